This is an optimization exercise on Yosys and OpenROAD, whose aim is small area and a short achievable clock period, not a production implementation.
RTL that was checked went through simulation tests only; none was proved equivalent to the original.
Order is by start time. A run may have started before the one above it ended, and the first run may already hold edits.
Not every run is shown, and edits may drop behaviour that the tests do not exercise.
The RTL of runs 2 to 12, 16 to 21, 28, 32 and 37 was laid out without a check of its function.
Power figures rest on the tool's default switching activity, not on a simulated workload.

$ cat flow/config.mk
export PLATFORM = sky130hd
export DESIGN_NAME = multichannel_strike_peak_detector
export DESIGN_NICKNAME = multichannel_strike_peak_detector
export VERILOG_FILES = /design/flow/design.v
export SDC_FILE = /design/flow/constraint.sdc
export NUM_CORES = 4
export LEC_CHECK = 0
export CAP_MARGIN = 20
export CORE_MARGIN = 2
export CORE_UTILIZATION = 40
export SLEW_MARGIN = 20
$ cat flow/constraint.sdc
create_clock -name core_clock -period 6.5 [get_ports {clk}]
set_input_delay 1.3000 -clock core_clock [delete_from_list [all_inputs] [get_ports {clk}]]
set_output_delay 1.3000 -clock core_clock [all_outputs]
set_load 0.01 [all_outputs]
$ cat flow/design.v
package mspd_pkg;
  localparam int CHANNELS = 4;
  localparam int IN_CH    = 4;
  localparam int LANES    = (CHANNELS < IN_CH) ? CHANNELS : IN_CH;
  localparam int SAMPLE_W = 10;
  localparam int PEAK_W   = 10;
  localparam int CH_W     = 2;
  localparam int TIME_W   = 32;
  localparam int THR_W    = 10;
  localparam int WIN_W    = 16;
  localparam int CFG_W    = 16;
  localparam logic [SAMPLE_W:0] MID_RAIL = 11'd512;
  localparam logic [THR_W-1:0] THRESHOLD_RESET = 10'd80;
  localparam logic [WIN_W-1:0] WINDOW_RESET    = 16'd20;
  localparam logic REG_THRESHOLD = 1'b0;
  localparam logic REG_WINDOW    = 1'b1;
  localparam logic OP_SAMPLE = 1'b0;
  localparam logic OP_POLL   = 1'b1;
  typedef struct packed {
    logic              done;
    logic [PEAK_W-1:0] peak;
  } lane_fin_t;
  typedef struct packed {
    logic              valid;
    logic [CH_W-1:0]   channel;
    logic [PEAK_W-1:0] peak;
  } result_t;
endpackage
module mspd_lane (
  input  logic                            clk,
  input  logic                            rst_n,
  input  logic                            sample_en,
  input  logic [mspd_pkg::SAMPLE_W-1:0]   sample,
  input  logic [mspd_pkg::TIME_W-1:0]     now_ms,
  input  logic [mspd_pkg::THR_W-1:0]      threshold,
  input  logic [mspd_pkg::WIN_W-1:0]      window,
  output mspd_pkg::lane_fin_t             fin
);
  logic                           active_r, active_nxt;
  logic [mspd_pkg::PEAK_W-1:0]    peak_r, peak_nxt;
  logic [mspd_pkg::TIME_W-1:0]    start_r, start_nxt;
  logic [mspd_pkg::SAMPLE_W:0]    s_ext;
  logic [mspd_pkg::SAMPLE_W:0]    dev_wide;
  logic [mspd_pkg::PEAK_W-1:0]    dev;
  logic [mspd_pkg::PEAK_W-1:0]    pk;
  logic [mspd_pkg::TIME_W-1:0]    elapsed;
  logic                           expired;
  assign s_ext    = {1'b0, sample};
  assign dev_wide = (s_ext >= mspd_pkg::MID_RAIL) ? (s_ext - mspd_pkg::MID_RAIL)
                                                  : (mspd_pkg::MID_RAIL - s_ext);
  assign dev      = dev_wide[mspd_pkg::PEAK_W-1:0];
  assign pk       = (dev > peak_r) ? dev : peak_r;
  assign elapsed  = now_ms - start_r;
  assign expired  = elapsed >= {{(mspd_pkg::TIME_W-mspd_pkg::WIN_W){1'b0}}, window};
  always_comb begin
    active_nxt = active_r;
    peak_nxt   = peak_r;
    start_nxt  = start_r;
    fin.done   = 1'b0;
    fin.peak   = pk;
    if (sample_en) begin
      if (!active_r) begin
        if ({1'b0, dev} >= {1'b0, threshold}) begin
          active_nxt = 1'b1;
          peak_nxt   = dev;
          start_nxt  = now_ms;
        end
      end else if (expired) begin
        fin.done   = 1'b1;
        active_nxt = 1'b0;
        peak_nxt   = '0;
      end else begin
        peak_nxt = pk;
      end
    end
  end
  always_ff @(posedge clk) begin
    if (!rst_n) begin
      active_r <= 1'b0;
      peak_r   <= '0;
      start_r  <= '0;
    end else begin
      active_r <= active_nxt;
      peak_r   <= peak_nxt;
      start_r  <= start_nxt;
    end
  end
endmodule
module mspd_merge (
  input  logic                                      clk,
  input  logic                                      rst_n,
  input  logic                                      sample_en,
  input  logic                                      poll_en,
  input  logic                                      op,
  input  logic [mspd_pkg::LANES-1:0]                 fin_done,
  input  logic [mspd_pkg::LANES*mspd_pkg::PEAK_W-1:0] fin_peak,
  output mspd_pkg::result_t                         res,
  output logic                                      pending
);
  logic                         pend_r, pend_nxt;
  logic [mspd_pkg::CH_W-1:0]    ch_r, ch_nxt;
  logic [mspd_pkg::PEAK_W-1:0]  pk_r, pk_nxt;
  logic                         win_found;
  logic [mspd_pkg::CH_W-1:0]    win_ch;
  logic [mspd_pkg::PEAK_W-1:0]  win_peak;
  always_comb begin
    win_found = 1'b0;
    win_ch    = '0;
    win_peak  = '0;
    for (int i = 0; i < mspd_pkg::LANES; i++) begin
      if (fin_done[i] && !win_found) begin
        win_found = 1'b1;
        win_ch    = mspd_pkg::CH_W'(i);
        win_peak  = fin_peak[i*mspd_pkg::PEAK_W +: mspd_pkg::PEAK_W];
      end
    end
  end
  always_comb begin
    pend_nxt = pend_r;
    ch_nxt   = ch_r;
    pk_nxt   = pk_r;
    if (sample_en && !pend_r && win_found) begin
      pend_nxt = 1'b1;
      ch_nxt   = win_ch;
      pk_nxt   = win_peak;
    end else if (poll_en) begin
      pend_nxt = 1'b0;
    end
  end
  always_comb begin
    res.valid   = (op == mspd_pkg::OP_POLL) && pend_r;
    res.channel = res.valid ? ch_r : '0;
    res.peak    = res.valid ? pk_r : '0;
  end
  assign pending = pend_r;
  always_ff @(posedge clk) begin
    if (!rst_n) begin
      pend_r <= 1'b0;
      ch_r   <= '0;
      pk_r   <= '0;
    end else begin
      pend_r <= pend_nxt;
      ch_r   <= ch_nxt;
      pk_r   <= pk_nxt;
    end
  end
endmodule
module multichannel_strike_peak_detector (
  input  logic                              clk,
  input  logic                              rst_n,
  input  logic                              cfg_we,
  input  logic                              cfg_index,
  input  logic [mspd_pkg::CFG_W-1:0]        cfg_wdata,
  input  logic                              in_valid,
  output logic                              in_ready,
  input  logic                              in_op,
  input  logic [mspd_pkg::SAMPLE_W-1:0]     in_sample_ch0,
  input  logic [mspd_pkg::SAMPLE_W-1:0]     in_sample_ch1,
  input  logic [mspd_pkg::SAMPLE_W-1:0]     in_sample_ch2,
  input  logic [mspd_pkg::SAMPLE_W-1:0]     in_sample_ch3,
  input  logic [mspd_pkg::TIME_W-1:0]       in_now_ms,
  output logic                              out_valid,
  input  logic                              out_ready,
  output logic                              out_event_valid,
  output logic [mspd_pkg::CH_W-1:0]         out_event_channel,
  output logic [mspd_pkg::PEAK_W-1:0]       out_event_peak
);
  logic [mspd_pkg::THR_W-1:0]  thr_r;
  logic [mspd_pkg::WIN_W-1:0]  win_r;
  logic                        in_acc;
  logic                        sample_en;
  logic                        poll_en;
  logic                        pending;
  logic [mspd_pkg::SAMPLE_W-1:0]             samples [mspd_pkg::IN_CH];
  logic [mspd_pkg::LANES-1:0]                 fin_done;
  logic [mspd_pkg::LANES*mspd_pkg::PEAK_W-1:0] fin_peak;
  mspd_pkg::result_t                         res;
  logic                        out_valid_r;
  mspd_pkg::result_t           out_r;
  assign samples[0] = in_sample_ch0;
  assign samples[1] = in_sample_ch1;
  assign samples[2] = in_sample_ch2;
  assign samples[3] = in_sample_ch3;
  assign in_ready  = !out_valid_r || out_ready;
  assign in_acc    = in_valid && in_ready;
  assign sample_en = in_acc && (in_op == mspd_pkg::OP_SAMPLE);
  assign poll_en   = in_acc && (in_op == mspd_pkg::OP_POLL);
  always_ff @(posedge clk) begin
    if (!rst_n) begin
      thr_r <= mspd_pkg::THRESHOLD_RESET;
      win_r <= mspd_pkg::WINDOW_RESET;
    end else if (cfg_we) begin
      unique case (cfg_index)
        mspd_pkg::REG_THRESHOLD: thr_r <= cfg_wdata[mspd_pkg::THR_W-1:0];
        mspd_pkg::REG_WINDOW:    win_r <= cfg_wdata[mspd_pkg::WIN_W-1:0];
        default: ;
      endcase
    end
  end
  for (genvar g = 0; g < mspd_pkg::LANES; g++) begin : g_lane
    mspd_pkg::lane_fin_t fin;
    assign fin_done[g] = fin.done;
    assign fin_peak[g*mspd_pkg::PEAK_W +: mspd_pkg::PEAK_W] = fin.peak;
    mspd_lane u_lane (
      .clk       (clk),
      .rst_n     (rst_n),
      .sample_en (sample_en),
      .sample    (samples[g]),
      .now_ms    (in_now_ms),
      .threshold (thr_r),
      .window    (win_r),
      .fin       (fin)
    );
  end
  mspd_merge u_merge (
    .clk       (clk),
    .rst_n     (rst_n),
    .sample_en (sample_en),
    .poll_en   (poll_en),
    .op        (in_op),
    .fin_done  (fin_done),
    .fin_peak  (fin_peak),
    .res       (res),
    .pending   (pending)
  );
  always_ff @(posedge clk) begin
    if (!rst_n) begin
      out_valid_r <= 1'b0;
    end else if (in_acc) begin
      out_valid_r <= 1'b1;
    end else if (out_ready) begin
      out_valid_r <= 1'b0;
    end
    if (in_acc) begin
      out_r <= res;
    end
  end
  assign out_valid         = out_valid_r;
  assign out_event_valid   = out_r.valid;
  assign out_event_channel = out_r.channel;
  assign out_event_peak    = out_r.peak;
endmodule
$ cat flow/run.sh
#!/bin/bash
# synth_recipe.tcl (not shown) runs the flow's synth.tcl, then flattens the netlist and writes it again
# the make line also repeats each setting of config.mk as NAME=value (left out here)
make -C /OpenROAD-flow-scripts/flow DESIGN_CONFIG=/design/flow/config.mk WORK_HOME=/design/flow/orfs CLKGATE_MAP_FILE= SYNTH_SCRIPT=/design/flow/synth_recipe.tcl finish
==> results of run 1 <==
==> registers in the layout, summed over array words and instances, names as in the netlist <==
register / cells
out_valid_r: 1
thr_r: 10
u_merge.ch_r: 2
g_lane.u_lane.active_r: 4
u_merge.pk_r: 10
g_lane.u_lane.start_r: 128
g_lane.u_lane.peak_r: 40
out_r: 13
u_merge.pend_r: 1
win_r: 16
==> path summary, 6_finish.rpt <==
kind | cells past startpoint | to | slack (ns)
worst max-delay path | 26 | g_lane[0].u_lane.peak_r[7]$_SDFFE_PN0P_ | 0.32
worst max register to register | 24 | g_lane[0].u_lane.peak_r[7]$_SDFFE_PN0P_ | 1.25
worst min-delay path | 2 | thr_r[3]$_SDFFE_PN0P_ | 0.46
worst min register to register | 2 | thr_r[3]$_SDFFE_PN0P_ | 0.46
==> routing by layer <==
layer / global-route usage (%) / up-vias / share of wire, %
li1: - / 10270 / -
met1: 31.61 / 9645 / 45
met2: 44.18 / 423 / 47
met3: 2.152 / 114 / 3.5
met4: 9.138 / 0 / 4.0
met5: 0 / - / 0
==> cell type report <==
cell class | instances | area share [%]
timing repair buffer | 327 | 11.05
clock inverter | 17 | 0.7362
clock buffer | 39 | 3.156
tap | 688 | 3.377
multi-input combinational | 2122 | 59.98
sequential | 225 | 18.18
inverter | 239 | 3.529
==> power groups by stage <==
stage / clock, mW / combinational [mW] / sequential, mW
final: 1.68 / 2.03 / 1.51
after global routing: 1.78 / 2.25 / 1.52
after CTS: 1.73 / 1.99 / 1.51
after detailed placement: 0 / 1.98 / 1.54
after global placement: 0 / 1.95 / 1.54
after floorplan: 0 / 1.31 / 1.53
==> kinds of logic after synthesis <==
family	Yosys count	share of synthesized area, %
mux	138	6.584
simple gates	828	18.92
buf+inv	354	6.720
fa+ha+maj	276	16.48
xor+xnor	107	4.524
flops	225	21.93
compound gates	771	24.83
==> critical path, cell delays in order <==
cell             delay, ns
clkdlybuf4s50_1       0.48
inv_1                 0.06
buf_4                 0.15
ha_1                  0.23
fa_1                  0.38
nand2b_1              0.19
a21oi_2               0.16
o21ai_0               0.12
or2_2                 0.33
o21bai_1              0.17
xor2_1                0.19
ha_1                  0.26
nand4_1               0.18
buf_4                 0.14
nor4_1                0.04
a32oi_1               0.35
nand2b_1              0.11
or4b_2                0.63
a21oi_1               0.17
and3_1                0.19
and4b_2               0.27
a31oi_1               0.09
o21a_1                0.15
nor2_2                0.10
buf_6                 0.16
a22o_1                0.14
==> through the flow <==
| step | worst slack (ns) | cells | setup TNS (ns) | utilization (%) |
|---|---|---|---|---|
| after floorplan | 0.5159 | 2699 | 0 | - |
| after global placement | -0.4183 | 3594 | -11.49 | 46.25 |
| after detailed placement | -0.5423 | 3594 | -17.14 | 46.25 |
| after CTS | 0.03735 | 3650 | 0 | 48.14 |
| after global routing | -0.004036 | 3657 | -0.004036 | 48.61 |
| final | 0.3158 | 3657 | 0 | 48.61 |
==> placed cells by master, fill, tap and decap left out, types with 18 or more instances in the layout <==
cell type / count
o211ai_1: 26
nand3_1: 77
a22oi_1: 24
buf_4: 206
a31oi_1: 24
dfxtp_1: 212
ha_1: 269
xor2_1: 56
clkbuf_16: 30
o21ai_1: 19
nor2_1: 254
o21bai_1: 21
nor2b_1: 25
mux2i_1: 130
a21oi_1: 204
nand2_1: 220
inv_1: 238
o21ai_0: 124
and3_1: 25
nand4_1: 45
nor3_1: 35
clkdlybuf4s50_1: 107
nand2b_1: 32
o21a_1: 44
o2111ai_1: 18
a21o_1: 78
xnor2_1: 49
a211oi_1: 28
nor4_1: 20
==> timing repair <==
| action | 4_1_cts | 5_1_grt |
|---|---|---|
| setup buffers | 0 | 4 |
| resized for setup | 0 | 42 |
| endpoints found under the setup margin | 0 | 43 |
==> reports/qor_table.md, run 1 <==
| Group | Item | Value |
|---|---|---|
| run status | Outcome | no timing/DRC/antenna violations |
| final layout | Share of post-route cells with drive strength above 1 | 11.96% |
| floorplan | Die Outline Area | 54680 um2 |
| timing | Final hold vios | 0 |
| synth | Net Count, Synth | 3070 |
| synth | Proportion of register bits with asynchronous set or reset after synthesis | 0% |
| setup path | Req. time, crit path | 7.03 ns |
| synth | Most numerous cell types in the synthesized netlist | ha_1 (272), nor2_1 (255), inv_1 (238) |
| route | Vias per inst | 5.593 |
| floorplan | Floorplan row count | 84 |
| place | Port buffer count | 109 |
| setup path | Critical path launch point | in_now_ms[0] |
| pwr | Reg power frac | 29.0% |
| setup path | Crit start category | input port |
| cts | CTS tree | built |
| route | Iter 0 DRT Violations | 1231 |
| floorplan | Die extent in y | 233.8 um |
| floorplan | Core region area | 52450 um2 |
| setup path | Maximum fanout encountered on the critical timing path | 10 |
| cts | # H-tree levels | 1 |
| pwr | Power spent charging and discharging nets | 1.884 mW |
| global route | Antenna violations before repair | 0 |
| synth | Cell area after synthesis | 21130 um2 |
| place | Cell area reported after detailed placement | 24260 um2 |
| global route | Largest net degree at the start of global routing | 105 |
| final layout | Multi-input logic area | 15290 um2 |
| place | RePlAce Congestion | 0.9255 |
| global route | Final global-route overflow total | 0 |
| final layout | Post-layout nets | 3316 |
| timing | Pin slew with the least headroom to its limit | 0.9984 ns |
| pwr | Sw frac | 36.05% |
| setup path | Source of the worst register-to-register timing path | g_lane[0].u_lane.start_r[3]$_SDFFE_PN0P_ |
| route | Wire length per cell after detailed routing | 18.93 um |
| run | Max-cap violations | 0 |
| floorplan | Boundary Pins | 110 |
| hold path | Path class of the lowest-slack min-delay path | flop to flop |
| timing | Post-route minimum period | 6.184 ns |
| synth | Cell count after synthesis | 2699 |
| floorplan | Die span in x | 233.8 um |
| route | Antenna-violating nets left | 0 |
| route | Via count | 20450 |
| synth | Number of flops mapped to enable cells by yosys | 13 |
| cts | Number of buffers on the longest clock path | 3 |
| place | Detailed Place HPWL | 55130 um |
| cts | Later-pin clock latency in the skew report | 0.60 ns |
| global route | Total global-route track usage | 25.00% |
| pwr | Largest vdd supply drop | 195.7 uV |
| final layout | Number of antenna repair diodes | 0 |
| global route | Vias in the first global route | 20070 |
| timing | Share of the cycle needed by the critical path after routing | 95.14% |
| pwr | Final total power | 5.226 mW |
| synth | Fraction of the yosys area taken by sequential cells | 21.93% |
| final layout | Syn-to-layout area delta | 20.65% |
| synth | Most common cell in the netlist | ha_1 |
| global route | Wire length of the first global-routing pass | 108200 um |
| timing | # setup viols final | 0 |
| route | Number of detailed-routing iterations run before antenna repair | 6 |
| cts | Clock slew at the register clock pins of the worst setup and hold paths | 0.06 ns |
| pwr | Leakage power total | 10.57 nW |
| cts | Number of clock sinks | 225 |
| timing | Maximum clock skew at final layout | 0.02519 ns |
| timing | Hold Worst Slack | 0.4575 ns |
| synth | Most area-consuming cells after synthesis | dfxtp_1 (20%), ha_1 (16%), mux2i_1 (6.2%) |
| final layout | FILL cells | 5104 |
| pwr | Power density of the placed cells | 205.0 nW/um2 |
| synth | Most used flip-flop cell after synthesis | dfxtp_1 |
| timing | F_max | 161.7 MHz |
| synth | Cell type with the largest total area after synthesis | dfxtp_1 |
| final layout | Post-route standard cell area excluding fillers | 25490 um2 |
| pwr | P_int | 3.342 mW |
| timing | Relative slew margins | 32.83% |
| synth | Cell variety after synth | 117 |
| setup path | Crit Path Category | input port to flop |
| synth | Post-synthesis register bit count | 225 |
| setup path | Kind of capture point of the worst setup path | flop |
| final layout | Sequential Area | 4634 um2 |
| synth | Synth warnings | 5 |
| route | DRT Wirelength | 69210 um |
| hold path | Startpoint of the tightest hold check path | thr_r[3]$_SDFFE_PN0P_ |
| setup path | Signal arrival time at the worst endpoint | 6.72 ns |
| floorplan | Initial core utilization | 40.29% |
| timing | Final Max Tran Viols | 0 |
| pwr | Clock network power share | 32.2% |
| pwr | Combinational fraction of design power | 38.8% |
| synth | Synth Area per Inst | 7.829 um2 |
| cts | Number of hold buffers added after CTS | 0 |
| cts | Root buffer cell | clkbuf_16 |
| route | Count of unresolved DRC violations after routing | 0 |
| cts | CTS Buf Count | 30 |
| synth | Portion of synthesized cell area occupied by the leading cell type | 20.08% |
==> run 2: changes to the inputs <==
==> flow/design.v (replaced) <==
package mspd_pkg;
  localparam int CHANNELS = 4;
  localparam int IN_CH    = 4;
  localparam int LANES    = (CHANNELS < IN_CH) ? CHANNELS : IN_CH;
  localparam int SAMPLE_W = 10;
  localparam int PEAK_W   = 10;
  localparam int CH_W     = 2;
  localparam int TIME_W   = 32;
  localparam int THR_W    = 10;
  localparam int WIN_W    = 16;
  localparam int CFG_W    = 16;
  localparam logic [SAMPLE_W:0] MID_RAIL = 11'd512;
  localparam logic [THR_W-1:0] THRESHOLD_RESET = 10'd80;
  localparam logic [WIN_W-1:0] WINDOW_RESET    = 16'd20;
  localparam logic REG_THRESHOLD = 1'b0;
  localparam logic REG_WINDOW    = 1'b1;
  localparam logic OP_SAMPLE = 1'b0;
  localparam logic OP_POLL   = 1'b1;
  typedef struct packed {
    logic              done;
    logic [PEAK_W-1:0] peak;
  } lane_fin_t;
  typedef struct packed {
    logic              valid;
    logic [CH_W-1:0]   channel;
    logic [PEAK_W-1:0] peak;
  } result_t;
endpackage
module mspd_lane (
  input  logic                            clk,
  input  logic                            rst_n,
  input  logic                            sample_en,
  input  logic [mspd_pkg::SAMPLE_W-1:0]   sample,
  input  logic [mspd_pkg::TIME_W-1:0]     now_ms,
  input  logic [10:0]                     thr2m1,     
  input  logic                            thr_zero,
  input  logic [mspd_pkg::WIN_W-1:0]      window,
  output logic                            fin,        
  output logic [mspd_pkg::PEAK_W-1:0]     fin_key     
);
  logic                           active_r;
  logic [mspd_pkg::PEAK_W-1:0]    peak_r;
  logic [mspd_pkg::TIME_W-1:0]    start_r;
  logic [mspd_pkg::PEAK_W-1:0]    key;
  logic                           gt;
  logic                           trig;
  logic [mspd_pkg::TIME_W-1:0]    elapsed;
  logic                           expired;
  assign key     = {sample[8:0] ^ {9{~sample[9]}}, ~sample[9]};
  assign gt      = key > peak_r;
  assign trig    = thr_zero || ({1'b0, key} >= thr2m1);
  assign elapsed = now_ms - start_r;
  assign expired = (elapsed[31:16] != 16'd0) || (elapsed[15:0] >= window);
  assign fin     = active_r && expired;
  assign fin_key = gt ? key : peak_r;
  always_ff @(posedge clk) begin
    if (!rst_n)
      active_r <= 1'b0;
    else if (sample_en)
      active_r <= active_r ? !expired : trig;
  end
  always_ff @(posedge clk) begin
    if (!active_r)
      start_r <= now_ms;
    if (!active_r || (sample_en && gt))
      peak_r <= key;
  end
endmodule
module mspd_merge (
  input  logic                                       clk,
  input  logic                                       rst_n,
  input  logic                                       in_acc,
  input  logic                                       op,
  input  logic [mspd_pkg::LANES-1:0]                 fin,
  input  logic [mspd_pkg::LANES*mspd_pkg::PEAK_W-1:0] fin_key,
  output logic                                       pending,
  output logic [mspd_pkg::CH_W-1:0]                  slot_ch,
  output logic [mspd_pkg::PEAK_W-1:0]                slot_key
);
  logic [mspd_pkg::CH_W-1:0]    win_ch;
  logic [mspd_pkg::PEAK_W-1:0]  win_key;
  always_comb begin
    win_ch  = '0;
    win_key = fin_key[0 +: mspd_pkg::PEAK_W];
    for (int i = mspd_pkg::LANES - 1; i > 0; i--) begin
      if (fin[i]) begin
        win_ch  = mspd_pkg::CH_W'(i);
        win_key = fin_key[i*mspd_pkg::PEAK_W +: mspd_pkg::PEAK_W];
      end
    end
    if (fin[0]) begin
      win_ch  = '0;
      win_key = fin_key[0 +: mspd_pkg::PEAK_W];
    end
  end
  always_ff @(posedge clk) begin
    if (!rst_n)
      pending <= 1'b0;
    else if (in_acc)
      pending <= (op == mspd_pkg::OP_POLL) ? 1'b0 : (pending || (|fin));
  end
  always_ff @(posedge clk) begin
    if (in_acc && !pending) begin
      slot_ch  <= win_ch;
      slot_key <= win_key;
    end
  end
endmodule
module multichannel_strike_peak_detector (
  input  logic                              clk,
  input  logic                              rst_n,
  input  logic                              cfg_we,
  input  logic                              cfg_index,
  input  logic [mspd_pkg::CFG_W-1:0]        cfg_wdata,
  input  logic                              in_valid,
  output logic                              in_ready,
  input  logic                              in_op,
  input  logic [mspd_pkg::SAMPLE_W-1:0]     in_sample_ch0,
  input  logic [mspd_pkg::SAMPLE_W-1:0]     in_sample_ch1,
  input  logic [mspd_pkg::SAMPLE_W-1:0]     in_sample_ch2,
  input  logic [mspd_pkg::SAMPLE_W-1:0]     in_sample_ch3,
  input  logic [mspd_pkg::TIME_W-1:0]       in_now_ms,
  output logic                              out_valid,
  input  logic                              out_ready,
  output logic                              out_event_valid,
  output logic [mspd_pkg::CH_W-1:0]         out_event_channel,
  output logic [mspd_pkg::PEAK_W-1:0]       out_event_peak
);
  logic [mspd_pkg::THR_W-1:0]  thr_r;
  logic [mspd_pkg::WIN_W-1:0]  win_r;
  logic [10:0]                 thr2m1;
  logic                        thr_zero;
  logic                        in_acc;
  logic                        sample_en;
  logic                        pending;
  logic [mspd_pkg::SAMPLE_W-1:0]               samples [mspd_pkg::IN_CH];
  logic [mspd_pkg::LANES-1:0]                  fin;
  logic [mspd_pkg::LANES*mspd_pkg::PEAK_W-1:0] fin_key;
  logic [mspd_pkg::CH_W-1:0]                   slot_ch;
  logic [mspd_pkg::PEAK_W-1:0]                 slot_key;
  logic                        out_valid_r;
  logic                        ev_r;
  assign samples[0] = in_sample_ch0;
  assign samples[1] = in_sample_ch1;
  assign samples[2] = in_sample_ch2;
  assign samples[3] = in_sample_ch3;
  assign in_ready  = !out_valid_r || out_ready;
  assign in_acc    = in_valid && in_ready;
  assign sample_en = in_acc && (in_op == mspd_pkg::OP_SAMPLE);
  always_ff @(posedge clk) begin
    if (!rst_n) begin
      thr_r <= mspd_pkg::THRESHOLD_RESET;
      win_r <= mspd_pkg::WINDOW_RESET;
    end else if (cfg_we) begin
      if (cfg_index == mspd_pkg::REG_WINDOW)
        win_r <= cfg_wdata[mspd_pkg::WIN_W-1:0];
      else
        thr_r <= cfg_wdata[mspd_pkg::THR_W-1:0];
    end
  end
  assign thr2m1   = {thr_r, 1'b0} - 11'd1;
  assign thr_zero = (thr_r == '0);
  for (genvar g = 0; g < mspd_pkg::LANES; g++) begin : g_lane
    mspd_lane u_lane (
      .clk       (clk),
      .rst_n     (rst_n),
      .sample_en (sample_en),
      .sample    (samples[g]),
      .now_ms    (in_now_ms),
      .thr2m1    (thr2m1),
      .thr_zero  (thr_zero),
      .window    (win_r),
      .fin       (fin[g]),
      .fin_key   (fin_key[g*mspd_pkg::PEAK_W +: mspd_pkg::PEAK_W])
    );
  end
  mspd_merge u_merge (
    .clk      (clk),
    .rst_n    (rst_n),
    .in_acc   (in_acc),
    .op       (in_op),
    .fin      (fin),
    .fin_key  (fin_key),
    .pending  (pending),
    .slot_ch  (slot_ch),
    .slot_key (slot_key)
  );
  always_ff @(posedge clk) begin
    if (!rst_n) begin
      out_valid_r <= 1'b0;
    end else if (in_acc) begin
      out_valid_r <= 1'b1;
    end else if (out_ready) begin
      out_valid_r <= 1'b0;
    end
    if (in_acc) begin
      ev_r <= (in_op == mspd_pkg::OP_POLL) && pending;
    end
  end
  assign out_valid         = out_valid_r;
  assign out_event_valid   = ev_r;
  assign out_event_channel = ev_r ? slot_ch : '0;
  assign out_event_peak    = ev_r ? ({1'b0, slot_key[9:1]} + {9'd0, slot_key[0]}) : '0;
endmodule
==> run 2 against run 1 <==
  * Still clean
  * Sequential share of layout area is 8.2 points higher
  * Count of clock-buffer cells in the layout is 2 lower
  * Hold slack hardly changed
  * Flip-flop and latch count is 12 lower
  * Global-route usage is 2.1 points lower
  * Critical path depth is 1 lower
  * Critical path type unchanged
  * Critical endpoint is now u_merge.slot_key[3]$_DFFE_PP_
  * Highest routed layer unchanged
==> reports/qor_table.md, run 2 <==
| Group | Item | Value | Change |
|---|---|---|---|
| run status | Outcome | no timing/DRC/antenna violations | unchanged |
| floorplan | Boundary Pins | 110 | unchanged |
| floorplan | Initial core utilization | 40.29% | about the same |
| global route | Total global-route track usage | 22.90% | was 25.00% |
| global route | Antenna violations before repair | 0 | unchanged |
| final layout | Number of antenna repair diodes | 0 | unchanged |
| global route | Met2 Resource Use GR | 35.73% | was 44.18% |
| pwr | Clock network power share | 27.7% | was 32.2% |
| synth | Post-synthesis register bit count | 213 | was 225 |
| route | Iter 0 DRT Violations | 1361 | was 1231 |
| final layout | FILL cells | 4551 | was 5104 |
| route | DRT Wirelength | 57950 um | was 69210 um |
| floorplan | Die extent in y | 222.6 um | was 233.8 um |
| global route | Wire length of the first global-routing pass | 90600 um | was 108200 um |
| synth | Synth warnings | 5 | unchanged |
| cts | Clock slew at the register clock pins of the worst setup and hold paths | 0.06 ns | about the same |
| floorplan | Core region area | 47450 um2 | was 52450 um2 |
| place | Detailed Place HPWL | 45760 um | was 55130 um |
| synth | Most area-consuming cells after synthesis | edfxtp_1 (28%), ha_1 (17%), a21oi_1 (5.2%) | was dfxtp_1 (20%), ha_1 (16%), mux2i_1 (6.2%) |
| cts | Root buffer cell | clkbuf_16 | unchanged |
| synth | Number of flops mapped to enable cells by yosys | 181 | was 13 |
| timing | # setup viols final | 0 | unchanged |
| timing | Setup repair after global routing missed its margin | true |  |
| setup path | Crit start category | input port | unchanged |
| synth | Synth Area per Inst | 8.733 um2 | was 7.829 um2 |
| setup path | Kind of capture point of the worst setup path | flop | unchanged |
| setup path | Maximum fanout encountered on the critical timing path | 9 | was 10 |
| synth | Most common cell in the netlist | ha_1 | unchanged |
| setup path | Source of the worst register-to-register timing path | g_lane[0].u_lane.start_r[4]$_DFFE_PN_ | was g_lane[0].u_lane.start_r[3]$_SDFFE_PN0P_ |
| route | Wire length per cell after detailed routing | 19.01 um | was 18.93 um |
| timing | Final Max Tran Viols | 0 | unchanged |
| final layout | Post-layout nets | 2778 | was 3316 |
| place | Cell area reported after detailed placement | 21870 um2 | was 24260 um2 |
| synth | Cell area after synthesis | 19120 um2 | was 21130 um2 |
| global route | Gr busiest metal | met2 | unchanged |
| pwr | Combinational fraction of design power | 41.4% | was 38.8% |
| timing | Relative slew margins | 34.05% | was 32.83% |
| cts | CTS tree | built | unchanged |
| floorplan | Die Outline Area | 49560 um2 | was 54680 um2 |
| cts | # H-tree levels | 1 | unchanged |
| synth | Cell variety after synth | 83 | was 117 |
| synth | Net Count, Synth | 2555 | was 3070 |
| place | Number of instances in the placed design | 2994 | was 3594 |
| final layout | Largest registers ranked by flip-flop count | g_lane.u_lane.start_r x128, g_lane.u_lane.peak_r x40, win_r x16 | unchanged |
| cts | Number of buffers on the longest clock path | 3 | unchanged |
| pwr | P_int | 3.508 mW | was 3.342 mW |
| synth | Cell type with the largest total area after synthesis | edfxtp_1 | was dfxtp_1 |
| final layout | Top register by number of flip-flops | g_lane.u_lane.start_r | unchanged |
| hold path | Hold path depth | 2 | unchanged |
| route | Antenna-violating nets left | 0 | unchanged |
| place | RePlAce Congestion | 0.9450 | was 0.9255 |
| final layout | Layout Cells excl Fill | 3049 | was 3657 |
| pwr | Sw frac | 36.43% | was 36.05% |
| cts | Number of hold buffers added after CTS | 0 | unchanged |
| final layout | Top library cells by usage in the layout, fill and taps aside | ha_1 (264), inv_1 (233), nand2_1 (208), a21oi_1 (196), edfxtp_1 (181) | was ha_1 (269), nor2_1 (254), inv_1 (238), nand2_1 (220), dfxtp_1 (212) |
| setup path | Req. time, crit path | 6.82 ns | was 7.03 ns |
| setup path | Number of cells on the worst reg-to-reg path | 26 | was 24 |
| synth | Fraction of the yosys area taken by sequential cells | 31.78% | was 21.93% |
| final layout | Most common library cell in the layout ignoring fill and taps | ha_1 | unchanged |
| floorplan | Floorplan row count | 80 | was 84 |
| cts | Later-pin clock latency in the skew report | 0.57 ns | was 0.60 ns |
| timing | Share of the cycle needed by the critical path after routing | 97.43% | was 95.14% |
| setup path | Critical R2R Capture | u_merge.slot_key[5]$_DFFE_PP_ | was g_lane[0].u_lane.peak_r[7]$_SDFFE_PN0P_ |
| final layout | Syn-to-layout area delta | 20.28% | was 20.65% |
| global route | GR Layer Usage met1 | 32.68% | was 31.61% |
| hold path | Path class of the lowest-slack min-delay path | flop to flop | unchanged |
| synth | Portion of synthesized cell area occupied by the leading cell type | 28.43% | was 20.08% |
| global route | Vias in the first global route | 16360 | was 20070 |
| floorplan | Die span in x | 222.6 um | was 233.8 um |
| timing | Post-route minimum period | 6.333 ns | was 6.184 ns |
| final layout | Number of flip-flops in the largest register | 128 | unchanged |
| route | Via count | 17230 | was 20450 |
| synth | Most numerous cell types in the synthesized netlist | ha_1 (267), inv_1 (233), nand2_1 (209) | was ha_1 (272), nor2_1 (255), inv_1 (238) |
| final layout | Final core occ | 48.46% | was 48.61% |
| pwr | Final total power | 5.518 mW | was 5.226 mW |
| setup path | Minimum setup slack among reg-to-reg paths | 1.05 ns | was 1.25 ns |
| setup path | Signal arrival time at the worst endpoint | 6.65 ns | was 6.72 ns |
| route | Number of detailed-routing iterations run before antenna repair | 5 | was 6 |
| synth | Proportion of register bits with asynchronous set or reset after synthesis | 0% | unchanged |
| global route | Largest net degree at the start of global routing | 34 | was 105 |
| final layout | Share of post-route cells with drive strength above 1 | 10.52% | was 11.96% |
| hold path | Startpoint of the tightest hold check path | win_r[11]$_SDFFE_PN0P_ | was thr_r[3]$_SDFFE_PN0P_ |
| timing | Pin slew with the least headroom to its limit | 0.9857 ns | was 0.9984 ns |
| pwr | Reg power frac | 30.9% | was 29.0% |
| run | Max-cap violations | 0 | unchanged |
| synth | Most used flip-flop cell after synthesis | edfxtp_1 | was dfxtp_1 |
| cts | CTS Buf Count | 28 | was 30 |
| timing | F_max | 157.9 MHz | was 161.7 MHz |
| place | Port buffer count | 109 | unchanged |
| pwr | Power density of the placed cells | 240.0 nW/um2 | was 205.0 nW/um2 |
| timing | Maximum clock skew at final layout | 0.01061 ns | was 0.02519 ns |
| route | Count of unresolved DRC violations after routing | 0 | unchanged |
| timing | Final hold vios | 0 | unchanged |
| setup path | Crit Path Category | input port to flop | unchanged |
| final layout | Post-route standard cell area excluding fillers | 22990 um2 | was 25490 um2 |
| cts | Number of clock sinks | 213 | was 225 |
| global route | Final global-route overflow total | 0 | unchanged |
| pwr | Largest vdd supply drop | 221.7 uV | was 195.7 uV |
| pwr | Leakage power total | 9.829 nW | was 10.57 nW |
| pwr | Power spent charging and discharging nets | 2.010 mW | was 1.884 mW |
| hold path | Hold endpoint | win_r[11]$_SDFFE_PN0P_ | was thr_r[3]$_SDFFE_PN0P_ |
| route | Vias per inst | 5.651 | was 5.593 |
| synth | Cell count after synthesis | 2189 | was 2699 |
| global route | Met3 track utilization from global routing | 3.372% | was 2.152% |
## run 2: cell types whose count changed in the layout (fill, tap and decap cells not counted), moves of 29 or more
cell,previous run,this run
dfxtp_1,212,32
edfxtp_1,13,181
nor2_1,254,132
mux2i_1,130,19
buf_4,206,140
xnor2_1,49,95
nand3_1,77,44
a21o_1,78,49
## run 2: metal layers
metal	up-vias	routed length [um]
met5	-	0
met4	0	1793
met3	99	3421
met2	485	25370
met1	8183	27360
li1	8464	-
## run 2: cell type report
| class | count | area [um2] | area share (%) |
|---|---|---|---|
| Clock inverter | 15 | 93.84 | 0.4081 |
| Multi-Input combinational cell | 1677 | 12040 | 52.38 |
| Tap cell | 615 | 769.5 | 3.347 |
| Inverter | 234 | 878.3 | 3.820 |
| Sequential cell | 213 | 6076 | 26.42 |
| Clock buffer | 37 | 820.8 | 3.570 |
| Timing Repair Buffer | 258 | 2312 | 10.06 |
## run 2: kinds of logic after synthesis
| family | after synthesis | share of synthesized area (%) |
|---|---|---|
| AOI/OAI and AO/OA | 635 | 21.29 |
| DFF | 213 | 31.78 |
| and+or+nand+nor | 617 | 15.70 |
| xor gates and xnor gates | 123 | 5.635 |
| adders and majority gates | 271 | 17.89 |
| buffers and inverters | 299 | 6.002 |
| muxes | 31 | 1.695 |
## run 2: stage by stage
step / hold WS, ns / setup slack [ns] / TNS, ns
after floorplan: 0.4363 / 0.5544 / 0
after global placement: 0.4484 / -0.5745 / -6.045
after detailed placement: 0.4507 / -0.6581 / -6.954
after CTS: 0.4576 / 0.02285 / 0
after global routing: 0.4830 / -0.02981 / -0.1381
final: 0.4576 / 0.1667 / 0
## run 2: worst max path at each step
stage	startpoint	to	slack [ns]	cells after the start
after floorplan	in_now_ms[4]	u_merge.slot_key[1]$_DFFE_PP_	0.55	25
after global placement	in_now_ms[4]	u_merge.slot_key[3]$_DFFE_PP_	-0.57	26
after detailed placement	in_now_ms[1]	u_merge.slot_key[3]$_DFFE_PP_	-0.66	26
after CTS	in_now_ms[1]	u_merge.slot_key[3]$_DFFE_PP_	0.02	26
after global routing	in_now_ms[4]	u_merge.slot_key[3]$_DFFE_PP_	-0.03	26
final	in_now_ms[0]	u_merge.slot_key[3]$_DFFE_PP_	0.17	25
## run 2: worst max-delay path, cell delays in order
cell	delay, ns
clkdlybuf4s50_1	0.48
inv_1	0.06
buf_4	0.14
ha_1	0.22
fa_1	0.40
nand2b_1	0.18
a21o_1	0.19
buf_4	0.14
a211o_1	0.30
nand2_2	0.10
xor2_1	0.17
ha_1	0.27
a21oi_1	0.13
nand2_1	0.08
a21oi_2	0.13
o21ai_0	0.10
nor4_1	0.34
o2111ai_2	0.21
a2111oi_2	0.40
nand4_1	0.22
o31a_1	0.36
buf_12	0.18
mux2i_2	0.18
a221oi_2	0.08
mux2_2	0.28
## run 2: power groups by stage
stage	clock network, mW	logic [mW]	registers (mW)
after floorplan	0	1.46	1.71
final	1.53	2.28	1.71
after global routing	1.60	2.54	1.72
after detailed placement	0	2.20	1.73
after CTS	1.56	2.22	1.71
after global placement	0	2.15	1.73
## run 2: what timing repair did
| item | in CTS | in global routing |
|---|---|---|
| pin swaps | 0 | 25 |
| cloned | 0 | 1 |
| endpoints found under the setup margin | 8 | 14 |
| gates resized for setup | 2 | 42 |
| setup buffers | 0 | 2 |
==> run 3: changes to the inputs <==
--- a/flow/design.v
+++ b/flow/design.v
@@ -35,5 +35,6 @@
   input  logic [10:0]                     thr2m1,     
   input  logic                            thr_zero,
-  input  logic [mspd_pkg::WIN_W-1:0]      window,
+  input  logic [15:0]                     lo_m_win,   
+  input  logic                            lo_wrap,    
   output logic                            fin,        
   output logic [mspd_pkg::PEAK_W-1:0]     fin_key     
@@ -45,11 +46,20 @@
   logic                           gt;
   logic                           trig;
-  logic [mspd_pkg::TIME_W-1:0]    elapsed;
   logic                           expired;
   assign key     = {sample[8:0] ^ {9{~sample[9]}}, ~sample[9]};
-  assign gt      = key > peak_r;
-  assign trig    = thr_zero || ({1'b0, key} >= thr2m1);
-  assign elapsed = now_ms - start_r;
-  assign expired = (elapsed[31:16] != 16'd0) || (elapsed[15:0] >= window);
+  mspd_cmp #(.W(10)) u_gt   (.a(key),          .b(peak_r),        .ci(1'b0), .y(gt));
+  logic ge_thr;
+  mspd_cmp #(.W(11)) u_trig (.a({1'b0, key}),  .b(thr2m1),        .ci(1'b1), .y(ge_thr));
+  assign trig    = thr_zero || ge_thr;
+  logic        c1, c2, lt, hz;
+  logic [15:0] ah, ch;
+  mspd_cmp #(.W(16)) u_c1 (.a(now_ms[15:0]),  .b(start_r[15:0]), .ci(1'b1), .y(c1));
+  mspd_cmp #(.W(16)) u_c2 (.a(start_r[15:0]), .b(lo_m_win),      .ci(1'b0), .y(c2));
+  assign lt  = lo_wrap ? (c1 || c2) : (c1 && c2);
+  assign ah  = now_ms[31:16];
+  assign ch  = ~start_r[31:16];
+  assign hz  = ((ah[0] ^ ch[0]) == c1) &&
+               (((ah[15:1] ^ ch[15:1]) ^ (ah[14:0] | ch[14:0])) == 15'd0);
+  assign expired = !(hz && lt);
   assign fin     = active_r && expired;
   assign fin_key = gt ? key : peak_r;
@@ -66,4 +76,40 @@
       peak_r <= key;
   end
+endmodule
+module mspd_cmp #(
+  parameter int W = 16
+) (
+  input  logic [W-1:0] a,
+  input  logic [W-1:0] b,
+  input  logic         ci,
+  output logic         y
+);
+  localparam int L = $clog2(W + 1);
+  localparam int N = 1 << L;
+  logic [N-1:0] g [L+1];
+  logic [N-1:0] p [L+1];
+  for (genvar i = 0; i < N; i++) begin : g_leaf
+    if (i == 0) begin : g_ci
+      assign g[0][i] = ci;
+      assign p[0][i] = 1'b0;
+    end else if (i <= W) begin : g_bit
+      assign g[0][i] = a[i-1] & ~b[i-1];
+      assign p[0][i] = a[i-1] | ~b[i-1];
+    end else begin : g_pad
+      assign g[0][i] = 1'b0;
+      assign p[0][i] = 1'b1;
+    end
+  end
+  for (genvar k = 1; k <= L; k++) begin : g_lvl
+    for (genvar i = 0; i < (N >> k); i++) begin : g_node
+      assign g[k][i] = g[k-1][2*i+1] | (p[k-1][2*i+1] & g[k-1][2*i]);
+      assign p[k][i] = p[k-1][2*i+1] & p[k-1][2*i];
+    end
+    if ((N >> k) < N) begin : g_fill
+      assign g[k][N-1:(N >> k)] = '0;
+      assign p[k][N-1:(N >> k)] = '0;
+    end
+  end
+  assign y = g[L][0];
 endmodule
 module mspd_merge (
@@ -161,4 +207,6 @@
   assign thr2m1   = {thr_r, 1'b0} - 11'd1;
   assign thr_zero = (thr_r == '0);
+  logic [16:0] lo_m_win;
+  assign lo_m_win = {1'b0, in_now_ms[15:0]} - {1'b0, win_r};
   for (genvar g = 0; g < mspd_pkg::LANES; g++) begin : g_lane
     mspd_lane u_lane (
@@ -170,5 +218,6 @@
       .thr2m1    (thr2m1),
       .thr_zero  (thr_zero),
-      .window    (win_r),
+      .lo_m_win  (lo_m_win[15:0]),
+      .lo_wrap   (lo_m_win[16]),
       .fin       (fin[g]),
       .fin_key   (fin_key[g*mspd_pkg::PEAK_W +: mspd_pkg::PEAK_W])
--- a/flow/config.mk
+++ b/flow/config.mk
@@ -8,4 +8,6 @@
 export CAP_MARGIN = 20
 export CORE_MARGIN = 2
-export CORE_UTILIZATION = 40
+export CORE_UTILIZATION = 60
+export CTS_BUF_LIST = sky130_fd_sc_hd__clkbuf_4
+export GPL_TIMING_DRIVEN = 0
 export SLEW_MARGIN = 20
==> run 3 against run 2 <==
  * Hold slack improved by 0.0070 ns
  * Synthesized cell count shrank 38%
  * Flip-flop and latch count unchanged
  * Final cell count fell by 40%
  * Global-route usage grew 6.2 points
  * Design area down 30%
  * Clock power down about 20%
  * Largest cell class unchanged
  * Still clean on timing, DRC and antenna
  * Critical path depth shrank 5
  * Wire length down 39%
  * Register-to-register slack gained 0.39 ns
  * Power shrank 25%
==> reports/qor_table.md, run 3 <==
| Group | Item | Value | Change |
|---|---|---|---|
| run status | Outcome | no timing/DRC/antenna violations | unchanged |
| timing | Final hold vios | 0 | unchanged |
| final layout | Most common library cell in the layout ignoring fill and taps | edfxtp_1 | was ha_1 |
| hold path | Hold path depth | 2 | unchanged |
| cts | Number of hold buffers added after CTS | 0 | unchanged |
| cts | # H-tree levels | 2 | was 1 |
| route | DRT Wirelength | 35350 um | was 57950 um |
| synth | Post-synthesis simple-gate area fraction | 12.20% | was 15.70% |
| global route | Antenna violations before repair | 1 | was 0 |
| timing | F_max | 165.7 MHz | was 157.9 MHz |
| route | Count of unresolved DRC violations after routing | 0 | unchanged |
| global route | Wire length of the first global-routing pass | 55600 um | was 90600 um |
| timing | Worst setup slack after layout | 0.4637 ns | was 0.1667 ns |
| timing | Setup repair after global routing missed its margin | false | was true |
| final layout | Top register by number of flip-flops | g_lane.u_lane.start_r | unchanged |
| place | Number of instances in the placed design | 1739 | was 2994 |
| global route | Final global-route overflow total | 0 | unchanged |
| synth | Fraction of the yosys area taken by sequential cells | 43.94% | was 31.78% |
| pwr | Largest vdd supply drop | 194.9 uV | was 221.7 uV |
| cts | Number of clock sinks | 213 | unchanged |
| timing | # setup viols final | 0 | unchanged |
| floorplan | Die extent in y | 155.8 um | was 222.6 um |
| timing | Maximum clock skew at final layout | 0.03090 ns | was 0.01061 ns |
| cts | CTS tree | built | unchanged |
| setup path | Crit-path max cell delay | 0.57 ns | was 0.48 ns |
| timing | Post-route minimum period | 6.036 ns | was 6.333 ns |
| setup path | Critical R2R Capture | u_merge.slot_key[0]$_DFFE_PP_ | was u_merge.slot_key[5]$_DFFE_PP_ |
| final layout | Largest registers ranked by flip-flop count | g_lane.u_lane.start_r x128, g_lane.u_lane.peak_r x40, win_r x16 | unchanged |
| place | RePlAce Congestion | 0.9283 | was 0.9450 |
| setup path | Source of the worst register-to-register timing path | win_r[0]$_SDFFE_PN0P_ | was g_lane[0].u_lane.start_r[4]$_DFFE_PN_ |
| synth | Net Count, Synth | 1522 | was 2555 |
| final layout | Layout Cells excl Fill | 1842 | was 3049 |
| route | Antenna-violating nets left | 0 | unchanged |
| floorplan | Initial core utilization | 61.07% | was 40.29% |
| pwr | Leakage power total | 6.136 nW | was 9.829 nW |
| global route | Vias in the first global route | 10640 | was 16360 |
| route | Vias per inst | 6.078 | was 5.651 |
| run | Max-cap violations | 0 | unchanged |
| floorplan | Die Outline Area | 24280 um2 | was 49560 um2 |
| setup path | Kind of capture point of the worst setup path | flop | unchanged |
| hold path | Startpoint of the tightest hold check path | win_r[8]$_SDFFE_PN0P_ | was win_r[11]$_SDFFE_PN0P_ |
| synth | Cell variety after synth | 87 | was 83 |
| timing | Final Max Tran Viols | 0 | unchanged |
| route | Wire length per cell after detailed routing | 19.19 um | was 19.01 um |
| cts | Number of buffers on the longest clock path | 3 | unchanged |
| timing | Pin slew with the least headroom to its limit | 1.026 ns | was 0.9857 ns |
| floorplan | Core region area | 22640 um2 | was 47450 um2 |
| place | Detailed Place HPWL | 26910 um | was 45760 um |
| synth | Most common cell in the netlist | edfxtp_1 | was ha_1 |
| synth | Number of flops mapped to enable cells by yosys | 181 | unchanged |
| setup path | Buffers plus inverters on the worst setup path | 5 | unchanged |
| setup path | Family of cells with the greatest summed delay on the critical path | compound AO/OA/AOI/OAI gates | unchanged |
| synth | Most used flip-flop cell after synthesis | edfxtp_1 | unchanged |
| setup path | Crit start category | input port | unchanged |
| synth | Synth Area per Inst | 10.27 um2 | was 8.733 um2 |
| cts | Number of cells upsized or downsized after cts | 0 | was 2 |
| setup path | Maximum fanout encountered on the critical timing path | 10 | was 9 |
| synth | Cell type with the largest total area after synthesis | edfxtp_1 | unchanged |
| cts | Setup Buffers After CTS | 0 | unchanged |
| floorplan | Die span in x | 155.8 um | was 222.6 um |
| cts | Root buffer cell | clkbuf_4 | was clkbuf_16 |
| setup path | Critical Path, Cell by Cell | clkdlybuf4s50_1 > inv_1 > ha_1 > inv_1 > fa_1 > a211oi_2 > o21a_1 > o21ai_1 > xnor2_1 > clkbuf_1 > or4b_1 > o2111ai_1 > a211oi_1 > o31ai_1 > a31o_1 > clkbuf_1 > a211oi_1 > a21oi_2 > nor4_1 > a221o_1 |  |
| route | Iter 0 DRT Violations | 1041 | was 1361 |
| timing | Setup TNS | 0 ns | unchanged |
| synth | Arithmetic-cell share of the synthesized area counting full adders, half adders and majority gates | 13.21% | was 17.89% |
| final layout | FILL cells | 1751 | was 4551 |
| timing | Relative slew margins | 31.16% | was 34.05% |
| synth | Compound-Gate Fraction of Synth Area | 17.38% | was 21.29% |
| setup path | Req. time, crit path | 6.92 ns | was 6.82 ns |
| setup path | Cell at the slowest stage of the critical path | clkdlybuf4s50_1 | unchanged |
| global route | Largest net degree at the start of global routing | 34 | unchanged |
| place | Setup slack after placement | -0.1049 ns | was -0.6581 ns |
| route | Number of detailed-routing iterations run before antenna repair | 5 | unchanged |
| floorplan | Floorplan row count | 55 | was 80 |
| hold path | Hold endpoint | win_r[8]$_SDFFE_PN0P_ | was win_r[11]$_SDFFE_PN0P_ |
| synth | Post-synthesis register bit count | 213 | unchanged |
| final layout | Number of flip-flops in the largest register | 128 | unchanged |
| synth | Portion of synthesized cell area occupied by the leading cell type | 39.31% | was 28.43% |
| synth | Synth warnings | 14 | was 5 |
| synth | Proportion of register bits with asynchronous set or reset after synthesis | 0% | unchanged |
| route | Via count | 11200 | was 17230 |
| setup path | Signal arrival time at the worst endpoint | 6.46 ns | was 6.65 ns |
| setup path | Number of cells on the worst reg-to-reg path | 18 | was 26 |
| final layout | Post-route standard cell area excluding fillers | 16030 um2 | was 22990 um2 |
| setup path | Crit Path Category | input port to flop | unchanged |
| pwr | Power density of the placed cells | 256.9 nW/um2 | was 240.0 nW/um2 |
| cts | CTS Buf Count | 56 | was 28 |
| synth | Most numerous cell types in the synthesized netlist | edfxtp_1 (181), nand2_1 (119), inv_1 (108) | was ha_1 (267), inv_1 (233), nand2_1 (209) |
| timing | Share of the cycle needed by the critical path after routing | 92.87% | was 97.43% |
| global route | Total global-route track usage | 29.14% | was 22.90% |
| synth | Cell area after synthesis | 13830 um2 | was 19120 um2 |
| place | Cell area reported after detailed placement | 15280 um2 | was 21870 um2 |
| final layout | Syn-to-layout area delta | 15.94% | was 20.28% |
| place | Port buffer count | 104 | was 109 |
| hold path | Path class of the lowest-slack min-delay path | flop to flop | unchanged |
| synth | Parity-gate share of the synthesized area counting xor and xnor cells | 7.664% | was 5.635% |
| synth | Largest family of logic cells by synthesized area | compound AO/OA/AOI/OAI gates | unchanged |
| synth | Most area-consuming cells after synthesis | edfxtp_1 (39%), ha_1 (7.1%), xnor2_1 (4.9%) | was edfxtp_1 (28%), ha_1 (17%), a21oi_1 (5.2%) |
| final layout | Post-layout nets | 1687 | was 2778 |
| cts | Later-pin clock latency in the skew report | 0.68 ns | was 0.57 ns |
| cts | Clock slew at the register clock pins of the worst setup and hold paths | 0.07 ns | was 0.06 ns |
| final layout | Share of post-route cells with drive strength above 1 | 9.319% | was 10.52% |
| final layout | Top library cells by usage in the layout, fill and taps aside | edfxtp_1 (181), nand2_1 (119), inv_1 (104), clkdlybuf4s50_1 (104), ha_1 (79) | was ha_1 (264), inv_1 (233), nand2_1 (208), a21oi_1 (196), edfxtp_1 (181) |
| floorplan | Boundary Pins | 110 | unchanged |
| synth | Cell count after synthesis | 1347 | was 2189 |
| synth | Share of cell area taken by muxes after synthesis | 1.258% | was 1.695% |
| setup path | Minimum setup slack among reg-to-reg paths | 1.44 ns | was 1.05 ns |
==> run 3: cell count changes in the layout (fill, tap and decap cells not counted), moves of 35 or more <==
cell / previous run / this run
a21o_1: 49 / 5
a21oi_1: 196 / 75
buf_4: 140 / 4
clkbuf_4: 1 / 75
ha_1: 264 / 79
inv_1: 233 / 104
maj3_1: 0 / 57
nand2_1: 208 / 119
nor2_1: 132 / 58
o21a_1: 42 / 7
o21ai_0: 131 / 39
==> run 3: per-stage QoR <==
step                hold slack, ns  power [mW]  utilization (%)
global route                0.4962       4.329            70.81
detailed placement          0.4585       2.902            67.49
CTS                         0.4670       4.125            70.80
global placement            0.4532       2.872            67.25
finish                      0.4646       4.119            70.81
floorplan                   0.4435       2.524                -
==> run 3: routing by layer <==
layer / share of wire (%) / track usage, % / vias to the layer above
met2: 45 / 46.17 / 437
met4: 2.6 / 9.043 / 0
met1: 44 / 40.78 / 5279
met5: 0 / 0 / -
li1: - / - / 5408
met3: 7.7 / 5.583 / 71
==> run 3: worst max path at each step <==
stage	from	endpoint	slack, ns	cells past startpoint
5_1_grt	in_now_ms[0]	u_merge.slot_key[0]$_DFFE_PP_	0.17	19
3_5_place_dp	in_now_ms[0]	u_merge.slot_key[0]$_DFFE_PP_	-0.10	19
6_report	in_now_ms[0]	u_merge.slot_key[0]$_DFFE_PP_	0.46	20
2_1_floorplan	in_now_ms[0]	u_merge.slot_key[0]$_DFFE_PP_	1.36	16
4_1_cts	in_now_ms[0]	u_merge.slot_key[0]$_DFFE_PP_	0.61	19
3_3_place_gp	in_now_ms[0]	u_merge.slot_key[0]$_DFFE_PP_	-0.09	19
==> run 3: report_power, final <==
group / total (mW) / switching, mW / internal, mW
registers: 1.76 / 0.102 / 1.66
clock network: 1.22 / 0.565 / 0.657
logic: 1.14 / 0.650 / 0.487
total: 4.12 / 1.32 / 2.80
==> run 3: kinds of logic (layout without fill, tap and decap cells) <==
kind of cell,count (synthesis),after routing
buf+inv,150,359
compound gates,343,343
mux,17,17
flops,213,213
simple gates,344,344
xor+xnor,121,121
other cells,0,1
fa+ha+maj,159,159
==> run 3: area by class of cell <==
cell class                      instances  area [um2]  area share [%]
Inverter                              112       420.4           2.622
Antenna cell                            1       2.502         0.01561
Timing Repair Buffer                  107        1096           6.837
Tap cell                              285       356.6           2.224
Clock inverter                         27       186.4           1.163
Buffer                                 38       180.2           1.124
Multi-Input combinational cell        984        7151           44.60
Sequential cell                       213        6076           37.90
Clock buffer                           75       563.0           3.512
==> run 3: worst reg2reg max path, delay by kind of cell, from the launching register on <==
kind | cells | cell delay (ns)
compound gates | 10 | 2.38
simple gates | 2 | 0.69
buf+inv | 3 | 0.66
fa+ha+maj | 2 | 0.59
flops | 1 | 0.34
xor+xnor | 1 | 0.15
==> run 4: changes to the inputs <==
--- a/flow/config.mk
+++ b/flow/config.mk
@@ -8,6 +8,4 @@
 export CAP_MARGIN = 20
 export CORE_MARGIN = 2
-export CORE_UTILIZATION = 60
-export CTS_BUF_LIST = sky130_fd_sc_hd__clkbuf_4
-export GPL_TIMING_DRIVEN = 0
+export CORE_UTILIZATION = 40
 export SLEW_MARGIN = 20
==> run 4 against run 3 <==
  * Flip-flop and latch count stayed put
  * Final cell count is 5.5% higher
  * Clock skew is 0.0072 ns lower
  * Clock power is 7% higher
  * Design area is 1.3% higher
==> reports/qor_table.md, run 4 <==
| Group | Item | Value | Change |
|---|---|---|---|
| final layout | Share of post-route cells with drive strength above 1 | 6.855% | was 9.319% |
| synth | Fraction of the yosys area taken by sequential cells | 43.94% | unchanged |
| setup path | Maximum fanout encountered on the critical timing path | 13 | was 10 |
| cts | Number of clock sinks | 213 | unchanged |
| final layout | Most common library cell in the layout ignoring fill and taps | edfxtp_1 | unchanged |
| final layout | Number of flip-flops in the largest register | 128 | unchanged |
| cts | Number of buffers on the longest clock path | 3 | unchanged |
| synth | Synth Area per Inst | 10.27 um2 | unchanged |
| route | Via count | 10880 | was 11200 |
| pwr | Power density of the placed cells | 258.6 nW/um2 | was 256.9 nW/um2 |
| cts | Clock slew at the register clock pins of the worst setup and hold paths | 0.05 ns | was 0.07 ns |
| global route | Largest net degree at the start of global routing | 35 | was 34 |
| timing | Final hold vios | 0 | unchanged |
| floorplan | Core region area | 34290 um2 | was 22640 um2 |
| route | DRT Wirelength | 38010 um | was 35350 um |
| setup path | Kind of capture point of the worst setup path | flop | unchanged |
| synth | Synth warnings | 14 | unchanged |
| place | Detailed Place HPWL | 29160 um | was 26910 um |
| route | Vias per inst | 5.598 | was 6.078 |
| timing | F_max | 175.5 MHz | was 165.7 MHz |
| timing | Maximum clock skew at final layout | 0.02368 ns | was 0.03090 ns |
| timing | Setup TNS | 0 ns | unchanged |
| final layout | Top register by number of flip-flops | g_lane.u_lane.start_r | unchanged |
| global route | Vias in the first global route | 10580 | was 10640 |
| cts | Later-pin clock latency in the skew report | 0.53 ns | was 0.68 ns |
| cts | CTS tree | built | unchanged |
| setup path | Req. time, crit path | 6.79 ns | was 6.92 ns |
| cts | CTS Buf Count | 25 | was 56 |
| hold path | Path class of the lowest-slack min-delay path | flop to flop | unchanged |
| run status | Outcome | no timing/DRC/antenna violations | unchanged |
| global route | Total global-route track usage | 20.95% | was 29.14% |
| final layout | Largest registers ranked by flip-flop count | g_lane.u_lane.start_r x128, g_lane.u_lane.peak_r x40, win_r x16 | unchanged |
| timing | Hold Worst Slack | 0.4649 ns | was 0.4646 ns |
| final layout | Syn-to-layout area delta | 17.46% | was 15.94% |
| cts | Number of hold buffers added after CTS | 0 | unchanged |
| pwr | Final total power | 4.199 mW | was 4.119 mW |
| route | Count of unresolved DRC violations after routing | 0 | unchanged |
| route | Wire length per cell after detailed routing | 19.56 um | was 19.19 um |
| synth | Proportion of register bits with asynchronous set or reset after synthesis | 0% | unchanged |
| timing | Final Max Tran Viols | 0 | unchanged |
| run | Max-cap violations | 0 | unchanged |
| cts | Number of cells upsized or downsized after cts | 0 | unchanged |
| cts | # H-tree levels | 1 | was 2 |
| synth | Cell variety after synth | 87 | unchanged |
| global route | Wire length of the first global-routing pass | 59400 um | was 55600 um |
| synth | Most common cell in the netlist | edfxtp_1 | unchanged |
| timing | Pin slew with the least headroom to its limit | 1.019 ns | was 1.026 ns |
| floorplan | Floorplan row count | 68 | was 55 |
| timing | Setup repair after global routing missed its margin | false | unchanged |
| synth | Most numerous cell types in the synthesized netlist | edfxtp_1 (181), nand2_1 (119), inv_1 (108) | unchanged |
| cts | Root buffer cell | clkbuf_16 | was clkbuf_4 |
| setup path | Crit Path Category | input port to flop | unchanged |
| setup path | Signal arrival time at the worst endpoint | 5.99 ns | was 6.46 ns |
| place | RePlAce Congestion | 0.8984 | was 0.9283 |
| route | Number of detailed-routing iterations run before antenna repair | 8 | was 5 |
| floorplan | Die extent in y | 189.9 um | was 155.8 um |
| synth | Most used flip-flop cell after synthesis | edfxtp_1 | unchanged |
| cts | Setup Buffers After CTS | 0 | unchanged |
| route | Iter 0 DRT Violations | 872 | was 1041 |
| synth | Most area-consuming cells after synthesis | edfxtp_1 (39%), ha_1 (7.1%), xnor2_1 (4.9%) | unchanged |
| floorplan | Boundary Pins | 110 | unchanged |
| synth | Post-synthesis register bit count | 213 | unchanged |
| floorplan | Die span in x | 189.9 um | was 155.8 um |
| floorplan | Initial core utilization | 40.33% | was 61.07% |
| final layout | Top library cells by usage in the layout, fill and taps aside | edfxtp_1 (181), nand2_1 (119), inv_1 (108), clkdlybuf4s50_1 (108), ha_1 (79) | was edfxtp_1 (181), nand2_1 (119), inv_1 (104), clkdlybuf4s50_1 (104), ha_1 (79) |
| synth | Parity-gate share of the synthesized area counting xor and xnor cells | 7.664% | unchanged |
| synth | Compound-Gate Fraction of Synth Area | 17.38% | unchanged |
| timing | Share of the cycle needed by the critical path after routing | 87.67% | was 92.87% |
| synth | Portion of synthesized cell area occupied by the leading cell type | 39.31% | unchanged |
| synth | Number of flops mapped to enable cells by yosys | 181 | unchanged |
| synth | Share of cell area taken by muxes after synthesis | 1.258% | unchanged |
| synth | Cell count after synthesis | 1347 | unchanged |
| final layout | Post-layout nets | 1646 | was 1687 |
| setup path | Crit start category | input port | unchanged |
| final layout | Final core occ | 47.37% | was 70.81% |
| pwr | Largest vdd supply drop | 207.2 uV | was 194.9 uV |
| synth | Cell type with the largest total area after synthesis | edfxtp_1 | unchanged |
| synth | Arithmetic-cell share of the synthesized area counting full adders, half adders and majority gates | 13.21% | unchanged |
| route | Antenna-violating nets left | 0 | unchanged |
| pwr | Leakage power total | 6.084 nW | was 6.136 nW |
| global route | Final global-route overflow total | 0 | unchanged |
| final layout | Number of antenna repair diodes | 0 | was 1 |
| synth | Net Count, Synth | 1522 | unchanged |
| timing | Post-route minimum period | 5.699 ns | was 6.036 ns |
| timing | Relative slew margins | 31.80% | was 31.16% |
| synth | Cell area after synthesis | 13830 um2 | unchanged |
| timing | # setup viols final | 0 | unchanged |
| synth | Post-synthesis simple-gate area fraction | 12.20% | unchanged |
| synth | Largest family of logic cells by synthesized area | compound AO/OA/AOI/OAI gates | unchanged |
| place | Port buffer count | 109 | was 104 |
| global route | Antenna violations before repair | 0 | was 1 |
| floorplan | Die Outline Area | 36070 um2 | was 24280 um2 |
-- run 4: layout make-up --
class | count | area (um2)
Fill cell | 3137 | 18050
Multi-Input combinational cell | 984 | 7151
Sequential cell | 213 | 6076
Timing Repair Buffer | 135 | 1281
Clock buffer | 30 | 644.4
Tap cell | 455 | 569.3
Inverter | 112 | 420.4
Clock inverter | 14 | 98.84
-- run 4: per-layer routing --
layer  vias up  routed length, um  global-route usage [%]
met3        61               2018                   2.435
li1       5289                  -                       -
met5         -                  0                       0
met4         0                922                   5.337
met1      5208              17490                   29.43
met2       319              17580                   34.42
-- run 4: worst paths after layout --
path	startpoint	end	slack, ns	depth (start not counted)
max reg2reg	win_r[0]$_SDFFE_PN0P_	u_merge.slot_key[4]$_DFFE_PP_	1.70	15
min	win_r[9]$_SDFFE_PN0P_	win_r[9]$_SDFFE_PN0P_	0.46	2
max	in_now_ms[1]	u_merge.slot_key[4]$_DFFE_PP_	0.80	14
min reg2reg	win_r[9]$_SDFFE_PN0P_	win_r[9]$_SDFFE_PN0P_	0.46	2
-- run 4: cell families after synthesis --
group	after synthesis
adders and majority gates	159
AOI/OAI and AO/OA	343
DFF	213
muxes	17
buffers and inverters	150
and+or+nand+nor	344
xor gates and xnor gates	121
-- run 4: through the flow --
step	instance area [um2]	setup slack, ns	instances
after floorplan	13830	1.357	1347
after global placement	15500	0.4304	1899
after detailed placement	15500	0.2459	1899
after CTS	16250	0.7893	1943
after global routing	16240	0.5539	1943
final	16240	0.8013	1943
-- run 4: where the power goes --
part	internal [mW]	leakage, nW	total, mW	switching (mW)
logic	0.492	3.59	1.13	0.639
clock network	0.743	0.364	1.30	0.555
registers	1.66	2.13	1.77	0.112
total	2.89	6.08	4.20	1.31
-- run 4: worst max-delay path: stages --
cell,delay [ns]
clkdlybuf4s50_1,0.56
fa_1,0.65
o21ai_0,0.12
maj3_1,0.36
maj3_1,0.37
maj3_1,0.38
maj3_2,0.32
maj3_2,0.31
o211ai_1,0.21
a32o_2,0.46
inv_2,0.13
nand4_1,0.28
o221ai_1,0.18
o32ai_1,0.35
==> run 5: changes to the inputs <==
--- a/flow/design.v
+++ b/flow/design.v
@@ -38,5 +38,5 @@
   input  logic                            lo_wrap,    
   output logic                            fin,        
-  output logic [mspd_pkg::PEAK_W-1:0]     fin_key     
+  output logic [mspd_pkg::PEAK_W-1:0]     peak        
 );
   logic                           active_r;
@@ -63,5 +63,5 @@
   assign expired = !(hz && lt);
   assign fin     = active_r && expired;
-  assign fin_key = gt ? key : peak_r;
+  assign peak    = peak_r;
   always_ff @(posedge clk) begin
     if (!rst_n)
@@ -116,36 +116,42 @@
   input  logic                                       clk,
   input  logic                                       rst_n,
-  input  logic                                       in_acc,
-  input  logic                                       op,
+  input  logic                                       sample_acc,
+  input  logic                                       poll_acc,
   input  logic [mspd_pkg::LANES-1:0]                 fin,
-  input  logic [mspd_pkg::LANES*mspd_pkg::PEAK_W-1:0] fin_key,
-  output logic                                       pending,
+  input  logic [mspd_pkg::LANES*mspd_pkg::PEAK_W-1:0] peak,
+  output logic                                       full,
   output logic [mspd_pkg::CH_W-1:0]                  slot_ch,
   output logic [mspd_pkg::PEAK_W-1:0]                slot_key
 );
+  logic                         pend_r;
+  logic [mspd_pkg::LANES-1:0]   fin_r;
   logic [mspd_pkg::CH_W-1:0]    win_ch;
   logic [mspd_pkg::PEAK_W-1:0]  win_key;
+  assign full = pend_r || (|fin_r);
   always_comb begin
     win_ch  = '0;
-    win_key = fin_key[0 +: mspd_pkg::PEAK_W];
+    win_key = peak[0 +: mspd_pkg::PEAK_W];
     for (int i = mspd_pkg::LANES - 1; i > 0; i--) begin
-      if (fin[i]) begin
+      if (fin_r[i]) begin
         win_ch  = mspd_pkg::CH_W'(i);
-        win_key = fin_key[i*mspd_pkg::PEAK_W +: mspd_pkg::PEAK_W];
+        win_key = peak[i*mspd_pkg::PEAK_W +: mspd_pkg::PEAK_W];
       end
     end
-    if (fin[0]) begin
+    if (fin_r[0]) begin
       win_ch  = '0;
-      win_key = fin_key[0 +: mspd_pkg::PEAK_W];
-    end
-  end
-  always_ff @(posedge clk) begin
-    if (!rst_n)
-      pending <= 1'b0;
-    else if (in_acc)
-      pending <= (op == mspd_pkg::OP_POLL) ? 1'b0 : (pending || (|fin));
-  end
-  always_ff @(posedge clk) begin
-    if (in_acc && !pending) begin
+      win_key = peak[0 +: mspd_pkg::PEAK_W];
+    end
+  end
+  always_ff @(posedge clk) begin
+    if (!rst_n) begin
+      pend_r <= 1'b0;
+      fin_r  <= '0;
+    end else begin
+      pend_r <= full && !poll_acc;
+      fin_r  <= (sample_acc && !full) ? fin : '0;
+    end
+  end
+  always_ff @(posedge clk) begin
+    if (|fin_r) begin
       slot_ch  <= win_ch;
       slot_key <= win_key;
@@ -179,8 +185,9 @@
   logic                        in_acc;
   logic                        sample_en;
-  logic                        pending;
+  logic                        poll_en;
+  logic                        full;
   logic [mspd_pkg::SAMPLE_W-1:0]               samples [mspd_pkg::IN_CH];
   logic [mspd_pkg::LANES-1:0]                  fin;
-  logic [mspd_pkg::LANES*mspd_pkg::PEAK_W-1:0] fin_key;
+  logic [mspd_pkg::LANES*mspd_pkg::PEAK_W-1:0] peak;
   logic [mspd_pkg::CH_W-1:0]                   slot_ch;
   logic [mspd_pkg::PEAK_W-1:0]                 slot_key;
@@ -194,4 +201,5 @@
   assign in_acc    = in_valid && in_ready;
   assign sample_en = in_acc && (in_op == mspd_pkg::OP_SAMPLE);
+  assign poll_en   = in_acc && (in_op == mspd_pkg::OP_POLL);
   always_ff @(posedge clk) begin
     if (!rst_n) begin
@@ -221,17 +229,17 @@
       .lo_wrap   (lo_m_win[16]),
       .fin       (fin[g]),
-      .fin_key   (fin_key[g*mspd_pkg::PEAK_W +: mspd_pkg::PEAK_W])
+      .peak      (peak[g*mspd_pkg::PEAK_W +: mspd_pkg::PEAK_W])
     );
   end
   mspd_merge u_merge (
-    .clk      (clk),
-    .rst_n    (rst_n),
-    .in_acc   (in_acc),
-    .op       (in_op),
-    .fin      (fin),
-    .fin_key  (fin_key),
-    .pending  (pending),
-    .slot_ch  (slot_ch),
-    .slot_key (slot_key)
+    .clk        (clk),
+    .rst_n      (rst_n),
+    .sample_acc (sample_en),
+    .poll_acc   (poll_en),
+    .fin        (fin),
+    .peak       (peak),
+    .full       (full),
+    .slot_ch    (slot_ch),
+    .slot_key   (slot_key)
   );
   always_ff @(posedge clk) begin
@@ -244,5 +252,5 @@
     end
     if (in_acc) begin
-      ev_r <= (in_op == mspd_pkg::OP_POLL) && pending;
+      ev_r <= (in_op == mspd_pkg::OP_POLL) && full;
     end
   end
==> run 5 against run 4 <==
  * Still clean on timing, DRC and antenna
  * Hold slack got worse by 0.0060 ns
  * Combinational power fell by 14%
  * Sequential share of layout area grew 0.92 points
  * Design area decreased by 1.1%
  * Count of clock-buffer cells in the layout grew 5
  * Maximum frequency grew 17%
  * Clock skew is 0.013 ns lower
  * Final cell count down 1.6%
  * Utilization rose by 0.53 points
  * Flip-flop and latch count up 4
  * Synthesized area decreased by 1.3%
  * Via count decreased by 3.3%
  * Critical path type unchanged
  * Largest cell class unchanged
==> reports/qor_table.md, run 5 <==
| Group | Item | Value | Change |
|---|---|---|---|
| synth | Post-synthesis register bit count | 217 | was 213 |
| final layout | Largest registers ranked by flip-flop count | g_lane.u_lane.start_r x128, g_lane.u_lane.peak_r x40, win_r x16 | unchanged |
| floorplan | Initial core utilization | 40.68% | was 40.33% |
| timing | F_max | 206.1 MHz | was 175.5 MHz |
| pwr | Leakage power total | 5.996 nW | was 6.084 nW |
| timing | Final Max Tran Viols | 0 | unchanged |
| final layout | Post-layout nets | 1620 | was 1646 |
| final layout | Top register by number of flip-flops | g_lane.u_lane.start_r | unchanged |
| synth | Synth Area per Inst | 10.18 um2 | was 10.27 um2 |
| floorplan | Floorplan row count | 67 | was 68 |
| cts | Number of hold buffers added after CTS | 0 | unchanged |
| synth | Proportion of register bits with asynchronous set or reset after synthesis | 0% | unchanged |
| final layout | Number of antenna repair diodes | 0 | unchanged |
| place | Detailed Place HPWL | 27560 um | was 29160 um |
| synth | Number of flops mapped to enable cells by yosys | 181 | unchanged |
| global route | Wire length of the first global-routing pass | 56000 um | was 59400 um |
| synth | Most numerous cell types in the synthesized netlist | edfxtp_1 (181), nand2_1 (118), inv_1 (102) | was edfxtp_1 (181), nand2_1 (119), inv_1 (108) |
| place | RePlAce Congestion | 0.8877 | was 0.8984 |
| synth | Fraction of the yosys area taken by sequential cells | 45.13% | was 43.94% |
| route | Via count | 10520 | was 10880 |
| cts | Number of cells upsized or downsized after cts | 0 | unchanged |
| route | Count of unresolved DRC violations after routing | 0 | unchanged |
| global route | Final global-route overflow total | 0 | unchanged |
| pwr | Largest vdd supply drop | 177.7 uV | was 207.2 uV |
| timing | # setup viols final | 0 | unchanged |
| setup path | Critical Path, Cell by Cell | clkdlybuf4s50_1 > inv_1 > o21ai_0 > o22ai_1 > maj3_2 > maj3_2 > o21ai_1 > a211oi_1 > maj3_2 > maj3_2 > maj3_2 > o21ai_1 | was clkdlybuf4s50_1 > fa_1 > o21ai_0 > maj3_1 > maj3_1 > maj3_1 > maj3_2 > maj3_2 > o211ai_1 > a32o_2 > inv_2 > nand4_1 > o221ai_1 > o32ai_1 |
| cts | Later-pin clock latency in the skew report | 0.53 ns | about the same |
| synth | Cell count after synthesis | 1340 | was 1347 |
| place | Cell area reported after detailed placement | 15180 um2 | was 15500 um2 |
| floorplan | Core region area | 33530 um2 | was 34290 um2 |
| setup path | Kind of capture point of the worst setup path | flop | unchanged |
| setup path | Buffers plus inverters on the worst setup path | 2 | unchanged |
| timing | Setup TNS | 0 ns | unchanged |
| cts | Root buffer cell | clkbuf_16 | unchanged |
| final layout | Top library cells by usage in the layout, fill and taps aside | edfxtp_1 (181), nand2_1 (118), clkdlybuf4s50_1 (109), inv_1 (102), a21oi_1 (90) | was edfxtp_1 (181), nand2_1 (119), inv_1 (108), clkdlybuf4s50_1 (108), ha_1 (79) |
| floorplan | Boundary Pins | 110 | unchanged |
| route | DRT Wirelength | 36010 um | was 38010 um |
| synth | Cell variety after synth | 84 | was 87 |
| setup path | Crit start category | input port | unchanged |
| cts | CTS Buf Count | 25 | unchanged |
| route | Iter 0 DRT Violations | 921 | was 872 |
| timing | Relative slew margins | 40.93% | was 31.80% |
| cts | Setup Buffers After CTS | 0 | unchanged |
| final layout | Sequential Area | 6156 um2 | was 6076 um2 |
| final layout | Most common library cell in the layout ignoring fill and taps | edfxtp_1 | unchanged |
| setup path | Family of cells with the greatest summed delay on the critical path | adder cells | unchanged |
| timing | Maximum clock skew at final layout | 0.01048 ns | was 0.02368 ns |
| setup path | Crit Path Category | input port to flop | unchanged |
| floorplan | Die span in x | 188.7 um | was 189.9 um |
| global route | Antenna violations before repair | 0 | unchanged |
| setup path | Maximum fanout encountered on the critical timing path | 16 | was 13 |
| floorplan | Die extent in y | 188.7 um | was 189.9 um |
| setup path | Req. time, crit path | 6.65 ns | was 6.79 ns |
| synth | Cell type with the largest total area after synthesis | edfxtp_1 | unchanged |
| cts | CTS tree | built | unchanged |
| timing | Post-route minimum period | 4.852 ns | was 5.699 ns |
| hold path | Path class of the lowest-slack min-delay path | flop to flop | unchanged |
| final layout | Number of flip-flops in the largest register | 128 | unchanged |
| cts | # H-tree levels | 1 | unchanged |
| global route | Total global-route track usage | 19.90% | was 20.95% |
| route | Total met2 wirelength after detailed routing | 16930 um | was 17580 um |
| run | Max-cap violations | 0 | unchanged |
| cts | Number of clock sinks | 217 | was 213 |
| synth | Synth warnings | 14 | unchanged |
| synth | Most common cell in the netlist | edfxtp_1 | unchanged |
| global route | Largest net degree at the start of global routing | 34 | was 35 |
| final layout | Post-route standard cell area excluding fillers | 16060 um2 | was 16240 um2 |
| floorplan | Die Outline Area | 35590 um2 | was 36070 um2 |
| setup path | Library cell appearing most often on the critical path | maj3_2 | was maj3_1 |
| timing | Share of the cycle needed by the critical path after routing | 74.65% | was 87.67% |
| timing | Final hold vios | 0 | unchanged |
| final layout | FILL cells | 3131 | was 3137 |
| timing | Pin slew with the least headroom to its limit | 0.8806 ns | was 1.019 ns |
| synth | Most used flip-flop cell after synthesis | edfxtp_1 | unchanged |
| synth | Net Count, Synth | 1515 | was 1522 |
| run status | Outcome | no timing/DRC/antenna violations | unchanged |
| route | Wire length per cell after detailed routing | 18.83 um | was 19.56 um |
| synth | Portion of synthesized cell area occupied by the leading cell type | 39.85% | was 39.31% |
| route | Sum of routed wire segments on met1 | 16380 um | was 17490 um |
| synth | Most area-consuming cells after synthesis | edfxtp_1 (40%), ha_1 (7.2%), dfxtp_1 (5.3%) | was edfxtp_1 (39%), ha_1 (7.1%), xnor2_1 (4.9%) |
| route | Antenna-violating nets left | 0 | unchanged |
| route | Uppermost routed layer | met4 | unchanged |
| final layout | Syn-to-layout area delta | 17.74% | was 17.46% |
| final layout | Multi-input logic area | 6927 um2 | was 7151 um2 |
| pwr | Power density of the placed cells | 263.8 nW/um2 | was 258.6 nW/um2 |
| cts | Clock slew at the register clock pins of the worst setup and hold paths | 0.05 ns | about the same |
| setup path | Crit-path max cell delay | 0.91 ns | was 0.65 ns |
| global route | Vias in the first global route | 10350 | was 10580 |
| final layout | Share of post-route cells with drive strength above 1 | 5.806% | was 6.855% |
| setup path | Cell at the slowest stage of the critical path | clkdlybuf4s50_1 | was fa_1 |
| route | Vias per inst | 5.501 | was 5.598 |
| synth | Cell area after synthesis | 13640 um2 | was 13830 um2 |
| place | Port buffer count | 109 | unchanged |
| timing | Setup repair after global routing missed its margin | false | unchanged |
| setup path | Signal arrival time at the worst endpoint | 5.00 ns | was 5.99 ns |
| route | Met3 wirelength from detailed routing | 1723 um | was 2018 um |
| route | Number of detailed-routing iterations run before antenna repair | 7 | was 8 |
| cts | Number of buffers on the longest clock path | 3 | unchanged |
## run 5: changes by cell type after synthesis, moves of 9 or more
cell      previous run  this run
a21oi_1             75        90
o221ai_1            15         4
o21ai_0             41        62
mux2i_1             14         2
nor2_1              58        78
a21boi_0            29         6
a31oi_1              4        13
maj3_1              57        47
a211oi_1            11        20
## run 5: cell type report
class	count	share of cell area, %
multi-input combinational	980	43.13
timing repair buffer	117	7.167
sequential	217	38.33
clock buffer	35	4.441
clock inverter	11	1.013
inverter	104	2.431
tap	448	3.490
## run 5: power breakdown
group / leakage, nW / internal (mW) / total [mW] / switching (mW)
Combinational: 3.40 / 0.422 / 0.974 / 0.552
Clock: 0.435 / 0.923 / 1.48 / 0.559
Sequential: 2.16 / 1.67 / 1.78 / 0.109
## run 5: kinds of logic (layout without fill, tap and decap cells)
| family | Yosys count | count (layout) | synth area share, % |
|---|---|---|---|
| DFF | 217 | 217 | 45.13 |
| adders and majority gates | 141 | 141 | 12.00 |
| muxes | 2 | 2 | 0.1468 |
| xor gates and xnor gates | 125 | 125 | 8.411 |
| and+or+nand+nor | 364 | 364 | 13.02 |
| buffers and inverters | 143 | 267 | 4.091 |
| AOI/OAI and AO/OA | 348 | 348 | 17.21 |
## run 5: worst paths after layout
path / startpoint / to / slack (ns) / cells after the start
min: win_r[1]$_SDFFE_PN0P_ / win_r[1]$_SDFFE_PN0P_ / 0.46 / 2
max reg2reg: thr_r[0]$_SDFFE_PN0P_ / g_lane[1].u_lane.active_r$_SDFFE_PN0P_ / 2.54 / 13
min reg2reg: win_r[1]$_SDFFE_PN0P_ / win_r[1]$_SDFFE_PN0P_ / 0.46 / 2
max: in_sample_ch0[9] / g_lane[0].u_lane.peak_r[2]$_DFFE_PP_ / 1.65 / 12
## run 5: metal layers
metal / vias up / GRT usage, %
met1: 4957 / 26.88
met5: - / 0
li1: 5183 / -
met2: 308 / 33.39
met3: 70 / 2.403
met4: 0 / 6.190
## run 5: tightest hold or removal path: cells and delay by family (launching register included)
| family | cells | cell delay, ns |
|---|---|---|
| flip-flops | 1 | 0.31 |
| AO/OA/AOI/OAI | 1 | 0.05 |
| AND/OR/NAND/NOR | 1 | 0.05 |
## run 5: per-stage QoR
stage | hold WS [ns] | worst slack [ns] | power, mW | utilization, % | instances
2_1_floorplan | 0.4363 | 2.099 | 2.448 | - | 1340
3_3_place_gp | 0.4468 | 1.189 | 2.763 | 45.28 | 1866
3_5_place_dp | 0.4481 | 1.134 | 2.779 | 45.28 | 1866
4_1_cts | 0.4560 | 1.686 | 4.270 | 47.90 | 1912
5_1_grt | 0.4755 | 1.351 | 4.450 | 47.90 | 1912
6_report | 0.4589 | 1.648 | 4.237 | 47.90 | 1912
==> run 6: changes to the inputs <==
--- a/flow/config.mk
+++ b/flow/config.mk
@@ -9,3 +9,4 @@
 export CORE_MARGIN = 2
 export CORE_UTILIZATION = 40
+export SETUP_SLACK_MARGIN = 1.5
 export SLEW_MARGIN = 20
==> run 6 against run 5 <==
  * Highest routed layer unchanged
  * Count of clock-buffer cells in the layout did not move
  * Sequential share of layout area barely moved
  * Still clean
  * Worst setup slack improved by 0.16 ns
  * Final cell count did not move
  * Design area barely moved
  * Clock power barely moved
  * Global-route usage did not move
  * Utilization barely moved
  * Largest power group unchanged
  * Critical endpoint is now g_lane[0].u_lane.active_r$_SDFFE_PN0P_
  * Maximum frequency rose by 3.3%
  * Via count rose by 0.59%
  * Hold slack barely moved
==> reports/qor_table.md, run 6 <==
| Group | Item | Value | Change |
|---|---|---|---|
| place | Detailed Place HPWL | 27560 um | unchanged |
| route | Sum of routed wire segments on met1 | 16230 um | was 16380 um |
| timing | Relative slew margins | 40.91% | was 40.93% |
| synth | Arithmetic-cell share of the synthesized area counting full adders, half adders and majority gates | 12.00% | unchanged |
| timing | Final hold vios | 0 | unchanged |
| global route | Wire length of the first global-routing pass | 56000 um | unchanged |
| synth | Synth warnings | 14 | unchanged |
| synth | Most common cell in the netlist | edfxtp_1 | unchanged |
| run status | Outcome | no timing/DRC/antenna violations | unchanged |
| synth | Net Count, Synth | 1515 | unchanged |
| synth | Post-synthesis register bit count | 217 | unchanged |
| final layout | Post-route standard cell area excluding fillers | 16070 um2 | was 16060 um2 |
| floorplan | Die span in x | 188.7 um | unchanged |
| route | Total met2 wirelength after detailed routing | 16980 um | was 16930 um |
| setup path | Crit start category | input port | unchanged |
| synth | Fraction of the yosys area taken by sequential cells | 45.13% | unchanged |
| route | Iter 0 DRT Violations | 878 | was 921 |
| final layout | Number of antenna repair diodes | 0 | unchanged |
| floorplan | Die extent in y | 188.7 um | unchanged |
| synth | Cell variety after synth | 84 | unchanged |
| setup path | Kind of capture point of the worst setup path | flop | unchanged |
| final layout | Top library cells by usage in the layout, fill and taps aside | edfxtp_1 (181), nand2_1 (118), clkdlybuf4s50_1 (108), inv_1 (102), a21oi_1 (90) | was edfxtp_1 (181), nand2_1 (118), clkdlybuf4s50_1 (109), inv_1 (102), a21oi_1 (90) |
| route | Uppermost routed layer | met4 | unchanged |
| setup path | Maximum fanout encountered on the critical timing path | 10 | was 16 |
| route | Number of detailed-routing iterations run before antenna repair | 8 | was 7 |
| route | Wire length per cell after detailed routing | 18.87 um | was 18.83 um |
| route | Via count | 10580 | was 10520 |
| final layout | Largest registers ranked by flip-flop count | g_lane.u_lane.start_r x128, g_lane.u_lane.peak_r x40, win_r x16 | unchanged |
| timing | Final Max Tran Viols | 0 | unchanged |
| timing | Pin slew with the least headroom to its limit | 0.8810 ns | was 0.8806 ns |
| synth | Number of flops mapped to enable cells by yosys | 181 | unchanged |
| setup path | Signal arrival time at the worst endpoint | 5.11 ns | was 5.00 ns |
| pwr | Largest vdd supply drop | 182.7 uV | was 177.7 uV |
| route | Met3 wirelength from detailed routing | 1877 um | was 1723 um |
| synth | Share of cell area taken by muxes after synthesis | 0.1468% | unchanged |
| floorplan | Die Outline Area | 35590 um2 | unchanged |
| route | DRT Wirelength | 36080 um | was 36010 um |
| cts | CTS Buf Count | 25 | unchanged |
| synth | Cell type with the largest total area after synthesis | edfxtp_1 | unchanged |
| timing | F_max | 212.9 MHz | was 206.1 MHz |
| pwr | Power density of the placed cells | 263.7 nW/um2 | was 263.8 nW/um2 |
| synth | Parity-gate share of the synthesized area counting xor and xnor cells | 8.411% | unchanged |
| synth | Post-synthesis simple-gate area fraction | 13.02% | unchanged |
| floorplan | Floorplan row count | 67 | unchanged |
| timing | Maximum clock skew at final layout | 0.01112 ns | was 0.01048 ns |
| cts | Setup Buffers After CTS | 0 | unchanged |
| synth | Most numerous cell types in the synthesized netlist | edfxtp_1 (181), nand2_1 (118), inv_1 (102) | unchanged |
| cts | Number of buffers on the longest clock path | 3 | unchanged |
| cts | CTS tree | built | unchanged |
| hold path | Hold path depth | 2 | unchanged |
| place | RePlAce Congestion | 0.8877 | unchanged |
| global route | Final global-route overflow total | 0 | unchanged |
| final layout | Final core occ | 47.94% | was 47.90% |
| global route | Total global-route track usage | 19.90% | unchanged |
| final layout | Number of flip-flops in the largest register | 128 | unchanged |
| place | Cell area reported after detailed placement | 15180 um2 | unchanged |
| cts | Number of clock sinks | 217 | unchanged |
| timing | # setup viols final | 0 | unchanged |
| synth | Proportion of register bits with asynchronous set or reset after synthesis | 0% | unchanged |
| synth | Cell area after synthesis | 13640 um2 | unchanged |
| final layout | Syn-to-layout area delta | 17.84% | was 17.74% |
| synth | Most area-consuming cells after synthesis | edfxtp_1 (40%), ha_1 (7.2%), dfxtp_1 (5.3%) | unchanged |
| final layout | Most common library cell in the layout ignoring fill and taps | edfxtp_1 | unchanged |
| floorplan | Initial core utilization | 40.68% | unchanged |
| synth | Portion of synthesized cell area occupied by the leading cell type | 39.85% | unchanged |
| timing | Share of the cycle needed by the critical path after routing | 72.25% | was 74.65% |
| final layout | FILL cells | 3133 | was 3131 |
| run | Max-cap violations | 0 | unchanged |
| synth | Cell count after synthesis | 1340 | unchanged |
| cts | Clock slew at the register clock pins of the worst setup and hold paths | 0.06 ns | was 0.05 ns |
| final layout | Top register by number of flip-flops | g_lane.u_lane.start_r | unchanged |
| synth | Synth Area per Inst | 10.18 um2 | unchanged |
| final layout | Share of post-route cells with drive strength above 1 | 5.943% | was 5.806% |
| route | Vias per inst | 5.533 | was 5.501 |
| timing | Post-route minimum period | 4.697 ns | was 4.852 ns |
| pwr | Leakage power total | 6.011 nW | was 5.996 nW |
| floorplan | Core region area | 33530 um2 | unchanged |
| setup path | Req. time, crit path | 6.91 ns | was 6.65 ns |
| hold path | Path class of the lowest-slack min-delay path | flop to flop | unchanged |
| setup path | Number of cells on the worst reg-to-reg path | 13 | unchanged |
| synth | Most used flip-flop cell after synthesis | edfxtp_1 | unchanged |
| place | Port buffer count | 109 | unchanged |
| cts | Root buffer cell | clkbuf_16 | unchanged |
| cts | # H-tree levels | 1 | unchanged |
| final layout | Post-layout nets | 1620 | unchanged |
| cts | Later-pin clock latency in the skew report | 0.53 ns | about the same |
| global route | Antenna violations before repair | 0 | unchanged |
| timing | Setup repair after global routing missed its margin | false | unchanged |
| setup path | Crit Path Category | input port to flop | unchanged |
| floorplan | Boundary Pins | 110 | unchanged |
| global route | Vias in the first global route | 10350 | unchanged |
| route | Count of unresolved DRC violations after routing | 0 | unchanged |
| timing | Setup TNS | 0 ns | unchanged |
| timing | Hold Worst Slack | 0.4589 ns | about the same |
| route | Antenna-violating nets left | 0 | unchanged |
| synth | Compound-Gate Fraction of Synth Area | 17.21% | unchanged |
| global route | Largest net degree at the start of global routing | 34 | unchanged |
| synth | Largest family of logic cells by synthesized area | compound AO/OA/AOI/OAI gates | unchanged |
## run 6: cell counts after synthesis
No cell type changed its count.
## run 6: path summary, 6_finish.rpt
kind | start | endpoint | slack [ns]
max | in_now_ms[3] | g_lane[0].u_lane.active_r$_SDFFE_PN0P_ | 1.80
min | win_r[1]$_SDFFE_PN0P_ | win_r[1]$_SDFFE_PN0P_ | 0.46
max reg2reg | thr_r[0]$_SDFFE_PN0P_ | g_lane[1].u_lane.active_r$_SDFFE_PN0P_ | 2.55
min reg2reg | win_r[1]$_SDFFE_PN0P_ | win_r[1]$_SDFFE_PN0P_ | 0.46
## run 6: power by group
| part | switching [mW] | total, mW | internal, mW |
|---|---|---|---|
| clock network | 0.559 | 1.48 | 0.923 |
| logic | 0.553 | 0.975 | 0.422 |
| registers | 0.109 | 1.78 | 1.67 |
## run 6: kinds of logic after synthesis
group,Yosys count
and+or+nand+nor,364
adders and majority gates,141
DFF,217
muxes,2
xor gates and xnor gates,125
AOI/OAI and AO/OA,348
buffers and inverters,143
## run 6: final cells by class
cell class / instances / area (um2) / share of cell area, %
Tap cell: 448 / 560.5 / 3.487
Multi-Input combinational cell: 980 / 6938 / 43.16
Inverter: 104 / 390.4 / 2.429
Clock buffer: 35 / 713.2 / 4.437
Timing Repair Buffer: 117 / 1154 / 7.177
Sequential cell: 217 / 6156 / 38.30
Clock inverter: 11 / 162.7 / 1.012
## run 6: what timing repair did
| item | 4_1_cts | 5_1_grt |
|---|---|---|
| resized for setup | 0 | 3 |
| hold buffers | 0 | 0 |
| endpoints found under the setup margin | 0 | 13 |
## run 6: critical path, cell delays in order
cell             delay [ns]
clkdlybuf4s50_1        0.58
ha_1                   0.51
a21o_1                 0.27
a21oi_2                0.29
a31oi_1                0.18
o31ai_2                0.35
a21oi_1                0.13
maj3_2                 0.32
maj3_1                 0.37
maj3_2                 0.31
a31oi_1                0.22
o21ai_1                0.15
o311a_1                0.13
## run 6: per-layer routing
metal,GRT usage [%],vias up
met1,26.88,4998
met4,6.190,0
met5,0,-
met3,2.403,70
met2,33.39,328
li1,-,5184
## run 6: stage by stage
stage | power (mW) | std cells | setup slack, ns
floorplan | 2.448 | 1340 | 2.099
global placement | 2.763 | 1866 | 1.189
detailed placement | 2.779 | 1866 | 1.134
CTS | 4.270 | 1912 | 1.686
global route | 4.452 | 1912 | 1.536
finish | 4.238 | 1912 | 1.804
==> run 7: changes to the inputs <==
--- a/flow/config.mk
+++ b/flow/config.mk
@@ -6,7 +6,7 @@
 export NUM_CORES = 4
 export LEC_CHECK = 0
+export ABC_AREA = 1
 export CAP_MARGIN = 20
 export CORE_MARGIN = 2
 export CORE_UTILIZATION = 40
-export SETUP_SLACK_MARGIN = 1.5
 export SLEW_MARGIN = 20
==> run 7 against run 6 <==
  * Critical path type is now flop to primary output
  * Die area is 3.1% higher
  * Count of clock-buffer cells in the layout is 4 lower
  * Wire length is 6.9% higher
  * Final cell count is 25% higher
==> reports/qor_table.md, run 7 <==
| Group | Item | Value | Change |
|---|---|---|---|
| final layout | Syn-to-layout area delta | 17.67% | was 17.84% |
| route | Count of unresolved DRC violations after routing | 0 | unchanged |
| setup path | Minimum setup slack among reg-to-reg paths | 3.74 ns | was 2.55 ns |
| timing | Relative slew margins | 56.96% | was 40.91% |
| hold path | Hold endpoint | win_r[10]$_SDFFE_PN0P_ | was win_r[1]$_SDFFE_PN0P_ |
| setup path | Family of cells with the greatest summed delay on the critical path | buffers and inverters | was compound AO/OA/AOI/OAI gates |
| route | DRT Wirelength | 38570 um | was 36080 um |
| pwr | Clock network power share | 33.7% | was 35.0% |
| global route | Wire length of the first global-routing pass | 60550 um | was 56000 um |
| floorplan | Core region area | 34630 um2 | was 33530 um2 |
| pwr | Largest vdd supply drop | 202.4 uV | was 182.7 uV |
| setup path | Critical Path, Cell by Cell | ha_1 > ha_1 > nand2_1 > inv_1 > nand2_1 > nor2_1 > nand3_1 > inv_1 > nand2_1 > o21ai_0 > a21oi_1 > clkdlybuf4s50_1 | was clkdlybuf4s50_1 > ha_1 > a21o_1 > a21oi_2 > a31oi_1 > o31ai_2 > a21oi_1 > maj3_2 > maj3_1 > maj3_2 > a31oi_1 > o21ai_1 > o311a_1 |
| route | Number of detailed-routing iterations run before antenna repair | 5 | was 8 |
| final layout | Largest registers ranked by flip-flop count | g_lane.u_lane.start_r x128, g_lane.u_lane.peak_r x40, win_r x16 | unchanged |
| cts | Setup Buffers After CTS | 0 | unchanged |
| route | Wire length per cell after detailed routing | 16.20 um | was 18.87 um |
| route | Iter 0 DRT Violations | 938 | was 878 |
| setup path | Cell at the slowest stage of the critical path | clkdlybuf4s50_1 | unchanged |
| timing | Setup repair after global routing missed its margin | false | unchanged |
| run | Max-cap violations | 0 | unchanged |
| cts | Number of hold buffers added after CTS | 0 | unchanged |
| synth | Most used flip-flop cell after synthesis | edfxtp_1 | unchanged |
| floorplan | Floorplan row count | 68 | was 67 |
| timing | Post-route minimum period | 3.821 ns | was 4.697 ns |
| setup path | Crit-path max cell delay | 0.54 ns | was 0.58 ns |
| timing | Maximum clock skew at final layout | 0.009685 ns | was 0.01112 ns |
| final layout | Most common library cell in the layout ignoring fill and taps | nand2_1 | was edfxtp_1 |
| setup path | Source of the worst register-to-register timing path | win_r[0]$_SDFFE_PN0P_ | was thr_r[0]$_SDFFE_PN0P_ |
| setup path | Buffers plus inverters on the worst setup path | 3 | was 1 |
| pwr | P_int | 2.909 mW | was 3.018 mW |
| final layout | FILL cells | 3363 | was 3133 |
| synth | Cell type with the largest total area after synthesis | edfxtp_1 | unchanged |
| place | Number of instances in the placed design | 2332 | was 1866 |
| timing | Final hold vios | 0 | unchanged |
| route | Via count | 12130 | was 10580 |
| floorplan | Die Outline Area | 36690 um2 | was 35590 um2 |
| global route | Total global-route track usage | 20.99% | was 19.90% |
| cts | CTS tree | built | unchanged |
| final layout | Post-layout nets | 2080 | was 1620 |
| global route | Final global-route overflow total | 0 | unchanged |
| final layout | Number of flip-flops in the largest register | 128 | unchanged |
| floorplan | Initial core utilization | 40.63% | was 40.68% |
| hold path | Path class of the lowest-slack min-delay path | flop to flop | unchanged |
| setup path | Maximum fanout encountered on the critical timing path | 3 | was 10 |
| timing | Setup TNS | 0 ns | unchanged |
| pwr | Reg power frac | 40.9% | was 42.0% |
| synth | Synth warnings | 14 | unchanged |
| pwr | Leakage power total | 7.563 nW | was 6.011 nW |
| global route | Antenna violations before repair | 1 | was 0 |
| cts | Number of buffers on the longest clock path | 3 | unchanged |
| pwr | Sw frac | 31.45% | was 28.80% |
| place | RePlAce Congestion | 0.9205 | was 0.8877 |
| setup path | Crit start category | flop | was input port |
| synth | Cell count after synthesis | 1777 | was 1340 |
| cts | Root buffer cell | clkbuf_16 | unchanged |
| pwr | Combinational fraction of design power | 25.4% | was 23.0% |
| setup path | Crit Path Category | flop to primary output | was input port to flop |
| cts | Clock slew at the register clock pins of the worst setup and hold paths | 0.06 ns | about the same |
| floorplan | Die extent in y | 191.6 um | was 188.7 um |
| floorplan | Die span in x | 191.6 um | was 188.7 um |
| setup path | Kind of capture point of the worst setup path | primary output | was flop |
| synth | Fraction of the yosys area taken by sequential cells | 43.75% | was 45.13% |
| timing | Hold Worst Slack | 0.4643 ns | was 0.4589 ns |
| place | Port buffer count | 109 | unchanged |
| synth | Most area-consuming cells after synthesis | edfxtp_1 (39%), nand2_1 (12%), inv_1 (7.8%) | was edfxtp_1 (40%), ha_1 (7.2%), dfxtp_1 (5.3%) |
| floorplan | Boundary Pins | 110 | unchanged |
| timing | Final Max Tran Viols | 0 | unchanged |
| run status | Outcome | no timing/DRC/antenna violations | unchanged |
| final layout | Sequential Area | 6156 um2 | unchanged |
| synth | Most common cell in the netlist | nand2_1 | was edfxtp_1 |
| global route | Largest net degree at the start of global routing | 35 | was 34 |
| setup path | Library cell appearing most often on the critical path | nand2_1 |  |
| hold path | Hold path depth | 2 | unchanged |
| route | Antenna-violating nets left | 0 | unchanged |
| final layout | Share of post-route cells with drive strength above 1 | 4.104% | was 5.943% |
| cts | Number of clock sinks | 217 | unchanged |
| global route | Vias in the first global route | 11520 | was 10350 |
| cts | Number of cells upsized or downsized after cts | 0 | unchanged |
| pwr | Power density of the placed cells | 256.3 nW/um2 | was 263.7 nW/um2 |
| setup path | Critical R2R Capture | u_merge.fin_r[2]$_SDFF_PN0_ | was g_lane[1].u_lane.active_r$_SDFFE_PN0P_ |
| synth | Proportion of register bits with asynchronous set or reset after synthesis | 0% | unchanged |
| final layout | Top register by number of flip-flops | g_lane.u_lane.start_r | unchanged |
| setup path | Number of cells on the worst reg-to-reg path | 17 | was 13 |
| setup path | Signal arrival time at the worst endpoint | 2.52 ns | was 5.11 ns |
| final layout | Top library cells by usage in the layout, fill and taps aside | nand2_1 (445), inv_1 (292), edfxtp_1 (181), nand3_1 (140), nor2_1 (130) | was edfxtp_1 (181), nand2_1 (118), clkdlybuf4s50_1 (108), inv_1 (102), a21oi_1 (90) |
| timing | Share of the cycle needed by the critical path after routing | 58.78% | was 72.25% |
| synth | Synth Area per Inst | 7.918 um2 | was 10.18 um2 |
| final layout | Layout Cells excl Fill | 2381 | was 1912 |
| timing | # setup viols final | 0 | unchanged |
| synth | Cell area after synthesis | 14070 um2 | was 13640 um2 |
| synth | Portion of synthesized cell area occupied by the leading cell type | 38.63% | was 39.85% |
| cts | # H-tree levels | 1 | unchanged |
| synth | Number of flops mapped to enable cells by yosys | 181 | unchanged |
| synth | Post-synthesis register bit count | 217 | unchanged |
| route | Vias per inst | 5.094 | was 5.533 |
| synth | Most numerous cell types in the synthesized netlist | nand2_1 (445), inv_1 (292), edfxtp_1 (181) | was edfxtp_1 (181), nand2_1 (118), inv_1 (102) |
| cts | CTS Buf Count | 26 | was 25 |
| pwr | Power spent charging and discharging nets | 1.335 mW | was 1.221 mW |
| timing | Pin slew with the least headroom to its limit | 0.6437 ns | was 0.8810 ns |
| synth | Net Count, Synth | 1952 | was 1515 |
| setup path | Req. time, crit path | 5.20 ns | was 6.91 ns |
| synth | Cell variety after synth | 45 | was 84 |
| timing | F_max | 261.7 MHz | was 212.9 MHz |
| hold path | Startpoint of the tightest hold check path | win_r[10]$_SDFFE_PN0P_ | was win_r[1]$_SDFFE_PN0P_ |
| place | Detailed Place HPWL | 30290 um | was 27560 um |
| cts | Later-pin clock latency in the skew report | 0.54 ns | was 0.53 ns |
| final layout | Multi-input logic area | 6734 um2 | was 6938 um2 |
-- run 7: cell types whose count changed after synthesis, sizes merged, moves of 12 or more --
cell    change
nand2     +333
inv       +192
nand3     +117
maj3       -61
nor2       +57
xnor2      -51
o21ai      +44
nor2b      -23
nand2b     -22
nand3b     +14
a22oi      -13
and2       -13
a211oi     -12
-- run 7: metrics by stage --
step                setup slack, ns  utilization [%]  instance area (um2)  power (mW)
floorplan                     3.075                -                14070       2.472
global placement              2.135            45.40                15720       2.826
global route                  2.426            47.81                16560       4.492
detailed placement            2.168            45.40                15720       2.839
CTS                           2.647            47.80                16550       4.280
finish                        2.680            47.81                16560       4.243
-- run 7: area by class of cell --
class,instances,area share (%)
Multi-Input combinational cell,1248,40.67
Sequential cell,217,37.18
Timing Repair Buffer,118,6.998
Inverter,294,6.666
Clock buffer,31,4.043
Tap cell,455,3.439
Clock inverter,17,0.9825
Antenna cell,1,0.01511
-- run 7: logic make-up (layout without fill, tap and decap cells) --
family	Yosys count	after routing	share of synthesized area, %
DFF	217	217	43.75
xor gates and xnor gates	63	63	3.975
other	0	1	0
adders and majority gates	80	80	7.168
buffers and inverters	312	460	8.386
AOI/OAI and AO/OA	289	289	11.82
and+or+nand+nor	816	816	24.90
-- run 7: metal layers --
layer	GRT usage (%)	part of all wire, %	up-vias
met4	5.000	2.3	0
met5	0	0	-
li1	-	-	6214
met2	35.68	47	291
met1	28.48	46	5577
met3	2.478	4.8	46
-- run 7: worst max path at each step --
stage	start	to	slack [ns]	cells after the start
6_report	u_merge.slot_key[0]$_DFFE_PP_	out_event_peak[8]	2.68	12
2_1_floorplan	in_sample_ch0[9]	g_lane[0].u_lane.peak_r[0]$_DFFE_PP_	3.07	9
5_1_grt	in_now_ms[5]	u_merge.fin_r[1]$_SDFF_PN0_	2.43	19
3_5_place_dp	in_now_ms[9]	u_merge.fin_r[1]$_SDFF_PN0_	2.17	18
4_1_cts	u_merge.slot_key[0]$_DFFE_PP_	out_event_peak[8]	2.65	12
3_3_place_gp	in_now_ms[9]	u_merge.fin_r[2]$_SDFF_PN0_	2.14	17
-- run 7: worst reg2reg max path, delay by kind of cell (launching register included) --
kind | cells | cell delay, ns
buffers and inverters | 1 | 0.08
adder cells (fa/ha/maj) | 2 | 0.64
flip-flops | 1 | 0.39
AND/OR/NAND/NOR | 14 | 1.52
-- run 7: power by group through the flow --
stage               Clock [mW]  Combinational [mW]  Sequential [mW]
floorplan                    0               0.730             1.74
global placement             0                1.06             1.76
detailed placement           0                1.07             1.76
CTS                       1.46                1.08             1.74
global route              1.52                1.22             1.75
finish                    1.43                1.08             1.74
==> run 8: changes to the inputs <==
==> flow/flow/run.sh (new file) <==
#!/bin/bash
# standard layout, with the port buffers made of buf_2 cells instead of the
# resizer's default pick (a delay buffer)
set -euo pipefail
export BUFFER_PORTS_ARGS="-buffer_cell sky130_fd_sc_hd__buf_2"
bash standard.sh > standard.log 2>&1
==> flow/standard.sh (new file) <==
#!/bin/bash
# synth_recipe.tcl (not shown) runs the flow's synth.tcl, then flattens the netlist and writes it again
# the make line also repeats each setting of config.mk as NAME=value (left out here)
make -C /OpenROAD-flow-scripts/flow DESIGN_CONFIG=/design/flow/config.mk WORK_HOME=/design/flow/orfs CLKGATE_MAP_FILE= SYNTH_SCRIPT=/design/flow/synth_recipe.tcl "${@:-finish}"
removed: flow/run.sh
==> run 8 against run 7 <==
  * Critical endpoint unchanged
  * Wire length rose by 0.69%
  * Non-clock buffer count fell by 1
  * Via count rose by 1.0%
  * Clock power barely moved
  * Sequential share of layout area rose by 1.3 points
  * Register-to-register slack barely moved
  * Worst setup slack improved by 0.40 ns
  * Utilization fell by 1.6 points
  * Count of clock-buffer cells in the layout rose by 4
  * Combinational power fell by 4%
  * Synthesized area did not move
  * Flip-flop and latch count did not move
==> reports/qor_table.md, run 8 <==
| Group | Item | Value | Change |
|---|---|---|---|
| cts | Setup Buffers After CTS | 0 | unchanged |
| route | Wire length per cell after detailed routing | 16.33 um | was 16.20 um |
| cts | Number of clock sinks | 217 | unchanged |
| cts | CTS tree | built | unchanged |
| timing | Setup TNS | 0 ns | unchanged |
| timing | Share of the cycle needed by the critical path after routing | 52.68% | was 58.78% |
| timing | Relative slew margins | 58.36% | was 56.96% |
| run status | Outcome | no timing/DRC/antenna violations | unchanged |
| setup path | Crit start category | flop | unchanged |
| final layout | Post-layout nets | 2079 | was 2080 |
| cts | Root buffer cell | clkbuf_16 | unchanged |
| final layout | Most common library cell in the layout ignoring fill and taps | nand2_1 | unchanged |
| setup path | Crit-path max cell delay | 0.37 ns | was 0.54 ns |
| cts | Number of cells upsized or downsized after cts | 0 | unchanged |
| timing | Post-route minimum period | 3.424 ns | was 3.821 ns |
| final layout | Top register by number of flip-flops | g_lane.u_lane.start_r | unchanged |
| final layout | FILL cells | 3456 | was 3363 |
| final layout | Largest registers ranked by flip-flop count | g_lane.u_lane.start_r x128, g_lane.u_lane.peak_r x40, win_r x16 | unchanged |
| timing | F_max | 292.1 MHz | was 261.7 MHz |
| global route | Vias in the first global route | 11560 | was 11520 |
| place | Port buffer count | 109 | unchanged |
| pwr | Final total power | 4.206 mW | was 4.243 mW |
| final layout | Number of antenna repair diodes | 0 | was 1 |
| route | Via count | 12260 | was 12130 |
| setup path | Crit Path Category | flop to primary output | unchanged |
| route | Antenna-violating nets left | 0 | unchanged |
| pwr | Largest vdd supply drop | 218.6 uV | was 202.4 uV |
| cts | # H-tree levels | 1 | unchanged |
| global route | Largest net degree at the start of global routing | 35 | unchanged |
| setup path | Cell at the slowest stage of the critical path | edfxtp_1 | was clkdlybuf4s50_1 |
| timing | Final hold vios | 0 | unchanged |
| synth | Cell area after synthesis | 14070 um2 | unchanged |
| synth | Post-synthesis register bit count | 217 | unchanged |
| route | Count of unresolved DRC violations after routing | 0 | unchanged |
| synth | Net Count, Synth | 1952 | unchanged |
| synth | Most common cell in the netlist | nand2_1 | unchanged |
| cts | Number of hold buffers added after CTS | 0 | unchanged |
| synth | Portion of synthesized cell area occupied by the leading cell type | 38.63% | unchanged |
| pwr | Leakage power total | 7.579 nW | was 7.563 nW |
| timing | Worst setup slack after layout | 3.076 ns | was 2.680 ns |
| timing | Setup repair after global routing missed its margin | false | unchanged |
| setup path | Library cell appearing most often on the critical path | nand2_1 | unchanged |
| setup path | Signal arrival time at the worst endpoint | 2.12 ns | was 2.52 ns |
| global route | Total global-route track usage | 21.25% | was 20.99% |
| floorplan | Core region area | 34630 um2 | unchanged |
| cts | Clock slew at the register clock pins of the worst setup and hold paths | 0.06 ns | about the same |
| timing | Maximum clock skew at final layout | 0.01586 ns | was 0.009685 ns |
| setup path | Kind of capture point of the worst setup path | primary output | unchanged |
| route | DRT Wirelength | 38840 um | was 38570 um |
| synth | Cell variety after synth | 45 | unchanged |
| final layout | Syn-to-layout area delta | 13.72% | was 17.67% |
| floorplan | Initial core utilization | 40.63% | unchanged |
| synth | Number of flops mapped to enable cells by yosys | 181 | unchanged |
| synth | Cell type with the largest total area after synthesis | edfxtp_1 | unchanged |
| synth | Most area-consuming cells after synthesis | edfxtp_1 (39%), nand2_1 (12%), inv_1 (7.8%) | unchanged |
| synth | Cell count after synthesis | 1777 | unchanged |
| setup path | Maximum fanout encountered on the critical timing path | 3 | unchanged |
| place | RePlAce Congestion | 0.9299 | was 0.9205 |
| timing | Final Max Tran Viols | 0 | unchanged |
| route | Vias per inst | 5.151 | was 5.094 |
| global route | Wire length of the first global-routing pass | 61070 um | was 60550 um |
| setup path | Critical Path, Cell by Cell | ha_1 > ha_1 > nand2_1 > inv_1 > nand2_1 > nor2_1 > nand3_1 > inv_1 > nand2_1 > o21ai_0 > a21oi_1 > buf_2 | was ha_1 > ha_1 > nand2_1 > inv_1 > nand2_1 > nor2_1 > nand3_1 > inv_1 > nand2_1 > o21ai_0 > a21oi_1 > clkdlybuf4s50_1 |
| global route | Antenna violations before repair | 0 | was 1 |
| synth | Most used flip-flop cell after synthesis | edfxtp_1 | unchanged |
| place | Setup slack after placement | 2.595 ns | was 2.168 ns |
| floorplan | Boundary Pins | 110 | unchanged |
| place | Detailed Place HPWL | 30540 um | was 30290 um |
| final layout | Final core occ | 46.21% | was 47.81% |
| floorplan | Floorplan row count | 68 | unchanged |
| run | Max-cap violations | 0 | unchanged |
| hold path | Path class of the lowest-slack min-delay path | flop to flop | unchanged |
| timing | Pin slew with the least headroom to its limit | 0.6225 ns | was 0.6437 ns |
| cts | Number of buffers on the longest clock path | 3 | unchanged |
| final layout | Share of post-route cells with drive strength above 1 | 9.979% | was 4.104% |
| floorplan | Die extent in y | 191.6 um | unchanged |
| synth | Most numerous cell types in the synthesized netlist | nand2_1 (445), inv_1 (292), edfxtp_1 (181) | unchanged |
| global route | Final global-route overflow total | 0 | unchanged |
| pwr | Power density of the placed cells | 262.9 nW/um2 | was 256.3 nW/um2 |
| synth | Synth warnings | 14 | unchanged |
| setup path | Req. time, crit path | 5.20 ns | about the same |
| synth | Fraction of the yosys area taken by sequential cells | 43.75% | unchanged |
| route | Number of detailed-routing iterations run before antenna repair | 6 | was 5 |
| final layout | Top library cells by usage in the layout, fill and taps aside | nand2_1 (445), inv_1 (292), edfxtp_1 (181), nand3_1 (140), nor2_1 (130) | unchanged |
| final layout | Number of flip-flops in the largest register | 128 | unchanged |
| timing | # setup viols final | 0 | unchanged |
| synth | Synth Area per Inst | 7.918 um2 | unchanged |
| floorplan | Die span in x | 191.6 um | unchanged |
| floorplan | Die Outline Area | 36690 um2 | unchanged |
| route | Iter 0 DRT Violations | 811 | was 938 |
| cts | CTS Buf Count | 26 | unchanged |
| synth | Proportion of register bits with asynchronous set or reset after synthesis | 0% | unchanged |
| cts | Later-pin clock latency in the skew report | 0.55 ns | was 0.54 ns |
run 8: cell count changes in the layout (fill, tap and decap cells not counted):
| cell | before | now |
|---|---|---|
| clkbuf_8 | 0 | 2 |
| clkinvlp_4 | 0 | 2 |
| buf_4 | 9 | 8 |
| buf_2 | 0 | 109 |
| clkinv_1 | 10 | 3 |
| bufinv_16 | 3 | 2 |
| diode_2 | 1 | 0 |
| clkinv_2 | 2 | 5 |
| clkdlybuf4s50_1 | 109 | 0 |
| clkbuf_1 | 5 | 7 |
| clkinv_4 | 1 | 0 |
run 8: layout make-up:
class	instances	area [um2]	area share, %
flip-flops and latches	217	6156	38.47
repair buffers	117	605.6	3.785
clock inverters	13	127.6	0.7976
clock buffers	35	704.4	4.403
well taps	455	569.3	3.558
inverters	294	1104	6.897
multi-input cells	1248	6734	42.09
run 8: cell families after synthesis:
logic type / after synthesis / synth area share (%)
AOI/OAI and AO/OA: 289 / 11.82
xor gates and xnor gates: 63 / 3.975
adders and majority gates: 80 / 7.168
and+or+nand+nor: 816 / 24.90
DFF: 217 / 43.75
buffers and inverters: 312 / 8.386
run 8: critical path, delay by kind of cell, from the launching register on:
kind                       cells  cell delay (ns)
buffers and inverters          3             0.23
DFF                            1             0.37
adders and majority gates      2             0.43
and+or+nand+nor                5             0.34
AOI/OAI and AO/OA              2             0.21
run 8: final timing paths:
path,from,to,slack [ns],depth (start not counted)
setup reg to reg,win_r[12]$_SDFFE_PN0P_,u_merge.fin_r[2]$_SDFF_PN0_,3.75,16
setup / recovery,u_merge.slot_key[0]$_DFFE_PP_,out_event_peak[8],3.08,12
hold reg to reg,win_r[7]$_SDFFE_PN0P_,win_r[7]$_SDFFE_PN0P_,0.46,2
hold / removal,win_r[7]$_SDFFE_PN0P_,win_r[7]$_SDFFE_PN0P_,0.46,2
run 8: through the flow:
step	hold slack, ns	std cells	cell area (um2)
2_1_floorplan	0.4331	1777	14070
3_3_place_gp	0.4532	2331	15170
5_1_grt	0.4817	2379	16000
3_5_place_dp	0.4570	2331	15170
4_1_cts	0.4641	2379	16000
6_report	0.4648	2379	16000
run 8: metal layers:
metal  GRT usage (%)  wire length (um)
met1           28.48             17480
met2           35.37             17900
met3           2.772              2170
met4           7.101              1288
met5               0                 0
run 8: where the power goes:
part,switching [mW],internal [mW]
Sequential,0.0713,1.67
Clock,0.588,0.838
Combinational,0.683,0.359
Total,1.34,2.86
==> run 9: changes to the inputs <==
--- a/flow/design.v
+++ b/flow/design.v
@@ -122,5 +122,5 @@
   output logic                                       full,
   output logic [mspd_pkg::CH_W-1:0]                  slot_ch,
-  output logic [mspd_pkg::PEAK_W-1:0]                slot_key
+  output logic [mspd_pkg::PEAK_W-1:0]                slot_peak
 );
   logic                         pend_r;
@@ -154,6 +154,6 @@
   always_ff @(posedge clk) begin
     if (|fin_r) begin
-      slot_ch  <= win_ch;
-      slot_key <= win_key;
+      slot_ch   <= win_ch;
+      slot_peak <= {1'b0, win_key[9:1]} + {9'd0, win_key[0]};
     end
   end
@@ -191,5 +191,5 @@
   logic [mspd_pkg::LANES*mspd_pkg::PEAK_W-1:0] peak;
   logic [mspd_pkg::CH_W-1:0]                   slot_ch;
-  logic [mspd_pkg::PEAK_W-1:0]                 slot_key;
+  logic [mspd_pkg::PEAK_W-1:0]                 slot_peak;
   logic                        out_valid_r;
   logic                        ev_r;
@@ -241,5 +241,5 @@
     .full       (full),
     .slot_ch    (slot_ch),
-    .slot_key   (slot_key)
+    .slot_peak  (slot_peak)
   );
   always_ff @(posedge clk) begin
@@ -258,4 +258,4 @@
   assign out_event_valid   = ev_r;
   assign out_event_channel = ev_r ? slot_ch : '0;
-  assign out_event_peak    = ev_r ? ({1'b0, slot_key[9:1]} + {9'd0, slot_key[0]}) : '0;
-endmodule
+  assign out_event_peak    = ev_r ? slot_peak : '0;
+endmodule
--- a/flow/config.mk
+++ b/flow/config.mk
@@ -10,3 +10,5 @@
 export CORE_MARGIN = 2
 export CORE_UTILIZATION = 40
+export CTS_CLUSTER_DIAMETER = 100
+export CTS_CLUSTER_SIZE = 24
 export SLEW_MARGIN = 20
==> run 9 against run 8 <==
  * Die area is 0.33% lower
  * Synthesized area is 0.34% lower
  * Sequential power hardly changed
  * First-iteration DRC count is 1.5% higher
  * Critical path type is now input port to flop
  * Critical endpoint is now u_merge.fin_r[1]$_SDFF_PN0_
  * Highest routed layer is now met5
==> reports/qor_table.md, run 9 <==
| Group | Item | Value | Change |
|---|---|---|---|
| synth | Most numerous cell types in the synthesized netlist | nand2_1 (414), inv_1 (288), edfxtp_1 (181) | was nand2_1 (445), inv_1 (292), edfxtp_1 (181) |
| timing | Setup repair after global routing missed its margin | false | unchanged |
| timing | Post-route minimum period | 3.367 ns | was 3.424 ns |
| place | Detailed Place HPWL | 31010 um | was 30540 um |
| setup path | Crit Path Category | input port to flop | was flop to primary output |
| setup path | Kind of capture point of the worst setup path | flop | was primary output |
| synth | Fraction of the yosys area taken by sequential cells | 43.90% | was 43.75% |
| synth | Proportion of register bits with asynchronous set or reset after synthesis | 0% | unchanged |
| timing | Final Max Tran Viols | 0 | unchanged |
| floorplan | Die extent in y | 191.2 um | was 191.6 um |
| timing | Maximum clock skew at final layout | 0.01979 ns | was 0.01586 ns |
| final layout | Sequential Area | 6156 um2 | unchanged |
| global route | Final global-route overflow total | 0 | unchanged |
| timing | # setup viols final | 0 | unchanged |
| floorplan | Initial core utilization | 40.59% | was 40.63% |
| setup path | Source of the worst register-to-register timing path | thr_r[0]$_SDFFE_PN0P_ | was win_r[12]$_SDFFE_PN0P_ |
| synth | Net Count, Synth | 1918 | was 1952 |
| route | Number of detailed-routing iterations run before antenna repair | 5 | was 6 |
| final layout | Most common library cell in the layout ignoring fill and taps | nand2_1 | unchanged |
| timing | F_max | 297.0 MHz | was 292.1 MHz |
| setup path | Critical R2R Capture | g_lane[2].u_lane.active_r$_SDFFE_PN0P_ | was u_merge.fin_r[2]$_SDFF_PN0_ |
| run | Max-cap violations | 0 | unchanged |
| pwr | Combinational fraction of design power | 27.3% | was 24.8% |
| cts | Root buffer cell | clkbuf_16 | unchanged |
| hold path | Hold path depth | 2 | unchanged |
| setup path | Number of cells on the worst reg-to-reg path | 15 | was 16 |
| setup path | Signal arrival time at the worst endpoint | 3.76 ns | was 2.12 ns |
| timing | Pin slew with the least headroom to its limit | 0.8589 ns | was 0.6225 ns |
| place | Port buffer count | 109 | unchanged |
| floorplan | Die Outline Area | 36570 um2 | was 36690 um2 |
| hold path | Hold endpoint | win_r[10]$_SDFFE_PN0P_ | was win_r[7]$_SDFFE_PN0P_ |
| timing | Share of the cycle needed by the critical path after routing | 51.79% | was 52.68% |
| synth | Most common cell in the netlist | nand2_1 | unchanged |
| pwr | P_int | 2.555 mW | was 2.864 mW |
| cts | Number of buffers on the longest clock path | 3 | unchanged |
| pwr | Power density of the placed cells | 247.8 nW/um2 | was 262.9 nW/um2 |
| global route | Largest net degree at the start of global routing | 34 | was 35 |
| place | Setup slack after placement | 2.662 ns | was 2.595 ns |
| setup path | Req. time, crit path | 6.89 ns | was 5.20 ns |
| cts | Later-pin clock latency in the skew report | 0.50 ns | was 0.55 ns |
| run status | Outcome | no timing/DRC/antenna violations | unchanged |
| synth | Portion of synthesized cell area occupied by the leading cell type | 38.76% | was 38.63% |
| final layout | Multi-input logic area | 6694 um2 | was 6734 um2 |
| pwr | Largest vdd supply drop | 211.1 uV | was 218.6 uV |
| pwr | Leakage power total | 7.386 nW | was 7.579 nW |
| final layout | Top register by number of flip-flops | g_lane.u_lane.start_r | unchanged |
| route | Vias per inst | 5.202 | was 5.151 |
| synth | Post-synthesis register bit count | 217 | unchanged |
| final layout | Largest registers ranked by flip-flop count | g_lane.u_lane.start_r x128, g_lane.u_lane.peak_r x40, win_r x16 | unchanged |
| final layout | FILL cells | 3495 | was 3456 |
| cts | Number of clock sinks | 217 | unchanged |
| global route | Wire length of the first global-routing pass | 62150 um | was 61070 um |
| floorplan | Boundary Pins | 110 | unchanged |
| route | Via count | 12080 | was 12260 |
| final layout | Final core occ | 45.21% | was 46.21% |
| global route | Total global-route track usage | 21.81% | was 21.25% |
| hold path | Path class of the lowest-slack min-delay path | flop to flop | unchanged |
| cts | Number of cells upsized or downsized after cts | 0 | unchanged |
| pwr | Clock network power share | 27.6% | was 33.9% |
| cts | Setup Buffers After CTS | 0 | unchanged |
| route | Count of unresolved DRC violations after routing | 0 | unchanged |
| pwr | Power spent charging and discharging nets | 1.315 mW | was 1.342 mW |
| synth | Cell type with the largest total area after synthesis | edfxtp_1 | unchanged |
| final layout | Syn-to-layout area delta | 11.38% | was 13.72% |
| synth | Synth warnings | 14 | unchanged |
| timing | Relative slew margins | 42.33% | was 58.36% |
| timing | Setup TNS | 0 ns | unchanged |
| cts | Clock slew at the register clock pins of the worst setup and hold paths | 0.10 ns | was 0.06 ns |
| global route | Antenna violations before repair | 1 | was 0 |
| setup path | Minimum setup slack among reg-to-reg paths | 3.67 ns | was 3.75 ns |
| setup path | Crit start category | input port | was flop |
| synth | Number of flops mapped to enable cells by yosys | 181 | unchanged |
| place | RePlAce Congestion | 0.9048 | was 0.9299 |
| global route | Vias in the first global route | 11650 | was 11560 |
| cts | # H-tree levels | 1 | unchanged |
| synth | Synth Area per Inst | 8.045 um2 | was 7.918 um2 |
| cts | Number of hold buffers added after CTS | 0 | unchanged |
| route | Antenna-violating nets left | 0 | unchanged |
| synth | Cell variety after synth | 47 | was 45 |
| timing | Final hold vios | 0 | unchanged |
| final layout | Number of antenna repair diodes | 0 | unchanged |
| final layout | Post-layout nets | 2033 | was 2079 |
| floorplan | Core region area | 34540 um2 | was 34630 um2 |
| pwr | Reg power frac | 45.0% | was 41.3% |
| cts | CTS tree | built | unchanged |
| route | DRT Wirelength | 39440 um | was 38840 um |
| route | Iter 0 DRT Violations | 823 | was 811 |
| final layout | Share of post-route cells with drive strength above 1 | 10.02% | was 9.979% |
| floorplan | Floorplan row count | 68 | unchanged |
| synth | Most area-consuming cells after synthesis | edfxtp_1 (39%), nand2_1 (11%), inv_1 (7.7%) | was edfxtp_1 (39%), nand2_1 (12%), inv_1 (7.8%) |
| synth | Most used flip-flop cell after synthesis | edfxtp_1 | unchanged |
| synth | Cell area after synthesis | 14020 um2 | was 14070 um2 |
| timing | Worst setup slack after layout | 3.133 ns | was 3.076 ns |
| cts | CTS Buf Count | 15 | was 26 |
| final layout | Number of flip-flops in the largest register | 128 | unchanged |
| route | Wire length per cell after detailed routing | 16.99 um | was 16.33 um |
| setup path | Maximum fanout encountered on the critical timing path | 5 | was 3 |
| pwr | Sw frac | 33.98% | was 31.90% |
| hold path | Startpoint of the tightest hold check path | win_r[10]$_SDFFE_PN0P_ | was win_r[7]$_SDFFE_PN0P_ |
| floorplan | Die span in x | 191.2 um | was 191.6 um |
| synth | Cell count after synthesis | 1743 | was 1777 |
| final layout | Top library cells by usage in the layout, fill and taps aside | nand2_1 (414), inv_1 (288), edfxtp_1 (181), nand3_1 (135), nor2_1 (132) | was nand2_1 (445), inv_1 (292), edfxtp_1 (181), nand3_1 (140), nor2_1 (130) |
## run 9: cell types whose count changed after synthesis, moves of 4 or more
cell      before  now
a21oi_1       85   76
nand2_1      445  414
a21oi_2        1    5
nand4_1       21   14
inv_1        292  288
clkbuf_1      13    9
or2_2         16    4
nand2_2        8   24
xnor2_1       24   36
nor4_1         7   11
nand3_1      140  135
xor2_1        38   49
nand3b_1      17    3
a211oi_1       9    2
## run 9: power by group through the flow
stage                     sequential (mW)  clock, mW  combinational [mW]
final                                1.74       1.07                1.06
after floorplan                      1.74          0               0.744
after global routing                 1.76       1.14                1.21
after detailed placement             1.77          0                1.05
after CTS                            1.74       1.10                1.06
after global placement               1.77          0                1.04
## run 9: metrics by stage
stage / area, um2 / hold slack [ns] / std cells / total power [mW]
detailed placement: 15100 / 0.4533 / 2296 / 2.823
global placement: 15100 / 0.4467 / 2296 / 2.808
floorplan: 14020 / 0.4331 / 1743 / 2.487
global route: 15620 / 0.4987 / 2321 / 4.104
CTS: 15620 / 0.4652 / 2321 / 3.894
finish: 15620 / 0.4602 / 2321 / 3.870
## run 9: cells by family (layout without fill, tap and decap cells)
| group | Yosys count | in the layout | share of synthesized area [%] |
|---|---|---|---|
| flip-flops | 217 | 217 | 43.90 |
| buffers and inverters | 309 | 432 | 8.361 |
| XOR/XNOR | 86 | 86 | 5.425 |
| AND/OR/NAND/NOR | 769 | 769 | 23.49 |
| adder cells (fa/ha/maj) | 80 | 80 | 7.192 |
| AO/OA/AOI/OAI | 282 | 282 | 11.64 |
## run 9: worst max-delay path by stage
stage / startpoint / to / cells after the start
finish: in_now_ms[0] / u_merge.fin_r[1]$_SDFF_PN0_ / 21
global route: in_now_ms[0] / u_merge.fin_r[2]$_SDFF_PN0_ / 21
detailed placement: in_now_ms[0] / u_merge.fin_r[1]$_SDFF_PN0_ / 21
CTS: in_now_ms[0] / u_merge.fin_r[3]$_SDFF_PN0_ / 24
floorplan: in_sample_ch1[9] / g_lane[1].u_lane.peak_r[0]$_DFFE_PP_ / 9
global placement: in_now_ms[0] / u_merge.fin_r[2]$_SDFF_PN0_ / 21
## run 9: layout make-up
| cell class | count | share of cell area [%] |
|---|---|---|
| sequential | 217 | 39.42 |
| tap | 455 | 3.645 |
| clock buffer | 17 | 2.452 |
| inverter | 293 | 7.042 |
| timing repair buffer | 114 | 3.733 |
| multi-input combinational | 1217 | 42.86 |
| clock inverter | 8 | 0.8492 |
## run 9: routing by layer
| metal | track usage [%] | routed length, um | vias up |
|---|---|---|---|
| li1 | - | - | 6045 |
| met1 | 30.40 | 18590 | 5665 |
| met2 | 36.11 | 18040 | 310 |
| met3 | 2.093 | 1806 | 53 |
| met4 | 5.976 | 995 | 2 |
| met5 | 0 | 12 | - |
## run 9: worst max-delay path: stages
cell and delay, ns:
buf_2 0.13, inv_1 0.12, ha_1 0.16, inv_1 0.09
fa_1 0.45, nand2_1 0.10, nand2_2 0.08, nand3_2 0.11
nand2_2 0.08, nand2_2 0.10, nand3_1 0.17, nand3_1 0.16
nand2_1 0.09, nor2_2 0.12, nand3_1 0.07, nand3_1 0.12
nand2_1 0.07, nand2_1 0.05, nand2_1 0.06, nand2_1 0.06
nor2_1 0.04
==> run 10: changes to the inputs <==
--- a/flow/config.mk
+++ b/flow/config.mk
@@ -12,3 +12,4 @@
 export CTS_CLUSTER_DIAMETER = 100
 export CTS_CLUSTER_SIZE = 24
+export SETUP_SLACK_MARGIN = 3.3
 export SLEW_MARGIN = 20
==> run 10 against run 9 <==
  * Die area unchanged
  * Synthesized area is the same
  * Worst setup slack improved by 0.28 ns
  * Global-route usage fell by 0.57 points
  * Still clean
  * Count of clock-buffer cells in the layout is 3 higher
  * Register-to-register slack improved by 0.06 ns
  * Via count shrank 0.32%
  * Final cell count about the same
  * Sequential power is essentially flat
  * Non-clock buffer count increased by 3
==> reports/qor_table.md, run 10 <==
| Group | Item | Value | Change |
|---|---|---|---|
| timing | Relative slew margins | 51.83% | was 42.33% |
| route | Antenna-violating nets left | 0 | unchanged |
| global route | Final global-route overflow total | 0 | unchanged |
| route | Via count | 12040 | was 12080 |
| synth | Most area-consuming cells after synthesis | edfxtp_1 (39%), nand2_1 (11%), inv_1 (7.7%) | unchanged |
| cts | Later-pin clock latency in the skew report | 0.50 ns | about the same |
| synth | Most numerous cell types in the synthesized netlist | nand2_1 (414), inv_1 (288), edfxtp_1 (181) | unchanged |
| timing | Share of the cycle needed by the critical path after routing | 47.41% | was 51.79% |
| synth | Proportion of register bits with asynchronous set or reset after synthesis | 0% | unchanged |
| timing | Setup TNS | 0 ns | unchanged |
| final layout | FILL cells | 3481 | was 3495 |
| global route | Largest net degree at the start of global routing | 35 | was 34 |
| route | Iter 0 DRT Violations | 920 | was 823 |
| final layout | Most common library cell in the layout ignoring fill and taps | nand2_1 | unchanged |
| setup path | Number of cells on the worst reg-to-reg path | 12 | was 15 |
| synth | Post-synthesis register bit count | 217 | unchanged |
| pwr | Sw frac | 34.03% | was 33.98% |
| setup path | Critical Path, Cell by Cell | clkbuf_4 > ha_4 > nand2_1 > nor2_2 > nand3_1 > nand4_1 > nand2_2 > nand2_1 > nand2_1 > nor2_2 > nand3_1 > nand3_1 > nand2_1 > nand2_1 > nand2_2 > nand2_1 > nor2_1 | was buf_2 > inv_1 > ha_1 > inv_1 > fa_1 > nand2_1 > nand2_2 > nand3_2 > nand2_2 > nand2_2 > nand3_1 > nand3_1 > nand2_1 > nor2_2 > nand3_1 > nand3_1 > nand2_1 > nand2_1 > nand2_1 > nand2_1 > nor2_1 |
| global route | Total global-route track usage | 21.23% | was 21.81% |
| cts | CTS Buf Count | 14 | was 15 |
| setup path | Critical path launch point | in_now_ms[9] | was in_now_ms[0] |
| floorplan | Boundary Pins | 110 | unchanged |
| pwr | Leakage power total | 7.481 nW | was 7.386 nW |
| place | Port buffer count | 109 | unchanged |
| global route | Wire length of the first global-routing pass | 60480 um | was 62150 um |
| setup path | Cell at the slowest stage of the critical path | ha_4 | was fa_1 |
| cts | Number of buffers on the longest clock path | 3 | unchanged |
| route | DRT Wirelength | 39260 um | was 39440 um |
| floorplan | Die span in x | 191.2 um | unchanged |
| timing | F_max | 324.5 MHz | was 297.0 MHz |
| setup path | Logic depth of the worst path, buffers included | 17 | was 21 |
| hold path | Path class of the lowest-slack min-delay path | flop to flop | unchanged |
| global route | Antenna violations before repair | 0 | was 1 |
| cts | Clock slew at the register clock pins of the worst setup and hold paths | 0.09 ns | was 0.10 ns |
| setup path | Minimum setup slack among reg-to-reg paths | 3.73 ns | was 3.67 ns |
| setup path | Library cell appearing most often on the critical path | nand2_1 | unchanged |
| place | Detailed Place HPWL | 30760 um | was 31010 um |
| timing | Final Max Tran Viols | 0 | unchanged |
| final layout | Number of flip-flops in the largest register | 128 | unchanged |
| floorplan | Initial core utilization | 40.59% | unchanged |
| synth | Synth Area per Inst | 8.045 um2 | unchanged |
| timing | Pin slew with the least headroom to its limit | 0.7174 ns | was 0.8589 ns |
| pwr | Largest vdd supply drop | 252.8 uV | was 211.1 uV |
| cts | Root buffer cell | clkbuf_16 | unchanged |
| pwr | Reg power frac | 45.2% | was 45.0% |
| final layout | Share of post-route cells with drive strength above 1 | 12.96% | was 10.02% |
| route | Number of detailed-routing iterations run before antenna repair | 5 | unchanged |
| timing | Final hold vios | 0 | unchanged |
| timing | # setup viols final | 0 | unchanged |
| synth | Cell area after synthesis | 14020 um2 | unchanged |
| final layout | Top library cells by usage in the layout, fill and taps aside | nand2_1 (406), inv_1 (285), edfxtp_1 (181), nor2_1 (129), nand3_1 (120) | was nand2_1 (414), inv_1 (288), edfxtp_1 (181), nand3_1 (135), nor2_1 (132) |
| timing | Post-route minimum period | 3.082 ns | was 3.367 ns |
| setup path | Crit-path max cell delay | 0.33 ns | was 0.45 ns |
| pwr | Combinational fraction of design power | 29.0% | was 27.3% |
| floorplan | Die Outline Area | 36570 um2 | unchanged |
| run status | Outcome | no timing/DRC/antenna violations | unchanged |
| floorplan | Die extent in y | 191.2 um | unchanged |
| route | Vias per inst | 5.181 | was 5.202 |
| setup path | Kind of capture point of the worst setup path | flop | unchanged |
| pwr | Clock network power share | 25.8% | was 27.6% |
| final layout | Largest registers ranked by flip-flop count | g_lane.u_lane.start_r x128, g_lane.u_lane.peak_r x40, win_r x16 | unchanged |
| cts | CTS tree | built | unchanged |
| timing | Hold Worst Slack | 0.4731 ns | was 0.4602 ns |
| route | Count of unresolved DRC violations after routing | 0 | unchanged |
| synth | Synth warnings | 14 | unchanged |
| final layout | Number of antenna repair diodes | 0 | unchanged |
| timing | Setup repair after global routing missed its margin | true | was false |
| cts | # H-tree levels | 1 | unchanged |
| pwr | Power spent charging and discharging nets | 1.310 mW | was 1.315 mW |
| setup path | Req. time, crit path | 6.90 ns | was 6.89 ns |
| pwr | P_int | 2.539 mW | was 2.555 mW |
| synth | Portion of synthesized cell area occupied by the leading cell type | 38.76% | unchanged |
| floorplan | Core region area | 34540 um2 | unchanged |
| pwr | Final total power | 3.849 mW | was 3.870 mW |
| setup path | Buffers plus inverters on the worst setup path | 1 | was 3 |
| synth | Cell variety after synth | 47 | unchanged |
| timing | Maximum clock skew at final layout | 0.02487 ns | was 0.01979 ns |
| synth | Net Count, Synth | 1918 | unchanged |
| final layout | Top register by number of flip-flops | g_lane.u_lane.start_r | unchanged |
| setup path | Worst setup path end | u_merge.fin_r[3]$_SDFF_PN0_ | was u_merge.fin_r[1]$_SDFF_PN0_ |
| setup path | Crit start category | input port | unchanged |
| synth | Number of flops mapped to enable cells by yosys | 181 | unchanged |
| synth | Most used flip-flop cell after synthesis | edfxtp_1 | unchanged |
| pwr | Power density of the placed cells | 240.0 nW/um2 | was 247.8 nW/um2 |
| setup path | Critical R2R Capture | u_merge.slot_peak[8]$_DFFE_PP_ | was g_lane[2].u_lane.active_r$_SDFFE_PN0P_ |
| setup path | Maximum fanout encountered on the critical timing path | 13 | was 5 |
| run | Max-cap violations | 0 | unchanged |
| route | Wire length per cell after detailed routing | 16.90 um | was 16.99 um |
| setup path | Signal arrival time at the worst endpoint | 3.48 ns | was 3.76 ns |
| synth | Cell type with the largest total area after synthesis | edfxtp_1 | unchanged |
| final layout | Post-layout nets | 2035 | was 2033 |
| setup path | Crit Path Category | input port to flop | unchanged |
| floorplan | Floorplan row count | 68 | unchanged |
| setup path | Family of cells with the greatest summed delay on the critical path | simple AND/OR/NAND/NOR gates | unchanged |
| final layout | Syn-to-layout area delta | 14.36% | was 11.38% |
| synth | Cell count after synthesis | 1743 | unchanged |
| place | RePlAce Congestion | 0.9433 | was 0.9048 |
| setup path | Source of the worst register-to-register timing path | u_merge.fin_r[2]$_SDFF_PN0_ | was thr_r[0]$_SDFFE_PN0P_ |
| global route | Vias in the first global route | 11390 | was 11650 |
| cts | Number of clock sinks | 217 | unchanged |
| synth | Most common cell in the netlist | nand2_1 | unchanged |
| synth | Fraction of the yosys area taken by sequential cells | 43.90% | unchanged |
## run 10: power by group through the flow
stage          clock network [mW]  logic [mW]  registers (mW)
2_1_floorplan                   0       0.749            1.74
6_report                    0.992        1.12            1.74
3_3_place_gp                    0        1.05            1.77
5_1_grt                      1.06        1.26            1.76
4_1_cts                      1.03        1.07            1.74
3_5_place_dp                    0        1.06            1.77
## run 10: kinds of logic (layout without fill, tap and decap cells)
logic type / after synthesis / in the layout / share of synthesized area [%]
buf+inv: 309 / 434 / 8.361
compound gates: 282 / 282 / 11.64
flops: 217 / 217 / 43.90
xor+xnor: 86 / 86 / 5.425
fa+ha+maj: 80 / 80 / 7.192
simple gates: 769 / 769 / 23.49
## run 10: timing repair
item,in CTS,in global routing
setup endpoints to repair,2,18
setup buffers,2,1
pin swaps,1,13
gates resized for setup,6,74
hold buffers,0,0
## run 10: tightest hold or removal path: stages, from the launching register on
cell     delay [ns]
dfxtp_1        0.31
inv_1          0.07
a21oi_1        0.06
## run 10: how the worst min path moves through the flow
stage,start,to,slack (ns),depth (start not counted)
floorplan,win_r[10]$_SDFFE_PN0P_,win_r[10]$_SDFFE_PN0P_,0.43,2
CTS,win_r[10]$_SDFFE_PN0P_,win_r[10]$_SDFFE_PN0P_,0.47,2
global placement,win_r[15]$_SDFFE_PN0P_,win_r[15]$_SDFFE_PN0P_,0.46,2
detailed placement,win_r[15]$_SDFFE_PN0P_,win_r[15]$_SDFFE_PN0P_,0.46,2
finish,win_r[15]$_SDFFE_PN0P_,win_r[15]$_SDFFE_PN0P_,0.47,2
global route,win_r[15]$_SDFFE_PN0P_,win_r[15]$_SDFFE_PN0P_,0.51,2
## run 10: metrics by stage
stage / utilization (%) / std cells / setup slack, ns / instance area, um2
final: 46.42 / 2323 / 3.418 / 16040
after global routing: 46.42 / 2323 / 3.212 / 16040
after CTS: 45.39 / 2322 / 3.301 / 15680
after detailed placement: 43.88 / 2296 / 2.664 / 15160
after global placement: 43.88 / 2296 / 2.696 / 15160
after floorplan: - / 1743 / 3.270 / 14080
## run 10: area by class of cell
class	instances	area, um2	share of cell area, %
clock buffer	20	435.4	2.715
inverter	293	1119	6.976
timing repair buffer	117	616.8	3.847
multi-input combinational	1217	7094	44.24
clock inverter	4	45.04	0.2809
tap	455	569.3	3.550
sequential	217	6156	38.39
## run 10: layer usage
metal  track usage (%)  vias to the layer above  part of all wire (%)
met1             28.88                     5643                    45
met4             4.941                        0                   2.2
li1                  -                     6052                     -
met5                 0                        -                     0
met2             36.57                      296                    48
met3             1.854                       45                   4.4
==> run 11: changes to the inputs <==
--- a/flow/config.mk
+++ b/flow/config.mk
@@ -12,4 +12,4 @@
 export CTS_CLUSTER_DIAMETER = 100
 export CTS_CLUSTER_SIZE = 24
-export SETUP_SLACK_MARGIN = 3.3
+export SETUP_SLACK_MARGIN = 3.7
 export SLEW_MARGIN = 20
==> run 11 against run 10 <==
  * Still clean
  * Final cell count grew 0.56%
  * Die area did not move
  * Combinational power increased by 6%
  * Critical path depth up 1
==> reports/qor_table.md, run 11 <==
| Group | Item | Value | Change |
|---|---|---|---|
| timing | Final Max Tran Viols | 0 | unchanged |
| final layout | FILL cells | 3401 | was 3481 |
| place | Cell area reported after detailed placement | 15210 um2 | was 15160 um2 |
| route | Wire length per cell after detailed routing | 16.88 um | was 16.90 um |
| synth | Most used flip-flop cell after synthesis | edfxtp_1 | unchanged |
| setup path | Critical path launch point | in_now_ms[0] | was in_now_ms[9] |
| setup path | Kind of capture point of the worst setup path | flop | unchanged |
| synth | Cell variety after synth | 47 | unchanged |
| pwr | Power density of the placed cells | 231.1 nW/um2 | was 240.0 nW/um2 |
| final layout | Largest registers ranked by flip-flop count | g_lane.u_lane.start_r x128, g_lane.u_lane.peak_r x40, win_r x16 | unchanged |
| cts | Clock slew at the register clock pins of the worst setup and hold paths | 0.10 ns | was 0.09 ns |
| place | Detailed Place HPWL | 30900 um | was 30760 um |
| floorplan | Die extent in y | 191.2 um | unchanged |
| timing | F_max | 317.4 MHz | was 324.5 MHz |
| floorplan | Floorplan row count | 68 | unchanged |
| synth | Most numerous cell types in the synthesized netlist | nand2_1 (414), inv_1 (288), edfxtp_1 (181) | unchanged |
| floorplan | Die span in x | 191.2 um | unchanged |
| global route | Final global-route overflow total | 0 | unchanged |
| floorplan | Initial core utilization | 40.59% | unchanged |
| setup path | Req. time, crit path | 6.91 ns | was 6.90 ns |
| floorplan | Die Outline Area | 36570 um2 | unchanged |
| synth | Cell count after synthesis | 1743 | unchanged |
| synth | Portion of synthesized cell area occupied by the leading cell type | 38.76% | unchanged |
| final layout | Multi-input logic area | 7403 um2 | was 7094 um2 |
| floorplan | Core region area | 34540 um2 | unchanged |
| cts | Number of clock sinks | 217 | unchanged |
| route | Iter 0 DRT Violations | 960 | was 920 |
| final layout | Top library cells by usage in the layout, fill and taps aside | nand2_1 (385), inv_1 (281), edfxtp_1 (181), nor2_1 (123), nand3_1 (113) | was nand2_1 (406), inv_1 (285), edfxtp_1 (181), nor2_1 (129), nand3_1 (120) |
| run | Max-cap violations | 0 | unchanged |
| timing | Post-route minimum period | 3.150 ns | was 3.082 ns |
| synth | Number of flops mapped to enable cells by yosys | 181 | unchanged |
| synth | Fraction of the yosys area taken by sequential cells | 43.90% | unchanged |
| setup path | Crit start category | input port | unchanged |
| timing | Relative slew margins | 45.42% | was 51.83% |
| setup path | Critical R2R Capture | g_lane[2].u_lane.active_r$_SDFFE_PN0P_ | was u_merge.slot_peak[8]$_DFFE_PP_ |
| setup path | Minimum setup slack among reg-to-reg paths | 3.68 ns | was 3.73 ns |
| route | Antenna-violating nets left | 0 | unchanged |
| setup path | Signal arrival time at the worst endpoint | 3.56 ns | was 3.48 ns |
| global route | Largest net degree at the start of global routing | 33 | was 35 |
| synth | Post-synthesis register bit count | 217 | unchanged |
| synth | Synth warnings | 14 | unchanged |
| cts | CTS tree | built | unchanged |
| final layout | Sequential Area | 6156 um2 | unchanged |
| final layout | Most common library cell in the layout ignoring fill and taps | nand2_1 | unchanged |
| final layout | Syn-to-layout area delta | 17.08% | was 14.36% |
| final layout | Post-layout nets | 2047 | was 2035 |
| timing | # setup viols final | 0 | unchanged |
| route | Number of detailed-routing iterations run before antenna repair | 6 | was 5 |
| synth | Most common cell in the netlist | nand2_1 | unchanged |
| setup path | Source of the worst register-to-register timing path | thr_r[0]$_SDFFE_PN0P_ | was u_merge.fin_r[2]$_SDFF_PN0_ |
| timing | Pin slew with the least headroom to its limit | 0.8179 ns | was 0.7174 ns |
| final layout | Final core occ | 47.53% | was 46.42% |
| timing | Setup TNS | 0 ns | unchanged |
| route | Vias per inst | 5.180 | was 5.181 |
| route | DRT Wirelength | 39440 um | was 39260 um |
| cts | Root buffer cell | clkbuf_16 | unchanged |
| run status | Outcome | no timing/DRC/antenna violations | unchanged |
| hold path | Path class of the lowest-slack min-delay path | flop to flop | unchanged |
| timing | Final hold vios | 0 | unchanged |
| setup path | Crit Path Category | input port to flop | unchanged |
| final layout | Number of flip-flops in the largest register | 128 | unchanged |
| route | Via count | 12100 | was 12040 |
| timing | Maximum clock skew at final layout | 0.02570 ns | was 0.02487 ns |
| final layout | Share of post-route cells with drive strength above 1 | 16.13% | was 12.96% |
| route | Count of unresolved DRC violations after routing | 0 | unchanged |
| floorplan | Boundary Pins | 110 | unchanged |
| final layout | Layout Cells excl Fill | 2336 | was 2323 |
| synth | Cell area after synthesis | 14020 um2 | unchanged |
| cts | Number of hold buffers added after CTS | 0 | unchanged |
| global route | Antenna violations before repair | 1 | was 0 |
| setup path | Worst setup path end | g_lane[2].u_lane.active_r$_SDFFE_PN0P_ | was u_merge.fin_r[3]$_SDFF_PN0_ |
| synth | Net Count, Synth | 1918 | unchanged |
| setup path | Number of cells on the worst reg-to-reg path | 15 | was 12 |
| synth | Synth Area per Inst | 8.045 um2 | unchanged |
| cts | CTS Buf Count | 13 | was 14 |
| pwr | Largest vdd supply drop | 155.1 uV | was 252.8 uV |
| cts | # H-tree levels | 1 | unchanged |
| global route | Vias in the first global route | 11460 | was 11390 |
| timing | Share of the cycle needed by the critical path after routing | 48.47% | was 47.41% |
| synth | Cell type with the largest total area after synthesis | edfxtp_1 | unchanged |
| final layout | Top register by number of flip-flops | g_lane.u_lane.start_r | unchanged |
| place | Number of instances in the placed design | 2295 | was 2296 |
| pwr | Leakage power total | 7.579 nW | was 7.481 nW |
| global route | Wire length of the first global-routing pass | 61550 um | was 60480 um |
| cts | Number of buffers on the longest clock path | 3 | unchanged |
| place | Port buffer count | 109 | unchanged |
| global route | Total global-route track usage | 21.50% | was 21.23% |
| place | RePlAce Congestion | 0.9415 | was 0.9433 |
| timing | Setup repair after global routing missed its margin | true | unchanged |
| synth | Proportion of register bits with asynchronous set or reset after synthesis | 0% | unchanged |
| setup path | Maximum fanout encountered on the critical timing path | 6 | was 13 |
| final layout | Post-route standard cell area excluding fillers | 16420 um2 | was 16040 um2 |
| pwr | Final total power | 3.794 mW | was 3.849 mW |
| cts | Later-pin clock latency in the skew report | 0.49 ns | was 0.50 ns |
| synth | Most area-consuming cells after synthesis | edfxtp_1 (39%), nand2_1 (11%), inv_1 (7.7%) | unchanged |
-- run 11: changes by cell type in the layout (fill, tap and decap cells not counted), moves of 5 or more --
cell / change
nand3_1: -7
nand3_2: +6
nand2_2: +17
buf_2: -9
nor2_1: -6
nand2_1: -21
buf_4: +11
xor2_1: -5
-- run 11: repair_timing --
action | in CTS | in global routing
setup endpoints to repair | 20 | 39
pin swaps | 24 | 29
gates resized for setup | 62 | 88
setup buffers | 9 | 8
hold endpoints to repair | 0 | 0
-- run 11: worst min-delay path by stage --
stage / from / to / slack (ns) / depth (start not counted)
after floorplan: win_r[10]$_SDFFE_PN0P_ / win_r[10]$_SDFFE_PN0P_ / 0.43 / 2
after global placement: win_r[9]$_SDFFE_PN0P_ / win_r[9]$_SDFFE_PN0P_ / 0.45 / 2
after detailed placement: win_r[3]$_SDFFE_PN0P_ / win_r[3]$_SDFFE_PN0P_ / 0.46 / 2
after CTS: win_r[3]$_SDFFE_PN0P_ / win_r[3]$_SDFFE_PN0P_ / 0.48 / 2
after global routing: win_r[9]$_SDFFE_PN0P_ / win_r[9]$_SDFFE_PN0P_ / 0.51 / 2
final: win_r[9]$_SDFFE_PN0P_ / win_r[9]$_SDFFE_PN0P_ / 0.49 / 2
-- run 11: worst max-delay path, cell delays in order --
cell     delay, ns
buf_12        0.12
inv_16        0.04
ha_4          0.12
inv_4         0.03
fa_2          0.43
nand2_2       0.11
nand2_4       0.08
nand3_4       0.09
nand2_4       0.08
nand2_4       0.10
nand2_4       0.08
nand2_8       0.12
nand2_4       0.05
a21oi_4       0.25
nand4_1       0.13
a21oi_1       0.21
nand2_2       0.09
a21oi_2       0.14
-- run 11: routing by layer --
layer	track usage [%]	routed length [um]	up-vias	share of wire [%]
li1	-	-	6070	-
met1	30.87	18260	5638	46
met2	35.37	18050	343	46
met3	1.891	2340	50	5.9
met4	4.379	796	0	2.0
met5	0	0	-	0
-- run 11: kinds of logic (layout without fill, tap and decap cells) --
family,after synthesis,count (layout),synth area share [%]
AND/OR/NAND/NOR,769,769,23.49
buffers and inverters,309,444,8.361
AO/OA/AOI/OAI,282,282,11.64
flip-flops,217,217,43.90
XOR/XNOR,86,86,5.425
adder cells (fa/ha/maj),80,80,7.192
other,0,3,0
-- run 11: area by class of cell --
cell class                      instances  area share (%)
Antenna cell                            3         0.04573
Clock buffer                           18           2.096
Inverter                              293           6.813
Tap cell                              455           3.468
Sequential cell                       217           37.50
Multi-Input combinational cell       1217           45.10
Clock inverter                          3          0.1753
Timing Repair Buffer                  130           4.809
-- run 11: power by group --
group	switching [mW]	internal, mW
combinational	0.769	0.424
sequential	0.0759	1.67
clock	0.477	0.383
total	1.32	2.47
-- run 11: through the flow --
stage               worst slack, ns  hold slack, ns
detailed placement            2.672          0.4637
CTS                           3.427          0.4820
global placement              2.717          0.4511
global route                  3.258          0.5103
floorplan                     3.270          0.4331
finish                        3.350          0.4934
==> run 12: changes to the inputs <==
--- a/flow/config.mk
+++ b/flow/config.mk
@@ -12,4 +12,4 @@
 export CTS_CLUSTER_DIAMETER = 100
 export CTS_CLUSTER_SIZE = 24
-export SETUP_SLACK_MARGIN = 3.7
+export SETUP_SLACK_MARGIN = 3.5
 export SLEW_MARGIN = 20
==> run 12 against run 11 <==
  * Still clean on timing, DRC and antenna
  * First-iteration DRC count fell by 14%
  * Power grew 4.7%
  * Highest routed layer unchanged
  * Clock skew is 0.0045 ns higher
  * Flip-flop and latch count unchanged
  * Utilization about the same
  * Count of clock-buffer cells in the layout down 2
  * Sequential share of layout area hardly changed
  * Maximum frequency up 4.7%
  * Combinational power hardly changed
  * Clock power is 24% higher
  * Global-route usage fell by 0.12 points
  * Hold slack barely moved
==> reports/qor_table.md, run 12 <==
| Group | Item | Value | Change |
|---|---|---|---|
| cts | # H-tree levels | 1 | unchanged |
| floorplan | Die span in x | 191.2 um | unchanged |
| place | Detailed Place HPWL | 30880 um | was 30900 um |
| final layout | Top register by number of flip-flops | g_lane.u_lane.start_r | unchanged |
| cts | Later-pin clock latency in the skew report | 0.51 ns | was 0.49 ns |
| cts | CTS tree | built | unchanged |
| timing | Setup TNS | 0 ns | unchanged |
| timing | # setup viols final | 0 | unchanged |
| synth | Most numerous cell types in the synthesized netlist | nand2_1 (414), inv_1 (288), edfxtp_1 (181) | unchanged |
| final layout | Post-route standard cell area excluding fillers | 16410 um2 | was 16420 um2 |
| place | Number of instances in the placed design | 2296 | was 2295 |
| final layout | Final core occ | 47.52% | was 47.53% |
| final layout | Number of antenna repair diodes | 0 | was 3 |
| final layout | Top library cells by usage in the layout, fill and taps aside | nand2_1 (386), inv_1 (284), edfxtp_1 (181), nor2_1 (121), nand3_1 (115) | was nand2_1 (385), inv_1 (281), edfxtp_1 (181), nor2_1 (123), nand3_1 (113) |
| setup path | Signal arrival time at the worst endpoint | 3.41 ns | was 3.56 ns |
| place | RePlAce Congestion | 0.9550 | was 0.9415 |
| floorplan | Core region area | 34540 um2 | unchanged |
| floorplan | Boundary Pins | 110 | unchanged |
| cts | Clock slew at the register clock pins of the worst setup and hold paths | 0.09 ns | was 0.10 ns |
| synth | Most used flip-flop cell after synthesis | edfxtp_1 | unchanged |
| floorplan | Floorplan row count | 68 | unchanged |
| floorplan | Initial core utilization | 40.59% | unchanged |
| setup path | Minimum setup slack among reg-to-reg paths | 3.73 ns | was 3.68 ns |
| route | Vias per inst | 5.162 | was 5.180 |
| pwr | Leakage power total | 7.604 nW | was 7.579 nW |
| synth | Fraction of the yosys area taken by sequential cells | 43.90% | unchanged |
| floorplan | Die Outline Area | 36570 um2 | unchanged |
| cts | Root buffer cell | clkbuf_16 | unchanged |
| route | Via count | 12070 | was 12100 |
| synth | Net Count, Synth | 1918 | unchanged |
| synth | Cell count after synthesis | 1743 | unchanged |
| global route | Largest net degree at the start of global routing | 35 | was 33 |
| cts | CTS Buf Count | 15 | was 13 |
| route | DRT Wirelength | 39550 um | was 39440 um |
| synth | Cell area after synthesis | 14020 um2 | unchanged |
| timing | F_max | 332.3 MHz | was 317.4 MHz |
| run | Max-cap violations | 0 | unchanged |
| final layout | Share of post-route cells with drive strength above 1 | 15.61% | was 16.13% |
| timing | Maximum clock skew at final layout | 0.03016 ns | was 0.02570 ns |
| global route | Vias in the first global route | 11480 | was 11460 |
| run status | Outcome | no timing/DRC/antenna violations | unchanged |
| global route | Antenna violations before repair | 0 | was 1 |
| setup path | Maximum fanout encountered on the critical timing path | 5 | was 6 |
| global route | Final global-route overflow total | 0 | unchanged |
| synth | Most common cell in the netlist | nand2_1 | unchanged |
| synth | Most area-consuming cells after synthesis | edfxtp_1 (39%), nand2_1 (11%), inv_1 (7.7%) | unchanged |
| synth | Cell variety after synth | 47 | unchanged |
| cts | Number of buffers on the longest clock path | 3 | unchanged |
| final layout | Most common library cell in the layout ignoring fill and taps | nand2_1 | unchanged |
| floorplan | Die extent in y | 191.2 um | unchanged |
| setup path | Crit start category | input port | unchanged |
| synth | Synth Area per Inst | 8.045 um2 | unchanged |
| timing | Share of the cycle needed by the critical path after routing | 46.30% | was 48.47% |
| final layout | Number of flip-flops in the largest register | 128 | unchanged |
| place | Cell area reported after detailed placement | 15170 um2 | was 15210 um2 |
| setup path | Req. time, crit path | 6.90 ns | was 6.91 ns |
| synth | Proportion of register bits with asynchronous set or reset after synthesis | 0% | unchanged |
| route | Iter 0 DRT Violations | 829 | was 960 |
| synth | Cell type with the largest total area after synthesis | edfxtp_1 | unchanged |
| route | Wire length per cell after detailed routing | 16.91 um | was 16.88 um |
| global route | Total global-route track usage | 21.38% | was 21.50% |
| hold path | Path class of the lowest-slack min-delay path | flop to flop | unchanged |
| setup path | Kind of capture point of the worst setup path | flop | unchanged |
| synth | Number of flops mapped to enable cells by yosys | 181 | unchanged |
| route | Count of unresolved DRC violations after routing | 0 | unchanged |
| timing | Setup repair after global routing missed its margin | true | unchanged |
| cts | Number of clock sinks | 217 | unchanged |
| pwr | Power density of the placed cells | 242.0 nW/um2 | was 231.1 nW/um2 |
| setup path | Crit Path Category | input port to flop | unchanged |
| final layout | Post-layout nets | 2050 | was 2047 |
| timing | Final hold vios | 0 | unchanged |
| route | Number of detailed-routing iterations run before antenna repair | 6 | unchanged |
| synth | Synth warnings | 14 | unchanged |
| timing | Relative slew margins | 45.56% | was 45.42% |
| pwr | Largest vdd supply drop | 244.0 uV | was 155.1 uV |
| place | Port buffer count | 109 | unchanged |
| timing | Final Max Tran Viols | 0 | unchanged |
| route | Antenna-violating nets left | 0 | unchanged |
| synth | Portion of synthesized cell area occupied by the leading cell type | 38.76% | unchanged |
| global route | Wire length of the first global-routing pass | 61310 um | was 61550 um |
| synth | Post-synthesis register bit count | 217 | unchanged |
| final layout | Syn-to-layout area delta | 17.06% | was 17.08% |
| final layout | Layout Cells excl Fill | 2339 | was 2336 |
| timing | Pin slew with the least headroom to its limit | 0.8157 ns | was 0.8179 ns |
| timing | Post-route minimum period | 3.009 ns | was 3.150 ns |
| final layout | Largest registers ranked by flip-flop count | g_lane.u_lane.start_r x128, g_lane.u_lane.peak_r x40, win_r x16 | unchanged |
## run 12: cell types whose count changed in the layout (fill, tap and decap cells not counted), moves of 4 or more
cell      delta
a21oi_1      +4
a21oi_2      -5
buf_4        +4
buf_6        -4
clkbuf_1     -4
inv_2        -4
nand3_2      -5
xor2_1       +4
## run 12: metrics by stage
stage	hold slack, ns	worst slack, ns	power, mW
6_report	0.4939	3.491	3.972
5_1_grt	0.5381	3.324	4.202
4_1_cts	0.4718	3.476	3.938
3_5_place_dp	0.4579	2.697	2.833
3_3_place_gp	0.4543	2.739	2.823
2_1_floorplan	0.4331	3.270	2.494
## run 12: cells by family after synthesis
family	share of synthesized area (%)
AND/OR/NAND/NOR	23.49
flip-flops	43.90
AO/OA/AOI/OAI	11.64
adder cells (fa/ha/maj)	7.192
buffers and inverters	8.361
XOR/XNOR	5.425
## run 12: repair_timing
item                       4_1_cts  5_1_grt
gates resized for setup         63       69
pin swaps                       20       13
hold buffers                     0        0
setup buffers                    8        9
setup endpoints to repair       18       48
## run 12: area by class of cell
| type | instances | area, um2 |
|---|---|---|
| fill | 3409 | 18130 |
| tap | 455 | 569.3 |
| multi-input combinational | 1217 | 7291 |
| timing repair buffer | 131 | 754.5 |
| clock buffer | 16 | 379.1 |
| inverter | 293 | 1119 |
| sequential | 217 | 6156 |
| clock inverter | 10 | 146.4 |
## run 12: final timing paths
check | cells after the start | to | start
hold reg to reg | 2 | thr_r[9]$_SDFFE_PN0P_ | thr_r[9]$_SDFFE_PN0P_
hold / removal | 2 | thr_r[9]$_SDFFE_PN0P_ | thr_r[9]$_SDFFE_PN0P_
setup / recovery | 20 | u_merge.fin_r[0]$_SDFF_PN0_ | in_now_ms[0]
setup reg to reg | 12 | u_merge.slot_peak[8]$_DFFE_PP_ | u_merge.fin_r[2]$_SDFF_PN0_
## run 12: report_power, final
| part | internal [mW] | switching, mW | total (mW) | leakage, nW |
|---|---|---|---|---|
| Sequential | 1.67 | 0.0757 | 1.74 | 2.16 |
| Clock | 0.530 | 0.536 | 1.07 | 0.255 |
| Combinational | 0.416 | 0.750 | 1.17 | 5.18 |
| Total | 2.61 | 1.36 | 3.97 | 7.60 |
## run 12: metal layers
metal,GRT usage (%),share of wire [%]
met5,0,0
met4,5.325,2.4
met3,2.166,4.6
met2,36.09,48
met1,29.35,45
## run 12: worst max-delay path, stage by stage
cell	delay [ns]
buf_12	0.12
inv_16	0.04
ha_4	0.12
inv_4	0.03
fa_2	0.38
nand2_2	0.09
nand2_4	0.08
nand3_4	0.10
nand2_4	0.08
nand2_4	0.11
nand2_4	0.08
nand2_8	0.11
nand2_4	0.06
a21oi_4	0.20
buf_6	0.14
a21oi_1	0.06
nor2_1	0.12
nand2_2	0.08
nand2_1	0.05
nor2_1	0.04
==> run 13: changes to the inputs <==
--- a/flow/design.v
+++ b/flow/design.v
@@ -85,5 +85,5 @@
   output logic         y
 );
-  localparam int L = $clog2(W + 1);
+  localparam int L = (W < 2) ? 1 : (W < 4) ? 2 : (W < 8) ? 3 : (W < 16) ? 4 : (W < 32) ? 5 : 6;
   localparam int N = 1 << L;
   logic [N-1:0] g [L+1];
==> run 13 against run 12 <==
  * Still clean
  * Count of clock-buffer cells in the layout is the same
  * Power did not move
  * Final cell count stayed put
  * Worst setup slack did not move
  * Register-to-register slack barely moved
  * Utilization stayed put
  * Sequential share of layout area stayed put
  * Clock skew unchanged
  * Clock power is essentially flat
  * Non-clock buffer count stayed put
  * Synthesized area is the same
  * Hold slack did not move
  * Highest routed layer unchanged
==> reports/qor_table.md, run 13 <==
| Group | Item | Value | Change |
|---|---|---|---|
| synth | Cell count after synthesis | 1743 | unchanged |
| setup path | Number of cells on the worst reg-to-reg path | 12 | unchanged |
| route | Antenna-violating nets left | 0 | unchanged |
| synth | Cell type with the largest total area after synthesis | edfxtp_1 | unchanged |
| floorplan | Die extent in y | 191.2 um | unchanged |
| cts | Root buffer cell | clkbuf_16 | unchanged |
| place | Port buffer count | 109 | unchanged |
| final layout | Syn-to-layout area delta | 17.06% | unchanged |
| floorplan | Die Outline Area | 36570 um2 | unchanged |
| setup path | Cell at the slowest stage of the critical path | fa_2 | unchanged |
| route | Via count | 12070 | unchanged |
| timing | Pin slew with the least headroom to its limit | 0.8157 ns | unchanged |
| cts | # H-tree levels | 1 | unchanged |
| timing | Setup repair after global routing missed its margin | true | unchanged |
| synth | Synth warnings | 14 | unchanged |
| final layout | Top register by number of flip-flops | g_lane.u_lane.start_r | unchanged |
| setup path | Crit-path max cell delay | 0.38 ns | about the same |
| synth | Number of flops mapped to enable cells by yosys | 181 | unchanged |
| global route | Antenna violations before repair | 0 | unchanged |
| synth | Most numerous cell types in the synthesized netlist | nand2_1 (414), inv_1 (288), edfxtp_1 (181) | unchanged |
| cts | CTS tree | built | unchanged |
| final layout | Post-route standard cell area excluding fillers | 16410 um2 | unchanged |
| synth | Fraction of the yosys area taken by sequential cells | 43.90% | unchanged |
| synth | Most used flip-flop cell after synthesis | edfxtp_1 | unchanged |
| timing | Post-route minimum period | 3.009 ns | unchanged |
| synth | Most area-consuming cells after synthesis | edfxtp_1 (39%), nand2_1 (11%), inv_1 (7.7%) | unchanged |
| pwr | Largest vdd supply drop | 244.0 uV | unchanged |
| final layout | Top library cells by usage in the layout, fill and taps aside | nand2_1 (386), inv_1 (284), edfxtp_1 (181), nor2_1 (121), nand3_1 (115) | unchanged |
| global route | Met3 track utilization from global routing | 2.166% | unchanged |
| place | Number of instances in the placed design | 2296 | unchanged |
| place | Detailed Place HPWL | 30880 um | unchanged |
| timing | Setup TNS | 0 ns | unchanged |
| route | Wire length per cell after detailed routing | 16.91 um | unchanged |
| final layout | Post-layout nets | 2050 | unchanged |
| final layout | Largest registers ranked by flip-flop count | g_lane.u_lane.start_r x128, g_lane.u_lane.peak_r x40, win_r x16 | unchanged |
| final layout | Number of flip-flops in the largest register | 128 | unchanged |
| route | DRT Wirelength | 39550 um | unchanged |
| synth | Synth Area per Inst | 8.045 um2 | unchanged |
| synth | Post-synthesis register bit count | 217 | unchanged |
| run | Max-cap violations | 0 | unchanged |
| global route | Final global-route overflow total | 0 | unchanged |
| final layout | FILL cells | 3409 | unchanged |
| global route | Vias in the first global route | 11480 | unchanged |
| setup path | Critical Path, Cell by Cell | buf_12 > inv_16 > ha_4 > inv_4 > fa_2 > nand2_2 > nand2_4 > nand3_4 > nand2_4 > nand2_4 > nand2_4 > nand2_8 > nand2_4 > a21oi_4 > buf_6 > a21oi_1 > nor2_1 > nand2_2 > nand2_1 > nor2_1 | unchanged |
| pwr | Leakage power total | 7.604 nW | unchanged |
| setup path | Critical path launch point | in_now_ms[0] | unchanged |
| setup path | Req. time, crit path | 6.90 ns | about the same |
| synth | Most common cell in the netlist | nand2_1 | unchanged |
| floorplan | Floorplan row count | 68 | unchanged |
| timing | Final hold vios | 0 | unchanged |
| timing | Maximum clock skew at final layout | 0.03016 ns | unchanged |
| hold path | Startpoint of the tightest hold check path | thr_r[9]$_SDFFE_PN0P_ | unchanged |
| final layout | Layout Cells excl Fill | 2339 | unchanged |
| timing | Worst setup slack after layout | 3.491 ns | unchanged |
| setup path | Crit Path Category | input port to flop | unchanged |
| global route | Met2 Resource Use GR | 36.09% | unchanged |
| cts | CTS Buf Count | 15 | unchanged |
| synth | Portion of synthesized cell area occupied by the leading cell type | 38.76% | unchanged |
| timing | F_max | 332.3 MHz | unchanged |
| place | RePlAce Congestion | 0.9550 | unchanged |
| final layout | Most common library cell in the layout ignoring fill and taps | nand2_1 | unchanged |
| setup path | Maximum fanout encountered on the critical timing path | 5 | unchanged |
| final layout | Share of post-route cells with drive strength above 1 | 15.61% | unchanged |
| setup path | Kind of capture point of the worst setup path | flop | unchanged |
| cts | Number of buffers on the longest clock path | 3 | unchanged |
| timing | Final Max Tran Viols | 0 | unchanged |
| setup path | Critical R2R Capture | u_merge.slot_peak[8]$_DFFE_PP_ | unchanged |
| timing | Share of the cycle needed by the critical path after routing | 46.30% | unchanged |
| cts | Later-pin clock latency in the skew report | 0.51 ns | about the same |
| final layout | Sequential Area | 6156 um2 | unchanged |
| floorplan | Die span in x | 191.2 um | unchanged |
| place | Setup slack after placement | 2.697 ns | unchanged |
| setup path | Library cell appearing most often on the critical path | nand2_4 | unchanged |
| floorplan | Initial core utilization | 40.59% | unchanged |
| route | Count of unresolved DRC violations after routing | 0 | unchanged |
| synth | Net Count, Synth | 1918 | unchanged |
| place | Cell area reported after detailed placement | 15170 um2 | unchanged |
| global route | Gr busiest metal | met2 | unchanged |
| cts | Number of clock sinks | 217 | unchanged |
| setup path | Minimum setup slack among reg-to-reg paths | 3.73 ns | about the same |
| synth | Cell variety after synth | 47 | unchanged |
| synth | Cell area after synthesis | 14020 um2 | unchanged |
| global route | Largest net degree at the start of global routing | 35 | unchanged |
| pwr | Power density of the placed cells | 242.0 nW/um2 | unchanged |
| final layout | Number of antenna repair diodes | 0 | unchanged |
| global route | GR Layer Usage met1 | 29.35% | unchanged |
| cts | Clock slew at the register clock pins of the worst setup and hold paths | 0.09 ns | about the same |
| global route | Wire length of the first global-routing pass | 61310 um | unchanged |
| setup path | Source of the worst register-to-register timing path | u_merge.fin_r[2]$_SDFF_PN0_ | unchanged |
| route | Number of detailed-routing iterations run before antenna repair | 6 | unchanged |
| route | Vias per inst | 5.162 | unchanged |
| timing | Relative slew margins | 45.56% | unchanged |
| final layout | Multi-input logic area | 7291 um2 | unchanged |
| hold path | Path class of the lowest-slack min-delay path | flop to flop | unchanged |
| route | Iter 0 DRT Violations | 829 | unchanged |
| floorplan | Core region area | 34540 um2 | unchanged |
| setup path | Crit start category | input port | unchanged |
| synth | Proportion of register bits with asynchronous set or reset after synthesis | 0% | unchanged |
| floorplan | Boundary Pins | 110 | unchanged |
| global route | Total global-route track usage | 21.38% | unchanged |
| timing | # setup viols final | 0 | unchanged |
| run status | Outcome | no timing/DRC/antenna violations | unchanged |
| setup path | Signal arrival time at the worst endpoint | 3.41 ns | about the same |
| setup path | Worst setup path end | u_merge.fin_r[0]$_SDFF_PN0_ | unchanged |
run 13: through the flow:
step,hold WS (ns),total power [mW],util (%)
2_1_floorplan,0.4331,2.494,-
3_3_place_gp,0.4543,2.823,43.91
3_5_place_dp,0.4579,2.833,43.91
4_1_cts,0.4718,3.938,46.40
5_1_grt,0.5381,4.202,47.52
6_report,0.4939,3.972,47.52
run 13: cell type report:
cell class              instances  area share, %
clock buffers                  16          2.310
clock inverters                10         0.8918
inverters                     293          6.815
multi-input cells            1217          44.42
flip-flops and latches        217          37.50
well taps                     455          3.468
repair buffers                131          4.596
run 13: worst min path at each step:
stage,endpoint,cells after the start
2_1_floorplan,win_r[10]$_SDFFE_PN0P_,2
3_3_place_gp,win_r[8]$_SDFFE_PN0P_,2
3_5_place_dp,win_r[8]$_SDFFE_PN0P_,2
4_1_cts,win_r[8]$_SDFFE_PN0P_,2
5_1_grt,thr_r[9]$_SDFFE_PN0P_,2
6_report,thr_r[9]$_SDFFE_PN0P_,2
run 13: what timing repair did:
action                                  4_1_cts  5_1_grt
setup buffers                                 8        9
resized for setup                            63       69
hold buffers                                  0        0
pin swaps                                    20       13
endpoints found under the setup margin       18       48
run 13: routing by layer:
metal,wire length (um),share of wire (%),vias up
li1,-,-,6079
met1,17950,45,5635
met2,18810,48,314
met3,1825,4.6,45
met4,965,2.4,0
met5,0,0,-
run 13: power breakdown:
group          switching, mW  internal, mW
Combinational          0.750         0.416
Clock                  0.536         0.530
Sequential            0.0757          1.67
run 13: worst max-delay path, delay by kind of cell:
family / cells / cell delay, ns
compound gates: 2 / 0.26
fa+ha+maj: 2 / 0.50
simple gates: 12 / 1.00
buf+inv: 4 / 0.33
run 13: cell families (layout without fill, tap and decap cells):
logic type / count (synthesis) / in the layout / synth area share [%]
xor gates and xnor gates: 86 / 86 / 5.425
adders and majority gates: 80 / 80 / 7.192
DFF: 217 / 217 / 43.90
AOI/OAI and AO/OA: 282 / 282 / 11.64
and+or+nand+nor: 769 / 769 / 23.49
buffers and inverters: 309 / 450 / 8.361
==> run 14: changes to the inputs <==
==> flow/flow/run.sh (replaced) <==
#!/bin/bash
# standard layout, with the port buffers made of buf_1 cells instead of the
# resizer's default pick (a delay buffer)
set -euo pipefail
export BUFFER_PORTS_ARGS="-buffer_cell sky130_fd_sc_hd__buf_1"
bash standard.sh > standard.log 2>&1
--- a/flow/config.mk
+++ b/flow/config.mk
@@ -10,6 +10,7 @@
 export CORE_MARGIN = 2
 export CORE_UTILIZATION = 40
-export CTS_CLUSTER_DIAMETER = 100
-export CTS_CLUSTER_SIZE = 24
+export CTS_BUF_LIST = sky130_fd_sc_hd__clkbuf_8
+export CTS_CLUSTER_DIAMETER = 60
+export CTS_CLUSTER_SIZE = 14
 export SETUP_SLACK_MARGIN = 3.5
 export SLEW_MARGIN = 20
==> run 14 against run 13 <==
  * Combinational power about the same
  * Critical path type unchanged
  * Still clean on timing, DRC and antenna
  * Sequential share of layout area up 0.32 points
  * Via count is 0.47% higher
  * Utilization shrank 0.40 points
==> reports/qor_table.md, run 14 <==
| Group | Item | Value | Change |
|---|---|---|---|
| run status | Outcome | no timing/DRC/antenna violations | unchanged |
| synth | Number of flops mapped to enable cells by yosys | 181 | unchanged |
| pwr | Leakage power total | 7.350 nW | was 7.604 nW |
| route | Via count | 12130 | was 12070 |
| cts | Number of clock sinks | 217 | unchanged |
| setup path | Number of cells on the worst reg-to-reg path | 12 | unchanged |
| cts | Clock slew at the register clock pins of the worst setup and hold paths | 0.09 ns | about the same |
| floorplan | Boundary Pins | 110 | unchanged |
| timing | F_max | 331.8 MHz | was 332.3 MHz |
| synth | Cell variety after synth | 47 | unchanged |
| setup path | Critical Path, Cell by Cell | buf_12 > inv_16 > ha_4 > inv_4 > fa_2 > nand2_2 > nand2_4 > nand3_4 > nand2_4 > nand2_4 > nand2_4 > nand2_8 > nand2_4 > a21oi_4 > nand4_1 > a21oi_2 > nand2_2 > nand2_1 > nor2_1 | was buf_12 > inv_16 > ha_4 > inv_4 > fa_2 > nand2_2 > nand2_4 > nand3_4 > nand2_4 > nand2_4 > nand2_4 > nand2_8 > nand2_4 > a21oi_4 > buf_6 > a21oi_1 > nor2_1 > nand2_2 > nand2_1 > nor2_1 |
| floorplan | Floorplan row count | 68 | unchanged |
| timing | Setup repair after global routing missed its margin | true | unchanged |
| synth | Fraction of the yosys area taken by sequential cells | 43.90% | unchanged |
| setup path | Maximum fanout encountered on the critical timing path | 8 | was 5 |
| final layout | Post-route standard cell area excluding fillers | 16280 um2 | was 16410 um2 |
| synth | Net Count, Synth | 1918 | unchanged |
| place | Port buffer count | 109 | unchanged |
| cts | Number of hold buffers added after CTS | 0 | unchanged |
| route | Number of detailed-routing iterations run before antenna repair | 5 | was 6 |
| floorplan | Die extent in y | 191.2 um | unchanged |
| setup path | Crit Path Category | input port to flop | unchanged |
| cts | CTS Buf Count | 25 | was 15 |
| pwr | Power density of the placed cells | 240.2 nW/um2 | was 242.0 nW/um2 |
| route | Vias per inst | 5.160 | was 5.162 |
| pwr | Final total power | 3.910 mW | was 3.972 mW |
| cts | # H-tree levels | 1 | unchanged |
| final layout | Number of antenna repair diodes | 0 | unchanged |
| synth | Portion of synthesized cell area occupied by the leading cell type | 38.76% | unchanged |
| cts | Number of buffers on the longest clock path | 3 | unchanged |
| global route | Final global-route overflow total | 0 | unchanged |
| timing | Maximum clock skew at final layout | 0.02544 ns | was 0.03016 ns |
| setup path | Cell at the slowest stage of the critical path | fa_2 | unchanged |
| floorplan | Die span in x | 191.2 um | unchanged |
| route | Iter 0 DRT Violations | 759 | was 829 |
| setup path | Library cell appearing most often on the critical path | nand2_4 | unchanged |
| cts | Root buffer cell | clkbuf_8 | was clkbuf_16 |
| final layout | Largest registers ranked by flip-flop count | g_lane.u_lane.start_r x128, g_lane.u_lane.peak_r x40, win_r x16 | unchanged |
| final layout | Multi-input logic area | 7325 um2 | was 7291 um2 |
| synth | Proportion of register bits with asynchronous set or reset after synthesis | 0% | unchanged |
| synth | Cell area after synthesis | 14020 um2 | unchanged |
| timing | Setup TNS | 0 ns | unchanged |
| hold path | Path class of the lowest-slack min-delay path | flop to flop | unchanged |
| synth | Most numerous cell types in the synthesized netlist | nand2_1 (414), inv_1 (288), edfxtp_1 (181) | unchanged |
| setup path | Family of cells with the greatest summed delay on the critical path | simple AND/OR/NAND/NOR gates | unchanged |
| global route | Total global-route track usage | 21.35% | was 21.38% |
| hold path | Hold path depth | 2 | unchanged |
| timing | Post-route minimum period | 3.014 ns | was 3.009 ns |
| synth | Synth Area per Inst | 8.045 um2 | unchanged |
| cts | Later-pin clock latency in the skew report | 0.59 ns | was 0.51 ns |
| final layout | Syn-to-layout area delta | 16.08% | was 17.06% |
| timing | # setup viols final | 0 | unchanged |
| timing | Final hold vios | 0 | unchanged |
| final layout | Share of post-route cells with drive strength above 1 | 11.55% | was 15.61% |
| synth | Most area-consuming cells after synthesis | edfxtp_1 (39%), nand2_1 (11%), inv_1 (7.7%) | unchanged |
| route | Antenna-violating nets left | 0 | unchanged |
| route | Wire length per cell after detailed routing | 16.80 um | was 16.91 um |
| final layout | Top register by number of flip-flops | g_lane.u_lane.start_r | unchanged |
| pwr | Largest vdd supply drop | 163.1 uV | was 244.0 uV |
| route | DRT Wirelength | 39490 um | was 39550 um |
| synth | Cell count after synthesis | 1743 | unchanged |
| route | Count of unresolved DRC violations after routing | 0 | unchanged |
| timing | Share of the cycle needed by the critical path after routing | 46.36% | was 46.30% |
| setup path | Buffers plus inverters on the worst setup path | 3 | was 4 |
| global route | Largest net degree at the start of global routing | 35 | unchanged |
| synth | Cell type with the largest total area after synthesis | edfxtp_1 | unchanged |
| timing | Pin slew with the least headroom to its limit | 0.7807 ns | was 0.8157 ns |
| floorplan | Initial core utilization | 40.59% | unchanged |
| synth | Synth warnings | 14 | unchanged |
| synth | Post-synthesis register bit count | 217 | unchanged |
| timing | Final Max Tran Viols | 0 | unchanged |
| place | Detailed Place HPWL | 30630 um | was 30880 um |
| final layout | Sequential Area | 6156 um2 | unchanged |
| timing | Hold Worst Slack | 0.4766 ns | was 0.4939 ns |
| setup path | Minimum setup slack among reg-to-reg paths | 3.71 ns | was 3.73 ns |
| final layout | FILL cells | 3486 | was 3409 |
| place | RePlAce Congestion | 0.9336 | was 0.9550 |
| setup path | Logic depth of the worst path, buffers included | 19 | was 20 |
| final layout | Post-layout nets | 2053 | was 2050 |
| setup path | Signal arrival time at the worst endpoint | 3.50 ns | was 3.41 ns |
| synth | Most common cell in the netlist | nand2_1 | unchanged |
| setup path | Kind of capture point of the worst setup path | flop | unchanged |
| synth | Most used flip-flop cell after synthesis | edfxtp_1 | unchanged |
| floorplan | Die Outline Area | 36570 um2 | unchanged |
| setup path | Crit-path max cell delay | 0.43 ns | was 0.38 ns |
| place | Cell area reported after detailed placement | 15040 um2 | was 15170 um2 |
| setup path | Crit start category | input port | unchanged |
| final layout | Top library cells by usage in the layout, fill and taps aside | nand2_1 (384), inv_1 (287), edfxtp_1 (181), nor2_1 (123), nand3_1 (114) | was nand2_1 (386), inv_1 (284), edfxtp_1 (181), nor2_1 (121), nand3_1 (115) |
| global route | Antenna violations before repair | 0 | unchanged |
| final layout | Most common library cell in the layout ignoring fill and taps | nand2_1 | unchanged |
| run | Max-cap violations | 0 | unchanged |
| timing | Relative slew margins | 47.81% | was 45.56% |
| cts | CTS tree | built | unchanged |
| final layout | Number of flip-flops in the largest register | 128 | unchanged |
| global route | Vias in the first global route | 11290 | was 11480 |
| setup path | Req. time, crit path | 6.99 ns | was 6.90 ns |
| global route | Wire length of the first global-routing pass | 60720 um | was 61310 um |
| floorplan | Core region area | 34540 um2 | unchanged |
-- run 14: per-stage QoR --
stage	setup WS, ns	cells	utilization [%]
6_report	3.486	2351	47.12
5_1_grt	3.379	2351	47.12
4_1_cts	3.501	2343	45.52
3_5_place_dp	2.561	2297	43.54
3_3_place_gp	2.551	2297	43.54
2_1_floorplan	3.270	1743	-
-- run 14: worst reg2reg max path, cell delays in order, from the launching register on --
cell and delay [ns]:
dfxtp_1 0.42, inv_2 0.20, nand2_1 0.27, o21ai_0 0.39, o211ai_1 0.14, o21ai_0 0.11, ha_1 0.19, ha_1 0.18
and3_1 0.20, nand3_1 0.11, nor2_1 0.12, nand2_1 0.07, xor2_1 0.16
-- run 14: path summary, 6_finish.rpt --
kind | from | to
worst min register to register | win_r[15]$_SDFFE_PN0P_ | win_r[15]$_SDFFE_PN0P_
worst max-delay path | in_now_ms[0] | u_merge.fin_r[2]$_SDFF_PN0_
worst min-delay path | win_r[15]$_SDFFE_PN0P_ | win_r[15]$_SDFFE_PN0P_
worst max register to register | u_merge.fin_r[2]$_SDFF_PN0_ | u_merge.slot_peak[8]$_DFFE_PP_
-- run 14: timing repair --
item                                    4_1_cts  5_1_grt
setup buffers                                 1        8
cloned                                        0        0
pin swaps                                    12       43
endpoints found under the setup margin       28       47
gates resized for setup                      47      114
-- run 14: cells by family (layout without fill, tap and decap cells) --
group	Yosys count	in the layout	synth area share, %
buffers and inverters	309	462	8.361
AOI/OAI and AO/OA	282	282	11.64
adders and majority gates	80	80	7.192
and+or+nand+nor	769	769	23.49
DFF	217	217	43.90
xor gates and xnor gates	86	86	5.425
-- run 14: cell type report --
class | instances | area share, %
tap | 455 | 3.498
multi-input combinational | 1217 | 45.00
clock buffer | 26 | 2.198
timing repair buffer | 124 | 3.651
clock inverter | 19 | 0.9609
sequential | 217 | 37.82
inverter | 293 | 6.872
-- run 14: report_power, final --
part	internal, mW	switching [mW]	total (mW)
combinational	0.407	0.757	1.16
clock	0.437	0.569	1.01
sequential	1.67	0.0736	1.74
total	2.51	1.40	3.91
-- run 14: per-layer routing --
layer,track usage [%],up-vias,part of all wire (%)
li1,-,6106,-
met1,28.72,5613,45
met2,36.17,357,47
met3,2.497,54,5.7
met4,6.036,0,2.6
met5,0,-,0
==> run 15: changes to the inputs <==
--- a/flow/config.mk
+++ b/flow/config.mk
@@ -10,7 +10,6 @@
 export CORE_MARGIN = 2
 export CORE_UTILIZATION = 40
-export CTS_BUF_LIST = sky130_fd_sc_hd__clkbuf_8
-export CTS_CLUSTER_DIAMETER = 60
-export CTS_CLUSTER_SIZE = 14
+export CTS_CLUSTER_DIAMETER = 100
+export CTS_CLUSTER_SIZE = 24
 export SETUP_SLACK_MARGIN = 3.5
 export SLEW_MARGIN = 20
==> run 15 against run 14 <==
  * Count of clock-buffer cells in the layout decreased by 7
  * Synthesized cell count unchanged
  * Critical path depth up 4
  * Flip-flop and latch count stayed put
  * Worst setup slack lost 0.098 ns
  * Largest power group unchanged
  * Register-to-register slack gained 0.05 ns
  * Still clean
==> reports/qor_table.md, run 15 <==
| Group | Item | Value | Change |
|---|---|---|---|
| run status | Outcome | no timing/DRC/antenna violations | unchanged |
| global route | Final global-route overflow total | 0 | unchanged |
| final layout | Post-route standard cell area excluding fillers | 16110 um2 | was 16280 um2 |
| timing | Final hold vios | 0 | unchanged |
| setup path | Critical Path, Cell by Cell | buf_12 > inv_16 > ha_4 > inv_4 > fa_2 > nand2_2 > nand2_4 > nand3_4 > nand2_4 > nand2_4 > nand3_4 > nand2_4 > buf_6 > nor2_4 > a21oi_2 > nand2_1 > nand2_1 > nand3_2 > nand2_2 > nand2_2 > nand2_2 > nand2_1 > nor2_1 | was buf_12 > inv_16 > ha_4 > inv_4 > fa_2 > nand2_2 > nand2_4 > nand3_4 > nand2_4 > nand2_4 > nand2_4 > nand2_8 > nand2_4 > a21oi_4 > nand4_1 > a21oi_2 > nand2_2 > nand2_1 > nor2_1 |
| synth | Most used flip-flop cell after synthesis | edfxtp_1 | unchanged |
| setup path | Signal arrival time at the worst endpoint | 3.54 ns | was 3.50 ns |
| global route | Largest net degree at the start of global routing | 35 | unchanged |
| final layout | Final core occ | 46.65% | was 47.12% |
| timing | Maximum clock skew at final layout | 0.02003 ns | was 0.02544 ns |
| synth | Cell count after synthesis | 1743 | unchanged |
| setup path | Crit Path Category | input port to flop | unchanged |
| cts | Number of clock sinks | 217 | unchanged |
| floorplan | Floorplan row count | 68 | unchanged |
| place | Setup slack after placement | 2.561 ns | unchanged |
| place | Detailed Place HPWL | 30630 um | unchanged |
| final layout | FILL cells | 3477 | was 3486 |
| timing | Pin slew with the least headroom to its limit | 0.8170 ns | was 0.7807 ns |
| synth | Most numerous cell types in the synthesized netlist | nand2_1 (414), inv_1 (288), edfxtp_1 (181) | unchanged |
| route | Wire length per cell after detailed routing | 16.87 um | was 16.80 um |
| floorplan | Die span in x | 191.2 um | unchanged |
| route | Antenna-violating nets left | 0 | unchanged |
| timing | Post-route minimum period | 3.112 ns | was 3.014 ns |
| route | Iter 0 DRT Violations | 957 | was 759 |
| route | Count of unresolved DRC violations after routing | 0 | unchanged |
| setup path | Crit-path max cell delay | 0.44 ns | was 0.43 ns |
| pwr | Leakage power total | 7.262 nW | was 7.350 nW |
| setup path | Source of the worst register-to-register timing path | u_merge.fin_r[2]$_SDFF_PN0_ | unchanged |
| final layout | Top library cells by usage in the layout, fill and taps aside | nand2_1 (394), inv_1 (281), edfxtp_1 (181), nor2_1 (124), nand3_1 (114) | was nand2_1 (384), inv_1 (287), edfxtp_1 (181), nor2_1 (123), nand3_1 (114) |
| hold path | Hold path depth | 2 | unchanged |
| setup path | Minimum setup slack among reg-to-reg paths | 3.76 ns | was 3.71 ns |
| synth | Compound-Gate Fraction of Synth Area | 11.64% | unchanged |
| setup path | Number of cells on the worst reg-to-reg path | 12 | unchanged |
| synth | Most area-consuming cells after synthesis | edfxtp_1 (39%), nand2_1 (11%), inv_1 (7.7%) | unchanged |
| setup path | Maximum fanout encountered on the critical timing path | 5 | was 8 |
| synth | Post-synthesis register bit count | 217 | unchanged |
| final layout | Top register by number of flip-flops | g_lane.u_lane.start_r | unchanged |
| hold path | Hold endpoint | win_r[15]$_SDFFE_PN0P_ | unchanged |
| place | Cell area reported after detailed placement | 15040 um2 | unchanged |
| setup path | Req. time, crit path | 6.93 ns | was 6.99 ns |
| global route | Total global-route track usage | 21.26% | was 21.35% |
| timing | Final Max Tran Viols | 0 | unchanged |
| route | Number of detailed-routing iterations run before antenna repair | 5 | unchanged |
| synth | Cell type with the largest total area after synthesis | edfxtp_1 | unchanged |
| synth | Parity-gate share of the synthesized area counting xor and xnor cells | 5.425% | unchanged |
| synth | Proportion of register bits with asynchronous set or reset after synthesis | 0% | unchanged |
| synth | Synth Area per Inst | 8.045 um2 | unchanged |
| setup path | Crit start category | input port | unchanged |
| floorplan | Initial core utilization | 40.59% | unchanged |
| synth | Cell variety after synth | 47 | unchanged |
| setup path | Kind of capture point of the worst setup path | flop | unchanged |
| final layout | Number of antenna repair diodes | 0 | unchanged |
| synth | Portion of synthesized cell area occupied by the leading cell type | 38.76% | unchanged |
| place | Port buffer count | 109 | unchanged |
| cts | Later-pin clock latency in the skew report | 0.50 ns | was 0.59 ns |
| floorplan | Boundary Pins | 110 | unchanged |
| hold path | Path class of the lowest-slack min-delay path | flop to flop | unchanged |
| cts | # H-tree levels | 1 | unchanged |
| final layout | Largest registers ranked by flip-flop count | g_lane.u_lane.start_r x128, g_lane.u_lane.peak_r x40, win_r x16 | unchanged |
| synth | Net Count, Synth | 1918 | unchanged |
| cts | CTS tree | built | unchanged |
| synth | Post-synthesis simple-gate area fraction | 23.49% | unchanged |
| floorplan | Die extent in y | 191.2 um | unchanged |
| cts | Clock slew at the register clock pins of the worst setup and hold paths | 0.09 ns | about the same |
| cts | Root buffer cell | clkbuf_16 | was clkbuf_8 |
| final layout | Post-layout nets | 2041 | was 2053 |
| floorplan | Die Outline Area | 36570 um2 | unchanged |
| route | Vias per inst | 5.158 | was 5.160 |
| global route | Vias in the first global route | 11320 | was 11290 |
| hold path | Startpoint of the tightest hold check path | win_r[15]$_SDFFE_PN0P_ | unchanged |
| timing | F_max | 321.4 MHz | was 331.8 MHz |
| final layout | Syn-to-layout area delta | 14.91% | was 16.08% |
| pwr | Power density of the placed cells | 239.0 nW/um2 | was 240.2 nW/um2 |
| timing | Setup repair after global routing missed its margin | true | unchanged |
| final layout | Most common library cell in the layout ignoring fill and taps | nand2_1 | unchanged |
| final layout | Share of post-route cells with drive strength above 1 | 10.09% | was 11.55% |
| run | Max-cap violations | 0 | unchanged |
| setup path | Critical R2R Capture | u_merge.slot_peak[8]$_DFFE_PP_ | unchanged |
| synth | Most common cell in the netlist | nand2_1 | unchanged |
| cts | CTS Buf Count | 14 | was 25 |
| timing | # setup viols final | 0 | unchanged |
| timing | Setup TNS | 0 ns | unchanged |
| timing | Relative slew margins | 45.38% | was 47.81% |
| timing | Worst setup slack after layout | 3.388 ns | was 3.486 ns |
| floorplan | Core region area | 34540 um2 | unchanged |
| synth | Share of cell area taken by muxes after synthesis | 0% | unchanged |
| setup path | Cell at the slowest stage of the critical path | fa_2 | unchanged |
| synth | Number of flops mapped to enable cells by yosys | 181 | unchanged |
| synth | Arithmetic-cell share of the synthesized area counting full adders, half adders and majority gates | 7.192% | unchanged |
| global route | Antenna violations before repair | 0 | unchanged |
| synth | Synth warnings | 14 | unchanged |
| synth | Largest family of logic cells by synthesized area | simple AND/OR/NAND/NOR gates | unchanged |
| timing | Hold Worst Slack | 0.4788 ns | was 0.4766 ns |
| timing | Share of the cycle needed by the critical path after routing | 47.87% | was 46.36% |
| global route | Wire length of the first global-routing pass | 60800 um | was 60720 um |
| final layout | Number of flip-flops in the largest register | 128 | unchanged |
| route | DRT Wirelength | 39290 um | was 39490 um |
| synth | Fraction of the yosys area taken by sequential cells | 43.90% | unchanged |
| route | Via count | 12010 | was 12130 |
| pwr | Largest vdd supply drop | 237.1 uV | was 163.1 uV |
| cts | Number of buffers on the longest clock path | 3 | unchanged |
| synth | Cell area after synthesis | 14020 um2 | unchanged |
| place | RePlAce Congestion | 0.9336 | unchanged |
## run 15: per-stage QoR
stage | total power, mW | instances
3_5_place_dp | 2.822 | 2297
2_1_floorplan | 2.494 | 1743
4_1_cts | 3.846 | 2326
5_1_grt | 4.079 | 2329
3_3_place_gp | 2.807 | 2297
6_report | 3.852 | 2329
## run 15: how the worst max path moves through the flow
stage                       startpoint                          end  slack [ns]  depth (start not counted)
final                     in_now_ms[0]  u_merge.fin_r[3]$_SDFF_PN0_        3.39                         23
after global routing      in_now_ms[0]  u_merge.fin_r[0]$_SDFF_PN0_        3.28                         24
after CTS                 in_now_ms[0]  u_merge.fin_r[2]$_SDFF_PN0_        3.43                         22
after detailed placement  in_now_ms[0]  u_merge.fin_r[2]$_SDFF_PN0_        2.56                         22
after global placement    in_now_ms[0]  u_merge.fin_r[2]$_SDFF_PN0_        2.55                         22
after floorplan           in_now_ms[0]  u_merge.fin_r[2]$_SDFF_PN0_        3.27                         18
## run 15: layout make-up
cell class	instances	area [um2]	area share [%]
Timing Repair Buffer	123	566.8	3.518
Inverter	293	1119	6.942
Multi-Input combinational cell	1217	7253	45.01
Sequential cell	217	6156	38.20
Tap cell	455	569.3	3.533
Clock buffer	19	390.4	2.423
Clock inverter	5	58.81	0.3650
## run 15: repair_timing
item,in CTS,in global routing
gates resized for setup,93,47
hold endpoints to repair,0,0
pin swaps,35,23
hold buffers,0,0
setup buffers,5,3
cloned,0,0
setup endpoints to repair,48,39
## run 15: worst max-delay path, delay by kind of cell
| kind | cells | cell delay [ns] |
|---|---|---|
| compound gates | 1 | 0.10 |
| simple gates | 16 | 1.28 |
| fa+ha+maj | 2 | 0.56 |
| buf+inv | 4 | 0.31 |
## run 15: cells by family after synthesis
logic type                 Yosys count
DFF                                217
AOI/OAI and AO/OA                  282
adders and majority gates           80
xor gates and xnor gates            86
buffers and inverters              309
and+or+nand+nor                    769
## run 15: per-layer routing
metal  GRT usage [%]  wire length, um  vias up  part of all wire (%)
met5               0                0        -                     0
met4           5.296              941        0                   2.4
met3           1.946             1952       43                   5.0
met2           36.45            18670      286                    48
met1           28.87            17730     5606                    45
li1                -                -     6078                     -
## run 15: report_power, final
group	total, mW	internal [mW]	switching [mW]	leakage, nW
registers	1.74	1.67	0.0750	2.16
clock network	0.960	0.445	0.515	0.215
logic	1.15	0.401	0.750	4.88
==> run 16: changes to the inputs <==
--- a/flow/design.v
+++ b/flow/design.v
@@ -85,31 +85,10 @@
   output logic         y
 );
-  localparam int L = (W < 2) ? 1 : (W < 4) ? 2 : (W < 8) ? 3 : (W < 16) ? 4 : (W < 32) ? 5 : 6;
-  localparam int N = 1 << L;
-  logic [N-1:0] g [L+1];
-  logic [N-1:0] p [L+1];
-  for (genvar i = 0; i < N; i++) begin : g_leaf
-    if (i == 0) begin : g_ci
-      assign g[0][i] = ci;
-      assign p[0][i] = 1'b0;
-    end else if (i <= W) begin : g_bit
-      assign g[0][i] = a[i-1] & ~b[i-1];
-      assign p[0][i] = a[i-1] | ~b[i-1];
-    end else begin : g_pad
-      assign g[0][i] = 1'b0;
-      assign p[0][i] = 1'b1;
-    end
-  end
-  for (genvar k = 1; k <= L; k++) begin : g_lvl
-    for (genvar i = 0; i < (N >> k); i++) begin : g_node
-      assign g[k][i] = g[k-1][2*i+1] | (p[k-1][2*i+1] & g[k-1][2*i]);
-      assign p[k][i] = p[k-1][2*i+1] & p[k-1][2*i];
-    end
-    if ((N >> k) < N) begin : g_fill
-      assign g[k][N-1:(N >> k)] = '0;
-      assign p[k][N-1:(N >> k)] = '0;
-    end
-  end
-  assign y = g[L][0];
+  logic [W:0] c;
+  assign c[0] = ci;
+  for (genvar i = 0; i < W; i++) begin : g_bit
+    assign c[i+1] = (a[i] & ~b[i]) | ((a[i] | ~b[i]) & c[i]);
+  end
+  assign y = c[W];
 endmodule
 module mspd_merge (
==> flow/flow/run.sh (replaced) <==
#!/bin/bash
# standard layout, with the port buffers made of buf_2 cells instead of the
# resizer's default pick (a delay buffer)
set -euo pipefail
export BUFFER_PORTS_ARGS="-buffer_cell sky130_fd_sc_hd__buf_2"
bash standard.sh > standard.log 2>&1
==> run 16 against run 15 <==
  * Wire length decreased by 14%
  * Sequential share of layout area increased by 2.3 points
  * Largest power group unchanged
  * Synthesized area decreased by 5.7%
  * Still clean on timing, DRC and antenna
  * Final cell count decreased by 8.1%
==> reports/qor_table.md, run 16 <==
| Group | Item | Value | Change |
|---|---|---|---|
| cts | Clock slew at the register clock pins of the worst setup and hold paths | 0.09 ns | about the same |
| timing | Maximum clock skew at final layout | 0.01749 ns | was 0.02003 ns |
| cts | Later-pin clock latency in the skew report | 0.49 ns | was 0.50 ns |
| floorplan | Core region area | 32540 um2 | was 34540 um2 |
| global route | Vias in the first global route | 10320 | was 11320 |
| synth | Portion of synthesized cell area occupied by the leading cell type | 41.11% | was 38.76% |
| pwr | Largest vdd supply drop | 147.9 uV | was 237.1 uV |
| timing | Setup TNS | 0 ns | unchanged |
| timing | Share of the cycle needed by the critical path after routing | 51.97% | was 47.87% |
| place | RePlAce Congestion | 0.8810 | was 0.9336 |
| timing | Post-route minimum period | 3.378 ns | was 3.112 ns |
| setup path | Number of cells on the worst reg-to-reg path | 18 | was 12 |
| final layout | Largest registers ranked by flip-flop count | g_lane.u_lane.start_r x128, g_lane.u_lane.peak_r x40, win_r x16 | unchanged |
| hold path | Hold path depth | 2 | unchanged |
| setup path | Minimum setup slack among reg-to-reg paths | 3.52 ns | was 3.76 ns |
| final layout | Top library cells by usage in the layout, fill and taps aside | nand2_1 (394), inv_1 (271), edfxtp_1 (181), o21ai_0 (107), buf_2 (103) | was nand2_1 (394), inv_1 (281), edfxtp_1 (181), nor2_1 (124), nand3_1 (114) |
| cts | Root buffer cell | clkbuf_16 | unchanged |
| place | Port buffer count | 109 | unchanged |
| floorplan | Die extent in y | 185.8 um | was 191.2 um |
| floorplan | Die Outline Area | 34530 um2 | was 36570 um2 |
| final layout | Post-layout nets | 1863 | was 2041 |
| timing | F_max | 296.0 MHz | was 321.4 MHz |
| cts | Number of hold buffers added after CTS | 0 | unchanged |
| route | Count of unresolved DRC violations after routing | 0 | unchanged |
| global route | Final global-route overflow total | 0 | unchanged |
| route | Wire length per cell after detailed routing | 15.76 um | was 16.87 um |
| timing | Final hold vios | 0 | unchanged |
| setup path | Signal arrival time at the worst endpoint | 3.81 ns | was 3.54 ns |
| pwr | Leakage power total | 7.030 nW | was 7.262 nW |
| hold path | Path class of the lowest-slack min-delay path | flop to flop | unchanged |
| floorplan | Floorplan row count | 66 | was 68 |
| timing | Setup repair after global routing missed its margin | true | unchanged |
| setup path | Kind of capture point of the worst setup path | flop | unchanged |
| pwr | Final total power | 3.644 mW | was 3.852 mW |
| setup path | Req. time, crit path | 6.93 ns | about the same |
| synth | Most numerous cell types in the synthesized netlist | nand2_1 (415), inv_1 (274), edfxtp_1 (181) | was nand2_1 (414), inv_1 (288), edfxtp_1 (181) |
| synth | Cell count after synthesis | 1566 | was 1743 |
| synth | Fraction of the yosys area taken by sequential cells | 46.56% | was 43.90% |
| final layout | Top register by number of flip-flops | g_lane.u_lane.start_r | unchanged |
| floorplan | Die span in x | 185.8 um | was 191.2 um |
| timing | # setup viols final | 0 | unchanged |
| final layout | Number of flip-flops in the largest register | 128 | unchanged |
| setup path | Source of the worst register-to-register timing path | thr_r[0]$_SDFFE_PN0P_ | was u_merge.fin_r[2]$_SDFF_PN0_ |
| hold path | Hold endpoint | win_r[8]$_SDFFE_PN0P_ | was win_r[15]$_SDFFE_PN0P_ |
| synth | Most area-consuming cells after synthesis | edfxtp_1 (41%), nand2_1 (12%), inv_1 (7.8%) | was edfxtp_1 (39%), nand2_1 (11%), inv_1 (7.7%) |
| place | Detailed Place HPWL | 26100 um | was 30630 um |
| synth | Cell type with the largest total area after synthesis | edfxtp_1 | unchanged |
| synth | Proportion of register bits with asynchronous set or reset after synthesis | 0% | unchanged |
| synth | Post-synthesis register bit count | 217 | unchanged |
| synth | Cell area after synthesis | 13220 um2 | was 14020 um2 |
| route | Via count | 10810 | was 12010 |
| timing | Final Max Tran Viols | 0 | unchanged |
| hold path | Startpoint of the tightest hold check path | win_r[8]$_SDFFE_PN0P_ | was win_r[15]$_SDFFE_PN0P_ |
| global route | Antenna violations before repair | 2 | was 0 |
| floorplan | Initial core utilization | 40.64% | was 40.59% |
| synth | Most common cell in the netlist | nand2_1 | unchanged |
| cts | CTS Buf Count | 14 | unchanged |
| route | Antenna-violating nets left | 0 | unchanged |
| synth | Net Count, Synth | 1741 | was 1918 |
| cts | # H-tree levels | 1 | unchanged |
| timing | Pin slew with the least headroom to its limit | 0.8093 ns | was 0.8170 ns |
| synth | Synth warnings | 5 | was 14 |
| route | DRT Wirelength | 33720 um | was 39290 um |
| cts | Number of clock sinks | 217 | unchanged |
| setup path | Crit start category | input port | unchanged |
| route | Number of detailed-routing iterations run before antenna repair | 5 | unchanged |
| global route | Wire length of the first global-routing pass | 53180 um | was 60800 um |
| final layout | Syn-to-layout area delta | 15.02% | was 14.91% |
| timing | Relative slew margins | 45.91% | was 45.38% |
| global route | Total global-route track usage | 19.62% | was 21.26% |
| setup path | Crit Path Category | input port to flop | unchanged |
| synth | Number of flops mapped to enable cells by yosys | 181 | unchanged |
| cts | CTS tree | built | unchanged |
| synth | Most used flip-flop cell after synthesis | edfxtp_1 | unchanged |
| global route | Largest net degree at the start of global routing | 35 | unchanged |
| setup path | Maximum fanout encountered on the critical timing path | 5 | unchanged |
| synth | Cell variety after synth | 50 | was 47 |
| run status | Outcome | no timing/DRC/antenna violations | unchanged |
| pwr | Power density of the placed cells | 239.6 nW/um2 | was 239.0 nW/um2 |
| route | Vias per inst | 5.052 | was 5.158 |
| final layout | Most common library cell in the layout ignoring fill and taps | nand2_1 | unchanged |
| floorplan | Boundary Pins | 110 | unchanged |
| final layout | Share of post-route cells with drive strength above 1 | 13.74% | was 10.09% |
| route | Iter 0 DRT Violations | 719 | was 957 |
| synth | Synth Area per Inst | 8.444 um2 | was 8.045 um2 |
| setup path | Critical R2R Capture | g_lane[3].u_lane.active_r$_SDFFE_PN0P_ | was u_merge.slot_peak[8]$_DFFE_PP_ |
| run | Max-cap violations | 0 | unchanged |
| cts | Number of buffers on the longest clock path | 3 | unchanged |
## run 16: cell count changes in the layout (fill, tap and decap cells not counted), moves of 9 or more
cell / change
xnor2_1: -16
o22ai_1: +31
inv_1: -10
xor2_1: -11
nand3_1: -52
nor3_1: -9
nor2_1: -70
nand2_4: -13
buf_2: +90
buf_1: -90
## run 16: final cells by class
cell class	instances	area, um2
inverter	278	1065
clock inverter	6	63.81
tap	442	553.0
multi-input combinational	1053	6290
sequential	217	6156
antenna	2	5.005
timing repair buffer	124	689.4
clock buffer	18	386.6
fill	3210	17330
## run 16: worst max path at each step
| stage | startpoint | to | slack (ns) | cells past startpoint |
|---|---|---|---|---|
| detailed placement | in_now_ms[0] | u_merge.fin_r[1]$_SDFF_PN0_ | 2.41 | 26 |
| finish | in_now_ms[0] | u_merge.fin_r[0]$_SDFF_PN0_ | 3.12 | 27 |
| global route | in_now_ms[0] | u_merge.fin_r[2]$_SDFF_PN0_ | 2.90 | 27 |
| CTS | in_now_ms[0] | u_merge.fin_r[0]$_SDFF_PN0_ | 3.20 | 26 |
| global placement | in_now_ms[0] | u_merge.fin_r[1]$_SDFF_PN0_ | 2.43 | 26 |
| floorplan | in_now_ms[0] | u_merge.fin_r[1]$_SDFF_PN0_ | 3.04 | 19 |
## run 16: stage by stage
stage | instance area, um2 | std cells | worst slack [ns] | hold slack, ns | utilization [%]
floorplan | 13330 | 1566 | 3.038 | 0.4331 | -
finish | 15210 | 2140 | 3.122 | 0.4663 | 46.74
detailed placement | 14360 | 2103 | 2.414 | 0.4581 | 44.15
global route | 15200 | 2138 | 2.898 | 0.4935 | 46.73
CTS | 15010 | 2135 | 3.205 | 0.4693 | 46.14
global placement | 14360 | 2103 | 2.428 | 0.4496 | 44.15
## run 16: logic make-up after synthesis
| group | after synthesis | share of synthesized area (%) |
|---|---|---|
| DFF | 217 | 46.56 |
| buffers and inverters | 296 | 8.516 |
| AOI/OAI and AO/OA | 322 | 14.66 |
| and+or+nand+nor | 583 | 17.97 |
| xor gates and xnor gates | 68 | 4.674 |
| adders and majority gates | 80 | 7.627 |
## run 16: worst max-delay path, stage by stage
cell,delay [ns]
buf_12,0.12
inv_16,0.04
ha_4,0.12
inv_4,0.04
fa_2,0.46
buf_6,0.16
nand4_1,0.10
nand2_1,0.08
nand2_2,0.15
nand3_1,0.08
o21ai_0,0.08
inv_1,0.06
nand2_1,0.07
nand3_1,0.06
nand2_1,0.06
nand3_1,0.08
nand2_1,0.09
nand3_2,0.06
nand2_1,0.07
nand3_1,0.07
nand2_1,0.07
nand2_1,0.05
nand2_1,0.06
nand2_1,0.06
nand2_2,0.09
nand2_2,0.05
nor2_2,0.09
## run 16: report_power, final
group | internal, mW | switching (mW)
sequential | 1.66 | 0.0787
clock | 0.442 | 0.502
combinational | 0.363 | 0.599
total | 2.46 | 1.18
## run 16: timing repair
item,CTS,global route
setup buffers,8,3
endpoints found under the hold margin,0,0
pin swaps,22,23
setup endpoints to repair,8,53
gates resized for setup,31,42
## run 16: per-layer routing
layer,part of all wire [%],wire (um),track usage (%)
met1,46,15500,26.52
met2,47,15830,33.41
met3,4.9,1667,2.544
met4,2.1,725,4.693
met5,0,0,0
==> run 17: changes to the inputs <==
--- a/flow/design.v
+++ b/flow/design.v
@@ -48,12 +48,12 @@
   logic                           expired;
   assign key     = {sample[8:0] ^ {9{~sample[9]}}, ~sample[9]};
-  mspd_cmp #(.W(10)) u_gt   (.a(key),          .b(peak_r),        .ci(1'b0), .y(gt));
+  mspd_cmp #(.W(10), .G(1)) u_gt   (.a(key),          .b(peak_r),        .ci(1'b0), .y(gt));
   logic ge_thr;
-  mspd_cmp #(.W(11)) u_trig (.a({1'b0, key}),  .b(thr2m1),        .ci(1'b1), .y(ge_thr));
+  mspd_cmp #(.W(11), .G(1)) u_trig (.a({1'b0, key}),  .b(thr2m1),        .ci(1'b1), .y(ge_thr));
   assign trig    = thr_zero || ge_thr;
   logic        c1, c2, lt, hz;
   logic [15:0] ah, ch;
-  mspd_cmp #(.W(16)) u_c1 (.a(now_ms[15:0]),  .b(start_r[15:0]), .ci(1'b1), .y(c1));
-  mspd_cmp #(.W(16)) u_c2 (.a(start_r[15:0]), .b(lo_m_win),      .ci(1'b0), .y(c2));
+  mspd_cmp #(.W(16), .G(8)) u_c1 (.a(now_ms[15:0]),  .b(start_r[15:0]), .ci(1'b1), .y(c1));
+  mspd_cmp #(.W(16), .G(8)) u_c2 (.a(start_r[15:0]), .b(lo_m_win),      .ci(1'b0), .y(c2));
   assign lt  = lo_wrap ? (c1 || c2) : (c1 && c2);
   assign ah  = now_ms[31:16];
@@ -78,5 +78,6 @@
 endmodule
 module mspd_cmp #(
-  parameter int W = 16
+  parameter int W = 16,
+  parameter int G = 4
 ) (
   input  logic [W-1:0] a,
@@ -85,10 +86,46 @@
   output logic         y
 );
-  logic [W:0] c;
-  assign c[0] = ci;
-  for (genvar i = 0; i < W; i++) begin : g_bit
-    assign c[i+1] = (a[i] & ~b[i]) | ((a[i] | ~b[i]) & c[i]);
-  end
-  assign y = c[W];
+  localparam int NG = (W + G - 1) / G;
+  localparam int L  = (NG < 2) ? 1 : (NG < 4) ? 2 : (NG < 8) ? 3 : (NG < 16) ? 4 : (NG < 32) ? 5 : 6;
+  localparam int N  = 1 << L;
+  logic [N-1:0] g [L+1];
+  logic [N-1:0] p [L+1];
+  for (genvar i = 0; i < N; i++) begin : g_leaf
+    if (i == 0) begin : g_ci
+      assign g[0][i] = ci;
+      assign p[0][i] = 1'b0;
+    end else if (i <= NG) begin : g_grp
+      logic [G:0] gc;
+      logic [G:0] pc;
+      assign gc[0] = 1'b0;
+      assign pc[0] = 1'b1;
+      for (genvar j = 0; j < G; j++) begin : g_bit
+        localparam int K = (i - 1) * G + j;
+        if (K < W) begin : g_in
+          assign gc[j+1] = (a[K] & ~b[K]) | ((a[K] | ~b[K]) & gc[j]);
+          assign pc[j+1] = (a[K] | ~b[K]) & pc[j];
+        end else begin : g_out
+          assign gc[j+1] = gc[j];
+          assign pc[j+1] = pc[j];
+        end
+      end
+      assign g[0][i] = gc[G];
+      assign p[0][i] = pc[G];
+    end else begin : g_pad
+      assign g[0][i] = 1'b0;
+      assign p[0][i] = 1'b1;
+    end
+  end
+  for (genvar k = 1; k <= L; k++) begin : g_lvl
+    for (genvar i = 0; i < (N >> k); i++) begin : g_node
+      assign g[k][i] = g[k-1][2*i+1] | (p[k-1][2*i+1] & g[k-1][2*i]);
+      assign p[k][i] = p[k-1][2*i+1] & p[k-1][2*i];
+    end
+    if ((N >> k) < N) begin : g_fill
+      assign g[k][N-1:(N >> k)] = '0;
+      assign p[k][N-1:(N >> k)] = '0;
+    end
+  end
+  assign y = g[L][0];
 endmodule
 module mspd_merge (
==> run 17 against run 16 <==
  * First-iteration DRC count rose by 9.2%
  * Power up 4.1%
  * Global-route usage increased by 1.2 points
==> reports/qor_table.md, run 17 <==
| Group | Item | Value | Change |
|---|---|---|---|
| place | RePlAce Congestion | 0.9368 | was 0.8810 |
| setup path | Crit-path max cell delay | 0.43 ns | was 0.46 ns |
| synth | Proportion of register bits with asynchronous set or reset after synthesis | 0% | unchanged |
| synth | Parity-gate share of the synthesized area counting xor and xnor cells | 5.542% | was 4.674% |
| synth | Most numerous cell types in the synthesized netlist | nand2_1 (401), inv_1 (265), edfxtp_1 (181) | was nand2_1 (415), inv_1 (274), edfxtp_1 (181) |
| synth | Compound-Gate Fraction of Synth Area | 13.14% | was 14.66% |
| setup path | Source of the worst register-to-register timing path | win_r[0]$_SDFFE_PN0P_ | was thr_r[0]$_SDFFE_PN0P_ |
| synth | Post-synthesis simple-gate area fraction | 20.74% | was 17.97% |
| final layout | Share of post-route cells with drive strength above 1 | 14.83% | was 13.74% |
| place | Detailed Place HPWL | 28880 um | was 26100 um |
| final layout | Most common library cell in the layout ignoring fill and taps | nand2_1 | unchanged |
| pwr | Largest vdd supply drop | 182.4 uV | was 147.9 uV |
| route | DRT Wirelength | 37230 um | was 33720 um |
| pwr | Sw frac | 33.58% | was 32.38% |
| cts | # H-tree levels | 1 | unchanged |
| route | Antenna-violating nets left | 0 | unchanged |
| floorplan | Core region area | 33620 um2 | was 32540 um2 |
| route | Vias per inst | 5.142 | was 5.052 |
| global route | Wire length of the first global-routing pass | 58680 um | was 53180 um |
| global route | Largest net degree at the start of global routing | 35 | unchanged |
| setup path | Critical Path, Cell by Cell | buf_12 > inv_16 > ha_4 > inv_4 > fa_2 > nand2_2 > nand3_2 > nand2_4 > inv_4 > nand3_4 > nand3_4 > nand2_4 > o21ai_0 > a21oi_2 > buf_6 > nand4_1 > nand2_1 > nand2_1 > nor2_2 > nand2_2 > nand2_1 > nor2_1 |  |
| cts | Number of buffers on the longest clock path | 3 | unchanged |
| synth | Cell variety after synth | 54 | was 50 |
| floorplan | Die span in x | 188.8 um | was 185.8 um |
| place | Cell area reported after detailed placement | 14780 um2 | was 14360 um2 |
| setup path | Crit Path Category | input port to flop | unchanged |
| setup path | Buffers plus inverters on the worst setup path | 5 | unchanged |
| route | Number of detailed-routing iterations run before antenna repair | 5 | unchanged |
| synth | Most area-consuming cells after synthesis | edfxtp_1 (40%), nand2_1 (11%), inv_1 (7.3%) | was edfxtp_1 (41%), nand2_1 (12%), inv_1 (7.8%) |
| pwr | P_int | 2.519 mW | was 2.464 mW |
| synth | Synth Area per Inst | 8.328 um2 | was 8.444 um2 |
| synth | Cell count after synthesis | 1640 | was 1566 |
| global route | Total global-route track usage | 20.82% | was 19.62% |
| floorplan | Die Outline Area | 35640 um2 | was 34530 um2 |
| final layout | Top register by number of flip-flops | g_lane.u_lane.start_r | unchanged |
| pwr | Reg power frac | 46.0% | was 47.7% |
| timing | Post-route minimum period | 3.147 ns | was 3.378 ns |
| global route | Vias in the first global route | 10940 | was 10320 |
| synth | Net Count, Synth | 1815 | was 1741 |
| pwr | Final total power | 3.793 mW | was 3.644 mW |
| timing | Share of the cycle needed by the critical path after routing | 48.42% | was 51.97% |
| route | Iter 0 DRT Violations | 785 | was 719 |
| pwr | Power density of the placed cells | 241.4 nW/um2 | was 239.6 nW/um2 |
| synth | Largest family of logic cells by synthesized area | simple AND/OR/NAND/NOR gates | unchanged |
| final layout | Post-layout nets | 1942 | was 1863 |
| floorplan | Floorplan row count | 67 | was 66 |
| cts | Later-pin clock latency in the skew report | 0.50 ns | was 0.49 ns |
| synth | Most common cell in the netlist | nand2_1 | unchanged |
| run status | Outcome | no timing/DRC/antenna violations | unchanged |
| final layout | Number of flip-flops in the largest register | 128 | unchanged |
| final layout | Multi-input logic area | 6740 um2 | was 6290 um2 |
| global route | Final global-route overflow total | 0 | unchanged |
| setup path | Kind of capture point of the worst setup path | flop | unchanged |
| timing | F_max | 317.7 MHz | was 296.0 MHz |
| final layout | Largest registers ranked by flip-flop count | g_lane.u_lane.start_r x128, g_lane.u_lane.peak_r x40, win_r x16 | unchanged |
| final layout | Post-route standard cell area excluding fillers | 15710 um2 | was 15210 um2 |
| hold path | Startpoint of the tightest hold check path | win_r[11]$_SDFFE_PN0P_ | was win_r[8]$_SDFFE_PN0P_ |
| pwr | Combinational fraction of design power | 28.2% | was 26.4% |
| setup path | Library cell appearing most often on the critical path | nand2_1 | unchanged |
| setup path | Signal arrival time at the worst endpoint | 3.55 ns | was 3.81 ns |
| pwr | Power spent charging and discharging nets | 1.274 mW | was 1.180 mW |
| floorplan | Die extent in y | 188.8 um | was 185.8 um |
| place | Setup slack after placement | 2.645 ns | was 2.414 ns |
| timing | Final Max Tran Viols | 0 | unchanged |
| cts | Number of clock sinks | 217 | unchanged |
| cts | Clock slew at the register clock pins of the worst setup and hold paths | 0.10 ns | was 0.09 ns |
| synth | Fraction of the yosys area taken by sequential cells | 45.07% | was 46.56% |
| setup path | Maximum fanout encountered on the critical timing path | 8 | was 5 |
| hold path | Path class of the lowest-slack min-delay path | flop to flop | unchanged |
| synth | Synth warnings | 14 | was 5 |
| synth | Most used flip-flop cell after synthesis | edfxtp_1 | unchanged |
| setup path | Family of cells with the greatest summed delay on the critical path | simple AND/OR/NAND/NOR gates | unchanged |
| pwr | Leakage power total | 7.247 nW | was 7.030 nW |
| final layout | Top library cells by usage in the layout, fill and taps aside | nand2_1 (380), inv_1 (261), edfxtp_1 (181), o21ai_0 (106), buf_2 (103) | was nand2_1 (394), inv_1 (271), edfxtp_1 (181), o21ai_0 (107), buf_2 (103) |
| route | Via count | 11430 | was 10810 |
| final layout | Number of antenna repair diodes | 0 | was 2 |
| setup path | Minimum setup slack among reg-to-reg paths | 3.76 ns | was 3.52 ns |
| setup path | Number of cells on the worst reg-to-reg path | 20 | was 18 |
| hold path | Hold path depth | 2 | unchanged |
| timing | Worst setup slack after layout | 3.353 ns | was 3.122 ns |
| cts | Number of hold buffers added after CTS | 0 | unchanged |
| route | Count of unresolved DRC violations after routing | 0 | unchanged |
| cts | Root buffer cell | clkbuf_16 | unchanged |
| cts | CTS tree | built | unchanged |
| synth | Portion of synthesized cell area occupied by the leading cell type | 39.79% | was 41.11% |
| pwr | Clock network power share | 25.7% | was 25.9% |
| timing | Setup TNS | 0 ns | unchanged |
| synth | Share of cell area taken by muxes after synthesis | 0% | unchanged |
| hold path | Hold endpoint | win_r[11]$_SDFFE_PN0P_ | was win_r[8]$_SDFFE_PN0P_ |
| global route | Antenna violations before repair | 0 | was 2 |
| timing | # setup viols final | 0 | unchanged |
| timing | Maximum clock skew at final layout | 0.02044 ns | was 0.01749 ns |
| cts | CTS Buf Count | 14 | unchanged |
| floorplan | Boundary Pins | 110 | unchanged |
| timing | Setup repair after global routing missed its margin | true | unchanged |
| route | Wire length per cell after detailed routing | 16.75 um | was 15.76 um |
| setup path | Critical R2R Capture | u_merge.fin_r[2]$_SDFF_PN0_ | was g_lane[3].u_lane.active_r$_SDFFE_PN0P_ |
| synth | Cell area after synthesis | 13660 um2 | was 13220 um2 |
| final layout | FILL cells | 3270 | was 3210 |
| synth | Post-synthesis register bit count | 217 | unchanged |
| setup path | Crit start category | input port | unchanged |
| final layout | Sequential Area | 6156 um2 | unchanged |
| final layout | Syn-to-layout area delta | 15.01% | was 15.02% |
| timing | Relative slew margins | 42.16% | was 45.91% |
| synth | Cell type with the largest total area after synthesis | edfxtp_1 | unchanged |
| run | Max-cap violations | 0 | unchanged |
| synth | Arithmetic-cell share of the synthesized area counting full adders, half adders and majority gates | 7.384% | was 7.627% |
| setup path | Cell at the slowest stage of the critical path | fa_2 | unchanged |
| floorplan | Initial core utilization | 40.63% | was 40.64% |
| synth | Number of flops mapped to enable cells by yosys | 181 | unchanged |
| place | Port buffer count | 109 | unchanged |
| timing | Pin slew with the least headroom to its limit | 0.8667 ns | was 0.8093 ns |
| setup path | Req. time, crit path | 6.90 ns | was 6.93 ns |
| timing | Final hold vios | 0 | unchanged |
| timing | Hold Worst Slack | 0.4817 ns | was 0.4663 ns |
[run 17: worst register-to-register path: cells and delay by family, from the launching register on]
family	cells	cell delay, ns
AO/OA/AOI/OAI	2	0.23
adder cells (fa/ha/maj)	2	0.62
flip-flops	1	0.49
AND/OR/NAND/NOR	13	1.06
buffers and inverters	3	0.24
[run 17: cell families (layout without fill, tap and decap cells)]
kind of cell	count (synthesis)	count (layout)
AO/OA/AOI/OAI	303	303
XOR/XNOR	83	83
adder cells (fa/ha/maj)	80	80
buffers and inverters	294	428
flip-flops	217	217
AND/OR/NAND/NOR	663	663
[run 17: stage by stage]
stage	utilization, %	std cells
floorplan	-	1640
global placement	43.97	2184
detailed placement	43.97	2184
CTS	46.35	2220
global route	46.73	2222
finish	46.73	2222
[run 17: final cells by class]
cell class | instances | area share [%]
Tap cell | 448 | 3.568
Timing Repair Buffer | 128 | 4.604
Sequential cell | 217 | 39.19
Multi-Input combinational cell | 1129 | 42.91
Clock inverter | 5 | 0.3664
Clock buffer | 18 | 2.597
Inverter | 277 | 6.770
[run 17: worst max path at each step]
stage	from	cells past startpoint	to	slack [ns]
floorplan	in_now_ms[0]	22	u_merge.fin_r[3]$_SDFF_PN0_	3.18
global placement	in_now_ms[0]	22	u_merge.fin_r[1]$_SDFF_PN0_	2.72
detailed placement	in_now_ms[0]	21	u_merge.fin_r[2]$_SDFF_PN0_	2.65
CTS	in_now_ms[0]	23	u_merge.fin_r[3]$_SDFF_PN0_	3.43
global route	in_now_ms[0]	23	u_merge.fin_r[0]$_SDFF_PN0_	3.20
finish	in_now_ms[0]	22	u_merge.fin_r[2]$_SDFF_PN0_	3.35
[run 17: power groups by stage]
stage	registers, mW	logic, mW	clock network [mW]
2_1_floorplan	1.74	0.703	0
3_3_place_gp	1.77	0.974	0
3_5_place_dp	1.78	0.984	0
4_1_cts	1.75	1.04	1.00
5_1_grt	1.76	1.21	1.04
6_report	1.75	1.07	0.976
[run 17: per-layer routing]
metal	vias to the layer above	share of wire, %	track usage, %
met2	314	45	34.15
met1	5301	48	29.68
met3	40	4.8	2.216
li1	5771	-	-
met5	-	0	0
met4	0	1.9	4.657
[run 17: what timing repair did]
action	in CTS	in global routing
setup buffers	13	2
setup endpoints to repair	8	10
pin swaps	27	30
resized for setup	61	40
==> run 18: changes to the inputs <==
--- a/flow/design.v
+++ b/flow/design.v
@@ -54,6 +54,6 @@
   logic        c1, c2, lt, hz;
   logic [15:0] ah, ch;
-  mspd_cmp #(.W(16), .G(8)) u_c1 (.a(now_ms[15:0]),  .b(start_r[15:0]), .ci(1'b1), .y(c1));
-  mspd_cmp #(.W(16), .G(8)) u_c2 (.a(start_r[15:0]), .b(lo_m_win),      .ci(1'b0), .y(c2));
+  mspd_cmp #(.W(16), .G(4)) u_c1 (.a(now_ms[15:0]),  .b(start_r[15:0]), .ci(1'b1), .y(c1));
+  mspd_cmp #(.W(16), .G(4)) u_c2 (.a(start_r[15:0]), .b(lo_m_win),      .ci(1'b0), .y(c2));
   assign lt  = lo_wrap ? (c1 || c2) : (c1 && c2);
   assign ah  = now_ms[31:16];
@@ -231,6 +231,8 @@
   assign thr2m1   = {thr_r, 1'b0} - 11'd1;
   assign thr_zero = (thr_r == '0);
+  logic [16:0] lo_sum;
   logic [16:0] lo_m_win;
-  assign lo_m_win = {1'b0, in_now_ms[15:0]} - {1'b0, win_r};
+  assign lo_sum   = {1'b0, ~in_now_ms[15:0]} + {1'b0, win_r};
+  assign lo_m_win = {lo_sum[16], ~lo_sum[15:0]};
   for (genvar g = 0; g < mspd_pkg::LANES; g++) begin : g_lane
     mspd_lane u_lane (
==> run 18 against run 17 <==
  * Still clean on timing, DRC and antenna
  * First-iteration DRC count rose by 23%
  * Critical path depth is 1 lower
  * Global-route usage increased by 1.5 points
  * Clock power down 2%
  * Final cell count up 5.1%
  * Power about the same
  * Count of clock-buffer cells in the layout rose by 1
  * Sequential share of layout area is 1.1 points lower
  * Critical path type unchanged
==> reports/qor_table.md, run 18 <==
| Group | Item | Value | Change |
|---|---|---|---|
| setup path | Cell at the slowest stage of the critical path | fa_2 | unchanged |
| cts | # H-tree levels | 1 | unchanged |
| floorplan | Die extent in y | 190.9 um | was 188.8 um |
| setup path | Critical Path, Cell by Cell | buf_12 > inv_16 > ha_4 > inv_2 > fa_2 > inv_4 > nand3_4 > nand2_4 > nand2_2 > nand2_4 > nand2_4 > nand2_4 > nand2_2 > nand3b_1 > nand3_1 > nor2_1 > nand2_2 > nand2_1 > nand2_2 > nand2_2 > nor2_2 | was buf_12 > inv_16 > ha_4 > inv_4 > fa_2 > nand2_2 > nand3_2 > nand2_4 > inv_4 > nand3_4 > nand3_4 > nand2_4 > o21ai_0 > a21oi_2 > buf_6 > nand4_1 > nand2_1 > nand2_1 > nor2_2 > nand2_2 > nand2_1 > nor2_1 |
| cts | Clock slew at the register clock pins of the worst setup and hold paths | 0.10 ns | about the same |
| setup path | Crit Path Category | input port to flop | unchanged |
| cts | Later-pin clock latency in the skew report | 0.50 ns | about the same |
| timing | Final hold vios | 0 | unchanged |
| final layout | Top register by number of flip-flops | g_lane.u_lane.start_r | unchanged |
| hold path | Path class of the lowest-slack min-delay path | flop to flop | unchanged |
| final layout | Post-route standard cell area excluding fillers | 16170 um2 | was 15710 um2 |
| floorplan | Die Outline Area | 36440 um2 | was 35640 um2 |
| global route | Total global-route track usage | 22.32% | was 20.82% |
| setup path | Critical path launch point | in_now_ms[0] | unchanged |
| place | RePlAce Congestion | 0.9983 | was 0.9368 |
| synth | Most area-consuming cells after synthesis | edfxtp_1 (39%), nand2_1 (12%), inv_1 (7.5%) | was edfxtp_1 (40%), nand2_1 (11%), inv_1 (7.3%) |
| final layout | Number of flip-flops in the largest register | 128 | unchanged |
| route | Via count | 12190 | was 11430 |
| timing | Setup repair after global routing missed its margin | true | unchanged |
| final layout | Top library cells by usage in the layout, fill and taps aside | nand2_1 (419), inv_1 (268), edfxtp_1 (181), nand3_1 (153), o21ai_0 (105) | was nand2_1 (380), inv_1 (261), edfxtp_1 (181), o21ai_0 (106), buf_2 (103) |
| run status | Outcome | no timing/DRC/antenna violations | unchanged |
| timing | Pin slew with the least headroom to its limit | 0.7978 ns | was 0.8667 ns |
| cts | Root buffer cell | clkbuf_16 | unchanged |
| place | Detailed Place HPWL | 31920 um | was 28880 um |
| global route | Largest net degree at the start of global routing | 35 | unchanged |
| setup path | Crit-path max cell delay | 0.40 ns | was 0.43 ns |
| setup path | Worst setup path end | u_merge.fin_r[3]$_SDFF_PN0_ | was u_merge.fin_r[2]$_SDFF_PN0_ |
| synth | Post-synthesis register bit count | 217 | unchanged |
| timing | Setup TNS | 0 ns | unchanged |
| timing | Final Max Tran Viols | 0 | unchanged |
| timing | Maximum clock skew at final layout | 0.02041 ns | was 0.02044 ns |
| synth | Most numerous cell types in the synthesized netlist | nand2_1 (463), inv_1 (280), edfxtp_1 (181) | was nand2_1 (401), inv_1 (265), edfxtp_1 (181) |
| setup path | Minimum setup slack among reg-to-reg paths | 3.79 ns | was 3.76 ns |
| synth | Most used flip-flop cell after synthesis | edfxtp_1 | unchanged |
| floorplan | Die span in x | 190.9 um | was 188.8 um |
| synth | Portion of synthesized cell area occupied by the leading cell type | 38.90% | was 39.79% |
| cts | Number of buffers on the longest clock path | 3 | unchanged |
| timing | # setup viols final | 0 | unchanged |
| route | Wire length per cell after detailed routing | 17.54 um | was 16.75 um |
| floorplan | Boundary Pins | 110 | unchanged |
| synth | Proportion of register bits with asynchronous set or reset after synthesis | 0% | unchanged |
| place | Port buffer count | 109 | unchanged |
| run | Max-cap violations | 0 | unchanged |
| route | Vias per inst | 5.219 | was 5.142 |
| final layout | Largest registers ranked by flip-flop count | g_lane.u_lane.start_r x128, g_lane.u_lane.peak_r x40, win_r x16 | unchanged |
| timing | Share of the cycle needed by the critical path after routing | 47.05% | was 48.42% |
| floorplan | Initial core utilization | 40.55% | was 40.63% |
| floorplan | Floorplan row count | 68 | was 67 |
| synth | Net Count, Synth | 1927 | was 1815 |
| route | DRT Wirelength | 40960 um | was 37230 um |
| pwr | Largest vdd supply drop | 166.0 uV | was 182.4 uV |
| global route | Wire length of the first global-routing pass | 63410 um | was 58680 um |
| cts | CTS Buf Count | 14 | unchanged |
| synth | Cell variety after synth | 43 | was 54 |
| timing | Post-route minimum period | 3.059 ns | was 3.147 ns |
| place | Cell area reported after detailed placement | 15250 um2 | was 14780 um2 |
| final layout | Most common library cell in the layout ignoring fill and taps | nand2_1 | unchanged |
| timing | Relative slew margins | 46.62% | was 42.16% |
| route | Number of detailed-routing iterations run before antenna repair | 6 | was 5 |
| synth | Most common cell in the netlist | nand2_1 | unchanged |
| synth | Cell type with the largest total area after synthesis | edfxtp_1 | unchanged |
| final layout | Number of antenna repair diodes | 0 | unchanged |
| synth | Fraction of the yosys area taken by sequential cells | 44.06% | was 45.07% |
| setup path | Critical R2R Capture | g_lane[0].u_lane.active_r$_SDFFE_PN0P_ | was u_merge.fin_r[2]$_SDFF_PN0_ |
| setup path | Maximum fanout encountered on the critical timing path | 5 | was 8 |
| global route | Vias in the first global route | 11690 | was 10940 |
| pwr | Power density of the placed cells | 234.8 nW/um2 | was 241.4 nW/um2 |
| route | Iter 0 DRT Violations | 969 | was 785 |
| synth | Cell count after synthesis | 1752 | was 1640 |
| timing | Hold Worst Slack | 0.5014 ns | was 0.4817 ns |
| cts | CTS tree | built | unchanged |
| global route | Final global-route overflow total | 0 | unchanged |
| route | Count of unresolved DRC violations after routing | 0 | unchanged |
| final layout | Post-layout nets | 2048 | was 1942 |
| setup path | Source of the worst register-to-register timing path | thr_r[0]$_SDFFE_PN0P_ | was win_r[0]$_SDFFE_PN0P_ |
| cts | Number of clock sinks | 217 | unchanged |
| floorplan | Core region area | 34460 um2 | was 33620 um2 |
| setup path | Req. time, crit path | 6.90 ns | about the same |
| synth | Synth warnings | 14 | unchanged |
| synth | Synth Area per Inst | 7.975 um2 | was 8.328 um2 |
| global route | Antenna violations before repair | 0 | unchanged |
| setup path | Number of cells on the worst reg-to-reg path | 15 | was 20 |
| timing | F_max | 327.0 MHz | was 317.7 MHz |
| final layout | Final core occ | 46.92% | was 46.73% |
| final layout | Syn-to-layout area delta | 15.73% | was 15.01% |
| pwr | Leakage power total | 7.576 nW | was 7.247 nW |
| final layout | Share of post-route cells with drive strength above 1 | 15.05% | was 14.83% |
| synth | Number of flops mapped to enable cells by yosys | 181 | unchanged |
| setup path | Library cell appearing most often on the critical path | nand2_2 | was nand2_1 |
| setup path | Kind of capture point of the worst setup path | flop | unchanged |
| synth | Cell area after synthesis | 13970 um2 | was 13660 um2 |
| setup path | Crit start category | input port | unchanged |
| setup path | Signal arrival time at the worst endpoint | 3.45 ns | was 3.55 ns |
| route | Antenna-violating nets left | 0 | unchanged |
## run 18: cell types whose count changed after synthesis, moves of 6 or more
cell,change
a21oi_1,-14
a221oi_1,+7
a31oi_1,+7
inv_1,+15
inv_2,-7
nand2_1,+62
nand3_1,+78
nor2_1,+18
o21ai_0,-15
o22ai_1,-9
or2_2,-6
## run 18: area by class of cell
class                   instances  area (um2)
fillers                      3415       18290
well taps                     455       569.3
flip-flops and latches        217        6156
repair buffers                124       696.9
multi-input cells            1226        7173
clock inverters                 5       56.30
clock buffers                  19       390.4
inverters                     290        1127
## run 18: through the flow
stage	power (mW)	cells	setup slack (ns)
floorplan	2.460	1752	3.432
global placement	2.784	2301	2.670
detailed placement	2.791	2301	2.665
CTS	3.768	2327	3.488
global route	4.017	2336	3.329
finish	3.796	2336	3.441
## run 18: what timing repair did
action | CTS | global route
resized for setup | 28 | 96
endpoints found under the setup margin | 9 | 44
setup buffers | 2 | 9
hold buffers | 0 | 0
endpoints found under the hold margin | 0 | 0
pin swaps | 6 | 55
## run 18: power breakdown
group | switching (mW) | leakage [nW] | internal (mW)
Sequential | 0.0890 | 2.16 | 1.66
Clock | 0.514 | 0.219 | 0.444
Combinational | 0.701 | 5.20 | 0.384
## run 18: metal layers
metal  up-vias  global-route usage, %  wire [um]
li1       6088                      -          -
met4         0                  5.695        860
met5         -                      0          0
met1      5680                  31.43      19210
met3        51                  3.360       2482
met2       373                  35.84      18410
## run 18: kinds of logic after synthesis
kind of cell | after synthesis | share of synthesized area, %
AO/OA/AOI/OAI | 257 | 10.75
XOR/XNOR | 86 | 5.391
adder cells (fa/ha/maj) | 80 | 7.218
buffers and inverters | 309 | 8.373
flip-flops | 217 | 44.06
AND/OR/NAND/NOR | 803 | 24.21
## run 18: how the worst min path moves through the flow
stage | startpoint | endpoint | slack [ns] | cells after the start
final | thr_r[9]$_SDFFE_PN0P_ | thr_r[9]$_SDFFE_PN0P_ | 0.50 | 2
after global routing | win_r[2]$_SDFFE_PN1P_ | win_r[2]$_SDFFE_PN1P_ | 0.55 | 2
after CTS | thr_r[9]$_SDFFE_PN0P_ | thr_r[9]$_SDFFE_PN0P_ | 0.51 | 2
after detailed placement | win_r[2]$_SDFFE_PN1P_ | win_r[2]$_SDFFE_PN1P_ | 0.48 | 2
after global placement | win_r[2]$_SDFFE_PN1P_ | win_r[2]$_SDFFE_PN1P_ | 0.47 | 2
after floorplan | win_r[2]$_SDFFE_PN1P_ | win_r[2]$_SDFFE_PN1P_ | 0.45 | 2
## run 18: critical path: cells and delay by family
kind	cells	cell delay, ns
buf+inv	4	0.30
fa+ha+maj	2	0.52
simple gates	15	1.31
==> run 19: changes to the inputs <==
--- a/flow/design.v
+++ b/flow/design.v
@@ -33,6 +33,6 @@
   input  logic [mspd_pkg::SAMPLE_W-1:0]   sample,
   input  logic [mspd_pkg::TIME_W-1:0]     now_ms,
-  input  logic [10:0]                     thr2m1,     
-  input  logic                            thr_zero,
+  input  logic [mspd_pkg::PEAK_W-1:0]     thr_key,    
+  input  logic                            thr_big,    
   input  logic [15:0]                     lo_m_win,   
   input  logic                            lo_wrap,    
@@ -44,12 +44,8 @@
   logic [mspd_pkg::TIME_W-1:0]    start_r;
   logic [mspd_pkg::PEAK_W-1:0]    key;
-  logic                           gt;
-  logic                           trig;
+  logic                           ge;
   logic                           expired;
   assign key     = {sample[8:0] ^ {9{~sample[9]}}, ~sample[9]};
-  mspd_cmp #(.W(10), .G(1)) u_gt   (.a(key),          .b(peak_r),        .ci(1'b0), .y(gt));
-  logic ge_thr;
-  mspd_cmp #(.W(11), .G(1)) u_trig (.a({1'b0, key}),  .b(thr2m1),        .ci(1'b1), .y(ge_thr));
-  assign trig    = thr_zero || ge_thr;
+  mspd_cmp #(.W(10), .G(1)) u_ge (.a(key), .b(active_r ? peak_r : thr_key), .ci(1'b1), .y(ge));
   logic        c1, c2, lt, hz;
   logic [15:0] ah, ch;
@@ -68,10 +64,10 @@
       active_r <= 1'b0;
     else if (sample_en)
-      active_r <= active_r ? !expired : trig;
+      active_r <= active_r ? !expired : (ge && !thr_big);
   end
   always_ff @(posedge clk) begin
     if (!active_r)
       start_r <= now_ms;
-    if (!active_r || (sample_en && gt))
+    if (!active_r || (sample_en && ge))
       peak_r <= key;
   end
@@ -197,6 +193,7 @@
   logic [mspd_pkg::THR_W-1:0]  thr_r;
   logic [mspd_pkg::WIN_W-1:0]  win_r;
-  logic [10:0]                 thr2m1;
-  logic                        thr_zero;
+  logic [mspd_pkg::THR_W-1:0]  thr_m1;
+  logic [mspd_pkg::PEAK_W-1:0] thr_key;
+  logic                        thr_big;
   logic                        in_acc;
   logic                        sample_en;
@@ -229,6 +226,7 @@
     end
   end
-  assign thr2m1   = {thr_r, 1'b0} - 11'd1;
-  assign thr_zero = (thr_r == '0);
+  assign thr_m1  = thr_r - 10'd1;
+  assign thr_key = (thr_r == '0) ? '0 : {thr_m1[8:0], 1'b1};
+  assign thr_big = thr_r[9] && (|thr_r[8:0]);
   logic [16:0] lo_sum;
   logic [16:0] lo_m_win;
@@ -242,6 +240,6 @@
       .sample    (samples[g]),
       .now_ms    (in_now_ms),
-      .thr2m1    (thr2m1),
-      .thr_zero  (thr_zero),
+      .thr_key   (thr_key),
+      .thr_big   (thr_big),
       .lo_m_win  (lo_m_win[15:0]),
       .lo_wrap   (lo_m_win[16]),
==> run 19 against run 18 <==
  * Flip-flop and latch count did not move
  * Design area rose by 3.2%
  * Utilization rose by 1.1 points
==> reports/qor_table.md, run 19 <==
| Group | Item | Value | Change |
|---|---|---|---|
| synth | Cell type with the largest total area after synthesis | edfxtp_1 | unchanged |
| synth | Most area-consuming cells after synthesis | edfxtp_1 (38%), nand2_1 (13%), ha_1 (7.0%) | was edfxtp_1 (39%), nand2_1 (12%), inv_1 (7.5%) |
| timing | Final hold vios | 0 | unchanged |
| timing | Share of the cycle needed by the critical path after routing | 46.68% | was 47.05% |
| hold path | Startpoint of the tightest hold check path | thr_r[8]$_SDFFE_PN0P_ | was thr_r[9]$_SDFFE_PN0P_ |
| run status | Outcome | no timing/DRC/antenna violations | unchanged |
| timing | Maximum clock skew at final layout | 0.01809 ns | was 0.02041 ns |
| setup path | Kind of capture point of the worst setup path | flop | unchanged |
| final layout | Top library cells by usage in the layout, fill and taps aside | nand2_1 (451), inv_1 (221), edfxtp_1 (181), nand3_1 (171), nor2_1 (140) | was nand2_1 (419), inv_1 (268), edfxtp_1 (181), nand3_1 (153), o21ai_0 (105) |
| place | RePlAce Congestion | 0.8858 | was 0.9983 |
| synth | Net Count, Synth | 1978 | was 1927 |
| synth | Most common cell in the netlist | nand2_1 | unchanged |
| timing | # setup viols final | 0 | unchanged |
| timing | F_max | 329.6 MHz | was 327.0 MHz |
| synth | Cell count after synthesis | 1803 | was 1752 |
| cts | CTS tree | built | unchanged |
| cts | Number of buffers on the longest clock path | 3 | unchanged |
| global route | Wire length of the first global-routing pass | 65040 um | was 63410 um |
| timing | Setup repair after global routing missed its margin | true | unchanged |
| route | Antenna-violating nets left | 0 | unchanged |
| setup path | Signal arrival time at the worst endpoint | 3.43 ns | was 3.45 ns |
| place | Setup slack after placement | 2.526 ns | was 2.665 ns |
| place | Number of instances in the placed design | 2341 | was 2301 |
| global route | Antenna violations before repair | 1 | was 0 |
| synth | Most used flip-flop cell after synthesis | edfxtp_1 | unchanged |
| synth | Synth warnings | 11 | was 14 |
| place | Cell area reported after detailed placement | 15430 um2 | was 15250 um2 |
| global route | Total global-route track usage | 22.72% | was 22.32% |
| timing | Setup TNS | 0 ns | unchanged |
| pwr | Leakage power total | 7.794 nW | was 7.576 nW |
| setup path | Crit start category | input port | unchanged |
| synth | Cell variety after synth | 45 | was 43 |
| floorplan | Die Outline Area | 36950 um2 | was 36440 um2 |
| place | Detailed Place HPWL | 31940 um | was 31920 um |
| setup path | Req. time, crit path | 6.90 ns | about the same |
| synth | Proportion of register bits with asynchronous set or reset after synthesis | 0% | unchanged |
| cts | CTS Buf Count | 14 | unchanged |
| hold path | Hold endpoint | thr_r[8]$_SDFFE_PN0P_ | was thr_r[9]$_SDFFE_PN0P_ |
| final layout | Share of post-route cells with drive strength above 1 | 18.15% | was 15.05% |
| synth | Post-synthesis register bit count | 217 | unchanged |
| cts | Root buffer cell | clkbuf_16 | unchanged |
| final layout | Post-route standard cell area excluding fillers | 16680 um2 | was 16170 um2 |
| synth | Fraction of the yosys area taken by sequential cells | 43.44% | was 44.06% |
| route | Vias per inst | 5.242 | was 5.219 |
| hold path | Hold path depth | 2 | unchanged |
| setup path | Source of the worst register-to-register timing path | thr_r[0]$_SDFFE_PN0P_ | unchanged |
| global route | Vias in the first global route | 11680 | was 11690 |
| floorplan | Boundary Pins | 110 | unchanged |
| final layout | Top register by number of flip-flops | g_lane.u_lane.start_r | unchanged |
| final layout | Largest registers ranked by flip-flop count | g_lane.u_lane.start_r x128, g_lane.u_lane.peak_r x40, win_r x16 | unchanged |
| setup path | Minimum setup slack among reg-to-reg paths | 3.64 ns | was 3.79 ns |
| timing | Post-route minimum period | 3.034 ns | was 3.059 ns |
| synth | Most numerous cell types in the synthesized netlist | nand2_1 (505), inv_1 (242), nand3_1 (189) | was nand2_1 (463), inv_1 (280), edfxtp_1 (181) |
| global route | Largest net degree at the start of global routing | 34 | was 35 |
| place | Port buffer count | 109 | unchanged |
| floorplan | Initial core utilization | 40.82% | was 40.55% |
| route | Number of detailed-routing iterations run before antenna repair | 8 | was 6 |
| final layout | Number of flip-flops in the largest register | 128 | unchanged |
| route | Via count | 12520 | was 12190 |
| pwr | Largest vdd supply drop | 148.1 uV | was 166.0 uV |
| floorplan | Die span in x | 192.2 um | was 190.9 um |
| global route | Final global-route overflow total | 0 | unchanged |
| pwr | Final total power | 3.900 mW | was 3.796 mW |
| setup path | Crit Path Category | input port to flop | unchanged |
| route | Iter 0 DRT Violations | 1028 | was 969 |
| run | Max-cap violations | 0 | unchanged |
| route | DRT Wirelength | 42280 um | was 40960 um |
| synth | Cell area after synthesis | 14170 um2 | was 13970 um2 |
| final layout | Post-layout nets | 2101 | was 2048 |
| route | Count of unresolved DRC violations after routing | 0 | unchanged |
| pwr | Power density of the placed cells | 233.8 nW/um2 | was 234.8 nW/um2 |
| final layout | FILL cells | 3497 | was 3415 |
| final layout | Layout Cells excl Fill | 2389 | was 2336 |
| final layout | Syn-to-layout area delta | 17.73% | was 15.73% |
| synth | Synth Area per Inst | 7.860 um2 | was 7.975 um2 |
| final layout | Most common library cell in the layout ignoring fill and taps | nand2_1 | unchanged |
| timing | Pin slew with the least headroom to its limit | 0.6814 ns | was 0.7978 ns |
| synth | Portion of synthesized cell area occupied by the leading cell type | 38.35% | was 38.90% |
| setup path | Critical R2R Capture | g_lane[0].u_lane.peak_r[1]$_DFFE_PP_ | was g_lane[0].u_lane.active_r$_SDFFE_PN0P_ |
| setup path | Maximum fanout encountered on the critical timing path | 6 | was 5 |
| cts | Number of clock sinks | 217 | unchanged |
| cts | Later-pin clock latency in the skew report | 0.50 ns | about the same |
| timing | Worst setup slack after layout | 3.466 ns | was 3.441 ns |
| timing | Relative slew margins | 54.51% | was 46.62% |
| setup path | Number of cells on the worst reg-to-reg path | 14 | was 15 |
| synth | Number of flops mapped to enable cells by yosys | 181 | unchanged |
| hold path | Path class of the lowest-slack min-delay path | flop to flop | unchanged |
| floorplan | Die extent in y | 192.2 um | was 190.9 um |
| cts | Clock slew at the register clock pins of the worst setup and hold paths | 0.10 ns | about the same |
| route | Wire length per cell after detailed routing | 17.70 um | was 17.54 um |
| timing | Final Max Tran Viols | 0 | unchanged |
| floorplan | Floorplan row count | 68 | unchanged |
| cts | # H-tree levels | 1 | unchanged |
| floorplan | Core region area | 34710 um2 | was 34460 um2 |
| final layout | Number of antenna repair diodes | 0 | unchanged |
[run 19: power breakdown]
part / internal [mW] / leakage, nW / switching (mW)
registers: 1.67 / 2.17 / 0.0998
logic: 0.412 / 5.40 / 0.746
clock network: 0.463 / 0.228 / 0.511
total: 2.54 / 7.79 / 1.36
[run 19: metrics by stage]
step | hold WS (ns) | utilization (%)
3_5_place_dp | 0.4787 | 44.44
5_1_grt | 0.5241 | 48.06
3_3_place_gp | 0.4769 | 44.44
2_1_floorplan | 0.4508 | -
6_report | 0.4898 | 48.06
4_1_cts | 0.4923 | 46.90
[run 19: routing by layer]
metal | vias to the layer above | global-route usage, % | wire length, um
met5 | - | 0 | 13
met4 | 2 | 5.813 | 1019
met3 | 64 | 2.320 | 2348
met2 | 377 | 35.51 | 18810
met1 | 5840 | 33.51 | 20090
li1 | 6241 | - | -
[run 19: final cells by class]
cell class              instances  area, um2  share of cell area (%)
multi-input cells            1303       7677                   46.02
flip-flops and latches        217       6157                   36.91
repair buffers                137      815.8                   4.890
clock buffers                  19      411.6                   2.467
inverters                     253      998.5                   5.985
well taps                     455      569.3                   3.412
clock inverters                 5      53.80                  0.3225
[run 19: worst max-delay path: stages]
cell and delay [ns]:
buf_12 0.10, inv_16 0.03, ha_4 0.14, inv_2 0.04, fa_2 0.47, inv_4 0.13
nand2_1 0.06, nand2_1 0.08, nand2_1 0.06, nand2_1 0.07, nand2_1 0.06, nand2_1 0.05
inv_1 0.04, nor2_2 0.13, nand2_1 0.08, nand3_2 0.08, nand2_1 0.06, nand2_1 0.09
nand2_1 0.08, nand2_2 0.11, nand2_1 0.06, nand3_1 0.07, nor2_1 0.04
[run 19: worst max-delay path by stage]
stage,start,endpoint,cells after the start
CTS,in_now_ms[0],u_merge.fin_r[1]$_SDFF_PN0_,21
finish,in_now_ms[0],u_merge.fin_r[2]$_SDFF_PN0_,23
detailed placement,in_now_ms[11],g_lane[3].u_lane.active_r$_SDFFE_PN0P_,16
floorplan,in_now_ms[0],u_merge.fin_r[0]$_SDFF_PN0_,20
global placement,in_now_ms[11],g_lane[3].u_lane.active_r$_SDFFE_PN0P_,16
global route,in_now_ms[0],u_merge.fin_r[3]$_SDFF_PN0_,23
[run 19: cells by family after synthesis]
| family | count (synthesis) | synth area share, % |
|---|---|---|
| buffers and inverters | 284 | 7.823 |
| xor gates and xnor gates | 74 | 4.574 |
| DFF | 217 | 43.44 |
| and+or+nand+nor | 931 | 28.13 |
| AOI/OAI and AO/OA | 217 | 8.918 |
| adders and majority gates | 80 | 7.116 |
[run 19: repair_timing]
action / in CTS / in global routing
hold buffers: 0 / 0
setup endpoints to repair: 48 / 54
resized for setup: 67 / 93
setup buffers: 13 / 10
cloned: 1 / 0
pin swaps: 29 / 50
==> run 20: changes to the inputs <==
--- a/flow/design.v
+++ b/flow/design.v
@@ -33,6 +33,6 @@
   input  logic [mspd_pkg::SAMPLE_W-1:0]   sample,
   input  logic [mspd_pkg::TIME_W-1:0]     now_ms,
-  input  logic [mspd_pkg::PEAK_W-1:0]     thr_key,    
-  input  logic                            thr_big,    
+  input  logic [10:0]                     thr2m1,     
+  input  logic                            thr_zero,
   input  logic [15:0]                     lo_m_win,   
   input  logic                            lo_wrap,    
@@ -44,12 +44,16 @@
   logic [mspd_pkg::TIME_W-1:0]    start_r;
   logic [mspd_pkg::PEAK_W-1:0]    key;
-  logic                           ge;
+  logic                           gt;
+  logic                           trig;
   logic                           expired;
   assign key     = {sample[8:0] ^ {9{~sample[9]}}, ~sample[9]};
-  mspd_cmp #(.W(10), .G(1)) u_ge (.a(key), .b(active_r ? peak_r : thr_key), .ci(1'b1), .y(ge));
+  mspd_cmp #(.W(10), .G(1)) u_gt   (.a(key),          .b(peak_r),        .ci(1'b0), .y(gt));
+  logic ge_thr;
+  mspd_cmp #(.W(11), .G(1)) u_trig (.a({1'b0, key}),  .b(thr2m1),        .ci(1'b1), .y(ge_thr));
+  assign trig    = thr_zero || ge_thr;
   logic        c1, c2, lt, hz;
   logic [15:0] ah, ch;
-  mspd_cmp #(.W(16), .G(4)) u_c1 (.a(now_ms[15:0]),  .b(start_r[15:0]), .ci(1'b1), .y(c1));
-  mspd_cmp #(.W(16), .G(4)) u_c2 (.a(start_r[15:0]), .b(lo_m_win),      .ci(1'b0), .y(c2));
+  mspd_cmp #(.W(16), .G(16)) u_c1 (.a(now_ms[15:0]),  .b(start_r[15:0]), .ci(1'b1), .y(c1));
+  mspd_cmp #(.W(16), .G(8)) u_c2 (.a(start_r[15:0]), .b(lo_m_win),      .ci(1'b0), .y(c2));
   assign lt  = lo_wrap ? (c1 || c2) : (c1 && c2);
   assign ah  = now_ms[31:16];
@@ -64,10 +68,10 @@
       active_r <= 1'b0;
     else if (sample_en)
-      active_r <= active_r ? !expired : (ge && !thr_big);
+      active_r <= active_r ? !expired : trig;
   end
   always_ff @(posedge clk) begin
     if (!active_r)
       start_r <= now_ms;
-    if (!active_r || (sample_en && ge))
+    if (!active_r || (sample_en && gt))
       peak_r <= key;
   end
@@ -193,7 +197,6 @@
   logic [mspd_pkg::THR_W-1:0]  thr_r;
   logic [mspd_pkg::WIN_W-1:0]  win_r;
-  logic [mspd_pkg::THR_W-1:0]  thr_m1;
-  logic [mspd_pkg::PEAK_W-1:0] thr_key;
-  logic                        thr_big;
+  logic [10:0]                 thr2m1;
+  logic                        thr_zero;
   logic                        in_acc;
   logic                        sample_en;
@@ -226,7 +229,6 @@
     end
   end
-  assign thr_m1  = thr_r - 10'd1;
-  assign thr_key = (thr_r == '0) ? '0 : {thr_m1[8:0], 1'b1};
-  assign thr_big = thr_r[9] && (|thr_r[8:0]);
+  assign thr2m1   = {thr_r, 1'b0} - 11'd1;
+  assign thr_zero = (thr_r == '0);
   logic [16:0] lo_sum;
   logic [16:0] lo_m_win;
@@ -240,6 +242,6 @@
       .sample    (samples[g]),
       .now_ms    (in_now_ms),
-      .thr_key   (thr_key),
-      .thr_big   (thr_big),
+      .thr2m1    (thr2m1),
+      .thr_zero  (thr_zero),
       .lo_m_win  (lo_m_win[15:0]),
       .lo_wrap   (lo_m_win[16]),
==> run 20 against run 19 <==
  * Still clean on timing, DRC and antenna
  * Highest routed layer is now met4
  * Sequential power hardly changed
  * Non-clock buffer count decreased by 6
  * Clock power down 2%
  * Flip-flop and latch count stayed put
  * Synthesized area down 3.6%
  * Count of clock-buffer cells in the layout did not move
  * Synthesized cell count down 8.8%
  * Worst setup slack worse by 0.27 ns
  * Wire length is 9.8% lower
  * Power shrank 3.9%
  * Via count down 9.2%
  * Global-route usage fell by 1.4 points
==> reports/qor_table.md, run 20 <==
| Group | Item | Value | Change |
|---|---|---|---|
| cts | CTS tree | built | unchanged |
| global route | Total global-route track usage | 21.31% | was 22.72% |
| pwr | Sw frac | 33.09% | was 34.79% |
| final layout | Post-layout nets | 1951 | was 2101 |
| cts | CTS Buf Count | 14 | unchanged |
| place | Cell area reported after detailed placement | 14960 um2 | was 15430 um2 |
| route | Total met2 wirelength after detailed routing | 18340 um | was 18810 um |
| route | Met3 wirelength from detailed routing | 1296 um | was 2348 um |
| final layout | Post-route standard cell area excluding fillers | 15870 um2 | was 16680 um2 |
| synth | Cell type with the largest total area after synthesis | edfxtp_1 | unchanged |
| cts | Number of buffers on the longest clock path | 3 | unchanged |
| final layout | Top library cells by usage in the layout, fill and taps aside | nand2_1 (391), inv_1 (268), edfxtp_1 (181), buf_2 (97), nor2_1 (96) | was nand2_1 (451), inv_1 (221), edfxtp_1 (181), nand3_1 (171), nor2_1 (140) |
| final layout | Share of post-route cells with drive strength above 1 | 16.03% | was 18.15% |
| timing | Post-route minimum period | 3.300 ns | was 3.034 ns |
| setup path | Crit start category | input port | unchanged |
| timing | Final Max Tran Viols | 0 | unchanged |
| place | RePlAce Congestion | 0.9546 | was 0.8858 |
| timing | Pin slew with the least headroom to its limit | 0.7457 ns | was 0.6814 ns |
| hold path | Startpoint of the tightest hold check path | win_r[14]$_SDFFE_PN0P_ | was thr_r[8]$_SDFFE_PN0P_ |
| pwr | Power density of the placed cells | 236.2 nW/um2 | was 233.8 nW/um2 |
| floorplan | Die span in x | 188.8 um | was 192.2 um |
| timing | Relative slew margins | 50.15% | was 54.51% |
| route | Number of detailed-routing iterations run before antenna repair | 5 | was 8 |
| hold path | Hold endpoint | win_r[14]$_SDFFE_PN0P_ | was thr_r[8]$_SDFFE_PN0P_ |
| cts | Number of hold buffers added after CTS | 0 | unchanged |
| global route | Final global-route overflow total | 0 | unchanged |
| hold path | Hold path depth | 2 | unchanged |
| synth | Post-synthesis register bit count | 217 | unchanged |
| synth | Fraction of the yosys area taken by sequential cells | 45.07% | was 43.44% |
| synth | Net Count, Synth | 1820 | was 1978 |
| place | Detailed Place HPWL | 29700 um | was 31940 um |
| setup path | Number of cells on the worst reg-to-reg path | 16 | was 14 |
| setup path | Req. time, crit path | 6.89 ns | was 6.90 ns |
| route | Wire length per cell after detailed routing | 17.08 um | was 17.70 um |
| cts | Later-pin clock latency in the skew report | 0.50 ns | about the same |
| route | Uppermost routed layer | met4 | was met5 |
| final layout | Largest registers ranked by flip-flop count | g_lane.u_lane.start_r x128, g_lane.u_lane.peak_r x40, win_r x16 | unchanged |
| setup path | Kind of capture point of the worst setup path | flop | unchanged |
| timing | F_max | 303.1 MHz | was 329.6 MHz |
| floorplan | Die Outline Area | 35640 um2 | was 36950 um2 |
| timing | Share of the cycle needed by the critical path after routing | 50.77% | was 46.68% |
| synth | Portion of synthesized cell area occupied by the leading cell type | 39.79% | was 38.35% |
| synth | Most area-consuming cells after synthesis | edfxtp_1 (40%), nand2_1 (11%), inv_1 (7.8%) | was edfxtp_1 (38%), nand2_1 (13%), ha_1 (7.0%) |
| final layout | Most common library cell in the layout ignoring fill and taps | nand2_1 | unchanged |
| final layout | Top register by number of flip-flops | g_lane.u_lane.start_r | unchanged |
| global route | Antenna violations before repair | 0 | was 1 |
| timing | Hold Worst Slack | 0.4987 ns | was 0.4898 ns |
| pwr | Clock network power share | 25.6% | was 25.0% |
| timing | # setup viols final | 0 | unchanged |
| timing | Final hold vios | 0 | unchanged |
| run | Max-cap violations | 0 | unchanged |
| pwr | Reg power frac | 46.8% | was 45.3% |
| synth | Cell variety after synth | 52 | was 45 |
| synth | Number of flops mapped to enable cells by yosys | 181 | unchanged |
| timing | Setup TNS | 0 ns | unchanged |
| route | DRT Wirelength | 38120 um | was 42280 um |
| synth | Proportion of register bits with asynchronous set or reset after synthesis | 0% | unchanged |
| floorplan | Die extent in y | 188.8 um | was 192.2 um |
| global route | Largest net degree at the start of global routing | 35 | was 34 |
| synth | Most used flip-flop cell after synthesis | edfxtp_1 | unchanged |
| pwr | P_int | 2.507 mW | was 2.544 mW |
| route | Via count | 11370 | was 12520 |
| synth | Most common cell in the netlist | nand2_1 | unchanged |
| floorplan | Floorplan row count | 67 | was 68 |
| cts | Root buffer cell | clkbuf_16 | unchanged |
| floorplan | Boundary Pins | 110 | unchanged |
| route | Sum of routed wire segments on met1 | 17430 um | was 20090 um |
| place | Port buffer count | 109 | unchanged |
| synth | Synth Area per Inst | 8.303 um2 | was 7.860 um2 |
| final layout | Number of flip-flops in the largest register | 128 | unchanged |
| synth | Most numerous cell types in the synthesized netlist | nand2_1 (413), inv_1 (283), edfxtp_1 (181) | was nand2_1 (505), inv_1 (242), nand3_1 (189) |
| synth | Cell area after synthesis | 13660 um2 | was 14170 um2 |
| floorplan | Core region area | 33620 um2 | was 34710 um2 |
| route | Count of unresolved DRC violations after routing | 0 | unchanged |
| hold path | Path class of the lowest-slack min-delay path | flop to flop | unchanged |
| timing | Setup repair after global routing missed its margin | true | unchanged |
| pwr | Combinational fraction of design power | 27.6% | was 29.7% |
| setup path | Source of the worst register-to-register timing path | thr_r[0]$_SDFFE_PN0P_ | unchanged |
| pwr | Power spent charging and discharging nets | 1.240 mW | was 1.357 mW |
| setup path | Crit Path Category | input port to flop | unchanged |
| setup path | Minimum setup slack among reg-to-reg paths | 3.73 ns | was 3.64 ns |
| route | Iter 0 DRT Violations | 805 | was 1028 |
| synth | Cell count after synthesis | 1645 | was 1803 |
| final layout | Number of antenna repair diodes | 0 | unchanged |
| route | Vias per inst | 5.094 | was 5.242 |
| route | Antenna-violating nets left | 0 | unchanged |
| floorplan | Initial core utilization | 40.63% | was 40.82% |
| global route | Wire length of the first global-routing pass | 59750 um | was 65040 um |
| cts | Number of clock sinks | 217 | unchanged |
| pwr | Leakage power total | 7.387 nW | was 7.794 nW |
| timing | Maximum clock skew at final layout | 0.03299 ns | was 0.01809 ns |
| run status | Outcome | no timing/DRC/antenna violations | unchanged |
| setup path | Maximum fanout encountered on the critical timing path | 8 | was 6 |
| global route | Vias in the first global route | 11060 | was 11680 |
| synth | Synth warnings | 17 | was 11 |
| final layout | Syn-to-layout area delta | 16.16% | was 17.73% |
| pwr | Largest vdd supply drop | 261.3 uV | was 148.1 uV |
| setup path | Critical R2R Capture | g_lane[0].u_lane.active_r$_SDFFE_PN0P_ | was g_lane[0].u_lane.peak_r[1]$_DFFE_PP_ |
| setup path | Signal arrival time at the worst endpoint | 3.69 ns | was 3.43 ns |
| pwr | Final total power | 3.747 mW | was 3.900 mW |
| cts | # H-tree levels | 1 | unchanged |
| cts | Clock slew at the register clock pins of the worst setup and hold paths | 0.10 ns | about the same |
-- run 20: worst max-delay path by stage --
stage	startpoint	to	slack, ns	depth (start not counted)
after floorplan	in_now_ms[0]	g_lane[2].u_lane.active_r$_SDFFE_PN0P_	3.24	22
after global placement	in_now_ms[0]	u_merge.fin_r[2]$_SDFF_PN0_	2.36	25
after detailed placement	in_now_ms[0]	u_merge.fin_r[2]$_SDFF_PN0_	2.37	25
after CTS	in_now_ms[0]	u_merge.fin_r[2]$_SDFF_PN0_	3.25	24
after global routing	in_now_ms[0]	u_merge.fin_r[2]$_SDFF_PN0_	3.10	24
final	in_now_ms[0]	u_merge.fin_r[0]$_SDFF_PN0_	3.20	21
-- run 20: area by class of cell --
class                   count  area, um2
multi-input cells        1115       6745
repair buffers            131      753.2
clock buffers              19      390.4
fillers                  3286      17750
inverters                 297       1182
well taps                 448      560.5
flip-flops and latches    217       6156
clock inverters             5      77.57
-- run 20: kinds of logic after synthesis --
group | after synthesis | synth area share (%)
adders and majority gates | 80 | 7.384
xor gates and xnor gates | 81 | 5.359
and+or+nand+nor | 683 | 21.50
buffers and inverters | 313 | 8.666
DFF | 217 | 45.07
AOI/OAI and AO/OA | 271 | 12.02
-- run 20: worst max-delay path: stages --
cell       delay [ns]
buf_12           0.10
clkinv_16        0.05
ha_4             0.15
inv_2            0.05
fa_2             0.44
inv_4            0.12
nor2_1           0.06
o21ai_1          0.15
o21ai_1          0.10
a21oi_1          0.16
o22ai_1          0.11
nand3_1          0.10
nand2_1          0.10
nand3_2          0.08
nand4_1          0.14
nand3b_1         0.13
nand3_1          0.08
nand2_1          0.08
nand2_2          0.07
nand2_1          0.06
nor2_1           0.04
-- run 20: routing by layer --
metal / global-route usage [%] / up-vias
li1: - / 5767
met1: 28.37 / 5309
met2: 37.03 / 242
met3: 1.881 / 51
met4: 6.010 / 0
met5: 0 / -
-- run 20: through the flow --
step,util [%],setup slack (ns),cells
after floorplan,-,3.239,1645
after global placement,44.50,2.363,2190
after detailed placement,44.50,2.371,2190
after CTS,46.64,3.254,2228
after global routing,47.20,3.095,2232
final,47.20,3.200,2232
-- run 20: timing repair --
item / CTS / global route
setup endpoints to repair: 8 / 49
setup buffers: 14 / 4
gates resized for setup: 48 / 39
pin swaps: 21 / 9
endpoints found under the hold margin: 0 / 0
-- run 20: power groups by stage --
| stage | logic (mW) | registers, mW | clock network [mW] |
|---|---|---|---|
| 2_1_floorplan | 0.683 | 1.75 | 0 |
| 3_3_place_gp | 0.961 | 1.78 | 0 |
| 3_5_place_dp | 0.968 | 1.78 | 0 |
| 4_1_cts | 1.00 | 1.75 | 0.993 |
| 5_1_grt | 1.16 | 1.77 | 1.04 |
| 6_report | 1.03 | 1.75 | 0.958 |
==> run 21: changes to the inputs <==
--- a/flow/design.v
+++ b/flow/design.v
@@ -54,5 +54,5 @@
   logic        c1, c2, lt, hz;
   logic [15:0] ah, ch;
-  mspd_cmp #(.W(16), .G(16)) u_c1 (.a(now_ms[15:0]),  .b(start_r[15:0]), .ci(1'b1), .y(c1));
+  mspd_cmp #(.W(16), .G(8)) u_c1 (.a(now_ms[15:0]),  .b(start_r[15:0]), .ci(1'b1), .y(c1));
   mspd_cmp #(.W(16), .G(8)) u_c2 (.a(start_r[15:0]), .b(lo_m_win),      .ci(1'b0), .y(c2));
   assign lt  = lo_wrap ? (c1 || c2) : (c1 && c2);
==> run 21 against run 20 <==
  * Worst setup slack better by 0.15 ns
  * Critical path depth stayed put
  * Hold slack better by 0.013 ns
  * Combinational power hardly changed
  * Critical endpoint unchanged
  * Register-to-register slack hardly changed
  * Count of clock-buffer cells in the layout is 3 lower
  * Final cell count is 1.2% higher
  * Wire length is 3.1% lower
  * Sequential share of layout area hardly changed
==> reports/qor_table.md, run 21 <==
| Group | Item | Value | Change |
|---|---|---|---|
| run status | Outcome | no timing/DRC/antenna violations | unchanged |
| synth | Portion of synthesized cell area occupied by the leading cell type | 39.66% | was 39.79% |
| global route | Wire length of the first global-routing pass | 57530 um | was 59750 um |
| setup path | Crit-path max cell delay | 0.38 ns | was 0.44 ns |
| hold path | Startpoint of the tightest hold check path | out_valid_r$_SDFFE_PN0P_ | was win_r[14]$_SDFFE_PN0P_ |
| synth | Synth warnings | 14 | was 17 |
| global route | Vias in the first global route | 11170 | was 11060 |
| timing | Pin slew with the least headroom to its limit | 0.7918 ns | was 0.7457 ns |
| place | Port buffer count | 109 | unchanged |
| setup path | Maximum fanout encountered on the critical timing path | 5 | was 8 |
| route | Number of detailed-routing iterations run before antenna repair | 5 | unchanged |
| final layout | Sequential Area | 6156 um2 | unchanged |
| pwr | Final total power | 3.732 mW | was 3.747 mW |
| timing | F_max | 317.9 MHz | was 303.1 MHz |
| timing | Relative slew margins | 47.16% | was 50.15% |
| synth | Post-synthesis register bit count | 217 | unchanged |
| floorplan | Core region area | 33620 um2 | unchanged |
| final layout | Post-route standard cell area excluding fillers | 15880 um2 | was 15870 um2 |
| place | Cell area reported after detailed placement | 14870 um2 | was 14960 um2 |
| floorplan | Die span in x | 189.1 um | was 188.8 um |
| timing | Setup TNS | 0 ns | unchanged |
| floorplan | Initial core utilization | 40.77% | was 40.63% |
| setup path | Critical path launch point | in_now_ms[0] | unchanged |
| final layout | Syn-to-layout area delta | 15.85% | was 16.16% |
| final layout | Most common library cell in the layout ignoring fill and taps | nand2_1 | unchanged |
| final layout | Multi-input logic area | 6874 um2 | was 6745 um2 |
| setup path | Signal arrival time at the worst endpoint | 3.57 ns | was 3.69 ns |
| synth | Most common cell in the netlist | nand2_1 | unchanged |
| global route | Antenna violations before repair | 0 | unchanged |
| floorplan | Die extent in y | 189.1 um | was 188.8 um |
| place | RePlAce Congestion | 0.9568 | was 0.9546 |
| synth | Cell variety after synth | 52 | unchanged |
| cts | Number of buffers on the longest clock path | 3 | unchanged |
| cts | Number of clock sinks | 217 | unchanged |
| setup path | Crit start category | input port | unchanged |
| route | Via count | 11670 | was 11370 |
| timing | Setup repair after global routing missed its margin | true | unchanged |
| setup path | Req. time, crit path | 6.93 ns | was 6.89 ns |
| cts | CTS Buf Count | 14 | unchanged |
| pwr | Leakage power total | 7.379 nW | was 7.387 nW |
| place | Detailed Place HPWL | 28240 um | was 29700 um |
| final layout | Top library cells by usage in the layout, fill and taps aside | nand2_1 (401), inv_1 (255), edfxtp_1 (181), nor2_1 (106), buf_2 (97) | was nand2_1 (391), inv_1 (268), edfxtp_1 (181), buf_2 (97), nor2_1 (96) |
| floorplan | Boundary Pins | 110 | unchanged |
| pwr | Power density of the placed cells | 235.1 nW/um2 | was 236.2 nW/um2 |
| setup path | Critical Path, Cell by Cell | buf_12 > inv_12 > ha_4 > fa_2 > buf_4 > nand3_2 > nand3_2 > nand2_2 > nand2_4 > or2_1 > nand3_1 > nand3_1 > nand2_2 > nand3_2 > nand2_1 > nand2_1 > nand2_1 > nand2_1 > nand2_2 > nand2_2 > nor2_2 | was buf_12 > clkinv_16 > ha_4 > inv_2 > fa_2 > inv_4 > nor2_1 > o21ai_1 > o21ai_1 > a21oi_1 > o22ai_1 > nand3_1 > nand2_1 > nand3_2 > nand4_1 > nand3b_1 > nand3_1 > nand2_1 > nand2_2 > nand2_1 > nor2_1 |
| synth | Most area-consuming cells after synthesis | edfxtp_1 (40%), nand2_1 (12%), inv_1 (7.3%) | was edfxtp_1 (40%), nand2_1 (11%), inv_1 (7.8%) |
| run | Max-cap violations | 0 | unchanged |
| floorplan | Die Outline Area | 35760 um2 | was 35640 um2 |
| route | Wire length per cell after detailed routing | 16.37 um | was 17.08 um |
| cts | Later-pin clock latency in the skew report | 0.50 ns | about the same |
| final layout | Number of flip-flops in the largest register | 128 | unchanged |
| final layout | Largest registers ranked by flip-flop count | g_lane.u_lane.start_r x128, g_lane.u_lane.peak_r x40, win_r x16 | unchanged |
| timing | Maximum clock skew at final layout | 0.01772 ns | was 0.03299 ns |
| final layout | Post-layout nets | 1979 | was 1951 |
| route | DRT Wirelength | 36960 um | was 38120 um |
| global route | Total global-route track usage | 20.15% | was 21.31% |
| synth | Cell area after synthesis | 13700 um2 | was 13660 um2 |
| timing | Share of the cycle needed by the critical path after routing | 48.39% | was 50.77% |
| cts | Root buffer cell | clkbuf_16 | unchanged |
| final layout | Share of post-route cells with drive strength above 1 | 16.91% | was 16.03% |
| synth | Proportion of register bits with asynchronous set or reset after synthesis | 0% | unchanged |
| timing | Final hold vios | 0 | unchanged |
| synth | Cell count after synthesis | 1677 | was 1645 |
| setup path | Cell at the slowest stage of the critical path | fa_2 | unchanged |
| timing | # setup viols final | 0 | unchanged |
| floorplan | Floorplan row count | 67 | unchanged |
| route | Antenna-violating nets left | 0 | unchanged |
| hold path | Path class of the lowest-slack min-delay path | flop to flop | unchanged |
| route | Vias per inst | 5.168 | was 5.094 |
| timing | Post-route minimum period | 3.145 ns | was 3.300 ns |
| setup path | Minimum setup slack among reg-to-reg paths | 3.72 ns | was 3.73 ns |
| synth | Net Count, Synth | 1852 | was 1820 |
| final layout | Number of antenna repair diodes | 0 | unchanged |
| route | Count of unresolved DRC violations after routing | 0 | unchanged |
| final layout | FILL cells | 3308 | was 3286 |
| cts | # H-tree levels | 1 | unchanged |
| route | Iter 0 DRT Violations | 883 | was 805 |
| synth | Synth Area per Inst | 8.172 um2 | was 8.303 um2 |
| setup path | Crit Path Category | input port to flop | unchanged |
| synth | Cell type with the largest total area after synthesis | edfxtp_1 | unchanged |
| cts | Number of hold buffers added after CTS | 0 | unchanged |
| synth | Most numerous cell types in the synthesized netlist | nand2_1 (435), inv_1 (268), edfxtp_1 (181) | was nand2_1 (413), inv_1 (283), edfxtp_1 (181) |
| synth | Number of flops mapped to enable cells by yosys | 181 | unchanged |
| cts | CTS tree | built | unchanged |
| setup path | Kind of capture point of the worst setup path | flop | unchanged |
| setup path | Source of the worst register-to-register timing path | u_merge.fin_r[1]$_SDFF_PN0_ | was thr_r[0]$_SDFFE_PN0P_ |
| global route | Largest net degree at the start of global routing | 35 | unchanged |
| pwr | Largest vdd supply drop | 168.6 uV | was 261.3 uV |
| final layout | Top register by number of flip-flops | g_lane.u_lane.start_r | unchanged |
| global route | Final global-route overflow total | 0 | unchanged |
| timing | Final Max Tran Viols | 0 | unchanged |
| synth | Most used flip-flop cell after synthesis | edfxtp_1 | unchanged |
| cts | Clock slew at the register clock pins of the worst setup and hold paths | 0.09 ns | was 0.10 ns |
| synth | Fraction of the yosys area taken by sequential cells | 44.92% | was 45.07% |
-- run 21: final timing paths --
| path | cells past startpoint | to |
|---|---|---|
| worst max register to register | 9 | u_merge.slot_peak[8]$_DFFE_PP_ |
| worst min register to register | 2 | out_valid_r$_SDFFE_PN0P_ |
| worst max-delay path | 21 | u_merge.fin_r[0]$_SDFF_PN0_ |
| worst min-delay path | 2 | out_valid_r$_SDFFE_PN0P_ |
-- run 21: cell type report --
type | count | area share (%)
Multi-Input combinational cell | 1163 | 43.30
Sequential cell | 217 | 38.77
Inverter | 282 | 6.998
Timing Repair Buffer | 126 | 4.531
Tap cell | 448 | 3.531
Clock buffer | 16 | 2.522
Clock inverter | 6 | 0.3468
-- run 21: timing repair --
action                     in CTS  in global routing
setup endpoints to repair       8                 29
setup buffers                   6                  7
cloned                          0                  0
pin swaps                      12                 59
gates resized for setup        24                120
-- run 21: logic make-up (layout without fill, tap and decap cells) --
group / after synthesis / after routing / share of synthesized area, %
adders and majority gates: 80 / 80 / 7.359
DFF: 217 / 217 / 44.92
and+or+nand+nor: 741 / 741 / 23.12
AOI/OAI and AO/OA: 276 / 276 / 12.01
buffers and inverters: 297 / 430 / 8.189
xor gates and xnor gates: 66 / 66 / 4.410
-- run 21: critical path: cells and delay by family --
kind,cells,cell delay (ns)
buf+inv,3,0.28
simple gates,16,1.46
fa+ha+maj,2,0.53
-- run 21: stage by stage --
| stage | std cells | hold WS [ns] | utilization (%) | setup slack [ns] |
|---|---|---|---|---|
| global placement | 2223 | 0.4832 | 44.24 | 2.640 |
| CTS | 2251 | 0.5108 | 46.01 | 3.317 |
| finish | 2258 | 0.5113 | 47.23 | 3.355 |
| global route | 2258 | 0.5522 | 47.23 | 3.239 |
| detailed placement | 2223 | 0.4956 | 44.24 | 2.636 |
| floorplan | 1677 | 0.4592 | - | 3.277 |
-- run 21: layer usage --
layer  vias up  part of all wire (%)  track usage, %
met3        57                   4.8           1.779
li1       5884                     -               -
met1      5420                    46           27.59
met5         -                     0               0
met2       308                    46           34.36
met4         0                   2.5           5.108
-- run 21: power by group --
group	switching, mW	internal, mW	total [mW]
combinational	0.645	0.372	1.02
sequential	0.0834	1.66	1.75
clock	0.510	0.458	0.969
==> run 22: changes to the inputs <==
--- a/flow/design.v
+++ b/flow/design.v
@@ -54,6 +54,6 @@
   logic        c1, c2, lt, hz;
   logic [15:0] ah, ch;
-  mspd_cmp #(.W(16), .G(8)) u_c1 (.a(now_ms[15:0]),  .b(start_r[15:0]), .ci(1'b1), .y(c1));
-  mspd_cmp #(.W(16), .G(8)) u_c2 (.a(start_r[15:0]), .b(lo_m_win),      .ci(1'b0), .y(c2));
+  mspd_cmp #(.W(16), .G(4)) u_c1 (.a(now_ms[15:0]),  .b(start_r[15:0]), .ci(1'b1), .y(c1));
+  mspd_cmp #(.W(16), .G(4)) u_c2 (.a(start_r[15:0]), .b(lo_m_win),      .ci(1'b0), .y(c2));
   assign lt  = lo_wrap ? (c1 || c2) : (c1 && c2);
   assign ah  = now_ms[31:16];
@@ -231,8 +231,6 @@
   assign thr2m1   = {thr_r, 1'b0} - 11'd1;
   assign thr_zero = (thr_r == '0);
-  logic [16:0] lo_sum;
   logic [16:0] lo_m_win;
-  assign lo_sum   = {1'b0, ~in_now_ms[15:0]} + {1'b0, win_r};
-  assign lo_m_win = {lo_sum[16], ~lo_sum[15:0]};
+  assign lo_m_win = {1'b0, in_now_ms[15:0]} - {1'b0, win_r};
   for (genvar g = 0; g < mspd_pkg::LANES; g++) begin : g_lane
     mspd_lane u_lane (
==> run 22 against run 21 <==
  * Maximum frequency rose by 2.1%
  * Non-clock buffer count fell by 2
  * Power rose by 2.0%
  * Critical endpoint unchanged
  * Final cell count rose by 0.22%
  * Largest power group unchanged
  * First-iteration DRC count fell by 2.8%
  * Wire length rose by 5.3%
  * Hold slack got worse by 0.0059 ns
  * Design area rose by 0.33%
  * Utilization fell by 0.89 points
  * Register-to-register slack improved by 0.14 ns
  * Critical path depth did not move
==> reports/qor_table.md, run 22 <==
| Group | Item | Value | Change |
|---|---|---|---|
| synth | Most used flip-flop cell after synthesis | edfxtp_1 | unchanged |
| synth | Most common cell in the netlist | nand2_1 | unchanged |
| final layout | Top register by number of flip-flops | g_lane.u_lane.start_r | unchanged |
| cts | CTS tree | built | unchanged |
| route | Count of unresolved DRC violations after routing | 0 | unchanged |
| timing | Setup TNS | 0 ns | unchanged |
| setup path | Minimum setup slack among reg-to-reg paths | 3.86 ns | was 3.72 ns |
| hold path | Startpoint of the tightest hold check path | win_r[7]$_SDFFE_PN0P_ | was out_valid_r$_SDFFE_PN0P_ |
| setup path | Source of the worst register-to-register timing path | u_merge.fin_r[1]$_SDFF_PN0_ | unchanged |
| timing | Maximum clock skew at final layout | 0.02190 ns | was 0.01772 ns |
| route | Iter 0 DRT Violations | 858 | was 883 |
| final layout | Final core occ | 46.34% | was 47.23% |
| hold path | Hold path depth | 2 | unchanged |
| timing | Setup repair after global routing missed its margin | true | unchanged |
| final layout | Largest registers ranked by flip-flop count | g_lane.u_lane.start_r x128, g_lane.u_lane.peak_r x40, win_r x16 | unchanged |
| floorplan | Initial core utilization | 40.39% | was 40.77% |
| place | Cell area reported after detailed placement | 15000 um2 | was 14870 um2 |
| timing | Final hold vios | 0 | unchanged |
| setup path | Buffers plus inverters on the worst setup path | 3 | unchanged |
| route | Vias per inst | 5.211 | was 5.168 |
| floorplan | Die span in x | 190.3 um | was 189.1 um |
| floorplan | Core region area | 34370 um2 | was 33620 um2 |
| synth | Post-synthesis register bit count | 217 | unchanged |
| cts | Number of clock sinks | 217 | unchanged |
| setup path | Req. time, crit path | 6.89 ns | was 6.93 ns |
| final layout | Share of post-route cells with drive strength above 1 | 15.76% | was 16.91% |
| place | Detailed Place HPWL | 30440 um | was 28240 um |
| final layout | Most common library cell in the layout ignoring fill and taps | nand2_1 | unchanged |
| synth | Portion of synthesized cell area occupied by the leading cell type | 39.15% | was 39.66% |
| global route | Vias in the first global route | 11360 | was 11170 |
| place | Port buffer count | 109 | unchanged |
| setup path | Crit-path max cell delay | 0.41 ns | was 0.38 ns |
| synth | Most numerous cell types in the synthesized netlist | nand2_1 (400), inv_1 (258), edfxtp_1 (181) | was nand2_1 (435), inv_1 (268), edfxtp_1 (181) |
| pwr | Final total power | 3.808 mW | was 3.732 mW |
| timing | Final Max Tran Viols | 0 | unchanged |
| global route | Wire length of the first global-routing pass | 61110 um | was 57530 um |
| cts | Number of hold buffers added after CTS | 0 | unchanged |
| setup path | Critical R2R Capture | u_merge.slot_peak[8]$_DFFE_PP_ | unchanged |
| setup path | Number of cells on the worst reg-to-reg path | 10 | was 9 |
| cts | Number of buffers on the longest clock path | 3 | unchanged |
| hold path | Hold endpoint | win_r[7]$_SDFFE_PN0P_ | was out_valid_r$_SDFFE_PN0P_ |
| floorplan | Floorplan row count | 68 | was 67 |
| synth | Fraction of the yosys area taken by sequential cells | 44.34% | was 44.92% |
| setup path | Signal arrival time at the worst endpoint | 3.47 ns | was 3.57 ns |
| pwr | Power density of the placed cells | 239.1 nW/um2 | was 235.1 nW/um2 |
| final layout | Number of antenna repair diodes | 0 | unchanged |
| synth | Number of flops mapped to enable cells by yosys | 181 | unchanged |
| pwr | Leakage power total | 7.254 nW | was 7.379 nW |
| global route | Total global-route track usage | 21.51% | was 20.15% |
| synth | Most area-consuming cells after synthesis | edfxtp_1 (39%), nand2_1 (11%), ha_1 (7.1%) | was edfxtp_1 (40%), nand2_1 (12%), inv_1 (7.3%) |
| cts | Later-pin clock latency in the skew report | 0.51 ns | was 0.50 ns |
| cts | # H-tree levels | 1 | unchanged |
| setup path | Maximum fanout encountered on the critical timing path | 5 | unchanged |
| setup path | Critical Path, Cell by Cell | buf_12 > inv_16 > ha_4 > inv_4 > fa_2 > nand2_4 > nand2_4 > nand3_4 > nand2_4 > nand2_4 > nand3_2 > nand3b_1 > nand3_1 > nor2_2 > nand2_1 > nand2_1 > nand2_1 > nand2_1 > nand2_1 > nand2_1 > nor2_1 | was buf_12 > inv_12 > ha_4 > fa_2 > buf_4 > nand3_2 > nand3_2 > nand2_2 > nand2_4 > or2_1 > nand3_1 > nand3_1 > nand2_2 > nand3_2 > nand2_1 > nand2_1 > nand2_1 > nand2_1 > nand2_2 > nand2_2 > nor2_2 |
| route | Antenna-violating nets left | 0 | unchanged |
| run status | Outcome | no timing/DRC/antenna violations | unchanged |
| global route | Final global-route overflow total | 0 | unchanged |
| timing | F_max | 324.7 MHz | was 317.9 MHz |
| synth | Cell count after synthesis | 1680 | was 1677 |
| timing | Share of the cycle needed by the critical path after routing | 47.38% | was 48.39% |
| floorplan | Die extent in y | 190.3 um | was 189.1 um |
| route | Wire length per cell after detailed routing | 17.19 um | was 16.37 um |
| global route | Largest net degree at the start of global routing | 35 | unchanged |
| timing | # setup viols final | 0 | unchanged |
| synth | Synth warnings | 14 | unchanged |
| setup path | Family of cells with the greatest summed delay on the critical path | simple AND/OR/NAND/NOR gates | unchanged |
| global route | Antenna violations before repair | 0 | unchanged |
| synth | Cell variety after synth | 57 | was 52 |
| timing | Post-route minimum period | 3.080 ns | was 3.145 ns |
| final layout | Post-route standard cell area excluding fillers | 15930 um2 | was 15880 um2 |
| final layout | Layout Cells excl Fill | 2263 | was 2258 |
| setup path | Cell at the slowest stage of the critical path | fa_2 | unchanged |
| synth | Net Count, Synth | 1855 | was 1852 |
| timing | Pin slew with the least headroom to its limit | 0.8084 ns | was 0.7918 ns |
| setup path | Crit Path Category | input port to flop | unchanged |
| setup path | Crit start category | input port | unchanged |
| hold path | Path class of the lowest-slack min-delay path | flop to flop | unchanged |
| place | Number of instances in the placed design | 2228 | was 2223 |
| final layout | Top library cells by usage in the layout, fill and taps aside | nand2_1 (375), inv_1 (255), edfxtp_1 (181), o21ai_0 (111), buf_2 (102) | was nand2_1 (401), inv_1 (255), edfxtp_1 (181), nor2_1 (106), buf_2 (97) |
| cts | CTS Buf Count | 14 | unchanged |
| route | Number of detailed-routing iterations run before antenna repair | 5 | unchanged |
| synth | Cell type with the largest total area after synthesis | edfxtp_1 | unchanged |
| place | RePlAce Congestion | 0.9349 | was 0.9568 |
| setup path | Kind of capture point of the worst setup path | flop | unchanged |
| synth | Proportion of register bits with asynchronous set or reset after synthesis | 0% | unchanged |
| synth | Cell area after synthesis | 13880 um2 | was 13700 um2 |
| final layout | Syn-to-layout area delta | 14.75% | was 15.85% |
| timing | Relative slew margins | 46.04% | was 47.16% |
| setup path | Library cell appearing most often on the critical path | nand2_1 |  |
| route | Via count | 11790 | was 11670 |
| final layout | Number of flip-flops in the largest register | 128 | unchanged |
| cts | Root buffer cell | clkbuf_16 | unchanged |
| floorplan | Die Outline Area | 36210 um2 | was 35760 um2 |
| floorplan | Boundary Pins | 110 | unchanged |
| final layout | Post-layout nets | 1975 | was 1979 |
| run | Max-cap violations | 0 | unchanged |
| synth | Synth Area per Inst | 8.263 um2 | was 8.172 um2 |
| route | DRT Wirelength | 38910 um | was 36960 um |
| cts | Clock slew at the register clock pins of the worst setup and hold paths | 0.10 ns | was 0.09 ns |
| pwr | Largest vdd supply drop | 157.3 uV | was 168.6 uV |
[run 22: worst max-delay path by stage]
| stage | startpoint | to | slack (ns) | cells past startpoint |
|---|---|---|---|---|
| 2_1_floorplan | in_now_ms[0] | u_merge.fin_r[1]$_SDFF_PN0_ | 3.35 | 23 |
| 3_3_place_gp | in_now_ms[0] | u_merge.fin_r[0]$_SDFF_PN0_ | 2.75 | 22 |
| 3_5_place_dp | in_now_ms[0] | u_merge.fin_r[0]$_SDFF_PN0_ | 2.68 | 22 |
| 4_1_cts | in_now_ms[0] | u_merge.fin_r[0]$_SDFF_PN0_ | 3.48 | 22 |
| 5_1_grt | in_now_ms[0] | u_merge.fin_r[0]$_SDFF_PN0_ | 3.31 | 21 |
| 6_report | in_now_ms[0] | u_merge.fin_r[0]$_SDFF_PN0_ | 3.42 | 21 |
[run 22: cell families after synthesis]
group,count (synthesis),share of synthesized area (%)
and+or+nand+nor,705,22.31
AOI/OAI and AO/OA,318,13.65
buffers and inverters,289,7.895
DFF,217,44.34
adders and majority gates,80,7.265
xor gates and xnor gates,71,4.534
[run 22: metal layers]
layer,track usage [%],part of all wire (%),vias to the layer above
li1,-,-,5935
met1,30.06,47,5527
met2,36.20,46,288
met3,2.061,4.1,43
met4,4.711,2.1,0
met5,0,0,-
[run 22: power by group]
part / internal, mW / switching [mW]
logic: 0.397 / 0.711
registers: 1.67 / 0.0855
clock network: 0.442 / 0.507
total: 2.50 / 1.30
[run 22: timing repair]
item                                    in CTS  in global routing
pin swaps                                   26                 16
setup buffers                                7                  4
resized for setup                           56                 35
endpoints found under the setup margin       8                 50
[run 22: cell type report]
class	instances	area (um2)
fill	3445	18440
multi-input combinational	1174	7038
sequential	217	6156
inverter	269	1031
timing repair buffer	124	688.2
tap	455	569.3
clock buffer	18	386.6
clock inverter	6	60.06
[run 22: metrics by stage]
step                hold slack (ns)  setup slack (ns)
floorplan                    0.4331             3.354
global placement             0.4487             2.753
detailed placement           0.4519             2.682
CTS                          0.5082             3.477
global route                 0.5274             3.307
finish                       0.5054             3.420
[run 22: tightest hold or removal path, stage by stage, from the launching register on]
cell and delay [ns]:
dfxtp_1 0.31, inv_1 0.09, a21oi_1 0.07
==> run 23: changes to the inputs <==
--- a/flow/config.mk
+++ b/flow/config.mk
@@ -10,6 +10,6 @@
 export CORE_MARGIN = 2
 export CORE_UTILIZATION = 40
-export CTS_CLUSTER_DIAMETER = 100
-export CTS_CLUSTER_SIZE = 24
+export CTS_CLUSTER_DIAMETER = 80
+export CTS_CLUSTER_SIZE = 32
 export SETUP_SLACK_MARGIN = 3.5
 export SLEW_MARGIN = 20
==> run 23 against run 22 <==
  * Utilization rose by 0.47 points
  * Highest routed layer unchanged
  * Synthesized cell count did not move
  * Flip-flop and latch count is the same
  * Hold slack improved by 0.0016 ns
  * Sequential share of layout area fell by 0.39 points
  * Die area stayed put
  * Synthesized area stayed put
  * Clock skew is 0.0077 ns higher
  * Worst setup slack better by 0.0067 ns
  * Final cell count is 0.13% higher
  * Count of clock-buffer cells in the layout grew 2
  * Global-route usage is 0.068 points higher
  * Still clean
==> reports/qor_table.md, run 23 <==
| Group | Item | Value | Change |
|---|---|---|---|
| global route | Largest net degree at the start of global routing | 35 | unchanged |
| pwr | Sw frac | 33.89% | was 34.22% |
| floorplan | Die extent in y | 190.3 um | unchanged |
| setup path | Crit-path max cell delay | 0.41 ns | about the same |
| route | Antenna-violating nets left | 0 | unchanged |
| synth | Post-synthesis register bit count | 217 | unchanged |
| global route | Final global-route overflow total | 0 | unchanged |
| setup path | Req. time, crit path | 6.96 ns | was 6.89 ns |
| setup path | Library cell appearing most often on the critical path | nand2_4 | was nand2_1 |
| setup path | Maximum fanout encountered on the critical timing path | 5 | unchanged |
| synth | Most common cell in the netlist | nand2_1 | unchanged |
| pwr | Reg power frac | 44.0% | was 46.0% |
| global route | Total global-route track usage | 21.58% | was 21.51% |
| setup path | Critical R2R Capture | u_merge.slot_peak[8]$_DFFE_PP_ | unchanged |
| floorplan | Initial core utilization | 40.39% | unchanged |
| timing | # setup viols final | 0 | unchanged |
| cts | Number of clock sinks | 217 | unchanged |
| route | Vias per inst | 5.233 | was 5.211 |
| pwr | P_int | 2.629 mW | was 2.505 mW |
| floorplan | Floorplan row count | 68 | unchanged |
| place | RePlAce Congestion | 0.9349 | unchanged |
| final layout | Final core occ | 46.81% | was 46.34% |
| floorplan | Boundary Pins | 110 | unchanged |
| floorplan | Core region area | 34370 um2 | unchanged |
| route | Via count | 11860 | was 11790 |
| cts | Clock slew at the register clock pins of the worst setup and hold paths | 0.10 ns | about the same |
| final layout | Number of flip-flops in the largest register | 128 | unchanged |
| setup path | Crit start category | input port | unchanged |
| timing | F_max | 325.4 MHz | was 324.7 MHz |
| floorplan | Die span in x | 190.3 um | unchanged |
| final layout | Number of antenna repair diodes | 0 | unchanged |
| global route | Antenna violations before repair | 0 | unchanged |
| synth | Most area-consuming cells after synthesis | edfxtp_1 (39%), nand2_1 (11%), ha_1 (7.1%) | unchanged |
| final layout | Most common library cell in the layout ignoring fill and taps | nand2_1 | unchanged |
| place | Detailed Place HPWL | 30440 um | unchanged |
| final layout | Syn-to-layout area delta | 15.91% | was 14.75% |
| cts | CTS tree | built | unchanged |
| timing | Final hold vios | 0 | unchanged |
| timing | Final Max Tran Viols | 0 | unchanged |
| synth | Cell area after synthesis | 13880 um2 | unchanged |
| pwr | Final total power | 3.977 mW | was 3.808 mW |
| pwr | Leakage power total | 7.322 nW | was 7.254 nW |
| route | DRT Wirelength | 38950 um | was 38910 um |
| cts | Root buffer cell | clkbuf_16 | unchanged |
| setup path | Cell at the slowest stage of the critical path | fa_2 | unchanged |
| pwr | Clock network power share | 28.1% | was 24.9% |
| synth | Fraction of the yosys area taken by sequential cells | 44.34% | unchanged |
| cts | Number of buffers on the longest clock path | 3 | unchanged |
| synth | Most used flip-flop cell after synthesis | edfxtp_1 | unchanged |
| cts | Later-pin clock latency in the skew report | 0.52 ns | was 0.51 ns |
| timing | Relative slew margins | 45.49% | was 46.04% |
| place | Port buffer count | 109 | unchanged |
| global route | Vias in the first global route | 11400 | was 11360 |
| synth | Cell type with the largest total area after synthesis | edfxtp_1 | unchanged |
| route | Wire length per cell after detailed routing | 17.19 um | about the same |
| hold path | Hold endpoint | thr_r[2]$_SDFFE_PN0P_ | was win_r[7]$_SDFFE_PN0P_ |
| timing | Setup repair after global routing missed its margin | true | unchanged |
| final layout | Top library cells by usage in the layout, fill and taps aside | nand2_1 (372), inv_1 (254), edfxtp_1 (181), o21ai_0 (110), buf_2 (103) | was nand2_1 (375), inv_1 (255), edfxtp_1 (181), o21ai_0 (111), buf_2 (102) |
| synth | Synth warnings | 14 | unchanged |
| synth | Cell count after synthesis | 1680 | unchanged |
| pwr | Combinational fraction of design power | 27.9% | was 29.1% |
| setup path | Signal arrival time at the worst endpoint | 3.54 ns | was 3.47 ns |
| setup path | Critical Path, Cell by Cell | buf_12 > inv_16 > ha_4 > inv_4 > fa_2 > nand2_4 > nand2_4 > nand3_4 > nand2_4 > nand2_4 > nand2_4 > nand2_4 > buf_6 > nand3b_1 > nand3_1 > a21oi_2 > nor2_1 > nand2_1 > nand2_1 > nand2_1 > nand2_2 > nand2_1 > nor2_2 | was buf_12 > inv_16 > ha_4 > inv_4 > fa_2 > nand2_4 > nand2_4 > nand3_4 > nand2_4 > nand2_4 > nand3_2 > nand3b_1 > nand3_1 > nor2_2 > nand2_1 > nand2_1 > nand2_1 > nand2_1 > nand2_1 > nand2_1 > nor2_1 |
| timing | Setup TNS | 0 ns | unchanged |
| final layout | Post-layout nets | 1976 | was 1975 |
| place | Setup slack after placement | 2.682 ns | unchanged |
| synth | Net Count, Synth | 1855 | unchanged |
| hold path | Startpoint of the tightest hold check path | thr_r[2]$_SDFFE_PN0P_ | was win_r[7]$_SDFFE_PN0P_ |
| synth | Synth Area per Inst | 8.263 um2 | unchanged |
| timing | Pin slew with the least headroom to its limit | 0.8168 ns | was 0.8084 ns |
| cts | # H-tree levels | 1 | unchanged |
| timing | Post-route minimum period | 3.073 ns | was 3.080 ns |
| route | Iter 0 DRT Violations | 772 | was 858 |
| floorplan | Die Outline Area | 36210 um2 | unchanged |
| timing | Worst setup slack after layout | 3.427 ns | was 3.420 ns |
| route | Count of unresolved DRC violations after routing | 0 | unchanged |
| hold path | Hold path depth | 2 | unchanged |
| setup path | Kind of capture point of the worst setup path | flop | unchanged |
| setup path | Crit Path Category | input port to flop | unchanged |
| timing | Share of the cycle needed by the critical path after routing | 47.27% | was 47.38% |
| synth | Most numerous cell types in the synthesized netlist | nand2_1 (400), inv_1 (258), edfxtp_1 (181) | unchanged |
| setup path | Minimum setup slack among reg-to-reg paths | 3.84 ns | was 3.86 ns |
| run status | Outcome | no timing/DRC/antenna violations | unchanged |
| timing | Maximum clock skew at final layout | 0.02960 ns | was 0.02190 ns |
| pwr | Power spent charging and discharging nets | 1.348 mW | was 1.303 mW |
| cts | CTS Buf Count | 16 | was 14 |
| setup path | Number of cells on the worst reg-to-reg path | 12 | was 10 |
| route | Number of detailed-routing iterations run before antenna repair | 7 | was 5 |
| synth | Portion of synthesized cell area occupied by the leading cell type | 39.15% | unchanged |
| setup path | Source of the worst register-to-register timing path | u_merge.fin_r[2]$_SDFF_PN0_ | was u_merge.fin_r[1]$_SDFF_PN0_ |
| hold path | Path class of the lowest-slack min-delay path | flop to flop | unchanged |
| final layout | Top register by number of flip-flops | g_lane.u_lane.start_r | unchanged |
| pwr | Largest vdd supply drop | 227.6 uV | was 157.3 uV |
| synth | Cell variety after synth | 57 | unchanged |
| pwr | Power density of the placed cells | 247.2 nW/um2 | was 239.1 nW/um2 |
| synth | Proportion of register bits with asynchronous set or reset after synthesis | 0% | unchanged |
| final layout | Largest registers ranked by flip-flop count | g_lane.u_lane.start_r x128, g_lane.u_lane.peak_r x40, win_r x16 | unchanged |
| global route | Wire length of the first global-routing pass | 61330 um | was 61110 um |
| synth | Number of flops mapped to enable cells by yosys | 181 | unchanged |
| run | Max-cap violations | 0 | unchanged |
| final layout | Share of post-route cells with drive strength above 1 | 16.45% | was 15.76% |
==> run 23: critical path, delay by kind of cell <==
kind / cells / cell delay, ns
adder cells (fa/ha/maj): 2 / 0.54
buffers and inverters: 4 / 0.28
AO/OA/AOI/OAI: 1 / 0.05
AND/OR/NAND/NOR: 16 / 1.36
==> run 23: layout make-up <==
type	count	area, um2
clock buffers	20	489.2
clock inverters	8	103.9
fillers	3422	18280
inverters	269	1031
multi-input cells	1174	7056
flip-flops and latches	217	6156
well taps	455	569.3
repair buffers	123	685.7
==> run 23: logic make-up after synthesis <==
logic type / count (synthesis) / synth area share (%)
simple gates: 705 / 22.31
xor+xnor: 71 / 4.534
compound gates: 318 / 13.65
buf+inv: 289 / 7.895
flops: 217 / 44.34
fa+ha+maj: 80 / 7.265
==> run 23: metal layers <==
metal	vias to the layer above	share of wire (%)	GRT usage (%)
met4	0	2.2	4.890
li1	5942	-	-
met1	5564	47	30.40
met2	295	46	36.01
met5	-	0	0
met3	56	4.3	1.987
==> run 23: worst max path at each step <==
stage	from	to	slack, ns	depth (start not counted)
floorplan	in_now_ms[0]	u_merge.fin_r[1]$_SDFF_PN0_	3.35	23
global placement	in_now_ms[0]	u_merge.fin_r[0]$_SDFF_PN0_	2.75	22
detailed placement	in_now_ms[0]	u_merge.fin_r[0]$_SDFF_PN0_	2.68	22
CTS	in_now_ms[0]	u_merge.fin_r[0]$_SDFF_PN0_	3.48	22
global route	in_now_ms[0]	u_merge.fin_r[2]$_SDFF_PN0_	3.28	23
finish	in_now_ms[0]	u_merge.fin_r[2]$_SDFF_PN0_	3.43	23
==> run 23: through the flow <==
stage | hold slack (ns) | cell area, um2 | std cells
after detailed placement | 0.4519 | 15000 | 2228
after global placement | 0.4487 | 15000 | 2228
after global routing | 0.5254 | 16090 | 2266
after floorplan | 0.4331 | 13940 | 1680
after CTS | 0.5071 | 15960 | 2264
final | 0.5070 | 16090 | 2266
==> run 23: power groups by stage <==
stage	clock, mW	sequential, mW	combinational [mW]
floorplan	0	1.75	0.731
global placement	0	1.78	1.02
detailed placement	0	1.78	1.03
CTS	1.15	1.75	1.08
global route	1.19	1.77	1.25
finish	1.12	1.75	1.11
==> run 23: repair_timing <==
item                                    in CTS  in global routing
endpoints found under the setup margin       8                 50
hold buffers                                 0                  0
setup buffers                                8                  2
pin swaps                                   31                 19
gates resized for setup                     65                 36
==> run 24: changes to the inputs <==
==> flow/flow/run.sh (replaced) <==
#!/bin/bash
# standard layout, with the port buffers made of buf_2 cells instead of the
# resizer's default pick (a delay buffer), and ORFS's power recovery pass
# (downsizing gates off the critical paths) after global routing
set -euo pipefail
export BUFFER_PORTS_ARGS="-buffer_cell sky130_fd_sc_hd__buf_2"
export RECOVER_POWER=100
bash standard.sh > standard.log 2>&1
--- a/flow/config.mk
+++ b/flow/config.mk
@@ -10,6 +10,6 @@
 export CORE_MARGIN = 2
 export CORE_UTILIZATION = 40
-export CTS_CLUSTER_DIAMETER = 80
-export CTS_CLUSTER_SIZE = 32
+export CTS_CLUSTER_DIAMETER = 100
+export CTS_CLUSTER_SIZE = 24
 export SETUP_SLACK_MARGIN = 3.5
 export SLEW_MARGIN = 20
==> run 24 against run 23 <==
  * The layout now fails its checks (capacitance limit, slew limit)
  * Global-route usage is 0.068 points lower
  * Clock power is 15% lower
  * Hold slack better by 0.0029 ns
  * Count of clock-buffer cells in the layout is 2 lower
  * Flip-flop and latch count stayed put
  * Register-to-register slack worse by 0.20 ns
  * Utilization is 1.1 points lower
  * Sequential share of layout area is 0.91 points higher
==> reports/qor_table.md, run 24 <==
| Group | Item | Value | Change |
|---|---|---|---|
| cts | # H-tree levels | 1 | unchanged |
| synth | Cell area after synthesis | 13880 um2 | unchanged |
| synth | Net Count, Synth | 1855 | unchanged |
| setup path | Cell at the slowest stage of the critical path | o21ai_0 | was fa_2 |
| global route | Final global-route overflow total | 0 | unchanged |
| floorplan | Die extent in y | 190.3 um | unchanged |
| global route | Wire length of the first global-routing pass | 61110 um | was 61330 um |
| floorplan | Initial core utilization | 40.39% | unchanged |
| floorplan | Floorplan row count | 68 | unchanged |
| final layout | Layout Cells excl Fill | 2263 | was 2266 |
| timing | Relative slew margins | -73.44% | was 45.49% |
| route | Count of unresolved DRC violations after routing | 0 | unchanged |
| timing | Share of the cycle needed by the critical path after routing | 59.76% | was 47.27% |
| synth | Post-synthesis register bit count | 217 | unchanged |
| cts | Root buffer cell | clkbuf_16 | unchanged |
| route | Wire length per cell after detailed routing | 17.20 um | was 17.19 um |
| hold path | Path class of the lowest-slack min-delay path | flop to flop | unchanged |
| setup path | Critical Path, Cell by Cell | clkbuf_1 > xor2_1 > inv_1 > nor2_1 > a211oi_1 > nand2_1 > o2111ai_1 > a21oi_1 > o21ai_0 | was buf_12 > inv_16 > ha_4 > inv_4 > fa_2 > nand2_4 > nand2_4 > nand3_4 > nand2_4 > nand2_4 > nand2_4 > nand2_4 > buf_6 > nand3b_1 > nand3_1 > a21oi_2 > nor2_1 > nand2_1 > nand2_1 > nand2_1 > nand2_2 > nand2_1 > nor2_2 |
| final layout | Syn-to-layout area delta | 13.21% | was 15.91% |
| setup path | Req. time, crit path | 6.60 ns | was 6.96 ns |
| final layout | FILL cells | 3479 | was 3422 |
| final layout | Final core occ | 45.72% | was 46.81% |
| setup path | Signal arrival time at the worst endpoint | 3.99 ns | was 3.54 ns |
| final layout | Top register by number of flip-flops | g_lane.u_lane.start_r | unchanged |
| run status | Layout check faults | capacitance limit, slew limit |  |
| place | Cell area reported after detailed placement | 15000 um2 | unchanged |
| final layout | Multi-input logic area | 6939 um2 | was 7056 um2 |
| synth | Cell type with the largest total area after synthesis | edfxtp_1 | unchanged |
| timing | Maximum clock skew at final layout | 0.01938 ns | was 0.02960 ns |
| setup path | Crit-path max cell delay | 1.11 ns | was 0.41 ns |
| synth | Synth warnings | 14 | unchanged |
| synth | Fraction of the yosys area taken by sequential cells | 44.34% | unchanged |
| global route | Largest net degree at the start of global routing | 35 | unchanged |
| run | Max-cap violations | 4 | was 0 |
| timing | Worst setup slack after layout | 2.615 ns | was 3.427 ns |
| timing | Setup repair after global routing missed its margin | true | unchanged |
| final layout | Number of flip-flops in the largest register | 128 | unchanged |
| route | Antenna-violating nets left | 0 | unchanged |
| cts | Clock slew at the register clock pins of the worst setup and hold paths | 0.09 ns | was 0.10 ns |
| synth | Number of flops mapped to enable cells by yosys | 181 | unchanged |
| synth | Cell variety after synth | 57 | unchanged |
| cts | Number of buffers on the longest clock path | 3 | unchanged |
| floorplan | Core region area | 34370 um2 | unchanged |
| floorplan | Die span in x | 190.3 um | unchanged |
| pwr | Largest vdd supply drop | 158.8 uV | was 227.6 uV |
| pwr | Power density of the placed cells | 241.2 nW/um2 | was 247.2 nW/um2 |
| place | Number of instances in the placed design | 2228 | unchanged |
| route | Number of detailed-routing iterations run before antenna repair | 5 | was 7 |
| final layout | Most common library cell in the layout ignoring fill and taps | nand2_1 | unchanged |
| final layout | Top library cells by usage in the layout, fill and taps aside | nand2_1 (380), inv_1 (255), edfxtp_1 (181), o21ai_0 (113), nand3_1 (99) | was nand2_1 (372), inv_1 (254), edfxtp_1 (181), o21ai_0 (110), buf_2 (103) |
| timing | # setup viols final | 0 | unchanged |
| final layout | Largest registers ranked by flip-flop count | g_lane.u_lane.start_r x128, g_lane.u_lane.peak_r x40, win_r x16 | unchanged |
| cts | CTS tree | built | unchanged |
| place | Port buffer count | 109 | unchanged |
| synth | Most area-consuming cells after synthesis | edfxtp_1 (39%), nand2_1 (11%), ha_1 (7.1%) | unchanged |
| global route | Antenna violations before repair | 0 | unchanged |
| setup path | Kind of capture point of the worst setup path | flop | unchanged |
| synth | Proportion of register bits with asynchronous set or reset after synthesis | 0% | unchanged |
| synth | Synth Area per Inst | 8.263 um2 | unchanged |
| pwr | Leakage power total | 7.051 nW | was 7.322 nW |
| synth | Most common cell in the netlist | nand2_1 | unchanged |
| timing | Post-route minimum period | 3.885 ns | was 3.073 ns |
| timing | Pin slew with the least headroom to its limit | 2.602 ns | was 0.8168 ns |
| route | Via count | 11800 | was 11860 |
| route | Iter 0 DRT Violations | 785 | was 772 |
| timing | Setup TNS | 0 ns | unchanged |
| cts | Number of hold buffers added after CTS | 0 | unchanged |
| timing | F_max | 257.4 MHz | was 325.4 MHz |
| setup path | Crit Path Category | input port to flop | unchanged |
| cts | CTS Buf Count | 14 | was 16 |
| cts | Later-pin clock latency in the skew report | 0.50 ns | was 0.52 ns |
| final layout | Number of antenna repair diodes | 0 | unchanged |
| global route | Vias in the first global route | 11360 | was 11400 |
| floorplan | Die Outline Area | 36210 um2 | unchanged |
| final layout | Sequential Area | 6156 um2 | unchanged |
| global route | Total global-route track usage | 21.51% | was 21.58% |
| route | Vias per inst | 5.212 | was 5.233 |
| final layout | Post-layout nets | 1975 | was 1976 |
| timing | Final hold vios | 0 | unchanged |
| place | Detailed Place HPWL | 30440 um | unchanged |
| place | RePlAce Congestion | 0.9349 | unchanged |
| synth | Cell count after synthesis | 1680 | unchanged |
| synth | Portion of synthesized cell area occupied by the leading cell type | 39.15% | unchanged |
| run status | Outcome | complete, but fails checks | was no timing/DRC/antenna violations |
| synth | Most used flip-flop cell after synthesis | edfxtp_1 | unchanged |
| synth | Most numerous cell types in the synthesized netlist | nand2_1 (400), inv_1 (258), edfxtp_1 (181) | unchanged |
| setup path | Crit start category | input port | unchanged |
| final layout | Share of post-route cells with drive strength above 1 | 11.62% | was 16.45% |
| place | Setup slack after placement | 2.682 ns | unchanged |
| setup path | Maximum fanout encountered on the critical timing path | 10 | was 5 |
| route | DRT Wirelength | 38930 um | was 38950 um |
| timing | Final Max Tran Viols | 116 | was 0 |
| floorplan | Boundary Pins | 110 | unchanged |
| cts | Number of clock sinks | 217 | unchanged |
| final layout | Post-route standard cell area excluding fillers | 15720 um2 | was 16090 um2 |
## run 24: cell type report
cell class | instances | area share, %
multi-input cells | 1174 | 44.15
flip-flops and latches | 217 | 39.17
inverters | 269 | 6.560
repair buffers | 124 | 3.654
well taps | 455 | 3.622
clock buffers | 18 | 2.460
clock inverters | 6 | 0.3821
## run 24: cells by family (layout without fill, tap and decap cells)
family / Yosys count / after routing / synth area share, %
AO/OA/AOI/OAI: 318 / 318 / 13.65
adder cells (fa/ha/maj): 80 / 80 / 7.265
AND/OR/NAND/NOR: 705 / 705 / 22.31
flip-flops: 217 / 217 / 44.34
XOR/XNOR: 71 / 71 / 4.534
buffers and inverters: 289 / 417 / 7.895
## run 24: timing repair
action	4_1_cts	5_1_grt
setup endpoints to repair	8	50
resized for setup	56	35
pin swaps	26	16
cloned	0	0
setup buffers	7	4
## run 24: layer usage
layer	vias to the layer above	track usage, %	part of all wire (%)
met5	-	0	0
met1	5518	30.06	47
li1	5941	-	-
met2	290	36.20	46
met4	0	4.711	2.2
met3	46	2.061	4.6
## run 24: where the power goes
part	internal (mW)	switching [mW]
clock	0.442	0.506
sequential	1.67	0.0846
combinational	0.383	0.705
## run 24: critical path: cells and delay by family
kind,cells,cell delay (ns)
AO/OA/AOI/OAI,4,1.54
AND/OR/NAND/NOR,2,0.16
buffers and inverters,2,0.73
XOR/XNOR,1,0.23
## run 24: per-stage QoR
stage / hold slack, ns / power [mW]
after global placement: 0.4487 / 2.796
after global routing: 0.5274 / 4.015
after CTS: 0.5082 / 3.811
after floorplan: 0.4331 / 2.479
after detailed placement: 0.4519 / 2.811
final: 0.5099 / 3.791
## run 24: worst paths after layout
| check | startpoint | to | slack (ns) | depth (start not counted) |
|---|---|---|---|---|
| worst max register to register | u_merge.fin_r[1]$_SDFF_PN0_ | u_merge.slot_peak[8]$_DFFE_PP_ | 3.64 | 10 |
| worst min register to register | win_r[8]$_SDFFE_PN0P_ | win_r[8]$_SDFFE_PN0P_ | 0.51 | 2 |
| worst max-delay path | in_sample_ch0[9] | g_lane[0].u_lane.peak_r[2]$_DFFE_PP_ | 2.62 | 9 |
| worst min-delay path | win_r[8]$_SDFFE_PN0P_ | win_r[8]$_SDFFE_PN0P_ | 0.51 | 2 |
==> run 25: changes to the inputs <==
==> flow/flow/run.sh (replaced) <==
#!/bin/bash
# standard layout, with the port buffers made of buf_2 cells instead of the
# resizer's default pick (a delay buffer)
set -euo pipefail
export BUFFER_PORTS_ARGS="-buffer_cell sky130_fd_sc_hd__buf_2"
bash standard.sh > standard.log 2>&1
--- a/flow/config.mk
+++ b/flow/config.mk
@@ -9,7 +9,8 @@
 export CAP_MARGIN = 20
 export CORE_MARGIN = 2
-export CORE_UTILIZATION = 40
+export CORE_UTILIZATION = 65
 export CTS_CLUSTER_DIAMETER = 100
 export CTS_CLUSTER_SIZE = 24
+export PLACE_DENSITY = 0.85
 export SETUP_SLACK_MARGIN = 3.5
 export SLEW_MARGIN = 20
==> run 25 against run 24 <==
  * The run now finishes clean
  * Maximum frequency up 24%
  * Largest cell class unchanged
  * Sequential power about the same
  * First-iteration DRC count up 68%
  * Design area down 0.30%
  * Worst setup slack better by 0.74 ns
  * Register-to-register slack better by 0.15 ns
  * Global-route usage up 11 points
  * Die area down 38%
==> reports/qor_table.md, run 25 <==
| Group | Item | Value | Change |
|---|---|---|---|
| run status | Outcome | no timing/DRC/antenna violations | was complete, but fails checks |
| synth | Number of flops mapped to enable cells by yosys | 181 | unchanged |
| setup path | Crit start category | input port | unchanged |
| pwr | Leakage power total | 7.230 nW | was 7.051 nW |
| timing | Final Max Tran Viols | 0 | was 116 |
| synth | Parity-gate share of the synthesized area counting xor and xnor cells | 4.534% | unchanged |
| setup path | Req. time, crit path | 6.92 ns | was 6.60 ns |
| final layout | FILL cells | 1603 | was 3479 |
| synth | Most area-consuming cells after synthesis | edfxtp_1 (39%), nand2_1 (11%), ha_1 (7.1%) | unchanged |
| floorplan | Boundary Pins | 110 | unchanged |
| timing | Final hold vios | 0 | unchanged |
| global route | Vias in the first global route | 11380 | was 11360 |
| route | Iter 0 DRT Violations | 1322 | was 785 |
| synth | Portion of synthesized cell area occupied by the leading cell type | 39.15% | unchanged |
| synth | Net Count, Synth | 1855 | unchanged |
| setup path | Signal arrival time at the worst endpoint | 3.56 ns | was 3.99 ns |
| timing | Setup repair after global routing missed its margin | true | unchanged |
| timing | F_max | 318.0 MHz | was 257.4 MHz |
| setup path | Critical Path, Cell by Cell | buf_12 > inv_16 > ha_4 > inv_4 > fa_2 > inv_4 > buf_4 > nand2_1 > a21oi_1 > o21ai_1 > nand2_1 > o21ai_1 > nand2_1 > nand3_2 > nor2_2 > nand2_1 > nand2_2 > o21bai_1 > nand2_1 > nand2_1 > nand2_1 > nor2_1 | was clkbuf_1 > xor2_1 > inv_1 > nor2_1 > a211oi_1 > nand2_1 > o2111ai_1 > a21oi_1 > o21ai_0 |
| route | Count of unresolved DRC violations after routing | 0 | unchanged |
| timing | # setup viols final | 0 | unchanged |
| synth | Cell count after synthesis | 1680 | unchanged |
| synth | Share of cell area taken by muxes after synthesis | 0% | unchanged |
| timing | Setup TNS | 0 ns | unchanged |
| floorplan | Initial core utilization | 66.04% | was 40.39% |
| setup path | Crit-path max cell delay | 0.54 ns | was 1.11 ns |
| synth | Compound-Gate Fraction of Synth Area | 13.65% | unchanged |
| cts | CTS tree | built | unchanged |
| synth | Proportion of register bits with asynchronous set or reset after synthesis | 0% | unchanged |
| route | Antenna-violating nets left | 0 | unchanged |
| synth | Cell variety after synth | 57 | unchanged |
| synth | Synth warnings | 14 | unchanged |
| setup path | Cell at the slowest stage of the critical path | fa_2 | was o21ai_0 |
| floorplan | Die extent in y | 150.1 um | was 190.3 um |
| floorplan | Die Outline Area | 22540 um2 | was 36210 um2 |
| timing | Maximum clock skew at final layout | 0.01724 ns | was 0.01938 ns |
| cts | Root buffer cell | clkbuf_16 | unchanged |
| route | Number of detailed-routing iterations run before antenna repair | 8 | was 5 |
| final layout | Top register by number of flip-flops | g_lane.u_lane.start_r | unchanged |
| final layout | Sequential Area | 6156 um2 | unchanged |
| pwr | Final total power | 3.729 mW | was 3.791 mW |
| setup path | Crit Path Category | input port to flop | unchanged |
| global route | Total global-route track usage | 32.25% | was 21.51% |
| final layout | Top library cells by usage in the layout, fill and taps aside | nand2_1 (367), inv_1 (255), edfxtp_1 (181), o21ai_0 (106), buf_2 (101) | was nand2_1 (380), inv_1 (255), edfxtp_1 (181), o21ai_0 (113), nand3_1 (99) |
| floorplan | Die span in x | 150.1 um | was 190.3 um |
| synth | Largest family of logic cells by synthesized area | simple AND/OR/NAND/NOR gates | unchanged |
| pwr | Clock network power share | 23.0% | was 25.0% |
| place | Port buffer count | 109 | unchanged |
| floorplan | Floorplan row count | 53 | was 68 |
| timing | Post-route minimum period | 3.145 ns | was 3.885 ns |
| pwr | Largest vdd supply drop | 268.9 uV | was 158.8 uV |
| place | Detailed Place HPWL | 28150 um | was 30440 um |
| global route | Wire length of the first global-routing pass | 56840 um | was 61110 um |
| setup path | Buffers plus inverters on the worst setup path | 5 | was 2 |
| route | DRT Wirelength | 36990 um | was 38930 um |
| synth | Most common cell in the netlist | nand2_1 | unchanged |
| pwr | Sw frac | 33.94% | was 34.18% |
| timing | Share of the cycle needed by the critical path after routing | 48.38% | was 59.76% |
| global route | Final global-route overflow total | 0 | unchanged |
| timing | Pin slew with the least headroom to its limit | 0.7322 ns | was 2.602 ns |
| final layout | Number of flip-flops in the largest register | 128 | unchanged |
| synth | Most numerous cell types in the synthesized netlist | nand2_1 (400), inv_1 (258), edfxtp_1 (181) | unchanged |
| route | Total met2 wirelength after detailed routing | 17160 um | was 17970 um |
| pwr | P_int | 2.463 mW | was 2.495 mW |
| setup path | Library cell appearing most often on the critical path | nand2_1 |  |
| route | Uppermost routed layer | met4 | unchanged |
| route | Via count | 12350 | was 11800 |
| route | Met3 wirelength from detailed routing | 3138 um | was 1778 um |
| synth | Post-synthesis simple-gate area fraction | 22.31% | unchanged |
| global route | Antenna violations before repair | 1 | was 0 |
| cts | Number of buffers on the longest clock path | 3 | unchanged |
| timing | Relative slew margins | 51.02% | was -73.44% |
| synth | Cell area after synthesis | 13880 um2 | unchanged |
| floorplan | Core region area | 21020 um2 | was 34370 um2 |
| synth | Post-synthesis register bit count | 217 | unchanged |
| final layout | Share of post-route cells with drive strength above 1 | 16.32% | was 11.62% |
| route | Wire length per cell after detailed routing | 17.75 um | was 17.20 um |
| pwr | Reg power frac | 47.0% | was 46.3% |
| cts | Clock slew at the register clock pins of the worst setup and hold paths | 0.10 ns | was 0.09 ns |
| route | Vias per inst | 5.926 | was 5.212 |
| cts | CTS Buf Count | 13 | was 14 |
| place | RePlAce Congestion | 0.9926 | was 0.9349 |
| final layout | Syn-to-layout area delta | 12.87% | was 13.21% |
| pwr | Combinational fraction of design power | 30.0% | was 28.7% |
| synth | Synth Area per Inst | 8.263 um2 | unchanged |
| synth | Arithmetic-cell share of the synthesized area counting full adders, half adders and majority gates | 7.265% | unchanged |
| cts | Number of hold buffers added after CTS | 0 | unchanged |
| hold path | Path class of the lowest-slack min-delay path | flop to flop | unchanged |
| synth | Cell type with the largest total area after synthesis | edfxtp_1 | unchanged |
| run | Max-cap violations | 0 | was 4 |
| pwr | Power spent charging and discharging nets | 1.266 mW | was 1.296 mW |
| cts | Later-pin clock latency in the skew report | 0.49 ns | was 0.50 ns |
| synth | Most used flip-flop cell after synthesis | edfxtp_1 | unchanged |
| cts | # H-tree levels | 1 | unchanged |
| global route | Largest net degree at the start of global routing | 35 | unchanged |
| route | Sum of routed wire segments on met1 | 15470 um | was 18310 um |
| synth | Fraction of the yosys area taken by sequential cells | 44.34% | unchanged |
| final layout | Post-layout nets | 1977 | was 1975 |
| final layout | Largest registers ranked by flip-flop count | g_lane.u_lane.start_r x128, g_lane.u_lane.peak_r x40, win_r x16 | unchanged |
| setup path | Family of cells with the greatest summed delay on the critical path | simple AND/OR/NAND/NOR gates | was compound AO/OA/AOI/OAI gates |
| setup path | Kind of capture point of the worst setup path | flop | unchanged |
| final layout | Most common library cell in the layout ignoring fill and taps | nand2_1 | unchanged |
| cts | Number of clock sinks | 217 | unchanged |
| final layout | Multi-input logic area | 7037 um2 | was 6939 um2 |
| setup path | Maximum fanout encountered on the critical timing path | 5 | was 10 |
| pwr | Power density of the placed cells | 238.0 nW/um2 | was 241.2 nW/um2 |
## run 25: worst reg2reg max path, stage by stage (launching register included)
cell	delay, ns
dfxtp_1	0.62
inv_1	0.39
a21oi_2	0.41
o21ai_0	0.15
ha_1	0.24
ha_1	0.21
nand2_1	0.07
nor2_1	0.06
nand3_1	0.12
nor3_2	0.06
xor2_1	0.14
## run 25: cell families (layout without fill, tap and decap cells)
kind of cell	Yosys count	in the layout
buffers and inverters	289	417
XOR/XNOR	71	71
AND/OR/NAND/NOR	705	705
AO/OA/AOI/OAI	318	318
other	0	1
adder cells (fa/ha/maj)	80	80
flip-flops	217	217
## run 25: what timing repair did
action                                 4_1_cts  5_1_grt
setup endpoints to repair                    8       49
pin swaps                                   11       36
gates resized for setup                     40       65
setup buffers                                4        9
endpoints found under the hold margin        0        0
## run 25: power groups by stage
| stage | Combinational (mW) | Clock, mW | Sequential [mW] |
|---|---|---|---|
| after floorplan | 0.731 | 0 | 1.75 |
| after global placement | 0.983 | 0 | 1.77 |
| after detailed placement | 1.01 | 0 | 1.78 |
| after CTS | 1.04 | 0.863 | 1.75 |
| after global routing | 1.24 | 0.912 | 1.76 |
| final | 1.12 | 0.858 | 1.75 |
## run 25: metal layers
metal / vias up / GRT usage, %
li1: 5944 / -
met1: 5710 / 44.66
met2: 608 / 53.06
met3: 88 / 4.152
met4: 0 / 10.33
met5: - / 0
## run 25: per-stage QoR
stage | setup slack (ns) | cell area [um2] | utilization, % | hold slack (ns) | std cells
after floorplan | 3.354 | 13940 | - | 0.4331 | 1680
final | 3.355 | 15670 | 74.54 | 0.4860 | 2084
after detailed placement | 2.800 | 14780 | 70.33 | 0.4627 | 2049
after CTS | 3.479 | 15340 | 72.97 | 0.4800 | 2074
after global routing | 3.204 | 15670 | 74.53 | 0.5148 | 2083
after global placement | 2.823 | 14780 | 70.33 | 0.4488 | 2049
## run 25: path summary, 6_finish.rpt
check / end / slack (ns) / cells past startpoint / startpoint
worst max-delay path: u_merge.fin_r[3]$_SDFF_PN0_ / 3.36 / 22 / in_now_ms[0]
worst min register to register: win_r[15]$_SDFFE_PN0P_ / 0.49 / 2 / win_r[15]$_SDFFE_PN0P_
worst max register to register: u_merge.slot_peak[8]$_DFFE_PP_ / 3.79 / 10 / u_merge.fin_r[1]$_SDFF_PN0_
worst min-delay path: win_r[15]$_SDFFE_PN0P_ / 0.49 / 2 / win_r[15]$_SDFFE_PN0P_
## run 25: area by class of cell
class	count	share of cell area [%]
Multi-Input combinational cell	1174	44.91
Sequential cell	217	39.29
Inverter	269	6.580
Timing Repair Buffer	127	4.552
Clock buffer	19	2.284
Tap cell	275	2.196
Clock inverter	2	0.1757
Antenna cell	1	0.01597
==> run 26: changes to the inputs <==
--- a/flow/config.mk
+++ b/flow/config.mk
@@ -9,8 +9,8 @@
 export CAP_MARGIN = 20
 export CORE_MARGIN = 2
-export CORE_UTILIZATION = 65
+export CORE_UTILIZATION = 55
 export CTS_CLUSTER_DIAMETER = 100
 export CTS_CLUSTER_SIZE = 24
-export PLACE_DENSITY = 0.85
-export SETUP_SLACK_MARGIN = 3.5
+export PLACE_DENSITY = 0.75
+export SETUP_SLACK_MARGIN = 3.7
 export SLEW_MARGIN = 20
==> run 26 against run 25 <==
  * Still clean on timing, DRC and antenna
  * Sequential power about the same
  * Sequential share of layout area shrank 0.89 points
  * Power rose by 1.5%
  * Utilization down 10 points
  * Via count is 2.1% lower
  * Non-clock buffer count grew 3
  * Clock skew decreased by 0.0030 ns
  * Worst setup slack improved by 0.077 ns
  * Final cell count up 2.8%
  * First-iteration DRC count decreased by 27%
  * Register-to-register slack improved by 0.07 ns
==> reports/qor_table.md, run 26 <==
| Group | Item | Value | Change |
|---|---|---|---|
| run status | Outcome | no timing/DRC/antenna violations | unchanged |
| global route | Antenna violations before repair | 0 | was 1 |
| synth | Synth Area per Inst | 8.263 um2 | unchanged |
| place | Setup slack after placement | 2.765 ns | was 2.800 ns |
| setup path | Critical Path, Cell by Cell | buf_12 > inv_16 > ha_4 > inv_4 > fa_2 > inv_4 > buf_6 > nand2_2 > a21oi_2 > o21ai_1 > nand2_1 > o22ai_1 > nor2_1 > nand3_1 > nand3_1 > nand2_1 > nand2_1 > nand2_1 > nand2_2 > nand2_2 > nand2_1 > nor2_1 | was buf_12 > inv_16 > ha_4 > inv_4 > fa_2 > inv_4 > buf_4 > nand2_1 > a21oi_1 > o21ai_1 > nand2_1 > o21ai_1 > nand2_1 > nand3_2 > nor2_2 > nand2_1 > nand2_2 > o21bai_1 > nand2_1 > nand2_1 > nand2_1 > nor2_1 |
| cts | Number of clock sinks | 217 | unchanged |
| hold path | Path class of the lowest-slack min-delay path | flop to flop | unchanged |
| cts | Root buffer cell | clkbuf_16 | unchanged |
| pwr | Leakage power total | 7.315 nW | was 7.230 nW |
| synth | Compound-Gate Fraction of Synth Area | 13.65% | unchanged |
| timing | F_max | 326.0 MHz | was 318.0 MHz |
| setup path | Source of the worst register-to-register timing path | u_merge.fin_r[2]$_SDFF_PN0_ | was u_merge.fin_r[1]$_SDFF_PN0_ |
| setup path | Crit start category | input port | unchanged |
| timing | Final hold vios | 0 | unchanged |
| synth | Portion of synthesized cell area occupied by the leading cell type | 39.15% | unchanged |
| floorplan | Floorplan row count | 58 | was 53 |
| timing | Setup TNS | 0 ns | unchanged |
| final layout | Largest registers ranked by flip-flop count | g_lane.u_lane.start_r x128, g_lane.u_lane.peak_r x40, win_r x16 | unchanged |
| timing | Relative slew margins | 45.11% | was 51.02% |
| pwr | Largest vdd supply drop | 223.8 uV | was 268.9 uV |
| floorplan | Core region area | 24960 um2 | was 21020 um2 |
| cts | CTS Buf Count | 13 | unchanged |
| floorplan | Boundary Pins | 110 | unchanged |
| floorplan | Die extent in y | 162.9 um | was 150.1 um |
| route | Via count | 12090 | was 12350 |
| setup path | Buffers plus inverters on the worst setup path | 5 | unchanged |
| floorplan | Die span in x | 162.9 um | was 150.1 um |
| final layout | Post-layout nets | 1980 | was 1977 |
| synth | Number of flops mapped to enable cells by yosys | 181 | unchanged |
| timing | Pin slew with the least headroom to its limit | 0.8214 ns | was 0.7322 ns |
| synth | Synth warnings | 14 | unchanged |
| setup path | Minimum setup slack among reg-to-reg paths | 3.86 ns | was 3.79 ns |
| synth | Most common cell in the netlist | nand2_1 | unchanged |
| floorplan | Die Outline Area | 26530 um2 | was 22540 um2 |
| cts | Clock slew at the register clock pins of the worst setup and hold paths | 0.09 ns | was 0.10 ns |
| route | Number of detailed-routing iterations run before antenna repair | 6 | was 8 |
| timing | # setup viols final | 0 | unchanged |
| synth | Net Count, Synth | 1855 | unchanged |
| global route | Total global-route track usage | 28.33% | was 32.25% |
| final layout | Number of flip-flops in the largest register | 128 | unchanged |
| final layout | FILL cells | 2211 | was 1603 |
| cts | Number of hold buffers added after CTS | 0 | unchanged |
| final layout | Top library cells by usage in the layout, fill and taps aside | nand2_1 (364), inv_1 (253), edfxtp_1 (181), o21ai_0 (102), buf_2 (96) | was nand2_1 (367), inv_1 (255), edfxtp_1 (181), o21ai_0 (106), buf_2 (101) |
| timing | Final Max Tran Viols | 0 | unchanged |
| final layout | Number of antenna repair diodes | 0 | was 1 |
| run | Max-cap violations | 0 | unchanged |
| route | Vias per inst | 5.646 | was 5.926 |
| final layout | Final core occ | 64.22% | was 74.54% |
| final layout | Most common library cell in the layout ignoring fill and taps | nand2_1 | unchanged |
| timing | Post-route minimum period | 3.068 ns | was 3.145 ns |
| cts | Later-pin clock latency in the skew report | 0.50 ns | was 0.49 ns |
| pwr | Final total power | 3.786 mW | was 3.729 mW |
| route | Antenna-violating nets left | 0 | unchanged |
| floorplan | Initial core utilization | 55.61% | was 66.04% |
| setup path | Crit Path Category | input port to flop | unchanged |
| timing | Worst setup slack after layout | 3.432 ns | was 3.355 ns |
| synth | Proportion of register bits with asynchronous set or reset after synthesis | 0% | unchanged |
| synth | Fraction of the yosys area taken by sequential cells | 44.34% | unchanged |
| final layout | Share of post-route cells with drive strength above 1 | 17.83% | was 16.32% |
| final layout | Sequential Area | 6156 um2 | unchanged |
| setup path | Crit-path max cell delay | 0.45 ns | was 0.54 ns |
| final layout | Top register by number of flip-flops | g_lane.u_lane.start_r | unchanged |
| place | Detailed Place HPWL | 29580 um | was 28150 um |
| final layout | Multi-input logic area | 7228 um2 | was 7037 um2 |
| route | DRT Wirelength | 38230 um | was 36990 um |
| cts | # H-tree levels | 1 | unchanged |
| timing | Share of the cycle needed by the critical path after routing | 47.20% | was 48.38% |
| synth | Arithmetic-cell share of the synthesized area counting full adders, half adders and majority gates | 7.265% | unchanged |
| global route | Final global-route overflow total | 0 | unchanged |
| synth | Most numerous cell types in the synthesized netlist | nand2_1 (400), inv_1 (258), edfxtp_1 (181) | unchanged |
| hold path | Hold path depth | 2 | unchanged |
| setup path | Library cell appearing most often on the critical path | nand2_1 | unchanged |
| synth | Cell count after synthesis | 1680 | unchanged |
| synth | Post-synthesis simple-gate area fraction | 22.31% | unchanged |
| synth | Cell area after synthesis | 13880 um2 | unchanged |
| setup path | Critical path launch point | in_now_ms[0] | unchanged |
| synth | Largest family of logic cells by synthesized area | simple AND/OR/NAND/NOR gates | unchanged |
| pwr | Power density of the placed cells | 236.2 nW/um2 | was 238.0 nW/um2 |
| setup path | Kind of capture point of the worst setup path | flop | unchanged |
| timing | Maximum clock skew at final layout | 0.01425 ns | was 0.01724 ns |
| synth | Cell type with the largest total area after synthesis | edfxtp_1 | unchanged |
| global route | Vias in the first global route | 11240 | was 11380 |
| synth | Share of cell area taken by muxes after synthesis | 0% | unchanged |
| place | RePlAce Congestion | 0.9750 | was 0.9926 |
| setup path | Req. time, crit path | 6.89 ns | was 6.92 ns |
| cts | Number of buffers on the longest clock path | 3 | unchanged |
| hold path | Startpoint of the tightest hold check path | win_r[15]$_SDFFE_PN0P_ | unchanged |
| place | Port buffer count | 109 | unchanged |
| route | Iter 0 DRT Violations | 959 | was 1322 |
| setup path | Family of cells with the greatest summed delay on the critical path | simple AND/OR/NAND/NOR gates | unchanged |
| synth | Parity-gate share of the synthesized area counting xor and xnor cells | 4.534% | unchanged |
| setup path | Signal arrival time at the worst endpoint | 3.45 ns | was 3.56 ns |
| synth | Most area-consuming cells after synthesis | edfxtp_1 (39%), nand2_1 (11%), ha_1 (7.1%) | unchanged |
| synth | Most used flip-flop cell after synthesis | edfxtp_1 | unchanged |
| cts | CTS tree | built | unchanged |
| synth | Post-synthesis register bit count | 217 | unchanged |
| route | Count of unresolved DRC violations after routing | 0 | unchanged |
| setup path | Maximum fanout encountered on the critical timing path | 7 | was 5 |
| setup path | Logic depth of the worst path, buffers included | 22 | unchanged |
| setup path | Number of cells on the worst reg-to-reg path | 12 | was 10 |
| final layout | Syn-to-layout area delta | 15.48% | was 12.87% |
| global route | Wire length of the first global-routing pass | 58550 um | was 56840 um |
| setup path | Cell at the slowest stage of the critical path | fa_2 | unchanged |
| route | Wire length per cell after detailed routing | 17.85 um | was 17.75 um |
| timing | Setup repair after global routing missed its margin | true | unchanged |
| synth | Cell variety after synth | 57 | unchanged |
| global route | Largest net degree at the start of global routing | 35 | unchanged |
[run 26: cell count changes in the layout (fill, tap and decap cells not counted), sizes merged]
cell | previous run | this run
clkinvlp | 0 | 2
diode | 1 | 0
clkbuf | 20 | 22
[run 26: final timing paths]
check,endpoint
worst min-delay path,win_r[15]$_SDFFE_PN0P_
worst max-delay path,u_merge.fin_r[0]$_SDFF_PN0_
worst max register to register,u_merge.slot_peak[8]$_DFFE_PP_
worst min register to register,win_r[15]$_SDFFE_PN0P_
[run 26: layer usage]
| layer | track usage (%) | share of wire [%] | vias to the layer above |
|---|---|---|---|
| li1 | - | - | 5945 |
| met1 | 37.82 | 42 | 5636 |
| met2 | 47.96 | 48 | 443 |
| met3 | 3.947 | 6.7 | 69 |
| met4 | 8.809 | 2.7 | 0 |
| met5 | 0 | 0 | - |
[run 26: report_power, final]
| group | internal (mW) | switching, mW | total, mW | leakage [nW] |
|---|---|---|---|---|
| Clock | 0.417 | 0.471 | 0.888 | 0.198 |
| Sequential | 1.67 | 0.0889 | 1.75 | 2.16 |
| Combinational | 0.415 | 0.729 | 1.14 | 4.95 |
| Total | 2.50 | 1.29 | 3.79 | 7.32 |
[run 26: worst reg2reg max path: stages, from the launching register on]
cell and delay, ns:
dfxtp_1 0.58, inv_2 0.12, nand2_1 0.30, o221ai_1 0.22, o211ai_1 0.15, o21ai_0 0.13
inv_1 0.09, ha_1 0.18, nand2_1 0.06, nor2_1 0.18, nand3_1 0.16, nor3_2 0.16
xor2_1 0.08
[run 26: per-stage QoR]
stage                     cells  instance area (um2)  hold WS [ns]
final                      2142                16030        0.4824
after global routing       2142                16030        0.5231
after CTS                  2131                15660        0.4822
after detailed placement   2103                14920        0.4687
after global placement     2103                14920        0.4552
after floorplan            1680                14060        0.4331
[run 26: area by class of cell]
cell class	instances	share of cell area, %
Tap cell	330	2.576
Inverter	269	6.454
Clock buffer	18	2.341
Multi-Input combinational cell	1174	45.09
Sequential cell	217	38.40
Clock inverter	4	0.2029
Timing Repair Buffer	130	4.940
[run 26: repair_timing]
action / in CTS / in global routing
cloned: 0 / 0
pin swaps: 40 / 33
endpoints found under the hold margin: 0 / 0
gates resized for setup: 64 / 70
endpoints found under the setup margin: 29 / 52
setup buffers: 6 / 11
[run 26: cells by family (layout without fill, tap and decap cells)]
| family | Yosys count | count (layout) |
|---|---|---|
| AND/OR/NAND/NOR | 705 | 705 |
| flip-flops | 217 | 217 |
| adder cells (fa/ha/maj) | 80 | 80 |
| XOR/XNOR | 71 | 71 |
| AO/OA/AOI/OAI | 318 | 318 |
| buffers and inverters | 289 | 421 |
==> run 27: changes to the inputs <==
--- a/flow/config.mk
+++ b/flow/config.mk
@@ -9,8 +9,8 @@
 export CAP_MARGIN = 20
 export CORE_MARGIN = 2
-export CORE_UTILIZATION = 55
+export CORE_UTILIZATION = 50
 export CTS_CLUSTER_DIAMETER = 100
 export CTS_CLUSTER_SIZE = 24
-export PLACE_DENSITY = 0.75
-export SETUP_SLACK_MARGIN = 3.7
+export PLACE_DENSITY = 0.7
+export SETUP_SLACK_MARGIN = 3.5
 export SLEW_MARGIN = 20
==> run 27 against run 26 <==
  * Still clean
  * Register-to-register slack worse by 0.07 ns
  * Flip-flop and latch count unchanged
  * Synthesized cell count unchanged
  * Non-clock buffer count down 2
  * Design area down 0.90%
  * Highest routed layer unchanged
==> reports/qor_table.md, run 27 <==
| Group | Item | Value | Change |
|---|---|---|---|
| place | RePlAce Congestion | 0.9634 | was 0.9750 |
| floorplan | Initial core utilization | 51.22% | was 55.61% |
| floorplan | Die extent in y | 170.6 um | was 162.9 um |
| route | DRT Wirelength | 37650 um | was 38230 um |
| floorplan | Floorplan row count | 60 | was 58 |
| cts | Number of buffers on the longest clock path | 3 | unchanged |
| setup path | Crit Path Category | input port to flop | unchanged |
| synth | Net Count, Synth | 1855 | unchanged |
| final layout | Top library cells by usage in the layout, fill and taps aside | nand2_1 (368), inv_1 (253), edfxtp_1 (181), o21ai_0 (107), buf_2 (100) | was nand2_1 (364), inv_1 (253), edfxtp_1 (181), o21ai_0 (102), buf_2 (96) |
| timing | # setup viols final | 0 | unchanged |
| timing | Pin slew with the least headroom to its limit | 0.7696 ns | was 0.8214 ns |
| route | Antenna-violating nets left | 0 | unchanged |
| place | Port buffer count | 109 | unchanged |
| route | Via count | 12090 | about the same |
| global route | GR Layer Usage met1 | 35.29% | was 37.82% |
| cts | CTS tree | built | unchanged |
| timing | Hold Worst Slack | 0.4937 ns | was 0.4824 ns |
| synth | Synth warnings | 14 | unchanged |
| timing | Relative slew margins | 48.57% | was 45.11% |
| timing | Final Max Tran Viols | 0 | unchanged |
| cts | Later-pin clock latency in the skew report | 0.49 ns | was 0.50 ns |
| route | Count of unresolved DRC violations after routing | 0 | unchanged |
| synth | Cell count after synthesis | 1680 | unchanged |
| pwr | Largest vdd supply drop | 244.3 uV | was 223.8 uV |
| final layout | Most common library cell in the layout ignoring fill and taps | nand2_1 | unchanged |
| hold path | Path class of the lowest-slack min-delay path | flop to flop | unchanged |
| cts | Number of hold buffers added after CTS | 0 | unchanged |
| global route | Wire length of the first global-routing pass | 57770 um | was 58550 um |
| timing | Maximum clock skew at final layout | 0.02308 ns | was 0.01425 ns |
| pwr | Power density of the placed cells | 235.3 nW/um2 | was 236.2 nW/um2 |
| setup path | Maximum fanout encountered on the critical timing path | 7 | unchanged |
| cts | Clock slew at the register clock pins of the worst setup and hold paths | 0.09 ns | about the same |
| synth | Cell area after synthesis | 13880 um2 | unchanged |
| global route | Gr busiest metal | met2 | unchanged |
| route | Vias per inst | 5.541 | was 5.646 |
| setup path | Crit start category | input port | unchanged |
| pwr | Final total power | 3.739 mW | was 3.786 mW |
| final layout | FILL cells | 2427 | was 2211 |
| synth | Portion of synthesized cell area occupied by the leading cell type | 39.15% | unchanged |
| floorplan | Die span in x | 170.6 um | was 162.9 um |
| synth | Fraction of the yosys area taken by sequential cells | 44.34% | unchanged |
| floorplan | Die Outline Area | 29110 um2 | was 26530 um2 |
| run | Max-cap violations | 0 | unchanged |
| setup path | Signal arrival time at the worst endpoint | 3.40 ns | was 3.45 ns |
| timing | Final hold vios | 0 | unchanged |
| setup path | Kind of capture point of the worst setup path | flop | unchanged |
| cts | CTS Buf Count | 13 | unchanged |
| synth | Proportion of register bits with asynchronous set or reset after synthesis | 0% | unchanged |
| synth | Cell variety after synth | 57 | unchanged |
| timing | Setup repair after global routing missed its margin | true | unchanged |
| run status | Outcome | no timing/DRC/antenna violations | unchanged |
| final layout | Number of flip-flops in the largest register | 128 | unchanged |
| floorplan | Boundary Pins | 110 | unchanged |
| place | Detailed Place HPWL | 29000 um | was 29580 um |
| global route | Met2 Resource Use GR | 42.00% | was 47.96% |
| synth | Post-synthesis register bit count | 217 | unchanged |
| global route | Vias in the first global route | 11200 | was 11240 |
| final layout | Largest registers ranked by flip-flop count | g_lane.u_lane.start_r x128, g_lane.u_lane.peak_r x40, win_r x16 | unchanged |
| route | Wire length per cell after detailed routing | 17.26 um | was 17.85 um |
| final layout | Top register by number of flip-flops | g_lane.u_lane.start_r | unchanged |
| synth | Most area-consuming cells after synthesis | edfxtp_1 (39%), nand2_1 (11%), ha_1 (7.1%) | unchanged |
| global route | Antenna violations before repair | 1 | was 0 |
| synth | Most numerous cell types in the synthesized netlist | nand2_1 (400), inv_1 (258), edfxtp_1 (181) | unchanged |
| cts | Number of clock sinks | 217 | unchanged |
| synth | Cell type with the largest total area after synthesis | edfxtp_1 | unchanged |
| pwr | Leakage power total | 7.250 nW | was 7.315 nW |
| setup path | Req. time, crit path | 6.86 ns | was 6.89 ns |
| timing | Share of the cycle needed by the critical path after routing | 46.79% | was 47.20% |
| synth | Most used flip-flop cell after synthesis | edfxtp_1 | unchanged |
| final layout | Post-route standard cell area excluding fillers | 15890 um2 | was 16030 um2 |
| timing | F_max | 328.8 MHz | was 326.0 MHz |
| floorplan | Core region area | 27100 um2 | was 24960 um2 |
| cts | Root buffer cell | clkbuf_16 | unchanged |
| route | Number of detailed-routing iterations run before antenna repair | 5 | was 6 |
| final layout | Post-layout nets | 1978 | was 1980 |
| global route | Total global-route track usage | 25.30% | was 28.33% |
| synth | Most common cell in the netlist | nand2_1 | unchanged |
| synth | Number of flops mapped to enable cells by yosys | 181 | unchanged |
| route | Iter 0 DRT Violations | 1082 | was 959 |
| global route | Met3 track utilization from global routing | 2.591% | was 3.947% |
| cts | # H-tree levels | 1 | unchanged |
| timing | Post-route minimum period | 3.041 ns | was 3.068 ns |
| global route | Final global-route overflow total | 0 | unchanged |
| timing | Setup TNS | 0 ns | unchanged |
| global route | Largest net degree at the start of global routing | 35 | unchanged |
| synth | Synth Area per Inst | 8.263 um2 | unchanged |
| place | Cell area reported after detailed placement | 14900 um2 | was 14920 um2 |
| final layout | Syn-to-layout area delta | 14.45% | was 15.48% |
| final layout | Share of post-route cells with drive strength above 1 | 16.86% | was 17.83% |
==> run 27: cell counts after synthesis <==
Identical to the previous run, type by type.
==> run 27: layout make-up <==
type	instances	area (um2)	share of cell area, %
antenna	1	2.502	0.01575
clock buffer	18	344.1	2.166
sequential	217	6156	38.75
inverter	269	1031	6.489
multi-input combinational	1174	7139	44.94
tap	372	465.4	2.930
timing repair buffer	128	723.2	4.552
clock inverter	3	26.28	0.1654
==> run 27: metal layers <==
layer,wire [um],share of wire [%],vias to the layer above
met2,17440,46,451
met1,16510,44,5636
li1,-,-,5936
met3,2602,6.9,68
met5,0,0,-
met4,1095,2.9,0
==> run 27: kinds of logic after synthesis <==
group                    Yosys count  synth area share, %
AO/OA/AOI/OAI                    318                13.65
flip-flops                       217                44.34
buffers and inverters            289                7.895
XOR/XNOR                          71                4.534
adder cells (fa/ha/maj)           80                7.265
AND/OR/NAND/NOR                  705                22.31
==> run 27: per-stage QoR <==
step           util [%]  setup WS, ns  cells
3_5_place_dp      54.97         2.756   2145
5_1_grt           58.61         3.318   2181
4_1_cts           57.14         3.479   2173
2_1_floorplan         -         3.354   1680
3_3_place_gp      54.97         2.797   2145
6_report          58.62         3.459   2182
==> run 27: power by group <==
group | switching [mW] | total, mW | internal, mW
Sequential | 0.0867 | 1.75 | 1.67
Clock | 0.475 | 0.858 | 0.383
Combinational | 0.720 | 1.13 | 0.408
==> run 27: timing repair <==
action | 4_1_cts | 5_1_grt
endpoints found under the hold margin | 0 | 0
pin swaps | 15 | 34
endpoints found under the setup margin | 8 | 40
cloned | 0 | 0
setup buffers | 7 | 8
resized for setup | 42 | 83
==> run 27: final timing paths <==
kind,slack (ns),startpoint,depth (start not counted),to
setup / recovery,3.46,in_now_ms[0],21,u_merge.fin_r[0]$_SDFF_PN0_
hold / removal,0.49,thr_r[7]$_SDFFE_PN0P_,2,thr_r[7]$_SDFFE_PN0P_
setup reg to reg,3.79,thr_r[0]$_SDFFE_PN0P_,15,g_lane[1].u_lane.active_r$_SDFFE_PN0P_
hold reg to reg,0.49,thr_r[7]$_SDFFE_PN0P_,2,thr_r[7]$_SDFFE_PN0P_
==> run 27: worst max-delay path, cell delays in order <==
cell and delay, ns:
buf_12 0.10, inv_16 0.03, ha_4 0.15, inv_4 0.05, fa_2 0.44, inv_4 0.12, nand2_2 0.06, a21oi_2 0.12
o21ai_1 0.07, nand2_1 0.11, o22ai_2 0.08, nor2_1 0.13, nand3_1 0.11, nand3_2 0.10, nand2_2 0.05, nand2_2 0.09
nand2_1 0.07, nand2_1 0.07, nand2_2 0.06, nand2_1 0.06, nor2_1 0.04
==> run 28: changes to the inputs <==
--- a/flow/design.v
+++ b/flow/design.v
@@ -231,6 +231,8 @@
   assign thr2m1   = {thr_r, 1'b0} - 11'd1;
   assign thr_zero = (thr_r == '0);
+  logic [16:0] lo_sum;
   logic [16:0] lo_m_win;
-  assign lo_m_win = {1'b0, in_now_ms[15:0]} - {1'b0, win_r};
+  assign lo_sum   = {1'b0, ~in_now_ms[15:0]} + {1'b0, win_r};
+  assign lo_m_win = {lo_sum[16], ~lo_sum[15:0]};
   for (genvar g = 0; g < mspd_pkg::LANES; g++) begin : g_lane
     mspd_lane u_lane (
--- a/flow/config.mk
+++ b/flow/config.mk
@@ -9,8 +9,8 @@
 export CAP_MARGIN = 20
 export CORE_MARGIN = 2
-export CORE_UTILIZATION = 50
+export CORE_UTILIZATION = 55
 export CTS_CLUSTER_DIAMETER = 100
 export CTS_CLUSTER_SIZE = 24
-export PLACE_DENSITY = 0.7
+export PLACE_DENSITY = 0.75
 export SETUP_SLACK_MARGIN = 3.5
 export SLEW_MARGIN = 20
==> run 28 against run 27 <==
  * Count of clock-buffer cells in the layout unchanged
  * Utilization increased by 5.3 points
  * Critical path depth increased by 1
  * Synthesized cell count increased by 4.3%
  * Synthesized area increased by 0.65%
  * Clock power increased by 2%
  * First-iteration DRC count increased by 30%
  * Maximum frequency decreased by 0.29%
  * Largest cell class unchanged
==> reports/qor_table.md, run 28 <==
| Group | Item | Value | Change |
|---|---|---|---|
| run status | Outcome | no timing/DRC/antenna violations | unchanged |
| cts | Number of hold buffers added after CTS | 0 | unchanged |
| route | Uppermost routed layer | met4 | unchanged |
| final layout | Share of post-route cells with drive strength above 1 | 14.49% | was 16.86% |
| timing | # setup viols final | 0 | unchanged |
| route | Total met2 wirelength after detailed routing | 18390 um | was 17440 um |
| synth | Most area-consuming cells after synthesis | edfxtp_1 (39%), nand2_1 (12%), inv_1 (7.5%) | was edfxtp_1 (39%), nand2_1 (11%), ha_1 (7.1%) |
| timing | Pin slew with the least headroom to its limit | 0.9187 ns | was 0.7696 ns |
| final layout | Top library cells by usage in the layout, fill and taps aside | nand2_1 (423), inv_1 (269), edfxtp_1 (181), nand3_1 (155) | was nand2_1 (368), inv_1 (253), edfxtp_1 (181), o21ai_0 (107), buf_2 (100) |
| floorplan | Die span in x | 163.4 um | was 170.6 um |
| synth | Most common cell in the netlist | nand2_1 | unchanged |
| synth | Cell count after synthesis | 1752 | was 1680 |
| place | Setup slack after placement | 2.763 ns | was 2.756 ns |
| global route | Vias in the first global route | 11430 | was 11200 |
| pwr | Power density of the placed cells | 231.5 nW/um2 | was 235.3 nW/um2 |
| synth | Post-synthesis register bit count | 217 | unchanged |
| pwr | Largest vdd supply drop | 280.9 uV | was 244.3 uV |
| synth | Number of flops mapped to enable cells by yosys | 181 | unchanged |
| synth | Most numerous cell types in the synthesized netlist | nand2_1 (463), inv_1 (280), edfxtp_1 (181) | was nand2_1 (400), inv_1 (258), edfxtp_1 (181) |
| hold path | Hold path depth | 2 | unchanged |
| synth | Most used flip-flop cell after synthesis | edfxtp_1 | unchanged |
| synth | Cell area after synthesis | 13970 um2 | was 13880 um2 |
| route | Via count | 12620 | was 12090 |
| route | Antenna-violating nets left | 0 | unchanged |
| hold path | Path class of the lowest-slack min-delay path | flop to flop | unchanged |
| setup path | Crit start category | input port | unchanged |
| final layout | Number of flip-flops in the largest register | 128 | unchanged |
| final layout | Largest registers ranked by flip-flop count | g_lane.u_lane.start_r x128, g_lane.u_lane.peak_r x40, win_r x16 | unchanged |
| synth | Synth Area per Inst | 7.975 um2 | was 8.263 um2 |
| route | Number of detailed-routing iterations run before antenna repair | 8 | was 5 |
| setup path | Crit Path Category | input port to flop | unchanged |
| synth | Net Count, Synth | 1927 | was 1855 |
| timing | Share of the cycle needed by the critical path after routing | 46.93% | was 46.79% |
| global route | Largest net degree at the start of global routing | 35 | unchanged |
| final layout | Top register by number of flip-flops | g_lane.u_lane.start_r | unchanged |
| floorplan | Boundary Pins | 110 | unchanged |
| route | Met3 wirelength from detailed routing | 2936 um | was 2602 um |
| final layout | Number of antenna repair diodes | 0 | was 1 |
| floorplan | Core region area | 25040 um2 | was 27100 um2 |
| synth | Cell type with the largest total area after synthesis | edfxtp_1 | unchanged |
| timing | Setup TNS | 0 ns | unchanged |
| floorplan | Initial core utilization | 55.81% | was 51.22% |
| timing | Final hold vios | 0 | unchanged |
| pwr | Leakage power total | 7.617 nW | was 7.250 nW |
| global route | Antenna violations before repair | 0 | was 1 |
| cts | Later-pin clock latency in the skew report | 0.50 ns | was 0.49 ns |
| route | Sum of routed wire segments on met1 | 17040 um | was 16510 um |
| synth | Portion of synthesized cell area occupied by the leading cell type | 38.90% | was 39.15% |
| setup path | Number of cells on the worst reg-to-reg path | 15 | unchanged |
| synth | Fraction of the yosys area taken by sequential cells | 44.06% | was 44.34% |
| place | Detailed Place HPWL | 30090 um | was 29000 um |
| route | Vias per inst | 5.701 | was 5.541 |
| timing | Setup repair after global routing missed its margin | true | unchanged |
| cts | CTS tree | built | unchanged |
| floorplan | Floorplan row count | 58 | was 60 |
| setup path | Kind of capture point of the worst setup path | flop | unchanged |
| global route | Total global-route track usage | 28.89% | was 25.30% |
| timing | F_max | 327.9 MHz | was 328.8 MHz |
| global route | Wire length of the first global-routing pass | 59900 um | was 57770 um |
| place | Port buffer count | 109 | unchanged |
| setup path | Req. time, crit path | 6.92 ns | was 6.86 ns |
| cts | Number of clock sinks | 217 | unchanged |
| timing | Post-route minimum period | 3.050 ns | was 3.041 ns |
| setup path | Maximum fanout encountered on the critical timing path | 5 | was 7 |
| cts | Number of buffers on the longest clock path | 3 | unchanged |
| floorplan | Die extent in y | 163.4 um | was 170.6 um |
| final layout | Most common library cell in the layout ignoring fill and taps | nand2_1 | unchanged |
| synth | Synth warnings | 14 | unchanged |
| route | Wire length per cell after detailed routing | 17.88 um | was 17.26 um |
| floorplan | Die Outline Area | 26690 um2 | was 29110 um2 |
| timing | Final Max Tran Viols | 0 | unchanged |
| place | RePlAce Congestion | 0.9595 | was 0.9634 |
| cts | Root buffer cell | clkbuf_16 | unchanged |
| cts | # H-tree levels | 1 | unchanged |
| synth | Proportion of register bits with asynchronous set or reset after synthesis | 0% | unchanged |
| synth | Cell variety after synth | 43 | was 57 |
| route | Iter 0 DRT Violations | 1407 | was 1082 |
| route | Count of unresolved DRC violations after routing | 0 | unchanged |
| setup path | Signal arrival time at the worst endpoint | 3.47 ns | was 3.40 ns |
| final layout | Post-layout nets | 2053 | was 1978 |
| final layout | Syn-to-layout area delta | 14.59% | was 14.45% |
| timing | Relative slew margins | 38.32% | was 48.57% |
| cts | CTS Buf Count | 13 | unchanged |
| timing | Maximum clock skew at final layout | 0.02058 ns | was 0.02308 ns |
| run | Max-cap violations | 0 | unchanged |
| timing | Worst setup slack after layout | 3.450 ns | was 3.459 ns |
| global route | Final global-route overflow total | 0 | unchanged |
| cts | Clock slew at the register clock pins of the worst setup and hold paths | 0.09 ns | about the same |
| route | DRT Wirelength | 39600 um | was 37650 um |
-- run 28: changes by cell type in the layout (fill, tap and decap cells not counted), sizes merged, moves of 4 or more --
cell    change
o22ai       -6
o211ai      -5
or2        -15
a21oi      -31
nand2      +56
xor2       +13
nand4       -4
nand3      +58
o21ai      -11
a211oi      -7
inv        +16
nor2        +7
a31oi       +5
-- run 28: stage by stage --
stage	util [%]	hold slack [ns]	total power, mW	area, um2	instances
floorplan	-	0.4460	2.460	14200	1752
global placement	60.30	0.4879	2.759	15100	2177
detailed placement	60.30	0.4969	2.776	15100	2177
CTS	62.44	0.5101	3.653	15630	2200
global route	63.95	0.5414	3.892	16010	2214
finish	63.95	0.5084	3.706	16010	2214
-- run 28: kinds of logic (layout without fill, tap and decap cells) --
logic type	count (synthesis)	in the layout	synth area share, %
buffers and inverters	309	441	8.373
AOI/OAI and AO/OA	257	257	10.75
DFF	217	217	44.06
adders and majority gates	80	80	7.218
xor gates and xnor gates	86	86	5.391
and+or+nand+nor	803	803	24.21
-- run 28: area by class of cell --
| class | count | area (um2) |
|---|---|---|
| inverter | 290 | 1134 |
| sequential | 217 | 6156 |
| tap | 330 | 412.9 |
| timing repair buffer | 130 | 748.2 |
| clock buffer | 18 | 344.1 |
| multi-input combinational | 1226 | 7173 |
| fill | 2141 | 9026 |
| clock inverter | 3 | 42.54 |
-- run 28: routing by layer --
metal | global-route usage, % | up-vias
li1 | - | 6120
met1 | 40.13 | 5900
met2 | 48.08 | 518
met3 | 3.428 | 83
met4 | 7.723 | 0
met5 | 0 | -
-- run 28: worst paths after layout --
path | from | to | slack, ns
max | in_now_ms[0] | u_merge.fin_r[3]$_SDFF_PN0_ | 3.45
max reg2reg | thr_r[0]$_SDFFE_PN0P_ | g_lane[0].u_lane.active_r$_SDFFE_PN0P_ | 3.71
min | out_valid_r$_SDFFE_PN0P_ | out_valid_r$_SDFFE_PN0P_ | 0.51
min reg2reg | out_valid_r$_SDFFE_PN0P_ | out_valid_r$_SDFFE_PN0P_ | 0.51
-- run 28: worst max-delay path, cell delays in order --
cell	delay (ns)
buf_12	0.12
inv_16	0.05
ha_4	0.13
inv_2	0.04
fa_2	0.40
inv_2	0.11
nand3_4	0.09
nand2_4	0.11
nand2_4	0.07
nand2_4	0.10
nand2_4	0.09
nand3_4	0.12
nand3b_1	0.11
nand2_1	0.07
inv_1	0.04
nand2_1	0.05
inv_1	0.04
nor2_1	0.12
nand2_2	0.07
nand2_2	0.07
nand2_1	0.05
nor2_1	0.11
-- run 28: timing repair --
| action | 4_1_cts | 5_1_grt |
|---|---|---|
| setup buffers | 2 | 14 |
| gates resized for setup | 38 | 81 |
| setup endpoints to repair | 8 | 11 |
| pin swaps | 8 | 41 |
-- run 28: power by group --
part / internal [mW] / switching, mW / total (mW)
logic: 0.382 / 0.698 / 1.08
clock network: 0.403 / 0.468 / 0.871
registers: 1.66 / 0.0895 / 1.75
==> run 29: changes to the inputs <==
--- a/flow/design.v
+++ b/flow/design.v
@@ -231,8 +231,6 @@
   assign thr2m1   = {thr_r, 1'b0} - 11'd1;
   assign thr_zero = (thr_r == '0);
-  logic [16:0] lo_sum;
   logic [16:0] lo_m_win;
-  assign lo_sum   = {1'b0, ~in_now_ms[15:0]} + {1'b0, win_r};
-  assign lo_m_win = {lo_sum[16], ~lo_sum[15:0]};
+  assign lo_m_win = {1'b0, in_now_ms[15:0]} - {1'b0, win_r};
   for (genvar g = 0; g < mspd_pkg::LANES; g++) begin : g_lane
     mspd_lane u_lane (
==> run 29 against run 28 <==
  * Still clean on timing, DRC and antenna
  * Worst setup slack improved by 0.012 ns
  * Flip-flop and latch count unchanged
  * Utilization decreased by 1.3 points
  * Design area decreased by 2.3%
  * Via count decreased by 5.8%
  * Global-route usage decreased by 1.1 points
  * Clock skew decreased by 0.0031 ns
  * Critical path depth decreased by 4
  * Critical path type unchanged
==> reports/qor_table.md, run 29 <==
| Group | Item | Value | Change |
|---|---|---|---|
| cts | Number of buffers on the longest clock path | 3 | unchanged |
| floorplan | Floorplan row count | 58 | unchanged |
| synth | Most used flip-flop cell after synthesis | edfxtp_1 | unchanged |
| hold path | Path class of the lowest-slack min-delay path | flop to flop | unchanged |
| setup path | Minimum setup slack among reg-to-reg paths | 3.76 ns | was 3.71 ns |
| synth | Cell type with the largest total area after synthesis | edfxtp_1 | unchanged |
| global route | Final global-route overflow total | 0 | unchanged |
| synth | Most common cell in the netlist | nand2_1 | unchanged |
| final layout | Most common library cell in the layout ignoring fill and taps | nand2_1 | unchanged |
| synth | Cell area after synthesis | 13880 um2 | was 13970 um2 |
| final layout | Top register by number of flip-flops | g_lane.u_lane.start_r | unchanged |
| final layout | Layout Cells excl Fill | 2131 | was 2214 |
| final layout | Number of antenna repair diodes | 0 | unchanged |
| synth | Most numerous cell types in the synthesized netlist | nand2_1 (400), inv_1 (258), edfxtp_1 (181) | was nand2_1 (463), inv_1 (280), edfxtp_1 (181) |
| timing | F_max | 329.1 MHz | was 327.9 MHz |
| synth | Net Count, Synth | 1855 | was 1927 |
| setup path | Signal arrival time at the worst endpoint | 3.41 ns | was 3.47 ns |
| route | Number of detailed-routing iterations run before antenna repair | 6 | was 8 |
| route | DRT Wirelength | 36800 um | was 39600 um |
| setup path | Req. time, crit path | 6.87 ns | was 6.92 ns |
| synth | Fraction of the yosys area taken by sequential cells | 44.34% | was 44.06% |
| timing | Final Max Tran Viols | 0 | unchanged |
| cts | CTS tree | built | unchanged |
| global route | Antenna violations before repair | 0 | unchanged |
| hold path | Hold endpoint | win_r[11]$_SDFFE_PN0P_ | was out_valid_r$_SDFFE_PN0P_ |
| hold path | Hold path depth | 2 | unchanged |
| place | Port buffer count | 109 | unchanged |
| floorplan | Die extent in y | 162.9 um | was 163.4 um |
| pwr | Leakage power total | 7.186 nW | was 7.617 nW |
| cts | Clock slew at the register clock pins of the worst setup and hold paths | 0.09 ns | about the same |
| synth | Cell count after synthesis | 1680 | was 1752 |
| global route | Wire length of the first global-routing pass | 57810 um | was 59900 um |
| timing | Setup TNS | 0 ns | unchanged |
| place | Number of instances in the placed design | 2103 | was 2177 |
| floorplan | Initial core utilization | 55.61% | was 55.81% |
| cts | Later-pin clock latency in the skew report | 0.49 ns | was 0.50 ns |
| floorplan | Boundary Pins | 110 | unchanged |
| setup path | Critical R2R Capture | g_lane[2].u_lane.active_r$_SDFFE_PN0P_ | was g_lane[0].u_lane.active_r$_SDFFE_PN0P_ |
| global route | Vias in the first global route | 11300 | was 11430 |
| setup path | Source of the worst register-to-register timing path | thr_r[0]$_SDFFE_PN0P_ | unchanged |
| final layout | Number of flip-flops in the largest register | 128 | unchanged |
| route | Vias per inst | 5.578 | was 5.701 |
| timing | Pin slew with the least headroom to its limit | 0.8728 ns | was 0.9187 ns |
| run status | Outcome | no timing/DRC/antenna violations | unchanged |
| timing | Share of the cycle needed by the critical path after routing | 46.74% | was 46.93% |
| synth | Portion of synthesized cell area occupied by the leading cell type | 39.15% | was 38.90% |
| pwr | Largest vdd supply drop | 178.9 uV | was 280.9 uV |
| synth | Synth Area per Inst | 8.263 um2 | was 7.975 um2 |
| timing | Setup repair after global routing missed its margin | true | unchanged |
| synth | Post-synthesis register bit count | 217 | unchanged |
| final layout | FILL cells | 2179 | was 2141 |
| route | Antenna-violating nets left | 0 | unchanged |
| floorplan | Core region area | 24960 um2 | was 25040 um2 |
| final layout | Largest registers ranked by flip-flop count | g_lane.u_lane.start_r x128, g_lane.u_lane.peak_r x40, win_r x16 | unchanged |
| place | RePlAce Congestion | 0.9812 | was 0.9595 |
| cts | Root buffer cell | clkbuf_16 | unchanged |
| route | Iter 0 DRT Violations | 1096 | was 1407 |
| global route | Total global-route track usage | 27.75% | was 28.89% |
| hold path | Startpoint of the tightest hold check path | win_r[11]$_SDFFE_PN0P_ | was out_valid_r$_SDFFE_PN0P_ |
| pwr | Power density of the placed cells | 238.1 nW/um2 | was 231.5 nW/um2 |
| synth | Cell variety after synth | 57 | was 43 |
| route | Count of unresolved DRC violations after routing | 0 | unchanged |
| place | Cell area reported after detailed placement | 14850 um2 | was 15100 um2 |
| timing | # setup viols final | 0 | unchanged |
| setup path | Crit start category | input port | unchanged |
| setup path | Number of cells on the worst reg-to-reg path | 15 | unchanged |
| setup path | Maximum fanout encountered on the critical timing path | 10 | was 5 |
| synth | Most area-consuming cells after synthesis | edfxtp_1 (39%), nand2_1 (11%), ha_1 (7.1%) | was edfxtp_1 (39%), nand2_1 (12%), inv_1 (7.5%) |
| timing | Final hold vios | 0 | unchanged |
| cts | CTS Buf Count | 13 | unchanged |
| final layout | Share of post-route cells with drive strength above 1 | 15.38% | was 14.49% |
| final layout | Post-layout nets | 1970 | was 2053 |
| synth | Number of flops mapped to enable cells by yosys | 181 | unchanged |
| setup path | Kind of capture point of the worst setup path | flop | unchanged |
| route | Wire length per cell after detailed routing | 17.27 um | was 17.88 um |
| cts | Number of clock sinks | 217 | unchanged |
| final layout | Syn-to-layout area delta | 12.64% | was 14.59% |
| cts | # H-tree levels | 1 | unchanged |
| floorplan | Die span in x | 162.9 um | was 163.4 um |
| timing | Maximum clock skew at final layout | 0.01747 ns | was 0.02058 ns |
| timing | Relative slew margins | 41.75% | was 38.32% |
| synth | Synth warnings | 14 | unchanged |
| timing | Post-route minimum period | 3.038 ns | was 3.050 ns |
| synth | Proportion of register bits with asynchronous set or reset after synthesis | 0% | unchanged |
| global route | Largest net degree at the start of global routing | 35 | unchanged |
| final layout | Post-route standard cell area excluding fillers | 15640 um2 | was 16010 um2 |
| place | Detailed Place HPWL | 28420 um | was 30090 um |
| final layout | Top library cells by usage in the layout, fill and taps aside | nand2_1 (370), inv_1 (254), edfxtp_1 (181), o21ai_0 (107), buf_2 (100) | was nand2_1 (423), inv_1 (269), edfxtp_1 (181), nand3_1 (155) |
| setup path | Crit Path Category | input port to flop | unchanged |
| route | Via count | 11890 | was 12620 |
| run | Max-cap violations | 0 | unchanged |
| floorplan | Die Outline Area | 26530 um2 | was 26690 um2 |
## run 29: cell types whose count changed after synthesis, moves of 14 or more
cell and delta:
nand3_1 -64, nand2_1 -63, a21oi_1 +26, inv_1 -22, nor2_1 -14, xor2_1 -14
## run 29: logic make-up after synthesis
group | Yosys count | share of synthesized area [%]
adders and majority gates | 80 | 7.265
buffers and inverters | 289 | 7.895
xor gates and xnor gates | 71 | 4.534
DFF | 217 | 44.34
and+or+nand+nor | 705 | 22.31
AOI/OAI and AO/OA | 318 | 13.65
## run 29: stage by stage
step	total power, mW	utilization, %	hold WS, ns	worst slack, ns
after CTS	3.688	61.78	0.4766	3.444
after detailed placement	2.791	59.47	0.4639	2.737
final	3.723	62.64	0.4745	3.462
after global placement	2.768	59.47	0.4516	2.779
after floorplan	2.479	-	0.4331	3.354
after global routing	3.921	62.64	0.5091	3.305
## run 29: critical path: stages
cell and delay (ns):
clkbuf_4 0.17, ha_2 0.35, nand2_2 0.12, inv_2 0.05, a21oi_4 0.17, nor2_1 0.10
nor3_4 0.18, nand2_1 0.14, nand2_1 0.14, nand3_1 0.08, nand2_1 0.08, nand2_1 0.06
a21oi_1 0.17, nor2_1 0.08, nand2_1 0.07, nand2_1 0.07, nand2_1 0.06, nor2_1 0.04
## run 29: layout make-up
class	count	area, um2	share of cell area [%]
multi-input cells	1174	6984	44.67
clock inverters	3	23.77	0.1520
inverters	269	1031	6.594
clock buffers	18	365.4	2.337
flip-flops and latches	217	6156	39.37
repair buffers	120	663.1	4.241
well taps	330	412.9	2.641
## run 29: how the worst max path moves through the flow
stage,start,end,slack (ns),cells after the start
6_report,in_now_ms[8],u_merge.fin_r[3]$_SDFF_PN0_,3.46,18
5_1_grt,in_now_ms[0],u_merge.fin_r[3]$_SDFF_PN0_,3.31,22
4_1_cts,in_now_ms[0],u_merge.fin_r[1]$_SDFF_PN0_,3.44,25
3_5_place_dp,in_now_ms[0],u_merge.fin_r[2]$_SDFF_PN0_,2.74,21
3_3_place_gp,in_now_ms[0],u_merge.fin_r[2]$_SDFF_PN0_,2.78,21
2_1_floorplan,in_now_ms[0],u_merge.fin_r[1]$_SDFF_PN0_,3.35,23
## run 29: timing repair
action	in CTS	in global routing
setup buffers	6	1
pin swaps	21	28
endpoints found under the setup margin	8	50
hold endpoints to repair	0	0
resized for setup	36	56
hold buffers	0	0
## run 29: routing by layer
| layer | global-route usage (%) | routed length [um] | vias up | share of wire [%] |
|---|---|---|---|---|
| met1 | 39.31 | 16310 | 5448 | 44 |
| met2 | 45.74 | 17220 | 457 | 47 |
| met5 | 0 | 0 | - | 0 |
| li1 | - | - | 5924 | - |
| met3 | 2.597 | 2398 | 57 | 6.5 |
| met4 | 7.683 | 875 | 0 | 2.4 |
## run 29: power by group
group | switching (mW) | leakage, nW | internal, mW
combinational | 0.701 | 4.83 | 0.387
clock | 0.479 | 0.192 | 0.405
sequential | 0.0842 | 2.16 | 1.67
==> run 30: changes to the inputs <==
--- a/flow/config.mk
+++ b/flow/config.mk
@@ -12,4 +12,5 @@
 export CTS_CLUSTER_DIAMETER = 100
 export CTS_CLUSTER_SIZE = 24
+export GPL_TIMING_DRIVEN = 0
 export PLACE_DENSITY = 0.75
 export SETUP_SLACK_MARGIN = 3.5
==> run 30 against run 29 <==
  * Flip-flop and latch count is the same
  * Synthesized area is the same
  * Critical path depth grew 7
  * Power is essentially flat
  * Design area grew 0.61%
  * Count of clock-buffer cells in the layout grew 2
  * Wire length shrank 2.0%
  * Clock power is essentially flat
  * Clock skew grew 0.028 ns
  * Die area is the same
  * Worst setup slack lost 0.077 ns
  * Sequential share of layout area shrank 0.24 points
==> reports/qor_table.md, run 30 <==
| Group | Item | Value | Change |
|---|---|---|---|
| run status | Outcome | no timing/DRC/antenna violations | unchanged |
| final layout | Post-route standard cell area excluding fillers | 15730 um2 | was 15640 um2 |
| synth | Synth Area per Inst | 8.263 um2 | unchanged |
| synth | Synth warnings | 14 | unchanged |
| pwr | Leakage power total | 7.254 nW | was 7.186 nW |
| global route | Wire length of the first global-routing pass | 57210 um | was 57810 um |
| global route | Antenna violations before repair | 0 | unchanged |
| place | Cell area reported after detailed placement | 14970 um2 | was 14850 um2 |
| setup path | Signal arrival time at the worst endpoint | 3.56 ns | was 3.41 ns |
| route | Iter 0 DRT Violations | 1147 | was 1096 |
| timing | # setup viols final | 0 | unchanged |
| timing | Setup repair after global routing missed its margin | true | unchanged |
| synth | Most area-consuming cells after synthesis | edfxtp_1 (39%), nand2_1 (11%), ha_1 (7.1%) | unchanged |
| final layout | Multi-input logic area | 6945 um2 | was 6984 um2 |
| setup path | Library cell appearing most often on the critical path | nand2_1 | unchanged |
| route | Wire length per cell after detailed routing | 16.77 um | was 17.27 um |
| synth | Post-synthesis register bit count | 217 | unchanged |
| final layout | Top register by number of flip-flops | g_lane.u_lane.start_r | unchanged |
| cts | CTS tree | built | unchanged |
| pwr | Power density of the placed cells | 236.7 nW/um2 | was 238.1 nW/um2 |
| final layout | Number of flip-flops in the largest register | 128 | unchanged |
| setup path | Req. time, crit path | 6.94 ns | was 6.87 ns |
| global route | Final global-route overflow total | 0 | unchanged |
| timing | Worst setup slack after layout | 3.384 ns | was 3.462 ns |
| cts | # H-tree levels | 1 | unchanged |
| global route | Vias in the first global route | 11490 | was 11300 |
| route | Via count | 12090 | was 11890 |
| place | RePlAce Congestion | 0.9236 | was 0.9812 |
| synth | Cell count after synthesis | 1680 | unchanged |
| synth | Number of flops mapped to enable cells by yosys | 181 | unchanged |
| timing | Pin slew with the least headroom to its limit | 0.8091 ns | was 0.8728 ns |
| synth | Most common cell in the netlist | nand2_1 | unchanged |
| timing | Final Max Tran Viols | 0 | unchanged |
| floorplan | Boundary Pins | 110 | unchanged |
| cts | CTS Buf Count | 13 | unchanged |
| floorplan | Initial core utilization | 55.61% | unchanged |
| setup path | Crit start category | input port | unchanged |
| synth | Proportion of register bits with asynchronous set or reset after synthesis | 0% | unchanged |
| run | Max-cap violations | 0 | unchanged |
| final layout | Post-layout nets | 1989 | was 1970 |
| synth | Most used flip-flop cell after synthesis | edfxtp_1 | unchanged |
| final layout | Largest registers ranked by flip-flop count | g_lane.u_lane.start_r x128, g_lane.u_lane.peak_r x40, win_r x16 | unchanged |
| route | Antenna-violating nets left | 0 | unchanged |
| final layout | Final core occ | 63.02% | was 62.64% |
| route | DRT Wirelength | 36080 um | was 36800 um |
| timing | Post-route minimum period | 3.116 ns | was 3.038 ns |
| place | Setup slack after placement | 2.565 ns | was 2.737 ns |
| timing | Setup TNS | 0 ns | unchanged |
| synth | Most numerous cell types in the synthesized netlist | nand2_1 (400), inv_1 (258), edfxtp_1 (181) | unchanged |
| final layout | FILL cells | 2163 | was 2179 |
| floorplan | Die span in x | 162.9 um | unchanged |
| synth | Cell area after synthesis | 13880 um2 | unchanged |
| setup path | Cell at the slowest stage of the critical path | fa_2 | was ha_2 |
| cts | Root buffer cell | clkbuf_16 | unchanged |
| timing | Maximum clock skew at final layout | 0.04576 ns | was 0.01747 ns |
| cts | Number of clock sinks | 217 | unchanged |
| synth | Cell type with the largest total area after synthesis | edfxtp_1 | unchanged |
| cts | Later-pin clock latency in the skew report | 0.50 ns | was 0.49 ns |
| final layout | Number of antenna repair diodes | 0 | unchanged |
| route | Count of unresolved DRC violations after routing | 0 | unchanged |
| timing | Final hold vios | 0 | unchanged |
| synth | Net Count, Synth | 1855 | unchanged |
| setup path | Crit Path Category | input port to flop | unchanged |
| setup path | Family of cells with the greatest summed delay on the critical path | simple AND/OR/NAND/NOR gates | unchanged |
| synth | Cell variety after synth | 57 | unchanged |
| floorplan | Die extent in y | 162.9 um | unchanged |
| timing | Share of the cycle needed by the critical path after routing | 47.93% | was 46.74% |
| place | Detailed Place HPWL | 28110 um | was 28420 um |
| timing | Hold Worst Slack | 0.4737 ns | was 0.4745 ns |
| synth | Portion of synthesized cell area occupied by the leading cell type | 39.15% | unchanged |
| global route | GR Layer Usage met1 | 37.17% | was 39.31% |
| setup path | Buffers plus inverters on the worst setup path | 4 | was 2 |
| global route | Met3 track utilization from global routing | 3.158% | was 2.597% |
| cts | Clock slew at the register clock pins of the worst setup and hold paths | 0.10 ns | was 0.09 ns |
| timing | F_max | 321.0 MHz | was 329.1 MHz |
| final layout | Syn-to-layout area delta | 13.32% | was 12.64% |
| route | Vias per inst | 5.619 | was 5.578 |
| floorplan | Die Outline Area | 26530 um2 | unchanged |
| final layout | Top library cells by usage in the layout, fill and taps aside | nand2_1 (372), inv_1 (250), edfxtp_1 (181), buf_2 (111), o21ai_0 (108) | was nand2_1 (370), inv_1 (254), edfxtp_1 (181), o21ai_0 (107), buf_2 (100) |
| final layout | Most common library cell in the layout ignoring fill and taps | nand2_1 | unchanged |
| setup path | Kind of capture point of the worst setup path | flop | unchanged |
| hold path | Path class of the lowest-slack min-delay path | flop to flop | unchanged |
| global route | Met2 Resource Use GR | 45.47% | was 45.74% |
| synth | Fraction of the yosys area taken by sequential cells | 44.34% | unchanged |
| final layout | Share of post-route cells with drive strength above 1 | 15.32% | was 15.38% |
| floorplan | Core region area | 24960 um2 | unchanged |
| place | Port buffer count | 107 | was 109 |
| route | Number of detailed-routing iterations run before antenna repair | 6 | unchanged |
| timing | Relative slew margins | 45.88% | was 41.75% |
| final layout | Sequential Area | 6156 um2 | unchanged |
| global route | Largest net degree at the start of global routing | 29 | was 35 |
| setup path | Crit-path max cell delay | 0.55 ns | was 0.35 ns |
| global route | Gr busiest metal | met2 | unchanged |
| floorplan | Floorplan row count | 58 | unchanged |
| setup path | Maximum fanout encountered on the critical timing path | 7 | was 10 |
| pwr | Largest vdd supply drop | 249.3 uV | was 178.9 uV |
| global route | Total global-route track usage | 27.11% | was 27.75% |
| cts | Number of buffers on the longest clock path | 3 | unchanged |
-- run 30: cell counts after synthesis --
Identical to the previous run, type by type.
-- run 30: kinds of logic (layout without fill, tap and decap cells) --
group / count (synthesis) / after routing / synth area share [%]
and+or+nand+nor: 705 / 705 / 22.31
buffers and inverters: 289 / 430 / 7.895
AOI/OAI and AO/OA: 318 / 318 / 13.65
DFF: 217 / 217 / 44.34
xor gates and xnor gates: 71 / 71 / 4.534
adders and majority gates: 80 / 80 / 7.265
-- run 30: power by group --
group          internal, mW  switching (mW)
Combinational         0.393           0.705
Sequential             1.66          0.0788
Clock                 0.401           0.481
-- run 30: timing repair --
item                       in CTS  in global routing
setup buffers                   8                  0
pin swaps                      19                  1
cloned                          0                  0
setup endpoints to repair       8                 48
hold buffers                    0                  0
resized for setup              57                 21
-- run 30: worst register-to-register path, cell delays in order, from the launching register on --
cell	delay, ns
dfxtp_1	0.31
buf_2	0.19
inv_1	0.20
buf_1	0.41
o211ai_1	0.21
o21ai_0	0.13
ha_1	0.21
ha_1	0.20
nand2_1	0.07
nor2_1	0.18
nand3_1	0.14
nor3_2	0.15
xor2_1	0.08
-- run 30: layout make-up --
class	count	share of cell area (%)
multi-input cells	1174	44.15
flip-flops and latches	217	39.13
inverters	269	6.570
repair buffers	119	4.430
well taps	330	2.625
clock buffers	20	2.299
plain buffers	20	0.5488
clock inverters	2	0.2466
-- run 30: worst paths after layout --
| kind | cells after the start | to | slack [ns] | from |
|---|---|---|---|---|
| max | 25 | u_merge.fin_r[1]$_SDFF_PN0_ | 3.38 | in_now_ms[0] |
| min | 2 | win_r[3]$_SDFFE_PN0P_ | 0.47 | win_r[3]$_SDFFE_PN0P_ |
| max reg2reg | 12 | u_merge.slot_peak[8]$_DFFE_PP_ | 3.77 | u_merge.fin_r[1]$_SDFF_PN0_ |
| min reg2reg | 2 | win_r[3]$_SDFFE_PN0P_ | 0.47 | win_r[3]$_SDFFE_PN0P_ |
-- run 30: metrics by stage --
stage / power [mW] / std cells
2_1_floorplan: 2.479 / 1680
3_3_place_gp: 2.757 / 2117
3_5_place_dp: 2.796 / 2121
4_1_cts: 3.710 / 2151
5_1_grt: 3.929 / 2151
6_report: 3.724 / 2151
-- run 30: routing by layer --
layer	wire length, um	vias up
met5	0	-
met4	1017	0
met3	2280	64
met2	16860	449
met1	15920	5605
li1	-	5968
==> run 31: changes to the inputs <==
==> flow/flow/run.sh (replaced) <==
#!/bin/bash
# standard layout, with the port buffers made of buf_2 cells instead of the
# resizer's default pick (a delay buffer); the timing repair after clock tree
# synthesis aims at a smaller setup margin than the one after global routing
set -euo pipefail
export BUFFER_PORTS_ARGS="-buffer_cell sky130_fd_sc_hd__buf_2"
bash standard.sh SETUP_SLACK_MARGIN=2.0 cts > standard_cts.log 2>&1
bash standard.sh > standard.log 2>&1
--- a/flow/config.mk
+++ b/flow/config.mk
@@ -12,5 +12,4 @@
 export CTS_CLUSTER_DIAMETER = 100
 export CTS_CLUSTER_SIZE = 24
-export GPL_TIMING_DRIVEN = 0
 export PLACE_DENSITY = 0.75
 export SETUP_SLACK_MARGIN = 3.5
==> run 31 against run 30 <==
  * Still clean on timing, DRC and antenna
  * Die area did not move
  * Global-route usage rose by 0.28 points
  * Critical path depth fell by 7
  * Register-to-register slack got worse by 0.02 ns
  * Final cell count fell by 0.84%
  * First-iteration DRC count rose by 11%
  * Largest cell class unchanged
==> reports/qor_table.md, run 31 <==
| Group | Item | Value | Change |
|---|---|---|---|
| setup path | Crit start category | input port | unchanged |
| synth | Cell area after synthesis | 13880 um2 | unchanged |
| timing | Final Max Tran Viols | 0 | unchanged |
| route | Iter 0 DRT Violations | 1276 | was 1147 |
| route | Wire length per cell after detailed routing | 17.31 um | was 16.77 um |
| pwr | P_int | 2.441 mW | was 2.459 mW |
| hold path | Path class of the lowest-slack min-delay path | flop to flop | unchanged |
| synth | Fraction of the yosys area taken by sequential cells | 44.34% | unchanged |
| final layout | Syn-to-layout area delta | 12.29% | was 13.32% |
| cts | # H-tree levels | 1 | unchanged |
| synth | Most numerous cell types in the synthesized netlist | nand2_1 (400), inv_1 (258), edfxtp_1 (181) | unchanged |
| pwr | Power spent charging and discharging nets | 1.256 mW | was 1.265 mW |
| cts | Number of buffers on the longest clock path | 3 | unchanged |
| final layout | Post-layout nets | 1971 | was 1989 |
| route | Antenna-violating nets left | 0 | unchanged |
| floorplan | Boundary Pins | 110 | unchanged |
| floorplan | Die Outline Area | 26530 um2 | unchanged |
| setup path | Req. time, crit path | 6.90 ns | was 6.94 ns |
| synth | Synth warnings | 14 | unchanged |
| global route | Total global-route track usage | 27.39% | was 27.11% |
| route | Count of unresolved DRC violations after routing | 0 | unchanged |
| synth | Number of flops mapped to enable cells by yosys | 181 | unchanged |
| place | Port buffer count | 109 | was 107 |
| timing | Setup repair after global routing missed its margin | true | unchanged |
| timing | F_max | 325.4 MHz | was 321.0 MHz |
| pwr | Combinational fraction of design power | 29.2% | was 29.5% |
| cts | Root buffer cell | clkbuf_16 | unchanged |
| final layout | Share of post-route cells with drive strength above 1 | 14.59% | was 15.32% |
| route | Via count | 12100 | was 12090 |
| floorplan | Core region area | 24960 um2 | unchanged |
| setup path | Maximum fanout encountered on the critical timing path | 13 | was 7 |
| timing | Final hold vios | 0 | unchanged |
| setup path | Crit Path Category | input port to flop | unchanged |
| timing | Relative slew margins | 45.80% | was 45.88% |
| pwr | Largest vdd supply drop | 256.7 uV | was 249.3 uV |
| timing | Setup TNS | 0 ns | unchanged |
| timing | # setup viols final | 0 | unchanged |
| pwr | Clock network power share | 23.4% | was 23.7% |
| final layout | Top register by number of flip-flops | g_lane.u_lane.start_r | unchanged |
| route | DRT Wirelength | 36930 um | was 36080 um |
| timing | Maximum clock skew at final layout | 0.04522 ns | was 0.04576 ns |
| synth | Cell variety after synth | 57 | unchanged |
| synth | Cell count after synthesis | 1680 | unchanged |
| global route | Wire length of the first global-routing pass | 57210 um | about the same |
| run status | Outcome | no timing/DRC/antenna violations | unchanged |
| floorplan | Floorplan row count | 58 | unchanged |
| synth | Most used flip-flop cell after synthesis | edfxtp_1 | unchanged |
| pwr | Sw frac | 33.98% | was 33.97% |
| place | RePlAce Congestion | 0.9557 | was 0.9236 |
| final layout | Largest registers ranked by flip-flop count | g_lane.u_lane.start_r x128, g_lane.u_lane.peak_r x40, win_r x16 | unchanged |
| timing | Pin slew with the least headroom to its limit | 0.8103 ns | was 0.8091 ns |
| floorplan | Die span in x | 162.9 um | unchanged |
| synth | Net Count, Synth | 1855 | unchanged |
| cts | Number of clock sinks | 217 | unchanged |
| synth | Synth Area per Inst | 8.263 um2 | unchanged |
| global route | Vias in the first global route | 11080 | was 11490 |
| final layout | Most common library cell in the layout ignoring fill and taps | nand2_1 | unchanged |
| pwr | Power density of the placed cells | 237.2 nW/um2 | was 236.7 nW/um2 |
| cts | Later-pin clock latency in the skew report | 0.50 ns | about the same |
| route | Vias per inst | 5.670 | was 5.619 |
| global route | Final global-route overflow total | 0 | unchanged |
| route | Number of detailed-routing iterations run before antenna repair | 6 | unchanged |
| synth | Most common cell in the netlist | nand2_1 | unchanged |
| floorplan | Initial core utilization | 55.61% | unchanged |
| place | Detailed Place HPWL | 28470 um | was 28110 um |
| synth | Cell type with the largest total area after synthesis | edfxtp_1 | unchanged |
| cts | CTS tree | built | unchanged |
| timing | Post-route minimum period | 3.073 ns | was 3.116 ns |
| global route | Largest net degree at the start of global routing | 35 | was 29 |
| synth | Proportion of register bits with asynchronous set or reset after synthesis | 0% | unchanged |
| setup path | Signal arrival time at the worst endpoint | 3.47 ns | was 3.56 ns |
| final layout | Number of flip-flops in the largest register | 128 | unchanged |
| cts | CTS Buf Count | 13 | unchanged |
| global route | Antenna violations before repair | 0 | unchanged |
| cts | Number of hold buffers added after CTS | 0 | unchanged |
| timing | Share of the cycle needed by the critical path after routing | 47.28% | was 47.93% |
| synth | Post-synthesis register bit count | 217 | unchanged |
| floorplan | Die extent in y | 162.9 um | unchanged |
| timing | Hold Worst Slack | 0.4745 ns | was 0.4737 ns |
| final layout | Top library cells by usage in the layout, fill and taps aside | nand2_1 (374), inv_1 (255), edfxtp_1 (181), o21ai_0 (109), buf_2 (100) | was nand2_1 (372), inv_1 (250), edfxtp_1 (181), buf_2 (111), o21ai_0 (108) |
| setup path | Kind of capture point of the worst setup path | flop | unchanged |
| pwr | Leakage power total | 7.186 nW | was 7.254 nW |
| synth | Most area-consuming cells after synthesis | edfxtp_1 (39%), nand2_1 (11%), ha_1 (7.1%) | unchanged |
| synth | Portion of synthesized cell area occupied by the leading cell type | 39.15% | unchanged |
| cts | Clock slew at the register clock pins of the worst setup and hold paths | 0.10 ns | about the same |
| final layout | Number of antenna repair diodes | 0 | unchanged |
| run | Max-cap violations | 0 | unchanged |
| pwr | Reg power frac | 47.4% | was 46.8% |
[run 31: cell counts after synthesis]
No cell type changed its count.
[run 31: layout make-up]
type                    instances  area, um2
flip-flops and latches        217       6156
inverters                     269       1030
multi-input cells            1174       6934
clock inverters                 3      33.78
fillers                      2179       9375
repair buffers                121      674.4
clock buffers                  19      347.8
well taps                     330      412.9
[run 31: logic make-up (layout without fill, tap and decap cells)]
family / Yosys count / in the layout / synth area share, %
AND/OR/NAND/NOR: 705 / 705 / 22.31
AO/OA/AOI/OAI: 318 / 318 / 13.65
buffers and inverters: 289 / 412 / 7.895
flip-flops: 217 / 217 / 44.34
adder cells (fa/ha/maj): 80 / 80 / 7.265
XOR/XNOR: 71 / 71 / 4.534
[run 31: worst paths after layout]
check                                   start                              to  slack [ns]  cells after the start
setup / recovery                 in_now_ms[9]     u_merge.fin_r[1]$_SDFF_PN0_        3.43                     18
hold / removal          win_r[7]$_SDFFE_PN0P_           win_r[7]$_SDFFE_PN0P_        0.47                      2
setup reg to reg  u_merge.fin_r[2]$_SDFF_PN0_  u_merge.slot_peak[8]$_DFFE_PP_        3.75                     12
hold reg to reg         win_r[7]$_SDFFE_PN0P_           win_r[7]$_SDFFE_PN0P_        0.47                      2
[run 31: worst max-delay path, cell delays in order]
cell and delay [ns]:
clkbuf_4 0.19, ha_2 0.42, nand2_1 0.10, inv_1 0.09, nand3_1 0.11, nand3b_1 0.30, nand2_1 0.16, nand2_2 0.13
nand3_1 0.12, nand2_1 0.06, nor2_1 0.08, nand2_1 0.06, nand2_1 0.06, nand2_1 0.05, nand2_1 0.06, nand2_2 0.07
nand2_2 0.07, nor2_2 0.03
[run 31: what timing repair did]
| item | in CTS | in global routing |
|---|---|---|
| setup endpoints to repair | 0 | 19 |
| resized for setup | 0 | 103 |
| setup buffers | 0 | 5 |
[run 31: power groups by stage]
stage | registers [mW] | clock network [mW] | logic, mW
2_1_floorplan | 1.75 | 0 | 0.725
3_3_place_gp | 1.77 | 0 | 0.986
3_5_place_dp | 1.78 | 0 | 1.01
4_1_cts | 1.75 | 0.879 | 1.01
5_1_grt | 1.76 | 0.923 | 1.21
6_report | 1.75 | 0.867 | 1.08
[run 31: stage by stage]
step / setup WS (ns) / util (%) / area, um2 / total power, mW / instances
finish: 3.427 / 62.44 / 15590 / 3.697 / 2133
detailed placement: 2.652 / 59.31 / 14810 / 2.785 / 2106
global placement: 2.697 / 59.31 / 14810 / 2.761 / 2106
global route: 3.275 / 62.44 / 15590 / 3.894 / 2133
floorplan: 3.047 / - / 13880 / 2.472 / 1680
CTS: 3.183 / 60.84 / 15190 / 3.637 / 2128
[run 31: metal layers]
| layer | GRT usage [%] | up-vias | share of wire, % |
|---|---|---|---|
| met5 | 0 | - | 0 |
| met4 | 7.401 | 0 | 2.3 |
| met3 | 2.725 | 57 | 7.0 |
| met2 | 45.55 | 491 | 47 |
| met1 | 38.41 | 5613 | 44 |
| li1 | - | 5934 | - |
==> run 32: changes to the inputs <==
--- a/flow/design.v
+++ b/flow/design.v
@@ -55,5 +55,5 @@
   logic [15:0] ah, ch;
   mspd_cmp #(.W(16), .G(4)) u_c1 (.a(now_ms[15:0]),  .b(start_r[15:0]), .ci(1'b1), .y(c1));
-  mspd_cmp #(.W(16), .G(4)) u_c2 (.a(start_r[15:0]), .b(lo_m_win),      .ci(1'b0), .y(c2));
+  mspd_cmp #(.W(16), .G(8)) u_c2 (.a(start_r[15:0]), .b(lo_m_win),      .ci(1'b0), .y(c2));
   assign lt  = lo_wrap ? (c1 || c2) : (c1 && c2);
   assign ah  = now_ms[31:16];
@@ -231,6 +231,8 @@
   assign thr2m1   = {thr_r, 1'b0} - 11'd1;
   assign thr_zero = (thr_r == '0);
+  logic [16:0] lo_sum;
   logic [16:0] lo_m_win;
-  assign lo_m_win = {1'b0, in_now_ms[15:0]} - {1'b0, win_r};
+  assign lo_sum   = {1'b0, ~in_now_ms[15:0]} + {1'b0, win_r};
+  assign lo_m_win = {lo_sum[16], ~lo_sum[15:0]};
   for (genvar g = 0; g < mspd_pkg::LANES; g++) begin : g_lane
     mspd_lane u_lane (
==> flow/flow/run.sh (replaced) <==
#!/bin/bash
# standard layout, with the port buffers made of buf_2 cells instead of the
# resizer's default pick (a delay buffer)
set -euo pipefail
export BUFFER_PORTS_ARGS="-buffer_cell sky130_fd_sc_hd__buf_2"
bash standard.sh > standard.log 2>&1
==> run 32 against run 31 <==
  * Synthesized cell count fell by 0.60%
  * Final cell count fell by 0.52%
  * Combinational power fell by 5%
  * Maximum frequency fell by 2.0%
  * Worst setup slack got worse by 0.061 ns
  * Clock skew fell by 0.020 ns
  * Critical path type unchanged
  * Critical endpoint unchanged
  * Largest power group unchanged
==> reports/qor_table.md, run 32 <==
| Group | Item | Value | Change |
|---|---|---|---|
| route | Count of unresolved DRC violations after routing | 0 | unchanged |
| synth | Number of flops mapped to enable cells by yosys | 181 | unchanged |
| timing | Post-route minimum period | 3.134 ns | was 3.073 ns |
| synth | Post-synthesis register bit count | 217 | unchanged |
| global route | Gr busiest metal | met2 | unchanged |
| floorplan | Die extent in y | 162.3 um | was 162.9 um |
| timing | Maximum clock skew at final layout | 0.02493 ns | was 0.04522 ns |
| final layout | Top register by number of flip-flops | g_lane.u_lane.start_r | unchanged |
| setup path | Crit Path Category | input port to flop | unchanged |
| run status | Outcome | no timing/DRC/antenna violations | unchanged |
| timing | Setup TNS | 0 ns | unchanged |
| route | DRT Wirelength | 35960 um | was 36930 um |
| route | Via count | 11780 | was 12100 |
| synth | Cell type with the largest total area after synthesis | edfxtp_1 | unchanged |
| final layout | Post-layout nets | 1966 | was 1971 |
| hold path | Hold path depth | 2 | unchanged |
| cts | Number of clock sinks | 217 | unchanged |
| timing | Relative slew margins | 48.55% | was 45.80% |
| floorplan | Initial core utilization | 56.35% | was 55.61% |
| setup path | Number of cells on the worst reg-to-reg path | 10 | was 12 |
| synth | Proportion of register bits with asynchronous set or reset after synthesis | 0% | unchanged |
| floorplan | Floorplan row count | 57 | was 58 |
| global route | Total global-route track usage | 26.67% | was 27.39% |
| timing | # setup viols final | 0 | unchanged |
| final layout | Share of post-route cells with drive strength above 1 | 16.24% | was 14.59% |
| synth | Most common cell in the netlist | nand2_1 | unchanged |
| hold path | Path class of the lowest-slack min-delay path | flop to flop | unchanged |
| pwr | Leakage power total | 7.318 nW | was 7.186 nW |
| floorplan | Core region area | 24460 um2 | was 24960 um2 |
| global route | Antenna violations before repair | 0 | unchanged |
| synth | Cell variety after synth | 57 | unchanged |
| synth | Net Count, Synth | 1845 | was 1855 |
| global route | GR Layer Usage met1 | 35.21% | was 38.41% |
| setup path | Minimum setup slack among reg-to-reg paths | 3.69 ns | was 3.75 ns |
| timing | Share of the cycle needed by the critical path after routing | 48.22% | was 47.28% |
| setup path | Req. time, crit path | 6.89 ns | was 6.90 ns |
| global route | Met3 track utilization from global routing | 2.809% | was 2.725% |
| floorplan | Die span in x | 162.3 um | was 162.9 um |
| hold path | Startpoint of the tightest hold check path | win_r[13]$_SDFFE_PN0P_ | was win_r[7]$_SDFFE_PN0P_ |
| setup path | Critical R2R Capture | u_merge.slot_peak[8]$_DFFE_PP_ | unchanged |
| timing | Hold Worst Slack | 0.4998 ns | was 0.4745 ns |
| route | Wire length per cell after detailed routing | 16.95 um | was 17.31 um |
| global route | Final global-route overflow total | 0 | unchanged |
| cts | Later-pin clock latency in the skew report | 0.49 ns | was 0.50 ns |
| synth | Cell area after synthesis | 13780 um2 | was 13880 um2 |
| cts | # H-tree levels | 1 | unchanged |
| synth | Most used flip-flop cell after synthesis | edfxtp_1 | unchanged |
| final layout | Number of antenna repair diodes | 0 | unchanged |
| setup path | Kind of capture point of the worst setup path | flop | unchanged |
| place | Detailed Place HPWL | 27480 um | was 28470 um |
| timing | Pin slew with the least headroom to its limit | 0.7709 ns | was 0.8103 ns |
| setup path | Crit start category | input port | unchanged |
| final layout | Sequential Area | 6156 um2 | unchanged |
| route | Iter 0 DRT Violations | 913 | was 1276 |
| global route | Wire length of the first global-routing pass | 55770 um | was 57210 um |
| final layout | Top library cells by usage in the layout, fill and taps aside | nand2_1 (379), inv_1 (252), edfxtp_1 (181), nand3_1 (105), nor2_1 (102) | was nand2_1 (374), inv_1 (255), edfxtp_1 (181), o21ai_0 (109), buf_2 (100) |
| final layout | FILL cells | 2098 | was 2179 |
| timing | Final hold vios | 0 | unchanged |
| hold path | Hold endpoint | win_r[13]$_SDFFE_PN0P_ | was win_r[7]$_SDFFE_PN0P_ |
| synth | Portion of synthesized cell area occupied by the leading cell type | 39.43% | was 39.15% |
| cts | Root buffer cell | clkbuf_16 | unchanged |
| synth | Cell count after synthesis | 1670 | was 1680 |
| place | RePlAce Congestion | 0.9207 | was 0.9557 |
| cts | Clock slew at the register clock pins of the worst setup and hold paths | 0.09 ns | was 0.10 ns |
| timing | F_max | 319.1 MHz | was 325.4 MHz |
| synth | Most area-consuming cells after synthesis | edfxtp_1 (39%), nand2_1 (11%), ha_1 (7.2%) | was edfxtp_1 (39%), nand2_1 (11%), ha_1 (7.1%) |
| pwr | Power density of the placed cells | 231.8 nW/um2 | was 237.2 nW/um2 |
| floorplan | Boundary Pins | 110 | unchanged |
| synth | Most numerous cell types in the synthesized netlist | nand2_1 (419), inv_1 (261), edfxtp_1 (181) | was nand2_1 (400), inv_1 (258), edfxtp_1 (181) |
| timing | Setup repair after global routing missed its margin | true | unchanged |
| floorplan | Die Outline Area | 26340 um2 | was 26530 um2 |
| pwr | Largest vdd supply drop | 241.8 uV | was 256.7 uV |
| cts | Number of buffers on the longest clock path | 3 | unchanged |
| setup path | Maximum fanout encountered on the critical timing path | 5 | was 13 |
| final layout | Syn-to-layout area delta | 13.84% | was 12.29% |
| route | Number of detailed-routing iterations run before antenna repair | 5 | was 6 |
| final layout | Largest registers ranked by flip-flop count | g_lane.u_lane.start_r x128, g_lane.u_lane.peak_r x40, win_r x16 | unchanged |
| final layout | Number of flip-flops in the largest register | 128 | unchanged |
| synth | Synth warnings | 17 | was 14 |
| final layout | Most common library cell in the layout ignoring fill and taps | nand2_1 | unchanged |
| synth | Synth Area per Inst | 8.254 um2 | was 8.263 um2 |
| final layout | Multi-input logic area | 6968 um2 | was 6934 um2 |
| cts | CTS tree | built | unchanged |
| route | Antenna-violating nets left | 0 | unchanged |
| global route | Largest net degree at the start of global routing | 35 | unchanged |
| cts | CTS Buf Count | 13 | unchanged |
| route | Vias per inst | 5.553 | was 5.670 |
| timing | Final Max Tran Viols | 0 | unchanged |
| place | Port buffer count | 109 | unchanged |
| setup path | Signal arrival time at the worst endpoint | 3.53 ns | was 3.47 ns |
| setup path | Source of the worst register-to-register timing path | u_merge.fin_r[1]$_SDFF_PN0_ | was u_merge.fin_r[2]$_SDFF_PN0_ |
| synth | Fraction of the yosys area taken by sequential cells | 44.66% | was 44.34% |
| global route | Met2 Resource Use GR | 46.25% | was 45.55% |
| run | Max-cap violations | 0 | unchanged |
| global route | Vias in the first global route | 11320 | was 11080 |
==> run 32: changes by cell type after synthesis, sizes merged, moves of 7 or more <==
cell / previous run / this run
nand2: 415 / 433
a211oi: 13 / 6
clkinv: 1 / 8
o21ai: 120 / 105
a21oi: 91 / 52
nand3: 112 / 123
==> run 32: final cells by class <==
| cell class | count | share of cell area (%) |
|---|---|---|
| well taps | 324 | 2.583 |
| inverters | 272 | 6.729 |
| repair buffers | 127 | 4.569 |
| flip-flops and latches | 217 | 39.23 |
| clock buffers | 18 | 2.256 |
| multi-input cells | 1160 | 44.40 |
| clock inverters | 4 | 0.2312 |
==> run 32: timing repair <==
| action | CTS | global route |
|---|---|---|
| hold buffers | 0 | 0 |
| setup buffers | 6 | 8 |
| pin swaps | 34 | 48 |
| gates resized for setup | 63 | 64 |
| endpoints found under the setup margin | 8 | 41 |
==> run 32: worst max-delay path by stage <==
stage / startpoint / endpoint / slack, ns / depth (start not counted)
floorplan: in_now_ms[0] / u_merge.fin_r[0]$_SDFF_PN0_ / 3.21 / 23
global placement: in_now_ms[8] / u_merge.fin_r[2]$_SDFF_PN0_ / 2.35 / 19
detailed placement: in_now_ms[8] / u_merge.fin_r[3]$_SDFF_PN0_ / 2.37 / 20
CTS: in_now_ms[0] / u_merge.fin_r[2]$_SDFF_PN0_ / 3.37 / 23
global route: in_now_ms[0] / u_merge.fin_r[1]$_SDFF_PN0_ / 3.19 / 23
finish: in_now_ms[0] / u_merge.fin_r[1]$_SDFF_PN0_ / 3.37 / 21
==> run 32: logic make-up (layout without fill, tap and decap cells) <==
group | Yosys count | in the layout | share of synthesized area (%)
fa+ha+maj | 80 | 80 | 7.316
simple gates | 742 | 742 | 23.47
compound gates | 274 | 274 | 12.15
xor+xnor | 64 | 64 | 4.366
flops | 217 | 217 | 44.66
buf+inv | 293 | 421 | 8.033
==> run 32: report_power, final <==
part / total [mW] / internal, mW / switching, mW
Sequential: 1.75 / 1.67 / 0.0841
Clock: 0.857 / 0.394 / 0.463
Combinational: 1.03 / 0.380 / 0.651
==> run 32: critical path, cell delays in order <==
cell and delay [ns]:
buf_8 0.09, inv_8 0.03, ha_4 0.15, fa_2 0.43
nand3_2 0.13, nand2_4 0.09, nand3_1 0.12, nand4_1 0.13
buf_4 0.19, nand3_1 0.11, nand3_1 0.08, nor2_1 0.13
nand2_2 0.07, nand3_2 0.06, nand2_1 0.06, nand2_1 0.05
nand3_1 0.06, nand2_1 0.07, nand2_2 0.06, nand2_1 0.06
nor2_1 0.04
==> run 32: layer usage <==
layer	routed length, um	vias up	part of all wire [%]
met5	0	-	0
met3	1754	70	4.9
li1	-	5894	-
met1	15630	5457	43
met2	17480	363	49
met4	1091	0	3.0
==> run 32: through the flow <==
stage,worst slack (ns),utilization (%),std cells,area (um2),total power [mW]
floorplan,3.205,-,1670,13870,2.440
global placement,2.348,60.29,2086,14750,2.704
detailed placement,2.374,60.29,2086,14750,2.726
CTS,3.366,62.99,2114,15410,3.607
global route,3.187,64.15,2122,15690,3.831
finish,3.366,64.15,2122,15690,3.637
==> run 33: changes to the inputs <==
--- a/flow/design.v
+++ b/flow/design.v
@@ -55,5 +55,5 @@
   logic [15:0] ah, ch;
   mspd_cmp #(.W(16), .G(4)) u_c1 (.a(now_ms[15:0]),  .b(start_r[15:0]), .ci(1'b1), .y(c1));
-  mspd_cmp #(.W(16), .G(8)) u_c2 (.a(start_r[15:0]), .b(lo_m_win),      .ci(1'b0), .y(c2));
+  mspd_cmp #(.W(16), .G(4)) u_c2 (.a(start_r[15:0]), .b(lo_m_win),      .ci(1'b0), .y(c2));
   assign lt  = lo_wrap ? (c1 || c2) : (c1 && c2);
   assign ah  = now_ms[31:16];
@@ -231,8 +231,6 @@
   assign thr2m1   = {thr_r, 1'b0} - 11'd1;
   assign thr_zero = (thr_r == '0);
-  logic [16:0] lo_sum;
   logic [16:0] lo_m_win;
-  assign lo_sum   = {1'b0, ~in_now_ms[15:0]} + {1'b0, win_r};
-  assign lo_m_win = {lo_sum[16], ~lo_sum[15:0]};
+  assign lo_m_win = {1'b0, in_now_ms[15:0]} - {1'b0, win_r};
   for (genvar g = 0; g < mspd_pkg::LANES; g++) begin : g_lane
     mspd_lane u_lane (
--- a/flow/config.mk
+++ b/flow/config.mk
@@ -7,5 +7,5 @@
 export LEC_CHECK = 0
 export ABC_AREA = 1
-export CAP_MARGIN = 20
+export CAP_MARGIN = 5
 export CORE_MARGIN = 2
 export CORE_UTILIZATION = 55
@@ -14,3 +14,3 @@
 export PLACE_DENSITY = 0.75
 export SETUP_SLACK_MARGIN = 3.5
-export SLEW_MARGIN = 20
+export SLEW_MARGIN = 5
==> run 33 against run 32 <==
  * Sequential power about the same
  * Hold slack worse by 0.025 ns
  * Synthesized cell count up 0.60%
  * Non-clock buffer count down 7
  * Critical endpoint is now u_merge.fin_r[3]$_SDFF_PN0_
  * Highest routed layer unchanged
==> reports/qor_table.md, run 33 <==
| Group | Item | Value | Change |
|---|---|---|---|
| setup path | Req. time, crit path | 6.87 ns | was 6.89 ns |
| global route | Total global-route track usage | 27.75% | was 26.67% |
| timing | Pin slew with the least headroom to its limit | 0.8728 ns | was 0.7709 ns |
| timing | Relative slew margins | 41.75% | was 48.55% |
| route | Antenna-violating nets left | 0 | unchanged |
| hold path | Path class of the lowest-slack min-delay path | flop to flop | unchanged |
| synth | Number of flops mapped to enable cells by yosys | 181 | unchanged |
| timing | Post-route minimum period | 3.038 ns | was 3.134 ns |
| final layout | Number of antenna repair diodes | 0 | unchanged |
| route | DRT Wirelength | 36800 um | was 35960 um |
| run status | Outcome | no timing/DRC/antenna violations | unchanged |
| floorplan | Die span in x | 162.9 um | was 162.3 um |
| setup path | Critical R2R Capture | g_lane[2].u_lane.active_r$_SDFFE_PN0P_ | was u_merge.slot_peak[8]$_DFFE_PP_ |
| final layout | Top library cells by usage in the layout, fill and taps aside | nand2_1 (370), inv_1 (254), edfxtp_1 (181), o21ai_0 (107), buf_2 (100) | was nand2_1 (379), inv_1 (252), edfxtp_1 (181), nand3_1 (105), nor2_1 (102) |
| synth | Most common cell in the netlist | nand2_1 | unchanged |
| cts | CTS tree | built | unchanged |
| global route | GR Layer Usage met1 | 39.31% | was 35.21% |
| pwr | Combinational fraction of design power | 29.2% | was 28.3% |
| hold path | Hold endpoint | win_r[11]$_SDFFE_PN0P_ | was win_r[13]$_SDFFE_PN0P_ |
| global route | Final global-route overflow total | 0 | unchanged |
| final layout | Syn-to-layout area delta | 12.64% | was 13.84% |
| global route | Antenna violations before repair | 0 | unchanged |
| pwr | Largest vdd supply drop | 178.9 uV | was 241.8 uV |
| synth | Proportion of register bits with asynchronous set or reset after synthesis | 0% | unchanged |
| timing | Maximum clock skew at final layout | 0.01747 ns | was 0.02493 ns |
| final layout | Largest registers ranked by flip-flop count | g_lane.u_lane.start_r x128, g_lane.u_lane.peak_r x40, win_r x16 | unchanged |
| synth | Synth warnings | 14 | was 17 |
| setup path | Source of the worst register-to-register timing path | thr_r[0]$_SDFFE_PN0P_ | was u_merge.fin_r[1]$_SDFF_PN0_ |
| global route | Largest net degree at the start of global routing | 35 | unchanged |
| timing | Setup TNS | 0 ns | unchanged |
| route | Count of unresolved DRC violations after routing | 0 | unchanged |
| timing | Setup repair after global routing missed its margin | true | unchanged |
| synth | Cell type with the largest total area after synthesis | edfxtp_1 | unchanged |
| final layout | Number of flip-flops in the largest register | 128 | unchanged |
| pwr | Sw frac | 33.97% | was 32.92% |
| setup path | Signal arrival time at the worst endpoint | 3.41 ns | was 3.53 ns |
| synth | Fraction of the yosys area taken by sequential cells | 44.34% | was 44.66% |
| global route | Met3 track utilization from global routing | 2.597% | was 2.809% |
| synth | Cell count after synthesis | 1680 | was 1670 |
| setup path | Crit Path Category | input port to flop | unchanged |
| synth | Most area-consuming cells after synthesis | edfxtp_1 (39%), nand2_1 (11%), ha_1 (7.1%) | was edfxtp_1 (39%), nand2_1 (11%), ha_1 (7.2%) |
| timing | Final Max Tran Viols | 0 | unchanged |
| run | Max-cap violations | 0 | unchanged |
| final layout | Share of post-route cells with drive strength above 1 | 15.38% | was 16.24% |
| floorplan | Die extent in y | 162.9 um | was 162.3 um |
| route | Wire length per cell after detailed routing | 17.27 um | was 16.95 um |
| synth | Most used flip-flop cell after synthesis | edfxtp_1 | unchanged |
| global route | Wire length of the first global-routing pass | 57810 um | was 55770 um |
| pwr | Power spent charging and discharging nets | 1.264 mW | was 1.198 mW |
| synth | Post-synthesis register bit count | 217 | unchanged |
| cts | Later-pin clock latency in the skew report | 0.49 ns | about the same |
| floorplan | Floorplan row count | 58 | was 57 |
| cts | Clock slew at the register clock pins of the worst setup and hold paths | 0.09 ns | about the same |
| final layout | Multi-input logic area | 6984 um2 | was 6968 um2 |
| global route | Gr busiest metal | met2 | unchanged |
| cts | Root buffer cell | clkbuf_16 | unchanged |
| timing | # setup viols final | 0 | unchanged |
| hold path | Hold path depth | 2 | unchanged |
| route | Iter 0 DRT Violations | 1096 | was 913 |
| final layout | Most common library cell in the layout ignoring fill and taps | nand2_1 | unchanged |
| setup path | Minimum setup slack among reg-to-reg paths | 3.76 ns | was 3.69 ns |
| cts | Number of clock sinks | 217 | unchanged |
| place | Port buffer count | 109 | unchanged |
| route | Vias per inst | 5.578 | was 5.553 |
| pwr | Reg power frac | 47.0% | was 48.1% |
| cts | Number of buffers on the longest clock path | 3 | unchanged |
| floorplan | Boundary Pins | 110 | unchanged |
| setup path | Kind of capture point of the worst setup path | flop | unchanged |
| floorplan | Core region area | 24960 um2 | was 24460 um2 |
| timing | Final hold vios | 0 | unchanged |
| pwr | Power density of the placed cells | 238.1 nW/um2 | was 231.8 nW/um2 |
| pwr | Leakage power total | 7.186 nW | was 7.318 nW |
| floorplan | Initial core utilization | 55.61% | was 56.35% |
| final layout | Sequential Area | 6156 um2 | unchanged |
| timing | Share of the cycle needed by the critical path after routing | 46.74% | was 48.22% |
| synth | Most numerous cell types in the synthesized netlist | nand2_1 (400), inv_1 (258), edfxtp_1 (181) | was nand2_1 (419), inv_1 (261), edfxtp_1 (181) |
| route | Number of detailed-routing iterations run before antenna repair | 6 | was 5 |
| timing | F_max | 329.1 MHz | was 319.1 MHz |
| place | Detailed Place HPWL | 28420 um | was 27480 um |
| place | RePlAce Congestion | 0.9812 | was 0.9207 |
| synth | Net Count, Synth | 1855 | was 1845 |
| synth | Cell variety after synth | 57 | unchanged |
| pwr | Clock network power share | 23.8% | was 23.6% |
| route | Via count | 11890 | was 11780 |
| hold path | Startpoint of the tightest hold check path | win_r[11]$_SDFFE_PN0P_ | was win_r[13]$_SDFFE_PN0P_ |
| setup path | Crit start category | input port | unchanged |
| floorplan | Die Outline Area | 26530 um2 | was 26340 um2 |
| global route | Met2 Resource Use GR | 45.74% | was 46.25% |
| final layout | Post-layout nets | 1970 | was 1966 |
| final layout | Top register by number of flip-flops | g_lane.u_lane.start_r | unchanged |
| cts | CTS Buf Count | 13 | unchanged |
| pwr | Final total power | 3.723 mW | was 3.637 mW |
| synth | Portion of synthesized cell area occupied by the leading cell type | 39.15% | was 39.43% |
| pwr | P_int | 2.458 mW | was 2.440 mW |
| setup path | Number of cells on the worst reg-to-reg path | 15 | was 10 |
| cts | Number of hold buffers added after CTS | 0 | unchanged |
| cts | # H-tree levels | 1 | unchanged |
| final layout | FILL cells | 2179 | was 2098 |
| synth | Synth Area per Inst | 8.263 um2 | was 8.254 um2 |
| synth | Cell area after synthesis | 13880 um2 | was 13780 um2 |
| setup path | Maximum fanout encountered on the critical timing path | 10 | was 5 |
| final layout | Final core occ | 62.64% | was 64.15% |
| global route | Vias in the first global route | 11300 | was 11320 |
## run 33: layer usage
metal | part of all wire [%] | vias up
met5 | 0 | -
met1 | 44 | 5448
met2 | 47 | 457
met3 | 6.5 | 57
li1 | - | 5924
met4 | 2.4 | 0
## run 33: cell type report
cell class              instances  area share (%)
clock buffers                  18           2.337
repair buffers                120           4.241
well taps                     330           2.641
clock inverters                 3          0.1520
multi-input cells            1174           44.67
flip-flops and latches        217           39.37
inverters                     269           6.594
## run 33: what timing repair did
| item | 4_1_cts | 5_1_grt |
|---|---|---|
| setup endpoints to repair | 8 | 50 |
| pin swaps | 21 | 28 |
| resized for setup | 36 | 56 |
| setup buffers | 6 | 1 |
## run 33: power by group through the flow
stage | sequential, mW | combinational (mW) | clock, mW
after global routing | 1.76 | 1.22 | 0.939
after global placement | 1.77 | 0.993 | 0
final | 1.75 | 1.09 | 0.884
after floorplan | 1.75 | 0.731 | 0
after detailed placement | 1.78 | 1.01 | 0
after CTS | 1.75 | 1.04 | 0.899
## run 33: metrics by stage
step                      hold WS, ns  std cells  instance area (um2)  setup slack [ns]
final                          0.4745       2131                15640             3.462
after global routing           0.5091       2131                15640             3.305
after CTS                      0.4766       2130                15420             3.444
after detailed placement       0.4639       2103                14850             2.737
after global placement         0.4516       2103                14850             2.779
after floorplan                0.4331       1680                13940             3.354
## run 33: logic make-up (layout without fill, tap and decap cells)
| family | count (synthesis) | in the layout | synth area share [%] |
|---|---|---|---|
| AO/OA/AOI/OAI | 318 | 318 | 13.65 |
| XOR/XNOR | 71 | 71 | 4.534 |
| adder cells (fa/ha/maj) | 80 | 80 | 7.265 |
| buffers and inverters | 289 | 410 | 7.895 |
| flip-flops | 217 | 217 | 44.34 |
| AND/OR/NAND/NOR | 705 | 705 | 22.31 |
## run 33: how the worst max path moves through the flow
stage,from,to,slack [ns],depth (start not counted)
2_1_floorplan,in_now_ms[0],u_merge.fin_r[1]$_SDFF_PN0_,3.35,23
3_3_place_gp,in_now_ms[0],u_merge.fin_r[2]$_SDFF_PN0_,2.78,21
3_5_place_dp,in_now_ms[0],u_merge.fin_r[2]$_SDFF_PN0_,2.74,21
4_1_cts,in_now_ms[0],u_merge.fin_r[1]$_SDFF_PN0_,3.44,25
5_1_grt,in_now_ms[0],u_merge.fin_r[3]$_SDFF_PN0_,3.31,22
6_report,in_now_ms[8],u_merge.fin_r[3]$_SDFF_PN0_,3.46,18
## run 33: worst max-delay path: stages
cell and delay [ns]:
clkbuf_4 0.17, ha_2 0.35, nand2_2 0.12, inv_2 0.05, a21oi_4 0.17, nor2_1 0.10, nor3_4 0.18, nand2_1 0.14
nand2_1 0.14, nand3_1 0.08, nand2_1 0.08, nand2_1 0.06, a21oi_1 0.17, nor2_1 0.08, nand2_1 0.07, nand2_1 0.07
nand2_1 0.06, nor2_1 0.04
==> run 34: changes to the inputs <==
--- a/flow/config.mk
+++ b/flow/config.mk
@@ -7,5 +7,5 @@
 export LEC_CHECK = 0
 export ABC_AREA = 1
-export CAP_MARGIN = 5
+export CAP_MARGIN = 20
 export CORE_MARGIN = 2
 export CORE_UTILIZATION = 55
@@ -13,4 +13,4 @@
 export CTS_CLUSTER_SIZE = 24
 export PLACE_DENSITY = 0.75
-export SETUP_SLACK_MARGIN = 3.5
-export SLEW_MARGIN = 5
+export SETUP_SLACK_MARGIN = 3.4
+export SLEW_MARGIN = 20
==> run 34 against run 33 <==
  * Hold slack worse by 0.0035 ns
  * Critical path depth is 7 higher
  * Maximum frequency is 2.2% lower
  * Die area stayed put
  * Sequential power hardly changed
  * Count of clock-buffer cells in the layout stayed put
  * Wire length is 1.0% higher
  * Final cell count hardly changed
  * Non-clock buffer count is 1 lower
  * Critical endpoint is now u_merge.fin_r[1]$_SDFF_PN0_
  * Largest cell class unchanged
==> reports/qor_table.md, run 34 <==
| Group | Item | Value | Change |
|---|---|---|---|
| route | Via count | 12080 | was 11890 |
| cts | Later-pin clock latency in the skew report | 0.49 ns | about the same |
| timing | Hold Worst Slack | 0.4710 ns | was 0.4745 ns |
| run | Max-cap violations | 0 | unchanged |
| pwr | Leakage power total | 7.158 nW | was 7.186 nW |
| route | Iter 0 DRT Violations | 1225 | was 1096 |
| setup path | Library cell appearing most often on the critical path | nand2_1 | unchanged |
| floorplan | Core region area | 24960 um2 | unchanged |
| run status | Outcome | no timing/DRC/antenna violations | unchanged |
| timing | Setup repair after global routing missed its margin | true | unchanged |
| final layout | Number of flip-flops in the largest register | 128 | unchanged |
| timing | # setup viols final | 0 | unchanged |
| cts | Root buffer cell | clkbuf_16 | unchanged |
| global route | Total global-route track usage | 27.69% | was 27.75% |
| global route | Vias in the first global route | 11370 | was 11300 |
| synth | Synth warnings | 14 | unchanged |
| cts | # H-tree levels | 1 | unchanged |
| synth | Net Count, Synth | 1855 | unchanged |
| setup path | Crit start category | input port | unchanged |
| timing | Maximum clock skew at final layout | 0.01909 ns | was 0.01747 ns |
| hold path | Path class of the lowest-slack min-delay path | flop to flop | unchanged |
| synth | Share of cell area taken by muxes after synthesis | 0% | unchanged |
| route | Wire length per cell after detailed routing | 17.46 um | was 17.27 um |
| timing | Final hold vios | 0 | unchanged |
| timing | Final Max Tran Viols | 0 | unchanged |
| floorplan | Floorplan row count | 58 | unchanged |
| floorplan | Die Outline Area | 26530 um2 | unchanged |
| floorplan | Boundary Pins | 110 | unchanged |
| setup path | Family of cells with the greatest summed delay on the critical path | simple AND/OR/NAND/NOR gates | unchanged |
| place | Detailed Place HPWL | 29030 um | was 28420 um |
| synth | Synth Area per Inst | 8.263 um2 | unchanged |
| route | Antenna-violating nets left | 0 | unchanged |
| cts | Number of buffers on the longest clock path | 3 | unchanged |
| cts | Clock slew at the register clock pins of the worst setup and hold paths | 0.09 ns | about the same |
| cts | Number of clock sinks | 217 | unchanged |
| synth | Proportion of register bits with asynchronous set or reset after synthesis | 0% | unchanged |
| synth | Most used flip-flop cell after synthesis | edfxtp_1 | unchanged |
| synth | Post-synthesis register bit count | 217 | unchanged |
| final layout | Top register by number of flip-flops | g_lane.u_lane.start_r | unchanged |
| timing | Pin slew with the least headroom to its limit | 0.7961 ns | was 0.8728 ns |
| synth | Cell area after synthesis | 13880 um2 | unchanged |
| place | RePlAce Congestion | 0.9827 | was 0.9812 |
| setup path | Cell at the slowest stage of the critical path | fa_2 | was ha_2 |
| final layout | Syn-to-layout area delta | 11.81% | was 12.64% |
| setup path | Req. time, crit path | 6.87 ns | about the same |
| synth | Most numerous cell types in the synthesized netlist | nand2_1 (400), inv_1 (258), edfxtp_1 (181) | unchanged |
| floorplan | Die span in x | 162.9 um | unchanged |
| synth | Parity-gate share of the synthesized area counting xor and xnor cells | 4.534% | unchanged |
| setup path | Crit Path Category | input port to flop | unchanged |
| final layout | Share of post-route cells with drive strength above 1 | 14.50% | was 15.38% |
| pwr | Power density of the placed cells | 237.8 nW/um2 | was 238.1 nW/um2 |
| timing | Post-route minimum period | 3.107 ns | was 3.038 ns |
| setup path | Crit-path max cell delay | 0.46 ns | was 0.35 ns |
| hold path | Hold path depth | 2 | unchanged |
| synth | Number of flops mapped to enable cells by yosys | 181 | unchanged |
| final layout | Top library cells by usage in the layout, fill and taps aside | nand2_1 (379), inv_1 (254), edfxtp_1 (181), o21ai_0 (108), buf_2 (103) | was nand2_1 (370), inv_1 (254), edfxtp_1 (181), o21ai_0 (107), buf_2 (100) |
| floorplan | Initial core utilization | 55.61% | unchanged |
| setup path | Maximum fanout encountered on the critical timing path | 8 | was 10 |
| final layout | Number of antenna repair diodes | 0 | unchanged |
| final layout | Most common library cell in the layout ignoring fill and taps | nand2_1 | unchanged |
| setup path | Buffers plus inverters on the worst setup path | 4 | was 2 |
| route | DRT Wirelength | 37190 um | was 36800 um |
| global route | Final global-route overflow total | 0 | unchanged |
| timing | Relative slew margins | 46.75% | was 41.75% |
| route | Number of detailed-routing iterations run before antenna repair | 6 | unchanged |
| cts | CTS Buf Count | 13 | unchanged |
| timing | F_max | 321.8 MHz | was 329.1 MHz |
| setup path | Logic depth of the worst path, buffers included | 25 | was 18 |
| setup path | Number of cells on the worst reg-to-reg path | 15 | unchanged |
| synth | Cell variety after synth | 57 | unchanged |
| synth | Largest family of logic cells by synthesized area | simple AND/OR/NAND/NOR gates | unchanged |
| pwr | Largest vdd supply drop | 227.8 uV | was 178.9 uV |
| cts | CTS tree | built | unchanged |
| setup path | Signal arrival time at the worst endpoint | 3.48 ns | was 3.41 ns |
| pwr | Final total power | 3.690 mW | was 3.723 mW |
| cts | Number of hold buffers added after CTS | 0 | unchanged |
| synth | Most area-consuming cells after synthesis | edfxtp_1 (39%), nand2_1 (11%), ha_1 (7.1%) | unchanged |
| synth | Cell count after synthesis | 1680 | unchanged |
| synth | Arithmetic-cell share of the synthesized area counting full adders, half adders and majority gates | 7.265% | unchanged |
| global route | Largest net degree at the start of global routing | 35 | unchanged |
| final layout | Post-layout nets | 1969 | was 1970 |
| synth | Fraction of the yosys area taken by sequential cells | 44.34% | unchanged |
| synth | Cell type with the largest total area after synthesis | edfxtp_1 | unchanged |
| floorplan | Die extent in y | 162.9 um | unchanged |
| synth | Post-synthesis simple-gate area fraction | 22.31% | unchanged |
| synth | Most common cell in the netlist | nand2_1 | unchanged |
| setup path | Kind of capture point of the worst setup path | flop | unchanged |
| timing | Share of the cycle needed by the critical path after routing | 47.80% | was 46.74% |
| synth | Portion of synthesized cell area occupied by the leading cell type | 39.15% | unchanged |
| place | Port buffer count | 109 | unchanged |
| global route | Wire length of the first global-routing pass | 57820 um | was 57810 um |
| route | Count of unresolved DRC violations after routing | 0 | unchanged |
| synth | Compound-Gate Fraction of Synth Area | 13.65% | unchanged |
| timing | Setup TNS | 0 ns | unchanged |
| route | Vias per inst | 5.669 | was 5.578 |
| global route | Antenna violations before repair | 1 | was 0 |
| final layout | Largest registers ranked by flip-flop count | g_lane.u_lane.start_r x128, g_lane.u_lane.peak_r x40, win_r x16 | unchanged |
==> run 34: cell counts after synthesis <==
No cell type changed its count.
==> run 34: worst paths after layout <==
kind / end / startpoint / slack, ns
min: win_r[15]$_SDFFE_PN0P_ / win_r[15]$_SDFFE_PN0P_ / 0.47
min reg2reg: win_r[15]$_SDFFE_PN0P_ / win_r[15]$_SDFFE_PN0P_ / 0.47
max: u_merge.fin_r[1]$_SDFF_PN0_ / in_now_ms[0] / 3.39
max reg2reg: g_lane[1].u_lane.active_r$_SDFFE_PN0P_ / thr_r[0]$_SDFFE_PN0P_ / 3.65
==> run 34: area by class of cell <==
type | count | area (um2)
clock inverter | 3 | 27.53
sequential | 217 | 6156
clock buffer | 18 | 354.1
timing repair buffer | 119 | 648.1
tap | 330 | 412.9
inverter | 269 | 1031
multi-input combinational | 1174 | 6892
fill | 2230 | 9443
==> run 34: what timing repair did <==
| action | CTS | global route |
|---|---|---|
| hold endpoints to repair | 0 | 0 |
| endpoints found under the setup margin | 8 | 19 |
| setup buffers | 0 | 6 |
| gates resized for setup | 11 | 57 |
| pin swaps | 2 | 25 |
==> run 34: tightest hold or removal path: stages, from the launching register on <==
cell and delay (ns):
dfxtp_1 0.30, inv_1 0.07, a21oi_1 0.06
==> run 34: through the flow <==
step	setup slack (ns)	cell area, um2	std cells	utilization [%]
2_1_floorplan	3.354	13940	1680	-
5_1_grt	3.234	15520	2130	62.17
3_5_place_dp	2.773	14850	2103	59.47
4_1_cts	3.396	15270	2124	61.16
6_report	3.393	15520	2130	62.17
3_3_place_gp	2.788	14850	2103	59.47
==> run 34: power by group <==
part / internal (mW) / leakage [nW] / switching, mW
registers: 1.67 / 2.16 / 0.0843
logic: 0.380 / 4.81 / 0.697
clock network: 0.393 / 0.188 / 0.470
==> run 34: logic make-up after synthesis <==
family                     after synthesis
adders and majority gates               80
buffers and inverters                  289
DFF                                    217
xor gates and xnor gates                71
and+or+nand+nor                        705
AOI/OAI and AO/OA                      318
==> run 34: per-layer routing <==
layer / routed length (um) / part of all wire, % / GRT usage (%) / up-vias
met5: 13 / 0.035 / 0 / -
met4: 891 / 2.4 / 6.718 / 2
met3: 2635 / 7.1 / 3.641 / 64
met2: 17320 / 47 / 46.11 / 451
met1: 16320 / 44 / 38.56 / 5627
li1: - / - / - / 5931
==> run 35: changes to the inputs <==
--- a/flow/config.mk
+++ b/flow/config.mk
@@ -10,7 +10,8 @@
 export CORE_MARGIN = 2
 export CORE_UTILIZATION = 55
-export CTS_CLUSTER_DIAMETER = 100
-export CTS_CLUSTER_SIZE = 24
+export CTS_BUF_LIST = sky130_fd_sc_hd__clkbuf_8
+export CTS_CLUSTER_DIAMETER = 60
+export CTS_CLUSTER_SIZE = 16
 export PLACE_DENSITY = 0.75
-export SETUP_SLACK_MARGIN = 3.4
+export SETUP_SLACK_MARGIN = 3.5
 export SLEW_MARGIN = 20
==> run 35 against run 34 <==
  * Register-to-register slack improved by 0.07 ns
  * Maximum frequency increased by 3.4%
  * Combinational power about the same
  * First-iteration DRC count is 4.3% lower
  * Final cell count is 1.3% higher
  * Synthesized area did not move
  * Power increased by 6.9%
  * Via count is 0.20% lower
  * Die area unchanged
  * Clock skew is 0.022 ns higher
  * Critical path type unchanged
  * Largest power group unchanged
==> reports/qor_table.md, run 35 <==
| Group | Item | Value | Change |
|---|---|---|---|
| run status | Outcome | no timing/DRC/antenna violations | unchanged |
| pwr | Largest vdd supply drop | 240.9 uV | was 227.8 uV |
| timing | Setup TNS | 0 ns | unchanged |
| final layout | Most common library cell in the layout ignoring fill and taps | nand2_1 | unchanged |
| setup path | Crit Path Category | input port to flop | unchanged |
| synth | Cell count after synthesis | 1680 | unchanged |
| synth | Synth warnings | 14 | unchanged |
| timing | Final hold vios | 0 | unchanged |
| synth | Cell variety after synth | 57 | unchanged |
| setup path | Maximum fanout encountered on the critical timing path | 13 | was 8 |
| setup path | Req. time, crit path | 7.00 ns | was 6.87 ns |
| synth | Most numerous cell types in the synthesized netlist | nand2_1 (400), inv_1 (258), edfxtp_1 (181) | unchanged |
| hold path | Hold endpoint | win_r[9]$_SDFFE_PN0P_ | was win_r[15]$_SDFFE_PN0P_ |
| synth | Most common cell in the netlist | nand2_1 | unchanged |
| cts | Number of buffers on the longest clock path | 3 | unchanged |
| run | Max-cap violations | 0 | unchanged |
| setup path | Library cell appearing most often on the critical path | nand2_1 | unchanged |
| final layout | Top register by number of flip-flops | g_lane.u_lane.start_r | unchanged |
| synth | Cell area after synthesis | 13880 um2 | unchanged |
| cts | Number of hold buffers added after CTS | 0 | unchanged |
| floorplan | Boundary Pins | 110 | unchanged |
| synth | Most area-consuming cells after synthesis | edfxtp_1 (39%), nand2_1 (11%), ha_1 (7.1%) | unchanged |
| synth | Most used flip-flop cell after synthesis | edfxtp_1 | unchanged |
| hold path | Startpoint of the tightest hold check path | win_r[9]$_SDFFE_PN0P_ | was win_r[15]$_SDFFE_PN0P_ |
| place | Number of instances in the placed design | 2103 | unchanged |
| hold path | Path class of the lowest-slack min-delay path | flop to flop | unchanged |
| timing | Share of the cycle needed by the critical path after routing | 46.25% | was 47.80% |
| cts | Root buffer cell | clkbuf_8 | was clkbuf_16 |
| route | Via count | 12050 | was 12080 |
| cts | CTS tree | built | unchanged |
| final layout | Share of post-route cells with drive strength above 1 | 16.32% | was 14.50% |
| global route | Wire length of the first global-routing pass | 57550 um | was 57820 um |
| setup path | Crit start category | input port | unchanged |
| route | Antenna-violating nets left | 0 | unchanged |
| final layout | Layout Cells excl Fill | 2157 | was 2130 |
| global route | Total global-route track usage | 27.63% | was 27.69% |
| final layout | FILL cells | 2154 | was 2230 |
| place | Port buffer count | 109 | unchanged |
| synth | Number of flops mapped to enable cells by yosys | 181 | unchanged |
| setup path | Critical R2R Capture | g_lane[2].u_lane.active_r$_SDFFE_PN0P_ | was g_lane[1].u_lane.active_r$_SDFFE_PN0P_ |
| place | RePlAce Congestion | 0.9812 | was 0.9827 |
| hold path | Hold path depth | 2 | unchanged |
| floorplan | Die extent in y | 162.9 um | unchanged |
| floorplan | Initial core utilization | 55.61% | unchanged |
| synth | Portion of synthesized cell area occupied by the leading cell type | 39.15% | unchanged |
| setup path | Cell at the slowest stage of the critical path | ha_1 | was fa_2 |
| global route | Vias in the first global route | 11200 | was 11370 |
| route | Count of unresolved DRC violations after routing | 0 | unchanged |
| cts | Number of clock sinks | 217 | unchanged |
| route | Number of detailed-routing iterations run before antenna repair | 6 | unchanged |
| cts | CTS Buf Count | 25 | was 13 |
| final layout | Sequential Area | 6156 um2 | unchanged |
| cts | Later-pin clock latency in the skew report | 0.59 ns | was 0.49 ns |
| synth | Fraction of the yosys area taken by sequential cells | 44.34% | unchanged |
| setup path | Kind of capture point of the worst setup path | flop | unchanged |
| floorplan | Die span in x | 162.9 um | unchanged |
| synth | Proportion of register bits with asynchronous set or reset after synthesis | 0% | unchanged |
| pwr | Power density of the placed cells | 249.0 nW/um2 | was 237.8 nW/um2 |
| route | DRT Wirelength | 37140 um | was 37190 um |
| final layout | Post-route standard cell area excluding fillers | 15850 um2 | was 15520 um2 |
| setup path | Family of cells with the greatest summed delay on the critical path | simple AND/OR/NAND/NOR gates | unchanged |
| timing | Final Max Tran Viols | 0 | unchanged |
| setup path | Number of cells on the worst reg-to-reg path | 15 | unchanged |
| timing | Hold Worst Slack | 0.4770 ns | was 0.4710 ns |
| final layout | Multi-input logic area | 6984 um2 | was 6892 um2 |
| place | Cell area reported after detailed placement | 14850 um2 | unchanged |
| cts | # H-tree levels | 1 | unchanged |
| synth | Post-synthesis register bit count | 217 | unchanged |
| floorplan | Floorplan row count | 58 | unchanged |
| synth | Net Count, Synth | 1855 | unchanged |
| floorplan | Core region area | 24960 um2 | unchanged |
| floorplan | Die Outline Area | 26530 um2 | unchanged |
| timing | Maximum clock skew at final layout | 0.04159 ns | was 0.01909 ns |
| route | Wire length per cell after detailed routing | 17.22 um | was 17.46 um |
| final layout | Post-layout nets | 1982 | was 1969 |
| timing | Post-route minimum period | 3.006 ns | was 3.107 ns |
| place | Detailed Place HPWL | 28420 um | was 29030 um |
| setup path | Source of the worst register-to-register timing path | thr_r[0]$_SDFFE_PN0P_ | unchanged |
| setup path | Buffers plus inverters on the worst setup path | 1 | was 4 |
| final layout | Final core occ | 63.47% | was 62.17% |
| setup path | Crit-path max cell delay | 0.36 ns | was 0.46 ns |
| setup path | Minimum setup slack among reg-to-reg paths | 3.72 ns | was 3.65 ns |
| synth | Cell type with the largest total area after synthesis | edfxtp_1 | unchanged |
| synth | Synth Area per Inst | 8.263 um2 | unchanged |
| timing | # setup viols final | 0 | unchanged |
| cts | Clock slew at the register clock pins of the worst setup and hold paths | 0.10 ns | was 0.09 ns |
| timing | Relative slew margins | 46.18% | was 46.75% |
| final layout | Top library cells by usage in the layout, fill and taps aside | nand2_1 (370), inv_1 (257), edfxtp_1 (181), o21ai_0 (107), buf_2 (104) | was nand2_1 (379), inv_1 (254), edfxtp_1 (181), o21ai_0 (108), buf_2 (103) |
| timing | F_max | 332.7 MHz | was 321.8 MHz |
| global route | Final global-route overflow total | 0 | unchanged |
| final layout | Largest registers ranked by flip-flop count | g_lane.u_lane.start_r x128, g_lane.u_lane.peak_r x40, win_r x16 | unchanged |
| final layout | Number of flip-flops in the largest register | 128 | unchanged |
| timing | Setup repair after global routing missed its margin | true | unchanged |
| global route | Largest net degree at the start of global routing | 35 | unchanged |
| final layout | Syn-to-layout area delta | 14.14% | was 11.81% |
| global route | Antenna violations before repair | 0 | was 1 |
| setup path | Critical Path, Cell by Cell | clkbuf_4 > ha_1 > nand2_1 > nor2_2 > nand2_1 > nand3_2 > nand3b_1 > nand2_1 > nand2_1 > nand3_1 > nand2_1 > nand2_1 > a21oi_1 > nor2_1 > nand2_1 > nand2_1 > nand2_1 > nor2_1 |  |
| route | Iter 0 DRT Violations | 1172 | was 1225 |
| setup path | Signal arrival time at the worst endpoint | 3.51 ns | was 3.48 ns |
| timing | Pin slew with the least headroom to its limit | 0.8064 ns | was 0.7961 ns |
| route | Vias per inst | 5.587 | was 5.669 |
| pwr | Leakage power total | 7.315 nW | was 7.158 nW |
-- run 35: cell counts after synthesis --
Identical to the previous run, type by type.
-- run 35: worst max-delay path by stage --
stage / start / cells after the start / endpoint / slack, ns
floorplan: in_now_ms[0] / 23 / u_merge.fin_r[1]$_SDFF_PN0_ / 3.35
global placement: in_now_ms[0] / 21 / u_merge.fin_r[2]$_SDFF_PN0_ / 2.78
detailed placement: in_now_ms[0] / 21 / u_merge.fin_r[2]$_SDFF_PN0_ / 2.74
CTS: in_now_ms[0] / 25 / u_merge.fin_r[1]$_SDFF_PN0_ / 3.51
global route: in_now_ms[1] / 19 / u_merge.fin_r[1]$_SDFF_PN0_ / 3.35
finish: in_now_ms[1] / 18 / u_merge.fin_r[3]$_SDFF_PN0_ / 3.49
-- run 35: logic make-up (layout without fill, tap and decap cells) --
| group | Yosys count | in the layout | share of synthesized area [%] |
|---|---|---|---|
| xor gates and xnor gates | 71 | 71 | 4.534 |
| adders and majority gates | 80 | 80 | 7.265 |
| DFF | 217 | 217 | 44.34 |
| other | 0 | 1 | 0 |
| AOI/OAI and AO/OA | 318 | 318 | 13.65 |
| and+or+nand+nor | 705 | 705 | 22.31 |
| buffers and inverters | 289 | 435 | 7.895 |
-- run 35: per-stage QoR --
stage,worst slack (ns),total power [mW]
final,3.494,3.945
after global placement,2.779,2.768
after CTS,3.508,3.891
after detailed placement,2.737,2.791
after global routing,3.354,4.156
after floorplan,3.354,2.479
-- run 35: cell type report --
type / count / area share [%]
sequential: 217 / 38.85
clock buffer: 27 / 2.345
inverter: 269 / 6.522
clock inverter: 19 / 1.461
tap: 330 / 2.606
multi-input combinational: 1174 / 44.08
timing repair buffer: 120 / 4.122
antenna: 1 / 0.01579
-- run 35: metal layers --
metal	GRT usage, %	vias up	wire length, um
met2	45.78	473	17400
li1	-	5959	-
met1	38.59	5560	16340
met5	0	-	0
met4	6.718	0	727
met3	3.692	59	2662
-- run 35: what timing repair did --
item / CTS / global route
setup buffers: 0 / 7
pin swaps: 3 / 36
hold endpoints to repair: 0 / 0
resized for setup: 13 / 76
endpoints found under the setup margin: 8 / 24
-- run 35: worst min-delay path, delay by kind of cell, from the launching register on --
kind / cells / cell delay [ns]
flops: 1 / 0.31
buf+inv: 1 / 0.07
compound gates: 1 / 0.06
-- run 35: power breakdown --
part	internal (mW)	total, mW	switching (mW)
clock	0.509	1.10	0.596
combinational	0.386	1.09	0.704
sequential	1.67	1.75	0.0845
total	2.56	3.95	1.38
==> run 36: changes to the inputs <==
--- a/flow/config.mk
+++ b/flow/config.mk
@@ -9,9 +9,9 @@
 export CAP_MARGIN = 20
 export CORE_MARGIN = 2
-export CORE_UTILIZATION = 55
+export CORE_UTILIZATION = 50
 export CTS_BUF_LIST = sky130_fd_sc_hd__clkbuf_8
 export CTS_CLUSTER_DIAMETER = 60
 export CTS_CLUSTER_SIZE = 16
-export PLACE_DENSITY = 0.75
+export PLACE_DENSITY = 0.7
 export SETUP_SLACK_MARGIN = 3.5
 export SLEW_MARGIN = 20
==> run 36 against run 35 <==
  * Still clean
  * Hold slack improved by 0.017 ns
  * Count of clock-buffer cells in the layout is 3 lower
  * Power grew 1.3%
  * Die area rose by 9.7%
  * Design area up 1.2%
  * Critical path depth is 6 higher
  * Non-clock buffer count increased by 6
  * Global-route usage is 2.3 points lower
  * Register-to-register slack better by 0.04 ns
  * First-iteration DRC count shrank 7.2%
  * Clock power is essentially flat
  * Combinational power hardly changed
==> reports/qor_table.md, run 36 <==
| Group | Item | Value | Change |
|---|---|---|---|
| run status | Outcome | no timing/DRC/antenna violations | unchanged |
| synth | Most common cell in the netlist | nand2_1 | unchanged |
| final layout | Post-route standard cell area excluding fillers | 16030 um2 | was 15850 um2 |
| synth | Cell type with the largest total area after synthesis | edfxtp_1 | unchanged |
| synth | Cell count after synthesis | 1680 | unchanged |
| final layout | FILL cells | 2409 | was 2154 |
| setup path | Source of the worst register-to-register timing path | thr_r[0]$_SDFFE_PN0P_ | unchanged |
| route | Wire length per cell after detailed routing | 17.13 um | was 17.22 um |
| floorplan | Boundary Pins | 110 | unchanged |
| place | Port buffer count | 109 | unchanged |
| pwr | Power spent charging and discharging nets | 1.385 mW | was 1.384 mW |
| synth | Number of flops mapped to enable cells by yosys | 181 | unchanged |
| timing | Setup repair after global routing missed its margin | true | unchanged |
| cts | CTS tree | built | unchanged |
| floorplan | Floorplan row count | 60 | was 58 |
| synth | Synth Area per Inst | 8.263 um2 | unchanged |
| final layout | Share of post-route cells with drive strength above 1 | 17.32% | was 16.32% |
| pwr | Sw frac | 34.67% | was 35.08% |
| timing | Setup TNS | 0 ns | unchanged |
| cts | Number of hold buffers added after CTS | 0 | unchanged |
| pwr | Clock network power share | 28.2% | was 28.0% |
| cts | Number of buffers on the longest clock path | 3 | unchanged |
| synth | Most area-consuming cells after synthesis | edfxtp_1 (39%), nand2_1 (11%), ha_1 (7.1%) | unchanged |
| setup path | Kind of capture point of the worst setup path | flop | unchanged |
| synth | Fraction of the yosys area taken by sequential cells | 44.34% | unchanged |
| setup path | Signal arrival time at the worst endpoint | 3.49 ns | was 3.51 ns |
| route | Vias per inst | 5.470 | was 5.587 |
| hold path | Startpoint of the tightest hold check path | thr_r[7]$_SDFFE_PN0P_ | was win_r[9]$_SDFFE_PN0P_ |
| setup path | Crit Path Category | input port to flop | unchanged |
| place | RePlAce Congestion | 0.9634 | was 0.9812 |
| timing | Final Max Tran Viols | 0 | unchanged |
| route | Number of detailed-routing iterations run before antenna repair | 5 | was 6 |
| cts | Clock slew at the register clock pins of the worst setup and hold paths | 0.10 ns | about the same |
| final layout | Top library cells by usage in the layout, fill and taps aside | nand2_1 (373), inv_1 (256), edfxtp_1 (181), o21ai_0 (108), buf_2 (101) | was nand2_1 (370), inv_1 (257), edfxtp_1 (181), o21ai_0 (107), buf_2 (104) |
| synth | Portion of synthesized cell area occupied by the leading cell type | 39.15% | unchanged |
| setup path | Maximum fanout encountered on the critical timing path | 5 | was 13 |
| final layout | Most common library cell in the layout ignoring fill and taps | nand2_1 | unchanged |
| global route | GR Layer Usage met1 | 34.94% | was 38.59% |
| timing | F_max | 338.7 MHz | was 332.7 MHz |
| global route | Met2 Resource Use GR | 41.65% | was 45.78% |
| pwr | Power density of the placed cells | 249.3 nW/um2 | was 249.0 nW/um2 |
| final layout | Largest registers ranked by flip-flop count | g_lane.u_lane.start_r x128, g_lane.u_lane.peak_r x40, win_r x16 | unchanged |
| pwr | P_int | 2.611 mW | was 2.561 mW |
| global route | Wire length of the first global-routing pass | 57500 um | was 57550 um |
| global route | Met3 track utilization from global routing | 3.192% | was 3.692% |
| synth | Post-synthesis register bit count | 217 | unchanged |
| timing | Pin slew with the least headroom to its limit | 0.7844 ns | was 0.8064 ns |
| setup path | Req. time, crit path | 7.04 ns | was 7.00 ns |
| synth | Most used flip-flop cell after synthesis | edfxtp_1 | unchanged |
| global route | Total global-route track usage | 25.30% | was 27.63% |
| global route | Gr busiest metal | met2 | unchanged |
| route | Antenna-violating nets left | 0 | unchanged |
| place | Cell area reported after detailed placement | 14900 um2 | was 14850 um2 |
| global route | Antenna violations before repair | 1 | was 0 |
| setup path | Crit start category | input port | unchanged |
| synth | Proportion of register bits with asynchronous set or reset after synthesis | 0% | unchanged |
| final layout | Post-layout nets | 1987 | was 1982 |
| hold path | Path class of the lowest-slack min-delay path | flop to flop | unchanged |
| setup path | Critical path launch point | in_now_ms[0] | was in_now_ms[1] |
| cts | Later-pin clock latency in the skew report | 0.60 ns | was 0.59 ns |
| route | DRT Wirelength | 37740 um | was 37140 um |
| final layout | Final core occ | 59.16% | was 63.47% |
| floorplan | Core region area | 27100 um2 | was 24960 um2 |
| synth | Cell variety after synth | 57 | unchanged |
| synth | Net Count, Synth | 1855 | unchanged |
| timing | # setup viols final | 0 | unchanged |
| cts | Number of clock sinks | 217 | unchanged |
| final layout | Number of flip-flops in the largest register | 128 | unchanged |
| timing | Share of the cycle needed by the critical path after routing | 45.43% | was 46.25% |
| pwr | Largest vdd supply drop | 189.4 uV | was 240.9 uV |
| floorplan | Die Outline Area | 29110 um2 | was 26530 um2 |
| floorplan | Initial core utilization | 51.22% | was 55.61% |
| run | Max-cap violations | 0 | unchanged |
| route | Count of unresolved DRC violations after routing | 0 | unchanged |
| cts | Root buffer cell | clkbuf_8 | unchanged |
| pwr | Combinational fraction of design power | 27.9% | was 27.6% |
| final layout | Top register by number of flip-flops | g_lane.u_lane.start_r | unchanged |
| floorplan | Die span in x | 170.6 um | was 162.9 um |
| timing | Maximum clock skew at final layout | 0.03423 ns | was 0.04159 ns |
| global route | Largest net degree at the start of global routing | 35 | unchanged |
| final layout | Layout Cells excl Fill | 2203 | was 2157 |
| route | Iter 0 DRT Violations | 1088 | was 1172 |
| place | Detailed Place HPWL | 29000 um | was 28420 um |
| timing | Post-route minimum period | 2.953 ns | was 3.006 ns |
| floorplan | Die extent in y | 170.6 um | was 162.9 um |
| synth | Most numerous cell types in the synthesized netlist | nand2_1 (400), inv_1 (258), edfxtp_1 (181) | unchanged |
| global route | Final global-route overflow total | 0 | unchanged |
| timing | Final hold vios | 0 | unchanged |
| cts | CTS Buf Count | 24 | was 25 |
| global route | Vias in the first global route | 11210 | was 11200 |
| timing | Relative slew margins | 47.58% | was 46.18% |
| final layout | Syn-to-layout area delta | 15.49% | was 14.14% |
| place | Number of instances in the placed design | 2145 | was 2103 |
| route | Via count | 12050 | about the same |
| synth | Cell area after synthesis | 13880 um2 | unchanged |
| synth | Synth warnings | 14 | unchanged |
| pwr | Leakage power total | 7.351 nW | was 7.315 nW |
| pwr | Reg power frac | 43.8% | was 44.4% |
| cts | # H-tree levels | 1 | unchanged |
-- run 36: changes by cell type in the layout (fill, tap and decap cells not counted), moves of 4 or more --
cell,delta
nor2_1,-8
nor2_2,+7
buf_4,+5
nand3_2,+5
ha_1,-4
nand3_1,-4
-- run 36: critical path, cell delays in order --
cell and delay (ns):
buf_12 0.12, inv_16 0.05, ha_4 0.13, inv_4 0.03, fa_2 0.38, nand2_4 0.11, nand2_4 0.06, nand3_4 0.11
nand2_4 0.08, nand2_4 0.09, nand2_4 0.05, nand2_4 0.10, nand3_2 0.07, nand2_2 0.09, inv_2 0.04, a21oi_2 0.13
nand2_1 0.09, nand2_1 0.07, nand2_1 0.05, nand2_1 0.07, nand2_1 0.06, nand2_2 0.08, nand2_1 0.06, nor2_2 0.07
-- run 36: logic make-up (layout without fill, tap and decap cells) --
group           count (synthesis)  after routing  synth area share, %
flops                         217            217                44.34
other cells                     0              1                    0
fa+ha+maj                      80             80                7.265
buf+inv                       289            439                7.895
simple gates                  705            705                22.31
xor+xnor                       71             71                4.534
compound gates                318            318                13.65
-- run 36: final timing paths --
check	slack [ns]	end	cells after the start
max	3.55	u_merge.fin_r[1]$_SDFF_PN0_	24
min	0.49	thr_r[7]$_SDFFE_PN0P_	2
max reg2reg	3.76	g_lane[1].u_lane.active_r$_SDFFE_PN0P_	15
min reg2reg	0.49	thr_r[7]$_SDFFE_PN0P_	2
-- run 36: layer usage --
layer  part of all wire (%)  wire [um]
met2                     46      17450
met3                    7.1       2682
met4                    2.9       1103
met1                     44      16510
met5                      0          0
-- run 36: per-stage QoR --
| step | power (mW) | setup slack, ns | hold slack, ns |
|---|---|---|---|
| floorplan | 2.479 | 3.354 | 0.4331 |
| global placement | 2.773 | 2.797 | 0.4531 |
| detailed placement | 2.795 | 2.756 | 0.4602 |
| CTS | 3.928 | 3.476 | 0.4734 |
| global route | 4.204 | 3.412 | 0.5227 |
| finish | 3.997 | 3.547 | 0.4943 |
-- run 36: layout make-up --
class	instances	area [um2]	share of cell area, %
multi-input combinational	1174	7066	44.07
inverter	269	1031	6.430
clock inverter	20	272.8	1.701
clock buffer	24	330.3	2.060
sequential	217	6156	38.40
tap	372	465.4	2.903
antenna	1	2.502	0.01561
timing repair buffer	126	709.4	4.425
-- run 36: power by group through the flow --
stage	logic, mW	clock network, mW	registers [mW]
3_5_place_dp	1.01	0	1.78
2_1_floorplan	0.731	0	1.75
4_1_cts	1.03	1.15	1.75
3_3_place_gp	0.994	0	1.78
6_report	1.12	1.13	1.75
5_1_grt	1.24	1.20	1.77
-- run 36: repair_timing --
action | 4_1_cts | 5_1_grt
endpoints found under the setup margin | 8 | 30
resized for setup | 14 | 94
setup buffers | 0 | 13
pin swaps | 2 | 41
==> run 37: changes to the inputs <==
--- a/flow/design.v
+++ b/flow/design.v
@@ -54,6 +54,6 @@
   logic        c1, c2, lt, hz;
   logic [15:0] ah, ch;
-  mspd_cmp #(.W(16), .G(4)) u_c1 (.a(now_ms[15:0]),  .b(start_r[15:0]), .ci(1'b1), .y(c1));
-  mspd_cmp #(.W(16), .G(4)) u_c2 (.a(start_r[15:0]), .b(lo_m_win),      .ci(1'b0), .y(c2));
+  mspd_cmp #(.W(16), .G(8)) u_c1 (.a(now_ms[15:0]),  .b(start_r[15:0]), .ci(1'b1), .y(c1));
+  mspd_cmp #(.W(16), .G(8)) u_c2 (.a(start_r[15:0]), .b(lo_m_win),      .ci(1'b0), .y(c2));
   assign lt  = lo_wrap ? (c1 || c2) : (c1 && c2);
   assign ah  = now_ms[31:16];
@@ -231,6 +231,8 @@
   assign thr2m1   = {thr_r, 1'b0} - 11'd1;
   assign thr_zero = (thr_r == '0);
+  logic [16:0] lo_sum;
   logic [16:0] lo_m_win;
-  assign lo_m_win = {1'b0, in_now_ms[15:0]} - {1'b0, win_r};
+  assign lo_sum   = {1'b0, ~in_now_ms[15:0]} + {1'b0, win_r};
+  assign lo_m_win = {lo_sum[16], ~lo_sum[15:0]};
   for (genvar g = 0; g < mspd_pkg::LANES; g++) begin : g_lane
     mspd_lane u_lane (
==> run 37 against run 36 <==
  * Highest routed layer unchanged
  * Power shrank 5.3%
  * Clock power shrank 9%
  * Critical path type unchanged
  * Design area shrank 1.8%
  * Flip-flop and latch count is the same
  * Clock skew shrank 0.011 ns
  * Still clean on timing, DRC and antenna
  * Non-clock buffer count grew 4
  * Die area shrank 1.3%
  * Utilization shrank 0.71 points
  * Register-to-register slack gained 0.02 ns
  * Sequential share of layout area grew 0.69 points
==> reports/qor_table.md, run 37 <==
| Group | Item | Value | Change |
|---|---|---|---|
| run status | Outcome | no timing/DRC/antenna violations | unchanged |
| timing | Relative slew margins | 47.46% | was 47.58% |
| synth | Cell count after synthesis | 1677 | was 1680 |
| place | Port buffer count | 109 | unchanged |
| floorplan | Die Outline Area | 28750 um2 | was 29110 um2 |
| cts | Root buffer cell | clkbuf_8 | unchanged |
| timing | Pin slew with the least headroom to its limit | 0.7873 ns | was 0.7844 ns |
| final layout | Top library cells by usage in the layout, fill and taps aside | nand2_1 (413), inv_1 (261), edfxtp_1 (181), nor2_1 (108), buf_2 (99) | was nand2_1 (373), inv_1 (256), edfxtp_1 (181), o21ai_0 (108), buf_2 (101) |
| cts | Later-pin clock latency in the skew report | 0.57 ns | was 0.60 ns |
| route | Count of unresolved DRC violations after routing | 0 | unchanged |
| synth | Synth Area per Inst | 8.172 um2 | was 8.263 um2 |
| final layout | Share of post-route cells with drive strength above 1 | 16.16% | was 17.32% |
| pwr | Leakage power total | 7.426 nW | was 7.351 nW |
| place | RePlAce Congestion | 1.017 | was 0.9634 |
| synth | Fraction of the yosys area taken by sequential cells | 44.92% | was 44.34% |
| floorplan | Core region area | 26950 um2 | was 27100 um2 |
| final layout | Most common library cell in the layout ignoring fill and taps | nand2_1 | unchanged |
| route | Vias per inst | 5.491 | was 5.470 |
| timing | Final hold vios | 0 | unchanged |
| setup path | Signal arrival time at the worst endpoint | 3.53 ns | was 3.49 ns |
| route | Number of detailed-routing iterations run before antenna repair | 8 | was 5 |
| timing | Share of the cycle needed by the critical path after routing | 46.60% | was 45.43% |
| hold path | Path class of the lowest-slack min-delay path | flop to flop | unchanged |
| run | Max-cap violations | 0 | unchanged |
| final layout | Layout Cells excl Fill | 2173 | was 2203 |
| place | Number of instances in the placed design | 2116 | was 2145 |
| synth | Cell type with the largest total area after synthesis | edfxtp_1 | unchanged |
| cts | CTS tree | built | unchanged |
| timing | Maximum clock skew at final layout | 0.02289 ns | was 0.03423 ns |
| pwr | Sw frac | 33.12% | was 34.67% |
| synth | Most used flip-flop cell after synthesis | edfxtp_1 | unchanged |
| synth | Arithmetic-cell share of the synthesized area counting full adders, half adders and majority gates | 7.359% | was 7.265% |
| route | Antenna-violating nets left | 0 | unchanged |
| global route | Vias in the first global route | 11230 | was 11210 |
| synth | Number of flops mapped to enable cells by yosys | 181 | unchanged |
| synth | Post-synthesis register bit count | 217 | unchanged |
| synth | Most numerous cell types in the synthesized netlist | nand2_1 (435), inv_1 (268), edfxtp_1 (181) | was nand2_1 (400), inv_1 (258), edfxtp_1 (181) |
| cts | Number of buffers on the longest clock path | 3 | unchanged |
| final layout | FILL cells | 2442 | was 2409 |
| timing | F_max | 330.2 MHz | was 338.7 MHz |
| pwr | Largest vdd supply drop | 175.3 uV | was 189.4 uV |
| cts | Number of hold buffers added after CTS | 0 | unchanged |
| final layout | Syn-to-layout area delta | 14.94% | was 15.49% |
| synth | Net Count, Synth | 1852 | was 1855 |
| route | Iter 0 DRT Violations | 958 | was 1088 |
| synth | Most common cell in the netlist | nand2_1 | unchanged |
| cts | # H-tree levels | 1 | unchanged |
| floorplan | Boundary Pins | 110 | unchanged |
| global route | Antenna violations before repair | 0 | was 1 |
| pwr | P_int | 2.530 mW | was 2.611 mW |
| global route | Final global-route overflow total | 0 | unchanged |
| final layout | Sequential Area | 6156 um2 | unchanged |
| setup path | Kind of capture point of the worst setup path | flop | unchanged |
| final layout | Top register by number of flip-flops | g_lane.u_lane.start_r | unchanged |
| route | Wire length per cell after detailed routing | 16.41 um | was 17.13 um |
| synth | Largest family of logic cells by synthesized area | simple AND/OR/NAND/NOR gates | unchanged |
| synth | Synth warnings | 14 | unchanged |
| global route | Total global-route track usage | 24.63% | was 25.30% |
| timing | Final Max Tran Viols | 0 | unchanged |
| timing | Setup TNS | 0 ns | unchanged |
| cts | CTS Buf Count | 22 | was 24 |
| synth | Compound-Gate Fraction of Synth Area | 12.01% | was 13.65% |
| synth | Proportion of register bits with asynchronous set or reset after synthesis | 0% | unchanged |
| global route | Largest net degree at the start of global routing | 34 | was 35 |
| setup path | Req. time, crit path | 7.00 ns | was 7.04 ns |
| floorplan | Initial core utilization | 50.85% | was 51.22% |
| route | Via count | 11930 | was 12050 |
| synth | Cell variety after synth | 52 | was 57 |
| pwr | Combinational fraction of design power | 26.6% | was 27.9% |
| synth | Portion of synthesized cell area occupied by the leading cell type | 39.66% | was 39.15% |
| timing | Setup repair after global routing missed its margin | true | unchanged |
| final layout | Number of flip-flops in the largest register | 128 | unchanged |
| route | DRT Wirelength | 35650 um | was 37740 um |
| floorplan | Die span in x | 169.6 um | was 170.6 um |
| final layout | Largest registers ranked by flip-flop count | g_lane.u_lane.start_r x128, g_lane.u_lane.peak_r x40, win_r x16 | unchanged |
| place | Detailed Place HPWL | 27360 um | was 29000 um |
| synth | Most area-consuming cells after synthesis | edfxtp_1 (40%), nand2_1 (12%), inv_1 (7.3%) | was edfxtp_1 (39%), nand2_1 (11%), ha_1 (7.1%) |
| setup path | Crit Path Category | input port to flop | unchanged |
| final layout | Number of antenna repair diodes | 0 | was 1 |
| pwr | Power density of the placed cells | 240.2 nW/um2 | was 249.3 nW/um2 |
| final layout | Multi-input logic area | 6783 um2 | was 7066 um2 |
| pwr | Clock network power share | 27.2% | was 28.2% |
| floorplan | Die extent in y | 169.6 um | was 170.6 um |
| synth | Parity-gate share of the synthesized area counting xor and xnor cells | 4.410% | was 4.534% |
| final layout | Post-layout nets | 1991 | was 1987 |
| global route | Wire length of the first global-routing pass | 56410 um | was 57500 um |
| floorplan | Floorplan row count | 60 | unchanged |
| cts | Clock slew at the register clock pins of the worst setup and hold paths | 0.09 ns | was 0.10 ns |
| timing | Post-route minimum period | 3.029 ns | was 2.953 ns |
| place | Cell area reported after detailed placement | 14740 um2 | was 14900 um2 |
| cts | Number of clock sinks | 217 | unchanged |
| synth | Cell area after synthesis | 13700 um2 | was 13880 um2 |
| synth | Post-synthesis simple-gate area fraction | 23.12% | was 22.31% |
| setup path | Crit start category | input port | unchanged |
| pwr | Reg power frac | 46.2% | was 43.8% |
| synth | Share of cell area taken by muxes after synthesis | 0% | unchanged |
| pwr | Power spent charging and discharging nets | 1.253 mW | was 1.385 mW |
| setup path | Maximum fanout encountered on the critical timing path | 5 | unchanged |
| timing | # setup viols final | 0 | unchanged |
| final layout | Post-route standard cell area excluding fillers | 15750 um2 | was 16030 um2 |
[run 37: cell count changes after synthesis, moves of 9 or more]
cell | before | now
inv_1 | 258 | 268
nor2_1 | 99 | 116
o22ai_1 | 37 | 46
nand2_1 | 400 | 435
a21oi_1 | 84 | 41
[run 37: critical path, stage by stage]
cell	delay [ns]
buf_12	0.09
inv_12	0.03
ha_4	0.14
fa_2	0.39
buf_4	0.17
nand3_2	0.11
nand3_2	0.11
nand2_4	0.10
nand2_2	0.07
or2_1	0.23
nand3_1	0.08
nand3_1	0.07
nand2_1	0.08
nand3_2	0.09
nand2_2	0.07
nand2_2	0.06
nand2_2	0.07
nand2_2	0.05
nand2_2	0.07
nand2_2	0.05
nor2_2	0.09
[run 37: logic make-up (layout without fill, tap and decap cells)]
logic type	Yosys count	after routing
AOI/OAI and AO/OA	276	276
xor gates and xnor gates	66	66
and+or+nand+nor	741	741
buffers and inverters	297	452
adders and majority gates	80	80
DFF	217	217
[run 37: worst paths after layout]
| kind | end | start | slack [ns] | cells past startpoint |
|---|---|---|---|---|
| setup / recovery | u_merge.fin_r[0]$_SDFF_PN0_ | in_now_ms[0] | 3.47 | 21 |
| hold reg to reg | out_valid_r$_SDFFE_PN0P_ | out_valid_r$_SDFFE_PN0P_ | 0.51 | 2 |
| hold / removal | out_valid_r$_SDFFE_PN0P_ | out_valid_r$_SDFFE_PN0P_ | 0.51 | 2 |
| setup reg to reg | u_merge.slot_peak[8]$_DFFE_PP_ | u_merge.fin_r[1]$_SDFF_PN0_ | 3.78 | 9 |
[run 37: routing by layer]
| metal | global-route usage (%) | vias to the layer above | share of wire [%] |
|---|---|---|---|
| met5 | 0 | - | 0 |
| met4 | 7.135 | 0 | 3.0 |
| met3 | 3.078 | 75 | 6.6 |
| met2 | 41.95 | 447 | 47 |
| met1 | 33.10 | 5496 | 43 |
| li1 | - | 5915 | - |
[run 37: area by class of cell]
| class | instances | area share [%] |
|---|---|---|
| inverters | 282 | 7.030 |
| well taps | 341 | 2.709 |
| clock inverters | 18 | 1.398 |
| flip-flops and latches | 217 | 39.08 |
| clock buffers | 22 | 1.922 |
| repair buffers | 130 | 4.798 |
| multi-input cells | 1163 | 43.06 |
[run 37: stage by stage]
step                hold WS, ns  worst slack [ns]  util [%]  total power [mW]
finish                   0.5110             3.471     58.44             3.783
global route             0.5415             3.299     58.44             3.989
CTS                      0.5114             3.420     57.23             3.750
detailed placement       0.4836             2.670     54.68             2.712
global placement         0.4770             2.690     54.68             2.691
floorplan                0.4592             3.277         -             2.423
[run 37: power groups by stage]
stage               sequential, mW  combinational [mW]  clock, mW
floorplan                     1.75               0.677          0
global route                  1.76                1.13       1.10
finish                        1.75                1.01       1.03
detailed placement            1.77               0.938          0
global placement              1.77               0.921          0
CTS                           1.74               0.959       1.05
[run 37: repair_timing]
item / in CTS / in global routing
pin swaps: 28 / 35
setup buffers: 6 / 11
setup endpoints to repair: 8 / 11
gates resized for setup: 27 / 89
==> run 38: changes to the inputs <==
--- a/flow/design.v
+++ b/flow/design.v
@@ -54,6 +54,6 @@
   logic        c1, c2, lt, hz;
   logic [15:0] ah, ch;
-  mspd_cmp #(.W(16), .G(8)) u_c1 (.a(now_ms[15:0]),  .b(start_r[15:0]), .ci(1'b1), .y(c1));
-  mspd_cmp #(.W(16), .G(8)) u_c2 (.a(start_r[15:0]), .b(lo_m_win),      .ci(1'b0), .y(c2));
+  mspd_cmp #(.W(16), .G(4)) u_c1 (.a(now_ms[15:0]),  .b(start_r[15:0]), .ci(1'b1), .y(c1));
+  mspd_cmp #(.W(16), .G(4)) u_c2 (.a(start_r[15:0]), .b(lo_m_win),      .ci(1'b0), .y(c2));
   assign lt  = lo_wrap ? (c1 || c2) : (c1 && c2);
   assign ah  = now_ms[31:16];
@@ -231,8 +231,6 @@
   assign thr2m1   = {thr_r, 1'b0} - 11'd1;
   assign thr_zero = (thr_r == '0);
-  logic [16:0] lo_sum;
   logic [16:0] lo_m_win;
-  assign lo_sum   = {1'b0, ~in_now_ms[15:0]} + {1'b0, win_r};
-  assign lo_m_win = {lo_sum[16], ~lo_sum[15:0]};
+  assign lo_m_win = {1'b0, in_now_ms[15:0]} - {1'b0, win_r};
   for (genvar g = 0; g < mspd_pkg::LANES; g++) begin : g_lane
     mspd_lane u_lane (
--- a/flow/config.mk
+++ b/flow/config.mk
@@ -9,9 +9,9 @@
 export CAP_MARGIN = 20
 export CORE_MARGIN = 2
-export CORE_UTILIZATION = 50
+export CORE_UTILIZATION = 45
 export CTS_BUF_LIST = sky130_fd_sc_hd__clkbuf_8
 export CTS_CLUSTER_DIAMETER = 60
 export CTS_CLUSTER_SIZE = 16
-export PLACE_DENSITY = 0.7
+export PLACE_DENSITY = 0.65
 export SETUP_SLACK_MARGIN = 3.5
 export SLEW_MARGIN = 20
==> run 38 against run 37 <==
  * Highest routed layer unchanged
  * Flip-flop and latch count did not move
  * Still clean on timing, DRC and antenna
  * Maximum frequency rose by 0.66%
  * Clock power barely moved
  * Design area rose by 0.69%
  * Die area rose by 12%
  * First-iteration DRC count fell by 7.7%
  * Worst setup slack improved by 0.020 ns
  * Final cell count rose by 2.4%
  * Register-to-register slack got worse by 0.02 ns
  * Global-route usage fell by 1.8 points
==> reports/qor_table.md, run 38 <==
| Group | Item | Value | Change |
|---|---|---|---|
| run status | Outcome | no timing/DRC/antenna violations | unchanged |
| setup path | Number of cells on the worst reg-to-reg path | 12 | was 9 |
| synth | Net Count, Synth | 1855 | was 1852 |
| final layout | Layout Cells excl Fill | 2226 | was 2173 |
| setup path | Minimum setup slack among reg-to-reg paths | 3.76 ns | was 3.78 ns |
| timing | Setup TNS | 0 ns | unchanged |
| pwr | Sw frac | 34.60% | was 33.12% |
| route | Number of detailed-routing iterations run before antenna repair | 7 | was 8 |
| global route | Antenna violations before repair | 0 | unchanged |
| run | Max-cap violations | 0 | unchanged |
| final layout | Number of antenna repair diodes | 0 | unchanged |
| floorplan | Initial core utilization | 45.50% | was 50.85% |
| timing | Relative slew margins | 39.03% | was 47.46% |
| hold path | Startpoint of the tightest hold check path | thr_r[7]$_SDFFE_PN0P_ | was out_valid_r$_SDFFE_PN0P_ |
| route | DRT Wirelength | 38010 um | was 35650 um |
| synth | Portion of synthesized cell area occupied by the leading cell type | 39.15% | was 39.66% |
| route | Antenna-violating nets left | 0 | unchanged |
| cts | Later-pin clock latency in the skew report | 0.58 ns | was 0.57 ns |
| synth | Synth Area per Inst | 8.263 um2 | was 8.172 um2 |
| setup path | Critical path launch point | in_now_ms[0] | unchanged |
| final layout | Post-layout nets | 1987 | was 1991 |
| synth | Post-synthesis register bit count | 217 | unchanged |
| final layout | Top register by number of flip-flops | g_lane.u_lane.start_r | unchanged |
| synth | Cell variety after synth | 57 | was 52 |
| place | Setup slack after placement | 2.740 ns | was 2.670 ns |
| pwr | Power spent charging and discharging nets | 1.334 mW | was 1.253 mW |
| setup path | Crit start category | input port | unchanged |
| final layout | Share of post-route cells with drive strength above 1 | 16.28% | was 16.16% |
| route | Wire length per cell after detailed routing | 17.08 um | was 16.41 um |
| global route | Final global-route overflow total | 0 | unchanged |
| place | Cell area reported after detailed placement | 14930 um2 | was 14740 um2 |
| floorplan | Die Outline Area | 32270 um2 | was 28750 um2 |
| setup path | Library cell appearing most often on the critical path | nand2_1 | was nand2_2 |
| route | Count of unresolved DRC violations after routing | 0 | unchanged |
| hold path | Hold path depth | 2 | unchanged |
| pwr | Reg power frac | 45.4% | was 46.2% |
| cts | CTS Buf Count | 24 | was 22 |
| timing | Final hold vios | 0 | unchanged |
| route | Iter 0 DRT Violations | 884 | was 958 |
| place | Port buffer count | 109 | unchanged |
| synth | Cell type with the largest total area after synthesis | edfxtp_1 | unchanged |
| timing | Worst setup slack after layout | 3.491 ns | was 3.471 ns |
| setup path | Source of the worst register-to-register timing path | u_merge.fin_r[2]$_SDFF_PN0_ | was u_merge.fin_r[1]$_SDFF_PN0_ |
| timing | Final Max Tran Viols | 0 | unchanged |
| global route | Total global-route track usage | 22.82% | was 24.63% |
| synth | Synth warnings | 14 | unchanged |
| synth | Cell area after synthesis | 13880 um2 | was 13700 um2 |
| place | Detailed Place HPWL | 29450 um | was 27360 um |
| place | RePlAce Congestion | 0.9608 | was 1.017 |
| synth | Most numerous cell types in the synthesized netlist | nand2_1 (400), inv_1 (258), edfxtp_1 (181) | was nand2_1 (435), inv_1 (268), edfxtp_1 (181) |
| setup path | Cell at the slowest stage of the critical path | fa_2 | unchanged |
| global route | Wire length of the first global-routing pass | 58770 um | was 56410 um |
| cts | Clock slew at the register clock pins of the worst setup and hold paths | 0.09 ns | about the same |
| place | Number of instances in the placed design | 2169 | was 2116 |
| timing | # setup viols final | 0 | unchanged |
| synth | Most used flip-flop cell after synthesis | edfxtp_1 | unchanged |
| setup path | Maximum fanout encountered on the critical timing path | 5 | unchanged |
| hold path | Path class of the lowest-slack min-delay path | flop to flop | unchanged |
| floorplan | Die extent in y | 179.6 um | was 169.6 um |
| synth | Proportion of register bits with asynchronous set or reset after synthesis | 0% | unchanged |
| cts | Number of clock sinks | 217 | unchanged |
| cts | CTS tree | built | unchanged |
| setup path | Signal arrival time at the worst endpoint | 3.52 ns | was 3.53 ns |
| timing | Setup repair after global routing missed its margin | true | unchanged |
| floorplan | Floorplan row count | 64 | was 60 |
| synth | Cell count after synthesis | 1680 | was 1677 |
| timing | Post-route minimum period | 3.009 ns | was 3.029 ns |
| final layout | Number of flip-flops in the largest register | 128 | unchanged |
| cts | Number of buffers on the longest clock path | 3 | unchanged |
| timing | Hold Worst Slack | 0.4943 ns | was 0.5110 ns |
| floorplan | Boundary Pins | 110 | unchanged |
| timing | Share of the cycle needed by the critical path after routing | 46.29% | was 46.60% |
| synth | Most area-consuming cells after synthesis | edfxtp_1 (39%), nand2_1 (11%), ha_1 (7.1%) | was edfxtp_1 (40%), nand2_1 (12%), inv_1 (7.3%) |
| pwr | Combinational fraction of design power | 28.1% | was 26.6% |
| global route | Largest net degree at the start of global routing | 35 | was 34 |
| final layout | Syn-to-layout area delta | 14.25% | was 14.94% |
| setup path | Kind of capture point of the worst setup path | flop | unchanged |
| pwr | Largest vdd supply drop | 197.5 uV | was 175.3 uV |
| setup path | Critical Path, Cell by Cell | buf_12 > inv_16 > ha_4 > inv_4 > fa_2 > inv_4 > buf_6 > nor2_1 > a21oi_1 > o21ai_1 > nand2_1 > o21ai_1 > nand2_1 > nand3_2 > nor2_1 > nand2_1 > nand2_1 > o21bai_1 > nand2_1 > nand2_2 > nand2_1 > nor2_1 | was buf_12 > inv_12 > ha_4 > fa_2 > buf_4 > nand3_2 > nand3_2 > nand2_4 > nand2_2 > or2_1 > nand3_1 > nand3_1 > nand2_1 > nand3_2 > nand2_2 > nand2_2 > nand2_2 > nand2_2 > nand2_2 > nand2_2 > nor2_2 |
| cts | # H-tree levels | 1 | unchanged |
| global route | Vias in the first global route | 11140 | was 11230 |
| pwr | Power density of the placed cells | 243.1 nW/um2 | was 240.2 nW/um2 |
| final layout | Most common library cell in the layout ignoring fill and taps | nand2_1 | unchanged |
| final layout | Post-route standard cell area excluding fillers | 15860 um2 | was 15750 um2 |
| timing | F_max | 332.4 MHz | was 330.2 MHz |
| setup path | Crit Path Category | input port to flop | unchanged |
| final layout | Largest registers ranked by flip-flop count | g_lane.u_lane.start_r x128, g_lane.u_lane.peak_r x40, win_r x16 | unchanged |
| pwr | Clock network power share | 26.4% | was 27.2% |
| route | Via count | 11940 | was 11930 |
| final layout | Top library cells by usage in the layout, fill and taps aside | nand2_1 (377), inv_1 (258), edfxtp_1 (181), o21ai_0 (108), buf_2 (103) | was nand2_1 (413), inv_1 (261), edfxtp_1 (181), nor2_1 (108), buf_2 (99) |
| synth | Most common cell in the netlist | nand2_1 | unchanged |
| cts | Number of hold buffers added after CTS | 0 | unchanged |
| final layout | FILL cells | 2939 | was 2442 |
| cts | Root buffer cell | clkbuf_8 | unchanged |
| synth | Fraction of the yosys area taken by sequential cells | 44.34% | was 44.92% |
| timing | Maximum clock skew at final layout | 0.01968 ns | was 0.02289 ns |
| floorplan | Core region area | 30510 um2 | was 26950 um2 |
| route | Vias per inst | 5.365 | was 5.491 |
| pwr | Leakage power total | 7.292 nW | was 7.426 nW |
| timing | Pin slew with the least headroom to its limit | 0.9135 ns | was 0.7873 ns |
| pwr | P_int | 2.521 mW | was 2.530 mW |
| setup path | Crit-path max cell delay | 0.54 ns | was 0.39 ns |
| floorplan | Die span in x | 179.6 um | was 169.6 um |
| setup path | Req. time, crit path | 7.01 ns | was 7.00 ns |
| synth | Number of flops mapped to enable cells by yosys | 181 | unchanged |
-- run 38: routing by layer --
metal  part of all wire, %  routed length [um]  up-vias  GRT usage [%]
met5                     0                   0        -              0
met2                    46               17670      384          37.00
li1                      -                   -     5956              -
met1                    44               16770     5530          31.55
met3                   5.9                2249       73          3.100
met4                   3.5                1323        0          7.675
-- run 38: power by group through the flow --
stage / registers (mW) / clock network [mW] / logic [mW]
after floorplan: 1.75 / 0 / 0.731
after global placement: 1.78 / 0 / 1.00
after detailed placement: 1.78 / 0 / 1.02
after CTS: 1.75 / 1.05 / 1.03
after global routing: 1.77 / 1.09 / 1.22
final: 1.75 / 1.02 / 1.08
-- run 38: final timing paths --
path | end
max | u_merge.fin_r[3]$_SDFF_PN0_
min | thr_r[7]$_SDFFE_PN0P_
max reg2reg | u_merge.slot_peak[8]$_DFFE_PP_
min reg2reg | thr_r[7]$_SDFFE_PN0P_
-- run 38: layout make-up --
cell class              instances  area (um2)  area share, %
multi-input cells            1174        6938          43.74
clock buffers                  25       344.1          2.169
well taps                     396       495.5          3.124
flip-flops and latches        217        6156          38.81
clock inverters                19       191.4          1.207
inverters                     269        1031          6.500
repair buffers                126       704.4          4.441
-- run 38: timing repair --
action                     in CTS  in global routing
pin swaps                       7                 25
gates resized for setup        11                 68
setup buffers                   1                 12
setup endpoints to repair       8                 31
-- run 38: logic make-up after synthesis --
kind of cell,share of synthesized area (%)
DFF,44.34
adders and majority gates,7.265
AOI/OAI and AO/OA,13.65
buffers and inverters,7.895
xor gates and xnor gates,4.534
and+or+nand+nor,22.31
-- run 38: metrics by stage --
stage	power, mW	util (%)
floorplan	2.479	-
global placement	2.778	48.93
detailed placement	2.797	48.93
CTS	3.824	50.88
global route	4.083	51.98
finish	3.855	51.98
-- run 38: worst max-delay path: cells and delay by family --
family / cells / cell delay (ns)
fa+ha+maj: 2 / 0.67
simple gates: 11 / 0.77
compound gates: 4 / 0.42
buf+inv: 5 / 0.36
==> run 39: changes to the inputs <==
--- a/flow/config.mk
+++ b/flow/config.mk
@@ -9,9 +9,9 @@
 export CAP_MARGIN = 20
 export CORE_MARGIN = 2
-export CORE_UTILIZATION = 45
+export CORE_UTILIZATION = 50
 export CTS_BUF_LIST = sky130_fd_sc_hd__clkbuf_8
 export CTS_CLUSTER_DIAMETER = 60
 export CTS_CLUSTER_SIZE = 16
-export PLACE_DENSITY = 0.65
-export SETUP_SLACK_MARGIN = 3.5
+export PLACE_DENSITY = 0.7
+export SETUP_SLACK_MARGIN = 3.6
 export SLEW_MARGIN = 20
==> run 39 against run 38 <==
  * Via count increased by 0.11%
  * Worst setup slack improved by 0.045 ns
  * Utilization increased by 6.7 points
  * Non-clock buffer count decreased by 1
  * Largest cell class unchanged
==> reports/qor_table.md, run 39 <==
| Group | Item | Value | Change |
|---|---|---|---|
| run status | Outcome | no timing/DRC/antenna violations | unchanged |
| global route | Total global-route track usage | 25.13% | was 22.82% |
| timing | Maximum clock skew at final layout | 0.04072 ns | was 0.01968 ns |
| route | Via count | 11960 | was 11940 |
| route | Iter 0 DRT Violations | 967 | was 884 |
| hold path | Hold path depth | 2 | unchanged |
| synth | Fraction of the yosys area taken by sequential cells | 44.34% | unchanged |
| global route | Vias in the first global route | 10910 | was 11140 |
| synth | Most common cell in the netlist | nand2_1 | unchanged |
| cts | Number of clock sinks | 217 | unchanged |
| setup path | Kind of capture point of the worst setup path | flop | unchanged |
| hold path | Path class of the lowest-slack min-delay path | flop to flop | unchanged |
| setup path | Crit Path Category | input port to flop | unchanged |
| synth | Parity-gate share of the synthesized area counting xor and xnor cells | 4.534% | unchanged |
| place | Detailed Place HPWL | 28700 um | was 29450 um |
| route | Count of unresolved DRC violations after routing | 0 | unchanged |
| setup path | Cell at the slowest stage of the critical path | ha_2 | was fa_2 |
| timing | Relative slew margins | 49.93% | was 39.03% |
| global route | Antenna violations before repair | 1 | was 0 |
| hold path | Startpoint of the tightest hold check path | win_r[15]$_SDFFE_PN0P_ | was thr_r[7]$_SDFFE_PN0P_ |
| synth | Proportion of register bits with asynchronous set or reset after synthesis | 0% | unchanged |
| setup path | Buffers plus inverters on the worst setup path | 2 | was 5 |
| route | Vias per inst | 5.435 | was 5.365 |
| cts | CTS Buf Count | 23 | was 24 |
| place | Port buffer count | 109 | unchanged |
| setup path | Family of cells with the greatest summed delay on the critical path | simple AND/OR/NAND/NOR gates | unchanged |
| timing | F_max | 337.5 MHz | was 332.4 MHz |
| setup path | Req. time, crit path | 7.03 ns | was 7.01 ns |
| synth | Cell area after synthesis | 13880 um2 | unchanged |
| floorplan | Die span in x | 170.6 um | was 179.6 um |
| synth | Net Count, Synth | 1855 | unchanged |
| final layout | FILL cells | 2470 | was 2939 |
| synth | Compound-Gate Fraction of Synth Area | 13.65% | unchanged |
| final layout | Largest registers ranked by flip-flop count | g_lane.u_lane.start_r x128, g_lane.u_lane.peak_r x40, win_r x16 | unchanged |
| route | DRT Wirelength | 37220 um | was 38010 um |
| final layout | Sequential Area | 6156 um2 | unchanged |
| route | Antenna-violating nets left | 0 | unchanged |
| final layout | Top register by number of flip-flops | g_lane.u_lane.start_r | unchanged |
| final layout | Number of flip-flops in the largest register | 128 | unchanged |
| cts | Number of buffers on the longest clock path | 3 | unchanged |
| synth | Cell variety after synth | 57 | unchanged |
| floorplan | Boundary Pins | 110 | unchanged |
| setup path | Critical R2R Capture | u_merge.slot_peak[8]$_DFFE_PP_ | unchanged |
| final layout | Share of post-route cells with drive strength above 1 | 16.97% | was 16.28% |
| timing | Pin slew with the least headroom to its limit | 0.7493 ns | was 0.9135 ns |
| setup path | Crit start category | input port | unchanged |
| cts | Later-pin clock latency in the skew report | 0.59 ns | was 0.58 ns |
| timing | Final Max Tran Viols | 0 | unchanged |
| global route | Largest net degree at the start of global routing | 35 | unchanged |
| final layout | Syn-to-layout area delta | 14.61% | was 14.25% |
| cts | CTS tree | built | unchanged |
| floorplan | Die Outline Area | 29110 um2 | was 32270 um2 |
| floorplan | Core region area | 27100 um2 | was 30510 um2 |
| synth | Largest family of logic cells by synthesized area | simple AND/OR/NAND/NOR gates | unchanged |
| synth | Most area-consuming cells after synthesis | edfxtp_1 (39%), nand2_1 (11%), ha_1 (7.1%) | unchanged |
| timing | Post-route minimum period | 2.963 ns | was 3.009 ns |
| final layout | Most common library cell in the layout ignoring fill and taps | nand2_1 | unchanged |
| synth | Most used flip-flop cell after synthesis | edfxtp_1 | unchanged |
| final layout | Top library cells by usage in the layout, fill and taps aside | nand2_1 (372), inv_1 (254), edfxtp_1 (181), o21ai_0 (103), buf_2 (98) | was nand2_1 (377), inv_1 (258), edfxtp_1 (181), o21ai_0 (108), buf_2 (103) |
| final layout | Multi-input logic area | 7038 um2 | was 6938 um2 |
| synth | Post-synthesis register bit count | 217 | unchanged |
| pwr | Leakage power total | 7.315 nW | was 7.292 nW |
| timing | Setup TNS | 0 ns | unchanged |
| setup path | Library cell appearing most often on the critical path | nand2_1 | unchanged |
| cts | Root buffer cell | clkbuf_8 | unchanged |
| synth | Share of cell area taken by muxes after synthesis | 0% | unchanged |
| timing | Worst setup slack after layout | 3.537 ns | was 3.491 ns |
| synth | Portion of synthesized cell area occupied by the leading cell type | 39.15% | unchanged |
| global route | Final global-route overflow total | 0 | unchanged |
| place | Setup slack after placement | 2.790 ns | was 2.740 ns |
| final layout | Post-layout nets | 1985 | was 1987 |
| timing | Share of the cycle needed by the critical path after routing | 45.59% | was 46.29% |
| pwr | Power density of the placed cells | 240.0 nW/um2 | was 243.1 nW/um2 |
| synth | Cell count after synthesis | 1680 | unchanged |
| setup path | Signal arrival time at the worst endpoint | 3.50 ns | was 3.52 ns |
| timing | Final hold vios | 0 | unchanged |
| route | Wire length per cell after detailed routing | 16.92 um | was 17.08 um |
| place | RePlAce Congestion | 0.9557 | was 0.9608 |
| cts | # H-tree levels | 1 | unchanged |
| synth | Most numerous cell types in the synthesized netlist | nand2_1 (400), inv_1 (258), edfxtp_1 (181) | unchanged |
| setup path | Critical Path, Cell by Cell | buf_4 > ha_2 > nand2_2 > inv_2 > a21oi_4 > nor2_1 > nor3_4 > nand2_1 > nand2_2 > nand2_2 > nand2_1 > nand2_1 > a21oi_1 > nand2_1 > nand2_1 > nand2_1 > nand2_2 > nand2_1 > nor2_2 | was buf_12 > inv_16 > ha_4 > inv_4 > fa_2 > inv_4 > buf_6 > nor2_1 > a21oi_1 > o21ai_1 > nand2_1 > o21ai_1 > nand2_1 > nand3_2 > nor2_1 > nand2_1 > nand2_1 > o21bai_1 > nand2_1 > nand2_2 > nand2_1 > nor2_1 |
| timing | Setup repair after global routing missed its margin | true | unchanged |
| floorplan | Floorplan row count | 60 | was 64 |
| setup path | Minimum setup slack among reg-to-reg paths | 3.84 ns | was 3.76 ns |
| pwr | Largest vdd supply drop | 194.8 uV | was 197.5 uV |
| synth | Arithmetic-cell share of the synthesized area counting full adders, half adders and majority gates | 7.265% | unchanged |
| timing | # setup viols final | 0 | unchanged |
| synth | Synth warnings | 14 | unchanged |
| run | Max-cap violations | 0 | unchanged |
| route | Number of detailed-routing iterations run before antenna repair | 5 | was 7 |
| synth | Post-synthesis simple-gate area fraction | 22.31% | unchanged |
| synth | Cell type with the largest total area after synthesis | edfxtp_1 | unchanged |
| hold path | Hold endpoint | win_r[15]$_SDFFE_PN0P_ | was thr_r[7]$_SDFFE_PN0P_ |
| setup path | Crit-path max cell delay | 0.34 ns | was 0.54 ns |
| global route | Wire length of the first global-routing pass | 57130 um | was 58770 um |
| setup path | Number of cells on the worst reg-to-reg path | 12 | unchanged |
| setup path | Source of the worst register-to-register timing path | u_merge.fin_r[2]$_SDFF_PN0_ | unchanged |
| floorplan | Initial core utilization | 51.22% | was 45.50% |
| synth | Synth Area per Inst | 8.263 um2 | unchanged |
| setup path | Maximum fanout encountered on the critical timing path | 10 | was 5 |
| floorplan | Die extent in y | 170.6 um | was 179.6 um |
| synth | Number of flops mapped to enable cells by yosys | 181 | unchanged |
| cts | Clock slew at the register clock pins of the worst setup and hold paths | 0.10 ns | was 0.09 ns |
-- run 39: layout make-up --
| class | instances | share of cell area [%] |
|---|---|---|
| multi-input cells | 1174 | 44.24 |
| flip-flops and latches | 217 | 38.69 |
| inverters | 269 | 6.480 |
| repair buffers | 125 | 4.561 |
| well taps | 372 | 2.925 |
| clock buffers | 23 | 1.990 |
| clock inverters | 19 | 1.101 |
| diodes | 1 | 0.01573 |
-- run 39: power by group --
part | internal, mW | total, mW | switching [mW]
Clock | 0.408 | 0.972 | 0.564
Sequential | 1.67 | 1.75 | 0.0829
Combinational | 0.397 | 1.10 | 0.702
Total | 2.47 | 3.82 | 1.35
-- run 39: cell families after synthesis --
group | Yosys count
AO/OA/AOI/OAI | 318
XOR/XNOR | 71
adder cells (fa/ha/maj) | 80
AND/OR/NAND/NOR | 705
buffers and inverters | 289
flip-flops | 217
-- run 39: worst max-delay path by stage --
stage                     slack, ns         start                           to  cells after the start
after floorplan                3.35  in_now_ms[0]  u_merge.fin_r[1]$_SDFF_PN0_                     23
after global placement         2.83  in_now_ms[0]  u_merge.fin_r[1]$_SDFF_PN0_                     24
after detailed placement       2.79  in_now_ms[0]  u_merge.fin_r[0]$_SDFF_PN0_                     21
after CTS                      3.60     out_ready                     in_ready                      4
after global routing           3.41  in_now_ms[0]  u_merge.fin_r[1]$_SDFF_PN0_                     25
final                          3.54  in_now_ms[8]  u_merge.fin_r[1]$_SDFF_PN0_                     19
-- run 39: metal layers --
layer	vias to the layer above	part of all wire, %	track usage (%)
met5	-	0	0
met4	0	2.2	6.763
met3	52	7.3	3.192
li1	5954	-	-
met2	423	46	40.91
met1	5527	45	35.44
-- run 39: stage by stage --
step           hold WS (ns)  instance area, um2  std cells  util, %  power (mW)
6_report             0.4757               15910       2200    58.71       3.819
3_5_place_dp         0.4534               14930       2145    55.09       2.793
3_3_place_gp         0.4509               14930       2145    55.09       2.770
2_1_floorplan        0.4331               13990       1680        -       2.482
5_1_grt              0.5013               15910       2200    58.71       4.035
4_1_cts              0.4707               15600       2191    57.55       3.778
-- run 39: repair_timing --
action / 4_1_cts / 5_1_grt
gates cloned: 0 / 0
gates resized for setup: 36 / 66
hold buffers: 0 / 0
endpoints found under the setup margin: 9 / 40
setup buffers: 4 / 8
pin swaps: 6 / 34
-- run 39: worst min-delay path, delay by kind of cell (launching register included) --
kind | cells | cell delay, ns
compound gates | 1 | 0.06
flops | 1 | 0.31
buf+inv | 1 | 0.07

static timing again, ports no longer ideal:
No port has a modelled driver above. Below, the same layouts with a new extraction and two added sets of constraints.
Step 1 (the two cells are an assumption about what drives the block):
set clk [get_ports {clk}]
set_driving_cell -lib_cell sky130_fd_sc_hd__clkbuf_16 $clk
set_driving_cell -lib_cell sky130_fd_sc_hd__buf_2 [delete_from_list [all_inputs] $clk]
Step 2 moves the port delays by t, midway between the first and last clock arrival at a register: inputs arrive t later, outputs are due t later. That takes back most of the time a late clock gives input paths.
Slacks: no drivers / after step 1 / after step 2; pairs: no drivers / after step 1.
run | t (ns) | slack for setup (ns) | hold WS [ns]
run 1 | 0.645 | 0.316 / 0.354 / -0.291 | 0.458 / 0.458 / 0.458
run 2 | 0.617 | 0.167 / 0.192 / -0.424 | 0.458 / 0.458 / 0.458
run 3 | 0.720 | 0.464 / 0.485 / -0.236 | 0.465 / 0.465 / 0.465
run 4 | 0.575 | 0.801 / 0.833 / 0.259 | 0.465 / 0.465 / 0.465
run 5 | 0.575 | 1.648 / 1.677 / 1.103 | 0.459 / 0.459 / 0.459
run 6 | 0.573 | 1.804 / 1.833 / 1.260 | 0.459 / 0.459 / 0.459
run 7 | 0.584 | 2.680 / 2.632 / 2.160 | 0.464 / 0.464 / 0.464
run 8 | 0.592 | 3.076 / 3.025 / 2.574 | 0.465 / 0.465 / 0.465
run 9 | 0.544 | 3.133 / 3.163 / 2.619 | 0.460 / 0.460 / 0.460
run 10 | 0.544 | 3.418 / 3.437 / 2.893 | 0.473 / 0.473 / 0.473
run 11 | 0.532 | 3.350 / 3.357 / 2.824 | 0.493 / 0.493 / 0.493
run 12 | 0.544 | 3.491 / 3.485 / 2.941 | 0.494 / 0.494 / 0.494
run 13 | 0.544 | 3.491 / 3.485 / 2.941 | 0.494 / 0.494 / 0.494
run 14 | 0.636 | 3.486 / 3.486 / 2.850 | 0.477 / 0.477 / 0.477
run 15 | 0.542 | 3.388 / 3.390 / 2.848 | 0.479 / 0.479 / 0.479
run 16 | 0.536 | 3.122 / 3.125 / 2.589 | 0.466 / 0.466 / 0.466
run 17 | 0.546 | 3.353 / 3.356 / 2.810 | 0.482 / 0.482 / 0.482
run 18 | 0.545 | 3.441 / 3.444 / 2.899 | 0.501 / 0.501 / 0.501
run 19 | 0.544 | 3.466 / 3.452 / 2.908 | 0.490 / 0.490 / 0.490
run 20 | 0.529 | 3.200 / 3.183 / 2.654 | 0.499 / 0.499 / 0.499
run 21 | 0.539 | 3.355 / 3.338 / 2.799 | 0.511 / 0.511 / 0.511
run 22 | 0.544 | 3.420 / 3.423 / 2.879 | 0.505 / 0.505 / 0.505
run 23 | 0.554 | 3.427 / 3.431 / 2.876 | 0.507 / 0.507 / 0.507
run 24 | 0.540 | 2.615 / 2.631 / 2.090 | 0.510 / 0.510 / 0.510
run 25 | 0.528 | 3.355 / 3.342 / 2.815 | 0.486 / 0.486 / 0.486
run 26 | 0.541 | 3.432 / 3.419 / 2.878 | 0.482 / 0.482 / 0.482
run 27 | 0.522 | 3.459 / 3.442 / 2.919 | 0.494 / 0.494 / 0.494
run 28 | 0.534 | 3.450 / 3.450 / 2.916 | 0.508 / 0.508 / 0.508
run 29 | 0.531 | 3.462 / 3.443 / 2.912 | 0.474 / 0.474 / 0.474
run 30 | 0.524 | 3.384 / 3.379 / 2.855 | 0.474 / 0.474 / 0.474
run 31 | 0.526 | 3.427 / 3.434 / 2.907 | 0.475 / 0.475 / 0.475
run 32 | 0.526 | 3.366 / 3.354 / 2.829 | 0.500 / 0.500 / 0.500
run 33 | 0.531 | 3.462 / 3.443 / 2.912 | 0.474 / 0.474 / 0.474
run 34 | 0.524 | 3.393 / 3.374 / 2.850 | 0.471 / 0.471 / 0.471
run 35 | 0.613 | 3.494 / 3.505 / 2.893 | 0.477 / 0.477 / 0.477
run 36 | 0.625 | 3.547 / 3.531 / 2.908 | 0.494 / 0.494 / 0.494
run 37 | 0.602 | 3.471 / 3.454 / 2.852 | 0.511 / 0.511 / 0.511
run 38 | 0.620 | 3.491 / 3.486 / 2.866 | 0.494 / 0.494 / 0.494
run 39 | 0.615 | 3.537 / 3.560 / 2.945 | 0.476 / 0.476 / 0.476
Met with ideal ports but missed after step 2: setup timing in run 1, run 2 and run 3. For run 3, which loses most, drivers alone change the setup slack by +0.021 ns; drivers and shift together by -0.700 ns.
